What follows belongs to an exercise in optimizing a design on an open flow for small area, a short achievable clock period and few clock cycles; a production flow would make more cautious choices. At most, simulation tests tie the RTL to the original design; equivalence was not proved. Order is by start time. A run may have started before the one above it ended, and the first run may already hold edits. Some runs may be left out. An edit can pass the tests and still lose a function that they never use. Only the layout flow was run in runs 15 to 17, 25 and 26; the RTL was not checked for function there.

<file path="config.mk">
export PLATFORM = sky130hd
export DESIGN_NAME = bignum_top
export DESIGN_NICKNAME = bignum_top
export VERILOG_FILES = /design/flow/design.v
export SDC_FILE = /design/flow/constraint.sdc
export NUM_CORES = 4
export LEC_CHECK = 0
export CAP_MARGIN = 20
export CORE_MARGIN = 5
export CORE_UTILIZATION = 40
export SLEW_MARGIN = 20
</file>
<file path="constraint.sdc">
create_clock -name core_clock -period 9.0 [get_ports {i_clk}]
set_input_delay 1.8000 -clock core_clock [delete_from_list [all_inputs] [get_ports {i_clk}]]
set_output_delay 1.8000 -clock core_clock [all_outputs]
set_load 0.01 [all_outputs]
</file>
<file path="design.v">
package bignum_pkg;
    localparam int WORD_W  = 16;
    localparam int ADDR_W  = 20;
    localparam int LEN_W   = 8;
    localparam int DWORD_W = 2 * WORD_W;  
    typedef logic [WORD_W-1:0] word_t;
    typedef logic [ADDR_W-1:0] addr_t;
    typedef logic [LEN_W-1:0]  len_t;
    typedef enum logic [1:0] {
        OP_ADD,
        OP_SUB,
        OP_MUL
    } op_e;
    typedef struct packed {
        op_e   op;
        addr_t a_addr;
        addr_t b_addr;
        addr_t dst_addr;
        len_t  a_len;
        len_t  b_len;
    } op_req_t;
endpackage
module add_sub_unit
(
    input  logic                i_clk,
    input  logic                i_rst_n,
    input  logic                i_start,
    input  logic                i_sub,
    input  bignum_pkg::op_req_t i_req,
    output logic                o_done,
    output bignum_pkg::addr_t   o_bus_addr,
    output logic                o_bus_we,
    output bignum_pkg::word_t   o_bus_wdata,
    input  bignum_pkg::word_t   i_bus_rdata
);
    typedef enum logic [2:0] {
        IDLE,
        READ_A,
        READ_B,
        STORE,
        CARRY
    } state_e;
    state_e          state;
    logic            done_q;
    logic            sub_q;
    bignum_pkg::len_t            idx;
    bignum_pkg::len_t            idx_nxt;
    bignum_pkg::len_t            n;
    logic            last;
    logic [bignum_pkg::WORD_W:0] acc;
    bignum_pkg::word_t           a_word;
    bignum_pkg::word_t           b_word;
    assign n       = (i_req.a_len > i_req.b_len) ? i_req.a_len : i_req.b_len;
    assign idx_nxt = idx + 8'd1;
    assign last    = (idx_nxt == n);
    assign o_done  = done_q;
    assign a_word = (idx < i_req.a_len) ? i_bus_rdata : '0;
    assign b_word = (idx < i_req.b_len) ? i_bus_rdata : '0;
    always_comb begin
        o_bus_we    = 1'b0;
        o_bus_wdata = acc[bignum_pkg::WORD_W-1:0];
        o_bus_addr  = i_req.dst_addr + {12'b0, idx};
        case (state)
            READ_A:       o_bus_addr = i_req.a_addr + {12'b0, idx};
            READ_B:       o_bus_addr = i_req.b_addr + {12'b0, idx};
            STORE, CARRY: o_bus_we   = 1'b1;
            default: ;
        endcase
    end
    always_ff @(posedge i_clk or negedge i_rst_n) begin
        if (!i_rst_n) begin
            state  <= IDLE;
            done_q <= 1'b0;
        end else begin
            done_q <= 1'b0;
            case (state)
                IDLE:   if (i_start) state <= READ_A;
                READ_A: state <= READ_B;
                READ_B: state <= STORE;
                STORE: begin
                    if (!last) begin
                        state <= READ_A;
                    end else if (sub_q) begin
                        state  <= IDLE;  
                        done_q <= 1'b1;
                    end else begin
                        state <= CARRY;
                    end
                end
                CARRY: begin
                    state  <= IDLE;
                    done_q <= 1'b1;
                end
                default: state <= IDLE;
            endcase
        end
    end
    always_ff @(posedge i_clk or negedge i_rst_n) begin
        if (!i_rst_n) begin
            idx <= '0;
        end else if (state == IDLE && i_start) begin
            idx <= '0;
        end else if (state == STORE) begin
            idx <= idx_nxt;
        end
    end
    always_ff @(posedge i_clk) begin
        case (state)
            IDLE: begin
                if (i_start) begin
                    sub_q <= i_sub;
                    acc   <= {{bignum_pkg::WORD_W{1'b0}}, i_sub};  
                end
            end
            READ_A: acc <= acc + {1'b0, a_word};
            READ_B: acc <= acc + {1'b0, (sub_q ? ~b_word : b_word)};
            STORE: begin
                acc <= {{bignum_pkg::WORD_W{1'b0}}, acc[bignum_pkg::WORD_W]};
            end
            default: ;
        endcase
    end
endmodule
module mul_unit
(
    input  logic                i_clk,
    input  logic                i_rst_n,
    input  logic                i_start,
    input  bignum_pkg::op_req_t i_req,
    output logic                o_done,
    output bignum_pkg::addr_t   o_bus_addr,
    output logic                o_bus_we,
    output bignum_pkg::word_t   o_bus_wdata,
    input  bignum_pkg::word_t   i_bus_rdata
);
    typedef enum logic [2:0] {
        IDLE,
        LOAD_A,
        MUL,
        SUM,
        STORE,
        CARRY
    } state_e;
    state_e             state;
    logic               done_q;
    logic               first_row;
    bignum_pkg::len_t               row;
    bignum_pkg::len_t               col;
    bignum_pkg::len_t               row_nxt;
    bignum_pkg::len_t               col_nxt;
    logic               row_last;
    logic               col_last;
    bignum_pkg::word_t              a_word;
    logic [bignum_pkg::DWORD_W-1:0] acc;
    logic [bignum_pkg::DWORD_W-1:0] prod;
    bignum_pkg::addr_t              dst_pos;
    assign row_nxt  = row + 8'd1;
    assign col_nxt  = col + 8'd1;
    assign row_last = (row_nxt == i_req.a_len);
    assign col_last = (col_nxt == i_req.b_len);
    assign dst_pos  = i_req.dst_addr + {12'b0, row} + {12'b0, col};
    assign o_done   = done_q;
    assign prod = {16'b0, i_bus_rdata} * {16'b0, a_word};
    always_comb begin
        o_bus_we    = 1'b0;
        o_bus_wdata = acc[bignum_pkg::WORD_W-1:0];
        o_bus_addr  = dst_pos;
        case (state)
            LOAD_A:       o_bus_addr = i_req.a_addr + {12'b0, row};
            MUL:          o_bus_addr = i_req.b_addr + {12'b0, col};
            STORE, CARRY: o_bus_we   = 1'b1;
            default: ;
        endcase
    end
    always_ff @(posedge i_clk or negedge i_rst_n) begin
        if (!i_rst_n) begin
            state     <= IDLE;
            done_q    <= 1'b0;
            first_row <= 1'b0;
        end else begin
            done_q <= 1'b0;
            case (state)
                IDLE: begin
                    if (i_start) begin
                        state     <= LOAD_A;
                        first_row <= 1'b1;
                    end
                end
                LOAD_A: state <= MUL;
                MUL:    state <= first_row ? STORE : SUM;  
                SUM:    state <= STORE;
                STORE:  state <= col_last ? CARRY : MUL;
                CARRY: begin
                    first_row <= 1'b0;
                    if (row_last) begin
                        state  <= IDLE;
                        done_q <= 1'b1;
                    end else begin
                        state <= LOAD_A;
                    end
                end
                default: state <= IDLE;
            endcase
        end
    end
    always_ff @(posedge i_clk or negedge i_rst_n) begin
        if (!i_rst_n) begin
            row <= '0;
            col <= '0;
        end else begin
            case (state)
                IDLE:   if (i_start) row <= '0;
                LOAD_A: col <= '0;
                STORE:  col <= col_nxt;
                CARRY:  row <= row_nxt;  
                default: ;
            endcase
        end
    end
    always_ff @(posedge i_clk) begin
        case (state)
            LOAD_A: begin
                a_word <= i_bus_rdata;
                acc    <= '0;
            end
            MUL: acc <= prod + acc;
            SUM: acc <= acc + {16'b0, i_bus_rdata};
            STORE: begin
                acc <= acc >> bignum_pkg::WORD_W;
            end
            default: ;
        endcase
    end
endmodule
module op_dispatch
(
    input  logic                i_clk,
    input  logic                i_rst_n,
    input  logic                i_req_valid,
    output logic                o_req_ready,
    input  bignum_pkg::op_req_t i_req,
    output logic                o_rsp_valid,
    input  logic                i_rsp_ready,
    output bignum_pkg::len_t    o_rsp_len,
    output logic                o_add_start,
    output logic                o_sub,
    input  logic                i_add_done,
    output logic                o_mul_start,
    input  logic                i_mul_done,
    output bignum_pkg::op_req_t o_req,
    input  bignum_pkg::addr_t   i_add_addr,
    input  logic                i_add_we,
    input  bignum_pkg::word_t   i_add_wdata,
    output bignum_pkg::word_t   o_add_rdata,
    input  bignum_pkg::addr_t   i_mul_addr,
    input  logic                i_mul_we,
    input  bignum_pkg::word_t   i_mul_wdata,
    output bignum_pkg::word_t   o_mul_rdata,
    output bignum_pkg::addr_t   o_mem_addr,
    output logic                o_mem_we,
    output bignum_pkg::word_t   o_mem_wdata,
    input  bignum_pkg::word_t   i_mem_rdata
);
    typedef enum logic [1:0] {
        IDLE,
        RUN_ADD,
        RUN_MUL,
        RESPOND
    } state_e;
    state_e  state;
    bignum_pkg::op_req_t req_q;
    bignum_pkg::len_t    rsp_len_q;
    bignum_pkg::len_t    rsp_len;
    bignum_pkg::len_t    max_len;
    logic    add_start_q;
    logic    mul_start_q;
    logic    accept;
    logic    unit_done;
    assign o_req_ready = (state == IDLE);
    assign o_rsp_valid = (state == RESPOND);
    assign o_rsp_len   = rsp_len_q;
    assign o_add_start = add_start_q;
    assign o_mul_start = mul_start_q;
    assign o_req       = req_q;
    assign o_sub       = (req_q.op == bignum_pkg::OP_SUB);
    assign accept      = i_req_valid && o_req_ready;
    assign unit_done   = (state == RUN_ADD && i_add_done) || (state == RUN_MUL && i_mul_done);
    always_comb begin
        max_len = (req_q.a_len > req_q.b_len) ? req_q.a_len : req_q.b_len;
        case (req_q.op)
            bignum_pkg::OP_SUB:  rsp_len = max_len;
            bignum_pkg::OP_MUL:  rsp_len = req_q.a_len + req_q.b_len;
            default: rsp_len = max_len + 8'd1;  
        endcase
    end
    always_comb begin
        o_mem_addr    = '0;
        o_mem_we      = 1'b0;
        o_mem_wdata   = '0;
        o_add_rdata = '0;
        o_mul_rdata = '0;
        case (state)
            RUN_ADD: begin
                o_mem_addr    = i_add_addr;
                o_mem_we      = i_add_we;
                o_mem_wdata   = i_add_wdata;
                o_add_rdata = i_mem_rdata;
            end
            RUN_MUL: begin
                o_mem_addr    = i_mul_addr;
                o_mem_we      = i_mul_we;
                o_mem_wdata   = i_mul_wdata;
                o_mul_rdata = i_mem_rdata;
            end
            default: ;
        endcase
    end
    always_ff @(posedge i_clk or negedge i_rst_n) begin
        if (!i_rst_n) begin
            state       <= IDLE;
            add_start_q <= 1'b0;
            mul_start_q <= 1'b0;
        end else begin
            add_start_q <= 1'b0;
            mul_start_q <= 1'b0;
            case (state)
                IDLE: begin
                    if (accept && i_req.op == bignum_pkg::OP_MUL) begin
                        state       <= RUN_MUL;
                        mul_start_q <= 1'b1;
                    end else if (accept) begin
                        state       <= RUN_ADD;
                        add_start_q <= 1'b1;
                    end
                end
                RUN_ADD: if (i_add_done) state <= RESPOND;
                RUN_MUL: if (i_mul_done) state <= RESPOND;
                RESPOND: if (i_rsp_ready) state <= IDLE;
                default: state <= IDLE;
            endcase
        end
    end
    always_ff @(posedge i_clk) begin
        if (accept) req_q <= i_req;
        if (unit_done) rsp_len_q <= rsp_len;
    end
endmodule
module bignum_top
(
    input  logic              i_clk,
    input  logic              i_rst_n,
    input  logic              i_req_valid,
    output logic              o_req_ready,
    input  logic [1:0]        i_req_op,
    input  logic [19:0]       i_req_a_addr,
    input  logic [19:0]       i_req_b_addr,
    input  logic [19:0]       i_req_dst_addr,
    input  logic [7:0]        i_req_a_len,
    input  logic [7:0]        i_req_b_len,
    output logic              o_rsp_valid,
    input  logic              i_rsp_ready,
    output logic [7:0]        o_rsp_len,
    output logic [19:0]       o_mem_addr,
    output logic              o_mem_we,
    output logic [15:0]       o_mem_wdata,
    input  logic [15:0]       i_mem_rdata
);
    bignum_pkg::op_req_t req;
    bignum_pkg::op_req_t req_q;  
    logic    add_start;
    logic    sub;
    logic    add_done;
    logic    mul_start;
    logic    mul_done;
    bignum_pkg::addr_t   add_addr;
    logic    add_we;
    bignum_pkg::word_t   add_wdata;
    bignum_pkg::word_t   add_rdata;
    bignum_pkg::addr_t   mul_addr;
    logic    mul_we;
    bignum_pkg::word_t   mul_wdata;
    bignum_pkg::word_t   mul_rdata;
    assign req = {i_req_op, i_req_a_addr, i_req_b_addr, i_req_dst_addr, i_req_a_len,
                  i_req_b_len};
    op_dispatch i_op_dispatch (
        .i_clk       (i_clk),
        .i_rst_n     (i_rst_n),
        .i_req_valid (i_req_valid),
        .o_req_ready (o_req_ready),
        .i_req       (req),
        .o_rsp_valid (o_rsp_valid),
        .i_rsp_ready (i_rsp_ready),
        .o_rsp_len   (o_rsp_len),
        .o_add_start (add_start),
        .o_sub       (sub),
        .i_add_done  (add_done),
        .o_mul_start (mul_start),
        .i_mul_done  (mul_done),
        .o_req       (req_q),
        .i_add_addr  (add_addr),
        .i_add_we    (add_we),
        .i_add_wdata (add_wdata),
        .o_add_rdata (add_rdata),
        .i_mul_addr  (mul_addr),
        .i_mul_we    (mul_we),
        .i_mul_wdata (mul_wdata),
        .o_mul_rdata (mul_rdata),
        .o_mem_addr  (o_mem_addr),
        .o_mem_we    (o_mem_we),
        .o_mem_wdata (o_mem_wdata),
        .i_mem_rdata (i_mem_rdata)
    );
    add_sub_unit i_add_sub_unit (
        .i_clk   (i_clk),
        .i_rst_n (i_rst_n),
        .i_start (add_start),
        .i_sub   (sub),
        .i_req   (req_q),
        .o_done  (add_done),
        .o_bus_addr  (add_addr),
        .o_bus_we    (add_we),
        .o_bus_wdata (add_wdata),
        .i_bus_rdata (add_rdata)
    );
    mul_unit i_mul_unit (
        .i_clk   (i_clk),
        .i_rst_n (i_rst_n),
        .i_start (mul_start),
        .i_req   (req_q),
        .o_done  (mul_done),
        .o_bus_addr  (mul_addr),
        .o_bus_we    (mul_we),
        .o_bus_wdata (mul_wdata),
        .i_bus_rdata (mul_rdata)
    );
endmodule
</file>
<file path="run.sh">
#!/bin/bash
# synth_recipe.tcl (not shown) runs the flow's synth.tcl, then flattens the netlist and writes it again
# the make line also repeats each setting of config.mk as NAME=value (left out here)
make -C /OpenROAD-flow-scripts/flow DESIGN_CONFIG=/design/flow/config.mk WORK_HOME=/design/flow/orfs CLKGATE_MAP_FILE= SYNTH_SCRIPT=/design/flow/synth_recipe.tcl finish
</file>
==> flow_summary.json, run 1 <==
{
  "outcome": "no timing/DRC/antenna violations",
  "io_pins": 145,
  "drive_gt1_share_pct": 4.31,
  "grt_pass1_wl_mm": 115,
  "ys_seq_elements": 189,
  "cts_made_buffers": 17,
  "drc_errors": 0,
  "hp-start": "i_mul_unit.first_row",
  "tightest_slew_ps": 1190,
  "place_congestion": 0.912,
  "cts_hold_buf": 0,
  "tns_ps": 0,
  "fin_nets": 3221,
  "dieArea_mm2": 0.0633,
  "cap_violations": 0,
  "cp-end-kind": "flop",
  "synth_cells": 2570,
  "antenna_found_initial": 0,
  "synth_edf_count": 152,
  "cts_buffer_depth": 2,
  "core_area_mm2": 0.0578,
  "clk-insertion-delay-late_ps": 500,
  "slowest_stage": "fa_1",
  "rrSetupSlack_ps": 1060,
  "period_share_pct": 94.6,
  "via_count": 19300,
  "ant_nets": 0,
  "routed_wl_mm": 73.7,
  "dp_hpwl_mm": 58.4,
  "cts.clk_slew.worst_paths_ps": 70,
  "start_kind": "primary input",
  "numPortBuffers": 144,
  "die_height_um": 252,
  "synth_top_area_share_pct": 20.6,
  "cts_tree": "done",
  "grt_max_degree": 81,
  "crit_type": "primary input to flop",
  "clkSinkCount": 189,
  "post_cts.repair.setup_buffers": 0,
  "wire_per_inst_um": 21.3,
  "max_freq_mhz": 117,
  "drt-initial-drc-count": 1582,
  "ys_seq_area_share_pct": 23.5,
  "finalCriticalPeriod_ps": 8520,
  "reg2reg_from": "i_op_dispatch.state[0]",
  "synth_area_leader_cell": "fa_1",
  "layout_common_cells": "inv_1 (409), nand2_1 (255), fa_1 (240), ha_1 (200), edfxtp_1 (152)",
  "grt_pass1_vias": 20000,
  "syn_area_mm2": 0.0234,
  "crit_chain": "clkdlybuf4s50_1 -> and2_1 -> buf_4 -> nand2_1 -> fa_1 -> fa_1 -> fa_1 -> inv_1 -> fa_1 -> fa_1 -> inv_1 -> fa_1 -> inv_1 -> ha_1 -> a21o_1 -> a221oi_1 -> o32ai_1 -> nor2_1 -> o21ai_2 -> o31ai_4 -> o211ai_1 -> and4b_1 -> or3_1",
  "crit_start": "i_mem_rdata[7]",
  "rsz0062_at_grt": "no",
  "final_common_cell": "inv_1",
  "yosysWarnings": 3,
  "synthesis.nets": 3110,
  "crit_fanout": 9,
  "synthToLayoutAreaGrowth_pct": 13.0,
  "hold_path_class": "flop to flop",
  "crit_arrival_ps": 8760,
  "num_rows": 88,
  "syn_area_per_cell_um2": 9.09,
  "finalHoldViolations": 0,
  "ys.flop_type": "edfxtp_1",
  "async_reset_ff_share_pct": 19.6,
  "slew_violations": 0,
  "fp.dieW_um": 252,
  "ys_top_cells_by_area": "fa_1 (21%), edfxtp_1 (20%), ha_1 (11%)",
  "start_util_pct": 40.4,
  "setup_viol_count_final": 0,
  "crit_top_cell": "fa_1",
  "slew_headroom_pct": 19.8,
  "first_pass_iters": 6,
  "drt-vias-per-instance": 5.58,
  "grt_usage_pct": 23.1,
  "cts_root_buffer": "clkbuf_16",
  "htree_levels": 4,
  "grt_overflow": 0,
  "critical_path_required_ps": 9240,
  "finClkSkew_ps": 14.7,
  "ctsResizeCount": 0,
  "critPathMaxStageDelay_ps": 560,
  "synth_cell_types": 77
}
==> stage by stage <==
step,area [µm²],std cells,hold slack (ps),util [%],setup slack [ps]
3_5_place_dp,25800,3426,552,44.6,86.3
6_report,26400,3460,584,45.7,482
3_3_place_gp,25800,3426,546,44.6,104
4_1_cts,26400,3458,582,45.6,587
2_1_floorplan,23400,2570,512,-,1110
5_1_grt,26400,3459,643,45.7,297
==> critical path, delay by kind of cell <==
kind / cells / cell delay [ps]
adders and majority gates: 7 / 3300
AOI/OAI and AO/OA: 6 / 1300
buffers and inverters: 5 / 910
and+or+nand+nor: 5 / 1420
==> routing by layer <==
layer	up-vias	wire, µm	GRT usage, %
li1	8896	-	-
met3	116	5420	4.87
met2	772	34000	37.0
met4	0	2310	7.69
met1	9508	32000	31.6
met5	-	0	0
==> cell families after synthesis <==
family / after synthesis / share of synthesized area (%)
compound gates: 488 / 13.9
xor+xnor: 186 / 7.04
fa+ha+maj: 442 / 31.4
buf+inv: 515 / 8.34
flops: 189 / 23.5
mux: 10 / 0.493
simple gates: 740 / 15.3
==> cell type report <==
type	instances	area (µm²)
diodes	1	2.50
clock buffers	20	457
inverters	409	1540
multi-input cells	1866	16000
fillers	5560	31400
clock inverters	12	143
flip-flops and latches	189	5490
repair buffers	198	1860
well taps	765	957
==> registers in the layout, summed over array words and instances (netlist names), 8 cells and up <==
signal,flops
i_op_dispatch.rsp_len_q,8
i_add_sub_unit.acc,17
i_mul_unit.a_word,16
i_add_sub_unit.idx,8
i_mul_unit.row,8
i_mul_unit.col,8
i_mul_unit.acc,32
i_op_dispatch.req_q,78
==> path summary, 6_finish.rpt <==
check	cells after the start	endpoint
max reg2reg	24	i_mul_unit.acc[29]
max in group asynchronous	1	i_mul_unit.state[1]
min	2	i_mul_unit.state[2]
min reg2reg	2	i_mul_unit.state[2]
min in group asynchronous	1	i_mul_unit.col[6]
max	23	i_mul_unit.acc[29]
==> cell usage after synthesis, drive strengths merged, types with 5 or more instances <==
cell / instances
a22oi: 51
fa: 240
a31oi: 5
o21ai: 101
o211ai: 8
mux2i: 8
a221oi: 13
nand2b: 16
or2: 10
o31ai: 8
nand3: 64
ha: 202
edfxtp: 152
xnor2: 100
a21oi: 102
nor3b: 5
inv: 409
nor2: 130
nand2: 255
a21o: 46
a2111oi: 5
and3: 141
nand4: 21
and2: 30
o21a: 10
or3: 6
nor3: 27
o22ai: 51
clkbuf: 94
o2bb2ai: 18
o21bai: 14
buf: 12
xor2: 85
a211oi: 14
dfrtp: 37
nor2b: 21
Testbench counts, summed over its fixed seeds: cycles 23,649.
Power of run 1 is not shown: the default activity estimate is doubtful for this run.
==> run 2, diff against run 1 <==
==> design.v (replaced) <==
module mul_unit (
    input  logic [15:0] i_x,
    input  logic [15:0] i_y,
    output logic [31:0] o_s,
    output logic [31:0] o_c
);
    logic p0_0;
    assign p0_0 = i_x[0] & i_y[0];
    logic p0_1;
    assign p0_1 = i_x[0] & i_y[1];
    logic p0_2;
    assign p0_2 = i_x[0] & i_y[2];
    logic p0_3;
    assign p0_3 = i_x[0] & i_y[3];
    logic p0_4;
    assign p0_4 = i_x[0] & i_y[4];
    logic p0_5;
    assign p0_5 = i_x[0] & i_y[5];
    logic p0_6;
    assign p0_6 = i_x[0] & i_y[6];
    logic p0_7;
    assign p0_7 = i_x[0] & i_y[7];
    logic p0_8;
    assign p0_8 = i_x[0] & i_y[8];
    logic p0_9;
    assign p0_9 = i_x[0] & i_y[9];
    logic p0_10;
    assign p0_10 = i_x[0] & i_y[10];
    logic p0_11;
    assign p0_11 = i_x[0] & i_y[11];
    logic p0_12;
    assign p0_12 = i_x[0] & i_y[12];
    logic p0_13;
    assign p0_13 = i_x[0] & i_y[13];
    logic p0_14;
    assign p0_14 = i_x[0] & i_y[14];
    logic p0_15;
    assign p0_15 = i_x[0] & i_y[15];
    logic p1_0;
    assign p1_0 = i_x[1] & i_y[0];
    logic p1_1;
    assign p1_1 = i_x[1] & i_y[1];
    logic p1_2;
    assign p1_2 = i_x[1] & i_y[2];
    logic p1_3;
    assign p1_3 = i_x[1] & i_y[3];
    logic p1_4;
    assign p1_4 = i_x[1] & i_y[4];
    logic p1_5;
    assign p1_5 = i_x[1] & i_y[5];
    logic p1_6;
    assign p1_6 = i_x[1] & i_y[6];
    logic p1_7;
    assign p1_7 = i_x[1] & i_y[7];
    logic p1_8;
    assign p1_8 = i_x[1] & i_y[8];
    logic p1_9;
    assign p1_9 = i_x[1] & i_y[9];
    logic p1_10;
    assign p1_10 = i_x[1] & i_y[10];
    logic p1_11;
    assign p1_11 = i_x[1] & i_y[11];
    logic p1_12;
    assign p1_12 = i_x[1] & i_y[12];
    logic p1_13;
    assign p1_13 = i_x[1] & i_y[13];
    logic p1_14;
    assign p1_14 = i_x[1] & i_y[14];
    logic p1_15;
    assign p1_15 = i_x[1] & i_y[15];
    logic p2_0;
    assign p2_0 = i_x[2] & i_y[0];
    logic p2_1;
    assign p2_1 = i_x[2] & i_y[1];
    logic p2_2;
    assign p2_2 = i_x[2] & i_y[2];
    logic p2_3;
    assign p2_3 = i_x[2] & i_y[3];
    logic p2_4;
    assign p2_4 = i_x[2] & i_y[4];
    logic p2_5;
    assign p2_5 = i_x[2] & i_y[5];
    logic p2_6;
    assign p2_6 = i_x[2] & i_y[6];
    logic p2_7;
    assign p2_7 = i_x[2] & i_y[7];
    logic p2_8;
    assign p2_8 = i_x[2] & i_y[8];
    logic p2_9;
    assign p2_9 = i_x[2] & i_y[9];
    logic p2_10;
    assign p2_10 = i_x[2] & i_y[10];
    logic p2_11;
    assign p2_11 = i_x[2] & i_y[11];
    logic p2_12;
    assign p2_12 = i_x[2] & i_y[12];
    logic p2_13;
    assign p2_13 = i_x[2] & i_y[13];
    logic p2_14;
    assign p2_14 = i_x[2] & i_y[14];
    logic p2_15;
    assign p2_15 = i_x[2] & i_y[15];
    logic p3_0;
    assign p3_0 = i_x[3] & i_y[0];
    logic p3_1;
    assign p3_1 = i_x[3] & i_y[1];
    logic p3_2;
    assign p3_2 = i_x[3] & i_y[2];
    logic p3_3;
    assign p3_3 = i_x[3] & i_y[3];
    logic p3_4;
    assign p3_4 = i_x[3] & i_y[4];
    logic p3_5;
    assign p3_5 = i_x[3] & i_y[5];
    logic p3_6;
    assign p3_6 = i_x[3] & i_y[6];
    logic p3_7;
    assign p3_7 = i_x[3] & i_y[7];
    logic p3_8;
    assign p3_8 = i_x[3] & i_y[8];
    logic p3_9;
    assign p3_9 = i_x[3] & i_y[9];
    logic p3_10;
    assign p3_10 = i_x[3] & i_y[10];
    logic p3_11;
    assign p3_11 = i_x[3] & i_y[11];
    logic p3_12;
    assign p3_12 = i_x[3] & i_y[12];
    logic p3_13;
    assign p3_13 = i_x[3] & i_y[13];
    logic p3_14;
    assign p3_14 = i_x[3] & i_y[14];
    logic p3_15;
    assign p3_15 = i_x[3] & i_y[15];
    logic p4_0;
    assign p4_0 = i_x[4] & i_y[0];
    logic p4_1;
    assign p4_1 = i_x[4] & i_y[1];
    logic p4_2;
    assign p4_2 = i_x[4] & i_y[2];
    logic p4_3;
    assign p4_3 = i_x[4] & i_y[3];
    logic p4_4;
    assign p4_4 = i_x[4] & i_y[4];
    logic p4_5;
    assign p4_5 = i_x[4] & i_y[5];
    logic p4_6;
    assign p4_6 = i_x[4] & i_y[6];
    logic p4_7;
    assign p4_7 = i_x[4] & i_y[7];
    logic p4_8;
    assign p4_8 = i_x[4] & i_y[8];
    logic p4_9;
    assign p4_9 = i_x[4] & i_y[9];
    logic p4_10;
    assign p4_10 = i_x[4] & i_y[10];
    logic p4_11;
    assign p4_11 = i_x[4] & i_y[11];
    logic p4_12;
    assign p4_12 = i_x[4] & i_y[12];
    logic p4_13;
    assign p4_13 = i_x[4] & i_y[13];
    logic p4_14;
    assign p4_14 = i_x[4] & i_y[14];
    logic p4_15;
    assign p4_15 = i_x[4] & i_y[15];
    logic p5_0;
    assign p5_0 = i_x[5] & i_y[0];
    logic p5_1;
    assign p5_1 = i_x[5] & i_y[1];
    logic p5_2;
    assign p5_2 = i_x[5] & i_y[2];
    logic p5_3;
    assign p5_3 = i_x[5] & i_y[3];
    logic p5_4;
    assign p5_4 = i_x[5] & i_y[4];
    logic p5_5;
    assign p5_5 = i_x[5] & i_y[5];
    logic p5_6;
    assign p5_6 = i_x[5] & i_y[6];
    logic p5_7;
    assign p5_7 = i_x[5] & i_y[7];
    logic p5_8;
    assign p5_8 = i_x[5] & i_y[8];
    logic p5_9;
    assign p5_9 = i_x[5] & i_y[9];
    logic p5_10;
    assign p5_10 = i_x[5] & i_y[10];
    logic p5_11;
    assign p5_11 = i_x[5] & i_y[11];
    logic p5_12;
    assign p5_12 = i_x[5] & i_y[12];
    logic p5_13;
    assign p5_13 = i_x[5] & i_y[13];
    logic p5_14;
    assign p5_14 = i_x[5] & i_y[14];
    logic p5_15;
    assign p5_15 = i_x[5] & i_y[15];
    logic p6_0;
    assign p6_0 = i_x[6] & i_y[0];
    logic p6_1;
    assign p6_1 = i_x[6] & i_y[1];
    logic p6_2;
    assign p6_2 = i_x[6] & i_y[2];
    logic p6_3;
    assign p6_3 = i_x[6] & i_y[3];
    logic p6_4;
    assign p6_4 = i_x[6] & i_y[4];
    logic p6_5;
    assign p6_5 = i_x[6] & i_y[5];
    logic p6_6;
    assign p6_6 = i_x[6] & i_y[6];
    logic p6_7;
    assign p6_7 = i_x[6] & i_y[7];
    logic p6_8;
    assign p6_8 = i_x[6] & i_y[8];
    logic p6_9;
    assign p6_9 = i_x[6] & i_y[9];
    logic p6_10;
    assign p6_10 = i_x[6] & i_y[10];
    logic p6_11;
    assign p6_11 = i_x[6] & i_y[11];
    logic p6_12;
    assign p6_12 = i_x[6] & i_y[12];
    logic p6_13;
    assign p6_13 = i_x[6] & i_y[13];
    logic p6_14;
    assign p6_14 = i_x[6] & i_y[14];
    logic p6_15;
    assign p6_15 = i_x[6] & i_y[15];
    logic p7_0;
    assign p7_0 = i_x[7] & i_y[0];
    logic p7_1;
    assign p7_1 = i_x[7] & i_y[1];
    logic p7_2;
    assign p7_2 = i_x[7] & i_y[2];
    logic p7_3;
    assign p7_3 = i_x[7] & i_y[3];
    logic p7_4;
    assign p7_4 = i_x[7] & i_y[4];
    logic p7_5;
    assign p7_5 = i_x[7] & i_y[5];
    logic p7_6;
    assign p7_6 = i_x[7] & i_y[6];
    logic p7_7;
    assign p7_7 = i_x[7] & i_y[7];
    logic p7_8;
    assign p7_8 = i_x[7] & i_y[8];
    logic p7_9;
    assign p7_9 = i_x[7] & i_y[9];
    logic p7_10;
    assign p7_10 = i_x[7] & i_y[10];
    logic p7_11;
    assign p7_11 = i_x[7] & i_y[11];
    logic p7_12;
    assign p7_12 = i_x[7] & i_y[12];
    logic p7_13;
    assign p7_13 = i_x[7] & i_y[13];
    logic p7_14;
    assign p7_14 = i_x[7] & i_y[14];
    logic p7_15;
    assign p7_15 = i_x[7] & i_y[15];
    logic p8_0;
    assign p8_0 = i_x[8] & i_y[0];
    logic p8_1;
    assign p8_1 = i_x[8] & i_y[1];
    logic p8_2;
    assign p8_2 = i_x[8] & i_y[2];
    logic p8_3;
    assign p8_3 = i_x[8] & i_y[3];
    logic p8_4;
    assign p8_4 = i_x[8] & i_y[4];
    logic p8_5;
    assign p8_5 = i_x[8] & i_y[5];
    logic p8_6;
    assign p8_6 = i_x[8] & i_y[6];
    logic p8_7;
    assign p8_7 = i_x[8] & i_y[7];
    logic p8_8;
    assign p8_8 = i_x[8] & i_y[8];
    logic p8_9;
    assign p8_9 = i_x[8] & i_y[9];
    logic p8_10;
    assign p8_10 = i_x[8] & i_y[10];
    logic p8_11;
    assign p8_11 = i_x[8] & i_y[11];
    logic p8_12;
    assign p8_12 = i_x[8] & i_y[12];
    logic p8_13;
    assign p8_13 = i_x[8] & i_y[13];
    logic p8_14;
    assign p8_14 = i_x[8] & i_y[14];
    logic p8_15;
    assign p8_15 = i_x[8] & i_y[15];
    logic p9_0;
    assign p9_0 = i_x[9] & i_y[0];
    logic p9_1;
    assign p9_1 = i_x[9] & i_y[1];
    logic p9_2;
    assign p9_2 = i_x[9] & i_y[2];
    logic p9_3;
    assign p9_3 = i_x[9] & i_y[3];
    logic p9_4;
    assign p9_4 = i_x[9] & i_y[4];
    logic p9_5;
    assign p9_5 = i_x[9] & i_y[5];
    logic p9_6;
    assign p9_6 = i_x[9] & i_y[6];
    logic p9_7;
    assign p9_7 = i_x[9] & i_y[7];
    logic p9_8;
    assign p9_8 = i_x[9] & i_y[8];
    logic p9_9;
    assign p9_9 = i_x[9] & i_y[9];
    logic p9_10;
    assign p9_10 = i_x[9] & i_y[10];
    logic p9_11;
    assign p9_11 = i_x[9] & i_y[11];
    logic p9_12;
    assign p9_12 = i_x[9] & i_y[12];
    logic p9_13;
    assign p9_13 = i_x[9] & i_y[13];
    logic p9_14;
    assign p9_14 = i_x[9] & i_y[14];
    logic p9_15;
    assign p9_15 = i_x[9] & i_y[15];
    logic p10_0;
    assign p10_0 = i_x[10] & i_y[0];
    logic p10_1;
    assign p10_1 = i_x[10] & i_y[1];
    logic p10_2;
    assign p10_2 = i_x[10] & i_y[2];
    logic p10_3;
    assign p10_3 = i_x[10] & i_y[3];
    logic p10_4;
    assign p10_4 = i_x[10] & i_y[4];
    logic p10_5;
    assign p10_5 = i_x[10] & i_y[5];
    logic p10_6;
    assign p10_6 = i_x[10] & i_y[6];
    logic p10_7;
    assign p10_7 = i_x[10] & i_y[7];
    logic p10_8;
    assign p10_8 = i_x[10] & i_y[8];
    logic p10_9;
    assign p10_9 = i_x[10] & i_y[9];
    logic p10_10;
    assign p10_10 = i_x[10] & i_y[10];
    logic p10_11;
    assign p10_11 = i_x[10] & i_y[11];
    logic p10_12;
    assign p10_12 = i_x[10] & i_y[12];
    logic p10_13;
    assign p10_13 = i_x[10] & i_y[13];
    logic p10_14;
    assign p10_14 = i_x[10] & i_y[14];
    logic p10_15;
    assign p10_15 = i_x[10] & i_y[15];
    logic p11_0;
    assign p11_0 = i_x[11] & i_y[0];
    logic p11_1;
    assign p11_1 = i_x[11] & i_y[1];
    logic p11_2;
    assign p11_2 = i_x[11] & i_y[2];
    logic p11_3;
    assign p11_3 = i_x[11] & i_y[3];
    logic p11_4;
    assign p11_4 = i_x[11] & i_y[4];
    logic p11_5;
    assign p11_5 = i_x[11] & i_y[5];
    logic p11_6;
    assign p11_6 = i_x[11] & i_y[6];
    logic p11_7;
    assign p11_7 = i_x[11] & i_y[7];
    logic p11_8;
    assign p11_8 = i_x[11] & i_y[8];
    logic p11_9;
    assign p11_9 = i_x[11] & i_y[9];
    logic p11_10;
    assign p11_10 = i_x[11] & i_y[10];
    logic p11_11;
    assign p11_11 = i_x[11] & i_y[11];
    logic p11_12;
    assign p11_12 = i_x[11] & i_y[12];
    logic p11_13;
    assign p11_13 = i_x[11] & i_y[13];
    logic p11_14;
    assign p11_14 = i_x[11] & i_y[14];
    logic p11_15;
    assign p11_15 = i_x[11] & i_y[15];
    logic p12_0;
    assign p12_0 = i_x[12] & i_y[0];
    logic p12_1;
    assign p12_1 = i_x[12] & i_y[1];
    logic p12_2;
    assign p12_2 = i_x[12] & i_y[2];
    logic p12_3;
    assign p12_3 = i_x[12] & i_y[3];
    logic p12_4;
    assign p12_4 = i_x[12] & i_y[4];
    logic p12_5;
    assign p12_5 = i_x[12] & i_y[5];
    logic p12_6;
    assign p12_6 = i_x[12] & i_y[6];
    logic p12_7;
    assign p12_7 = i_x[12] & i_y[7];
    logic p12_8;
    assign p12_8 = i_x[12] & i_y[8];
    logic p12_9;
    assign p12_9 = i_x[12] & i_y[9];
    logic p12_10;
    assign p12_10 = i_x[12] & i_y[10];
    logic p12_11;
    assign p12_11 = i_x[12] & i_y[11];
    logic p12_12;
    assign p12_12 = i_x[12] & i_y[12];
    logic p12_13;
    assign p12_13 = i_x[12] & i_y[13];
    logic p12_14;
    assign p12_14 = i_x[12] & i_y[14];
    logic p12_15;
    assign p12_15 = i_x[12] & i_y[15];
    logic p13_0;
    assign p13_0 = i_x[13] & i_y[0];
    logic p13_1;
    assign p13_1 = i_x[13] & i_y[1];
    logic p13_2;
    assign p13_2 = i_x[13] & i_y[2];
    logic p13_3;
    assign p13_3 = i_x[13] & i_y[3];
    logic p13_4;
    assign p13_4 = i_x[13] & i_y[4];
    logic p13_5;
    assign p13_5 = i_x[13] & i_y[5];
    logic p13_6;
    assign p13_6 = i_x[13] & i_y[6];
    logic p13_7;
    assign p13_7 = i_x[13] & i_y[7];
    logic p13_8;
    assign p13_8 = i_x[13] & i_y[8];
    logic p13_9;
    assign p13_9 = i_x[13] & i_y[9];
    logic p13_10;
    assign p13_10 = i_x[13] & i_y[10];
    logic p13_11;
    assign p13_11 = i_x[13] & i_y[11];
    logic p13_12;
    assign p13_12 = i_x[13] & i_y[12];
    logic p13_13;
    assign p13_13 = i_x[13] & i_y[13];
    logic p13_14;
    assign p13_14 = i_x[13] & i_y[14];
    logic p13_15;
    assign p13_15 = i_x[13] & i_y[15];
    logic p14_0;
    assign p14_0 = i_x[14] & i_y[0];
    logic p14_1;
    assign p14_1 = i_x[14] & i_y[1];
    logic p14_2;
    assign p14_2 = i_x[14] & i_y[2];
    logic p14_3;
    assign p14_3 = i_x[14] & i_y[3];
    logic p14_4;
    assign p14_4 = i_x[14] & i_y[4];
    logic p14_5;
    assign p14_5 = i_x[14] & i_y[5];
    logic p14_6;
    assign p14_6 = i_x[14] & i_y[6];
    logic p14_7;
    assign p14_7 = i_x[14] & i_y[7];
    logic p14_8;
    assign p14_8 = i_x[14] & i_y[8];
    logic p14_9;
    assign p14_9 = i_x[14] & i_y[9];
    logic p14_10;
    assign p14_10 = i_x[14] & i_y[10];
    logic p14_11;
    assign p14_11 = i_x[14] & i_y[11];
    logic p14_12;
    assign p14_12 = i_x[14] & i_y[12];
    logic p14_13;
    assign p14_13 = i_x[14] & i_y[13];
    logic p14_14;
    assign p14_14 = i_x[14] & i_y[14];
    logic p14_15;
    assign p14_15 = i_x[14] & i_y[15];
    logic p15_0;
    assign p15_0 = i_x[15] & i_y[0];
    logic p15_1;
    assign p15_1 = i_x[15] & i_y[1];
    logic p15_2;
    assign p15_2 = i_x[15] & i_y[2];
    logic p15_3;
    assign p15_3 = i_x[15] & i_y[3];
    logic p15_4;
    assign p15_4 = i_x[15] & i_y[4];
    logic p15_5;
    assign p15_5 = i_x[15] & i_y[5];
    logic p15_6;
    assign p15_6 = i_x[15] & i_y[6];
    logic p15_7;
    assign p15_7 = i_x[15] & i_y[7];
    logic p15_8;
    assign p15_8 = i_x[15] & i_y[8];
    logic p15_9;
    assign p15_9 = i_x[15] & i_y[9];
    logic p15_10;
    assign p15_10 = i_x[15] & i_y[10];
    logic p15_11;
    assign p15_11 = i_x[15] & i_y[11];
    logic p15_12;
    assign p15_12 = i_x[15] & i_y[12];
    logic p15_13;
    assign p15_13 = i_x[15] & i_y[13];
    logic p15_14;
    assign p15_14 = i_x[15] & i_y[14];
    logic p15_15;
    assign p15_15 = i_x[15] & i_y[15];
    logic s3;
    logic c4;
    logic s7;
    logic c8;
    logic s9;
    logic c10;
    logic s13;
    logic c14;
    logic s15;
    logic c16;
    logic s19;
    logic c20;
    logic s21;
    logic c22;
    logic s23;
    logic c24;
    logic s27;
    logic c28;
    logic s31;
    logic c32;
    logic s33;
    logic c34;
    logic s37;
    logic c38;
    logic s39;
    logic c40;
    logic s41;
    logic c42;
    logic s45;
    logic c46;
    logic s47;
    logic c48;
    logic s49;
    logic c50;
    logic s51;
    logic c52;
    logic s53;
    logic c54;
    logic s55;
    logic c56;
    logic s57;
    logic c58;
    logic s59;
    logic c60;
    logic s61;
    logic c62;
    logic s63;
    logic c64;
    logic s65;
    logic c66;
    logic s67;
    logic c68;
    logic s69;
    logic c70;
    logic s71;
    logic c72;
    logic s73;
    logic c74;
    logic s75;
    logic c76;
    logic s77;
    logic c78;
    logic s79;
    logic c80;
    logic s81;
    logic c82;
    logic s83;
    logic c84;
    logic s85;
    logic c86;
    logic s87;
    logic c88;
    logic s89;
    logic c90;
    logic s91;
    logic c92;
    logic s93;
    logic c94;
    logic s95;
    logic c96;
    logic s97;
    logic c98;
    logic s99;
    logic c100;
    logic s101;
    logic c102;
    logic s103;
    logic c104;
    logic s105;
    logic c106;
    logic s107;
    logic c108;
    logic s109;
    logic c110;
    logic s111;
    logic c112;
    logic s115;
    logic c116;
    logic s119;
    logic c120;
    logic s121;
    logic c122;
    logic s125;
    logic c126;
    logic s127;
    logic c128;
    logic s129;
    logic c130;
    logic s131;
    logic c132;
    logic s133;
    logic c134;
    logic s135;
    logic c136;
    logic s137;
    logic c138;
    logic s139;
    logic c140;
    logic s141;
    logic c142;
    logic s143;
    logic c144;
    logic s145;
    logic c146;
    logic s147;
    logic c148;
    logic s149;
    logic c150;
    logic s151;
    logic c152;
    logic s153;
    logic c154;
    logic s155;
    logic c156;
    logic s157;
    logic c158;
    logic s159;
    logic c160;
    logic s161;
    logic c162;
    logic s163;
    logic c164;
    logic s165;
    logic c166;
    logic s167;
    logic c168;
    logic s169;
    logic c170;
    logic s171;
    logic c172;
    logic s173;
    logic c174;
    logic s175;
    logic c176;
    logic s177;
    logic c178;
    logic s179;
    logic c180;
    logic s181;
    logic c182;
    logic s183;
    logic c184;
    logic s185;
    logic c186;
    logic s187;
    logic c188;
    logic s189;
    logic c190;
    logic s191;
    logic c192;
    logic s193;
    logic c194;
    logic s195;
    logic c196;
    logic s197;
    logic c198;
    logic s199;
    logic c200;
    logic s201;
    logic c202;
    logic s203;
    logic c204;
    logic s205;
    logic c206;
    logic s207;
    logic c208;
    logic s209;
    logic c210;
    logic s211;
    logic c212;
    logic s213;
    logic c214;
    logic s215;
    logic c216;
    logic s217;
    logic c218;
    logic s219;
    logic c220;
    logic s223;
    logic c224;
    logic s227;
    logic c228;
    logic s229;
    logic c230;
    logic s231;
    logic c232;
    logic s233;
    logic c234;
    logic s235;
    logic c236;
    logic s237;
    logic c238;
    logic s239;
    logic c240;
    logic s241;
    logic c242;
    logic s243;
    logic c244;
    logic s245;
    logic c246;
    logic s247;
    logic c248;
    logic s249;
    logic c250;
    logic s251;
    logic c252;
    logic s253;
    logic c254;
    logic s255;
    logic c256;
    logic s257;
    logic c258;
    logic s259;
    logic c260;
    logic s261;
    logic c262;
    logic s263;
    logic c264;
    logic s265;
    logic c266;
    logic s267;
    logic c268;
    logic s269;
    logic c270;
    logic s271;
    logic c272;
    logic s273;
    logic c274;
    logic s275;
    logic c276;
    logic s277;
    logic c278;
    logic s279;
    logic c280;
    logic s281;
    logic c282;
    logic s283;
    logic c284;
    logic s285;
    logic c286;
    logic s287;
    logic c288;
    logic s289;
    logic c290;
    logic s291;
    logic c292;
    logic s293;
    logic c294;
    logic s295;
    logic c296;
    logic s297;
    logic c298;
    logic s299;
    logic c300;
    logic s301;
    logic c302;
    logic s303;
    logic c304;
    logic s305;
    logic c306;
    logic s307;
    logic c308;
    logic s309;
    logic c310;
    logic s311;
    logic c312;
    logic s315;
    logic c316;
    logic s317;
    logic c318;
    logic s319;
    logic c320;
    logic s321;
    logic c322;
    logic s323;
    logic c324;
    logic s325;
    logic c326;
    logic s327;
    logic c328;
    logic s329;
    logic c330;
    logic s331;
    logic c332;
    logic s333;
    logic c334;
    logic s335;
    logic c336;
    logic s337;
    logic c338;
    logic s339;
    logic c340;
    logic s341;
    logic c342;
    logic s343;
    logic c344;
    logic s345;
    logic c346;
    logic s347;
    logic c348;
    logic s349;
    logic c350;
    logic s351;
    logic c352;
    logic s353;
    logic c354;
    logic s355;
    logic c356;
    logic s357;
    logic c358;
    logic s359;
    logic c360;
    logic s361;
    logic c362;
    logic s363;
    logic c364;
    logic s367;
    logic c368;
    logic s369;
    logic c370;
    logic s371;
    logic c372;
    logic s373;
    logic c374;
    logic s375;
    logic c376;
    logic s377;
    logic c378;
    logic s379;
    logic c380;
    logic s381;
    logic c382;
    logic s383;
    logic c384;
    logic s385;
    logic c386;
    logic s387;
    logic c388;
    logic s389;
    logic c390;
    logic s391;
    logic c392;
    logic s393;
    logic c394;
    logic s395;
    logic c396;
    logic s397;
    logic c398;
    logic s399;
    logic c400;
    logic s401;
    logic c402;
    logic s403;
    logic c404;
    logic s405;
    logic c406;
    logic s407;
    logic c408;
    logic s409;
    logic c410;
    logic s411;
    logic c412;
    logic s413;
    logic c414;
    logic s415;
    logic c416;
    logic s417;
    logic c418;
    logic s419;
    logic c420;
    logic s1;
    logic c2;
    logic s5;
    logic c6;
    logic s11;
    logic c12;
    logic s17;
    logic c18;
    logic s25;
    logic c26;
    logic s29;
    logic c30;
    logic s35;
    logic c36;
    logic s43;
    logic c44;
    logic s113;
    logic c114;
    logic s117;
    logic c118;
    logic s123;
    logic c124;
    logic s221;
    logic c222;
    logic s225;
    logic c226;
    logic s313;
    logic c314;
    logic s365;
    logic c366;
    assign s3 = p0_14 ^ p1_13 ^ p2_12;
    assign c4 = (p0_14 & p1_13) | (p2_12 & (p0_14 ^ p1_13));
    assign s7 = p0_15 ^ p1_14 ^ p2_13;
    assign c8 = (p0_15 & p1_14) | (p2_13 & (p0_15 ^ p1_14));
    assign s9 = p3_12 ^ p4_11 ^ p5_10;
    assign c10 = (p3_12 & p4_11) | (p5_10 & (p3_12 ^ p4_11));
    assign s13 = p1_15 ^ p2_14 ^ p3_13;
    assign c14 = (p1_15 & p2_14) | (p3_13 & (p1_15 ^ p2_14));
    assign s15 = p4_12 ^ p5_11 ^ p6_10;
    assign c16 = (p4_12 & p5_11) | (p6_10 & (p4_12 ^ p5_11));
    assign s19 = p2_15 ^ p3_14 ^ p4_13;
    assign c20 = (p2_15 & p3_14) | (p4_13 & (p2_15 ^ p3_14));
    assign s21 = p5_12 ^ p6_11 ^ p7_10;
    assign c22 = (p5_12 & p6_11) | (p7_10 & (p5_12 ^ p6_11));
    assign s23 = p3_15 ^ p4_14 ^ p5_13;
    assign c24 = (p3_15 & p4_14) | (p5_13 & (p3_15 ^ p4_14));
    assign s27 = p0_10 ^ p1_9 ^ p2_8;
    assign c28 = (p0_10 & p1_9) | (p2_8 & (p0_10 ^ p1_9));
    assign s31 = p0_11 ^ p1_10 ^ p2_9;
    assign c32 = (p0_11 & p1_10) | (p2_9 & (p0_11 ^ p1_10));
    assign s33 = p3_8 ^ p4_7 ^ p5_6;
    assign c34 = (p3_8 & p4_7) | (p5_6 & (p3_8 ^ p4_7));
    assign s37 = p0_12 ^ p1_11 ^ p2_10;
    assign c38 = (p0_12 & p1_11) | (p2_10 & (p0_12 ^ p1_11));
    assign s39 = p3_9 ^ p4_8 ^ p5_7;
    assign c40 = (p3_9 & p4_8) | (p5_7 & (p3_9 ^ p4_8));
    assign s41 = p6_6 ^ p7_5 ^ p8_4;
    assign c42 = (p6_6 & p7_5) | (p8_4 & (p6_6 ^ p7_5));
    assign s45 = s1 ^ p2_11 ^ p3_10;
    assign c46 = (s1 & p2_11) | (p3_10 & (s1 ^ p2_11));
    assign s47 = p4_9 ^ p5_8 ^ p6_7;
    assign c48 = (p4_9 & p5_8) | (p6_7 & (p4_9 ^ p5_8));
    assign s49 = p7_6 ^ p8_5 ^ p9_4;
    assign c50 = (p7_6 & p8_5) | (p9_4 & (p7_6 ^ p8_5));
    assign s51 = p10_3 ^ p11_2 ^ p12_1;
    assign c52 = (p10_3 & p11_2) | (p12_1 & (p10_3 ^ p11_2));
    assign s53 = c2 ^ s3 ^ s5;
    assign c54 = (c2 & s3) | (s5 & (c2 ^ s3));
    assign s55 = p5_9 ^ p6_8 ^ p7_7;
    assign c56 = (p5_9 & p6_8) | (p7_7 & (p5_9 ^ p6_8));
    assign s57 = p8_6 ^ p9_5 ^ p10_4;
    assign c58 = (p8_6 & p9_5) | (p10_4 & (p8_6 ^ p9_5));
    assign s59 = p11_3 ^ p12_2 ^ p13_1;
    assign c60 = (p11_3 & p12_2) | (p13_1 & (p11_3 ^ p12_2));
    assign s61 = c4 ^ c6 ^ s7;
    assign c62 = (c4 & c6) | (s7 & (c4 ^ c6));
    assign s63 = s9 ^ s11 ^ p8_7;
    assign c64 = (s9 & s11) | (p8_7 & (s9 ^ s11));
    assign s65 = p9_6 ^ p10_5 ^ p11_4;
    assign c66 = (p9_6 & p10_5) | (p11_4 & (p9_6 ^ p10_5));
    assign s67 = p12_3 ^ p13_2 ^ p14_1;
    assign c68 = (p12_3 & p13_2) | (p14_1 & (p12_3 ^ p13_2));
    assign s69 = c8 ^ c10 ^ c12;
    assign c70 = (c8 & c10) | (c12 & (c8 ^ c10));
    assign s71 = s13 ^ s15 ^ s17;
    assign c72 = (s13 & s15) | (s17 & (s13 ^ s15));
    assign s73 = p9_7 ^ p10_6 ^ p11_5;
    assign c74 = (p9_7 & p10_6) | (p11_5 & (p9_7 ^ p10_6));
    assign s75 = p12_4 ^ p13_3 ^ p14_2;
    assign c76 = (p12_4 & p13_3) | (p14_2 & (p12_4 ^ p13_3));
    assign s77 = c14 ^ c16 ^ c18;
    assign c78 = (c14 & c16) | (c18 & (c14 ^ c16));
    assign s79 = s19 ^ s21 ^ p8_9;
    assign c80 = (s19 & s21) | (p8_9 & (s19 ^ s21));
    assign s81 = p9_8 ^ p10_7 ^ p11_6;
    assign c82 = (p9_8 & p10_7) | (p11_6 & (p9_8 ^ p10_7));
    assign s83 = p12_5 ^ p13_4 ^ p14_3;
    assign c84 = (p12_5 & p13_4) | (p14_3 & (p12_5 ^ p13_4));
    assign s85 = c20 ^ c22 ^ s23;
    assign c86 = (c20 & c22) | (s23 & (c20 ^ c22));
    assign s87 = p6_12 ^ p7_11 ^ p8_10;
    assign c88 = (p6_12 & p7_11) | (p8_10 & (p6_12 ^ p7_11));
    assign s89 = p9_9 ^ p10_8 ^ p11_7;
    assign c90 = (p9_9 & p10_8) | (p11_7 & (p9_9 ^ p10_8));
    assign s91 = p12_6 ^ p13_5 ^ p14_4;
    assign c92 = (p12_6 & p13_5) | (p14_4 & (p12_6 ^ p13_5));
    assign s93 = c24 ^ p4_15 ^ p5_14;
    assign c94 = (c24 & p4_15) | (p5_14 & (c24 ^ p4_15));
    assign s95 = p6_13 ^ p7_12 ^ p8_11;
    assign c96 = (p6_13 & p7_12) | (p8_11 & (p6_13 ^ p7_12));
    assign s97 = p9_10 ^ p10_9 ^ p11_8;
    assign c98 = (p9_10 & p10_9) | (p11_8 & (p9_10 ^ p10_9));
    assign s99 = p12_7 ^ p13_6 ^ p14_5;
    assign c100 = (p12_7 & p13_6) | (p14_5 & (p12_7 ^ p13_6));
    assign s101 = p5_15 ^ p6_14 ^ p7_13;
    assign c102 = (p5_15 & p6_14) | (p7_13 & (p5_15 ^ p6_14));
    assign s103 = p8_12 ^ p9_11 ^ p10_10;
    assign c104 = (p8_12 & p9_11) | (p10_10 & (p8_12 ^ p9_11));
    assign s105 = p11_9 ^ p12_8 ^ p13_7;
    assign c106 = (p11_9 & p12_8) | (p13_7 & (p11_9 ^ p12_8));
    assign s107 = p6_15 ^ p7_14 ^ p8_13;
    assign c108 = (p6_15 & p7_14) | (p8_13 & (p6_15 ^ p7_14));
    assign s109 = p9_12 ^ p10_11 ^ p11_10;
    assign c110 = (p9_12 & p10_11) | (p11_10 & (p9_12 ^ p10_11));
    assign s111 = p7_15 ^ p8_14 ^ p9_13;
    assign c112 = (p7_15 & p8_14) | (p9_13 & (p7_15 ^ p8_14));
    assign s115 = p0_7 ^ p1_6 ^ p2_5;
    assign c116 = (p0_7 & p1_6) | (p2_5 & (p0_7 ^ p1_6));
    assign s119 = p0_8 ^ p1_7 ^ p2_6;
    assign c120 = (p0_8 & p1_7) | (p2_6 & (p0_8 ^ p1_7));
    assign s121 = p3_5 ^ p4_4 ^ p5_3;
    assign c122 = (p3_5 & p4_4) | (p5_3 & (p3_5 ^ p4_4));
    assign s125 = s25 ^ p2_7 ^ p3_6;
    assign c126 = (s25 & p2_7) | (p3_6 & (s25 ^ p2_7));
    assign s127 = p4_5 ^ p5_4 ^ p6_3;
    assign c128 = (p4_5 & p5_4) | (p6_3 & (p4_5 ^ p5_4));
    assign s129 = p7_2 ^ p8_1 ^ p9_0;
    assign c130 = (p7_2 & p8_1) | (p9_0 & (p7_2 ^ p8_1));
    assign s131 = c26 ^ s27 ^ s29;
    assign c132 = (c26 & s27) | (s29 & (c26 ^ s27));
    assign s133 = p5_5 ^ p6_4 ^ p7_3;
    assign c134 = (p5_5 & p6_4) | (p7_3 & (p5_5 ^ p6_4));
    assign s135 = p8_2 ^ p9_1 ^ p10_0;
    assign c136 = (p8_2 & p9_1) | (p10_0 & (p8_2 ^ p9_1));
    assign s137 = c28 ^ c30 ^ s31;
    assign c138 = (c28 & c30) | (s31 & (c28 ^ c30));
    assign s139 = s33 ^ s35 ^ p8_3;
    assign c140 = (s33 & s35) | (p8_3 & (s33 ^ s35));
    assign s141 = p9_2 ^ p10_1 ^ p11_0;
    assign c142 = (p9_2 & p10_1) | (p11_0 & (p9_2 ^ p10_1));
    assign s143 = c32 ^ c34 ^ c36;
    assign c144 = (c32 & c34) | (c36 & (c32 ^ c34));
    assign s145 = s37 ^ s39 ^ s41;
    assign c146 = (s37 & s39) | (s41 & (s37 ^ s39));
    assign s147 = s43 ^ p11_1 ^ p12_0;
    assign c148 = (s43 & p11_1) | (p12_0 & (s43 ^ p11_1));
    assign s149 = c38 ^ c40 ^ c42;
    assign c150 = (c38 & c40) | (c42 & (c38 ^ c40));
    assign s151 = c44 ^ s45 ^ s47;
    assign c152 = (c44 & s45) | (s47 & (c44 ^ s45));
    assign s153 = s49 ^ s51 ^ p13_0;
    assign c154 = (s49 & s51) | (p13_0 & (s49 ^ s51));
    assign s155 = c46 ^ c48 ^ c50;
    assign c156 = (c46 & c48) | (c50 & (c46 ^ c48));
    assign s157 = c52 ^ s53 ^ s55;
    assign c158 = (c52 & s53) | (s55 & (c52 ^ s53));
    assign s159 = s57 ^ s59 ^ p14_0;
    assign c160 = (s57 & s59) | (p14_0 & (s57 ^ s59));
    assign s161 = c54 ^ c56 ^ c58;
    assign c162 = (c54 & c56) | (c58 & (c54 ^ c56));
    assign s163 = c60 ^ s61 ^ s63;
    assign c164 = (c60 & s61) | (s63 & (c60 ^ s61));
    assign s165 = s65 ^ s67 ^ p15_0;
    assign c166 = (s65 & s67) | (p15_0 & (s65 ^ s67));
    assign s167 = c62 ^ c64 ^ c66;
    assign c168 = (c62 & c64) | (c66 & (c62 ^ c64));
    assign s169 = c68 ^ s69 ^ s71;
    assign c170 = (c68 & s69) | (s71 & (c68 ^ s69));
    assign s171 = s73 ^ s75 ^ p15_1;
    assign c172 = (s73 & s75) | (p15_1 & (s73 ^ s75));
    assign s173 = c70 ^ c72 ^ c74;
    assign c174 = (c70 & c72) | (c74 & (c70 ^ c72));
    assign s175 = c76 ^ s77 ^ s79;
    assign c176 = (c76 & s77) | (s79 & (c76 ^ s77));
    assign s177 = s81 ^ s83 ^ p15_2;
    assign c178 = (s81 & s83) | (p15_2 & (s81 ^ s83));
    assign s179 = c78 ^ c80 ^ c82;
    assign c180 = (c78 & c80) | (c82 & (c78 ^ c80));
    assign s181 = c84 ^ s85 ^ s87;
    assign c182 = (c84 & s85) | (s87 & (c84 ^ s85));
    assign s183 = s89 ^ s91 ^ p15_3;
    assign c184 = (s89 & s91) | (p15_3 & (s89 ^ s91));
    assign s185 = c86 ^ c88 ^ c90;
    assign c186 = (c86 & c88) | (c90 & (c86 ^ c88));
    assign s187 = c92 ^ s93 ^ s95;
    assign c188 = (c92 & s93) | (s95 & (c92 ^ s93));
    assign s189 = s97 ^ s99 ^ p15_4;
    assign c190 = (s97 & s99) | (p15_4 & (s97 ^ s99));
    assign s191 = c94 ^ c96 ^ c98;
    assign c192 = (c94 & c96) | (c98 & (c94 ^ c96));
    assign s193 = c100 ^ s101 ^ s103;
    assign c194 = (c100 & s101) | (s103 & (c100 ^ s101));
    assign s195 = s105 ^ p14_6 ^ p15_5;
    assign c196 = (s105 & p14_6) | (p15_5 & (s105 ^ p14_6));
    assign s197 = c102 ^ c104 ^ c106;
    assign c198 = (c102 & c104) | (c106 & (c102 ^ c104));
    assign s199 = s107 ^ s109 ^ p12_9;
    assign c200 = (s107 & s109) | (p12_9 & (s107 ^ s109));
    assign s201 = p13_8 ^ p14_7 ^ p15_6;
    assign c202 = (p13_8 & p14_7) | (p15_6 & (p13_8 ^ p14_7));
    assign s203 = c108 ^ c110 ^ s111;
    assign c204 = (c108 & c110) | (s111 & (c108 ^ c110));
    assign s205 = p10_12 ^ p11_11 ^ p12_10;
    assign c206 = (p10_12 & p11_11) | (p12_10 & (p10_12 ^ p11_11));
    assign s207 = p13_9 ^ p14_8 ^ p15_7;
    assign c208 = (p13_9 & p14_8) | (p15_7 & (p13_9 ^ p14_8));
    assign s209 = c112 ^ p8_15 ^ p9_14;
    assign c210 = (c112 & p8_15) | (p9_14 & (c112 ^ p8_15));
    assign s211 = p10_13 ^ p11_12 ^ p12_11;
    assign c212 = (p10_13 & p11_12) | (p12_11 & (p10_13 ^ p11_12));
    assign s213 = p13_10 ^ p14_9 ^ p15_8;
    assign c214 = (p13_10 & p14_9) | (p15_8 & (p13_10 ^ p14_9));
    assign s215 = p9_15 ^ p10_14 ^ p11_13;
    assign c216 = (p9_15 & p10_14) | (p11_13 & (p9_15 ^ p10_14));
    assign s217 = p12_12 ^ p13_11 ^ p14_10;
    assign c218 = (p12_12 & p13_11) | (p14_10 & (p12_12 ^ p13_11));
    assign s219 = p10_15 ^ p11_14 ^ p12_13;
    assign c220 = (p10_15 & p11_14) | (p12_13 & (p10_15 ^ p11_14));
    assign s223 = p0_5 ^ p1_4 ^ p2_3;
    assign c224 = (p0_5 & p1_4) | (p2_3 & (p0_5 ^ p1_4));
    assign s227 = s113 ^ p2_4 ^ p3_3;
    assign c228 = (s113 & p2_4) | (p3_3 & (s113 ^ p2_4));
    assign s229 = p4_2 ^ p5_1 ^ p6_0;
    assign c230 = (p4_2 & p5_1) | (p6_0 & (p4_2 ^ p5_1));
    assign s231 = c114 ^ s115 ^ s117;
    assign c232 = (c114 & s115) | (s117 & (c114 ^ s115));
    assign s233 = p5_2 ^ p6_1 ^ p7_0;
    assign c234 = (p5_2 & p6_1) | (p7_0 & (p5_2 ^ p6_1));
    assign s235 = c116 ^ c118 ^ s119;
    assign c236 = (c116 & c118) | (s119 & (c116 ^ c118));
    assign s237 = s121 ^ s123 ^ p8_0;
    assign c238 = (s121 & s123) | (p8_0 & (s121 ^ s123));
    assign s239 = c120 ^ c122 ^ c124;
    assign c240 = (c120 & c122) | (c124 & (c120 ^ c122));
    assign s241 = s125 ^ s127 ^ s129;
    assign c242 = (s125 & s127) | (s129 & (s125 ^ s127));
    assign s243 = c126 ^ c128 ^ c130;
    assign c244 = (c126 & c128) | (c130 & (c126 ^ c128));
    assign s245 = s131 ^ s133 ^ s135;
    assign c246 = (s131 & s133) | (s135 & (s131 ^ s133));
    assign s247 = c132 ^ c134 ^ c136;
    assign c248 = (c132 & c134) | (c136 & (c132 ^ c134));
    assign s249 = s137 ^ s139 ^ s141;
    assign c250 = (s137 & s139) | (s141 & (s137 ^ s139));
    assign s251 = c138 ^ c140 ^ c142;
    assign c252 = (c138 & c140) | (c142 & (c138 ^ c140));
    assign s253 = s143 ^ s145 ^ s147;
    assign c254 = (s143 & s145) | (s147 & (s143 ^ s145));
    assign s255 = c144 ^ c146 ^ c148;
    assign c256 = (c144 & c146) | (c148 & (c144 ^ c146));
    assign s257 = s149 ^ s151 ^ s153;
    assign c258 = (s149 & s151) | (s153 & (s149 ^ s151));
    assign s259 = c150 ^ c152 ^ c154;
    assign c260 = (c150 & c152) | (c154 & (c150 ^ c152));
    assign s261 = s155 ^ s157 ^ s159;
    assign c262 = (s155 & s157) | (s159 & (s155 ^ s157));
    assign s263 = c156 ^ c158 ^ c160;
    assign c264 = (c156 & c158) | (c160 & (c156 ^ c158));
    assign s265 = s161 ^ s163 ^ s165;
    assign c266 = (s161 & s163) | (s165 & (s161 ^ s163));
    assign s267 = c162 ^ c164 ^ c166;
    assign c268 = (c162 & c164) | (c166 & (c162 ^ c164));
    assign s269 = s167 ^ s169 ^ s171;
    assign c270 = (s167 & s169) | (s171 & (s167 ^ s169));
    assign s271 = c168 ^ c170 ^ c172;
    assign c272 = (c168 & c170) | (c172 & (c168 ^ c170));
    assign s273 = s173 ^ s175 ^ s177;
    assign c274 = (s173 & s175) | (s177 & (s173 ^ s175));
    assign s275 = c174 ^ c176 ^ c178;
    assign c276 = (c174 & c176) | (c178 & (c174 ^ c176));
    assign s277 = s179 ^ s181 ^ s183;
    assign c278 = (s179 & s181) | (s183 & (s179 ^ s181));
    assign s279 = c180 ^ c182 ^ c184;
    assign c280 = (c180 & c182) | (c184 & (c180 ^ c182));
    assign s281 = s185 ^ s187 ^ s189;
    assign c282 = (s185 & s187) | (s189 & (s185 ^ s187));
    assign s283 = c186 ^ c188 ^ c190;
    assign c284 = (c186 & c188) | (c190 & (c186 ^ c188));
    assign s285 = s191 ^ s193 ^ s195;
    assign c286 = (s191 & s193) | (s195 & (s191 ^ s193));
    assign s287 = c192 ^ c194 ^ c196;
    assign c288 = (c192 & c194) | (c196 & (c192 ^ c194));
    assign s289 = s197 ^ s199 ^ s201;
    assign c290 = (s197 & s199) | (s201 & (s197 ^ s199));
    assign s291 = c198 ^ c200 ^ c202;
    assign c292 = (c198 & c200) | (c202 & (c198 ^ c200));
    assign s293 = s203 ^ s205 ^ s207;
    assign c294 = (s203 & s205) | (s207 & (s203 ^ s205));
    assign s295 = c204 ^ c206 ^ c208;
    assign c296 = (c204 & c206) | (c208 & (c204 ^ c206));
    assign s297 = s209 ^ s211 ^ s213;
    assign c298 = (s209 & s211) | (s213 & (s209 ^ s211));
    assign s299 = c210 ^ c212 ^ c214;
    assign c300 = (c210 & c212) | (c214 & (c210 ^ c212));
    assign s301 = s215 ^ s217 ^ p15_9;
    assign c302 = (s215 & s217) | (p15_9 & (s215 ^ s217));
    assign s303 = c216 ^ c218 ^ s219;
    assign c304 = (c216 & c218) | (s219 & (c216 ^ c218));
    assign s305 = p13_12 ^ p14_11 ^ p15_10;
    assign c306 = (p13_12 & p14_11) | (p15_10 & (p13_12 ^ p14_11));
    assign s307 = c220 ^ p11_15 ^ p12_14;
    assign c308 = (c220 & p11_15) | (p12_14 & (c220 ^ p11_15));
    assign s309 = p13_13 ^ p14_12 ^ p15_11;
    assign c310 = (p13_13 & p14_12) | (p15_11 & (p13_13 ^ p14_12));
    assign s311 = p12_15 ^ p13_14 ^ p14_13;
    assign c312 = (p12_15 & p13_14) | (p14_13 & (p12_15 ^ p13_14));
    assign s315 = s221 ^ p2_2 ^ p3_1;
    assign c316 = (s221 & p2_2) | (p3_1 & (s221 ^ p2_2));
    assign s317 = c222 ^ s223 ^ s225;
    assign c318 = (c222 & s223) | (s225 & (c222 ^ s223));
    assign s319 = c224 ^ c226 ^ s227;
    assign c320 = (c224 & c226) | (s227 & (c224 ^ c226));
    assign s321 = c228 ^ c230 ^ s231;
    assign c322 = (c228 & c230) | (s231 & (c228 ^ c230));
    assign s323 = c232 ^ c234 ^ s235;
    assign c324 = (c232 & c234) | (s235 & (c232 ^ c234));
    assign s325 = c236 ^ c238 ^ s239;
    assign c326 = (c236 & c238) | (s239 & (c236 ^ c238));
    assign s327 = c240 ^ c242 ^ s243;
    assign c328 = (c240 & c242) | (s243 & (c240 ^ c242));
    assign s329 = c244 ^ c246 ^ s247;
    assign c330 = (c244 & c246) | (s247 & (c244 ^ c246));
    assign s331 = c248 ^ c250 ^ s251;
    assign c332 = (c248 & c250) | (s251 & (c248 ^ c250));
    assign s333 = c252 ^ c254 ^ s255;
    assign c334 = (c252 & c254) | (s255 & (c252 ^ c254));
    assign s335 = c256 ^ c258 ^ s259;
    assign c336 = (c256 & c258) | (s259 & (c256 ^ c258));
    assign s337 = c260 ^ c262 ^ s263;
    assign c338 = (c260 & c262) | (s263 & (c260 ^ c262));
    assign s339 = c264 ^ c266 ^ s267;
    assign c340 = (c264 & c266) | (s267 & (c264 ^ c266));
    assign s341 = c268 ^ c270 ^ s271;
    assign c342 = (c268 & c270) | (s271 & (c268 ^ c270));
    assign s343 = c272 ^ c274 ^ s275;
    assign c344 = (c272 & c274) | (s275 & (c272 ^ c274));
    assign s345 = c276 ^ c278 ^ s279;
    assign c346 = (c276 & c278) | (s279 & (c276 ^ c278));
    assign s347 = c280 ^ c282 ^ s283;
    assign c348 = (c280 & c282) | (s283 & (c280 ^ c282));
    assign s349 = c284 ^ c286 ^ s287;
    assign c350 = (c284 & c286) | (s287 & (c284 ^ c286));
    assign s351 = c288 ^ c290 ^ s291;
    assign c352 = (c288 & c290) | (s291 & (c288 ^ c290));
    assign s353 = c292 ^ c294 ^ s295;
    assign c354 = (c292 & c294) | (s295 & (c292 ^ c294));
    assign s355 = c296 ^ c298 ^ s299;
    assign c356 = (c296 & c298) | (s299 & (c296 ^ c298));
    assign s357 = c300 ^ c302 ^ s303;
    assign c358 = (c300 & c302) | (s303 & (c300 ^ c302));
    assign s359 = c304 ^ c306 ^ s307;
    assign c360 = (c304 & c306) | (s307 & (c304 ^ c306));
    assign s361 = c308 ^ c310 ^ s311;
    assign c362 = (c308 & c310) | (s311 & (c308 ^ c310));
    assign s363 = c312 ^ p13_15 ^ p14_14;
    assign c364 = (c312 & p13_15) | (p14_14 & (c312 ^ p13_15));
    assign s367 = s313 ^ p2_1 ^ p3_0;
    assign c368 = (s313 & p2_1) | (p3_0 & (s313 ^ p2_1));
    assign s369 = c314 ^ s315 ^ p4_0;
    assign c370 = (c314 & s315) | (p4_0 & (c314 ^ s315));
    assign s371 = c316 ^ s317 ^ p5_0;
    assign c372 = (c316 & s317) | (p5_0 & (c316 ^ s317));
    assign s373 = c318 ^ s319 ^ s229;
    assign c374 = (c318 & s319) | (s229 & (c318 ^ s319));
    assign s375 = c320 ^ s321 ^ s233;
    assign c376 = (c320 & s321) | (s233 & (c320 ^ s321));
    assign s377 = c322 ^ s323 ^ s237;
    assign c378 = (c322 & s323) | (s237 & (c322 ^ s323));
    assign s379 = c324 ^ s325 ^ s241;
    assign c380 = (c324 & s325) | (s241 & (c324 ^ s325));
    assign s381 = c326 ^ s327 ^ s245;
    assign c382 = (c326 & s327) | (s245 & (c326 ^ s327));
    assign s383 = c328 ^ s329 ^ s249;
    assign c384 = (c328 & s329) | (s249 & (c328 ^ s329));
    assign s385 = c330 ^ s331 ^ s253;
    assign c386 = (c330 & s331) | (s253 & (c330 ^ s331));
    assign s387 = c332 ^ s333 ^ s257;
    assign c388 = (c332 & s333) | (s257 & (c332 ^ s333));
    assign s389 = c334 ^ s335 ^ s261;
    assign c390 = (c334 & s335) | (s261 & (c334 ^ s335));
    assign s391 = c336 ^ s337 ^ s265;
    assign c392 = (c336 & s337) | (s265 & (c336 ^ s337));
    assign s393 = c338 ^ s339 ^ s269;
    assign c394 = (c338 & s339) | (s269 & (c338 ^ s339));
    assign s395 = c340 ^ s341 ^ s273;
    assign c396 = (c340 & s341) | (s273 & (c340 ^ s341));
    assign s397 = c342 ^ s343 ^ s277;
    assign c398 = (c342 & s343) | (s277 & (c342 ^ s343));
    assign s399 = c344 ^ s345 ^ s281;
    assign c400 = (c344 & s345) | (s281 & (c344 ^ s345));
    assign s401 = c346 ^ s347 ^ s285;
    assign c402 = (c346 & s347) | (s285 & (c346 ^ s347));
    assign s403 = c348 ^ s349 ^ s289;
    assign c404 = (c348 & s349) | (s289 & (c348 ^ s349));
    assign s405 = c350 ^ s351 ^ s293;
    assign c406 = (c350 & s351) | (s293 & (c350 ^ s351));
    assign s407 = c352 ^ s353 ^ s297;
    assign c408 = (c352 & s353) | (s297 & (c352 ^ s353));
    assign s409 = c354 ^ s355 ^ s301;
    assign c410 = (c354 & s355) | (s301 & (c354 ^ s355));
    assign s411 = c356 ^ s357 ^ s305;
    assign c412 = (c356 & s357) | (s305 & (c356 ^ s357));
    assign s413 = c358 ^ s359 ^ s309;
    assign c414 = (c358 & s359) | (s309 & (c358 ^ s359));
    assign s415 = c360 ^ s361 ^ p15_12;
    assign c416 = (c360 & s361) | (p15_12 & (c360 ^ s361));
    assign s417 = c362 ^ s363 ^ p15_13;
    assign c418 = (c362 & s363) | (p15_13 & (c362 ^ s363));
    assign s419 = c364 ^ p14_15 ^ p15_14;
    assign c420 = (c364 & p14_15) | (p15_14 & (c364 ^ p14_15));
    assign s1 = p0_13 ^ p1_12;
    assign c2 = p0_13 & p1_12;
    assign s5 = p3_11 ^ p4_10;
    assign c6 = p3_11 & p4_10;
    assign s11 = p6_9 ^ p7_8;
    assign c12 = p6_9 & p7_8;
    assign s17 = p7_9 ^ p8_8;
    assign c18 = p7_9 & p8_8;
    assign s25 = p0_9 ^ p1_8;
    assign c26 = p0_9 & p1_8;
    assign s29 = p3_7 ^ p4_6;
    assign c30 = p3_7 & p4_6;
    assign s35 = p6_5 ^ p7_4;
    assign c36 = p6_5 & p7_4;
    assign s43 = p9_3 ^ p10_2;
    assign c44 = p9_3 & p10_2;
    assign s113 = p0_6 ^ p1_5;
    assign c114 = p0_6 & p1_5;
    assign s117 = p3_4 ^ p4_3;
    assign c118 = p3_4 & p4_3;
    assign s123 = p6_2 ^ p7_1;
    assign c124 = p6_2 & p7_1;
    assign s221 = p0_4 ^ p1_3;
    assign c222 = p0_4 & p1_3;
    assign s225 = p3_2 ^ p4_1;
    assign c226 = p3_2 & p4_1;
    assign s313 = p0_3 ^ p1_2;
    assign c314 = p0_3 & p1_2;
    assign s365 = p0_2 ^ p1_1;
    assign c366 = p0_2 & p1_1;
    assign o_s[0] = p0_0;
    assign o_c[0] = 1'b0;
    assign o_s[1] = p0_1;
    assign o_c[1] = p1_0;
    assign o_s[2] = s365;
    assign o_c[2] = p2_0;
    assign o_s[3] = c366;
    assign o_c[3] = s367;
    assign o_s[4] = c368;
    assign o_c[4] = s369;
    assign o_s[5] = c370;
    assign o_c[5] = s371;
    assign o_s[6] = c372;
    assign o_c[6] = s373;
    assign o_s[7] = c374;
    assign o_c[7] = s375;
    assign o_s[8] = c376;
    assign o_c[8] = s377;
    assign o_s[9] = c378;
    assign o_c[9] = s379;
    assign o_s[10] = c380;
    assign o_c[10] = s381;
    assign o_s[11] = c382;
    assign o_c[11] = s383;
    assign o_s[12] = c384;
    assign o_c[12] = s385;
    assign o_s[13] = c386;
    assign o_c[13] = s387;
    assign o_s[14] = c388;
    assign o_c[14] = s389;
    assign o_s[15] = c390;
    assign o_c[15] = s391;
    assign o_s[16] = c392;
    assign o_c[16] = s393;
    assign o_s[17] = c394;
    assign o_c[17] = s395;
    assign o_s[18] = c396;
    assign o_c[18] = s397;
    assign o_s[19] = c398;
    assign o_c[19] = s399;
    assign o_s[20] = c400;
    assign o_c[20] = s401;
    assign o_s[21] = c402;
    assign o_c[21] = s403;
    assign o_s[22] = c404;
    assign o_c[22] = s405;
    assign o_s[23] = c406;
    assign o_c[23] = s407;
    assign o_s[24] = c408;
    assign o_c[24] = s409;
    assign o_s[25] = c410;
    assign o_c[25] = s411;
    assign o_s[26] = c412;
    assign o_c[26] = s413;
    assign o_s[27] = c414;
    assign o_c[27] = s415;
    assign o_s[28] = c416;
    assign o_c[28] = s417;
    assign o_s[29] = c418;
    assign o_c[29] = s419;
    assign o_s[30] = c420;
    assign o_c[30] = p15_15;
    assign o_s[31] = 1'b0;
    assign o_c[31] = 1'b0;
endmodule
module bignum_top
(
    input  logic              i_clk,
    input  logic              i_rst_n,
    input  logic              i_req_valid,
    output logic              o_req_ready,
    input  logic [1:0]        i_req_op,
    input  logic [19:0]       i_req_a_addr,
    input  logic [19:0]       i_req_b_addr,
    input  logic [19:0]       i_req_dst_addr,
    input  logic [7:0]        i_req_a_len,
    input  logic [7:0]        i_req_b_len,
    output logic              o_rsp_valid,
    input  logic              i_rsp_ready,
    output logic [7:0]        o_rsp_len,
    output logic [19:0]       o_mem_addr,
    output logic              o_mem_we,
    output logic [15:0]       o_mem_wdata,
    input  logic [15:0]       i_mem_rdata
);
    typedef enum logic [3:0] {
        S_IDLE,
        S_RESP,
        S_RA,    
        S_RB,    
        S_W,     
        S_BUB,   
        S_TW,    
        S_LB,    
        S_LX,    
        S_IT0,   
        S_IT1,   
        S_IT2,   
        S_FL     
    } state_e;
    state_e      state;
    logic        ready_q;
    logic        rsp_q;
    logic        we_q;
    logic [19:0] addr_q;
    logic [15:0] wdata_q;
    logic [7:0]  rsp_len_q;
    logic        first_q;    
    logic        is_sub;
    logic        is_add;
    logic [19:0] xp, yp, ya, dp, dbase;
    logic        xfirst, yfirst, dfirst;
    logic [7:0]  cnt_a, cnt_b, ylen;
    logic        elem0, was_ra, comp_q, carry_q, tw;
    logic [1:0]  k, lx, fl;
    logic        chunk0, j0;
    logic [15:0] x0, x1, x2;
    logic [15:0] r0, r1, r2;
    logic [15:0] breg, dreg;
    logic [31:0] s_q, c_q;
    logic        v3, f3, l3;
    logic [1:0]  m3;
    logic [15:0] creg;
    assign o_req_ready = ready_q;
    assign o_rsp_valid = rsp_q;
    assign o_rsp_len   = rsp_len_q;
    assign o_mem_addr  = addr_q;
    assign o_mem_we    = we_q;
    assign o_mem_wdata = wdata_q;
    logic        accept;
    logic        swap;
    logic [19:0] xp_inc, yp_inc, dp_inc;
    state_e      n_state;
    logic [19:0] n_addr;
    logic        n_we;
    logic        m1_valid;
    logic [1:0]  m1_slot;
    logic        last_it;
    assign accept = i_req_valid && ready_q;
    assign swap   = (i_req_b_len < i_req_a_len);
    assign xp_inc = xp + 20'd1;
    assign yp_inc = yp + 20'd1;
    assign dp_inc = dp + 20'd1;
    assign last_it = (cnt_b == 8'd1);
    always_comb begin
        n_state = state;
        n_addr  = addr_q;
        n_we    = 1'b0;
        case (state)
            S_IDLE: begin
                if (i_req_valid) begin
                    if (i_req_op[1]) begin
                        n_state = S_LB;
                        n_addr  = swap ? i_req_a_addr : i_req_b_addr;
                    end else begin
                        n_state = S_RA;
                        n_addr  = i_req_a_addr;
                    end
                end
            end
            S_RESP: if (i_rsp_ready) n_state = S_IDLE;
            S_RA: begin
                if (cnt_b != 8'd0) begin
                    n_state = S_RB;
                    n_addr  = yfirst ? yp : yp_inc;
                end else if (!elem0) begin
                    n_state = S_W;
                    n_addr  = dfirst ? dp : dp_inc;
                    n_we    = 1'b1;
                end else if (cnt_a != 8'd1) begin
                    n_state = S_RA;
                    n_addr  = xp_inc;
                end else begin
                    n_state = S_BUB;
                end
            end
            S_RB: begin
                if (!elem0) begin
                    n_state = S_W;
                    n_addr  = dfirst ? dp : dp_inc;
                    n_we    = 1'b1;
                end else if (cnt_a != 8'd0) begin
                    n_state = S_RA;
                    n_addr  = xp_inc;
                end else if (cnt_b != 8'd1) begin
                    n_state = S_RB;
                    n_addr  = yp_inc;
                end else begin
                    n_state = S_BUB;
                end
            end
            S_W: begin
                if (cnt_a != 8'd0) begin
                    n_state = S_RA;
                    n_addr  = xp_inc;
                end else if (cnt_b != 8'd0) begin
                    n_state = S_RB;
                    n_addr  = yp_inc;
                end else begin
                    n_state = S_TW;
                    n_addr  = dp_inc;
                    n_we    = 1'b1;
                end
            end
            S_BUB: begin
                n_state = S_TW;
                n_addr  = dp;
                n_we    = 1'b1;
            end
            S_TW: begin
                if (tw) begin
                    n_state = S_TW;
                    n_addr  = dp_inc;
                    n_we    = 1'b1;
                end else begin
                    n_state = S_RESP;
                end
            end
            S_LB: begin
                n_state = S_LX;
                n_addr  = xfirst ? xp : xp_inc;
            end
            S_LX: begin
                if (lx != 2'd1) begin
                    n_state = S_LX;
                    n_addr  = xp_inc;
                end else begin
                    n_state = S_IT0;
                    n_addr  = dp;
                end
            end
            S_IT0: begin
                n_state = S_IT1;
                n_addr  = dp;
                n_we    = !j0;
            end
            S_IT1: begin
                if (!last_it) begin
                    n_state = S_IT2;
                    n_addr  = yp_inc;
                end else begin
                    n_state = S_FL;
                    n_addr  = dp;
                    n_we    = 1'b1;
                end
            end
            S_IT2: begin
                n_state = S_IT0;
                n_addr  = dp_inc;
            end
            S_FL: begin
                if (fl != 2'd0) begin
                    n_state = S_FL;
                    n_addr  = dp_inc;
                    n_we    = 1'b1;
                end else if (cnt_a != 8'd0) begin
                    n_state = S_LB;
                    n_addr  = ya;
                end else begin
                    n_state = S_RESP;
                end
            end
            default: n_state = S_IDLE;
        endcase
    end
    always_ff @(posedge i_clk or negedge i_rst_n) begin
        if (!i_rst_n) begin
            state   <= S_IDLE;
            ready_q <= 1'b1;
            rsp_q   <= 1'b0;
            we_q    <= 1'b0;
        end else begin
            state   <= n_state;
            ready_q <= (n_state == S_IDLE);
            rsp_q   <= (n_state == S_RESP);
            we_q    <= n_we;
        end
    end
    always_ff @(posedge i_clk) begin
        addr_q  <= n_addr;
        first_q <= accept;
        case (state)
            S_IDLE: begin
                if (i_req_valid) begin
                    is_sub  <= (i_req_op == 2'd1);
                    is_add  <= (i_req_op == 2'd0);
                    elem0   <= 1'b1;
                    xfirst  <= 1'b1;
                    yfirst  <= 1'b1;
                    dfirst  <= 1'b1;
                    chunk0  <= 1'b1;
                    dp      <= i_req_dst_addr;
                    dbase   <= i_req_dst_addr;
                    if (i_req_op[1]) begin
                        xp    <= swap ? i_req_b_addr : i_req_a_addr;
                        ya    <= swap ? i_req_a_addr : i_req_b_addr;
                        yp    <= swap ? i_req_a_addr : i_req_b_addr;
                        cnt_a <= swap ? i_req_b_len : i_req_a_len;
                        ylen  <= swap ? i_req_a_len : i_req_b_len;
                    end else begin
                        xp    <= i_req_a_addr;
                        yp    <= i_req_b_addr;
                        cnt_a <= i_req_a_len;
                        cnt_b <= i_req_b_len;
                    end
                end
            end
            S_RA: begin
                cnt_a <= cnt_a - 8'd1;
                if (cnt_b != 8'd0) begin
                    yp     <= yfirst ? yp : yp_inc;
                    yfirst <= 1'b0;
                end else begin
                    elem0 <= 1'b0;
                    if (!elem0) begin
                        dp     <= dfirst ? dp : dp_inc;
                        dfirst <= 1'b0;
                    end else if (cnt_a != 8'd1) begin
                        xp <= xp_inc;
                    end
                end
            end
            S_RB: begin
                cnt_b <= cnt_b - 8'd1;
                elem0 <= 1'b0;
                if (!elem0) begin
                    dp     <= dfirst ? dp : dp_inc;
                    dfirst <= 1'b0;
                end else if (cnt_a != 8'd0) begin
                    xp <= xp_inc;
                end else if (cnt_b != 8'd1) begin
                    yp <= yp_inc;
                end
            end
            S_W: begin
                if (cnt_a != 8'd0) xp <= xp_inc;
                else if (cnt_b != 8'd0) yp <= yp_inc;
                else begin
                    dp <= dp_inc;
                    tw <= is_add;
                end
            end
            S_BUB: tw <= is_add;
            S_TW: if (tw) begin
                dp <= dp_inc;
                tw <= 1'b0;
            end
            S_LB: begin
                k      <= (cnt_a > 8'd2) ? 2'd3 : cnt_a[1:0];
                lx     <= (cnt_a > 8'd2) ? 2'd3 : cnt_a[1:0];
                cnt_b  <= ylen;
                j0     <= 1'b1;
                xp     <= xfirst ? xp : xp_inc;
                xfirst <= 1'b0;
            end
            S_LX: begin
                cnt_a <= cnt_a - 8'd1;
                dbase <= dbase + 20'd1;
                lx    <= lx - 2'd1;
                if (lx != 2'd1) xp <= xp_inc;
            end
            S_IT0: if (!j0) dp <= dp_inc;
            S_IT1: begin
                if (!last_it) yp <= yp_inc;
                else fl <= k;
            end
            S_IT2: begin
                cnt_b <= cnt_b - 8'd1;
                j0    <= 1'b0;
            end
            S_FL: begin
                if (fl != 2'd0) begin
                    fl <= fl - 2'd1;
                    dp <= dp_inc;
                end else if (cnt_a != 8'd0) begin
                    yp     <= ya;
                    dp     <= dbase;
                    chunk0 <= 1'b0;
                end
            end
            default: ;
        endcase
        if (first_q) begin
            if (state == S_LB) rsp_len_q <= cnt_a + ylen;
            else rsp_len_q <= ((cnt_a > cnt_b) ? cnt_a : cnt_b) + {7'd0, is_add};
        end
    end
    logic [16:0] sum;
    assign sum = {1'b0, dreg} + {1'b0, (is_sub ? ~breg : breg)} + {16'd0, carry_q};
    logic [31:0] ms, mc;
    logic [31:0] acc_r, acc_c;
    logic [31:0] t1s, t1c, t2s, t2c;
    logic [31:0] acc;
    mul_unit i_mul (
        .i_x (x0),
        .i_y (breg),
        .o_s (ms),
        .o_c (mc)
    );
    always_comb begin
        m1_valid = 1'b0;
        m1_slot  = 2'd0;
        case (state)
            S_IT0: begin
                m1_valid = 1'b1;
                m1_slot  = 2'd0;
            end
            S_IT1: begin
                m1_valid = (k != 2'd1);
                m1_slot  = 2'd1;
            end
            S_IT2: begin
                m1_valid = (k == 2'd3);
                m1_slot  = 2'd2;
            end
            S_FL: begin
                m1_valid = (k == 2'd3) && (fl == 2'd3);
                m1_slot  = 2'd2;
            end
            default: ;
        endcase
    end
    always_comb begin
        case (m3)
            2'd0:    acc_r = {16'd0, r0};
            2'd1:    acc_r = {16'd0, r1};
            default: acc_r = {16'd0, r2};
        endcase
        if (f3) acc_r = 32'd0;
        acc_c = {16'd0, (m3 == 2'd0) ? dreg : creg};
        t1s = s_q ^ c_q ^ acc_r;
        t1c = ((s_q & c_q) | (acc_r & (s_q ^ c_q))) << 1;
        t2s = t1s ^ t1c ^ acc_c;
        t2c = ((t1s & t1c) | (acc_c & (t1s ^ t1c))) << 1;
        acc = t2s + t2c;
    end
    always_ff @(posedge i_clk) begin
        s_q <= ms;
        c_q <= mc;
        v3  <= m1_valid;
        m3  <= m1_slot;
        f3  <= j0;
        l3  <= last_it || (state == S_FL);
        if (state == S_LX || m1_valid) begin
            x0 <= (k == 2'd1) ? ((state == S_LX) ? i_mem_rdata : x0) : x1;
            x1 <= (k == 2'd2) ? ((state == S_LX) ? i_mem_rdata : x0) : x2;
            x2 <= (state == S_LX) ? i_mem_rdata : x0;
        end
        case (state)
            S_RA: begin
                dreg <= i_mem_rdata;
                breg <= 16'd0;
            end
            S_RB: begin
                breg <= i_mem_rdata;
                if (!was_ra) dreg <= 16'd0;
            end
            S_LB, S_IT2: breg <= i_mem_rdata;
            S_IT0: dreg <= chunk0 ? 16'd0 : i_mem_rdata;
            default: ;
        endcase
        was_ra <= (state == S_RA);
        comp_q <= ((state == S_RA) && (cnt_b == 8'd0)) || (state == S_RB);
        if (v3) begin
            creg <= acc[31:16];
            if (m3 == 2'd1) r0 <= acc[15:0];
            if (m3 == 2'd2) r1 <= acc[15:0];
            if (m3 == k - 2'd1) begin
                case (m3)
                    2'd0:    r0 <= acc[31:16];
                    2'd1:    r1 <= acc[31:16];
                    default: r2 <= acc[31:16];
                endcase
            end
        end
        if (accept) carry_q <= (i_req_op == 2'd1);
        if (comp_q) begin
            wdata_q <= sum[15:0];
            carry_q <= sum[16];
        end else if (state == S_W || state == S_TW) begin
            wdata_q <= {15'd0, carry_q};
        end else if (v3 && (m3 == 2'd0 || l3)) begin
            wdata_q <= acc[15:0];
        end else if (state == S_FL) begin
            wdata_q <= creg;
        end
    end
endmodule
==> run 2 against run 1 <==
Net effect:
- still clean
- sequential share of layout area increased by 9.2 points
- first-iteration DRC count grew 91%
- clock-buffer cell count increased by 48
- register-to-register slack improved by 2300 ps
- final area rose by 44%
- worst hold slack got worse by 150 ps
- non-clock buffer count up 8
- global-route usage up 1.4 points
- synthesized cell count is 41% higher
- critical path depth decreased by 3
- wire length up 55%
- maximum frequency increased by 52%
- critical endpoint is now r0[15]
==> flow_summary.json, run 2 <==
{
  "outcome": "no timing/DRC/antenna violations",
  "synth_cells": 3625,
  "reg2reg_from": "m3[0]",
  "drt-initial-drc-count": 3015,
  "drc_errors": 0,
  "cts_tree": "done",
  "async_reset_ff_share_pct": 1.73,
  "grt_usage_pct": 24.6,
  "rsz0062_at_grt": "no",
  "postPlaceCellArea_mm2": 0.0364,
  "fin_nets": 4128,
  "io_pins": 145,
  "layout_common_cells": "inv_1 (356), edfxtp_1 (328), nor2_1 (295), a21oi_1 (276), nand2_1 (262)",
  "max_flop_register": "s_q",
  "routed_wl_mm": 114,
  "setup_viol_count_final": 0,
  "place_worst_setup_slack_ps": 3090,
  "die_height_um": 301,
  "largest_register_ff_count": 31,
  "critPathTopFamily": "adder cells",
  "finalCriticalPeriod_ps": 5600,
  "critical_path_required_ps": 9330,
  "hp-start": "j0",
  "crit_arrival_ps": 5930,
  "via_count": 27800,
  "final_common_cell": "inv_1",
  "ys_seq_area_share_pct": 33.7,
  "cts_made_buffers": 48,
  "wire_per_inst_um": 23.6,
  "synthesis.nets": 4082,
  "crit_fanout": 10,
  "ys_seq_elements": 404,
  "diodes": 0,
  "place_congestion": 0.970,
  "first_pass_iters": 8,
  "synth_area_leader_cell": "edfxtp_1",
  "core_area_mm2": 0.0838,
  "cap_violations": 0,
  "synth_common_cells": "inv_1 (356), edfxtp_1 (328), nor2_1 (298)",
  "ys_top_cells_by_area": "edfxtp_1 (29%), fa_1 (14%), ha_1 (4.8%)",
  "post_cts.repair.setup_buffers": 0,
  "ys.flop_type": "edfxtp_1",
  "finalWorstSetupSlack_ps": 3400,
  "synthToLayoutAreaGrowth_pct": 12.2,
  "syn_area_per_cell_um2": 9.35,
  "critPathMaxStageDelay_ps": 670,
  "cts_hold_buf": 0,
  "fp.dieW_um": 301,
  "grt_pass1_vias": 27000,
  "ant_nets": 0,
  "ctsResizeCount": 0,
  "cp_num_buf_inv": 3,
  "crit_type": "flop to flop",
  "syn_area_mm2": 0.0339,
  "crit_start": "m3[0]",
  "htree_levels": 2,
  "start_kind": "flop",
  "clkSinkCount": 404,
  "hold_slack_ps": 433,
  "hold_path_class": "flop to flop",
  "cts_buffer_depth": 3,
  "finalHoldViolations": 0,
  "clk-insertion-delay-late_ps": 610,
  "crit_chain": "mux2i_1 -> nor2_1 -> a21oi_1 -> nor2_1 -> fa_1 -> inv_1 -> fa_1 -> inv_1 -> ha_1 -> fa_1 -> a211o_1 -> a21oi_1 -> a2111oi_0 -> dlymetal6s2s_1 -> or4b_1 -> a21oi_1 -> o21ai_1 -> mux2i_1 -> o2111ai_1 -> a21o_1",
  "slowest_stage": "dfxtp_1",
  "fill_cells": 8154,
  "cts_root_buffer": "clkbuf_16",
  "cp-end-kind": "flop",
  "reg_top3": "s_q (31), c_q (30)",
  "drt-vias-per-instance": 5.74,
  "postLayoutCellArea_mm2": 0.0380,
  "synth_cell_types": 89,
  "tightest_slew_ps": 1230,
  "antenna_found_initial": 1,
  "synth_top_area_share_pct": 29.1,
  "cts.clk_slew.worst_paths_ps": 60,
  "finClkSkew_ps": 41.9,
  "synth_edf_count": 328,
  "drive_gt1_share_pct": 6.04,
  "tns_ps": 0,
  "synth.most_common_cell": "inv_1",
  "dieArea_mm2": 0.0906,
  "start_util_pct": 40.4,
  "num_rows": 106,
  "grt_overflow": 0,
  "max_freq_mhz": 178,
  "dp_hpwl_mm": 85.1,
  "slew_violations": 0,
  "period_share_pct": 62.3,
  "yosysWarnings": 1,
  "numPortBuffers": 144,
  "grt_max_degree": 63,
  "slew_headroom_pct": 17.9,
  "grt_pass1_wl_mm": 171
}
==> run 2: final cells by class <==
type | count | area [µm²] | share of cell area (%)
multi-input cells | 2652 | 20400 | 53.6
flip-flops and latches | 404 | 11400 | 30.0
repair buffers | 206 | 1910 | 5.03
well taps | 1134 | 1420 | 3.73
clock buffers | 68 | 1390 | 3.65
inverters | 359 | 1350 | 3.55
clock inverters | 21 | 173 | 0.454
==> run 2: worst paths after layout <==
| kind | end | slack, ps | cells after the start |
|---|---|---|---|
| setup / recovery | r0[15] | 3400 | 20 |
| hold / removal | f3 | 430 | 0 |
| setup reg to reg | r0[15] | 3400 | 20 |
| hold reg to reg | f3 | 430 | 0 |
| max in group asynchronous | ready_q | 7170 | 1 |
| min in group asynchronous | rsp_q | 1510 | 1 |
==> run 2: routing by layer <==
layer,part of all wire (%),vias up,global-route usage (%),routed length (µm)
li1,-,12600,-,-
met3,8.7,212,4.29,9910
met1,43,13700,35.0,49500
met4,3.5,0,7.96,4060
met5,0,-,0,0
met2,44,1345,38.2,50800
==> run 2: kinds of logic (layout without fill, tap and decap cells) <==
group,Yosys count,after routing,synth area share [%]
muxes,178,178,5.40
DFF,404,404,33.7
buffers and inverters,569,654,6.54
xor gates and xnor gates,198,198,5.12
and+or+nand+nor,1130,1130,16.5
adders and majority gates,359,359,18.4
AOI/OAI and AO/OA,787,787,14.4
==> run 2: stage by stage <==
step	utilization, %	std cells
after floorplan	-	3625
after global placement	43.5	4754
after detailed placement	43.5	4754
after CTS	45.3	4843
after global routing	45.3	4844
final	45.3	4844
Testbench counts for the RTL of run 2, summed over its fixed seeds: cycles 11,822.
Power of run 2 is not shown: the default activity estimate is doubtful for this run.
==> run 3, diff against run 2 <==
--- a/config.mk
+++ b/config.mk
@@ -5,7 +5,9 @@
 export SDC_FILE = /design/flow/constraint.sdc
 export NUM_CORES = 4
 export LEC_CHECK = 0
+export ABC_CLOCK_PERIOD_IN_PS = 3000
 export CAP_MARGIN = 20
 export CORE_MARGIN = 5
 export CORE_UTILIZATION = 40
+export SETUP_SLACK_MARGIN = 5
 export SLEW_MARGIN = 20
==> run 3 against run 2 <==
Net effect:
- still clean
- die area stayed put
- register-to-register slack better by 890 ps
- wire length is 3.2% higher
- first-iteration DRC count is 3.1% higher
- final cell count is 1.6% higher
- flip-flop and latch count stayed put
- final area is 4.6% higher
- sequential share of layout area is 1.3 points lower
- non-clock buffer count is 74 higher
- global-route usage is 0.66 points higher
- critical path type unchanged
==> flow_summary.json, run 3 <==
{
  "finClkSkew_ps": 39.4,
  "drc_errors": 0,
  "synth_top_area_share_pct": 29.1,
  "layout_common_cells": "inv_1 (344), edfxtp_1 (328), nor2_1 (292), nand2_1 (260), a21oi_1 (254)",
  "rrSetupSlack_ps": 4280,
  "core_area_mm2": 0.0838,
  "largest_register_ff_count": 31,
  "ys.flop_type": "edfxtp_1",
  "cts_root_buffer": "clkbuf_16",
  "critical_path_required_ps": 9360,
  "hold_path_class": "flop to flop",
  "start_kind": "flop",
  "syn_area_per_cell_um2": 9.35,
  "cts_tree": "done",
  "cts_buffer_depth": 3,
  "slew_headroom_pct": 25.6,
  "start_util_pct": 40.4,
  "reg_top3": "s_q (31), c_q (30)",
  "final_common_cell": "inv_1",
  "synth_cell_types": 89,
  "period_share_pct": 52.4,
  "synthesis.nets": 4082,
  "synth.most_common_cell": "inv_1",
  "num_rows": 106,
  "crit_type": "flop to flop",
  "busiest_layer": "met2",
  "drive_gt1_share_pct": 11.1,
  "ant_nets": 0,
  "ys_top_cells_by_area": "edfxtp_1 (29%), fa_1 (14%), ha_1 (4.8%)",
  "via_count": 28300,
  "tns_ps": 0,
  "routed_wl_mm": 118,
  "fin_nets": 4203,
  "async_reset_ff_share_pct": 1.73,
  "max_freq_mhz": 212,
  "htree_levels": 2,
  "final_util_pct": 47.4,
  "setup_viol_count_final": 0,
  "cp-end-kind": "flop",
  "synth_common_cells": "inv_1 (356), edfxtp_1 (328), nor2_1 (298)",
  "grt_usage_pct": 25.2,
  "die_height_um": 301,
  "wire_per_inst_um": 24.0,
  "slew_violations": 0,
  "max_flop_register": "s_q",
  "synthToLayoutAreaGrowth_pct": 17.4,
  "drt-initial-drc-count": 3108,
  "grt_max_degree": 62,
  "finalCriticalPeriod_ps": 4720,
  "dieArea_mm2": 0.0906,
  "fp.dieW_um": 301,
  "drt-vias-per-instance": 5.75,
  "io_pins": 145,
  "grtUsageMet3_pct": 5.17,
  "global_route.usage.met2_pct": 39.6,
  "yosysWarnings": 1,
  "ys_seq_area_share_pct": 33.7,
  "cap_violations": 0,
  "synth_area_leader_cell": "edfxtp_1",
  "dp_hpwl_mm": 85.6,
  "numPortBuffers": 144,
  "syn_area_mm2": 0.0339,
  "cts.clk_slew.worst_paths_ps": 60,
  "diodes": 0,
  "outcome": "no timing/DRC/antenna violations",
  "ys_seq_elements": 404,
  "grtUsageMet1_pct": 35.0,
  "cts_made_buffers": 49,
  "crit_arrival_ps": 5070,
  "place_congestion": 0.985,
  "finalHoldViolations": 0,
  "clk-insertion-delay-late_ps": 630,
  "synth_cells": 3625,
  "antenna_found_initial": 3,
  "grt_pass1_wl_mm": 174,
  "grt_pass1_vias": 27500,
  "tightest_slew_ps": 1120,
  "rsz0062_at_grt": "yes",
  "clkSinkCount": 404,
  "first_pass_iters": 7,
  "synth_edf_count": 328,
  "crit_fanout": 4,
  "grt_overflow": 0
}
[run 3: cell counts after synthesis]
No cell type changed its count.
[run 3: worst max-delay path: stages, from the launching register on]
cell	delay (ps)
dfxtp_4	370
buf_12	110
mux2i_1	170
nor2_1	50
a21oi_1	120
nor2_1	60
fa_1	490
inv_1	50
fa_1	470
inv_1	40
ha_2	190
fa_2	350
a211o_1	300
a21oi_4	210
a2111oi_4	130
or4b_4	530
a21oi_4	210
o21ai_4	70
mux2i_1	180
o2111ai_2	170
a21o_1	190
[run 3: kinds of logic (layout without fill, tap and decap cells)]
| group | after synthesis | count (layout) | synth area share, % |
|---|---|---|---|
| AO/OA/AOI/OAI | 787 | 787 | 14.4 |
| XOR/XNOR | 198 | 198 | 5.12 |
| adder cells (fa/ha/maj) | 359 | 359 | 18.4 |
| buffers and inverters | 569 | 730 | 6.54 |
| flip-flops | 404 | 404 | 33.7 |
| multiplexers | 178 | 178 | 5.40 |
| AND/OR/NAND/NOR | 1130 | 1130 | 16.5 |
[run 3: timing repair]
| item | 4_1_cts | 5_1_grt |
|---|---|---|
| gates resized for setup | 128 | 72 |
| pin swaps | 28 | 38 |
| gates cloned | 2 | 0 |
| endpoints found under the setup margin | 179 | 129 |
| setup buffers | 59 | 13 |
| hold buffers | 0 | 0 |
[run 3: cell type report]
| class | instances | area (µm²) |
|---|---|---|
| flip-flops and latches | 404 | 11400 |
| clock inverters | 25 | 224 |
| inverters | 359 | 1350 |
| repair buffers | 280 | 2710 |
| clock buffers | 66 | 1400 |
| multi-input cells | 2652 | 21300 |
| fillers | 7994 | 44100 |
| well taps | 1134 | 1420 |
[run 3: worst paths after layout]
check	start	cells past startpoint	endpoint
max	m3[0]	20	r1[15]
min	j0	0	f3
max reg2reg	m3[0]	20	r1[15]
min reg2reg	j0	0	f3
max in group asynchronous	i_rst_n	1	ready_q
min in group asynchronous	i_rst_n	1	rsp_q
[run 3: through the flow]
| stage | setup slack [ps] | hold slack (ps) | cells | area [µm²] |
|---|---|---|---|---|
| 4_1_cts | 4240 | 398 | 4906 | 39300 |
| 3_3_place_gp | 3000 | 394 | 4754 | 36500 |
| 5_1_grt | 4050 | 402 | 4920 | 39800 |
| 6_report | 4280 | 397 | 4920 | 39800 |
| 3_5_place_dp | 3030 | 385 | 4754 | 36500 |
| 2_1_floorplan | 4350 | 349 | 3625 | 34000 |
[run 3: routing by layer]
layer	part of all wire [%]	up-vias
met5	0.0093	-
met4	3.6	2
met3	9.0	247
met2	45	1350
met1	42	13900
li1	-	12800
Power of run 3 is left out: the tool's default activity adds up to more than one toggle a clock period on the data nets, which glitch-free logic cannot reach.
==> run 4, diff against run 3 <==
--- a/design.v
+++ b/design.v
@@ -1,8 +1,9 @@
 module mul_unit (
     input  logic [15:0] i_x,
     input  logic [15:0] i_y,
-    output logic [31:0] o_s,
-    output logic [31:0] o_c
+    output logic [31:0] o_r0,
+    output logic [31:0] o_r1,
+    output logic [31:0] o_r2
 );
     logic p0_0;
     assign p0_0 = i_x[0] & i_y[0];
@@ -852,60 +853,6 @@
     logic c362;
     logic s363;
     logic c364;
-    logic s367;
-    logic c368;
-    logic s369;
-    logic c370;
-    logic s371;
-    logic c372;
-    logic s373;
-    logic c374;
-    logic s375;
-    logic c376;
-    logic s377;
-    logic c378;
-    logic s379;
-    logic c380;
-    logic s381;
-    logic c382;
-    logic s383;
-    logic c384;
-    logic s385;
-    logic c386;
-    logic s387;
-    logic c388;
-    logic s389;
-    logic c390;
-    logic s391;
-    logic c392;
-    logic s393;
-    logic c394;
-    logic s395;
-    logic c396;
-    logic s397;
-    logic c398;
-    logic s399;
-    logic c400;
-    logic s401;
-    logic c402;
-    logic s403;
-    logic c404;
-    logic s405;
-    logic c406;
-    logic s407;
-    logic c408;
-    logic s409;
-    logic c410;
-    logic s411;
-    logic c412;
-    logic s413;
-    logic c414;
-    logic s415;
-    logic c416;
-    logic s417;
-    logic c418;
-    logic s419;
-    logic c420;
     logic s1;
     logic c2;
     logic s5;
@@ -934,8 +881,6 @@
     logic c226;
     logic s313;
     logic c314;
-    logic s365;
-    logic c366;
     assign s3 = p0_14 ^ p1_13 ^ p2_12;
     assign c4 = (p0_14 & p1_13) | (p2_12 & (p0_14 ^ p1_13));
     assign s7 = p0_15 ^ p1_14 ^ p2_13;
@@ -1272,60 +1217,6 @@
     assign c362 = (c308 & c310) | (s311 & (c308 ^ c310));
     assign s363 = c312 ^ p13_15 ^ p14_14;
     assign c364 = (c312 & p13_15) | (p14_14 & (c312 ^ p13_15));
-    assign s367 = s313 ^ p2_1 ^ p3_0;
-    assign c368 = (s313 & p2_1) | (p3_0 & (s313 ^ p2_1));
-    assign s369 = c314 ^ s315 ^ p4_0;
-    assign c370 = (c314 & s315) | (p4_0 & (c314 ^ s315));
-    assign s371 = c316 ^ s317 ^ p5_0;
-    assign c372 = (c316 & s317) | (p5_0 & (c316 ^ s317));
-    assign s373 = c318 ^ s319 ^ s229;
-    assign c374 = (c318 & s319) | (s229 & (c318 ^ s319));
-    assign s375 = c320 ^ s321 ^ s233;
-    assign c376 = (c320 & s321) | (s233 & (c320 ^ s321));
-    assign s377 = c322 ^ s323 ^ s237;
-    assign c378 = (c322 & s323) | (s237 & (c322 ^ s323));
-    assign s379 = c324 ^ s325 ^ s241;
-    assign c380 = (c324 & s325) | (s241 & (c324 ^ s325));
-    assign s381 = c326 ^ s327 ^ s245;
-    assign c382 = (c326 & s327) | (s245 & (c326 ^ s327));
-    assign s383 = c328 ^ s329 ^ s249;
-    assign c384 = (c328 & s329) | (s249 & (c328 ^ s329));
-    assign s385 = c330 ^ s331 ^ s253;
-    assign c386 = (c330 & s331) | (s253 & (c330 ^ s331));
-    assign s387 = c332 ^ s333 ^ s257;
-    assign c388 = (c332 & s333) | (s257 & (c332 ^ s333));
-    assign s389 = c334 ^ s335 ^ s261;
-    assign c390 = (c334 & s335) | (s261 & (c334 ^ s335));
-    assign s391 = c336 ^ s337 ^ s265;
-    assign c392 = (c336 & s337) | (s265 & (c336 ^ s337));
-    assign s393 = c338 ^ s339 ^ s269;
-    assign c394 = (c338 & s339) | (s269 & (c338 ^ s339));
-    assign s395 = c340 ^ s341 ^ s273;
-    assign c396 = (c340 & s341) | (s273 & (c340 ^ s341));
-    assign s397 = c342 ^ s343 ^ s277;
-    assign c398 = (c342 & s343) | (s277 & (c342 ^ s343));
-    assign s399 = c344 ^ s345 ^ s281;
-    assign c400 = (c344 & s345) | (s281 & (c344 ^ s345));
-    assign s401 = c346 ^ s347 ^ s285;
-    assign c402 = (c346 & s347) | (s285 & (c346 ^ s347));
-    assign s403 = c348 ^ s349 ^ s289;
-    assign c404 = (c348 & s349) | (s289 & (c348 ^ s349));
-    assign s405 = c350 ^ s351 ^ s293;
-    assign c406 = (c350 & s351) | (s293 & (c350 ^ s351));
-    assign s407 = c352 ^ s353 ^ s297;
-    assign c408 = (c352 & s353) | (s297 & (c352 ^ s353));
-    assign s409 = c354 ^ s355 ^ s301;
-    assign c410 = (c354 & s355) | (s301 & (c354 ^ s355));
-    assign s411 = c356 ^ s357 ^ s305;
-    assign c412 = (c356 & s357) | (s305 & (c356 ^ s357));
-    assign s413 = c358 ^ s359 ^ s309;
-    assign c414 = (c358 & s359) | (s309 & (c358 ^ s359));
-    assign s415 = c360 ^ s361 ^ p15_12;
-    assign c416 = (c360 & s361) | (p15_12 & (c360 ^ s361));
-    assign s417 = c362 ^ s363 ^ p15_13;
-    assign c418 = (c362 & s363) | (p15_13 & (c362 ^ s363));
-    assign s419 = c364 ^ p14_15 ^ p15_14;
-    assign c420 = (c364 & p14_15) | (p15_14 & (c364 ^ p14_15));
     assign s1 = p0_13 ^ p1_12;
     assign c2 = p0_13 & p1_12;
     assign s5 = p3_11 ^ p4_10;
@@ -1354,72 +1245,102 @@
     assign c226 = p3_2 & p4_1;
     assign s313 = p0_3 ^ p1_2;
     assign c314 = p0_3 & p1_2;
-    assign s365 = p0_2 ^ p1_1;
-    assign c366 = p0_2 & p1_1;
-    assign o_s[0] = p0_0;
-    assign o_c[0] = 1'b0;
-    assign o_s[1] = p0_1;
-    assign o_c[1] = p1_0;
-    assign o_s[2] = s365;
-    assign o_c[2] = p2_0;
-    assign o_s[3] = c366;
-    assign o_c[3] = s367;
-    assign o_s[4] = c368;
-    assign o_c[4] = s369;
-    assign o_s[5] = c370;
-    assign o_c[5] = s371;
-    assign o_s[6] = c372;
-    assign o_c[6] = s373;
-    assign o_s[7] = c374;
-    assign o_c[7] = s375;
-    assign o_s[8] = c376;
-    assign o_c[8] = s377;
-    assign o_s[9] = c378;
-    assign o_c[9] = s379;
-    assign o_s[10] = c380;
-    assign o_c[10] = s381;
-    assign o_s[11] = c382;
-    assign o_c[11] = s383;
-    assign o_s[12] = c384;
-    assign o_c[12] = s385;
-    assign o_s[13] = c386;
-    assign o_c[13] = s387;
-    assign o_s[14] = c388;
-    assign o_c[14] = s389;
-    assign o_s[15] = c390;
-    assign o_c[15] = s391;
-    assign o_s[16] = c392;
-    assign o_c[16] = s393;
-    assign o_s[17] = c394;
-    assign o_c[17] = s395;
-    assign o_s[18] = c396;
-    assign o_c[18] = s397;
-    assign o_s[19] = c398;
-    assign o_c[19] = s399;
-    assign o_s[20] = c400;
-    assign o_c[20] = s401;
-    assign o_s[21] = c402;
-    assign o_c[21] = s403;
-    assign o_s[22] = c404;
-    assign o_c[22] = s405;
-    assign o_s[23] = c406;
-    assign o_c[23] = s407;
-    assign o_s[24] = c408;
-    assign o_c[24] = s409;
-    assign o_s[25] = c410;
-    assign o_c[25] = s411;
-    assign o_s[26] = c412;
-    assign o_c[26] = s413;
-    assign o_s[27] = c414;
-    assign o_c[27] = s415;
-    assign o_s[28] = c416;
-    assign o_c[28] = s417;
-    assign o_s[29] = c418;
-    assign o_c[29] = s419;
-    assign o_s[30] = c420;
-    assign o_c[30] = p15_15;
-    assign o_s[31] = 1'b0;
-    assign o_c[31] = 1'b0;
+    assign o_r0[0] = p0_0;
+    assign o_r1[0] = 1'b0;
+    assign o_r2[0] = 1'b0;
+    assign o_r0[1] = p0_1;
+    assign o_r1[1] = p1_0;
+    assign o_r2[1] = 1'b0;
+    assign o_r0[2] = p0_2;
+    assign o_r1[2] = p1_1;
+    assign o_r2[2] = p2_0;
+    assign o_r0[3] = s313;
+    assign o_r1[3] = p2_1;
+    assign o_r2[3] = p3_0;
+    assign o_r0[4] = c314;
+    assign o_r1[4] = s315;
+    assign o_r2[4] = p4_0;
+    assign o_r0[5] = c316;
+    assign o_r1[5] = s317;
+    assign o_r2[5] = p5_0;
+    assign o_r0[6] = c318;
+    assign o_r1[6] = s319;
+    assign o_r2[6] = s229;
+    assign o_r0[7] = c320;
+    assign o_r1[7] = s321;
+    assign o_r2[7] = s233;
+    assign o_r0[8] = c322;
+    assign o_r1[8] = s323;
+    assign o_r2[8] = s237;
+    assign o_r0[9] = c324;
+    assign o_r1[9] = s325;
+    assign o_r2[9] = s241;
+    assign o_r0[10] = c326;
+    assign o_r1[10] = s327;
+    assign o_r2[10] = s245;
+    assign o_r0[11] = c328;
+    assign o_r1[11] = s329;
+    assign o_r2[11] = s249;
+    assign o_r0[12] = c330;
+    assign o_r1[12] = s331;
+    assign o_r2[12] = s253;
+    assign o_r0[13] = c332;
+    assign o_r1[13] = s333;
+    assign o_r2[13] = s257;
+    assign o_r0[14] = c334;
+    assign o_r1[14] = s335;
+    assign o_r2[14] = s261;
+    assign o_r0[15] = c336;
+    assign o_r1[15] = s337;
+    assign o_r2[15] = s265;
+    assign o_r0[16] = c338;
+    assign o_r1[16] = s339;
+    assign o_r2[16] = s269;
+    assign o_r0[17] = c340;
+    assign o_r1[17] = s341;
+    assign o_r2[17] = s273;
+    assign o_r0[18] = c342;
+    assign o_r1[18] = s343;
+    assign o_r2[18] = s277;
+    assign o_r0[19] = c344;
+    assign o_r1[19] = s345;
+    assign o_r2[19] = s281;
+    assign o_r0[20] = c346;
+    assign o_r1[20] = s347;
+    assign o_r2[20] = s285;
+    assign o_r0[21] = c348;
+    assign o_r1[21] = s349;
+    assign o_r2[21] = s289;
+    assign o_r0[22] = c350;
+    assign o_r1[22] = s351;
+    assign o_r2[22] = s293;
+    assign o_r0[23] = c352;
+    assign o_r1[23] = s353;
+    assign o_r2[23] = s297;
+    assign o_r0[24] = c354;
+    assign o_r1[24] = s355;
+    assign o_r2[24] = s301;
+    assign o_r0[25] = c356;
+    assign o_r1[25] = s357;
+    assign o_r2[25] = s305;
+    assign o_r0[26] = c358;
+    assign o_r1[26] = s359;
+    assign o_r2[26] = s309;
+    assign o_r0[27] = c360;
+    assign o_r1[27] = s361;
+    assign o_r2[27] = p15_12;
+    assign o_r0[28] = c362;
+    assign o_r1[28] = s363;
+    assign o_r2[28] = p15_13;
+    assign o_r0[29] = c364;
+    assign o_r1[29] = p14_15;
+    assign o_r2[29] = p15_14;
+    assign o_r0[30] = p15_15;
+    assign o_r1[30] = 1'b0;
+    assign o_r2[30] = 1'b0;
+    assign o_r0[31] = 1'b0;
+    assign o_r1[31] = 1'b0;
+    assign o_r2[31] = 1'b0;
 endmodule
 module bignum_top
 (
@@ -1475,9 +1396,10 @@
     logic [15:0] x0, x1, x2;
     logic [15:0] r0, r1, r2;
     logic [15:0] breg, dreg;
-    logic [31:0] s_q, c_q;
-    logic        v3, f3, l3;
-    logic [1:0]  m3;
+    logic [31:0] q0, q1, q2, p_q;
+    logic        v2, f2, l2, v3, l3;
+    logic [1:0]  m2, m3;
+    logic        swap_q, last_q;
     logic [15:0] creg;
     assign o_req_ready = ready_q;
     assign o_rsp_valid = rsp_q;
@@ -1493,13 +1415,17 @@
     logic        n_we;
     logic        m1_valid;
     logic [1:0]  m1_slot;
-    logic        last_it;
+    logic [19:0] x_base, y_base;
+    logic [7:0]  x_len, y_len;
     assign accept = i_req_valid && ready_q;
     assign swap   = (i_req_b_len < i_req_a_len);
     assign xp_inc = xp + 20'd1;
     assign yp_inc = yp + 20'd1;
     assign dp_inc = dp + 20'd1;
-    assign last_it = (cnt_b == 8'd1);
+    assign x_base = (xfirst && swap_q) ? ya : xp;
+    assign y_base = (xfirst && swap_q) ? xp : ya;
+    assign x_len  = (xfirst && swap_q) ? ylen : cnt_a;
+    assign y_len  = (xfirst && swap_q) ? cnt_a : ylen;
     always_comb begin
         n_state = state;
         n_addr  = addr_q;
@@ -1576,7 +1502,7 @@
             end
             S_LB: begin
                 n_state = S_LX;
-                n_addr  = xfirst ? xp : xp_inc;
+                n_addr  = xfirst ? x_base : xp_inc;
             end
             S_LX: begin
                 if (lx != 2'd1) begin
@@ -1589,22 +1515,16 @@
             end
             S_IT0: begin
                 n_state = S_IT1;
-                n_addr  = dp;
-                n_we    = !j0;
+                n_addr  = j0 ? dp : dp_inc;
             end
             S_IT1: begin
-                if (!last_it) begin
-                    n_state = S_IT2;
-                    n_addr  = yp_inc;
-                end else begin
-                    n_state = S_FL;
-                    n_addr  = dp;
-                    n_we    = 1'b1;
-                end
+                n_state = S_IT2;
+                n_addr  = yp_inc;
             end
             S_IT2: begin
-                n_state = S_IT0;
-                n_addr  = dp_inc;
+                n_state = last_q ? S_FL : S_IT0;
+                n_addr  = dp;
+                n_we    = 1'b1;
             end
             S_FL: begin
                 if (fl != 2'd0) begin
@@ -1649,18 +1569,13 @@
                     chunk0  <= 1'b1;
                     dp      <= i_req_dst_addr;
                     dbase   <= i_req_dst_addr;
-                    if (i_req_op[1]) begin
-                        xp    <= swap ? i_req_b_addr : i_req_a_addr;
-                        ya    <= swap ? i_req_a_addr : i_req_b_addr;
-                        yp    <= swap ? i_req_a_addr : i_req_b_addr;
-                        cnt_a <= swap ? i_req_b_len : i_req_a_len;
-                        ylen  <= swap ? i_req_a_len : i_req_b_len;
-                    end else begin
-                        xp    <= i_req_a_addr;
-                        yp    <= i_req_b_addr;
-                        cnt_a <= i_req_a_len;
-                        cnt_b <= i_req_b_len;
-                    end
+                    xp      <= i_req_a_addr;
+                    yp      <= i_req_b_addr;
+                    ya      <= i_req_b_addr;
+                    cnt_a   <= i_req_a_len;
+                    cnt_b   <= i_req_b_len;
+                    ylen    <= i_req_b_len;
+                    swap_q  <= (i_req_b_len < i_req_a_len);
                 end
             end
             S_RA: begin
@@ -1704,11 +1619,16 @@
                 tw <= 1'b0;
             end
             S_LB: begin
-                k      <= (cnt_a > 8'd2) ? 2'd3 : cnt_a[1:0];
-                lx     <= (cnt_a > 8'd2) ? 2'd3 : cnt_a[1:0];
-                cnt_b  <= ylen;
+                k      <= (x_len > 8'd2) ? 2'd3 : x_len[1:0];
+                lx     <= (x_len > 8'd2) ? 2'd3 : x_len[1:0];
+                cnt_a  <= x_len;
+                ylen   <= y_len;
+                cnt_b  <= y_len;
+                last_q <= (y_len == 8'd1);
+                ya     <= y_base;
+                yp     <= y_base;
                 j0     <= 1'b1;
-                xp     <= xfirst ? xp : xp_inc;
+                xp     <= xfirst ? x_base : xp_inc;
                 xfirst <= 1'b0;
             end
             S_LX: begin
@@ -1718,13 +1638,12 @@
                 if (lx != 2'd1) xp <= xp_inc;
             end
             S_IT0: if (!j0) dp <= dp_inc;
-            S_IT1: begin
-                if (!last_it) yp <= yp_inc;
-                else fl <= k;
-            end
+            S_IT1: yp <= yp_inc;
             S_IT2: begin
-                cnt_b <= cnt_b - 8'd1;
-                j0    <= 1'b0;
+                cnt_b  <= cnt_b - 8'd1;
+                last_q <= (cnt_b == 8'd2);
+                j0     <= 1'b0;
+                fl     <= k;
             end
             S_FL: begin
                 if (fl != 2'd0) begin
@@ -1745,15 +1664,17 @@
     end
     logic [16:0] sum;
     assign sum = {1'b0, dreg} + {1'b0, (is_sub ? ~breg : breg)} + {16'd0, carry_q};
-    logic [31:0] ms, mc;
-    logic [31:0] acc_r, acc_c;
+    logic [31:0] mr0, mr1, mr2;
+    logic [31:0] m2_r;
     logic [31:0] t1s, t1c, t2s, t2c;
-    logic [31:0] acc;
+    logic [16:0] lo;
+    logic [15:0] hi;
     mul_unit i_mul (
-        .i_x (x0),
-        .i_y (breg),
-        .o_s (ms),
-        .o_c (mc)
+        .i_x  (x0),
+        .i_y  (breg),
+        .o_r0 (mr0),
+        .o_r1 (mr1),
+        .o_r2 (mr2)
     );
     always_comb begin
         m1_valid = 1'b0;
@@ -1771,34 +1692,35 @@
                 m1_valid = (k == 2'd3);
                 m1_slot  = 2'd2;
             end
-            S_FL: begin
-                m1_valid = (k == 2'd3) && (fl == 2'd3);
-                m1_slot  = 2'd2;
-            end
             default: ;
         endcase
     end
     always_comb begin
-        case (m3)
-            2'd0:    acc_r = {16'd0, r0};
-            2'd1:    acc_r = {16'd0, r1};
-            default: acc_r = {16'd0, r2};
+        case (m2)
+            2'd0:    m2_r = {16'd0, r0};
+            2'd1:    m2_r = {16'd0, r1};
+            default: m2_r = {16'd0, r2};
         endcase
-        if (f3) acc_r = 32'd0;
-        acc_c = {16'd0, (m3 == 2'd0) ? dreg : creg};
-        t1s = s_q ^ c_q ^ acc_r;
-        t1c = ((s_q & c_q) | (acc_r & (s_q ^ c_q))) << 1;
-        t2s = t1s ^ t1c ^ acc_c;
-        t2c = ((t1s & t1c) | (acc_c & (t1s ^ t1c))) << 1;
-        acc = t2s + t2c;
+        if (f2) m2_r = 32'd0;
+        t1s = q0 ^ q1 ^ q2;
+        t1c = ((q0 & q1) | (q2 & (q0 ^ q1))) << 1;
+        t2s = t1s ^ t1c ^ m2_r;
+        t2c = ((t1s & t1c) | (m2_r & (t1s ^ t1c))) << 1;
     end
+    assign lo = {1'b0, p_q[15:0]} + {1'b0, creg};
+    assign hi = lo[16] ? (p_q[31:16] + 16'd1) : p_q[31:16];
     always_ff @(posedge i_clk) begin
-        s_q <= ms;
-        c_q <= mc;
-        v3  <= m1_valid;
-        m3  <= m1_slot;
-        f3  <= j0;
-        l3  <= last_it || (state == S_FL);
+        q0  <= mr0;
+        q1  <= mr1;
+        q2  <= mr2;
+        v2  <= m1_valid;
+        m2  <= m1_slot;
+        f2  <= j0;
+        l2  <= last_q;
+        p_q <= t2s + t2c;
+        v3  <= v2;
+        m3  <= m2;
+        l3  <= l2;
         if (state == S_LX || m1_valid) begin
             x0 <= (k == 2'd1) ? ((state == S_LX) ? i_mem_rdata : x0) : x1;
             x1 <= (k == 2'd2) ? ((state == S_LX) ? i_mem_rdata : x0) : x2;
@@ -1814,20 +1736,20 @@
                 if (!was_ra) dreg <= 16'd0;
             end
             S_LB, S_IT2: breg <= i_mem_rdata;
-            S_IT0: dreg <= chunk0 ? 16'd0 : i_mem_rdata;
             default: ;
         endcase
         was_ra <= (state == S_RA);
         comp_q <= ((state == S_RA) && (cnt_b == 8'd0)) || (state == S_RB);
+        if (state == S_IT1) creg <= chunk0 ? 16'd0 : i_mem_rdata;
+        else if (v3) creg <= hi;
         if (v3) begin
-            creg <= acc[31:16];
-            if (m3 == 2'd1) r0 <= acc[15:0];
-            if (m3 == 2'd2) r1 <= acc[15:0];
+            if (m3 == 2'd1) r0 <= lo[15:0];
+            if (m3 == 2'd2) r1 <= lo[15:0];
             if (m3 == k - 2'd1) begin
                 case (m3)
-                    2'd0:    r0 <= acc[31:16];
-                    2'd1:    r1 <= acc[31:16];
-                    default: r2 <= acc[31:16];
+                    2'd0:    r0 <= hi;
+                    2'd1:    r1 <= hi;
+                    default: r2 <= hi;
                 endcase
             end
         end
@@ -1838,7 +1760,7 @@
         end else if (state == S_W || state == S_TW) begin
             wdata_q <= {15'd0, carry_q};
         end else if (v3 && (m3 == 2'd0 || l3)) begin
-            wdata_q <= acc[15:0];
+            wdata_q <= lo[15:0];
         end else if (state == S_FL) begin
             wdata_q <= creg;
         end
==> run 4 against run 3 <==
Net effect:
- sequential share of layout area increased by 2.3 points
- clock-buffer cell count increased by 13
- register-to-register slack improved by 760 ps
- via count increased by 9.5%
==> flow_summary.json, run 4 <==
{
  "critPathMaxStageDelay_ps": 640,
  "clk-insertion-delay-late_ps": 670,
  "cts_hold_buf": 0,
  "synthToLayoutAreaGrowth_pct": 13.2,
  "yosysWarnings": 1,
  "synthesis.nets": 4362,
  "finalCriticalPeriod_ps": 3960,
  "cap_violations": 0,
  "via_count": 31000,
  "start_util_pct": 40.3,
  "grt_pass1_vias": 29400,
  "max_freq_mhz": 253,
  "synth_area_leader_cell": "edfxtp_1",
  "drc_errors": 0,
  "grt_overflow": 0,
  "dp_hpwl_mm": 100,
  "worstSetupEndpoint": "addr_q[18]",
  "outcome": "no timing/DRC/antenna violations",
  "max_flop_register": "p_q",
  "clkSinkCount": 469,
  "cts_root_buffer": "clkbuf_16",
  "hold_path_class": "flop to flop",
  "synth_common_cells": "nand2_1 (342), inv_1 (333), edfxtp_1 (330)",
  "cts.clk_slew.worst_paths_ps": 60,
  "start_kind": "flop",
  "drive_gt1_share_pct": 6.51,
  "grt_usage_pct": 26.7,
  "rsz0062_at_grt": "yes",
  "grt_max_degree": 51,
  "routed_wl_mm": 135,
  "synth_compound_area_share_pct": 15.8,
  "core_area_mm2": 0.0900,
  "cp-end-kind": "flop",
  "period_share_pct": 44.0,
  "slew_headroom_pct": 28.6,
  "ys_seq_area_share_pct": 35.0,
  "synth_edf_count": 330,
  "worstRegToRegCells": 9,
  "tightest_slew_ps": 1060,
  "synth_cells": 3916,
  "crit_type": "flop to flop",
  "grt_pass1_wl_mm": 198,
  "crit_chain": "ha_1 -> nand2_1 -> nor4_4 -> nand2_1 -> xnor2_1 -> o21ai_0 -> o32ai_1 -> a21oi_1 -> o211ai_1",
  "die_height_um": 311,
  "reg_top3": "p_q (32), q0 (31), q1 (29)",
  "fin_nets": 4407,
  "seq_area_mm2": 0.0127,
  "crit_top_cell": "nand2_1",
  "synthXorXnorAreaFrac_pct": 5.33,
  "reg2reg_from": "dp[0]",
  "fill_cells": 8696,
  "fp.dieW_um": 311,
  "crit_fanout": 10,
  "async_reset_ff_share_pct": 1.49,
  "num_rows": 110,
  "numPortBuffers": 144,
  "antenna_found_initial": 8,
  "htree_levels": 2,
  "finClkSkew_ps": 24.0,
  "ys_seq_elements": 469,
  "r2r_end": "addr_q[18]",
  "cts_buffer_depth": 3,
  "drt-vias-per-instance": 5.97,
  "ys.flop_type": "edfxtp_1",
  "syn_area_mm2": 0.0363,
  "drt-initial-drc-count": 3543,
  "hold_slack_ps": 330,
  "syn_area_per_cell_um2": 9.27,
  "first_pass_iters": 6,
  "critical_path_required_ps": 9360,
  "synth_comb_area_leader": "simple AND/OR/NAND/NOR gates",
  "synthAdderAreaFrac_pct": 16.4,
  "synth_top_area_share_pct": 27.3,
  "ant_nets": 0,
  "tns_ps": 0,
  "slew_violations": 0,
  "setup_viol_count_final": 0,
  "slowest_stage": "edfxtp_1",
  "crit_arrival_ps": 4320,
  "rrSetupSlack_ps": 5040,
  "io_pins": 145,
  "multi_input_area_mm2": 0.0215,
  "layout_common_cells": "nand2_1 (341), inv_1 (332), edfxtp_1 (330), nor2_1 (291), and2_1 (256)",
  "synth_mux_area_share_pct": 3.16,
  "hp-start": "v2",
  "synth.most_common_cell": "nand2_1",
  "wire_per_inst_um": 25.9,
  "dieArea_mm2": 0.0969,
  "largest_register_ff_count": 32,
  "place_congestion": 0.968,
  "cts_made_buffers": 58,
  "synth_cell_types": 97,
  "finalHoldViolations": 0,
  "yosys.area_share.simple_pct": 18.0,
  "crit_start": "dp[0]",
  "cts_tree": "done",
  "final_common_cell": "nand2_1",
  "ys_top_cells_by_area": "edfxtp_1 (27%), fa_1 (12%), dfxtp_1 (7.3%)"
}
-- run 4: cell count changes in the layout (fill, tap and decap cells not counted), sizes merged, moves of 25 or more --
cell   previous run  this run
a21oi           280       246
mux2             37         4
inv             358       333
dfxtp            69       132
nand2           266       344
buf             133        83
a31oi            14        50
o21ai           200       228
mux2i           141       110
-- run 4: worst min path at each step --
stage | to | slack [ps] | cells after the start
6_report | v3 | 330 | 0
2_1_floorplan | l3 | 310 | 0
4_1_cts | v3 | 330 | 0
5_1_grt | v3 | 340 | 0
3_5_place_dp | v3 | 320 | 0
3_3_place_gp | v3 | 310 | 0
-- run 4: layer usage --
metal	up-vias	global-route usage [%]	share of wire (%)
li1	13800	-	-
met1	15300	39.1	43
met2	1651	39.8	43
met3	253	4.97	9.7
met4	2	9.05	3.8
met5	-	0	0.0097
-- run 4: final cells by class --
| cell class | count | share of cell area, % |
|---|---|---|
| Multi-Input combinational cell | 2866 | 52.2 |
| Sequential cell | 469 | 31.0 |
| Timing Repair Buffer | 229 | 5.17 |
| Clock buffer | 79 | 3.92 |
| Tap cell | 1176 | 3.58 |
| Inverter | 337 | 3.09 |
| Clock inverter | 30 | 1.05 |
| Antenna cell | 4 | 0.0243 |
-- run 4: kinds of logic after synthesis --
group	count (synthesis)
compound gates	896
xor+xnor	221
fa+ha+maj	348
buf+inv	581
flops	469
mux	114
simple gates	1287
-- run 4: critical path, delay by kind of cell (launching register included) --
kind,cells,cell delay [ps]
simple gates,3,1160
compound gates,4,1110
flops,1,640
fa+ha+maj,1,510
xor+xnor,1,230
-- run 4: through the flow --
stage,util (%),std cells,setup slack (ps),instance area (µm²)
6_report,45.7,5190,5040,41100
4_1_cts,45.4,5168,5000,40900
2_1_floorplan,-,3916,5080,36300
3_3_place_gp,43.1,5056,4290,38800
3_5_place_dp,43.1,5056,4220,38800
5_1_grt,45.7,5188,4920,41100
-- run 4: repair_timing --
item,4_1_cts,5_1_grt
gates cloned,0,1
gates resized for setup,9,22
hold endpoints to repair,0,0
setup buffers,3,17
pin swaps,0,4
setup endpoints to repair,35,42
Testbench counts for the RTL of run 4, summed over its fixed seeds: cycles 12,022.
Power of run 4 is not shown: the default activity estimate is doubtful for this run.
==> run 5, diff against run 4 <==
--- a/design.v
+++ b/design.v
@@ -1377,83 +1377,75 @@
         S_IT2,   
         S_FL     
     } state_e;
+    localparam logic [1:0] B_A = 2'd0, B_B = 2'd1, B_D = 2'd2;
+    localparam logic [1:0] O_X = 2'd0, O_Y = 2'd1, O_D = 2'd2, O_W = 2'd3;
     state_e      state;
     logic        ready_q;
     logic        rsp_q;
     logic        we_q;
     logic [19:0] addr_q;
     logic [15:0] wdata_q;
-    logic [7:0]  rsp_len_q;
-    logic        first_q;    
-    logic        is_sub;
-    logic        is_add;
-    logic [19:0] xp, yp, ya, dp, dbase;
-    logic        xfirst, yfirst, dfirst;
+    logic [19:0] base_a, base_b, base_d;
+    logic [7:0]  o_x, o_y, o_d, o_w;    
+    logic        swap_q, mfirst;
+    logic        is_sub, is_add;
     logic [7:0]  cnt_a, cnt_b, ylen;
     logic        elem0, was_ra, comp_q, carry_q, tw;
     logic [1:0]  k, lx, fl;
-    logic        chunk0, j0;
+    logic        chunk0, j0, last_q;
     logic [15:0] x0, x1, x2;
     logic [15:0] r0, r1, r2;
     logic [15:0] breg, dreg;
     logic [31:0] q0, q1, q2, p_q;
     logic        v2, f2, l2, v3, l3;
     logic [1:0]  m2, m3;
-    logic        swap_q, last_q;
     logic [15:0] creg;
     assign o_req_ready = ready_q;
     assign o_rsp_valid = rsp_q;
-    assign o_rsp_len   = rsp_len_q;
+    assign o_rsp_len   = o_w;       
     assign o_mem_addr  = addr_q;
     assign o_mem_we    = we_q;
     assign o_mem_wdata = wdata_q;
     logic        accept;
     logic        swap;
-    logic [19:0] xp_inc, yp_inc, dp_inc;
     state_e      n_state;
-    logic [19:0] n_addr;
     logic        n_we;
+    logic [1:0]  n_bsel, n_osel;
+    logic        n_ozero;
+    logic [19:0] n_base;
+    logic [7:0]  n_off;
+    logic [19:0] n_addr;
+    logic [1:0]  b_x, b_y;
+    logic [7:0]  x_len, y_len;
     logic        m1_valid;
     logic [1:0]  m1_slot;
-    logic [19:0] x_base, y_base;
-    logic [7:0]  x_len, y_len;
     assign accept = i_req_valid && ready_q;
     assign swap   = (i_req_b_len < i_req_a_len);
-    assign xp_inc = xp + 20'd1;
-    assign yp_inc = yp + 20'd1;
-    assign dp_inc = dp + 20'd1;
-    assign x_base = (xfirst && swap_q) ? ya : xp;
-    assign y_base = (xfirst && swap_q) ? xp : ya;
-    assign x_len  = (xfirst && swap_q) ? ylen : cnt_a;
-    assign y_len  = (xfirst && swap_q) ? cnt_a : ylen;
+    assign b_x    = swap_q ? B_B : B_A;
+    assign b_y    = swap_q ? B_A : B_B;
+    assign x_len  = (mfirst && swap_q) ? ylen : cnt_a;
+    assign y_len  = (mfirst && swap_q) ? cnt_a : ylen;
     always_comb begin
         n_state = state;
-        n_addr  = addr_q;
         n_we    = 1'b0;
+        n_bsel  = B_D;
+        n_osel  = O_W;
+        n_ozero = 1'b0;
         case (state)
-            S_IDLE: begin
-                if (i_req_valid) begin
-                    if (i_req_op[1]) begin
-                        n_state = S_LB;
-                        n_addr  = swap ? i_req_a_addr : i_req_b_addr;
-                    end else begin
-                        n_state = S_RA;
-                        n_addr  = i_req_a_addr;
-                    end
-                end
-            end
+            S_IDLE: if (i_req_valid) n_state = i_req_op[1] ? S_LB : S_RA;
             S_RESP: if (i_rsp_ready) n_state = S_IDLE;
             S_RA: begin
                 if (cnt_b != 8'd0) begin
                     n_state = S_RB;
-                    n_addr  = yfirst ? yp : yp_inc;
+                    n_bsel  = B_B;
+                    n_osel  = O_Y;
                 end else if (!elem0) begin
                     n_state = S_W;
-                    n_addr  = dfirst ? dp : dp_inc;
                     n_we    = 1'b1;
                 end else if (cnt_a != 8'd1) begin
                     n_state = S_RA;
-                    n_addr  = xp_inc;
+                    n_bsel  = B_A;
+                    n_osel  = O_X;
                 end else begin
                     n_state = S_BUB;
                 end
@@ -1461,14 +1453,15 @@
             S_RB: begin
                 if (!elem0) begin
                     n_state = S_W;
-                    n_addr  = dfirst ? dp : dp_inc;
                     n_we    = 1'b1;
                 end else if (cnt_a != 8'd0) begin
                     n_state = S_RA;
-                    n_addr  = xp_inc;
+                    n_bsel  = B_A;
+                    n_osel  = O_X;
                 end else if (cnt_b != 8'd1) begin
                     n_state = S_RB;
-                    n_addr  = yp_inc;
+                    n_bsel  = B_B;
+                    n_osel  = O_Y;
                 end else begin
                     n_state = S_BUB;
                 end
@@ -1476,25 +1469,24 @@
             S_W: begin
                 if (cnt_a != 8'd0) begin
                     n_state = S_RA;
-                    n_addr  = xp_inc;
+                    n_bsel  = B_A;
+                    n_osel  = O_X;
                 end else if (cnt_b != 8'd0) begin
                     n_state = S_RB;
-                    n_addr  = yp_inc;
+                    n_bsel  = B_B;
+                    n_osel  = O_Y;
                 end else begin
                     n_state = S_TW;
-                    n_addr  = dp_inc;
                     n_we    = 1'b1;
                 end
             end
             S_BUB: begin
                 n_state = S_TW;
-                n_addr  = dp;
                 n_we    = 1'b1;
             end
             S_TW: begin
                 if (tw) begin
                     n_state = S_TW;
-                    n_addr  = dp_inc;
                     n_we    = 1'b1;
                 end else begin
                     n_state = S_RESP;
@@ -1502,38 +1494,39 @@
             end
             S_LB: begin
                 n_state = S_LX;
-                n_addr  = xfirst ? x_base : xp_inc;
+                n_bsel  = b_x;
+                n_osel  = O_X;
             end
             S_LX: begin
                 if (lx != 2'd1) begin
                     n_state = S_LX;
-                    n_addr  = xp_inc;
+                    n_bsel  = b_x;
+                    n_osel  = O_X;
                 end else begin
                     n_state = S_IT0;
-                    n_addr  = dp;
                 end
             end
             S_IT0: begin
                 n_state = S_IT1;
-                n_addr  = j0 ? dp : dp_inc;
+                n_osel  = O_D;
             end
             S_IT1: begin
                 n_state = S_IT2;
-                n_addr  = yp_inc;
+                n_bsel  = b_y;
+                n_osel  = O_Y;
             end
             S_IT2: begin
                 n_state = last_q ? S_FL : S_IT0;
-                n_addr  = dp;
                 n_we    = 1'b1;
             end
             S_FL: begin
                 if (fl != 2'd0) begin
                     n_state = S_FL;
-                    n_addr  = dp_inc;
                     n_we    = 1'b1;
                 end else if (cnt_a != 8'd0) begin
                     n_state = S_LB;
-                    n_addr  = ya;
+                    n_bsel  = b_y;
+                    n_ozero = 1'b1;
                 end else begin
                     n_state = S_RESP;
                 end
@@ -1541,6 +1534,24 @@
             default: n_state = S_IDLE;
         endcase
     end
+    always_comb begin
+        case (n_bsel)
+            B_A:     n_base = base_a;
+            B_B:     n_base = base_b;
+            default: n_base = base_d;
+        endcase
+        case (n_osel)
+            O_X:     n_off = o_x;
+            O_Y:     n_off = o_y;
+            O_D:     n_off = o_d;
+            default: n_off = o_w;
+        endcase
+        if (n_ozero) n_off = 8'd0;
+        if (state == S_IDLE)
+            n_addr = (i_req_op[1] && !swap) ? i_req_b_addr : i_req_a_addr;
+        else
+            n_addr = n_base + {12'd0, n_off};
+    end
     always_ff @(posedge i_clk or negedge i_rst_n) begin
         if (!i_rst_n) begin
             state   <= S_IDLE;
@@ -1555,111 +1566,75 @@
         end
     end
     always_ff @(posedge i_clk) begin
-        addr_q  <= n_addr;
-        first_q <= accept;
-        case (state)
-            S_IDLE: begin
-                if (i_req_valid) begin
-                    is_sub  <= (i_req_op == 2'd1);
-                    is_add  <= (i_req_op == 2'd0);
-                    elem0   <= 1'b1;
-                    xfirst  <= 1'b1;
-                    yfirst  <= 1'b1;
-                    dfirst  <= 1'b1;
-                    chunk0  <= 1'b1;
-                    dp      <= i_req_dst_addr;
-                    dbase   <= i_req_dst_addr;
-                    xp      <= i_req_a_addr;
-                    yp      <= i_req_b_addr;
-                    ya      <= i_req_b_addr;
-                    cnt_a   <= i_req_a_len;
-                    cnt_b   <= i_req_b_len;
-                    ylen    <= i_req_b_len;
-                    swap_q  <= (i_req_b_len < i_req_a_len);
+        addr_q <= n_addr;
+        if (accept) begin
+            base_a <= i_req_a_addr;
+            base_b <= i_req_b_addr;
+            base_d <= i_req_dst_addr;
+            o_x    <= i_req_op[1] ? 8'd0 : 8'd1;
+            o_y    <= i_req_op[1] ? 8'd1 : 8'd0;
+            o_w    <= 8'd0;
+            cnt_a  <= i_req_a_len;
+            cnt_b  <= i_req_b_len;
+            ylen   <= i_req_b_len;
+            swap_q <= swap;
+            is_sub <= (i_req_op == 2'd1);
+            is_add <= (i_req_op == 2'd0);
+            elem0  <= 1'b1;
+            mfirst <= 1'b1;
+            chunk0 <= 1'b1;
+        end else begin
+            if (state != S_IDLE && !n_ozero) begin
+                case (n_osel)
+                    O_X: o_x <= o_x + 8'd1;
+                    O_Y: o_y <= o_y + 8'd1;
+                    O_D: o_d <= o_d + 8'd1;
+                    default: if (n_we) o_w <= o_w + 8'd1;
+                endcase
+            end
+            case (state)
+                S_RA: begin
+                    cnt_a <= cnt_a - 8'd1;
+                    if (cnt_b == 8'd0) elem0 <= 1'b0;
                 end
-            end
-            S_RA: begin
-                cnt_a <= cnt_a - 8'd1;
-                if (cnt_b != 8'd0) begin
-                    yp     <= yfirst ? yp : yp_inc;
-                    yfirst <= 1'b0;
-                end else begin
+                S_RB: begin
+                    cnt_b <= cnt_b - 8'd1;
                     elem0 <= 1'b0;
-                    if (!elem0) begin
-                        dp     <= dfirst ? dp : dp_inc;
-                        dfirst <= 1'b0;
-                    end else if (cnt_a != 8'd1) begin
-                        xp <= xp_inc;
-                    end
                 end
-            end
-            S_RB: begin
-                cnt_b <= cnt_b - 8'd1;
-                elem0 <= 1'b0;
-                if (!elem0) begin
-                    dp     <= dfirst ? dp : dp_inc;
-                    dfirst <= 1'b0;
-                end else if (cnt_a != 8'd0) begin
-                    xp <= xp_inc;
-                end else if (cnt_b != 8'd1) begin
-                    yp <= yp_inc;
-                end
-            end
-            S_W: begin
-                if (cnt_a != 8'd0) xp <= xp_inc;
-                else if (cnt_b != 8'd0) yp <= yp_inc;
-                else begin
-                    dp <= dp_inc;
-                    tw <= is_add;
-                end
-            end
-            S_BUB: tw <= is_add;
-            S_TW: if (tw) begin
-                dp <= dp_inc;
-                tw <= 1'b0;
-            end
-            S_LB: begin
-                k      <= (x_len > 8'd2) ? 2'd3 : x_len[1:0];
-                lx     <= (x_len > 8'd2) ? 2'd3 : x_len[1:0];
-                cnt_a  <= x_len;
-                ylen   <= y_len;
-                cnt_b  <= y_len;
-                last_q <= (y_len == 8'd1);
-                ya     <= y_base;
-                yp     <= y_base;
-                j0     <= 1'b1;
-                xp     <= xfirst ? x_base : xp_inc;
-                xfirst <= 1'b0;
-            end
-            S_LX: begin
-                cnt_a <= cnt_a - 8'd1;
-                dbase <= dbase + 20'd1;
-                lx    <= lx - 2'd1;
-                if (lx != 2'd1) xp <= xp_inc;
-            end
-            S_IT0: if (!j0) dp <= dp_inc;
-            S_IT1: yp <= yp_inc;
-            S_IT2: begin
-                cnt_b  <= cnt_b - 8'd1;
-                last_q <= (cnt_b == 8'd2);
-                j0     <= 1'b0;
-                fl     <= k;
-            end
-            S_FL: begin
-                if (fl != 2'd0) begin
-                    fl <= fl - 2'd1;
-                    dp <= dp_inc;
-                end else if (cnt_a != 8'd0) begin
-                    yp     <= ya;
-                    dp     <= dbase;
-                    chunk0 <= 1'b0;
+                S_W:   if (cnt_a == 8'd0 && cnt_b == 8'd0) tw <= is_add;
+                S_BUB: tw <= is_add;
+                S_TW:  tw <= 1'b0;
+                S_LB: begin
+                    k      <= (x_len > 8'd2) ? 2'd3 : x_len[1:0];
+                    lx     <= (x_len > 8'd2) ? 2'd3 : x_len[1:0];
+                    cnt_a  <= x_len;
+                    ylen   <= y_len;
+                    cnt_b  <= y_len;
+                    last_q <= (y_len == 8'd1);
+                    j0     <= 1'b1;
+                    mfirst <= 1'b0;
+                    o_d    <= o_x;
+                    o_w    <= o_x;
+                end
+                S_LX: begin
+                    cnt_a <= cnt_a - 8'd1;
+                    lx    <= lx - 2'd1;
+                end
+                S_IT2: begin
+                    cnt_b  <= cnt_b - 8'd1;
+                    last_q <= (cnt_b == 8'd2);
+                    j0     <= 1'b0;
+                    fl     <= k;
+                end
+                S_FL: begin
+                    if (fl != 2'd0) fl <= fl - 2'd1;
+                    else begin
+                        o_y    <= 8'd1;
+                        chunk0 <= 1'b0;
+                    end
                 end
-            end
-            default: ;
-        endcase
-        if (first_q) begin
-            if (state == S_LB) rsp_len_q <= cnt_a + ylen;
-            else rsp_len_q <= ((cnt_a > cnt_b) ? cnt_a : cnt_b) + {7'd0, is_add};
+                default: ;
+            endcase
         end
     end
     logic [16:0] sum;
==> run 5 against run 4 <==
Net effect:
- maximum frequency shrank 9.0%
- critical path type unchanged
- clock-buffer cell count is 7 lower
- flip-flop and latch count down 19
- still clean
- wire length decreased by 39%
- critical path depth grew 15
- synthesized area shrank 21%
- sequential share of layout area increased by 3.0 points
- synthesized cell count decreased by 31%
- final cell count is 25% lower
- via count shrank 31%
- register-to-register slack lost 390 ps
- global-route usage shrank 6.0 points
==> flow_summary.json, run 5 <==
{
  "start_kind": "flop",
  "critPathTopFamily": "simple AND/OR/NAND/NOR gates",
  "start_util_pct": 40.4,
  "die_height_um": 279,
  "rrSetupSlack_ps": 4650,
  "cts_hold_buf": 0,
  "crit_chain": "or4_4 -> buf_12 -> o41ai_4 -> a32oi_4 -> and2_4 -> nand2_8 -> buf_4 -> o21a_1 -> inv_1 -> fa_2 -> nor2b_2 -> o21ai_2 -> buf_4 -> buf_4 -> buf_4 -> buf_4 -> buf_4 -> buf_4 -> buf_4 -> nand2_1 -> nor2_1 -> nor2_1 -> nor2_1 -> a21oi_1",
  "final_common_cell": "edfxtp_1",
  "synth_top_area_share_pct": 28.4,
  "synthesis.nets": 3149,
  "syn_area_per_cell_um2": 10.6,
  "crit_type": "flop to flop",
  "fin_nets": 3360,
  "slew_violations": 0,
  "fill_cells": 6402,
  "cap_violations": 0,
  "cp-end-kind": "flop",
  "period_share_pct": 48.3,
  "wire_per_inst_um": 21.1,
  "cts_made_buffers": 53,
  "grt_pass1_wl_mm": 127,
  "grt_usage_pct": 20.7,
  "antenna_found_initial": 2,
  "r2r_end": "addr_q[4]",
  "clk-insertion-delay-late_ps": 650,
  "drt-initial-drc-count": 1499,
  "finalCriticalPeriod_ps": 4350,
  "first_pass_iters": 6,
  "postPlaceCellArea_mm2": 0.0313,
  "htree_levels": 2,
  "async_reset_ff_share_pct": 1.56,
  "crit_start": "cnt_a[4]",
  "grt_pass1_vias": 22100,
  "synthToLayoutAreaGrowth_pct": 20.3,
  "finClkSkew_ps": 49.7,
  "ys_seq_area_share_pct": 40.8,
  "io_pins": 145,
  "finalHoldViolations": 0,
  "worstRegToRegCells": 24,
  "reg2reg_from": "cnt_a[4]",
  "diodes": 0,
  "num_rows": 98,
  "outcome": "no timing/DRC/antenna violations",
  "slowest_stage": "or4_4",
  "ys_seq_elements": 450,
  "via_count": 21400,
  "crit_fanout": 6,
  "critPathMaxStageDelay_ps": 600,
  "max_flop_register": "p_q",
  "synth_cell_types": 102,
  "worstSetupEndpoint": "addr_q[4]",
  "tightest_slew_ps": 1060,
  "ant_nets": 0,
  "reg_top3": "p_q (32), q0 (31), q1 (29)",
  "dieArea_mm2": 0.0776,
  "layout_common_cells": "edfxtp_1 (273), and2_1 (272), inv_1 (223), fa_1 (212), nor2_1 (203)",
  "core_area_mm2": 0.0715,
  "cp_num_buf_inv": 10,
  "postLayoutCellArea_mm2": 0.0347,
  "cts_tree": "done",
  "ys_top_cells_by_area": "edfxtp_1 (28%), fa_1 (15%), dfxtp_1 (12%)",
  "synth_common_cells": "and2_1 (273), edfxtp_1 (273), inv_1 (228)",
  "syn_area_mm2": 0.0289,
  "synth_edf_count": 273,
  "cts_buffer_depth": 3,
  "grt_max_degree": 77,
  "crit_top_cell": "buf_4",
  "setup_viol_count_final": 0,
  "numPortBuffers": 144,
  "synth_area_leader_cell": "edfxtp_1",
  "slew_headroom_pct": 29.1,
  "drive_gt1_share_pct": 12.6,
  "yosysWarnings": 1,
  "ys.flop_type": "edfxtp_1",
  "drt-vias-per-instance": 5.47,
  "tns_ps": 0,
  "grt_overflow": 0,
  "max_freq_mhz": 230,
  "drc_errors": 0,
  "critical_path_required_ps": 9580,
  "largest_register_ff_count": 32,
  "clkSinkCount": 450,
  "dp_hpwl_mm": 58.6,
  "cts.clk_slew.worst_paths_ps": 60,
  "synth_cells": 2712,
  "routed_wl_mm": 82.5,
  "hold_slack_ps": 325,
  "place_congestion": 0.923,
  "cts_root_buffer": "clkbuf_16",
  "final_util_pct": 48.5,
  "hold_path_class": "flop to flop",
  "crit_arrival_ps": 4930,
  "fp.dieW_um": 279,
  "cp.depth": 24,
  "rsz0062_at_grt": "yes"
}
-- run 5: changes by cell type after synthesis, sizes merged, moves of 71 or more --
| cell | change |
|---|---|
| inv | -104 |
| o21ai | -115 |
| nand2 | -191 |
| clkbuf | -77 |
| nor2 | -90 |
| a21oi | -71 |
-- run 5: cells by family after synthesis --
kind of cell / share of synthesized area (%)
muxes: 2.94
adders and majority gates: 20.3
DFF: 40.8
buffers and inverters: 4.66
xor gates and xnor gates: 3.58
and+or+nand+nor: 15.8
AOI/OAI and AO/OA: 11.9
-- run 5: worst min path at each step --
stage / cells after the start / slack, ps / end / start
5_1_grt: 0 / 330 / l3 / l2
3_5_place_dp: 0 / 310 / l3 / l2
4_1_cts: 0 / 330 / l3 / l2
2_1_floorplan: 0 / 310 / l3 / l2
3_3_place_gp: 0 / 310 / l3 / l2
6_report: 0 / 320 / l3 / l2
-- run 5: through the flow --
step	std cells	setup slack, ps
after detailed placement	3714	3490
after global placement	3714	3720
after floorplan	2712	4700
final	3918	4650
after CTS	3895	4640
after global routing	3918	4410
-- run 5: metal layers --
layer	up-vias	part of all wire [%]	GRT usage (%)
li1	9782	-	-
met1	10700	45	29.1
met2	761	46	33.4
met3	184	5.7	2.81
met4	2	3.6	6.67
met5	-	0.016	0
-- run 5: repair_timing --
item | CTS | global route
cloned | 2 | 0
resized for setup | 85 | 63
pin swaps | 41 | 31
setup buffers | 79 | 23
setup endpoints to repair | 59 | 97
-- run 5: cell type report --
| type | count | area, µm² | share of cell area (%) |
|---|---|---|---|
| Multi-Input combinational cell | 1916 | 16500 | 47.4 |
| Sequential cell | 450 | 11800 | 34.0 |
| Timing Repair Buffer | 272 | 2490 | 7.18 |
| Clock buffer | 72 | 1530 | 4.41 |
| Tap cell | 950 | 1190 | 3.42 |
| Inverter | 230 | 867 | 2.50 |
| Clock inverter | 28 | 375 | 1.08 |
-- run 5: worst reg2reg max path, cell delays in order, from the launching register on --
cell	delay, ps
edfxtp_1	410
or4_4	600
buf_12	160
o41ai_4	430
a32oi_4	120
and2_4	230
nand2_8	60
buf_4	140
o21a_1	150
inv_1	70
fa_2	370
nor2b_2	130
o21ai_2	80
buf_4	130
buf_4	120
buf_4	120
buf_4	120
buf_4	120
buf_4	120
buf_4	120
nand2_1	60
nor2_1	40
nor2_1	160
nor2_1	70
a21oi_1	140
Testbench counts for the RTL of run 5, summed over its fixed seeds: cycles 12,022.
Power of run 5 is not shown: the default activity estimate is doubtful for this run.
==> run 6, diff against run 5 <==
--- a/design.v
+++ b/design.v
@@ -1390,6 +1390,7 @@
     logic        swap_q, mfirst;
     logic        is_sub, is_add;
     logic [7:0]  cnt_a, cnt_b, ylen;
+    logic        a_z, a_o, b_z, b_o;      
     logic        elem0, was_ra, comp_q, carry_q, tw;
     logic [1:0]  k, lx, fl;
     logic        chunk0, j0, last_q;
@@ -1435,14 +1436,14 @@
             S_IDLE: if (i_req_valid) n_state = i_req_op[1] ? S_LB : S_RA;
             S_RESP: if (i_rsp_ready) n_state = S_IDLE;
             S_RA: begin
-                if (cnt_b != 8'd0) begin
+                if (!b_z) begin
                     n_state = S_RB;
                     n_bsel  = B_B;
                     n_osel  = O_Y;
                 end else if (!elem0) begin
                     n_state = S_W;
                     n_we    = 1'b1;
-                end else if (cnt_a != 8'd1) begin
+                end else if (!a_o) begin
                     n_state = S_RA;
                     n_bsel  = B_A;
                     n_osel  = O_X;
@@ -1454,11 +1455,11 @@
                 if (!elem0) begin
                     n_state = S_W;
                     n_we    = 1'b1;
-                end else if (cnt_a != 8'd0) begin
+                end else if (!a_z) begin
                     n_state = S_RA;
                     n_bsel  = B_A;
                     n_osel  = O_X;
-                end else if (cnt_b != 8'd1) begin
+                end else if (!b_o) begin
                     n_state = S_RB;
                     n_bsel  = B_B;
                     n_osel  = O_Y;
@@ -1467,11 +1468,11 @@
                 end
             end
             S_W: begin
-                if (cnt_a != 8'd0) begin
+                if (!a_z) begin
                     n_state = S_RA;
                     n_bsel  = B_A;
                     n_osel  = O_X;
-                end else if (cnt_b != 8'd0) begin
+                end else if (!b_z) begin
                     n_state = S_RB;
                     n_bsel  = B_B;
                     n_osel  = O_Y;
@@ -1523,7 +1524,7 @@
                 if (fl != 2'd0) begin
                     n_state = S_FL;
                     n_we    = 1'b1;
-                end else if (cnt_a != 8'd0) begin
+                end else if (!a_z) begin
                     n_state = S_LB;
                     n_bsel  = b_y;
                     n_ozero = 1'b1;
@@ -1576,6 +1577,10 @@
             o_w    <= 8'd0;
             cnt_a  <= i_req_a_len;
             cnt_b  <= i_req_b_len;
+            a_z    <= (i_req_a_len == 8'd0);
+            a_o    <= (i_req_a_len == 8'd1);
+            b_z    <= (i_req_b_len == 8'd0);
+            b_o    <= (i_req_b_len == 8'd1);
             ylen   <= i_req_b_len;
             swap_q <= swap;
             is_sub <= (i_req_op == 2'd1);
@@ -1595,19 +1600,25 @@
             case (state)
                 S_RA: begin
                     cnt_a <= cnt_a - 8'd1;
-                    if (cnt_b == 8'd0) elem0 <= 1'b0;
+                    a_z   <= a_o;
+                    a_o   <= (cnt_a == 8'd2);
+                    if (b_z) elem0 <= 1'b0;
                 end
                 S_RB: begin
                     cnt_b <= cnt_b - 8'd1;
+                    b_z   <= b_o;
+                    b_o   <= (cnt_b == 8'd2);
                     elem0 <= 1'b0;
                 end
-                S_W:   if (cnt_a == 8'd0 && cnt_b == 8'd0) tw <= is_add;
+                S_W:   if (a_z && b_z) tw <= is_add;
                 S_BUB: tw <= is_add;
                 S_TW:  tw <= 1'b0;
                 S_LB: begin
                     k      <= (x_len > 8'd2) ? 2'd3 : x_len[1:0];
                     lx     <= (x_len > 8'd2) ? 2'd3 : x_len[1:0];
                     cnt_a  <= x_len;
+                    a_z    <= (x_len == 8'd0);
+                    a_o    <= (x_len == 8'd1);
                     ylen   <= y_len;
                     cnt_b  <= y_len;
                     last_q <= (y_len == 8'd1);
@@ -1618,6 +1629,8 @@
                 end
                 S_LX: begin
                     cnt_a <= cnt_a - 8'd1;
+                    a_z   <= a_o;
+                    a_o   <= (cnt_a == 8'd2);
                     lx    <= lx - 2'd1;
                 end
                 S_IT2: begin
@@ -1714,7 +1727,7 @@
             default: ;
         endcase
         was_ra <= (state == S_RA);
-        comp_q <= ((state == S_RA) && (cnt_b == 8'd0)) || (state == S_RB);
+        comp_q <= ((state == S_RA) && b_z) || (state == S_RB);
         if (state == S_IT1) creg <= chunk0 ? 16'd0 : i_mem_rdata;
         else if (v3) creg <= hi;
         if (v3) begin
==> run 6 against run 5 <==
Net effect:
- flip-flop and latch count grew 4
- largest cell class unchanged
- critical endpoint is now addr_q[14]
- global-route usage is 1.0 points higher
- final area shrank 1.2%
- utilization is 0.60 points lower
- worst hold slack better by 7.7 ps
- register-to-register slack improved by 170 ps
- highest routed layer unchanged
- critical path depth shrank 3
==> flow_summary.json, run 6 <==
{
  "drt-vias-per-instance": 5.47,
  "crit_fanout": 6,
  "grt_usage_pct": 21.7,
  "cts_made_buffers": 52,
  "synth_top_area_share_pct": 28.8,
  "async_reset_ff_share_pct": 1.54,
  "tightest_slew_ps": 1150,
  "finClkSkew_ps": 35.1,
  "min_delay_worst_endpoint": "l3",
  "cp-end-kind": "flop",
  "drive_gt1_share_pct": 10.8,
  "max_freq_mhz": 239,
  "ys_top_cells_by_area": "edfxtp_1 (29%), fa_1 (15%), dfxtp_1 (12%)",
  "reg_top3": "p_q (32), q0 (31), q1 (29)",
  "outcome": "no timing/DRC/antenna violations",
  "period_share_pct": 46.5,
  "wire_per_inst_um": 22.0,
  "synth_common_cells": "edfxtp_1 (277), and2_1 (273), inv_1 (228)",
  "cts_tree": "done",
  "global_route.usage.met2_pct": 34.3,
  "largest_register_ff_count": 32,
  "crit_arrival_ps": 4660,
  "worstRegToRegCells": 21,
  "drc_errors": 0,
  "numPortBuffers": 144,
  "finalCriticalPeriod_ps": 4180,
  "cts_root_buffer": "clkbuf_16",
  "finalHoldViolations": 0,
  "die_height_um": 279,
  "dp.cells": 3757,
  "crit_type": "flop to flop",
  "ys.flop_type": "edfxtp_1",
  "synth_cell_types": 87,
  "grtUsageMet1_pct": 30.6,
  "syn_area_mm2": 0.0288,
  "finalNonFillerCells": 3925,
  "reg2reg_from": "state[3]",
  "htree_levels": 2,
  "drt-initial-drc-count": 1931,
  "num_rows": 98,
  "io_pins": 145,
  "diodes": 0,
  "max_flop_register": "p_q",
  "ys_seq_elements": 454,
  "synth_cells": 2753,
  "rsz0062_at_grt": "yes",
  "synthToLayoutAreaGrowth_pct": 18.9,
  "routed_wl_mm": 86.2,
  "cts_buffer_depth": 3,
  "layout_common_cells": "edfxtp_1 (277), and2_1 (272), inv_1 (225), fa_1 (214), nor2_1 (211)",
  "clkSinkCount": 454,
  "dieArea_mm2": 0.0776,
  "place_congestion": 0.899,
  "synth.most_common_cell": "edfxtp_1",
  "grt_pass1_wl_mm": 132,
  "syn_area_per_cell_um2": 10.5,
  "first_pass_iters": 7,
  "slew_headroom_pct": 23.3,
  "grt_overflow": 0,
  "dp_hpwl_mm": 61.4,
  "clk-insertion-delay-late_ps": 630,
  "synth_area_leader_cell": "edfxtp_1",
  "via_count": 21500,
  "tns_ps": 0,
  "start_kind": "flop",
  "hold_path_class": "flop to flop",
  "synth_edf_count": 277,
  "fin_nets": 3368,
  "start_util_pct": 40.3,
  "busiest_layer": "met2",
  "cts_hold_buf": 0,
  "final_common_cell": "edfxtp_1",
  "grt_pass1_vias": 22000,
  "yosysWarnings": 1,
  "critical_path_required_ps": 9480,
  "antenna_found_initial": 5,
  "grt_max_degree": 62,
  "setup_viol_count_final": 0,
  "slew_violations": 0,
  "grtUsageMet3_pct": 4.35,
  "cts.clk_slew.worst_paths_ps": 60,
  "cap_violations": 0,
  "synthesis.nets": 3189,
  "ys_seq_area_share_pct": 41.3,
  "rrSetupSlack_ps": 4820,
  "crit_start": "state[3]",
  "core_area_mm2": 0.0715,
  "r2r_end": "addr_q[14]",
  "holdPathStages": 0,
  "fp.dieW_um": 279,
  "hp-start": "l2",
  "ant_nets": 0
}
==> run 6: worst max-delay path, stage by stage (launching register included) <==
cell and delay, ps:
dfrtp_4 510, or4b_4 590, nor3_4 230, nor3_2 70
buf_4 150, o21ai_4 130, buf_12 170, buf_4 120
nor2_1 50, a21oi_1 150, a21oi_1 110, ha_1 340
nor2b_2 180, o21ai_2 160, a21boi_2 90, o21ai_2 150
a21oi_2 100, buf_4 150, nor2_4 140, and4bb_1 220
xnor2_1 130, a21oi_1 80
==> run 6: cell type report <==
cell class / count / area (µm²)
clock buffers: 65 / 1400
clock inverters: 32 / 410
fillers: 6436 / 37200
inverters: 229 / 861
multi-input cells: 1958 / 16200
flip-flops and latches: 454 / 11900
well taps: 950 / 1190
repair buffers: 237 / 2260
==> run 6: kinds of logic (layout without fill, tap and decap cells) <==
| group | after synthesis | count (layout) | synth area share, % |
|---|---|---|---|
| DFF | 454 | 454 | 41.3 |
| muxes | 80 | 80 | 2.88 |
| xor gates and xnor gates | 129 | 129 | 3.92 |
| adders and majority gates | 338 | 338 | 20.3 |
| and+or+nand+nor | 914 | 917 | 16.4 |
| buffers and inverters | 344 | 563 | 4.62 |
| AOI/OAI and AO/OA | 494 | 494 | 10.7 |
==> run 6: per-stage QoR <==
step | area, µm² | util (%) | hold WS (ps) | setup WS, ps
after global placement | 31300 | 43.7 | 315 | 3730
after global routing | 34300 | 47.9 | 346 | 4630
after floorplan | 28900 | - | 310 | 4980
final | 34300 | 47.9 | 332 | 4820
after detailed placement | 31300 | 43.7 | 323 | 3600
after CTS | 34000 | 47.5 | 337 | 4860
==> run 6: repair_timing <==
action,in CTS,in global routing
setup endpoints to repair,30,45
gates resized for setup,80,39
setup buffers,54,13
pin swaps,30,26
gates cloned,4,0
==> run 6: worst max path at each step <==
| stage | depth (start not counted) | endpoint |
|---|---|---|
| floorplan | 21 | addr_q[18] |
| global route | 21 | addr_q[14] |
| finish | 21 | addr_q[14] |
| detailed placement | 20 | addr_q[18] |
| global placement | 15 | p_q[29] |
| CTS | 20 | addr_q[18] |
==> run 6: per-layer routing <==
| layer | up-vias | share of wire [%] |
|---|---|---|
| met5 | - | 0.015 |
| met4 | 2 | 3.1 |
| met3 | 160 | 8.1 |
| met2 | 894 | 45 |
| met1 | 10700 | 44 |
| li1 | 9769 | - |
Testbench counts for the RTL of run 6, summed over its fixed seeds: cycles 12,022.
Power of run 6 is not shown: the default activity estimate is doubtful for this run.
==> run 7, diff against run 6 <==
==> flow/run.sh (new file) <==
#!/bin/bash
set -euo pipefail
bash standard.sh SETUP_SLACK_MARGIN=6 finish > standard.log 2>&1
==> standard.sh (new file) <==
#!/bin/bash
# synth_recipe.tcl (not shown) runs the flow's synth.tcl, then flattens the netlist and writes it again
# the make line also repeats each setting of config.mk as NAME=value (left out here)
make -C /OpenROAD-flow-scripts/flow DESIGN_CONFIG=/design/flow/config.mk WORK_HOME=/design/flow/orfs CLKGATE_MAP_FILE= SYNTH_SCRIPT=/design/flow/synth_recipe.tcl "${@:-finish}"
removed: run.sh
==> run 7 against run 6 <==
Net effect:
- still clean
- critical path type unchanged
- final cell count increased by 4.4%
- clock-buffer cell count increased by 7
- via count increased by 3.3%
- die area unchanged
- flip-flop and latch count unchanged
- sequential share of layout area decreased by 2.6 points
- highest routed layer unchanged
- non-clock buffer count increased by 165
==> flow_summary.json, run 7 <==
{
  "outcome": "no timing/DRC/antenna violations",
  "drt-vias-per-instance": 5.42,
  "cp.depth": 20,
  "finClkSkew_ps": 32.5,
  "routed_wl_mm": 91.1,
  "wire_per_inst_um": 22.2,
  "ys_seq_area_share_pct": 41.3,
  "ant_nets": 0,
  "period_share_pct": 45.8,
  "via_count": 22200,
  "crit_type": "flop to flop",
  "grt_usage_pct": 22.8,
  "setup_viol_count_final": 0,
  "synth_cells": 2753,
  "synthAdderAreaFrac_pct": 20.3,
  "synth_top_area_share_pct": 28.8,
  "synth_area_leader_cell": "edfxtp_1",
  "antenna_found_initial": 6,
  "synth_edf_count": 277,
  "cts_tree": "done",
  "ys_top_cells_by_area": "edfxtp_1 (29%), fa_1 (15%), dfxtp_1 (12%)",
  "critPathTopFamily": "simple AND/OR/NAND/NOR gates",
  "grt_max_degree": 70,
  "synthToLayoutAreaGrowth_pct": 28.8,
  "critPathMaxStageDelay_ps": 590,
  "numPortBuffers": 144,
  "finalCriticalPeriod_ps": 4130,
  "start_kind": "flop",
  "holdPathStages": 0,
  "layout_common_cells": "edfxtp_1 (277), and2_1 (239), buf_4 (197), nor2_1 (192), nand2_1 (184)",
  "slew_violations": 0,
  "synthesis.nets": 3189,
  "ys_seq_elements": 454,
  "worstSetupEndpoint": "addr_q[18]",
  "r2r_end": "addr_q[18]",
  "dp_hpwl_mm": 61.9,
  "critical_path_required_ps": 9460,
  "rsz0062_at_grt": "yes",
  "cp-end-kind": "flop",
  "place_congestion": 0.887,
  "drc_errors": 0,
  "fill_cells": 6211,
  "cp_num_buf_inv": 3,
  "synth_cell_types": 87,
  "cts.clk_slew.worst_paths_ps": 60,
  "async_reset_ff_share_pct": 1.54,
  "crit_chain": "or4b_4 -> nor3_4 -> nor3_2 -> buf_4 -> o21ai_4 -> buf_6 -> a21oi_2 -> nor2_2 -> o221a_4 -> inv_2 -> fa_2 -> nor2b_2 -> o21ai_2 -> a21boi_4 -> o21ai_2 -> a21oi_2 -> o2111ai_2 -> nor3_2 -> xor2_1 -> a21oi_1",
  "cap_violations": 0,
  "synth_compound_area_share_pct": 10.7,
  "clkSinkCount": 454,
  "largest_register_ff_count": 32,
  "cts_made_buffers": 54,
  "cts_hold_buf": 0,
  "start_util_pct": 40.3,
  "syn_area_mm2": 0.0288,
  "drive_gt1_share_pct": 27.2,
  "dieArea_mm2": 0.0776,
  "synth_comb_area_leader": "adder cells",
  "reg2reg_from": "state[3]",
  "io_pins": 145,
  "grt_pass1_wl_mm": 137,
  "finalHoldViolations": 0,
  "slew_headroom_pct": 22.9,
  "grt_pass1_vias": 22900,
  "grt_overflow": 0,
  "core_area_mm2": 0.0715,
  "syn_area_per_cell_um2": 10.5,
  "final_common_cell": "edfxtp_1",
  "slowest_stage": "or4b_4",
  "max_flop_register": "p_q",
  "yosysWarnings": 1,
  "max_freq_mhz": 242,
  "drt-initial-drc-count": 1746,
  "worstRegToRegCells": 20,
  "tns_ps": 0,
  "synth_common_cells": "edfxtp_1 (277), and2_1 (273), inv_1 (228)",
  "synth.most_common_cell": "edfxtp_1",
  "crit_start": "state[3]",
  "num_rows": 98,
  "rrSetupSlack_ps": 4870,
  "yosys.area_share.simple_pct": 16.4,
  "hold_path_class": "flop to flop",
  "cts_root_buffer": "clkbuf_16",
  "tightest_slew_ps": 1150,
  "first_pass_iters": 5,
  "ys.flop_type": "edfxtp_1",
  "synth_mux_area_share_pct": 2.88,
  "htree_levels": 2,
  "crit_fanout": 6,
  "reg_top3": "p_q (32), q0 (31), q1 (29)",
  "fin_nets": 3538,
  "fp.dieW_um": 279,
  "synthXorXnorAreaFrac_pct": 3.92,
  "crit_arrival_ps": 4590,
  "cts_buffer_depth": 3,
  "die_height_um": 279,
  "clk-insertion-delay-late_ps": 620
}
## run 7: cell count changes in the layout (fill, tap and decap cells not counted), sizes merged, moves of 2 or more
cell           delta
clkdlybuf4s15    +11
clkdlybuf4s50    -64
dlygate4sd2       +3
inv               +3
buf             +209
clkinv            -5
clkbuf           +12
clkinvlp          -2
## run 7: worst min path at each step
stage	startpoint	end	slack, ps
3_3_place_gp	v2	v3	310
2_1_floorplan	l2	l3	310
3_5_place_dp	l2	l3	310
6_report	l2	l3	330
4_1_cts	l2	l3	330
5_1_grt	v2	v3	330
## run 7: cells by family after synthesis
family	count (synthesis)
buf+inv	344
fa+ha+maj	338
flops	454
mux	80
simple gates	914
compound gates	494
xor+xnor	129
## run 7: layout make-up
cell class / count / area (µm²) / share of cell area [%]
Timing Repair inverter: 1 / 5.00 / 0.0135
Inverter: 229 / 878 / 2.36
Multi-Input combinational cell: 1960 / 17600 / 47.3
Sequential cell: 454 / 12000 / 32.2
Timing Repair Buffer: 402 / 3620 / 9.74
Antenna cell: 1 / 2.50 / 0.00673
Clock inverter: 28 / 362 / 0.973
Tap cell: 950 / 1190 / 3.20
Clock buffer: 72 / 1550 / 4.18
## run 7: stage by stage
stage / utilization, % / hold WS [ps] / std cells / worst slack [ps] / area, µm²
final: 52.0 / 327 / 4097 / 4870 / 37200
after detailed placement: 44.5 / 313 / 3756 / 3980 / 31800
after global placement: 44.4 / 313 / 3756 / 4050 / 31800
after CTS: 50.6 / 326 / 4037 / 4900 / 36200
after floorplan: - / 310 / 2753 / 5120 / 29600
after global routing: 52.0 / 329 / 4096 / 4730 / 37200
## run 7: repair_timing
item / 4_1_cts / 5_1_grt
gates resized for setup: 508 / 168
setup buffers: 171 / 57
cloned: 10 / 2
pin swaps: 167 / 136
setup endpoints to repair: 335 / 194
## run 7: routing by layer
metal / GRT usage, % / share of wire [%] / vias up
met1: 30.8 / 43 / 11000
met3: 4.60 / 6.9 / 195
met5: 0 / 0.049 / -
met2: 36.5 / 46 / 828
li1: - / - / 10100
met4: 8.20 / 4.0 / 6
Power of run 7 is not shown: the default activity estimate is doubtful for this run.
==> run 8, diff against run 7 <==
==> design.v (replaced) <==
module mul_unit (
    input  logic [15:0] i_x,
    input  logic [15:0] i_y,
    output logic [31:0] o_r0,
    output logic [31:0] o_r1
);
    logic neg0;
    logic one0;
    logic two0;
    logic pp0_0;
    logic pp0_1;
    logic pp0_2;
    logic pp0_3;
    logic pp0_4;
    logic pp0_5;
    logic pp0_6;
    logic pp0_7;
    logic pp0_8;
    logic pp0_9;
    logic pp0_10;
    logic pp0_11;
    logic pp0_12;
    logic pp0_13;
    logic pp0_14;
    logic pp0_15;
    logic pp0_16;
    logic nneg0;
    logic neg1;
    logic one1;
    logic two1;
    logic pp1_0;
    logic pp1_1;
    logic pp1_2;
    logic pp1_3;
    logic pp1_4;
    logic pp1_5;
    logic pp1_6;
    logic pp1_7;
    logic pp1_8;
    logic pp1_9;
    logic pp1_10;
    logic pp1_11;
    logic pp1_12;
    logic pp1_13;
    logic pp1_14;
    logic pp1_15;
    logic pp1_16;
    logic nneg1;
    logic neg2;
    logic one2;
    logic two2;
    logic pp2_0;
    logic pp2_1;
    logic pp2_2;
    logic pp2_3;
    logic pp2_4;
    logic pp2_5;
    logic pp2_6;
    logic pp2_7;
    logic pp2_8;
    logic pp2_9;
    logic pp2_10;
    logic pp2_11;
    logic pp2_12;
    logic pp2_13;
    logic pp2_14;
    logic pp2_15;
    logic pp2_16;
    logic nneg2;
    logic neg3;
    logic one3;
    logic two3;
    logic pp3_0;
    logic pp3_1;
    logic pp3_2;
    logic pp3_3;
    logic pp3_4;
    logic pp3_5;
    logic pp3_6;
    logic pp3_7;
    logic pp3_8;
    logic pp3_9;
    logic pp3_10;
    logic pp3_11;
    logic pp3_12;
    logic pp3_13;
    logic pp3_14;
    logic pp3_15;
    logic pp3_16;
    logic nneg3;
    logic neg4;
    logic one4;
    logic two4;
    logic pp4_0;
    logic pp4_1;
    logic pp4_2;
    logic pp4_3;
    logic pp4_4;
    logic pp4_5;
    logic pp4_6;
    logic pp4_7;
    logic pp4_8;
    logic pp4_9;
    logic pp4_10;
    logic pp4_11;
    logic pp4_12;
    logic pp4_13;
    logic pp4_14;
    logic pp4_15;
    logic pp4_16;
    logic nneg4;
    logic neg5;
    logic one5;
    logic two5;
    logic pp5_0;
    logic pp5_1;
    logic pp5_2;
    logic pp5_3;
    logic pp5_4;
    logic pp5_5;
    logic pp5_6;
    logic pp5_7;
    logic pp5_8;
    logic pp5_9;
    logic pp5_10;
    logic pp5_11;
    logic pp5_12;
    logic pp5_13;
    logic pp5_14;
    logic pp5_15;
    logic pp5_16;
    logic nneg5;
    logic neg6;
    logic one6;
    logic two6;
    logic pp6_0;
    logic pp6_1;
    logic pp6_2;
    logic pp6_3;
    logic pp6_4;
    logic pp6_5;
    logic pp6_6;
    logic pp6_7;
    logic pp6_8;
    logic pp6_9;
    logic pp6_10;
    logic pp6_11;
    logic pp6_12;
    logic pp6_13;
    logic pp6_14;
    logic pp6_15;
    logic pp6_16;
    logic nneg6;
    logic neg7;
    logic one7;
    logic two7;
    logic pp7_0;
    logic pp7_1;
    logic pp7_2;
    logic pp7_3;
    logic pp7_4;
    logic pp7_5;
    logic pp7_6;
    logic pp7_7;
    logic pp7_8;
    logic pp7_9;
    logic pp7_10;
    logic pp7_11;
    logic pp7_12;
    logic pp7_13;
    logic pp7_14;
    logic pp7_15;
    logic pp7_16;
    logic nneg7;
    logic neg8;
    logic one8;
    logic two8;
    logic pp8_0;
    logic pp8_1;
    logic pp8_2;
    logic pp8_3;
    logic pp8_4;
    logic pp8_5;
    logic pp8_6;
    logic pp8_7;
    logic pp8_8;
    logic pp8_9;
    logic pp8_10;
    logic pp8_11;
    logic pp8_12;
    logic pp8_13;
    logic pp8_14;
    logic pp8_15;
    logic s5;
    logic c6;
    logic s9;
    logic c10;
    logic s13;
    logic c14;
    logic s15;
    logic c16;
    logic s19;
    logic c20;
    logic s21;
    logic c22;
    logic s25;
    logic c26;
    logic s27;
    logic c28;
    logic s29;
    logic c30;
    logic s31;
    logic c32;
    logic s33;
    logic c34;
    logic s35;
    logic c36;
    logic s37;
    logic c38;
    logic s39;
    logic c40;
    logic s41;
    logic c42;
    logic s43;
    logic c44;
    logic s45;
    logic c46;
    logic s47;
    logic c48;
    logic s49;
    logic c50;
    logic s51;
    logic c52;
    logic s55;
    logic c56;
    logic s57;
    logic c58;
    logic s59;
    logic c60;
    logic s63;
    logic c64;
    logic s71;
    logic c72;
    logic s75;
    logic c76;
    logic s79;
    logic c80;
    logic s81;
    logic c82;
    logic s83;
    logic c84;
    logic s85;
    logic c86;
    logic s87;
    logic c88;
    logic s89;
    logic c90;
    logic s91;
    logic c92;
    logic s93;
    logic c94;
    logic s95;
    logic c96;
    logic s97;
    logic c98;
    logic s99;
    logic c100;
    logic s101;
    logic c102;
    logic s103;
    logic c104;
    logic s105;
    logic c106;
    logic s107;
    logic c108;
    logic s109;
    logic c110;
    logic s111;
    logic c112;
    logic s113;
    logic c114;
    logic s115;
    logic c116;
    logic s117;
    logic c118;
    logic s119;
    logic c120;
    logic s121;
    logic c122;
    logic s123;
    logic c124;
    logic s125;
    logic c126;
    logic s127;
    logic c128;
    logic s129;
    logic c130;
    logic s131;
    logic c132;
    logic s133;
    logic c134;
    logic s135;
    logic c136;
    logic s137;
    logic c138;
    logic s139;
    logic c140;
    logic s141;
    logic c142;
    logic s143;
    logic c144;
    logic s147;
    logic c148;
    logic s155;
    logic c156;
    logic s157;
    logic c158;
    logic s159;
    logic c160;
    logic s161;
    logic c162;
    logic s163;
    logic c164;
    logic s165;
    logic c166;
    logic s167;
    logic c168;
    logic s169;
    logic c170;
    logic s171;
    logic c172;
    logic s173;
    logic c174;
    logic s175;
    logic c176;
    logic s177;
    logic c178;
    logic s179;
    logic c180;
    logic s181;
    logic c182;
    logic s183;
    logic c184;
    logic s185;
    logic c186;
    logic s187;
    logic c188;
    logic s189;
    logic c190;
    logic s191;
    logic c192;
    logic s193;
    logic c194;
    logic s195;
    logic c196;
    logic s197;
    logic c198;
    logic s199;
    logic c200;
    logic s201;
    logic c202;
    logic s209;
    logic c210;
    logic s211;
    logic c212;
    logic s213;
    logic c214;
    logic s215;
    logic c216;
    logic s217;
    logic c218;
    logic s219;
    logic c220;
    logic s221;
    logic c222;
    logic s223;
    logic c224;
    logic s225;
    logic c226;
    logic s227;
    logic c228;
    logic s229;
    logic c230;
    logic s231;
    logic c232;
    logic s233;
    logic c234;
    logic s235;
    logic c236;
    logic s237;
    logic c238;
    logic s239;
    logic c240;
    logic s241;
    logic c242;
    logic s243;
    logic c244;
    logic s245;
    logic c246;
    logic s247;
    logic c248;
    logic s249;
    logic c250;
    logic s251;
    logic c252;
    logic s253;
    logic c254;
    logic s255;
    logic c256;
    logic s257;
    logic c258;
    logic s259;
    logic c260;
    logic s261;
    logic c262;
    logic s263;
    logic c264;
    logic s1;
    logic c2;
    logic s3;
    logic c4;
    logic s7;
    logic c8;
    logic s11;
    logic c12;
    logic s17;
    logic c18;
    logic s23;
    logic c24;
    logic s53;
    logic c54;
    logic s61;
    logic c62;
    logic s65;
    logic c66;
    logic s67;
    logic c68;
    logic s69;
    logic c70;
    logic s73;
    logic c74;
    logic s77;
    logic c78;
    logic s145;
    logic c146;
    logic s149;
    logic c150;
    logic s151;
    logic c152;
    logic s153;
    logic c154;
    logic s203;
    logic c204;
    logic s205;
    logic c206;
    logic s207;
    logic c208;
    assign neg0 = i_y[1];
    assign one0 = i_y[0] ^ 1'b0;
    assign two0 = (i_y[1] & ~i_y[0] & ~1'b0) | (~i_y[1] & i_y[0] & 1'b0);
    assign pp0_0 = ((one0 & i_x[0]) | (two0 & 1'b0)) ^ neg0;
    assign pp0_1 = ((one0 & i_x[1]) | (two0 & i_x[0])) ^ neg0;
    assign pp0_2 = ((one0 & i_x[2]) | (two0 & i_x[1])) ^ neg0;
    assign pp0_3 = ((one0 & i_x[3]) | (two0 & i_x[2])) ^ neg0;
    assign pp0_4 = ((one0 & i_x[4]) | (two0 & i_x[3])) ^ neg0;
    assign pp0_5 = ((one0 & i_x[5]) | (two0 & i_x[4])) ^ neg0;
    assign pp0_6 = ((one0 & i_x[6]) | (two0 & i_x[5])) ^ neg0;
    assign pp0_7 = ((one0 & i_x[7]) | (two0 & i_x[6])) ^ neg0;
    assign pp0_8 = ((one0 & i_x[8]) | (two0 & i_x[7])) ^ neg0;
    assign pp0_9 = ((one0 & i_x[9]) | (two0 & i_x[8])) ^ neg0;
    assign pp0_10 = ((one0 & i_x[10]) | (two0 & i_x[9])) ^ neg0;
    assign pp0_11 = ((one0 & i_x[11]) | (two0 & i_x[10])) ^ neg0;
    assign pp0_12 = ((one0 & i_x[12]) | (two0 & i_x[11])) ^ neg0;
    assign pp0_13 = ((one0 & i_x[13]) | (two0 & i_x[12])) ^ neg0;
    assign pp0_14 = ((one0 & i_x[14]) | (two0 & i_x[13])) ^ neg0;
    assign pp0_15 = ((one0 & i_x[15]) | (two0 & i_x[14])) ^ neg0;
    assign pp0_16 = ((one0 & 1'b0) | (two0 & i_x[15])) ^ neg0;
    assign nneg0 = ~neg0;
    assign neg1 = i_y[3];
    assign one1 = i_y[2] ^ i_y[1];
    assign two1 = (i_y[3] & ~i_y[2] & ~i_y[1]) | (~i_y[3] & i_y[2] & i_y[1]);
    assign pp1_0 = ((one1 & i_x[0]) | (two1 & 1'b0)) ^ neg1;
    assign pp1_1 = ((one1 & i_x[1]) | (two1 & i_x[0])) ^ neg1;
    assign pp1_2 = ((one1 & i_x[2]) | (two1 & i_x[1])) ^ neg1;
    assign pp1_3 = ((one1 & i_x[3]) | (two1 & i_x[2])) ^ neg1;
    assign pp1_4 = ((one1 & i_x[4]) | (two1 & i_x[3])) ^ neg1;
    assign pp1_5 = ((one1 & i_x[5]) | (two1 & i_x[4])) ^ neg1;
    assign pp1_6 = ((one1 & i_x[6]) | (two1 & i_x[5])) ^ neg1;
    assign pp1_7 = ((one1 & i_x[7]) | (two1 & i_x[6])) ^ neg1;
    assign pp1_8 = ((one1 & i_x[8]) | (two1 & i_x[7])) ^ neg1;
    assign pp1_9 = ((one1 & i_x[9]) | (two1 & i_x[8])) ^ neg1;
    assign pp1_10 = ((one1 & i_x[10]) | (two1 & i_x[9])) ^ neg1;
    assign pp1_11 = ((one1 & i_x[11]) | (two1 & i_x[10])) ^ neg1;
    assign pp1_12 = ((one1 & i_x[12]) | (two1 & i_x[11])) ^ neg1;
    assign pp1_13 = ((one1 & i_x[13]) | (two1 & i_x[12])) ^ neg1;
    assign pp1_14 = ((one1 & i_x[14]) | (two1 & i_x[13])) ^ neg1;
    assign pp1_15 = ((one1 & i_x[15]) | (two1 & i_x[14])) ^ neg1;
    assign pp1_16 = ((one1 & 1'b0) | (two1 & i_x[15])) ^ neg1;
    assign nneg1 = ~neg1;
    assign neg2 = i_y[5];
    assign one2 = i_y[4] ^ i_y[3];
    assign two2 = (i_y[5] & ~i_y[4] & ~i_y[3]) | (~i_y[5] & i_y[4] & i_y[3]);
    assign pp2_0 = ((one2 & i_x[0]) | (two2 & 1'b0)) ^ neg2;
    assign pp2_1 = ((one2 & i_x[1]) | (two2 & i_x[0])) ^ neg2;
    assign pp2_2 = ((one2 & i_x[2]) | (two2 & i_x[1])) ^ neg2;
    assign pp2_3 = ((one2 & i_x[3]) | (two2 & i_x[2])) ^ neg2;
    assign pp2_4 = ((one2 & i_x[4]) | (two2 & i_x[3])) ^ neg2;
    assign pp2_5 = ((one2 & i_x[5]) | (two2 & i_x[4])) ^ neg2;
    assign pp2_6 = ((one2 & i_x[6]) | (two2 & i_x[5])) ^ neg2;
    assign pp2_7 = ((one2 & i_x[7]) | (two2 & i_x[6])) ^ neg2;
    assign pp2_8 = ((one2 & i_x[8]) | (two2 & i_x[7])) ^ neg2;
    assign pp2_9 = ((one2 & i_x[9]) | (two2 & i_x[8])) ^ neg2;
    assign pp2_10 = ((one2 & i_x[10]) | (two2 & i_x[9])) ^ neg2;
    assign pp2_11 = ((one2 & i_x[11]) | (two2 & i_x[10])) ^ neg2;
    assign pp2_12 = ((one2 & i_x[12]) | (two2 & i_x[11])) ^ neg2;
    assign pp2_13 = ((one2 & i_x[13]) | (two2 & i_x[12])) ^ neg2;
    assign pp2_14 = ((one2 & i_x[14]) | (two2 & i_x[13])) ^ neg2;
    assign pp2_15 = ((one2 & i_x[15]) | (two2 & i_x[14])) ^ neg2;
    assign pp2_16 = ((one2 & 1'b0) | (two2 & i_x[15])) ^ neg2;
    assign nneg2 = ~neg2;
    assign neg3 = i_y[7];
    assign one3 = i_y[6] ^ i_y[5];
    assign two3 = (i_y[7] & ~i_y[6] & ~i_y[5]) | (~i_y[7] & i_y[6] & i_y[5]);
    assign pp3_0 = ((one3 & i_x[0]) | (two3 & 1'b0)) ^ neg3;
    assign pp3_1 = ((one3 & i_x[1]) | (two3 & i_x[0])) ^ neg3;
    assign pp3_2 = ((one3 & i_x[2]) | (two3 & i_x[1])) ^ neg3;
    assign pp3_3 = ((one3 & i_x[3]) | (two3 & i_x[2])) ^ neg3;
    assign pp3_4 = ((one3 & i_x[4]) | (two3 & i_x[3])) ^ neg3;
    assign pp3_5 = ((one3 & i_x[5]) | (two3 & i_x[4])) ^ neg3;
    assign pp3_6 = ((one3 & i_x[6]) | (two3 & i_x[5])) ^ neg3;
    assign pp3_7 = ((one3 & i_x[7]) | (two3 & i_x[6])) ^ neg3;
    assign pp3_8 = ((one3 & i_x[8]) | (two3 & i_x[7])) ^ neg3;
    assign pp3_9 = ((one3 & i_x[9]) | (two3 & i_x[8])) ^ neg3;
    assign pp3_10 = ((one3 & i_x[10]) | (two3 & i_x[9])) ^ neg3;
    assign pp3_11 = ((one3 & i_x[11]) | (two3 & i_x[10])) ^ neg3;
    assign pp3_12 = ((one3 & i_x[12]) | (two3 & i_x[11])) ^ neg3;
    assign pp3_13 = ((one3 & i_x[13]) | (two3 & i_x[12])) ^ neg3;
    assign pp3_14 = ((one3 & i_x[14]) | (two3 & i_x[13])) ^ neg3;
    assign pp3_15 = ((one3 & i_x[15]) | (two3 & i_x[14])) ^ neg3;
    assign pp3_16 = ((one3 & 1'b0) | (two3 & i_x[15])) ^ neg3;
    assign nneg3 = ~neg3;
    assign neg4 = i_y[9];
    assign one4 = i_y[8] ^ i_y[7];
    assign two4 = (i_y[9] & ~i_y[8] & ~i_y[7]) | (~i_y[9] & i_y[8] & i_y[7]);
    assign pp4_0 = ((one4 & i_x[0]) | (two4 & 1'b0)) ^ neg4;
    assign pp4_1 = ((one4 & i_x[1]) | (two4 & i_x[0])) ^ neg4;
    assign pp4_2 = ((one4 & i_x[2]) | (two4 & i_x[1])) ^ neg4;
    assign pp4_3 = ((one4 & i_x[3]) | (two4 & i_x[2])) ^ neg4;
    assign pp4_4 = ((one4 & i_x[4]) | (two4 & i_x[3])) ^ neg4;
    assign pp4_5 = ((one4 & i_x[5]) | (two4 & i_x[4])) ^ neg4;
    assign pp4_6 = ((one4 & i_x[6]) | (two4 & i_x[5])) ^ neg4;
    assign pp4_7 = ((one4 & i_x[7]) | (two4 & i_x[6])) ^ neg4;
    assign pp4_8 = ((one4 & i_x[8]) | (two4 & i_x[7])) ^ neg4;
    assign pp4_9 = ((one4 & i_x[9]) | (two4 & i_x[8])) ^ neg4;
    assign pp4_10 = ((one4 & i_x[10]) | (two4 & i_x[9])) ^ neg4;
    assign pp4_11 = ((one4 & i_x[11]) | (two4 & i_x[10])) ^ neg4;
    assign pp4_12 = ((one4 & i_x[12]) | (two4 & i_x[11])) ^ neg4;
    assign pp4_13 = ((one4 & i_x[13]) | (two4 & i_x[12])) ^ neg4;
    assign pp4_14 = ((one4 & i_x[14]) | (two4 & i_x[13])) ^ neg4;
    assign pp4_15 = ((one4 & i_x[15]) | (two4 & i_x[14])) ^ neg4;
    assign pp4_16 = ((one4 & 1'b0) | (two4 & i_x[15])) ^ neg4;
    assign nneg4 = ~neg4;
    assign neg5 = i_y[11];
    assign one5 = i_y[10] ^ i_y[9];
    assign two5 = (i_y[11] & ~i_y[10] & ~i_y[9]) | (~i_y[11] & i_y[10] & i_y[9]);
    assign pp5_0 = ((one5 & i_x[0]) | (two5 & 1'b0)) ^ neg5;
    assign pp5_1 = ((one5 & i_x[1]) | (two5 & i_x[0])) ^ neg5;
    assign pp5_2 = ((one5 & i_x[2]) | (two5 & i_x[1])) ^ neg5;
    assign pp5_3 = ((one5 & i_x[3]) | (two5 & i_x[2])) ^ neg5;
    assign pp5_4 = ((one5 & i_x[4]) | (two5 & i_x[3])) ^ neg5;
    assign pp5_5 = ((one5 & i_x[5]) | (two5 & i_x[4])) ^ neg5;
    assign pp5_6 = ((one5 & i_x[6]) | (two5 & i_x[5])) ^ neg5;
    assign pp5_7 = ((one5 & i_x[7]) | (two5 & i_x[6])) ^ neg5;
    assign pp5_8 = ((one5 & i_x[8]) | (two5 & i_x[7])) ^ neg5;
    assign pp5_9 = ((one5 & i_x[9]) | (two5 & i_x[8])) ^ neg5;
    assign pp5_10 = ((one5 & i_x[10]) | (two5 & i_x[9])) ^ neg5;
    assign pp5_11 = ((one5 & i_x[11]) | (two5 & i_x[10])) ^ neg5;
    assign pp5_12 = ((one5 & i_x[12]) | (two5 & i_x[11])) ^ neg5;
    assign pp5_13 = ((one5 & i_x[13]) | (two5 & i_x[12])) ^ neg5;
    assign pp5_14 = ((one5 & i_x[14]) | (two5 & i_x[13])) ^ neg5;
    assign pp5_15 = ((one5 & i_x[15]) | (two5 & i_x[14])) ^ neg5;
    assign pp5_16 = ((one5 & 1'b0) | (two5 & i_x[15])) ^ neg5;
    assign nneg5 = ~neg5;
    assign neg6 = i_y[13];
    assign one6 = i_y[12] ^ i_y[11];
    assign two6 = (i_y[13] & ~i_y[12] & ~i_y[11]) | (~i_y[13] & i_y[12] & i_y[11]);
    assign pp6_0 = ((one6 & i_x[0]) | (two6 & 1'b0)) ^ neg6;
    assign pp6_1 = ((one6 & i_x[1]) | (two6 & i_x[0])) ^ neg6;
    assign pp6_2 = ((one6 & i_x[2]) | (two6 & i_x[1])) ^ neg6;
    assign pp6_3 = ((one6 & i_x[3]) | (two6 & i_x[2])) ^ neg6;
    assign pp6_4 = ((one6 & i_x[4]) | (two6 & i_x[3])) ^ neg6;
    assign pp6_5 = ((one6 & i_x[5]) | (two6 & i_x[4])) ^ neg6;
    assign pp6_6 = ((one6 & i_x[6]) | (two6 & i_x[5])) ^ neg6;
    assign pp6_7 = ((one6 & i_x[7]) | (two6 & i_x[6])) ^ neg6;
    assign pp6_8 = ((one6 & i_x[8]) | (two6 & i_x[7])) ^ neg6;
    assign pp6_9 = ((one6 & i_x[9]) | (two6 & i_x[8])) ^ neg6;
    assign pp6_10 = ((one6 & i_x[10]) | (two6 & i_x[9])) ^ neg6;
    assign pp6_11 = ((one6 & i_x[11]) | (two6 & i_x[10])) ^ neg6;
    assign pp6_12 = ((one6 & i_x[12]) | (two6 & i_x[11])) ^ neg6;
    assign pp6_13 = ((one6 & i_x[13]) | (two6 & i_x[12])) ^ neg6;
    assign pp6_14 = ((one6 & i_x[14]) | (two6 & i_x[13])) ^ neg6;
    assign pp6_15 = ((one6 & i_x[15]) | (two6 & i_x[14])) ^ neg6;
    assign pp6_16 = ((one6 & 1'b0) | (two6 & i_x[15])) ^ neg6;
    assign nneg6 = ~neg6;
    assign neg7 = i_y[15];
    assign one7 = i_y[14] ^ i_y[13];
    assign two7 = (i_y[15] & ~i_y[14] & ~i_y[13]) | (~i_y[15] & i_y[14] & i_y[13]);
    assign pp7_0 = ((one7 & i_x[0]) | (two7 & 1'b0)) ^ neg7;
    assign pp7_1 = ((one7 & i_x[1]) | (two7 & i_x[0])) ^ neg7;
    assign pp7_2 = ((one7 & i_x[2]) | (two7 & i_x[1])) ^ neg7;
    assign pp7_3 = ((one7 & i_x[3]) | (two7 & i_x[2])) ^ neg7;
    assign pp7_4 = ((one7 & i_x[4]) | (two7 & i_x[3])) ^ neg7;
    assign pp7_5 = ((one7 & i_x[5]) | (two7 & i_x[4])) ^ neg7;
    assign pp7_6 = ((one7 & i_x[6]) | (two7 & i_x[5])) ^ neg7;
    assign pp7_7 = ((one7 & i_x[7]) | (two7 & i_x[6])) ^ neg7;
    assign pp7_8 = ((one7 & i_x[8]) | (two7 & i_x[7])) ^ neg7;
    assign pp7_9 = ((one7 & i_x[9]) | (two7 & i_x[8])) ^ neg7;
    assign pp7_10 = ((one7 & i_x[10]) | (two7 & i_x[9])) ^ neg7;
    assign pp7_11 = ((one7 & i_x[11]) | (two7 & i_x[10])) ^ neg7;
    assign pp7_12 = ((one7 & i_x[12]) | (two7 & i_x[11])) ^ neg7;
    assign pp7_13 = ((one7 & i_x[13]) | (two7 & i_x[12])) ^ neg7;
    assign pp7_14 = ((one7 & i_x[14]) | (two7 & i_x[13])) ^ neg7;
    assign pp7_15 = ((one7 & i_x[15]) | (two7 & i_x[14])) ^ neg7;
    assign pp7_16 = ((one7 & 1'b0) | (two7 & i_x[15])) ^ neg7;
    assign nneg7 = ~neg7;
    assign neg8 = 1'b0;
    assign one8 = 1'b0 ^ i_y[15];
    assign two8 = (1'b0 & ~1'b0 & ~i_y[15]) | (~1'b0 & 1'b0 & i_y[15]);
    assign pp8_0 = i_y[15] & i_x[0];
    assign pp8_1 = i_y[15] & i_x[1];
    assign pp8_2 = i_y[15] & i_x[2];
    assign pp8_3 = i_y[15] & i_x[3];
    assign pp8_4 = i_y[15] & i_x[4];
    assign pp8_5 = i_y[15] & i_x[5];
    assign pp8_6 = i_y[15] & i_x[6];
    assign pp8_7 = i_y[15] & i_x[7];
    assign pp8_8 = i_y[15] & i_x[8];
    assign pp8_9 = i_y[15] & i_x[9];
    assign pp8_10 = i_y[15] & i_x[10];
    assign pp8_11 = i_y[15] & i_x[11];
    assign pp8_12 = i_y[15] & i_x[12];
    assign pp8_13 = i_y[15] & i_x[13];
    assign pp8_14 = i_y[15] & i_x[14];
    assign pp8_15 = i_y[15] & i_x[15];
    assign s5 = pp0_12 ^ pp1_10 ^ pp2_8;
    assign c6 = (pp0_12 & pp1_10) | (pp2_8 & (pp0_12 ^ pp1_10));
    assign s9 = pp0_13 ^ pp1_11 ^ pp2_9;
    assign c10 = (pp0_13 & pp1_11) | (pp2_9 & (pp0_13 ^ pp1_11));
    assign s13 = pp0_14 ^ pp1_12 ^ pp2_10;
    assign c14 = (pp0_14 & pp1_12) | (pp2_10 & (pp0_14 ^ pp1_12));
    assign s15 = pp3_8 ^ pp4_6 ^ pp5_4;
    assign c16 = (pp3_8 & pp4_6) | (pp5_4 & (pp3_8 ^ pp4_6));
    assign s19 = pp0_15 ^ pp1_13 ^ pp2_11;
    assign c20 = (pp0_15 & pp1_13) | (pp2_11 & (pp0_15 ^ pp1_13));
    assign s21 = pp3_9 ^ pp4_7 ^ pp5_5;
    assign c22 = (pp3_9 & pp4_7) | (pp5_5 & (pp3_9 ^ pp4_7));
    assign s25 = pp0_16 ^ pp1_14 ^ pp2_12;
    assign c26 = (pp0_16 & pp1_14) | (pp2_12 & (pp0_16 ^ pp1_14));
    assign s27 = pp3_10 ^ pp4_8 ^ pp5_6;
    assign c28 = (pp3_10 & pp4_8) | (pp5_6 & (pp3_10 ^ pp4_8));
    assign s29 = pp6_4 ^ pp7_2 ^ pp8_0;
    assign c30 = (pp6_4 & pp7_2) | (pp8_0 & (pp6_4 ^ pp7_2));
    assign s31 = neg0 ^ pp1_15 ^ pp2_13;
    assign c32 = (neg0 & pp1_15) | (pp2_13 & (neg0 ^ pp1_15));
    assign s33 = pp3_11 ^ pp4_9 ^ pp5_7;
    assign c34 = (pp3_11 & pp4_9) | (pp5_7 & (pp3_11 ^ pp4_9));
    assign s35 = pp6_5 ^ pp7_3 ^ pp8_1;
    assign c36 = (pp6_5 & pp7_3) | (pp8_1 & (pp6_5 ^ pp7_3));
    assign s37 = neg0 ^ pp1_16 ^ pp2_14;
    assign c38 = (neg0 & pp1_16) | (pp2_14 & (neg0 ^ pp1_16));
    assign s39 = pp3_12 ^ pp4_10 ^ pp5_8;
    assign c40 = (pp3_12 & pp4_10) | (pp5_8 & (pp3_12 ^ pp4_10));
    assign s41 = pp6_6 ^ pp7_4 ^ pp8_2;
    assign c42 = (pp6_6 & pp7_4) | (pp8_2 & (pp6_6 ^ pp7_4));
    assign s43 = nneg0 ^ nneg1 ^ pp2_15;
    assign c44 = (nneg0 & nneg1) | (pp2_15 & (nneg0 ^ nneg1));
    assign s45 = pp3_13 ^ pp4_11 ^ pp5_9;
    assign c46 = (pp3_13 & pp4_11) | (pp5_9 & (pp3_13 ^ pp4_11));
    assign s47 = pp6_7 ^ pp7_5 ^ pp8_3;
    assign c48 = (pp6_7 & pp7_5) | (pp8_3 & (pp6_7 ^ pp7_5));
    assign s49 = 1'b1 ^ pp2_16 ^ pp3_14;
    assign c50 = (1'b1 & pp2_16) | (pp3_14 & (1'b1 ^ pp2_16));
    assign s51 = pp4_12 ^ pp5_10 ^ pp6_8;
    assign c52 = (pp4_12 & pp5_10) | (pp6_8 & (pp4_12 ^ pp5_10));
    assign s55 = nneg2 ^ pp3_15 ^ pp4_13;
    assign c56 = (nneg2 & pp3_15) | (pp4_13 & (nneg2 ^ pp3_15));
    assign s57 = pp5_11 ^ pp6_9 ^ pp7_7;
    assign c58 = (pp5_11 & pp6_9) | (pp7_7 & (pp5_11 ^ pp6_9));
    assign s59 = 1'b1 ^ pp3_16 ^ pp4_14;
    assign c60 = (1'b1 & pp3_16) | (pp4_14 & (1'b1 ^ pp3_16));
    assign s63 = nneg3 ^ pp4_15 ^ pp5_13;
    assign c64 = (nneg3 & pp4_15) | (pp5_13 & (nneg3 ^ pp4_15));
    assign s71 = pp0_8 ^ pp1_6 ^ pp2_4;
    assign c72 = (pp0_8 & pp1_6) | (pp2_4 & (pp0_8 ^ pp1_6));
    assign s75 = pp0_9 ^ pp1_7 ^ pp2_5;
    assign c76 = (pp0_9 & pp1_7) | (pp2_5 & (pp0_9 ^ pp1_7));
    assign s79 = s1 ^ pp2_6 ^ pp3_4;
    assign c80 = (s1 & pp2_6) | (pp3_4 & (s1 ^ pp2_6));
    assign s81 = pp4_2 ^ pp5_0 ^ neg5;
    assign c82 = (pp4_2 & pp5_0) | (neg5 & (pp4_2 ^ pp5_0));
    assign s83 = c2 ^ s3 ^ pp2_7;
    assign c84 = (c2 & s3) | (pp2_7 & (c2 ^ s3));
    assign s85 = pp3_5 ^ pp4_3 ^ pp5_1;
    assign c86 = (pp3_5 & pp4_3) | (pp5_1 & (pp3_5 ^ pp4_3));
    assign s87 = c4 ^ s5 ^ s7;
    assign c88 = (c4 & s5) | (s7 & (c4 ^ s5));
    assign s89 = pp5_2 ^ pp6_0 ^ neg6;
    assign c90 = (pp5_2 & pp6_0) | (neg6 & (pp5_2 ^ pp6_0));
    assign s91 = c6 ^ c8 ^ s9;
    assign c92 = (c6 & c8) | (s9 & (c6 ^ c8));
    assign s93 = s11 ^ pp5_3 ^ pp6_1;
    assign c94 = (s11 & pp5_3) | (pp6_1 & (s11 ^ pp5_3));
    assign s95 = c10 ^ c12 ^ s13;
    assign c96 = (c10 & c12) | (s13 & (c10 ^ c12));
    assign s97 = s15 ^ s17 ^ neg7;
    assign c98 = (s15 & s17) | (neg7 & (s15 ^ s17));
    assign s99 = c14 ^ c16 ^ c18;
    assign c100 = (c14 & c16) | (c18 & (c14 ^ c16));
    assign s101 = s19 ^ s21 ^ s23;
    assign c102 = (s19 & s21) | (s23 & (s19 ^ s21));
    assign s103 = c20 ^ c22 ^ c24;
    assign c104 = (c20 & c22) | (c24 & (c20 ^ c22));
    assign s105 = s25 ^ s27 ^ s29;
    assign c106 = (s25 & s27) | (s29 & (s25 ^ s27));
    assign s107 = c26 ^ c28 ^ c30;
    assign c108 = (c26 & c28) | (c30 & (c26 ^ c28));
    assign s109 = s31 ^ s33 ^ s35;
    assign c110 = (s31 & s33) | (s35 & (s31 ^ s33));
    assign s111 = c32 ^ c34 ^ c36;
    assign c112 = (c32 & c34) | (c36 & (c32 ^ c34));
    assign s113 = s37 ^ s39 ^ s41;
    assign c114 = (s37 & s39) | (s41 & (s37 ^ s39));
    assign s115 = c38 ^ c40 ^ c42;
    assign c116 = (c38 & c40) | (c42 & (c38 ^ c40));
    assign s117 = s43 ^ s45 ^ s47;
    assign c118 = (s43 & s45) | (s47 & (s43 ^ s45));
    assign s119 = c44 ^ c46 ^ c48;
    assign c120 = (c44 & c46) | (c48 & (c44 ^ c46));
    assign s121 = s49 ^ s51 ^ s53;
    assign c122 = (s49 & s51) | (s53 & (s49 ^ s51));
    assign s123 = c50 ^ c52 ^ c54;
    assign c124 = (c50 & c52) | (c54 & (c50 ^ c52));
    assign s125 = s55 ^ s57 ^ pp8_5;
    assign c126 = (s55 & s57) | (pp8_5 & (s55 ^ s57));
    assign s127 = c56 ^ c58 ^ s59;
    assign c128 = (c56 & c58) | (s59 & (c56 ^ c58));
    assign s129 = s61 ^ pp7_8 ^ pp8_6;
    assign c130 = (s61 & pp7_8) | (pp8_6 & (s61 ^ pp7_8));
    assign s131 = c60 ^ c62 ^ s63;
    assign c132 = (c60 & c62) | (s63 & (c60 ^ c62));
    assign s133 = pp6_11 ^ pp7_9 ^ pp8_7;
    assign c134 = (pp6_11 & pp7_9) | (pp8_7 & (pp6_11 ^ pp7_9));
    assign s135 = c64 ^ s65 ^ pp5_14;
    assign c136 = (c64 & s65) | (pp5_14 & (c64 ^ s65));
    assign s137 = pp6_12 ^ pp7_10 ^ pp8_8;
    assign c138 = (pp6_12 & pp7_10) | (pp8_8 & (pp6_12 ^ pp7_10));
    assign s139 = c66 ^ nneg4 ^ pp5_15;
    assign c140 = (c66 & nneg4) | (pp5_15 & (c66 ^ nneg4));
    assign s141 = pp6_13 ^ pp7_11 ^ pp8_9;
    assign c142 = (pp6_13 & pp7_11) | (pp8_9 & (pp6_13 ^ pp7_11));
    assign s143 = 1'b1 ^ pp5_16 ^ pp6_14;
    assign c144 = (1'b1 & pp5_16) | (pp6_14 & (1'b1 ^ pp5_16));
    assign s147 = nneg5 ^ pp6_15 ^ pp7_13;
    assign c148 = (nneg5 & pp6_15) | (pp7_13 & (nneg5 ^ pp6_15));
    assign s155 = s67 ^ pp2_2 ^ pp3_0;
    assign c156 = (s67 & pp2_2) | (pp3_0 & (s67 ^ pp2_2));
    assign s157 = c68 ^ s69 ^ pp2_3;
    assign c158 = (c68 & s69) | (pp2_3 & (c68 ^ s69));
    assign s159 = c70 ^ s71 ^ s73;
    assign c160 = (c70 & s71) | (s73 & (c70 ^ s71));
    assign s161 = c72 ^ c74 ^ s75;
    assign c162 = (c72 & c74) | (s75 & (c72 ^ c74));
    assign s163 = c76 ^ c78 ^ s79;
    assign c164 = (c76 & c78) | (s79 & (c76 ^ c78));
    assign s165 = c80 ^ c82 ^ s83;
    assign c166 = (c80 & c82) | (s83 & (c80 ^ c82));
    assign s167 = c84 ^ c86 ^ s87;
    assign c168 = (c84 & c86) | (s87 & (c84 ^ c86));
    assign s169 = c88 ^ c90 ^ s91;
    assign c170 = (c88 & c90) | (s91 & (c88 ^ c90));
    assign s171 = c92 ^ c94 ^ s95;
    assign c172 = (c92 & c94) | (s95 & (c92 ^ c94));
    assign s173 = c96 ^ c98 ^ s99;
    assign c174 = (c96 & c98) | (s99 & (c96 ^ c98));
    assign s175 = c100 ^ c102 ^ s103;
    assign c176 = (c100 & c102) | (s103 & (c100 ^ c102));
    assign s177 = c104 ^ c106 ^ s107;
    assign c178 = (c104 & c106) | (s107 & (c104 ^ c106));
    assign s179 = c108 ^ c110 ^ s111;
    assign c180 = (c108 & c110) | (s111 & (c108 ^ c110));
    assign s181 = c112 ^ c114 ^ s115;
    assign c182 = (c112 & c114) | (s115 & (c112 ^ c114));
    assign s183 = c116 ^ c118 ^ s119;
    assign c184 = (c116 & c118) | (s119 & (c116 ^ c118));
    assign s185 = c120 ^ c122 ^ s123;
    assign c186 = (c120 & c122) | (s123 & (c120 ^ c122));
    assign s187 = c124 ^ c126 ^ s127;
    assign c188 = (c124 & c126) | (s127 & (c124 ^ c126));
    assign s189 = c128 ^ c130 ^ s131;
    assign c190 = (c128 & c130) | (s131 & (c128 ^ c130));
    assign s191 = c132 ^ c134 ^ s135;
    assign c192 = (c132 & c134) | (s135 & (c132 ^ c134));
    assign s193 = c136 ^ c138 ^ s139;
    assign c194 = (c136 & c138) | (s139 & (c136 ^ c138));
    assign s195 = c140 ^ c142 ^ s143;
    assign c196 = (c140 & c142) | (s143 & (c140 ^ c142));
    assign s197 = c144 ^ c146 ^ s147;
    assign c198 = (c144 & c146) | (s147 & (c144 ^ c146));
    assign s199 = c148 ^ s149 ^ pp7_14;
    assign c200 = (c148 & s149) | (pp7_14 & (c148 ^ s149));
    assign s201 = c150 ^ nneg6 ^ pp7_15;
    assign c202 = (c150 & nneg6) | (pp7_15 & (c150 ^ nneg6));
    assign s209 = s151 ^ pp2_0 ^ neg2;
    assign c210 = (s151 & pp2_0) | (neg2 & (s151 ^ pp2_0));
    assign s211 = c152 ^ s153 ^ pp2_1;
    assign c212 = (c152 & s153) | (pp2_1 & (c152 ^ s153));
    assign s213 = c154 ^ s155 ^ neg3;
    assign c214 = (c154 & s155) | (neg3 & (c154 ^ s155));
    assign s215 = c156 ^ s157 ^ pp3_1;
    assign c216 = (c156 & s157) | (pp3_1 & (c156 ^ s157));
    assign s217 = c158 ^ s159 ^ neg4;
    assign c218 = (c158 & s159) | (neg4 & (c158 ^ s159));
    assign s219 = c160 ^ s161 ^ s77;
    assign c220 = (c160 & s161) | (s77 & (c160 ^ s161));
    assign s221 = c162 ^ s163 ^ s81;
    assign c222 = (c162 & s163) | (s81 & (c162 ^ s163));
    assign s223 = c164 ^ s165 ^ s85;
    assign c224 = (c164 & s165) | (s85 & (c164 ^ s165));
    assign s225 = c166 ^ s167 ^ s89;
    assign c226 = (c166 & s167) | (s89 & (c166 ^ s167));
    assign s227 = c168 ^ s169 ^ s93;
    assign c228 = (c168 & s169) | (s93 & (c168 ^ s169));
    assign s229 = c170 ^ s171 ^ s97;
    assign c230 = (c170 & s171) | (s97 & (c170 ^ s171));
    assign s231 = c172 ^ s173 ^ s101;
    assign c232 = (c172 & s173) | (s101 & (c172 ^ s173));
    assign s233 = c174 ^ s175 ^ s105;
    assign c234 = (c174 & s175) | (s105 & (c174 ^ s175));
    assign s235 = c176 ^ s177 ^ s109;
    assign c236 = (c176 & s177) | (s109 & (c176 ^ s177));
    assign s237 = c178 ^ s179 ^ s113;
    assign c238 = (c178 & s179) | (s113 & (c178 ^ s179));
    assign s239 = c180 ^ s181 ^ s117;
    assign c240 = (c180 & s181) | (s117 & (c180 ^ s181));
    assign s241 = c182 ^ s183 ^ s121;
    assign c242 = (c182 & s183) | (s121 & (c182 ^ s183));
    assign s243 = c184 ^ s185 ^ s125;
    assign c244 = (c184 & s185) | (s125 & (c184 ^ s185));
    assign s245 = c186 ^ s187 ^ s129;
    assign c246 = (c186 & s187) | (s129 & (c186 ^ s187));
    assign s247 = c188 ^ s189 ^ s133;
    assign c248 = (c188 & s189) | (s133 & (c188 ^ s189));
    assign s249 = c190 ^ s191 ^ s137;
    assign c250 = (c190 & s191) | (s137 & (c190 ^ s191));
    assign s251 = c192 ^ s193 ^ s141;
    assign c252 = (c192 & s193) | (s141 & (c192 ^ s193));
    assign s253 = c194 ^ s195 ^ s145;
    assign c254 = (c194 & s195) | (s145 & (c194 ^ s195));
    assign s255 = c196 ^ s197 ^ pp8_11;
    assign c256 = (c196 & s197) | (pp8_11 & (c196 ^ s197));
    assign s257 = c198 ^ s199 ^ pp8_12;
    assign c258 = (c198 & s199) | (pp8_12 & (c198 ^ s199));
    assign s259 = c200 ^ s201 ^ pp8_13;
    assign c260 = (c200 & s201) | (pp8_13 & (c200 ^ s201));
    assign s261 = c202 ^ s203 ^ pp8_14;
    assign c262 = (c202 & s203) | (pp8_14 & (c202 ^ s203));
    assign s263 = c204 ^ nneg7 ^ pp8_15;
    assign c264 = (c204 & nneg7) | (pp8_15 & (c204 ^ nneg7));
    assign s1 = pp0_10 ^ pp1_8;
    assign c2 = pp0_10 & pp1_8;
    assign s3 = pp0_11 ^ pp1_9;
    assign c4 = pp0_11 & pp1_9;
    assign s7 = pp3_6 ^ pp4_4;
    assign c8 = pp3_6 & pp4_4;
    assign s11 = pp3_7 ^ pp4_5;
    assign c12 = pp3_7 & pp4_5;
    assign s17 = pp6_2 ^ pp7_0;
    assign c18 = pp6_2 & pp7_0;
    assign s23 = pp6_3 ^ pp7_1;
    assign c24 = pp6_3 & pp7_1;
    assign s53 = pp7_6 ^ pp8_4;
    assign c54 = pp7_6 & pp8_4;
    assign s61 = pp5_12 ^ pp6_10;
    assign c62 = pp5_12 & pp6_10;
    assign s65 = 1'b1 ^ pp4_16;
    assign c66 = 1'b1 & pp4_16;
    assign s67 = pp0_6 ^ pp1_4;
    assign c68 = pp0_6 & pp1_4;
    assign s69 = pp0_7 ^ pp1_5;
    assign c70 = pp0_7 & pp1_5;
    assign s73 = pp3_2 ^ pp4_0;
    assign c74 = pp3_2 & pp4_0;
    assign s77 = pp3_3 ^ pp4_1;
    assign c78 = pp3_3 & pp4_1;
    assign s145 = pp7_12 ^ pp8_10;
    assign c146 = pp7_12 & pp8_10;
    assign s149 = 1'b1 ^ pp6_16;
    assign c150 = 1'b1 & pp6_16;
    assign s151 = pp0_4 ^ pp1_2;
    assign c152 = pp0_4 & pp1_2;
    assign s153 = pp0_5 ^ pp1_3;
    assign c154 = pp0_5 & pp1_3;
    assign s203 = 1'b1 ^ pp7_16;
    assign c204 = 1'b1 & pp7_16;
    assign s205 = pp0_2 ^ pp1_0;
    assign c206 = pp0_2 & pp1_0;
    assign s207 = pp0_3 ^ pp1_1;
    assign c208 = pp0_3 & pp1_1;
    assign o_r0[0] = pp0_0;
    assign o_r1[0] = neg0;
    assign o_r0[1] = pp0_1;
    assign o_r1[1] = 1'b0;
    assign o_r0[2] = s205;
    assign o_r1[2] = neg1;
    assign o_r0[3] = c206;
    assign o_r1[3] = s207;
    assign o_r0[4] = c208;
    assign o_r1[4] = s209;
    assign o_r0[5] = c210;
    assign o_r1[5] = s211;
    assign o_r0[6] = c212;
    assign o_r1[6] = s213;
    assign o_r0[7] = c214;
    assign o_r1[7] = s215;
    assign o_r0[8] = c216;
    assign o_r1[8] = s217;
    assign o_r0[9] = c218;
    assign o_r1[9] = s219;
    assign o_r0[10] = c220;
    assign o_r1[10] = s221;
    assign o_r0[11] = c222;
    assign o_r1[11] = s223;
    assign o_r0[12] = c224;
    assign o_r1[12] = s225;
    assign o_r0[13] = c226;
    assign o_r1[13] = s227;
    assign o_r0[14] = c228;
    assign o_r1[14] = s229;
    assign o_r0[15] = c230;
    assign o_r1[15] = s231;
    assign o_r0[16] = c232;
    assign o_r1[16] = s233;
    assign o_r0[17] = c234;
    assign o_r1[17] = s235;
    assign o_r0[18] = c236;
    assign o_r1[18] = s237;
    assign o_r0[19] = c238;
    assign o_r1[19] = s239;
    assign o_r0[20] = c240;
    assign o_r1[20] = s241;
    assign o_r0[21] = c242;
    assign o_r1[21] = s243;
    assign o_r0[22] = c244;
    assign o_r1[22] = s245;
    assign o_r0[23] = c246;
    assign o_r1[23] = s247;
    assign o_r0[24] = c248;
    assign o_r1[24] = s249;
    assign o_r0[25] = c250;
    assign o_r1[25] = s251;
    assign o_r0[26] = c252;
    assign o_r1[26] = s253;
    assign o_r0[27] = c254;
    assign o_r1[27] = s255;
    assign o_r0[28] = c256;
    assign o_r1[28] = s257;
    assign o_r0[29] = c258;
    assign o_r1[29] = s259;
    assign o_r0[30] = c260;
    assign o_r1[30] = s261;
    assign o_r0[31] = c262;
    assign o_r1[31] = s263;
endmodule
module bignum_top
(
    input  logic              i_clk,
    input  logic              i_rst_n,
    input  logic              i_req_valid,
    output logic              o_req_ready,
    input  logic [1:0]        i_req_op,
    input  logic [19:0]       i_req_a_addr,
    input  logic [19:0]       i_req_b_addr,
    input  logic [19:0]       i_req_dst_addr,
    input  logic [7:0]        i_req_a_len,
    input  logic [7:0]        i_req_b_len,
    output logic              o_rsp_valid,
    input  logic              i_rsp_ready,
    output logic [7:0]        o_rsp_len,
    output logic [19:0]       o_mem_addr,
    output logic              o_mem_we,
    output logic [15:0]       o_mem_wdata,
    input  logic [15:0]       i_mem_rdata
);
    typedef enum logic [3:0] {
        S_IDLE,
        S_NOP,   
        S_RESP,
        S_RA,    
        S_RB,    
        S_W,     
        S_BUB,   
        S_TW,    
        S_LB,    
        S_LX,    
        S_IT0,   
        S_IT1,   
        S_IT2,   
        S_FL     
    } state_e;
    localparam logic [1:0] B_A = 2'd0, B_B = 2'd1, B_D = 2'd2;
    localparam logic [1:0] O_X = 2'd0, O_Y = 2'd1, O_D = 2'd2, O_W = 2'd3;
    state_e      state, cur;
    logic        cur_j0, cur_last, cur_chunk0, cur_bz, cur_fl0, cur_xr;
    logic        we_f;                   
    logic [1:0]  sel_b, sel_o;           
    logic        sel_z;                  
    logic        ready_q;
    logic        rsp_q;
    logic        we_q;
    logic [19:0] addr_q;
    logic [15:0] wdata_q;
    logic [19:0] base_a, base_b, base_d;
    logic [7:0]  o_x, o_y, o_d, o_w;    
    logic        swap_q, mfirst;
    logic        is_sub, is_add;
    logic [7:0]  cnt_a, cnt_b, ylen;
    logic        a_z, a_o, b_z, b_o;      
    logic        elem0, was_ra, comp_q, carry_q, tw;
    logic [1:0]  k, lx, kx, fl;          
    logic        xr;                     
    logic        chunk0, j0, last_q;
    logic [15:0] x0, x1, x2;
    logic [15:0] r0, r1, r2;
    logic [15:0] breg;
    logic [31:0] q0, q1;
    logic        v3, f3, l3;
    logic [1:0]  m3;
    logic [15:0] creg;
    assign o_req_ready = ready_q;
    assign o_rsp_valid = rsp_q;
    assign o_rsp_len   = o_w;       
    assign o_mem_addr  = addr_q;
    assign o_mem_we    = we_q;
    assign o_mem_wdata = wdata_q;
    logic        accept;
    logic        swap;
    state_e      n_state;
    logic        n_we;
    logic [1:0]  n_bsel, n_osel;
    logic        n_ozero;
    logic [19:0] n_base;
    logic [7:0]  n_off;
    logic [19:0] n_addr;
    logic [1:0]  b_x, b_y;
    logic [7:0]  x_len, y_len;
    logic        m1_valid;
    logic [1:0]  m1_slot;
    assign accept = i_req_valid && ready_q && (state == S_IDLE);
    assign swap   = (i_req_b_len < i_req_a_len);
    assign b_x    = swap_q ? B_B : B_A;
    assign b_y    = swap_q ? B_A : B_B;
    assign x_len  = (mfirst && swap_q) ? ylen : cnt_a;
    assign y_len  = (mfirst && swap_q) ? cnt_a : ylen;
    always_comb begin
        n_state = state;
        n_we    = 1'b0;
        n_bsel  = B_D;
        n_osel  = O_W;
        n_ozero = 1'b0;
        case (state)
            S_IDLE: ;
            S_RESP: ;
            S_RA: begin
                if (!b_z) begin
                    n_state = S_RB;
                    n_bsel  = B_B;
                    n_osel  = O_Y;
                end else if (!elem0) begin
                    n_state = S_W;
                    n_we    = 1'b1;
                end else if (!a_o) begin
                    n_state = S_RA;
                    n_bsel  = B_A;
                    n_osel  = O_X;
                end else begin
                    n_state = S_BUB;
                end
            end
            S_RB: begin
                if (!elem0) begin
                    n_state = S_W;
                    n_we    = 1'b1;
                end else if (!a_z) begin
                    n_state = S_RA;
                    n_bsel  = B_A;
                    n_osel  = O_X;
                end else if (!b_o) begin
                    n_state = S_RB;
                    n_bsel  = B_B;
                    n_osel  = O_Y;
                end else begin
                    n_state = S_BUB;
                end
            end
            S_W: begin
                if (!a_z) begin
                    n_state = S_RA;
                    n_bsel  = B_A;
                    n_osel  = O_X;
                end else if (!b_z) begin
                    n_state = S_RB;
                    n_bsel  = B_B;
                    n_osel  = O_Y;
                end else begin
                    n_state = S_TW;
                    n_we    = 1'b1;
                end
            end
            S_BUB: begin
                n_state = S_TW;
                n_we    = 1'b1;
            end
            S_TW: begin
                if (tw) begin
                    n_state = S_TW;
                    n_we    = 1'b1;
                end else begin
                    n_state = S_RESP;
                end
            end
            S_LB: begin
                n_state = S_LX;
                n_bsel  = b_x;
                n_osel  = O_X;
            end
            S_LX: begin
                if (lx != 2'd1) begin
                    n_state = S_LX;
                    if (kx != 2'd0) begin
                        n_bsel = b_x;
                        n_osel = O_X;
                    end
                end else begin
                    n_state = S_IT0;
                    n_osel  = O_D;
                end
            end
            S_IT0: begin
                n_state = S_IT1;
                n_we    = !j0;
            end
            S_IT1: begin
                if (last_q) begin
                    n_state = S_FL;
                    n_we    = 1'b1;
                end else begin
                    n_state = S_IT2;
                    n_bsel  = b_y;
                    n_osel  = O_Y;
                end
            end
            S_IT2: begin
                n_state = S_IT0;
                n_osel  = O_D;
            end
            S_FL: begin
                if (fl != 2'd0) begin
                    n_state = S_FL;
                    n_we    = 1'b1;
                end else if (!a_z) begin
                    n_state = S_LB;
                    n_bsel  = b_y;
                    n_ozero = 1'b1;
                end else begin
                    n_state = S_RESP;
                end
            end
            default: n_state = S_IDLE;
        endcase
    end
    always_comb begin
        case (sel_b)
            B_A:     n_base = base_a;
            B_B:     n_base = base_b;
            default: n_base = base_d;
        endcase
        case (sel_o)
            O_X:     n_off = o_x;
            O_Y:     n_off = o_y;
            O_D:     n_off = o_d;
            default: n_off = o_w;
        endcase
        if (sel_z) n_off = 8'd0;
        if (accept)
            n_addr = i_req_a_addr;
        else
            n_addr = n_base + {12'd0, n_off};
    end
    always_ff @(posedge i_clk or negedge i_rst_n) begin
        if (!i_rst_n) begin
            state   <= S_IDLE;
            cur     <= S_IDLE;
            we_f    <= 1'b0;
            ready_q <= 1'b1;
            rsp_q   <= 1'b0;
            we_q    <= 1'b0;
        end else begin
            if (accept) begin
                state   <= i_req_op[1] ? S_LB : S_RB;
                cur     <= i_req_op[1] ? S_NOP : S_RA;
                we_f    <= 1'b0;
                ready_q <= 1'b0;
                rsp_q   <= 1'b0;
                we_q    <= 1'b0;
            end else if (cur == S_RESP && i_rsp_ready) begin
                state   <= S_IDLE;
                cur     <= S_IDLE;
                we_f    <= 1'b0;
                ready_q <= 1'b1;
                rsp_q   <= 1'b0;
                we_q    <= 1'b0;
            end else begin
                state   <= n_state;
                cur     <= state;
                we_f    <= n_we;
                ready_q <= (state == S_IDLE);
                rsp_q   <= (state == S_RESP);
                we_q    <= we_f;
            end
        end
    end
    always_ff @(posedge i_clk) begin
        if (accept) begin
            sel_b <= B_B;
            sel_o <= O_Y;
            sel_z <= i_req_op[1];
            if (i_req_op[1] && !swap) sel_b <= B_B;
            else if (i_req_op[1]) sel_b <= B_A;
        end else begin
            sel_b <= n_bsel;
            sel_o <= n_osel;
            sel_z <= n_ozero;
        end
        cur_j0     <= j0;
        cur_last   <= last_q;
        cur_chunk0 <= chunk0;
        cur_bz     <= b_z;
        cur_fl0    <= (state == S_FL) && (fl == k);
        cur_xr     <= xr;
    end
    always_ff @(posedge i_clk) begin
        addr_q <= n_addr;
        xr     <= accept ? 1'b0 : ((n_state == S_LX) && (n_osel == O_X));
        if (accept) begin
            base_a <= i_req_a_addr;
            base_b <= i_req_b_addr;
            base_d <= i_req_dst_addr;
            o_x    <= i_req_op[1] ? 8'd0 : 8'd1;
            o_y    <= i_req_op[1] ? 8'd1 : 8'd0;
            o_w    <= 8'd0;
            cnt_a  <= i_req_op[1] ? i_req_a_len : (i_req_a_len - 8'd1);
            cnt_b  <= i_req_b_len;
            a_z    <= i_req_op[1] ? 1'b0 : (i_req_a_len == 8'd1);
            a_o    <= i_req_op[1] ? (i_req_a_len == 8'd1) : (i_req_a_len == 8'd2);
            b_z    <= (i_req_b_len == 8'd0);
            b_o    <= (i_req_b_len == 8'd1);
            ylen   <= i_req_b_len;
            swap_q <= swap;
            is_sub <= (i_req_op == 2'd1);
            is_add <= (i_req_op == 2'd0);
            elem0  <= 1'b1;
            mfirst <= 1'b1;
            chunk0 <= 1'b1;
        end else begin
            if (state != S_IDLE && state != S_RESP && !sel_z) begin
                case (sel_o)
                    O_X: o_x <= o_x + 8'd1;
                    O_Y: o_y <= o_y + 8'd1;
                    O_D: o_d <= o_d + 8'd1;
                    default: if (we_f) o_w <= o_w + 8'd1;
                endcase
            end
            case (state)
                S_RA: begin
                    cnt_a <= cnt_a - 8'd1;
                    a_z   <= a_o;
                    a_o   <= (cnt_a == 8'd2);
                    if (b_z) elem0 <= 1'b0;
                end
                S_RB: begin
                    cnt_b <= cnt_b - 8'd1;
                    b_z   <= b_o;
                    b_o   <= (cnt_b == 8'd2);
                    elem0 <= 1'b0;
                end
                S_W:   if (a_z && b_z) tw <= is_add;
                S_BUB: tw <= is_add;
                S_TW:  tw <= 1'b0;
                S_LB: begin
                    k      <= (x_len > 8'd2) ? 2'd3 : x_len[1:0];
                    kx     <= (x_len > 8'd2) ? 2'd2 : (x_len[1:0] - 2'd1);
                    lx     <= 2'd3;
                    cnt_a  <= x_len;
                    a_z    <= (x_len == 8'd0);
                    a_o    <= (x_len == 8'd1);
                    ylen   <= y_len;
                    cnt_b  <= y_len;
                    last_q <= (y_len == 8'd1);
                    j0     <= 1'b1;
                    mfirst <= 1'b0;
                    o_d    <= o_x;
                    o_w    <= o_x;
                end
                S_LX: begin
                    if (xr) begin
                        cnt_a <= cnt_a - 8'd1;
                        a_z   <= a_o;
                        a_o   <= (cnt_a == 8'd2);
                    end
                    if (lx != 2'd1 && kx != 2'd0) kx <= kx - 2'd1;
                    lx    <= lx - 2'd1;
                end
                S_IT1: fl <= k;
                S_IT2: begin
                    cnt_b  <= cnt_b - 8'd1;
                    last_q <= (cnt_b == 8'd2);
                    j0     <= 1'b0;
                end
                S_FL: begin
                    if (fl != 2'd0) fl <= fl - 2'd1;
                    else begin
                        o_y    <= 8'd1;
                        chunk0 <= 1'b0;
                    end
                end
                default: ;
            endcase
        end
    end
    logic [16:0] sum;
    assign sum = {1'b0, creg} + {1'b0, (is_sub ? ~breg : breg)} + {16'd0, carry_q};
    logic [31:0] mr0, mr1;
    logic [31:0] acc_r;
    logic [31:0] t1s, t1c, t2s, t2c;
    logic [31:0] acc;
    logic [15:0] lo, hi;
    mul_unit i_mul (
        .i_x  (x0),
        .i_y  (breg),
        .o_r0 (mr0),
        .o_r1 (mr1)
    );
    always_comb begin
        m1_valid = 1'b0;
        m1_slot  = 2'd0;
        case (cur)
            S_IT0: begin
                m1_valid = 1'b1;
                m1_slot  = 2'd0;
            end
            S_IT1: begin
                m1_valid = 1'b1;
                m1_slot  = 2'd1;
            end
            S_IT2: begin
                m1_valid = 1'b1;
                m1_slot  = 2'd2;
            end
            S_FL: begin
                m1_valid = cur_fl0;
                m1_slot  = 2'd2;
            end
            default: ;
        endcase
    end
    always_comb begin
        case (m3)
            2'd0:    acc_r = {16'd0, r0};
            2'd1:    acc_r = {16'd0, r1};
            default: acc_r = {16'd0, r2};
        endcase
        if (f3) acc_r = 32'd0;
        t1s = q0 ^ q1 ^ acc_r;
        t1c = ((q0 & q1) | (acc_r & (q0 ^ q1))) << 1;
        t2s = t1s ^ t1c ^ {16'd0, creg};
        t2c = ((t1s & t1c) | ({16'd0, creg} & (t1s ^ t1c))) << 1;
        acc = t2s + t2c;
        lo  = acc[15:0];
        hi  = acc[31:16];
    end
    always_ff @(posedge i_clk) begin
        q0  <= mr0;
        q1  <= mr1;
        v3  <= m1_valid;
        m3  <= m1_slot;
        f3  <= cur_j0;
        l3  <= cur_last;
        x0 <= x1;
        x1 <= x2;
        x2 <= (cur == S_LX) ? (cur_xr ? i_mem_rdata : 16'd0) : x0;
        case (cur)
            S_RA: breg <= 16'd0;
            S_RB: breg <= i_mem_rdata;
            S_LB, S_IT2: breg <= i_mem_rdata;
            default: ;
        endcase
        was_ra <= (cur == S_RA);
        comp_q <= ((cur == S_RA) && cur_bz) || (cur == S_RB);
        if (cur == S_RA) creg <= i_mem_rdata;
        else if (cur == S_RB && !was_ra) creg <= 16'd0;
        else if (cur == S_IT0) creg <= cur_chunk0 ? 16'd0 : i_mem_rdata;
        else if (v3) creg <= hi;
        if (v3) begin
            if (m3 == 2'd1) r0 <= lo;
            if (m3 == 2'd2) begin
                r1 <= lo;
                r2 <= hi;
            end
        end
        if (accept) carry_q <= (i_req_op == 2'd1);
        if (comp_q) begin
            wdata_q <= sum[15:0];
            carry_q <= sum[16];
        end else if (cur == S_W || cur == S_TW) begin
            wdata_q <= {15'd0, carry_q};
        end else if (v3 && (m3 == 2'd0 || l3)) begin
            wdata_q <= lo;
        end else if (cur == S_FL) begin
            wdata_q <= creg;
        end
    end
endmodule
==> run.sh (new file) <==
#!/bin/bash
# synth_recipe.tcl (not shown) runs the flow's synth.tcl, then flattens the netlist and writes it again
# the make line also repeats each setting of config.mk as NAME=value (left out here)
make -C /OpenROAD-flow-scripts/flow DESIGN_CONFIG=/design/flow/config.mk WORK_HOME=/design/flow/orfs CLKGATE_MAP_FILE= SYNTH_SCRIPT=/design/flow/synth_recipe.tcl finish
removed: flow/run.sh
removed: standard.sh
==> run 8 against run 7 <==
Net effect:
- via count increased by 1.7%
- still clean on timing, DRC and antenna
- worst setup slack got worse by 81 ps
- final cell count decreased by 3.3%
- clock-buffer cell count decreased by 10
==> flow_summary.json, run 8 <==
{
  "crit_type": "flop to flop",
  "num_rows": 96,
  "ant_nets": 0,
  "cp-end-kind": "flop",
  "dp_hpwl_mm": 56.8,
  "synth.most_common_cell": "nand2_1",
  "finalCriticalPeriod_ps": 4210,
  "hp-start": "cur_j0",
  "largest_register_ff_count": 32,
  "start_kind": "flop",
  "critical_path_required_ps": 9350,
  "crit_fanout": 6,
  "clkSinkCount": 396,
  "slowest_stage": "fa_1",
  "die_height_um": 272,
  "period_share_pct": 46.7,
  "slew_violations": 0,
  "dieArea_mm2": 0.0740,
  "grt_usage_pct": 21.3,
  "htree_levels": 2,
  "fp.dieW_um": 272,
  "hold_path_class": "flop to flop",
  "cap_violations": 0,
  "crit_arrival_ps": 4550,
  "synth_top_area_share_pct": 23.5,
  "cts_made_buffers": 46,
  "ys.flop_type": "edfxtp_1",
  "ys_seq_elements": 396,
  "cts_root_buffer": "clkbuf_16",
  "grt_overflow": 0,
  "syn_area_per_cell_um2": 9.16,
  "final_common_cell": "nand2_1",
  "finalHoldViolations": 0,
  "synthesis.nets": 3363,
  "drc_errors": 0,
  "numPortBuffers": 144,
  "drt-vias-per-instance": 5.70,
  "io_pins": 145,
  "grt_pass1_vias": 22500,
  "yosysWarnings": 1,
  "synth_cell_types": 91,
  "tns_ps": 0,
  "ys_top_cells_by_area": "edfxtp_1 (24%), dfxtp_1 (12%), fa_1 (10%)",
  "crit_start": "m3[0]",
  "clk-insertion-delay-late_ps": 600,
  "fin_nets": 3401,
  "cts_buffer_depth": 3,
  "finClkSkew_ps": 28.6,
  "cts_hold_buf": 0,
  "routed_wl_mm": 80.3,
  "cts_tree": "done",
  "synth_edf_count": 215,
  "finalNonFillerCells": 3960,
  "ys_seq_area_share_pct": 36.9,
  "via_count": 22600,
  "tightest_slew_ps": 1090,
  "synth_common_cells": "nand2_1 (259), nor2_1 (252), inv_1 (234)",
  "reg2reg_from": "m3[0]",
  "grt_max_degree": 98,
  "outcome": "no timing/DRC/antenna violations",
  "start_util_pct": 40.2,
  "synthToLayoutAreaGrowth_pct": 16.9,
  "drt-initial-drc-count": 1943,
  "critPathMaxStageDelay_ps": 500,
  "crit_chain": "buf_12 -> mux2i_2 -> o21ai_0 -> nand2b_1 -> fa_1 -> fa_1 -> inv_1 -> ha_4 -> a21oi_2 -> nor2_1 -> o41ai_2 -> o211ai_1 -> nand3_2 -> a21oi_2 -> or3_4 -> a32o_2",
  "core_area_mm2": 0.0683,
  "async_reset_ff_share_pct": 3.03,
  "max_flop_register": "q0",
  "dp.cells": 3831,
  "syn_area_mm2": 0.0275,
  "slew_headroom_pct": 27.0,
  "synth_cells": 2998,
  "drive_gt1_share_pct": 9.79,
  "layout_common_cells": "nand2_1 (253), nor2_1 (244), inv_1 (226), edfxtp_1 (215), a21oi_1 (214)",
  "place_congestion": 0.926,
  "synth_area_leader_cell": "edfxtp_1",
  "max_freq_mhz": 238,
  "grt_pass1_wl_mm": 127,
  "wire_per_inst_um": 20.3,
  "cts.clk_slew.worst_paths_ps": 60,
  "setup_viol_count_final": 0,
  "antenna_found_initial": 9,
  "rsz0062_at_grt": "yes",
  "first_pass_iters": 6,
  "reg_top3": "q0 (32), q1 (31)"
}
run 8: metal layers:
metal	routed length (µm)	global-route usage (%)	up-vias
met5	49	0	-
met3	5650	4.28	160
met1	33400	27.9	10900
li1	-	-	10600
met2	38700	35.6	874
met4	2520	6.79	8
run 8: layout make-up:
class                      instances  area, µm²
sequential                       396      10100
tap                              882       1100
timing repair inverter             1       5.00
multi-input combinational       2124      16200
antenna                            4       10.0
clock inverter                    24        234
clock buffer                      62       1260
inverter                         237        897
timing repair buffer             230       2240
fill                            6321      36300
run 8: logic make-up (layout without fill, tap and decap cells):
logic type	after synthesis	in the layout	synth area share, %
AOI/OAI and AO/OA	838	838	18.9
and+or+nand+nor	781	781	13.2
buffers and inverters	478	554	6.63
DFF	396	396	36.9
adders and majority gates	292	292	16.8
xor gates and xnor gates	125	125	4.01
muxes	88	88	3.53
other	0	4	0
run 8: repair_timing:
action	in CTS	in global routing
pin swaps	47	39
endpoints found under the setup margin	80	78
gates cloned	2	1
setup buffers	18	18
gates resized for setup	102	55
run 8: worst paths after layout:
check,to,slack [ps],cells after the start
min in group asynchronous,we_f,1570,1
setup reg to reg,creg[10],4790,16
max in group asynchronous,cur[3],7020,1
setup / recovery,creg[10],4790,16
hold reg to reg,f3,320,0
hold / removal,f3,320,0
run 8: critical path: cells and delay by family (launching register included):
| kind | cells | cell delay [ps] |
|---|---|---|
| flops | 1 | 410 |
| compound gates | 6 | 1170 |
| mux | 1 | 290 |
| simple gates | 4 | 680 |
| fa+ha+maj | 3 | 1190 |
| buf+inv | 2 | 230 |
run 8: per-stage QoR:
step           setup WS (ps)  instance area, µm²  hold WS, ps  utilization (%)
3_5_place_dp            4180               29500          312             43.1
2_1_floorplan           5000               27500          310                -
6_report                4790               32100          325             46.9
4_1_cts                 4880               31700          326             46.3
3_3_place_gp            4370               29500          312             43.1
5_1_grt                 4620               32100          332             46.9
Testbench counts for the RTL of run 8, summed over its fixed seeds: cycles 11,993.
Power of run 8 is left out: the tool's default activity adds up to more than one toggle a clock period on the data nets, which glitch-free logic cannot reach.
==> run 9, diff against run 8 <==
--- a/design.v
+++ b/design.v
@@ -1033,7 +1033,8 @@
     logic [15:0] r0, r1, r2;
     logic [15:0] breg;
     logic [31:0] q0, q1;
-    logic        v3, f3, l3;
+    logic [15:0] rsel;                   
+    logic        v3, l3;
     logic [1:0]  m3;
     logic [15:0] creg;
     assign o_req_ready = ready_q;
@@ -1374,12 +1375,7 @@
         endcase
     end
     always_comb begin
-        case (m3)
-            2'd0:    acc_r = {16'd0, r0};
-            2'd1:    acc_r = {16'd0, r1};
-            default: acc_r = {16'd0, r2};
-        endcase
-        if (f3) acc_r = 32'd0;
+        acc_r = {16'd0, rsel};
         t1s = q0 ^ q1 ^ acc_r;
         t1c = ((q0 & q1) | (acc_r & (q0 ^ q1))) << 1;
         t2s = t1s ^ t1c ^ {16'd0, creg};
@@ -1393,7 +1389,14 @@
         q1  <= mr1;
         v3  <= m1_valid;
         m3  <= m1_slot;
-        f3  <= cur_j0;
+        if (cur_j0) rsel <= 16'd0;
+        else begin
+            case (m1_slot)
+                2'd0:    rsel <= r0;
+                2'd1:    rsel <= r1;
+                default: rsel <= r2;
+            endcase
+        end
         l3  <= cur_last;
         x0 <= x1;
         x1 <= x2;
==> run 9 against run 8 <==
Net effect:
- clock-buffer cell count is 7 higher
- worst setup slack better by 310 ps
- global-route usage is 0.056 points higher
- critical path type unchanged
- critical endpoint is now creg[11]
- largest cell class unchanged
==> flow_summary.json, run 9 <==
{
  "routed_wl_mm": 82.2,
  "cts_tree": "done",
  "num_rows": 96,
  "synth_top_area_share_pct": 23.3,
  "cts_made_buffers": 48,
  "synth_cells": 3037,
  "synthToLayoutAreaGrowth_pct": 14.2,
  "period_share_pct": 43.3,
  "max_flop_register": "q0",
  "synth_area_leader_cell": "edfxtp_1",
  "ys_seq_area_share_pct": 37.7,
  "reg_top3": "q0 (32), q1 (31)",
  "cts_hold_buf": 0,
  "numPortBuffers": 144,
  "fin_nets": 3414,
  "drt-initial-drc-count": 2254,
  "outcome": "no timing/DRC/antenna violations",
  "syn_area_mm2": 0.0277,
  "hold_slack_ps": 325,
  "slew_violations": 0,
  "syn_area_per_cell_um2": 9.12,
  "ant_nets": 0,
  "place_congestion": 0.950,
  "cts.clk_slew.worst_paths_ps": 60,
  "synth_common_cells": "nand2_1 (271), inv_1 (259), a21oi_1 (242)",
  "synthesis.nets": 3402,
  "final_common_cell": "nand2_1",
  "largest_register_ff_count": 32,
  "ys.flop_type": "edfxtp_1",
  "slew_headroom_pct": 29.1,
  "rsz0062_at_grt": "no",
  "fill_cells": 6535,
  "antenna_found_initial": 8,
  "crit_arrival_ps": 4230,
  "drc_errors": 0,
  "cts_buffer_depth": 3,
  "seq_area_mm2": 0.0104,
  "core_area_mm2": 0.0686,
  "hold_path_class": "flop to flop",
  "grt_usage_pct": 21.4,
  "start_kind": "flop",
  "tightest_slew_ps": 1060,
  "setup_viol_count_final": 0,
  "grt_pass1_vias": 22300,
  "synth.most_common_cell": "nand2_1",
  "finalCriticalPeriod_ps": 3900,
  "cts_root_buffer": "clkbuf_16",
  "tns_ps": 0,
  "finClkSkew_ps": 16.5,
  "synth_edf_count": 215,
  "first_pass_iters": 6,
  "async_reset_ff_share_pct": 2.92,
  "critical_path_required_ps": 9340,
  "crit_type": "flop to flop",
  "drive_gt1_share_pct": 6.35,
  "ys_top_cells_by_area": "edfxtp_1 (23%), dfxtp_1 (13%), fa_1 (9.9%)",
  "synth_cell_types": 82,
  "start_util_pct": 40.4,
  "dieArea_mm2": 0.0746,
  "max_freq_mhz": 257,
  "via_count": 22800,
  "cap_violations": 0,
  "wire_per_inst_um": 20.5,
  "drt-vias-per-instance": 5.68,
  "grt_overflow": 0,
  "grt_max_degree": 77,
  "io_pins": 145,
  "yosysWarnings": 1,
  "crit_fanout": 6,
  "multi_input_area_mm2": 0.0154,
  "rrSetupSlack_ps": 5100,
  "clk-insertion-delay-late_ps": 580,
  "cp-end-kind": "flop",
  "dp_hpwl_mm": 59.9,
  "ys_seq_elements": 411,
  "die_height_um": 273,
  "final_util_pct": 46.1,
  "htree_levels": 2,
  "grt_pass1_wl_mm": 128,
  "fp.dieW_um": 273,
  "finalHoldViolations": 0,
  "clkSinkCount": 411,
  "layout_common_cells": "nand2_1 (266), inv_1 (257), a21oi_1 (241), nor2_1 (229), edfxtp_1 (215)"
}
## run 9: cell count changes after synthesis, sizes merged, moves of 16 or more
| cell | before | now |
|---|---|---|
| a21oi | 226 | 242 |
| clkbuf | 180 | 197 |
| inv | 234 | 259 |
| mux2i | 74 | 48 |
| nor2 | 254 | 235 |
## run 9: final cells by class
type / instances / area share [%]
Multi-Input combinational cell: 2119 / 48.8
Sequential cell: 411 / 33.0
Timing Repair Buffer: 207 / 6.28
Clock buffer: 69 / 4.31
Tap cell: 931 / 3.69
Inverter: 260 / 3.13
Clock inverter: 20 / 0.736
Timing Repair inverter: 2 / 0.0317
Antenna cell: 2 / 0.0158
## run 9: cell families (layout without fill, tap and decap cells)
kind of cell	after synthesis	in the layout	synth area share [%]
AO/OA/AOI/OAI	859	859	19.1
XOR/XNOR	126	126	3.99
adder cells (fa/ha/maj)	291	291	16.6
buffers and inverters	507	558	6.96
flip-flops	411	411	37.7
multiplexers	64	64	2.67
other	0	2	0
AND/OR/NAND/NOR	779	779	12.9
## run 9: stage by stage
step	setup slack, ps	std cells	instance area, µm²
4_1_cts	5010	4007	31400
3_5_place_dp	4370	3909	29700
6_report	5100	4021	31600
5_1_grt	5000	4019	31600
2_1_floorplan	5280	3037	27700
3_3_place_gp	4450	3909	29700
## run 9: critical path, cell delays in order (launching register included)
cell and delay [ps]:
dfxtp_1 320, inv_1 60, fa_1 490, fa_1 490, inv_1 40, ha_1 370
a211oi_1 380, o21bai_1 190, a221oi_2 430, and2_1 260, o2bb2ai_1 160, xnor2_1 200
a22o_1 250
## run 9: final timing paths
check | startpoint | end | cells past startpoint
setup / recovery | q0[8] | creg[11] | 12
hold / removal | x2[9] | x1[9] | 0
setup reg to reg | q0[8] | creg[11] | 12
hold reg to reg | x2[9] | x1[9] | 0
max in group asynchronous | i_rst_n | ready_q | 1
min in group asynchronous | i_rst_n | we_q | 1
## run 9: per-layer routing
metal	vias up	part of all wire [%]	global-route usage, %
met5	-	0.060	0
met4	8	3.6	6.78
met3	166	7.5	4.21
met2	831	47	35.4
met1	11100	42	28.2
li1	10700	-	-
## run 9: what timing repair did
action                                  CTS  global route
endpoints found under the setup margin   38            44
pin swaps                                 1             0
cloned                                    2             0
gates resized for setup                  23            22
setup buffers                             7            12
Testbench counts for the RTL of run 9, summed over its fixed seeds: cycles 11,993.
Power of run 9 is not shown: the default activity estimate is doubtful for this run.
==> run 10, diff against run 9 <==
--- a/design.v
+++ b/design.v
@@ -993,7 +993,6 @@
 );
     typedef enum logic [3:0] {
         S_IDLE,
-        S_NOP,   
         S_RESP,
         S_RA,    
         S_RB,    
@@ -1021,7 +1020,7 @@
     logic [15:0] wdata_q;
     logic [19:0] base_a, base_b, base_d;
     logic [7:0]  o_x, o_y, o_d, o_w;    
-    logic        swap_q, mfirst;
+    logic        swap_q;
     logic        is_sub, is_add;
     logic [7:0]  cnt_a, cnt_b, ylen;
     logic        a_z, a_o, b_z, b_o;      
@@ -1053,15 +1052,15 @@
     logic [7:0]  n_off;
     logic [19:0] n_addr;
     logic [1:0]  b_x, b_y;
-    logic [7:0]  x_len, y_len;
+    logic [7:0]  x_len, y_len;           
     logic        m1_valid;
     logic [1:0]  m1_slot;
     assign accept = i_req_valid && ready_q && (state == S_IDLE);
     assign swap   = (i_req_b_len < i_req_a_len);
     assign b_x    = swap_q ? B_B : B_A;
     assign b_y    = swap_q ? B_A : B_B;
-    assign x_len  = (mfirst && swap_q) ? ylen : cnt_a;
-    assign y_len  = (mfirst && swap_q) ? cnt_a : ylen;
+    assign x_len  = swap ? i_req_b_len : i_req_a_len;
+    assign y_len  = swap ? i_req_a_len : i_req_b_len;
     always_comb begin
         n_state = state;
         n_we    = 1'b0;
@@ -1193,7 +1192,7 @@
         endcase
         if (sel_z) n_off = 8'd0;
         if (accept)
-            n_addr = i_req_a_addr;
+            n_addr = (i_req_op[1] && !swap) ? i_req_b_addr : i_req_a_addr;
         else
             n_addr = n_base + {12'd0, n_off};
     end
@@ -1207,8 +1206,8 @@
             we_q    <= 1'b0;
         end else begin
             if (accept) begin
-                state   <= i_req_op[1] ? S_LB : S_RB;
-                cur     <= i_req_op[1] ? S_NOP : S_RA;
+                state   <= i_req_op[1] ? S_LX : S_RB;
+                cur     <= i_req_op[1] ? S_LB : S_RA;
                 we_f    <= 1'b0;
                 ready_q <= 1'b0;
                 rsp_q   <= 1'b0;
@@ -1232,11 +1231,9 @@
     end
     always_ff @(posedge i_clk) begin
         if (accept) begin
-            sel_b <= B_B;
-            sel_o <= O_Y;
-            sel_z <= i_req_op[1];
-            if (i_req_op[1] && !swap) sel_b <= B_B;
-            else if (i_req_op[1]) sel_b <= B_A;
+            sel_b <= (i_req_op[1] && !swap) ? B_A : B_B;
+            sel_o <= i_req_op[1] ? O_X : O_Y;
+            sel_z <= 1'b0;
         end else begin
             sel_b <= n_bsel;
             sel_o <= n_osel;
@@ -1251,27 +1248,39 @@
     end
     always_ff @(posedge i_clk) begin
         addr_q <= n_addr;
-        xr     <= accept ? 1'b0 : ((n_state == S_LX) && (n_osel == O_X));
+        xr     <= accept ? i_req_op[1] : ((n_state == S_LX) && (n_osel == O_X));
         if (accept) begin
             base_a <= i_req_a_addr;
             base_b <= i_req_b_addr;
             base_d <= i_req_dst_addr;
             o_x    <= i_req_op[1] ? 8'd0 : 8'd1;
             o_y    <= i_req_op[1] ? 8'd1 : 8'd0;
+            o_d    <= 8'd0;
             o_w    <= 8'd0;
-            cnt_a  <= i_req_op[1] ? i_req_a_len : (i_req_a_len - 8'd1);
-            cnt_b  <= i_req_b_len;
-            a_z    <= i_req_op[1] ? 1'b0 : (i_req_a_len == 8'd1);
-            a_o    <= i_req_op[1] ? (i_req_a_len == 8'd1) : (i_req_a_len == 8'd2);
-            b_z    <= (i_req_b_len == 8'd0);
-            b_o    <= (i_req_b_len == 8'd1);
-            ylen   <= i_req_b_len;
             swap_q <= swap;
             is_sub <= (i_req_op == 2'd1);
             is_add <= (i_req_op == 2'd0);
             elem0  <= 1'b1;
-            mfirst <= 1'b1;
             chunk0 <= 1'b1;
+            if (i_req_op[1]) begin
+                k      <= (x_len > 8'd2) ? 2'd3 : x_len[1:0];
+                kx     <= (x_len > 8'd2) ? 2'd2 : (x_len[1:0] - 2'd1);
+                lx     <= 2'd3;
+                cnt_a  <= x_len;
+                a_z    <= 1'b0;
+                a_o    <= (x_len == 8'd1);
+                ylen   <= y_len;
+                cnt_b  <= y_len;
+                last_q <= (y_len == 8'd1);
+                j0     <= 1'b1;
+            end else begin
+                cnt_a  <= i_req_a_len - 8'd1;
+                a_z    <= (i_req_a_len == 8'd1);
+                a_o    <= (i_req_a_len == 8'd2);
+                cnt_b  <= i_req_b_len;
+                b_z    <= 1'b0;
+                b_o    <= (i_req_b_len == 8'd1);
+            end
         end else begin
             if (state != S_IDLE && state != S_RESP && !sel_z) begin
                 case (sel_o)
@@ -1298,17 +1307,12 @@
                 S_BUB: tw <= is_add;
                 S_TW:  tw <= 1'b0;
                 S_LB: begin
-                    k      <= (x_len > 8'd2) ? 2'd3 : x_len[1:0];
-                    kx     <= (x_len > 8'd2) ? 2'd2 : (x_len[1:0] - 2'd1);
+                    k      <= (cnt_a > 8'd2) ? 2'd3 : cnt_a[1:0];
+                    kx     <= (cnt_a > 8'd2) ? 2'd2 : (cnt_a[1:0] - 2'd1);
                     lx     <= 2'd3;
-                    cnt_a  <= x_len;
-                    a_z    <= (x_len == 8'd0);
-                    a_o    <= (x_len == 8'd1);
-                    ylen   <= y_len;
-                    cnt_b  <= y_len;
-                    last_q <= (y_len == 8'd1);
+                    cnt_b  <= ylen;
+                    last_q <= (ylen == 8'd1);
                     j0     <= 1'b1;
-                    mfirst <= 1'b0;
                     o_d    <= o_x;
                     o_w    <= o_x;
                 end
==> run 10 against run 9 <==
Net effect:
- worst setup slack got worse by 26 ps
- critical endpoint is now k[0]
- sequential share of layout area decreased by 0.83 points
- clock skew increased by 1.3 ps
- utilization increased by 0.49 points
- via count increased by 0.74%
- non-clock buffer count increased by 13
- clock-buffer cell count increased by 2
- synthesized cell count increased by 1.2%
- register-to-register slack improved by 20 ps
- critical path depth increased by 4
==> flow_summary.json, run 10 <==
{
  "outcome": "no timing/DRC/antenna violations",
  "routed_wl_mm": 81.7,
  "wire_per_inst_um": 20.1,
  "synth_cell_types": 90,
  "finalCriticalPeriod_ps": 3920,
  "slew_headroom_pct": 29.0,
  "cts_made_buffers": 47,
  "drc_errors": 0,
  "grt_pass1_wl_mm": 128,
  "synth.most_common_cell": "inv_1",
  "place_congestion": 0.902,
  "numPortBuffers": 144,
  "ant_nets": 0,
  "synthesis.nets": 3438,
  "synth_area_leader_cell": "edfxtp_1",
  "reg_top3": "q0 (32), q1 (31)",
  "via_count": 23000,
  "cts_root_buffer": "clkbuf_16",
  "layout_common_cells": "inv_1 (262), nor2_1 (259), nand2_1 (238), a21oi_1 (230), o21ai_0 (210)",
  "slew_violations": 0,
  "start_kind": "primary input",
  "critPathMaxStageDelay_ps": 500,
  "num_rows": 96,
  "htree_levels": 2,
  "drt-vias-per-instance": 5.65,
  "cts_tree": "done",
  "grt_max_degree": 98,
  "crit_chain": "clkbuf_4 -> clkinvlp_4 -> ha_4 -> a21o_1 -> a21oi_2 -> o21a_4 -> buf_6 -> nor2_4 -> clkinv_4 -> a21oi_4 -> inv_1 -> ha_2 -> or4_4 -> o221ai_4 -> buf_4 -> o21ba_2",
  "synth_top_area_share_pct": 22.3,
  "cap_violations": 0,
  "ys.flop_type": "edfxtp_1",
  "drive_gt1_share_pct": 8.53,
  "start_util_pct": 40.5,
  "drt-initial-drc-count": 2067,
  "slowest_stage": "or4_4",
  "hold_path_class": "flop to flop",
  "dieArea_mm2": 0.0752,
  "grt_overflow": 0,
  "finalHoldViolations": 0,
  "ys_top_cells_by_area": "edfxtp_1 (22%), dfxtp_1 (14%), fa_1 (9.8%)",
  "grt_pass1_vias": 22700,
  "max_freq_mhz": 255,
  "ys_seq_area_share_pct": 37.1,
  "grt_usage_pct": 21.3,
  "final_common_cell": "inv_1",
  "antenna_found_initial": 2,
  "place_worst_setup_slack_ps": 3250,
  "async_reset_ff_share_pct": 2.93,
  "fp.dieW_um": 274,
  "tns_ps": 0,
  "synth_cells": 3074,
  "clk-insertion-delay-late_ps": 600,
  "crit_type": "primary input to flop",
  "fin_nets": 3466,
  "cp_num_buf_inv": 6,
  "syn_area_per_cell_um2": 9.08,
  "cts_hold_buf": 0,
  "crit_fanout": 5,
  "syn_area_mm2": 0.0279,
  "io_pins": 145,
  "ys_seq_elements": 410,
  "synth_common_cells": "inv_1 (269), nor2_1 (266), nand2_1 (244)",
  "synth_edf_count": 207,
  "clkSinkCount": 410,
  "yosysWarnings": 1,
  "max_flop_register": "q0",
  "cp-end-kind": "flop",
  "tightest_slew_ps": 1060,
  "synthToLayoutAreaGrowth_pct": 15.1,
  "finClkSkew_ps": 17.8,
  "critPathTopFamily": "compound AO/OA/AOI/OAI gates",
  "period_share_pct": 43.6,
  "first_pass_iters": 5,
  "cts.clk_slew.worst_paths_ps": 60,
  "rsz0062_at_grt": "yes",
  "finalWorstSetupSlack_ps": 5080,
  "largest_register_ff_count": 32,
  "core_area_mm2": 0.0689,
  "crit_arrival_ps": 4390,
  "dp_hpwl_mm": 58.9,
  "setup_viol_count_final": 0,
  "cts_buffer_depth": 3,
  "die_height_um": 274,
  "critical_path_required_ps": 9470,
  "fill_cells": 6563
}
-- run 10: per-stage QoR --
stage          area, µm²  util, %  hold slack (ps)  instances
2_1_floorplan      28000        -              310       3074
3_3_place_gp       30100     43.6              313       3958
3_5_place_dp       30100     43.6              312       3958
4_1_cts            31900     46.2              325       4061
5_1_grt            32100     46.6              331       4072
6_report           32100     46.6              320       4073
-- run 10: repair_timing --
action | in CTS | in global routing
endpoints found under the setup margin | 91 | 69
pin swaps | 8 | 5
setup buffers | 15 | 11
gates resized for setup | 80 | 48
-- run 10: path summary, 6_finish.rpt --
check	cells past startpoint	end	slack (ps)	startpoint
hold reg to reg	0	x0[15]	320	x1[15]
hold / removal	0	x0[15]	320	x1[15]
setup / recovery	16	k[0]	5080	i_req_a_len[1]
max in group asynchronous	1	ready_q	7080	i_rst_n
setup reg to reg	12	creg[10]	5120	q0[9]
min in group asynchronous	1	cur[0]	1550	i_rst_n
-- run 10: per-layer routing --
metal  share of wire, %  global-route usage [%]  up-vias  wire length, µm
li1                   -                       -    10900                -
met1                 43                    28.7    11200            34900
met2                 48                    35.4      810            39100
met3                6.9                    3.74      128             5600
met4                2.5                    5.87        4             2050
met5              0.031                       0        -               25
-- run 10: kinds of logic after synthesis --
logic type	synth area share, %
AO/OA/AOI/OAI	19.4
XOR/XNOR	4.14
adder cells (fa/ha/maj)	16.1
buffers and inverters	6.96
flip-flops	37.1
multiplexers	3.70
AND/OR/NAND/NOR	12.6
-- run 10: layout make-up --
class                           count  area [µm²]  area share (%)
Clock inverter                     17         168           0.522
Clock buffer                       71        1370            4.25
Multi-Input combinational cell   2152       16000            49.9
Antenna cell                        1        2.50         0.00779
Inverter                          271        1030            3.21
Tap cell                          931        1160            3.63
Timing Repair Buffer              220        2030            6.31
Sequential cell                   410       10300            32.2
Testbench counts for the RTL of run 10, summed over its fixed seeds: cycles 11,912.
Power of run 10 is not shown: default switching activity piles up to over one toggle a cycle in this logic, so the estimate is an artifact.
==> run 11, diff against run 10 <==
==> flow/run.sh (new file) <==
#!/bin/bash
set -euo pipefail
bash standard.sh SETUP_SLACK_MARGIN=6 finish > standard.log 2>&1
==> standard.sh (new file) <==
#!/bin/bash
# synth_recipe.tcl (not shown) runs the flow's synth.tcl, then flattens the netlist and writes it again
# the make line also repeats each setting of config.mk as NAME=value (left out here)
make -C /OpenROAD-flow-scripts/flow DESIGN_CONFIG=/design/flow/config.mk WORK_HOME=/design/flow/orfs CLKGATE_MAP_FILE= SYNTH_SCRIPT=/design/flow/synth_recipe.tcl "${@:-finish}"
removed: run.sh
==> run 11 against run 10 <==
Net effect:
- flip-flop and latch count unchanged
- wire length increased by 15%
- worst hold slack improved by 0.99 ps
- via count increased by 7.5%
- worst setup slack improved by 150 ps
==> flow_summary.json, run 11 <==
{
  "finalCriticalPeriod_ps": 3770,
  "cts_made_buffers": 46,
  "crit_start": "rsel[12]",
  "syn_area_mm2": 0.0279,
  "die_height_um": 274,
  "finClkSkew_ps": 28.2,
  "crit_fanout": 4,
  "grt_max_degree": 50,
  "slew_headroom_pct": 30.7,
  "crit_type": "flop to flop",
  "start_util_pct": 40.5,
  "cap_violations": 0,
  "routed_wl_mm": 94.4,
  "clk-insertion-delay-late_ps": 600,
  "postPlaceCellArea_mm2": 0.0305,
  "finalNonFillerCells": 4306,
  "cts_buffer_depth": 3,
  "grt_pass1_vias": 24500,
  "period_share_pct": 41.9,
  "tns_ps": 0,
  "dp.cells": 3959,
  "core_area_mm2": 0.0689,
  "cp-end-kind": "flop",
  "slowest_stage": "or4_4",
  "synth_area_leader_cell": "edfxtp_1",
  "setup_viol_count_final": 0,
  "synth_top_area_share_pct": 22.3,
  "ys_seq_area_share_pct": 37.1,
  "synth_edf_count": 207,
  "ys.flop_type": "edfxtp_1",
  "dieArea_mm2": 0.0752,
  "cts.clk_slew.worst_paths_ps": 70,
  "grt_usage_pct": 23.8,
  "via_count": 24800,
  "synthesis.nets": 3438,
  "critical_path_required_ps": 9320,
  "numPortBuffers": 144,
  "reg_top3": "q0 (32), q1 (31)",
  "fill_cells": 6004,
  "crit_chain": "inv_2 -> fa_1 -> fa_1 -> inv_2 -> ha_4 -> nand2_4 -> or4_4 -> buf_6 -> nor3_4 -> nor4_4 -> o21ai_2 -> a2111oi_1 -> or3_1",
  "ant_nets": 0,
  "critPathMaxStageDelay_ps": 540,
  "wire_per_inst_um": 21.9,
  "drc_errors": 0,
  "reg2reg_from": "rsel[12]",
  "cts_root_buffer": "clkbuf_16",
  "max_freq_mhz": 265,
  "crit_arrival_ps": 4090,
  "start_kind": "flop",
  "grt_pass1_wl_mm": 141,
  "final_common_cell": "nor2_1",
  "hold_path_class": "flop to flop",
  "cts_hold_buf": 0,
  "rsz0062_at_grt": "yes",
  "ys_top_cells_by_area": "edfxtp_1 (22%), dfxtp_1 (14%), fa_1 (9.8%)",
  "drive_gt1_share_pct": 28.4,
  "place_congestion": 0.884,
  "num_rows": 96,
  "max_flop_register": "q0",
  "multi_input_area_mm2": 0.0182,
  "dp_hpwl_mm": 59.7,
  "finalHoldViolations": 0,
  "grt_overflow": 0,
  "fin_nets": 3701,
  "synth_cells": 3074,
  "drt-initial-drc-count": 2182,
  "antenna_found_initial": 5,
  "slew_violations": 0,
  "yosysWarnings": 1,
  "async_reset_ff_share_pct": 2.93,
  "synth_cell_types": 90,
  "htree_levels": 2,
  "seq_area_mm2": 0.0104,
  "drt-vias-per-instance": 5.75,
  "rrSetupSlack_ps": 5230,
  "outcome": "no timing/DRC/antenna violations",
  "cts_tree": "done",
  "tightest_slew_ps": 1040,
  "synth.most_common_cell": "inv_1",
  "postLayoutCellArea_mm2": 0.0375,
  "largest_register_ff_count": 32,
  "hp-start": "x1[10]",
  "clkSinkCount": 410,
  "io_pins": 145,
  "fp.dieW_um": 274,
  "synthToLayoutAreaGrowth_pct": 34.3,
  "layout_common_cells": "nor2_1 (247), nand2_1 (229), edfxtp_1 (207), inv_1 (201), a21oi_1 (200)",
  "final_util_pct": 54.4,
  "ys_seq_elements": 410,
  "syn_area_per_cell_um2": 9.08,
  "first_pass_iters": 6,
  "synth_common_cells": "inv_1 (269), nor2_1 (266), nand2_1 (244)"
}
==> run 11: cell counts after synthesis <==
No cell type changed its count.
==> run 11: worst max-delay path, delay by kind of cell, from the launching register on <==
family | cells | cell delay (ps)
AND/OR/NAND/NOR | 5 | 1290
flip-flops | 1 | 360
AO/OA/AOI/OAI | 2 | 350
adder cells (fa/ha/maj) | 3 | 1290
buffers and inverters | 3 | 240
==> run 11: per-layer routing <==
layer	wire length [µm]	up-vias	track usage (%)
li1	-	11400	-
met1	37200	12100	29.8
met2	46300	1026	41.1
met3	6680	247	4.30
met4	4120	10	8.73
met5	59	-	0
==> run 11: final timing paths <==
check | endpoint | cells past startpoint
max in group asynchronous | ready_q | 1
setup / recovery | creg[10] | 13
min in group asynchronous | state[3] | 1
hold reg to reg | x0[10] | 0
setup reg to reg | creg[10] | 13
hold / removal | x0[10] | 0
==> run 11: logic make-up (layout without fill, tap and decap cells) <==
logic type | count (synthesis) | count (layout) | synth area share, %
adder cells (fa/ha/maj) | 281 | 281 | 16.1
AO/OA/AOI/OAI | 878 | 878 | 19.4
buffers and inverters | 512 | 810 | 6.96
XOR/XNOR | 131 | 131 | 4.14
AND/OR/NAND/NOR | 769 | 771 | 12.6
flip-flops | 410 | 410 | 37.1
multiplexers | 93 | 93 | 3.70
other | 0 | 1 | 0
==> run 11: cell type report <==
type / instances / share of cell area [%]
Multi-Input combinational cell: 2154 / 48.5
Sequential cell: 410 / 27.7
Timing Repair Buffer: 454 / 13.5
Clock buffer: 61 / 3.49
Tap cell: 931 / 3.11
Inverter: 271 / 2.84
Clock inverter: 24 / 0.851
Antenna cell: 1 / 0.00667
==> run 11: what timing repair did <==
action	4_1_cts	5_1_grt
setup buffers	161	67
gates cloned	27	6
gates resized for setup	643	262
pin swaps	175	170
endpoints found under the hold margin	0	0
setup endpoints to repair	306	195
==> run 11: stage by stage <==
stage	setup WS (ps)	hold WS, ps
after floorplan	4660	310
after global placement	3400	312
after detailed placement	3300	312
after CTS	5190	326
after global routing	5140	329
final	5230	321
Power of run 11 is left out for the same reason.
==> run 12, diff against run 11 <==
==> run.sh (new file) <==
#!/bin/bash
# synth_recipe.tcl (not shown) runs the flow's synth.tcl, then flattens the netlist and writes it again
# the make line also repeats each setting of config.mk as NAME=value (left out here)
make -C /OpenROAD-flow-scripts/flow DESIGN_CONFIG=/design/flow/config.mk WORK_HOME=/design/flow/orfs CLKGATE_MAP_FILE= SYNTH_SCRIPT=/design/flow/synth_recipe.tcl finish
--- a/config.mk
+++ b/config.mk
@@ -5,6 +5,7 @@
 export SDC_FILE = /design/flow/constraint.sdc
 export NUM_CORES = 4
 export LEC_CHECK = 0
+export ABC_AREA = 1
 export ABC_CLOCK_PERIOD_IN_PS = 3000
 export CAP_MARGIN = 20
 export CORE_MARGIN = 5
removed: flow/run.sh
removed: standard.sh
==> run 12 against run 11 <==
Net effect:
- final area is 19% lower
- still clean
- maximum frequency down 2.8%
- die area fell by 5.0%
- sequential share of layout area grew 6.2 points
- first-iteration DRC count down 24%
- largest cell class unchanged
- via count shrank 15%
- final cell count shrank 4.1%
- wire length decreased by 19%
- worst hold slack lost 3.8 ps
- non-clock buffer count shrank 272
==> flow_summary.json, run 12 <==
{
  "outcome": "no timing/DRC/antenna violations",
  "cts_tree": "done",
  "hold_path_class": "flop to flop",
  "slew_headroom_pct": 29.0,
  "synth.most_common_cell": "nand2_1",
  "grt_pass1_vias": 20900,
  "drt-vias-per-instance": 5.11,
  "min_delay_worst_endpoint": "x0[7]",
  "cts_made_buffers": 46,
  "start_util_pct": 40.3,
  "fill_cells": 6434,
  "synthesis.nets": 3460,
  "via_count": 21100,
  "yosysWarnings": 1,
  "crit_arrival_ps": 4220,
  "finalCriticalPeriod_ps": 3880,
  "synth_edf_count": 207,
  "ys_seq_area_share_pct": 39.1,
  "largest_register_ff_count": 32,
  "grt_overflow": 0,
  "cts_buffer_depth": 3,
  "drt-initial-drc-count": 1665,
  "r2r_end": "q1[14]",
  "io_pins": 145,
  "ant_nets": 0,
  "numPortBuffers": 144,
  "synth_cell_types": 64,
  "synth_cells": 3096,
  "rsz0062_at_grt": "no",
  "hp-start": "x1[7]",
  "num_rows": 94,
  "ys_top_cells_by_area": "edfxtp_1 (23%), dfxtp_1 (14%), fa_1 (10%)",
  "ys.flop_type": "edfxtp_1",
  "cts_hold_buf": 0,
  "start_kind": "primary input",
  "critical_path_required_ps": 9340,
  "worstRegToRegCells": 11,
  "max_freq_mhz": 258,
  "syn_area_mm2": 0.0265,
  "grt_pass1_wl_mm": 119,
  "wire_per_inst_um": 18.6,
  "htree_levels": 2,
  "tightest_slew_ps": 1070,
  "crit_fanout": 9,
  "slew_violations": 0,
  "routed_wl_mm": 76.9,
  "die_height_um": 267,
  "reg_top3": "q0 (32), q1 (31)",
  "synthToLayoutAreaGrowth_pct": 15.2,
  "syn_area_per_cell_um2": 8.55,
  "finClkSkew_ps": 23.1,
  "tns_ps": 0,
  "holdPathStages": 0,
  "synth_area_leader_cell": "edfxtp_1",
  "ys_seq_elements": 410,
  "drc_errors": 0,
  "place_congestion": 0.924,
  "synth_common_cells": "nand2_1 (595), inv_1 (492), nor2_1 (254)",
  "fin_nets": 3591,
  "dieArea_mm2": 0.0714,
  "cts.clk_slew.worst_paths_ps": 60,
  "dp_hpwl_mm": 58.8,
  "fp.dieW_um": 267,
  "cp-end-kind": "flop",
  "period_share_pct": 43.1,
  "setup_viol_count_final": 0,
  "antenna_found_initial": 4,
  "final_common_cell": "nand2_1",
  "grt_usage_pct": 21.2,
  "grt_max_degree": 73,
  "max_flop_register": "q0",
  "clkSinkCount": 410,
  "reg2reg_from": "breg[0]",
  "hold_slack_ps": 317,
  "core_area_mm2": 0.0656,
  "cts_root_buffer": "clkbuf_16",
  "cap_violations": 0,
  "layout_common_cells": "nand2_1 (590), inv_1 (487), nor2_1 (250), edfxtp_1 (207), dfxtp_1 (190)",
  "clk-insertion-delay-late_ps": 590,
  "rrSetupSlack_ps": 5130,
  "finalHoldViolations": 0,
  "drive_gt1_share_pct": 5.67,
  "crit_type": "primary input to flop",
  "first_pass_iters": 8,
  "async_reset_ff_share_pct": 2.93,
  "synth_top_area_share_pct": 23.5
}
-- run 12: changes by cell type after synthesis, moves of 31 or more --
cell / previous run / this run
mux2i_1: 75 / 1
inv_1: 269 / 492
clkbuf_1: 180 / 48
a21oi_1: 234 / 102
xor2_1: 74 / 184
nand3_1: 58 / 152
a21o_1: 37 / 6
a22oi_1: 63 / 3
nand2_1: 244 / 595
buf_1: 52 / 10
o21ai_0: 214 / 128
xnor2_1: 56 / 8
a221oi_1: 49 / 7
-- run 12: how the worst max path moves through the flow --
stage                         from          to  slack [ps]  cells past startpoint
detailed placement  i_req_a_len[5]  addr_q[19]        3680                     13
global route           i_req_valid  addr_q[17]        4990                      8
floorplan           i_req_a_len[5]       kx[1]        5170                     14
CTS                        breg[7]      q1[20]        5000                      9
global placement    i_req_a_len[5]  addr_q[16]        3730                     13
finish              i_req_a_len[5]        k[0]        5120                     17
-- run 12: kinds of logic after synthesis --
| kind of cell | synth area share [%] |
|---|---|
| buffers and inverters | 9.20 |
| AOI/OAI and AO/OA | 11.0 |
| xor gates and xnor gates | 6.36 |
| and+or+nand+nor | 17.8 |
| adders and majority gates | 16.5 |
| DFF | 39.1 |
| muxes | 0.0378 |
-- run 12: per-stage QoR --
stage / worst slack [ps] / util (%) / cell area (µm²) / cells
after detailed placement: 3680 / 43.7 / 28700 / 4022
after CTS: 5000 / 46.2 / 30300 / 4116
after global routing: 4990 / 46.4 / 30500 / 4129
after floorplan: 5170 / - / 26500 / 3096
after global placement: 3730 / 43.7 / 28700 / 4021
final: 5120 / 46.4 / 30500 / 4130
-- run 12: critical path, cell delays in order --
cell and delay, ps:
clkdlybuf4s50_1 550, inv_1 100, ha_1 310, a21oi_1 170, nor2_1 80, nor3_4 130
buf_4 170, nand2_8 80, nand2_1 70, nand2_1 90, inv_1 110, ha_1 150
nor2_1 50, nor2_2 130, nand3_1 90, nand2_1 60, nand2_1 60
-- run 12: what timing repair did --
item,in CTS,in global routing
setup buffers,8,12
pin swaps,1,2
gates resized for setup,6,13
endpoints found under the setup margin,51,78
gates cloned,0,1
-- run 12: final cells by class --
type | instances | area, µm² | area share [%]
antenna | 1 | 2.50 | 0.00821
clock inverter | 22 | 292 | 0.956
tap | 864 | 1080 | 3.55
multi-input combinational | 2062 | 13700 | 45.1
clock buffer | 64 | 1300 | 4.27
timing repair buffer | 182 | 1730 | 5.68
inverter | 525 | 1990 | 6.54
sequential | 410 | 10300 | 33.9
-- run 12: layer usage --
| layer | wire [µm] | part of all wire, % | up-vias | global-route usage [%] |
|---|---|---|---|---|
| li1 | - | - | 10400 | - |
| met1 | 33400 | 43 | 9884 | 28.5 |
| met2 | 35200 | 46 | 706 | 34.3 |
| met3 | 5330 | 6.9 | 148 | 3.93 |
| met4 | 2920 | 3.8 | 4 | 7.64 |
| met5 | 36 | 0.047 | - | 0 |
Power of run 12 is left out for the same reason.
==> run 13, diff against run 12 <==
--- a/config.mk
+++ b/config.mk
@@ -9,6 +9,6 @@
 export ABC_CLOCK_PERIOD_IN_PS = 3000
 export CAP_MARGIN = 20
 export CORE_MARGIN = 5
-export CORE_UTILIZATION = 40
+export CORE_UTILIZATION = 60
 export SETUP_SLACK_MARGIN = 5
 export SLEW_MARGIN = 20
==> run 13 against run 12 <==
Net effect:
- still clean on timing, DRC and antenna
- worst setup slack lost 8.3 ps
- utilization grew 22 points
- sequential share of layout area grew 0.46 points
- global-route usage grew 12 points
- wire length grew 4.1%
- first-iteration DRC count grew 37%
- synthesized area is the same
- non-clock buffer count shrank 5
- final cell count shrank 6.8%
- maximum frequency shrank 0.21%
- via count grew 5.5%
- clock skew grew 3.2 ps
- critical path type is now flop to flop
- highest routed layer is now met4
==> flow_summary.json, run 13 <==
{
  "cap_violations": 0,
  "period_share_pct": 43.2,
  "postLayoutCellArea_mm2": 0.0301,
  "cp-end-kind": "flop",
  "layout_common_cells": "nand2_1 (592), inv_1 (489), nor2_1 (249), edfxtp_1 (207), dfxtp_1 (191)",
  "synthesis.nets": 3460,
  "dp_hpwl_mm": 59.9,
  "synth_comb_area_leader": "simple AND/OR/NAND/NOR gates",
  "start_util_pct": 60.2,
  "crit_arrival_ps": 4360,
  "start_kind": "flop",
  "grt_pass1_wl_mm": 122,
  "synthAdderAreaFrac_pct": 16.5,
  "yosys.area_share.simple_pct": 17.8,
  "cp_num_buf_inv": 4,
  "synth_area_leader_cell": "edfxtp_1",
  "clkSinkCount": 410,
  "max_flop_register": "q0",
  "drt-vias-per-instance": 5.78,
  "ys_seq_elements": 410,
  "cts_buffer_depth": 3,
  "crit_chain": "buf_4 -> a21oi_2 -> buf_4 -> o22ai_1 -> xor2_1 -> fa_1 -> fa_1 -> inv_1 -> fa_1 -> inv_1 -> fa_1",
  "critPathMaxStageDelay_ps": 540,
  "num_rows": 77,
  "grt_pass1_vias": 21900,
  "crit_fanout": 8,
  "synthToLayoutAreaGrowth_pct": 13.7,
  "finalCriticalPeriod_ps": 3890,
  "postPlaceCellArea_mm2": 0.0283,
  "ys.flop_type": "edfxtp_1",
  "grt_overflow": 0,
  "cts_hold_buf": 0,
  "grt_max_degree": 66,
  "final_util_pct": 68.5,
  "synth_mux_area_share_pct": 0.0378,
  "drc_errors": 0,
  "dieArea_mm2": 0.0484,
  "cts.clk_slew.worst_paths_ps": 60,
  "crit_top_cell": "fa_1",
  "fin_nets": 3585,
  "synth_compound_area_share_pct": 11.0,
  "numPortBuffers": 144,
  "drive_gt1_share_pct": 5.56,
  "synth_common_cells": "nand2_1 (595), inv_1 (492), nor2_1 (254)",
  "rsz0062_at_grt": "yes",
  "max_freq_mhz": 257,
  "io_pins": 145,
  "setup_viol_count_final": 0,
  "finalHoldViolations": 0,
  "synthXorXnorAreaFrac_pct": 6.36,
  "cts_made_buffers": 44,
  "via_count": 22300,
  "slew_violations": 0,
  "synth.most_common_cell": "nand2_1",
  "outcome": "no timing/DRC/antenna violations",
  "ant_nets": 0,
  "tightest_slew_ps": 1070,
  "htree_levels": 2,
  "hold_path_class": "flop to flop",
  "antenna_found_initial": 1,
  "routed_wl_mm": 80.0,
  "clk-insertion-delay-late_ps": 610,
  "syn_area_per_cell_um2": 8.55,
  "cts_root_buffer": "clkbuf_16",
  "synth_cells": 3096,
  "reg_top3": "q0 (32), q1 (31)",
  "first_pass_iters": 6,
  "slew_headroom_pct": 28.1,
  "ys_seq_area_share_pct": 39.1,
  "tns_ps": 0,
  "syn_area_mm2": 0.0265,
  "wire_per_inst_um": 20.8,
  "async_reset_ff_share_pct": 2.93,
  "die_height_um": 220,
  "fp.dieW_um": 220,
  "cts_tree": "done",
  "final_common_cell": "nand2_1",
  "yosysWarnings": 1,
  "critPathTopFamily": "adder cells",
  "slowest_stage": "edfxtp_1",
  "critical_path_required_ps": 9470,
  "finClkSkew_ps": 26.3,
  "place_congestion": 0.986,
  "core_area_mm2": 0.0439,
  "crit_type": "flop to flop",
  "synth_edf_count": 207,
  "synth_cell_types": 64,
  "fill_cells": 3529,
  "largest_register_ff_count": 32,
  "synth_top_area_share_pct": 23.5,
  "grt_usage_pct": 32.7,
  "drt-initial-drc-count": 2282,
  "ys_top_cells_by_area": "edfxtp_1 (23%), dfxtp_1 (14%), fa_1 (10%)"
}
-- run 13: final cells by class --
cell class | count | area, µm² | share of cell area (%)
inverter | 525 | 2000 | 6.64
sequential | 410 | 10300 | 34.4
clock inverter | 30 | 337 | 1.12
multi-input combinational | 2063 | 13800 | 45.8
clock buffer | 52 | 1190 | 3.97
antenna | 1 | 2.50 | 0.00832
timing repair buffer | 177 | 1700 | 5.65
tap | 592 | 741 | 2.46
-- run 13: layer usage --
layer / vias up / global-route usage [%] / share of wire (%)
met5: - / 0 / 0
met4: 0 / 17.3 / 6.1
met3: 241 / 5.28 / 7.7
met2: 1149 / 54.3 / 48
met1: 10500 / 41.3 / 38
li1: 10300 / - / -
-- run 13: path summary, 6_finish.rpt --
kind | slack [ps] | from | endpoint | depth (start not counted)
setup / recovery | 5110 | breg[11] | q1[23] | 11
hold / removal | 330 | x1[14] | x0[14] | 0
setup reg to reg | 5110 | breg[11] | q1[23] | 11
hold reg to reg | 330 | x1[14] | x0[14] | 0
max in group asynchronous | 7000 | i_rst_n | cur[1] | 1
min in group asynchronous | 1580 | i_rst_n | we_q | 1
-- run 13: logic make-up (layout without fill, tap and decap cells) --
logic type	after synthesis	after routing
fa+ha+maj	266	266
flops	410	410
other cells	0	1
compound gates	489	489
mux	1	1
xor+xnor	192	192
buf+inv	625	784
simple gates	1113	1115
-- run 13: through the flow --
step           hold slack [ps]  worst slack [ps]  cells
2_1_floorplan              310              5170   3096
3_3_place_gp               310              4210   3748
3_5_place_dp               312              4040   3748
4_1_cts                    326              5000   3838
5_1_grt                    330              4980   3849
6_report                   326              5110   3850
-- run 13: timing repair --
| action | in CTS | in global routing |
|---|---|---|
| setup endpoints to repair | 99 | 34 |
| gates cloned | 2 | 0 |
| pin swaps | 3 | 3 |
| setup buffers | 6 | 11 |
| gates resized for setup | 13 | 7 |
Power of run 13 is left out for the same reason.
==> run 14, diff against run 13 <==
--- a/config.mk
+++ b/config.mk
@@ -9,6 +9,6 @@
 export ABC_CLOCK_PERIOD_IN_PS = 3000
 export CAP_MARGIN = 20
 export CORE_MARGIN = 5
-export CORE_UTILIZATION = 60
-export SETUP_SLACK_MARGIN = 5
+export CORE_UTILIZATION = 40
+export SETUP_SLACK_MARGIN = 4
 export SLEW_MARGIN = 20
==> run 14 against run 13 <==
Net effect:
- still clean on timing, DRC and antenna
- utilization fell by 22 points
- flip-flop and latch count did not move
- maximum frequency fell by 17%
- die area rose by 48%
- non-clock buffer count fell by 15
- worst setup slack got worse by 820 ps
- critical path depth rose by 2
- clock-buffer cell count rose by 12
- highest routed layer is now met5
==> flow_summary.json, run 14 <==
{
  "outcome": "no timing/DRC/antenna violations",
  "hold_path_class": "flop to flop",
  "clk-insertion-delay-late_ps": 590,
  "num_rows": 94,
  "dieArea_mm2": 0.0714,
  "cp-end-kind": "flop",
  "syn_area_mm2": 0.0265,
  "cts.clk_slew.worst_paths_ps": 60,
  "ys_seq_elements": 410,
  "crit_type": "primary input to flop",
  "ys_top_cells_by_area": "edfxtp_1 (23%), dfxtp_1 (14%), fa_1 (10%)",
  "cts_root_buffer": "clkbuf_16",
  "routed_wl_mm": 76.4,
  "cts_hold_buf": 0,
  "finClkSkew_ps": 22.0,
  "reg_top3": "q0 (32), q1 (31)",
  "synthToLayoutAreaGrowth_pct": 14.4,
  "cap_violations": 0,
  "max_freq_mhz": 212,
  "drive_gt1_share_pct": 4.62,
  "finalHoldViolations": 0,
  "ant_nets": 0,
  "grt_overflow": 0,
  "ctsResizeCount": 0,
  "place_worst_setup_slack_ps": 3680,
  "ys.flop_type": "edfxtp_1",
  "grt_pass1_vias": 20800,
  "io_pins": 145,
  "die_height_um": 267,
  "synth.most_common_cell": "nand2_1",
  "period_share_pct": 52.3,
  "tns_ps": 0,
  "setup_viol_count_final": 0,
  "largest_register_ff_count": 32,
  "first_pass_iters": 6,
  "dp_hpwl_mm": 58.8,
  "async_reset_ff_share_pct": 2.93,
  "fill_cells": 6452,
  "synth_cells": 3096,
  "slew_violations": 0,
  "synth_cell_types": 64,
  "final_common_cell": "nand2_1",
  "critical_path_required_ps": 9460,
  "yosysWarnings": 1,
  "numPortBuffers": 144,
  "grt_pass1_wl_mm": 119,
  "slew_headroom_pct": 29.5,
  "post_cts.repair.setup_buffers": 0,
  "start_util_pct": 40.3,
  "drt-initial-drc-count": 1714,
  "grt_max_degree": 73,
  "fp.dieW_um": 267,
  "layout_common_cells": "nand2_1 (595), inv_1 (492), nor2_1 (251), edfxtp_1 (207), dfxtp_1 (191)",
  "cts_tree": "done",
  "cts_buffer_depth": 3,
  "fin_nets": 3570,
  "drc_errors": 0,
  "grt_usage_pct": 21.1,
  "antenna_found_initial": 5,
  "clkSinkCount": 410,
  "crit_arrival_ps": 5170,
  "ys_seq_area_share_pct": 39.1,
  "synthesis.nets": 3460,
  "synth_common_cells": "nand2_1 (595), inv_1 (492), nor2_1 (254)",
  "rsz0062_at_grt": "no",
  "place_congestion": 0.924,
  "synth_area_leader_cell": "edfxtp_1",
  "core_area_mm2": 0.0656,
  "finalWorstSetupSlack_ps": 4290,
  "drt-vias-per-instance": 5.14,
  "crit_fanout": 27,
  "finalCriticalPeriod_ps": 4710,
  "max_flop_register": "q0",
  "wire_per_inst_um": 18.6,
  "start_kind": "primary input",
  "synth_top_area_share_pct": 23.5,
  "htree_levels": 2,
  "synth_edf_count": 207,
  "cts_made_buffers": 46,
  "syn_area_per_cell_um2": 8.55,
  "tightest_slew_ps": 1060,
  "via_count": 21100
}
[run 14: cell types whose count changed in the layout (fill, tap and decap cells not counted), sizes merged]
cell and delta:
clkdlybuf4s50 +1, clkinv -3, buf -15, dlymetal6s2s -1
bufinv +1, clkinvlp -6, nand2 -1, nand3 -1
clkbuf +12
[run 14: metrics by stage]
step	instances	area [µm²]	hold slack (ps)	util, %
floorplan	3096	26500	310	-
global placement	4021	28700	310	43.7
detailed placement	4022	28700	312	43.7
CTS	4108	30300	316	46.1
global route	4108	30300	329	46.1
finish	4109	30300	318	46.1
[run 14: logic make-up after synthesis]
kind of cell	Yosys count	share of synthesized area, %
adder cells (fa/ha/maj)	266	16.5
multiplexers	1	0.0378
XOR/XNOR	192	6.36
buffers and inverters	625	9.20
AO/OA/AOI/OAI	489	11.0
AND/OR/NAND/NOR	1113	17.8
flip-flops	410	39.1
[run 14: worst max-delay path, cell delays in order]
cell and delay (ps):
clkdlybuf4s50_1 550, inv_1 100, ha_1 310, a21oi_1 170
nor2_1 80, nor3_4 290, nand2_4 270, nand2_1 700
inv_2 420, nor2_1 190, nor2_1 50, o21ai_0 100
o21ai_1 100
[run 14: routing by layer]
metal / share of wire [%] / vias to the layer above / wire length [µm] / global-route usage, %
met5: 0.065 / - / 50 / 0
met4: 3.7 / 6 / 2830 / 7.09
met3: 7.0 / 148 / 5380 / 3.87
met2: 46 / 739 / 35000 / 34.4
met1: 43 / 9907 / 33200 / 28.6
li1: - / 10300 / - / -
[run 14: worst paths after layout]
check                      cells past startpoint  slack (ps)    endpoint           start
setup / recovery                              13        4290  addr_q[16]  i_req_a_len[5]
hold / removal                                 0         320       x0[7]           x1[7]
setup reg to reg                              11        4620      q1[20]         breg[9]
hold reg to reg                                0         320       x0[7]           x1[7]
max in group asynchronous                      1        7070      cur[1]         i_rst_n
min in group asynchronous                      1        1570       rsp_q         i_rst_n
[run 14: layout make-up]
| class | count | area, µm² | area share (%) |
|---|---|---|---|
| Clock buffer | 64 | 1300 | 4.30 |
| Tap cell | 864 | 1080 | 3.57 |
| Inverter | 525 | 1980 | 6.53 |
| Clock inverter | 22 | 292 | 0.963 |
| Antenna cell | 1 | 2.50 | 0.00827 |
| Sequential cell | 410 | 10300 | 34.2 |
| Multi-Input combinational cell | 2061 | 13700 | 45.2 |
| Timing Repair Buffer | 162 | 1580 | 5.21 |
Power of run 14 is left out for the same reason.
==> run 15, diff against run 14 <==
--- a/design.v
+++ b/design.v
@@ -1191,7 +1191,7 @@
             default: n_off = o_w;
         endcase
         if (sel_z) n_off = 8'd0;
-        if (accept)
+        if (ready_q)
             n_addr = (i_req_op[1] && !swap) ? i_req_b_addr : i_req_a_addr;
         else
             n_addr = n_base + {12'd0, n_off};
@@ -1230,7 +1230,7 @@
         end
     end
     always_ff @(posedge i_clk) begin
-        if (accept) begin
+        if (ready_q) begin
             sel_b <= (i_req_op[1] && !swap) ? B_A : B_B;
             sel_o <= i_req_op[1] ? O_X : O_Y;
             sel_z <= 1'b0;
@@ -1248,8 +1248,8 @@
     end
     always_ff @(posedge i_clk) begin
         addr_q <= n_addr;
-        xr     <= accept ? i_req_op[1] : ((n_state == S_LX) && (n_osel == O_X));
-        if (accept) begin
+        xr     <= ready_q ? i_req_op[1] : ((n_state == S_LX) && (n_osel == O_X));
+        if (ready_q) begin
             base_a <= i_req_a_addr;
             base_b <= i_req_b_addr;
             base_d <= i_req_dst_addr;
@@ -1424,7 +1424,7 @@
                 r2 <= hi;
             end
         end
-        if (accept) carry_q <= (i_req_op == 2'd1);
+        if (ready_q) carry_q <= (i_req_op == 2'd1);
         if (comp_q) begin
             wdata_q <= sum[15:0];
             carry_q <= sum[16];
--- a/config.mk
+++ b/config.mk
@@ -10,5 +10,5 @@
 export CAP_MARGIN = 20
 export CORE_MARGIN = 5
 export CORE_UTILIZATION = 40
-export SETUP_SLACK_MARGIN = 4
+export SETUP_SLACK_MARGIN = 5
 export SLEW_MARGIN = 20
==> run 15 against run 14 <==
Net effect:
- non-clock buffer count up 15
- flip-flop and latch count unchanged
- first-iteration DRC count up 5.3%
- critical path depth down 8
- highest routed layer unchanged
- still clean on timing, DRC and antenna
- worst setup slack better by 800 ps
- synthesized cell count about the same
==> flow_summary.json, run 15 <==
{
  "outcome": "no timing/DRC/antenna violations",
  "place_congestion": 0.926,
  "antenna_found_initial": 9,
  "crit_type": "primary input to flop",
  "synth_top_area_share_pct": 23.5,
  "synth.most_common_cell": "nand2_1",
  "die_height_um": 267,
  "cts_tree": "done",
  "synth_edf_count": 207,
  "global_route.usage.met2_pct": 33.6,
  "grt_overflow": 0,
  "grt_pass1_vias": 20700,
  "crit_arrival_ps": 4240,
  "drt-vias-per-instance": 5.16,
  "fp.dieW_um": 267,
  "grt_usage_pct": 21.7,
  "async_reset_ff_share_pct": 2.93,
  "drt-initial-drc-count": 1805,
  "hold_slack_ps": 321,
  "yosysWarnings": 1,
  "synth_area_leader_cell": "edfxtp_1",
  "start_util_pct": 40.3,
  "syn_area_per_cell_um2": 8.54,
  "cp-end-kind": "flop",
  "grtUsageMet3_pct": 4.22,
  "clk-insertion-delay-late_ps": 590,
  "grt_max_degree": 55,
  "fin_nets": 3596,
  "grtUsageMet1_pct": 31.2,
  "reg_top3": "q0 (32), q1 (31)",
  "layout_common_cells": "nand2_1 (578), inv_1 (485), nor2_1 (253), edfxtp_1 (207), dfxtp_1 (191)",
  "hp-start": "x1[2]",
  "routed_wl_mm": 78.5,
  "finalCriticalPeriod_ps": 3910,
  "htree_levels": 2,
  "ys_top_cells_by_area": "edfxtp_1 (23%), dfxtp_1 (14%), fa_1 (10%)",
  "cts_root_buffer": "clkbuf_16",
  "core_area_mm2": 0.0657,
  "finClkSkew_ps": 24.8,
  "setup_viol_count_final": 0,
  "drc_errors": 0,
  "final_common_cell": "nand2_1",
  "cts_buffer_depth": 3,
  "synthToLayoutAreaGrowth_pct": 15.8,
  "finalHoldViolations": 0,
  "slew_headroom_pct": 34.5,
  "tightest_slew_ps": 982,
  "synthesis.nets": 3462,
  "period_share_pct": 43.4,
  "synth_common_cells": "nand2_1 (581), inv_1 (490), nor2_1 (260)",
  "synth_cell_types": 56,
  "max_freq_mhz": 256,
  "hold_path_class": "flop to flop",
  "dp_hpwl_mm": 59.7,
  "io_pins": 145,
  "syn_area_mm2": 0.0265,
  "drive_gt1_share_pct": 5.84,
  "cts.clk_slew.worst_paths_ps": 70,
  "slew_violations": 0,
  "via_count": 21300,
  "ant_nets": 0,
  "cts_made_buffers": 47,
  "ys.flop_type": "edfxtp_1",
  "max_flop_register": "q0",
  "crit_fanout": 15,
  "first_pass_iters": 6,
  "rsz0062_at_grt": "yes",
  "crit_start": "i_req_op[1]",
  "grt_pass1_wl_mm": 122,
  "numPortBuffers": 144,
  "reg2reg_from": "breg[8]",
  "cap_violations": 0,
  "num_rows": 94,
  "wire_per_inst_um": 19.0,
  "busiest_layer": "met2",
  "dieArea_mm2": 0.0714,
  "synth_cells": 3098,
  "ys_seq_elements": 410,
  "critical_path_required_ps": 9330,
  "largest_register_ff_count": 32,
  "start_kind": "primary input",
  "tns_ps": 0,
  "clkSinkCount": 410,
  "ys_seq_area_share_pct": 39.1,
  "final_util_pct": 46.6
}
==> run 15: logic make-up after synthesis <==
family                   count (synthesis)  share of synthesized area, %
AND/OR/NAND/NOR                       1111                          18.0
XOR/XNOR                               194                          6.42
buffers and inverters                  617                          9.03
AO/OA/AOI/OAI                          500                          11.0
adder cells (fa/ha/maj)                266                          16.5
flip-flops                             410                          39.1
==> run 15: final timing paths <==
kind | endpoint | slack (ps) | depth (start not counted)
setup / recovery | lx[1] | 5090 | 5
hold / removal | x0[2] | 320 | 0
setup reg to reg | q1[23] | 5130 | 10
hold reg to reg | x0[2] | 320 | 0
max in group asynchronous | cur[2] | 6970 | 1
min in group asynchronous | we_f | 1610 | 1
==> run 15: cell type report <==
type                            count  area, µm²
Antenna cell                        7       17.5
Clock buffer                       64       1340
Clock inverter                     22        303
Fill cell                        6299      35100
Inverter                          521       1980
Multi-Input combinational cell   2072      13800
Sequential cell                   410      10300
Tap cell                          864       1080
Timing Repair Buffer              177       1730
Timing Repair inverter              3       22.5
==> run 15: what timing repair did <==
| item | 4_1_cts | 5_1_grt |
|---|---|---|
| cloned | 2 | 2 |
| hold buffers | 0 | 0 |
| pin swaps | 1 | 3 |
| setup buffers | 4 | 7 |
| hold endpoints to repair | 0 | 0 |
| resized for setup | 17 | 16 |
| endpoints found under the setup margin | 56 | 51 |
==> run 15: critical path, stage by stage <==
cell and delay [ps]:
clkdlybuf4s50_1 650, nor2_1 790, inv_1 550, o21ai_0 310, inv_1 130
==> run 15: through the flow <==
step           cell area, µm²  cells  worst slack, ps
2_1_floorplan           26500   3098             5160
3_5_place_dp            28700   4032             4020
4_1_cts                 30500   4124             5000
5_1_grt                 30600   4133             4970
3_3_place_gp            28700   4031             4050
6_report                30600   4140             5090
==> run 15: metal layers <==
layer | share of wire [%] | wire length (µm)
met5 | 0.088 | 69
met4 | 2.9 | 2240
met3 | 7.8 | 6120
met2 | 44 | 34800
met1 | 45 | 35300
Power of run 15 is left out for the same reason.
==> run 16, diff against run 15 <==
==> flow/run.sh (new file) <==
#!/bin/bash
# The standard layout flow (standard.sh: the standard synthesis, then
# ORFS to the final layout with the same SDC and clock period), except that
# every input and output port gets a sky130_fd_sc_hd__buf_1 as its port
# buffer instead of the cell buffer_ports picks by default. Each tool's full
# output goes to its ORFS log under orfs/logs; make's output to standard.log.
set -euo pipefail
bash standard.sh "BUFFER_PORTS_ARGS=-buffer_cell sky130_fd_sc_hd__buf_1" finish > standard.log 2>&1
==> standard.sh (new file) <==
#!/bin/bash
# synth_recipe.tcl (not shown) runs the flow's synth.tcl, then flattens the netlist and writes it again
# the make line also repeats each setting of config.mk as NAME=value (left out here)
make -C /OpenROAD-flow-scripts/flow DESIGN_CONFIG=/design/flow/config.mk WORK_HOME=/design/flow/orfs CLKGATE_MAP_FILE= SYNTH_SCRIPT=/design/flow/synth_recipe.tcl "${@:-finish}"
removed: run.sh
==> run 16 against run 15 <==
Net effect:
- wire length is 0.66% lower
- register-to-register slack hardly changed
- non-clock buffer count increased by 8
- synthesized cell count is the same
- critical path depth rose by 6
- worst hold slack improved by 2.2 ps
- global-route usage fell by 0.30 points
- synthesized area stayed put
- worst setup slack improved by 46 ps
- final area down 3.8%
- die area did not move
- critical endpoint is now q1[18]
==> flow_summary.json, run 16 <==
{
  "min_delay_worst_endpoint": "x0[13]",
  "wire_per_inst_um": 18.8,
  "grt_pass1_vias": 20700,
  "setup_viol_count_final": 0,
  "clk-insertion-delay-late_ps": 600,
  "async_reset_ff_share_pct": 2.93,
  "synth_common_cells": "nand2_1 (581), inv_1 (490), nor2_1 (260)",
  "cts_made_buffers": 46,
  "synth_top_area_share_pct": 23.5,
  "ys_seq_area_share_pct": 39.1,
  "crit_start": "breg[15]",
  "finalCriticalPeriod_ps": 3860,
  "start_util_pct": 40.3,
  "period_share_pct": 42.9,
  "ys_seq_elements": 410,
  "synth_cells": 3098,
  "dp_hpwl_mm": 59.4,
  "finalHoldViolations": 0,
  "routed_wl_mm": 77.9,
  "slew_violations": 0,
  "tns_ps": 0,
  "reg2reg_from": "breg[15]",
  "cap_violations": 0,
  "syn_area_per_cell_um2": 8.54,
  "yosysWarnings": 1,
  "synthXorXnorAreaFrac_pct": 6.42,
  "synth_compound_area_share_pct": 11.0,
  "crit_type": "flop to flop",
  "cts_buffer_depth": 3,
  "slew_headroom_pct": 25.5,
  "multi_input_area_mm2": 0.0138,
  "core_area_mm2": 0.0657,
  "via_count": 21500,
  "cts_root_buffer": "clkbuf_16",
  "critical_path_required_ps": 9470,
  "drive_gt1_share_pct": 5.83,
  "finClkSkew_ps": 30.8,
  "synthToLayoutAreaGrowth_pct": 11.4,
  "synthAdderAreaFrac_pct": 16.5,
  "crit_chain": "clkinv_1 -> o21ai_4 -> buf_4 -> o22ai_1 -> xor2_1 -> fa_1 -> inv_1 -> fa_1 -> fa_1 -> inv_1 -> fa_1",
  "worstRegToRegCells": 11,
  "max_flop_register": "q0",
  "io_pins": 145,
  "layout_common_cells": "nand2_1 (577), inv_1 (483), nor2_1 (256), edfxtp_1 (207), dfxtp_1 (191)",
  "first_pass_iters": 5,
  "die_height_um": 267,
  "synth_edf_count": 207,
  "grt_overflow": 0,
  "synth_area_leader_cell": "edfxtp_1",
  "holdPathStages": 0,
  "drt-vias-per-instance": 5.18,
  "synth.most_common_cell": "nand2_1",
  "antenna_found_initial": 9,
  "start_kind": "flop",
  "grt_max_degree": 65,
  "synth_cell_types": 56,
  "ant_nets": 0,
  "cts_hold_buf": 0,
  "r2r_end": "q1[18]",
  "fill_cells": 6486,
  "rrSetupSlack_ps": 5140,
  "crit_fanout": 9,
  "cp-end-kind": "flop",
  "synthesis.nets": 3462,
  "hold_path_class": "flop to flop",
  "outcome": "no timing/DRC/antenna violations",
  "crit_top_cell": "fa_1",
  "synth_comb_area_leader": "simple AND/OR/NAND/NOR gates",
  "syn_area_mm2": 0.0265,
  "max_freq_mhz": 259,
  "slowest_stage": "fa_1",
  "final_common_cell": "nand2_1",
  "fin_nets": 3601,
  "crit_arrival_ps": 4340,
  "yosys.area_share.simple_pct": 18.0,
  "tightest_slew_ps": 1110,
  "reg_top3": "q0 (32), q1 (31)",
  "grt_pass1_wl_mm": 121,
  "drt-initial-drc-count": 1895,
  "drc_errors": 0,
  "place_congestion": 0.916,
  "htree_levels": 2,
  "critPathMaxStageDelay_ps": 530,
  "rsz0062_at_grt": "no",
  "numPortBuffers": 144,
  "hp-start": "x1[13]",
  "clkSinkCount": 410,
  "synth_mux_area_share_pct": 0,
  "largest_register_ff_count": 32,
  "dieArea_mm2": 0.0714,
  "grt_usage_pct": 21.4,
  "ys_top_cells_by_area": "edfxtp_1 (23%), dfxtp_1 (14%), fa_1 (10%)",
  "cts.clk_slew.worst_paths_ps": 60,
  "cts_tree": "done",
  "seq_area_mm2": 0.0103,
  "num_rows": 94,
  "ys.flop_type": "edfxtp_1",
  "fp.dieW_um": 267
}
==> run 16: cell count changes in the layout (fill, tap and decap cells not counted), sizes merged, moves of 3 or more <==
cell / previous run / this run
buf: 33 / 185
bufinv: 6 / 1
clkbuf: 64 / 54
clkdlybuf4s50: 142 / 0
clkinv: 26 / 43
diode: 7 / 4
inv: 504 / 498
==> run 16: layout make-up <==
class,instances,area share (%)
Timing Repair Buffer,185,2.92
Antenna cell,4,0.0339
Clock buffer,54,4.11
Sequential cell,410,35.1
Clock inverter,31,0.747
Timing Repair inverter,2,0.0424
Inverter,521,6.70
Tap cell,864,3.67
Multi-Input combinational cell,2071,46.7
==> run 16: cells by family (layout without fill, tap and decap cells) <==
family	after synthesis	after routing
buffers and inverters	617	793
AO/OA/AOI/OAI	500	500
other	0	4
AND/OR/NAND/NOR	1111	1111
XOR/XNOR	194	194
adder cells (fa/ha/maj)	266	266
flip-flops	410	410
==> run 16: worst max path at each step <==
stage            endpoint  cells after the start  slack [ps]
6_report           q1[18]                     11        5140
5_1_grt         addr_q[7]                     13        5010
4_1_cts        addr_q[13]                     14        5000
3_5_place_dp       q1[23]                     12        4330
3_3_place_gp   addr_q[13]                     14        4400
2_1_floorplan       kx[1]                     14        5160
==> run 16: per-stage QoR <==
step	setup slack (ps)	area [µm²]	hold slack, ps	instances	util (%)
6_report	5140	29500	323	4142	44.9
4_1_cts	5000	29300	323	4120	44.6
3_5_place_dp	4330	27800	312	4032	42.3
3_3_place_gp	4400	27800	310	4032	42.3
2_1_floorplan	5160	26500	310	3098	-
5_1_grt	5010	29500	327	4139	44.8
==> run 16: worst max-delay path, delay by kind of cell (launching register included) <==
kind / cells / cell delay [ps]
adder cells (fa/ha/maj): 4 / 1890
buffers and inverters: 4 / 740
AO/OA/AOI/OAI: 2 / 550
flip-flops: 1 / 370
XOR/XNOR: 1 / 190
==> run 16: repair_timing <==
action                                  4_1_cts  5_1_grt
resized for setup                             6       10
cloned                                        0        2
pin swaps                                     0        1
setup buffers                                 3       16
endpoints found under the setup margin       31       47
==> run 16: metal layers <==
metal | routed length [µm] | track usage (%) | vias up
li1 | - | - | 10400
met1 | 35400 | 30.5 | 10200
met2 | 34300 | 32.9 | 697
met3 | 5550 | 3.99 | 148
met4 | 2610 | 7.28 | 10
met5 | 71 | 0 | -
Power of run 16 is left out for the same reason.
==> run 17, diff against run 16 <==
==> run.sh (new file) <==
#!/bin/bash
# synth_recipe.tcl (not shown) runs the flow's synth.tcl, then flattens the netlist and writes it again
# the make line also repeats each setting of config.mk as NAME=value (left out here)
make -C /OpenROAD-flow-scripts/flow DESIGN_CONFIG=/design/flow/config.mk WORK_HOME=/design/flow/orfs CLKGATE_MAP_FILE= SYNTH_SCRIPT=/design/flow/synth_recipe.tcl finish
--- a/config.mk
+++ b/config.mk
@@ -10,5 +10,6 @@
 export CAP_MARGIN = 20
 export CORE_MARGIN = 5
 export CORE_UTILIZATION = 40
+export CTS_BUF_LIST = sky130_fd_sc_hd__clkbuf_4 sky130_fd_sc_hd__clkbuf_8
 export SETUP_SLACK_MARGIN = 5
 export SLEW_MARGIN = 20
removed: flow/run.sh
removed: standard.sh
==> run 17 against run 16 <==
Net effect:
- critical path depth grew 1
- non-clock buffer count shrank 4
- die area is the same
- worst hold slack lost 0.94 ps
- final area grew 4.2%
- critical endpoint is now q1[20]
- highest routed layer unchanged
- largest cell class unchanged
- final cell count grew 1.3%
- flip-flop and latch count is the same
- sequential share of layout area shrank 1.4 points
- via count grew 0.52%
- clock skew grew 20 ps
- still clean on timing, DRC and antenna
- register-to-register slack is essentially flat
- synthesized area is the same
==> flow_summary.json, run 17 <==
{
  "syn_area_mm2": 0.0265,
  "fp.dieW_um": 267,
  "drive_gt1_share_pct": 7.72,
  "grt_max_degree": 55,
  "finalHoldViolations": 0,
  "synth_area_leader_cell": "edfxtp_1",
  "worstSetupEndpoint": "q1[20]",
  "crit_fanout": 21,
  "finalCriticalPeriod_ps": 3850,
  "drc_errors": 0,
  "crit_start": "breg[3]",
  "max_flop_register": "q0",
  "period_share_pct": 42.8,
  "reg2reg_from": "breg[3]",
  "critical_path_required_ps": 9500,
  "ys_seq_elements": 410,
  "drt-initial-drc-count": 1744,
  "slew_headroom_pct": 32.2,
  "routed_wl_mm": 78.8,
  "slowest_stage": "fa_1",
  "hold_path_class": "flop to flop",
  "dieArea_mm2": 0.0714,
  "clkSinkCount": 410,
  "synth_common_cells": "nand2_1 (581), inv_1 (490), nor2_1 (260)",
  "clk-insertion-delay-late_ps": 660,
  "antenna_found_initial": 10,
  "cts_buffer_depth": 3,
  "drt-vias-per-instance": 5.14,
  "cts.clk_slew.worst_paths_ps": 60,
  "ys_seq_area_share_pct": 39.1,
  "die_height_um": 267,
  "synthToLayoutAreaGrowth_pct": 16.1,
  "worstRegToRegCells": 12,
  "reg_top3": "q0 (32), q1 (31)",
  "crit_arrival_ps": 4350,
  "synth_cells": 3098,
  "cts_made_buffers": 76,
  "rrSetupSlack_ps": 5150,
  "wire_per_inst_um": 18.8,
  "outcome": "no timing/DRC/antenna violations",
  "syn_area_per_cell_um2": 8.54,
  "crit_chain": "buf_8 -> nand2_1 -> inv_1 -> nor2_4 -> clkinvlp_4 -> o22ai_1 -> xor2_1 -> fa_1 -> fa_1 -> fa_1 -> inv_1 -> fa_1",
  "first_pass_iters": 6,
  "via_count": 21600,
  "cts_root_buffer": "clkbuf_8",
  "ys_top_cells_by_area": "edfxtp_1 (23%), dfxtp_1 (14%), fa_1 (10%)",
  "start_kind": "flop",
  "layout_common_cells": "nand2_1 (577), inv_1 (484), nor2_1 (253), edfxtp_1 (207), dfxtp_1 (191)",
  "num_rows": 94,
  "fill_cells": 6373,
  "tns_ps": 0,
  "ys.flop_type": "edfxtp_1",
  "finClkSkew_ps": 50.6,
  "max_freq_mhz": 260,
  "cp-end-kind": "flop",
  "core_area_mm2": 0.0657,
  "rsz0062_at_grt": "no",
  "crit_top_cell": "fa_1",
  "synth.most_common_cell": "nand2_1",
  "ant_nets": 0,
  "yosysWarnings": 1,
  "io_pins": 145,
  "start_util_pct": 40.3,
  "synth_top_area_share_pct": 23.5,
  "critPathMaxStageDelay_ps": 510,
  "dp_hpwl_mm": 59.7,
  "crit_type": "flop to flop",
  "r2r_end": "q1[20]",
  "largest_register_ff_count": 32,
  "tightest_slew_ps": 1020,
  "fin_nets": 3629,
  "place_congestion": 0.926,
  "setup_viol_count_final": 0,
  "grt_pass1_vias": 21000,
  "cts_hold_buf": 0,
  "async_reset_ff_share_pct": 2.93,
  "final_common_cell": "nand2_1",
  "numPortBuffers": 144,
  "synth_cell_types": 56,
  "grt_overflow": 0,
  "synth_edf_count": 207,
  "grt_pass1_wl_mm": 122,
  "grt_usage_pct": 21.9,
  "cap_violations": 0,
  "cts_tree": "done",
  "final_util_pct": 46.7,
  "htree_levels": 3,
  "slew_violations": 0,
  "synthesis.nets": 3462
}
-- run 17: changes by cell type in the layout (fill, tap and decap cells not counted), sizes merged --
| cell | before | now |
|---|---|---|
| bufinv | 1 | 4 |
| diode | 4 | 6 |
| nand2 | 590 | 591 |
| clkinv | 43 | 33 |
| clkdlybuf4s50 | 0 | 143 |
| dlymetal6s2s | 0 | 1 |
| clkbuf | 54 | 118 |
| buf | 185 | 37 |
| clkinvlp | 12 | 11 |
-- run 17: routing by layer --
metal  routed length [µm]  part of all wire, %  vias up  global-route usage, %
met2                34700                   44      795                   33.8
met1                35800                   45    10100                   31.2
met5                   68                0.086        -                      0
li1                     -                    -    10500                      -
met3                 6020                  7.6      136                   4.18
met4                 2260                  2.9       12                   6.87
-- run 17: final cells by class --
type                       instances  area [µm²]  share of cell area (%)
sequential                       410       10300                    33.7
tap                              864        1080                    3.52
timing repair buffer             181        1760                    5.74
antenna                            6        15.0                  0.0489
inverter                         521        1980                    6.44
clock inverter                    22         229                   0.745
clock buffer                     118        1460                    4.76
timing repair inverter             3        20.0                  0.0652
multi-input combinational       2072       13800                    45.0
-- run 17: cell families after synthesis --
family                     share of synthesized area (%)
DFF                                                 39.1
and+or+nand+nor                                     18.0
adders and majority gates                           16.5
AOI/OAI and AO/OA                                   11.0
buffers and inverters                               9.03
xor gates and xnor gates                            6.42
-- run 17: worst max-delay path: cells and delay by family, from the launching register on --
kind / cells / cell delay (ps)
adders and majority gates: 4 / 1890
buffers and inverters: 4 / 580
DFF: 1 / 440
and+or+nand+nor: 2 / 280
xor gates and xnor gates: 1 / 270
AOI/OAI and AO/OA: 1 / 230
-- run 17: how the worst min path moves through the flow --
stage                  start      to  slack, ps  depth (start not counted)
finish                 x1[7]   x0[7]        320                          0
global placement      x2[10]  x1[10]        310                          0
floorplan           cur_last      l3        310                          0
global route           x1[7]   x0[7]        330                          0
CTS                    x1[7]   x0[7]        320                          0
detailed placement     x1[2]   x0[2]        310                          0
-- run 17: stage by stage --
stage               area, µm²  instances  worst slack, ps  hold WS (ps)
floorplan               26500       3098             5160           310
global placement        28700       4031             4050           310
detailed placement      28700       4032             4020           312
CTS                     30500       4180             5000           323
global route            30700       4192             5020           325
finish                  30700       4197             5150           322
-- run 17: repair_timing --
item                                    CTS  global route
hold endpoints to repair                  0             0
cloned                                    3             1
gates resized for setup                  16            16
setup buffers                             5            10
pin swaps                                 1             2
endpoints found under the setup margin   55            49
Power of run 17 is left out for the same reason.
==> run 18, diff against run 17 <==
--- a/design.v
+++ b/design.v
@@ -1013,13 +1013,14 @@
     logic        we_f;                   
     logic [1:0]  sel_b, sel_o;           
     logic        sel_z;                  
+    logic        sel_c;                  
     logic        ready_q;
     logic        rsp_q;
     logic        we_q;
     logic [19:0] addr_q;
     logic [15:0] wdata_q;
     logic [19:0] base_a, base_b, base_d;
-    logic [7:0]  o_x, o_y, o_d, o_w;    
+    logic [7:0]  o_x, o_y, o_w;         
     logic        swap_q;
     logic        is_sub, is_add;
     logic [7:0]  cnt_a, cnt_b, ylen;
@@ -1048,6 +1049,7 @@
     logic        n_we;
     logic [1:0]  n_bsel, n_osel;
     logic        n_ozero;
+    logic        n_oinc;
     logic [19:0] n_base;
     logic [7:0]  n_off;
     logic [19:0] n_addr;
@@ -1061,12 +1063,23 @@
     assign b_y    = swap_q ? B_A : B_B;
     assign x_len  = swap ? i_req_b_len : i_req_a_len;
     assign y_len  = swap ? i_req_a_len : i_req_b_len;
+    logic        a_gt2, b_gt2, a_eq1, b_eq1;
+    logic [1:0]  a_k, b_k, a_kx, b_kx;
+    assign a_gt2 = (i_req_a_len > 8'd2);
+    assign b_gt2 = (i_req_b_len > 8'd2);
+    assign a_eq1 = (i_req_a_len == 8'd1);
+    assign b_eq1 = (i_req_b_len == 8'd1);
+    assign a_k   = a_gt2 ? 2'd3 : i_req_a_len[1:0];
+    assign b_k   = b_gt2 ? 2'd3 : i_req_b_len[1:0];
+    assign a_kx  = a_gt2 ? 2'd2 : (i_req_a_len[1:0] - 2'd1);
+    assign b_kx  = b_gt2 ? 2'd2 : (i_req_b_len[1:0] - 2'd1);
     always_comb begin
         n_state = state;
         n_we    = 1'b0;
         n_bsel  = B_D;
         n_osel  = O_W;
         n_ozero = 1'b0;
+        n_oinc  = 1'b0;
         case (state)
             S_IDLE: ;
             S_RESP: ;
@@ -1162,6 +1175,7 @@
             S_IT2: begin
                 n_state = S_IT0;
                 n_osel  = O_D;
+                n_oinc  = 1'b1;
             end
             S_FL: begin
                 if (fl != 2'd0) begin
@@ -1187,14 +1201,13 @@
         case (sel_o)
             O_X:     n_off = o_x;
             O_Y:     n_off = o_y;
-            O_D:     n_off = o_d;
             default: n_off = o_w;
         endcase
         if (sel_z) n_off = 8'd0;
         if (ready_q)
             n_addr = (i_req_op[1] && !swap) ? i_req_b_addr : i_req_a_addr;
         else
-            n_addr = n_base + {12'd0, n_off};
+            n_addr = n_base + {12'd0, n_off} + {19'd0, sel_c};
     end
     always_ff @(posedge i_clk or negedge i_rst_n) begin
         if (!i_rst_n) begin
@@ -1234,10 +1247,12 @@
             sel_b <= (i_req_op[1] && !swap) ? B_A : B_B;
             sel_o <= i_req_op[1] ? O_X : O_Y;
             sel_z <= 1'b0;
+            sel_c <= 1'b0;
         end else begin
             sel_b <= n_bsel;
             sel_o <= n_osel;
             sel_z <= n_ozero;
+            sel_c <= n_oinc;
         end
         cur_j0     <= j0;
         cur_last   <= last_q;
@@ -1255,7 +1270,6 @@
             base_d <= i_req_dst_addr;
             o_x    <= i_req_op[1] ? 8'd0 : 8'd1;
             o_y    <= i_req_op[1] ? 8'd1 : 8'd0;
-            o_d    <= 8'd0;
             o_w    <= 8'd0;
             swap_q <= swap;
             is_sub <= (i_req_op == 2'd1);
@@ -1263,15 +1277,15 @@
             elem0  <= 1'b1;
             chunk0 <= 1'b1;
             if (i_req_op[1]) begin
-                k      <= (x_len > 8'd2) ? 2'd3 : x_len[1:0];
-                kx     <= (x_len > 8'd2) ? 2'd2 : (x_len[1:0] - 2'd1);
+                k      <= swap ? b_k : a_k;
+                kx     <= swap ? b_kx : a_kx;
                 lx     <= 2'd3;
                 cnt_a  <= x_len;
                 a_z    <= 1'b0;
-                a_o    <= (x_len == 8'd1);
+                a_o    <= swap ? b_eq1 : a_eq1;
                 ylen   <= y_len;
                 cnt_b  <= y_len;
-                last_q <= (y_len == 8'd1);
+                last_q <= swap ? a_eq1 : b_eq1;
                 j0     <= 1'b1;
             end else begin
                 cnt_a  <= i_req_a_len - 8'd1;
@@ -1286,7 +1300,6 @@
                 case (sel_o)
                     O_X: o_x <= o_x + 8'd1;
                     O_Y: o_y <= o_y + 8'd1;
-                    O_D: o_d <= o_d + 8'd1;
                     default: if (we_f) o_w <= o_w + 8'd1;
                 endcase
             end
@@ -1313,7 +1326,6 @@
                     cnt_b  <= ylen;
                     last_q <= (ylen == 8'd1);
                     j0     <= 1'b1;
-                    o_d    <= o_x;
                     o_w    <= o_x;
                 end
                 S_LX: begin
==> flow/run.sh (new file) <==
#!/bin/bash
# The standard layout flow (standard.sh: the standard synthesis, then
# ORFS to the final layout with the same SDC and clock period), except that
# every input and output port gets a sky130_fd_sc_hd__buf_1 as its port
# buffer instead of the cell buffer_ports picks by default. Each tool's full
# output goes to its ORFS log under orfs/logs; make's output to standard.log.
set -euo pipefail
bash standard.sh "BUFFER_PORTS_ARGS=-buffer_cell sky130_fd_sc_hd__buf_1" finish > standard.log 2>&1
==> standard.sh (new file) <==
#!/bin/bash
# synth_recipe.tcl (not shown) runs the flow's synth.tcl, then flattens the netlist and writes it again
# the make line also repeats each setting of config.mk as NAME=value (left out here)
make -C /OpenROAD-flow-scripts/flow DESIGN_CONFIG=/design/flow/config.mk WORK_HOME=/design/flow/orfs CLKGATE_MAP_FILE= SYNTH_SCRIPT=/design/flow/synth_recipe.tcl "${@:-finish}"
--- a/config.mk
+++ b/config.mk
@@ -10,6 +10,5 @@
 export CAP_MARGIN = 20
 export CORE_MARGIN = 5
 export CORE_UTILIZATION = 40
-export CTS_BUF_LIST = sky130_fd_sc_hd__clkbuf_4 sky130_fd_sc_hd__clkbuf_8
 export SETUP_SLACK_MARGIN = 5
 export SLEW_MARGIN = 20
removed: run.sh
==> run 18 against run 17 <==
Net effect:
- worst setup slack got worse by 85 ps
- worst hold slack improved by 2.6 ps
- clock skew down 19 ps
- final area decreased by 2.8%
- non-clock buffer count increased by 5
- synthesized area rose by 0.48%
- via count down 0.23%
- sequential share of layout area grew 0.48 points
- critical path type is now flop to output port
- critical endpoint is now o_req_ready
- still clean
- final cell count is 0.86% higher
==> flow_summary.json, run 18 <==
{
  "outcome": "no timing/DRC/antenna violations",
  "worstRegToRegCells": 13,
  "drt-initial-drc-count": 1688,
  "layout_common_cells": "nand2_1 (634), inv_1 (565), nor2_1 (234), edfxtp_1 (207)",
  "ant_nets": 0,
  "slew_headroom_pct": 32.1,
  "place_worst_setup_slack_ps": 4090,
  "via_count": 21500,
  "rsz0062_at_grt": "yes",
  "place_congestion": 0.955,
  "final_common_cell": "nand2_1",
  "critPathMaxStageDelay_ps": 800,
  "finalHoldViolations": 0,
  "start_util_pct": 40.4,
  "drt-vias-per-instance": 5.09,
  "cp_num_buf_inv": 2,
  "grt_pass1_vias": 21100,
  "ys_seq_elements": 403,
  "largest_register_ff_count": 32,
  "syn_area_per_cell_um2": 8.33,
  "hold_path_class": "flop to flop",
  "ys_seq_area_share_pct": 38.4,
  "setup_viol_count_final": 0,
  "synth_area_leader_cell": "edfxtp_1",
  "clkSinkCount": 403,
  "crit_chain": "buf_6 -> buf_1",
  "drive_gt1_share_pct": 5.74,
  "synthesis.nets": 3554,
  "slowest_stage": "dfstp_4",
  "syn_area_mm2": 0.0266,
  "cts.clk_slew.worst_paths_ps": 60,
  "ys.flop_type": "edfxtp_1",
  "max_flop_register": "q0",
  "cts_buffer_depth": 3,
  "cts_hold_buf": 0,
  "wire_per_inst_um": 18.5,
  "crit_fanout": 62,
  "ys_top_cells_by_area": "edfxtp_1 (23%), dfxtp_1 (14%), fa_1 (10%)",
  "hold_slack_ps": 325,
  "cp-end-kind": "output port",
  "grt_pass1_wl_mm": 121,
  "crit_arrival_ps": 2140,
  "routed_wl_mm": 78.5,
  "num_rows": 94,
  "synth_top_area_share_pct": 23.4,
  "finalCriticalPeriod_ps": 3940,
  "cts_made_buffers": 47,
  "cts_root_buffer": "clkbuf_16",
  "cts_tree": "done",
  "holdPathStages": 0,
  "fin_nets": 3687,
  "antenna_found_initial": 11,
  "yosysWarnings": 1,
  "synth_cell_types": 59,
  "dieArea_mm2": 0.0717,
  "grt_max_degree": 63,
  "synthToLayoutAreaGrowth_pct": 12.3,
  "core_area_mm2": 0.0659,
  "die_height_um": 268,
  "grt_overflow": 0,
  "reg_top3": "q0 (32), q1 (31)",
  "slew_violations": 0,
  "tightest_slew_ps": 1020,
  "finClkSkew_ps": 31.9,
  "synth_edf_count": 207,
  "start_kind": "flop",
  "drc_errors": 0,
  "tns_ps": 0,
  "period_share_pct": 43.7,
  "critical_path_required_ps": 7200,
  "finalWorstSetupSlack_ps": 5060,
  "synth_cells": 3191,
  "io_pins": 145,
  "clk-insertion-delay-late_ps": 600,
  "fp.dieW_um": 268,
  "max_freq_mhz": 254,
  "htree_levels": 2,
  "synth.most_common_cell": "nand2_1",
  "async_reset_ff_share_pct": 2.98,
  "crit_type": "flop to output port",
  "numPortBuffers": 144,
  "cp.depth": 2,
  "grt_usage_pct": 21.6,
  "critPathTopFamily": "flip-flops",
  "synth_common_cells": "nand2_1 (639), inv_1 (570), nor2_1 (240)",
  "cap_violations": 0,
  "first_pass_iters": 5,
  "dp_hpwl_mm": 60.6
}
-- run 18: cell types whose count changed after synthesis, moves of 12 or more --
cell      delta
nor2_1      -20
inv_1       +80
nand2_1     +58
buf_2       +15
a31oi_1     -12
nand3_1     +39
o21ai_0     -17
nor3_2      -12
nand3b_1    +16
-- run 18: final cells by class --
class	instances	area, µm²
multi-input combinational	2088	13700
clock inverter	14	146
fill	6598	36000
clock buffer	74	1540
sequential	403	10200
antenna	6	15.0
inverter	598	2260
tap	864	1080
timing repair buffer	186	886
-- run 18: cell families (layout without fill, tap and decap cells) --
group,after synthesis,count (layout),share of synthesized area [%]
and+or+nand+nor,1193,1193,19.3
DFF,403,403,38.4
xor gates and xnor gates,185,185,6.09
AOI/OAI and AO/OA,444,444,9.68
other,0,6,0
muxes,1,1,0.0376
adders and majority gates,265,265,16.4
buffers and inverters,700,872,10.2
-- run 18: timing repair --
action                                  CTS  global route
endpoints found under the setup margin   55            40
gates resized for setup                   6            17
gates cloned                              0             0
setup buffers                            11            10
-- run 18: path summary, 6_finish.rpt --
check	start	endpoint	slack, ps
worst max-delay path	ready_q	o_req_ready	5060
worst min-delay path	x1[12]	x0[12]	320
worst max register to register	breg[6]	q1[22]	5120
worst min register to register	x1[12]	x0[12]	320
max in group asynchronous	i_rst_n	state[3]	7400
min in group asynchronous	i_rst_n	state[0]	1190
-- run 18: layer usage --
layer | up-vias | wire, µm | track usage, %
li1 | 10500 | - | -
met1 | 10100 | 33400 | 28.1
met2 | 697 | 37000 | 36.6
met3 | 151 | 5990 | 5.40
met4 | 8 | 2020 | 5.08
met5 | - | 61 | 0
-- run 18: stage by stage --
step                      util, %  std cells  instance area (µm²)
final                        45.4       4233                29900
after CTS                    45.1       4217                29700
after detailed placement     42.4       4118                27900
after global routing         45.3       4227                29900
after floorplan                 -       3191                26600
after global placement       42.4       4118                27900
Testbench counts for the RTL of run 18, summed over its fixed seeds: cycles 11,912.
Power of run 18 is left out for the same reason.
==> run 19, diff against run 18 <==
--- a/design.v
+++ b/design.v
@@ -1009,7 +1009,7 @@
     localparam logic [1:0] B_A = 2'd0, B_B = 2'd1, B_D = 2'd2;
     localparam logic [1:0] O_X = 2'd0, O_Y = 2'd1, O_D = 2'd2, O_W = 2'd3;
     state_e      state, cur;
-    logic        cur_j0, cur_last, cur_chunk0, cur_bz, cur_fl0, cur_xr;
+    logic        cur_j0, cur_last, cur_chunk0, cur_bz, cur_fl0, cur_xr, cur_p2;
     logic        we_f;                   
     logic [1:0]  sel_b, sel_o;           
     logic        sel_z;                  
@@ -1028,6 +1028,9 @@
     logic        elem0, was_ra, comp_q, carry_q, tw;
     logic [1:0]  k, lx, kx, fl;          
     logic        xr;                     
+    logic        xc;                     
+    logic        p2;                     
+    logic        p2_3;                   
     logic        chunk0, j0, last_q;
     logic [15:0] x0, x1, x2;
     logic [15:0] r0, r1, r2;
@@ -1063,16 +1066,22 @@
     assign b_y    = swap_q ? B_A : B_B;
     assign x_len  = swap ? i_req_b_len : i_req_a_len;
     assign y_len  = swap ? i_req_a_len : i_req_b_len;
-    logic        a_gt2, b_gt2, a_eq1, b_eq1;
-    logic [1:0]  a_k, b_k, a_kx, b_kx;
-    assign a_gt2 = (i_req_a_len > 8'd2);
-    assign b_gt2 = (i_req_b_len > 8'd2);
+    logic        a_eq1, b_eq1;
+    logic [1:0]  a_k, b_k;
+    function automatic logic [1:0] mod3(input logic [7:0] v);
+        logic [3:0] t;
+        t = {2'd0, v[0]} + {2'd0, v[2]} + {2'd0, v[4]} + {2'd0, v[6]}
+          + {2'd0, v[1], 1'b0} + {2'd0, v[3], 1'b0} + {2'd0, v[5], 1'b0} + {2'd0, v[7], 1'b0};
+        case (t)
+            4'd0, 4'd3, 4'd6, 4'd9, 4'd12: mod3 = 2'd0;
+            4'd1, 4'd4, 4'd7, 4'd10:        mod3 = 2'd1;
+            default:                        mod3 = 2'd2;
+        endcase
+    endfunction
+    assign a_k   = (mod3(i_req_a_len) == 2'd0) ? 2'd3 : mod3(i_req_a_len);
+    assign b_k   = (mod3(i_req_b_len) == 2'd0) ? 2'd3 : mod3(i_req_b_len);
     assign a_eq1 = (i_req_a_len == 8'd1);
     assign b_eq1 = (i_req_b_len == 8'd1);
-    assign a_k   = a_gt2 ? 2'd3 : i_req_a_len[1:0];
-    assign b_k   = b_gt2 ? 2'd3 : i_req_b_len[1:0];
-    assign a_kx  = a_gt2 ? 2'd2 : (i_req_a_len[1:0] - 2'd1);
-    assign b_kx  = b_gt2 ? 2'd2 : (i_req_b_len[1:0] - 2'd1);
     always_comb begin
         n_state = state;
         n_we    = 1'b0;
@@ -1152,7 +1161,13 @@
                     if (kx != 2'd0) begin
                         n_bsel = b_x;
                         n_osel = O_X;
+                    end else if (p2) begin
+                        n_bsel  = b_x;
+                        n_osel  = O_X;
+                        n_ozero = 1'b1;
                     end
+                end else if (p2) begin
+                    n_state = S_IT1;
                 end else begin
                     n_state = S_IT0;
                     n_osel  = O_D;
@@ -1163,7 +1178,7 @@
                 n_we    = !j0;
             end
             S_IT1: begin
-                if (last_q) begin
+                if (last_q && !p2) begin
                     n_state = S_FL;
                     n_we    = 1'b1;
                 end else begin
@@ -1173,9 +1188,14 @@
                 end
             end
             S_IT2: begin
-                n_state = S_IT0;
-                n_osel  = O_D;
-                n_oinc  = 1'b1;
+                if (!p2) begin
+                    n_state = S_IT0;
+                    n_osel  = O_D;
+                    n_oinc  = 1'b1;
+                end else begin
+                    n_state = last_q ? S_FL : S_IT1;
+                    n_we    = 1'b1;
+                end
             end
             S_FL: begin
                 if (fl != 2'd0) begin
@@ -1260,10 +1280,12 @@
         cur_bz     <= b_z;
         cur_fl0    <= (state == S_FL) && (fl == k);
         cur_xr     <= xr;
+        cur_p2     <= p2;
     end
     always_ff @(posedge i_clk) begin
         addr_q <= n_addr;
         xr     <= ready_q ? i_req_op[1] : ((n_state == S_LX) && (n_osel == O_X));
+        xc     <= ready_q ? i_req_op[1] : ((n_state == S_LX) && (n_osel == O_X) && !n_ozero);
         if (ready_q) begin
             base_a <= i_req_a_addr;
             base_b <= i_req_b_addr;
@@ -1278,7 +1300,8 @@
             chunk0 <= 1'b1;
             if (i_req_op[1]) begin
                 k      <= swap ? b_k : a_k;
-                kx     <= swap ? b_kx : a_kx;
+                kx     <= (swap ? b_k : a_k) - 2'd1;
+                p2     <= ((swap ? b_k : a_k) == 2'd1);
                 lx     <= 2'd3;
                 cnt_a  <= x_len;
                 a_z    <= 1'b0;
@@ -1320,8 +1343,9 @@
                 S_BUB: tw <= is_add;
                 S_TW:  tw <= 1'b0;
                 S_LB: begin
-                    k      <= (cnt_a > 8'd2) ? 2'd3 : cnt_a[1:0];
-                    kx     <= (cnt_a > 8'd2) ? 2'd2 : (cnt_a[1:0] - 2'd1);
+                    k      <= 2'd3;
+                    kx     <= 2'd2;
+                    p2     <= 1'b0;
                     lx     <= 2'd3;
                     cnt_b  <= ylen;
                     last_q <= (ylen == 8'd1);
@@ -1329,7 +1353,7 @@
                     o_w    <= o_x;
                 end
                 S_LX: begin
-                    if (xr) begin
+                    if (xc) begin
                         cnt_a <= cnt_a - 8'd1;
                         a_z   <= a_o;
                         a_o   <= (cnt_a == 8'd2);
@@ -1377,14 +1401,14 @@
             end
             S_IT1: begin
                 m1_valid = 1'b1;
-                m1_slot  = 2'd1;
+                m1_slot  = cur_p2 ? 2'd0 : 2'd1;
             end
             S_IT2: begin
-                m1_valid = 1'b1;
+                m1_valid = !cur_p2;
                 m1_slot  = 2'd2;
             end
             S_FL: begin
-                m1_valid = cur_fl0;
+                m1_valid = cur_fl0 && !cur_p2;
                 m1_slot  = 2'd2;
             end
             default: ;
@@ -1414,6 +1438,7 @@
             endcase
         end
         l3  <= cur_last;
+        p2_3 <= cur_p2;
         x0 <= x1;
         x1 <= x2;
         x2 <= (cur == S_LX) ? (cur_xr ? i_mem_rdata : 16'd0) : x0;
@@ -1428,8 +1453,10 @@
         if (cur == S_RA) creg <= i_mem_rdata;
         else if (cur == S_RB && !was_ra) creg <= 16'd0;
         else if (cur == S_IT0) creg <= cur_chunk0 ? 16'd0 : i_mem_rdata;
+        else if (cur == S_IT1 && cur_p2) creg <= 16'd0;
         else if (v3) creg <= hi;
         if (v3) begin
+            if (m3 == 2'd0 && p2_3) r0 <= hi;
             if (m3 == 2'd1) r0 <= lo;
             if (m3 == 2'd2) begin
                 r1 <= lo;
==> run 19 against run 18 <==
Net effect:
- maximum frequency shrank 7.2%
- clock skew grew 8.7 ps
- via count grew 2.4%
- critical path type is now primary input to flop
- first-iteration DRC count grew 8.9%
- final cell count grew 1.6%
- utilization grew 0.11 points
- clock-buffer cell count shrank 4
- global-route usage shrank 0.33 points
- still clean on timing, DRC and antenna
- register-to-register slack is essentially flat
==> flow_summary.json, run 19 <==
{
  "synth_comb_area_leader": "simple AND/OR/NAND/NOR gates",
  "critPathMaxStageDelay_ps": 610,
  "period_share_pct": 47.1,
  "drive_gt1_share_pct": 6.23,
  "io_pins": 145,
  "cts_buffer_depth": 3,
  "synth_compound_area_share_pct": 11.5,
  "ys.flop_type": "edfxtp_1",
  "fp.dieW_um": 270,
  "reg_top3": "q0 (32), q1 (31)",
  "drt-vias-per-instance": 5.13,
  "crit_chain": "buf_6 -> fa_1 -> fa_1 -> ha_2 -> fa_2 -> nor2_1 -> a21oi_1 -> o21ai_2 -> o21ai_1 -> nand2_1 -> inv_2 -> ha_4 -> nor2_2 -> a21oi_1",
  "critPathTopFamily": "adder cells",
  "synth_cells": 3245,
  "tns_ps": 0,
  "slowest_stage": "fa_2",
  "crit_start": "i_req_b_len[5]",
  "max_flop_register": "q0",
  "cts_tree": "done",
  "outcome": "no timing/DRC/antenna violations",
  "ys_seq_area_share_pct": 38.0,
  "first_pass_iters": 9,
  "largest_register_ff_count": 32,
  "drt-initial-drc-count": 1839,
  "place_congestion": 0.937,
  "num_rows": 95,
  "cts_root_buffer": "clkbuf_16",
  "synthAdderAreaFrac_pct": 17.1,
  "dieArea_mm2": 0.0730,
  "dp_hpwl_mm": 60.5,
  "cts_hold_buf": 0,
  "r2r_end": "q1[22]",
  "cp_num_buf_inv": 2,
  "synthXorXnorAreaFrac_pct": 6.11,
  "via_count": 22100,
  "clkSinkCount": 407,
  "critical_path_required_ps": 9370,
  "synth_top_area_share_pct": 23.1,
  "crit_type": "primary input to flop",
  "hold_path_class": "flop to flop",
  "yosys.area_share.simple_pct": 17.3,
  "synth_mux_area_share_pct": 0.0370,
  "synth.most_common_cell": "nand2_1",
  "worstSetupEndpoint": "kx[1]",
  "grt_pass1_wl_mm": 124,
  "ant_nets": 0,
  "finalCriticalPeriod_ps": 4240,
  "holdPathStages": 0,
  "fill_cells": 6654,
  "drc_errors": 0,
  "slew_headroom_pct": 32.0,
  "synth_cell_types": 59,
  "grt_overflow": 0,
  "layout_common_cells": "nand2_1 (615), inv_1 (552), nor2_1 (257), edfxtp_1 (208), dfxtp_1 (187)",
  "crit_fanout": 5,
  "synthesis.nets": 3625,
  "start_kind": "primary input",
  "cts_made_buffers": 49,
  "tightest_slew_ps": 1020,
  "yosysWarnings": 1,
  "grt_pass1_vias": 21300,
  "core_area_mm2": 0.0672,
  "wire_per_inst_um": 18.6,
  "rrSetupSlack_ps": 5130,
  "clk-insertion-delay-late_ps": 630,
  "final_common_cell": "nand2_1",
  "cts.clk_slew.worst_paths_ps": 60,
  "antenna_found_initial": 9,
  "finalHoldViolations": 0,
  "grt_max_degree": 60,
  "numPortBuffers": 144,
  "cap_violations": 0,
  "slew_violations": 0,
  "rsz0062_at_grt": "yes",
  "synthToLayoutAreaGrowth_pct": 12.8,
  "finClkSkew_ps": 40.6,
  "worstRegToRegCells": 10,
  "async_reset_ff_share_pct": 2.95,
  "ys_top_cells_by_area": "edfxtp_1 (23%), dfxtp_1 (14%), fa_1 (11%)",
  "synth_common_cells": "nand2_1 (621), inv_1 (559), nor2_1 (261)",
  "crit_arrival_ps": 4610,
  "start_util_pct": 40.3,
  "grt_usage_pct": 21.3,
  "synth_edf_count": 208,
  "setup_viol_count_final": 0,
  "cp.depth": 14,
  "syn_area_mm2": 0.0271,
  "routed_wl_mm": 80.2,
  "ys_seq_elements": 407,
  "syn_area_per_cell_um2": 8.34,
  "synth_area_leader_cell": "edfxtp_1",
  "reg2reg_from": "breg[10]",
  "max_freq_mhz": 236,
  "cp-end-kind": "flop",
  "die_height_um": 270,
  "htree_levels": 2,
  "fin_nets": 3759
}
[run 19: cell types whose count changed in the layout (fill, tap and decap cells not counted), moves of 19 or more]
cell | before | now
nand3_1 | 184 | 129
o21ai_0 | 118 | 169
a21oi_1 | 104 | 146
nor2_1 | 234 | 257
a31oi_1 | 10 | 32
nand2_1 | 634 | 615
[run 19: final cells by class]
class                   count  area [µm²]  area share, %
inverters                 586        2220           7.27
clock buffers              70        1430           4.67
clock inverters            22         285          0.934
multi-input cells        2145       14200           46.6
flip-flops and latches    407       10300           33.7
well taps                 873        1090           3.58
diodes                      6        15.0         0.0492
repair buffers            189         953           3.12
repair inverters            1        5.00         0.0164
[run 19: worst min-delay path by stage]
stage | startpoint | end
5_1_grt | x2[11] | x1[11]
4_1_cts | x2[5] | x1[5]
3_5_place_dp | x1[15] | x0[15]
3_3_place_gp | x2[13] | x1[13]
2_1_floorplan | xr | cur_xr
6_report | x2[5] | x1[5]
[run 19: repair_timing]
item / in CTS / in global routing
pin swaps: 13 / 16
setup buffers: 12 / 12
endpoints found under the setup margin: 43 / 32
cloned: 0 / 1
resized for setup: 24 / 38
[run 19: per-stage QoR]
| step | instances | instance area, µm² | util [%] | hold WS [ps] | setup slack [ps] |
|---|---|---|---|---|---|
| finish | 4299 | 30500 | 45.5 | 324 | 4760 |
| detailed placement | 4176 | 28400 | 42.3 | 312 | 3990 |
| global placement | 4175 | 28400 | 42.3 | 310 | 4030 |
| global route | 4296 | 30500 | 45.5 | 327 | 4620 |
| CTS | 4280 | 30300 | 45.1 | 324 | 4720 |
| floorplan | 3245 | 27100 | - | 310 | 4370 |
[run 19: worst reg2reg max path: stages (launching register included)]
cell,delay (ps)
edfxtp_1,480
nor2_1,280
nor2_1,80
inv_1,520
o22ai_1,190
xor2_1,200
fa_1,560
inv_1,70
fa_1,420
fa_1,540
fa_1,410
[run 19: routing by layer]
layer	GRT usage, %	vias up	share of wire [%]
li1	-	10800	-
met1	29.7	10400	45
met2	34.0	734	45
met3	4.06	128	7.3
met4	5.87	6	2.8
met5	0	-	0.027
[run 19: kinds of logic after synthesis]
kind of cell / Yosys count
AOI/OAI and AO/OA: 554
buffers and inverters: 693
muxes: 1
adders and majority gates: 282
and+or+nand+nor: 1119
DFF: 407
xor gates and xnor gates: 189
Testbench counts for the RTL of run 19, summed over its fixed seeds: cycles 11,635.
Power of run 19 is left out for the same reason.
==> run 20, diff against run 19 <==
--- a/config.mk
+++ b/config.mk
@@ -10,5 +10,6 @@
 export CAP_MARGIN = 20
 export CORE_MARGIN = 5
 export CORE_UTILIZATION = 40
+export GPL_TIMING_DRIVEN = 1
 export SETUP_SLACK_MARGIN = 5
 export SLEW_MARGIN = 20
==> run 20 against run 19 <==
Net effect:
- final cell count stayed put
- flip-flop and latch count stayed put
- worst setup slack unchanged
- critical endpoint unchanged
- clock-buffer cell count stayed put
- die area did not move
- global-route usage stayed put
- critical path depth is the same
- wire length stayed put
- final area did not move
- register-to-register slack about the same
==> flow_summary.json, run 20 <==
{
  "max_flop_register": "q0",
  "io_pins": 145,
  "num_rows": 95,
  "cts_buffer_depth": 3,
  "syn_area_mm2": 0.0271,
  "hp-start": "x2[5]",
  "synth_top_area_share_pct": 23.1,
  "final_common_cell": "nand2_1",
  "ant_nets": 0,
  "numPortBuffers": 144,
  "critical_path_required_ps": 9370,
  "core_area_mm2": 0.0672,
  "dp_hpwl_mm": 60.5,
  "ys_seq_elements": 407,
  "synth_cell_types": 59,
  "tightest_slew_ps": 1020,
  "via_count": 22100,
  "cp-end-kind": "flop",
  "dieArea_mm2": 0.0730,
  "outcome": "no timing/DRC/antenna violations",
  "syn_area_per_cell_um2": 8.34,
  "setup_viol_count_final": 0,
  "layout_common_cells": "nand2_1 (615), inv_1 (552), nor2_1 (257), edfxtp_1 (208), dfxtp_1 (187)",
  "rrSetupSlack_ps": 5130,
  "grt_pass1_wl_mm": 124,
  "crit_fanout": 5,
  "cts_made_buffers": 49,
  "ys_seq_area_share_pct": 38.0,
  "place_congestion": 0.937,
  "reg_top3": "q0 (32), q1 (31)",
  "slew_headroom_pct": 32.0,
  "r2r_end": "q1[22]",
  "yosysWarnings": 1,
  "synthToLayoutAreaGrowth_pct": 12.8,
  "crit_arrival_ps": 4610,
  "antenna_found_initial": 9,
  "ys_top_cells_by_area": "edfxtp_1 (23%), dfxtp_1 (14%), fa_1 (11%)",
  "fp.dieW_um": 270,
  "worstRegToRegCells": 10,
  "die_height_um": 270,
  "synth_common_cells": "nand2_1 (621), inv_1 (559), nor2_1 (261)",
  "slew_violations": 0,
  "rsz0062_at_grt": "yes",
  "cts_tree": "done",
  "start_kind": "primary input",
  "ys.flop_type": "edfxtp_1",
  "hold_path_class": "flop to flop",
  "largest_register_ff_count": 32,
  "fill_cells": 6654,
  "cts_root_buffer": "clkbuf_16",
  "grt_overflow": 0,
  "htree_levels": 2,
  "holdPathStages": 0,
  "fin_nets": 3759,
  "grt_usage_pct": 21.3,
  "cap_violations": 0,
  "max_freq_mhz": 236,
  "synthesis.nets": 3625,
  "synth_cells": 3245,
  "synth_edf_count": 208,
  "crit_type": "primary input to flop",
  "finalHoldViolations": 0,
  "drt-vias-per-instance": 5.13,
  "routed_wl_mm": 80.2,
  "clkSinkCount": 407,
  "first_pass_iters": 9,
  "drive_gt1_share_pct": 6.23,
  "final_util_pct": 45.5,
  "clk-insertion-delay-late_ps": 630,
  "wire_per_inst_um": 18.6,
  "tns_ps": 0,
  "synth_area_leader_cell": "edfxtp_1",
  "grt_pass1_vias": 21300,
  "finClkSkew_ps": 40.6,
  "cts.clk_slew.worst_paths_ps": 60,
  "drt-initial-drc-count": 1839,
  "period_share_pct": 47.1,
  "drc_errors": 0,
  "async_reset_ff_share_pct": 2.95,
  "synth.most_common_cell": "nand2_1",
  "start_util_pct": 40.3,
  "min_delay_worst_endpoint": "x1[5]",
  "finalCriticalPeriod_ps": 4240,
  "grt_max_degree": 60,
  "reg2reg_from": "breg[10]"
}
==> run 20: how the worst max path moves through the flow <==
| stage | start | to | slack (ps) | cells after the start |
|---|---|---|---|---|
| 6_report | i_req_b_len[5] | kx[1] | 4760 | 14 |
| 5_1_grt | i_req_a_len[3] | kx[1] | 4620 | 16 |
| 4_1_cts | i_req_a_len[5] | kx[1] | 4720 | 15 |
| 3_5_place_dp | i_req_a_len[3] | kx[1] | 3990 | 15 |
| 3_3_place_gp | i_req_b_len[1] | kx[1] | 4030 | 14 |
| 2_1_floorplan | i_req_a_len[1] | kx[1] | 4370 | 14 |
==> run 20: layer usage <==
metal | global-route usage, % | part of all wire (%) | vias to the layer above | routed length, µm
met1 | 29.7 | 45 | 10400 | 35800
met4 | 5.87 | 2.8 | 6 | 2250
met3 | 4.06 | 7.3 | 128 | 5820
met5 | 0 | 0.027 | - | 22
met2 | 34.0 | 45 | 734 | 36300
li1 | - | - | 10800 | -
==> run 20: metrics by stage <==
step	worst slack [ps]	cell area (µm²)	instances	hold slack, ps
2_1_floorplan	4370	27100	3245	310
3_3_place_gp	4030	28400	4175	310
3_5_place_dp	3990	28400	4176	312
4_1_cts	4720	30300	4280	324
5_1_grt	4620	30500	4296	327
6_report	4760	30500	4299	324
==> run 20: cell type report <==
type	instances	area [µm²]	area share (%)
well taps	873	1090	3.58
clock inverters	22	285	0.934
flip-flops and latches	407	10300	33.7
repair buffers	189	953	3.12
clock buffers	70	1430	4.67
multi-input cells	2145	14200	46.6
inverters	586	2220	7.27
diodes	6	15.0	0.0492
repair inverters	1	5.00	0.0164
==> run 20: worst max-delay path, stage by stage <==
cell and delay [ps]:
buf_6 110, fa_1 550, fa_1 420, ha_2 200, fa_2 610, nor2_1 70
a21oi_1 150, o21ai_2 90, o21ai_1 140, nand2_1 80, inv_2 80, ha_4 200
nor2_2 70, a21oi_1 40
==> run 20: cells by family (layout without fill, tap and decap cells) <==
logic type | after synthesis | after routing | synth area share (%)
buffers and inverters | 693 | 868 | 9.91
flip-flops | 407 | 407 | 38.0
XOR/XNOR | 189 | 189 | 6.11
other | 0 | 6 | 0
adder cells (fa/ha/maj) | 282 | 282 | 17.1
AO/OA/AOI/OAI | 554 | 554 | 11.5
AND/OR/NAND/NOR | 1119 | 1119 | 17.3
multiplexers | 1 | 1 | 0.0370
==> run 20: timing repair <==
item / CTS / global route
endpoints found under the setup margin: 43 / 32
hold endpoints to repair: 0 / 0
setup buffers: 12 / 12
gates resized for setup: 24 / 38
hold buffers: 0 / 0
gates cloned: 0 / 1
pin swaps: 13 / 16
Power of run 20 is left out for the same reason.
==> run 21, diff against run 20 <==
--- a/design.v
+++ b/design.v
@@ -1,6 +1,8 @@
 module mul_unit (
     input  logic [15:0] i_x,
     input  logic [15:0] i_y,
+    input  logic [7:0]  i_one,   
+    input  logic [7:0]  i_two,   
     output logic [31:0] o_r0,
     output logic [31:0] o_r1
 );
@@ -173,8 +175,6 @@
     logic pp7_16;
     logic nneg7;
     logic neg8;
-    logic one8;
-    logic two8;
     logic pp8_0;
     logic pp8_1;
     logic pp8_2;
@@ -456,8 +456,8 @@
     logic s207;
     logic c208;
     assign neg0 = i_y[1];
-    assign one0 = i_y[0] ^ 1'b0;
-    assign two0 = (i_y[1] & ~i_y[0] & ~1'b0) | (~i_y[1] & i_y[0] & 1'b0);
+    assign one0 = i_one[0];
+    assign two0 = i_two[0];
     assign pp0_0 = ((one0 & i_x[0]) | (two0 & 1'b0)) ^ neg0;
     assign pp0_1 = ((one0 & i_x[1]) | (two0 & i_x[0])) ^ neg0;
     assign pp0_2 = ((one0 & i_x[2]) | (two0 & i_x[1])) ^ neg0;
@@ -477,8 +477,8 @@
     assign pp0_16 = ((one0 & 1'b0) | (two0 & i_x[15])) ^ neg0;
     assign nneg0 = ~neg0;
     assign neg1 = i_y[3];
-    assign one1 = i_y[2] ^ i_y[1];
-    assign two1 = (i_y[3] & ~i_y[2] & ~i_y[1]) | (~i_y[3] & i_y[2] & i_y[1]);
+    assign one1 = i_one[1];
+    assign two1 = i_two[1];
     assign pp1_0 = ((one1 & i_x[0]) | (two1 & 1'b0)) ^ neg1;
     assign pp1_1 = ((one1 & i_x[1]) | (two1 & i_x[0])) ^ neg1;
     assign pp1_2 = ((one1 & i_x[2]) | (two1 & i_x[1])) ^ neg1;
@@ -498,8 +498,8 @@
     assign pp1_16 = ((one1 & 1'b0) | (two1 & i_x[15])) ^ neg1;
     assign nneg1 = ~neg1;
     assign neg2 = i_y[5];
-    assign one2 = i_y[4] ^ i_y[3];
-    assign two2 = (i_y[5] & ~i_y[4] & ~i_y[3]) | (~i_y[5] & i_y[4] & i_y[3]);
+    assign one2 = i_one[2];
+    assign two2 = i_two[2];
     assign pp2_0 = ((one2 & i_x[0]) | (two2 & 1'b0)) ^ neg2;
     assign pp2_1 = ((one2 & i_x[1]) | (two2 & i_x[0])) ^ neg2;
     assign pp2_2 = ((one2 & i_x[2]) | (two2 & i_x[1])) ^ neg2;
@@ -519,8 +519,8 @@
     assign pp2_16 = ((one2 & 1'b0) | (two2 & i_x[15])) ^ neg2;
     assign nneg2 = ~neg2;
     assign neg3 = i_y[7];
-    assign one3 = i_y[6] ^ i_y[5];
-    assign two3 = (i_y[7] & ~i_y[6] & ~i_y[5]) | (~i_y[7] & i_y[6] & i_y[5]);
+    assign one3 = i_one[3];
+    assign two3 = i_two[3];
     assign pp3_0 = ((one3 & i_x[0]) | (two3 & 1'b0)) ^ neg3;
     assign pp3_1 = ((one3 & i_x[1]) | (two3 & i_x[0])) ^ neg3;
     assign pp3_2 = ((one3 & i_x[2]) | (two3 & i_x[1])) ^ neg3;
@@ -540,8 +540,8 @@
     assign pp3_16 = ((one3 & 1'b0) | (two3 & i_x[15])) ^ neg3;
     assign nneg3 = ~neg3;
     assign neg4 = i_y[9];
-    assign one4 = i_y[8] ^ i_y[7];
-    assign two4 = (i_y[9] & ~i_y[8] & ~i_y[7]) | (~i_y[9] & i_y[8] & i_y[7]);
+    assign one4 = i_one[4];
+    assign two4 = i_two[4];
     assign pp4_0 = ((one4 & i_x[0]) | (two4 & 1'b0)) ^ neg4;
     assign pp4_1 = ((one4 & i_x[1]) | (two4 & i_x[0])) ^ neg4;
     assign pp4_2 = ((one4 & i_x[2]) | (two4 & i_x[1])) ^ neg4;
@@ -561,8 +561,8 @@
     assign pp4_16 = ((one4 & 1'b0) | (two4 & i_x[15])) ^ neg4;
     assign nneg4 = ~neg4;
     assign neg5 = i_y[11];
-    assign one5 = i_y[10] ^ i_y[9];
-    assign two5 = (i_y[11] & ~i_y[10] & ~i_y[9]) | (~i_y[11] & i_y[10] & i_y[9]);
+    assign one5 = i_one[5];
+    assign two5 = i_two[5];
     assign pp5_0 = ((one5 & i_x[0]) | (two5 & 1'b0)) ^ neg5;
     assign pp5_1 = ((one5 & i_x[1]) | (two5 & i_x[0])) ^ neg5;
     assign pp5_2 = ((one5 & i_x[2]) | (two5 & i_x[1])) ^ neg5;
@@ -582,8 +582,8 @@
     assign pp5_16 = ((one5 & 1'b0) | (two5 & i_x[15])) ^ neg5;
     assign nneg5 = ~neg5;
     assign neg6 = i_y[13];
-    assign one6 = i_y[12] ^ i_y[11];
-    assign two6 = (i_y[13] & ~i_y[12] & ~i_y[11]) | (~i_y[13] & i_y[12] & i_y[11]);
+    assign one6 = i_one[6];
+    assign two6 = i_two[6];
     assign pp6_0 = ((one6 & i_x[0]) | (two6 & 1'b0)) ^ neg6;
     assign pp6_1 = ((one6 & i_x[1]) | (two6 & i_x[0])) ^ neg6;
     assign pp6_2 = ((one6 & i_x[2]) | (two6 & i_x[1])) ^ neg6;
@@ -603,8 +603,8 @@
     assign pp6_16 = ((one6 & 1'b0) | (two6 & i_x[15])) ^ neg6;
     assign nneg6 = ~neg6;
     assign neg7 = i_y[15];
-    assign one7 = i_y[14] ^ i_y[13];
-    assign two7 = (i_y[15] & ~i_y[14] & ~i_y[13]) | (~i_y[15] & i_y[14] & i_y[13]);
+    assign one7 = i_one[7];
+    assign two7 = i_two[7];
     assign pp7_0 = ((one7 & i_x[0]) | (two7 & 1'b0)) ^ neg7;
     assign pp7_1 = ((one7 & i_x[1]) | (two7 & i_x[0])) ^ neg7;
     assign pp7_2 = ((one7 & i_x[2]) | (two7 & i_x[1])) ^ neg7;
@@ -624,8 +624,6 @@
     assign pp7_16 = ((one7 & 1'b0) | (two7 & i_x[15])) ^ neg7;
     assign nneg7 = ~neg7;
     assign neg8 = 1'b0;
-    assign one8 = 1'b0 ^ i_y[15];
-    assign two8 = (1'b0 & ~1'b0 & ~i_y[15]) | (~1'b0 & 1'b0 & i_y[15]);
     assign pp8_0 = i_y[15] & i_x[0];
     assign pp8_1 = i_y[15] & i_x[1];
     assign pp8_2 = i_y[15] & i_x[2];
@@ -993,6 +991,7 @@
 );
     typedef enum logic [3:0] {
         S_IDLE,
+        S_NOP,   
         S_RESP,
         S_RA,    
         S_RB,    
@@ -1021,7 +1020,7 @@
     logic [15:0] wdata_q;
     logic [19:0] base_a, base_b, base_d;
     logic [7:0]  o_x, o_y, o_w;         
-    logic        swap_q;
+    logic        swap_q, mfirst;
     logic        is_sub, is_add;
     logic [7:0]  cnt_a, cnt_b, ylen;
     logic        a_z, a_o, b_z, b_o;      
@@ -1035,6 +1034,7 @@
     logic [15:0] x0, x1, x2;
     logic [15:0] r0, r1, r2;
     logic [15:0] breg;
+    logic [7:0]  b_one, b_two;           
     logic [31:0] q0, q1;
     logic [15:0] rsel;                   
     logic        v3, l3;
@@ -1064,13 +1064,12 @@
     assign swap   = (i_req_b_len < i_req_a_len);
     assign b_x    = swap_q ? B_B : B_A;
     assign b_y    = swap_q ? B_A : B_B;
-    assign x_len  = swap ? i_req_b_len : i_req_a_len;
-    assign y_len  = swap ? i_req_a_len : i_req_b_len;
-    logic        a_eq1, b_eq1;
-    logic [1:0]  a_k, b_k;
+    assign x_len  = (mfirst && swap_q) ? ylen : cnt_a;
+    assign y_len  = (mfirst && swap_q) ? cnt_a : ylen;
+    logic [1:0]  x_k1;
     function automatic logic [1:0] mod3(input logic [7:0] v);
         logic [3:0] t;
-        t = {2'd0, v[0]} + {2'd0, v[2]} + {2'd0, v[4]} + {2'd0, v[6]}
+        t = {3'd0, v[0]} + {3'd0, v[2]} + {3'd0, v[4]} + {3'd0, v[6]}
           + {2'd0, v[1], 1'b0} + {2'd0, v[3], 1'b0} + {2'd0, v[5], 1'b0} + {2'd0, v[7], 1'b0};
         case (t)
             4'd0, 4'd3, 4'd6, 4'd9, 4'd12: mod3 = 2'd0;
@@ -1078,10 +1077,7 @@
             default:                        mod3 = 2'd2;
         endcase
     endfunction
-    assign a_k   = (mod3(i_req_a_len) == 2'd0) ? 2'd3 : mod3(i_req_a_len);
-    assign b_k   = (mod3(i_req_b_len) == 2'd0) ? 2'd3 : mod3(i_req_b_len);
-    assign a_eq1 = (i_req_a_len == 8'd1);
-    assign b_eq1 = (i_req_b_len == 8'd1);
+    assign x_k1 = (mod3(x_len) == 2'd0) ? 2'd3 : mod3(x_len);
     always_comb begin
         n_state = state;
         n_we    = 1'b0;
@@ -1225,7 +1221,7 @@
         endcase
         if (sel_z) n_off = 8'd0;
         if (ready_q)
-            n_addr = (i_req_op[1] && !swap) ? i_req_b_addr : i_req_a_addr;
+            n_addr = i_req_a_addr;
         else
             n_addr = n_base + {12'd0, n_off} + {19'd0, sel_c};
     end
@@ -1239,8 +1235,8 @@
             we_q    <= 1'b0;
         end else begin
             if (accept) begin
-                state   <= i_req_op[1] ? S_LX : S_RB;
-                cur     <= i_req_op[1] ? S_LB : S_RA;
+                state   <= i_req_op[1] ? S_LB : S_RB;
+                cur     <= i_req_op[1] ? S_NOP : S_RA;
                 we_f    <= 1'b0;
                 ready_q <= 1'b0;
                 rsp_q   <= 1'b0;
@@ -1264,9 +1260,9 @@
     end
     always_ff @(posedge i_clk) begin
         if (ready_q) begin
-            sel_b <= (i_req_op[1] && !swap) ? B_A : B_B;
-            sel_o <= i_req_op[1] ? O_X : O_Y;
-            sel_z <= 1'b0;
+            sel_b <= (i_req_op[1] && swap) ? B_A : B_B;
+            sel_o <= O_Y;
+            sel_z <= i_req_op[1];
             sel_c <= 1'b0;
         end else begin
             sel_b <= n_bsel;
@@ -1284,8 +1280,8 @@
     end
     always_ff @(posedge i_clk) begin
         addr_q <= n_addr;
-        xr     <= ready_q ? i_req_op[1] : ((n_state == S_LX) && (n_osel == O_X));
-        xc     <= ready_q ? i_req_op[1] : ((n_state == S_LX) && (n_osel == O_X) && !n_ozero);
+        xr     <= !ready_q && (n_state == S_LX) && (n_osel == O_X);
+        xc     <= !ready_q && (n_state == S_LX) && (n_osel == O_X) && !n_ozero;
         if (ready_q) begin
             base_a <= i_req_a_addr;
             base_b <= i_req_b_addr;
@@ -1298,18 +1294,10 @@
             is_add <= (i_req_op == 2'd0);
             elem0  <= 1'b1;
             chunk0 <= 1'b1;
+            mfirst <= 1'b1;
             if (i_req_op[1]) begin
-                k      <= swap ? b_k : a_k;
-                kx     <= (swap ? b_k : a_k) - 2'd1;
-                p2     <= ((swap ? b_k : a_k) == 2'd1);
-                lx     <= 2'd3;
-                cnt_a  <= x_len;
-                a_z    <= 1'b0;
-                a_o    <= swap ? b_eq1 : a_eq1;
-                ylen   <= y_len;
-                cnt_b  <= y_len;
-                last_q <= swap ? a_eq1 : b_eq1;
-                j0     <= 1'b1;
+                cnt_a  <= i_req_a_len;
+                ylen   <= i_req_b_len;
             end else begin
                 cnt_a  <= i_req_a_len - 8'd1;
                 a_z    <= (i_req_a_len == 8'd1);
@@ -1343,13 +1331,18 @@
                 S_BUB: tw <= is_add;
                 S_TW:  tw <= 1'b0;
                 S_LB: begin
-                    k      <= 2'd3;
-                    kx     <= 2'd2;
-                    p2     <= 1'b0;
+                    k      <= mfirst ? x_k1 : 2'd3;
+                    kx     <= mfirst ? (x_k1 - 2'd1) : 2'd2;
+                    p2     <= mfirst && (x_k1 == 2'd1);
                     lx     <= 2'd3;
-                    cnt_b  <= ylen;
-                    last_q <= (ylen == 8'd1);
+                    cnt_a  <= x_len;
+                    a_z    <= 1'b0;
+                    a_o    <= (x_len == 8'd1);
+                    ylen   <= y_len;
+                    cnt_b  <= y_len;
+                    last_q <= (y_len == 8'd1);
                     j0     <= 1'b1;
+                    mfirst <= 1'b0;
                     o_w    <= o_x;
                 end
                 S_LX: begin
@@ -1386,8 +1379,10 @@
     logic [31:0] acc;
     logic [15:0] lo, hi;
     mul_unit i_mul (
-        .i_x  (x0),
-        .i_y  (breg),
+        .i_x   (x0),
+        .i_y   (breg),
+        .i_one (b_one),
+        .i_two (b_two),
         .o_r0 (mr0),
         .o_r1 (mr1)
     );
@@ -1444,8 +1439,14 @@
         x2 <= (cur == S_LX) ? (cur_xr ? i_mem_rdata : 16'd0) : x0;
         case (cur)
             S_RA: breg <= 16'd0;
-            S_RB: breg <= i_mem_rdata;
-            S_LB, S_IT2: breg <= i_mem_rdata;
+            S_RB, S_LB, S_IT2: begin
+                breg <= i_mem_rdata;
+                for (int i = 0; i < 8; i++) begin
+                    b_one[i] <= i_mem_rdata[2*i] ^ ((i == 0) ? 1'b0 : i_mem_rdata[2*i-1]);
+                    b_two[i] <= (i_mem_rdata[2*i+1] & ~i_mem_rdata[2*i] & ((i == 0) ? 1'b1 : ~i_mem_rdata[2*i-1]))
+                              | (~i_mem_rdata[2*i+1] & i_mem_rdata[2*i] & ((i == 0) ? 1'b0 : i_mem_rdata[2*i-1]));
+                end
+            end
             default: ;
         endcase
         was_ra <= (cur == S_RA);
--- a/config.mk
+++ b/config.mk
@@ -10,6 +10,5 @@
 export CAP_MARGIN = 20
 export CORE_MARGIN = 5
 export CORE_UTILIZATION = 40
-export GPL_TIMING_DRIVEN = 1
 export SETUP_SLACK_MARGIN = 5
 export SLEW_MARGIN = 20
==> run 21 against run 20 <==
Net effect:
- worst setup slack better by 400 ps
- clock skew down 8.3 ps
- final cell count shrank 1.5%
- critical path type is now flop to flop
- largest cell class unchanged
==> flow_summary.json, run 21 <==
{
  "finalHoldViolations": 0,
  "routed_wl_mm": 79.5,
  "via_count": 21600,
  "grt_pass1_vias": 20800,
  "finalCriticalPeriod_ps": 3840,
  "synth_edf_count": 224,
  "synth_common_cells": "nand2_1 (636), inv_1 (545), nor2_1 (271)",
  "drc_errors": 0,
  "finClkSkew_ps": 32.3,
  "core_area_mm2": 0.0673,
  "crit_fanout": 11,
  "place_congestion": 0.905,
  "cts_buffer_depth": 3,
  "yosys.area_share.simple_pct": 17.9,
  "io_pins": 145,
  "tightest_slew_ps": 1040,
  "grt_max_degree": 72,
  "cp-end-kind": "flop",
  "fin_nets": 3688,
  "dieArea_mm2": 0.0732,
  "rsz0062_at_grt": "no",
  "synth_area_leader_cell": "edfxtp_1",
  "wl_met2_mm": 35.9,
  "syn_area_per_cell_um2": 8.50,
  "reg_top3": "q0 (32), q1 (31)",
  "htree_levels": 2,
  "wire_per_inst_um": 18.8,
  "ys_seq_area_share_pct": 39.7,
  "first_pass_iters": 6,
  "drive_gt1_share_pct": 5.24,
  "async_reset_ff_share_pct": 2.83,
  "period_share_pct": 42.6,
  "cts_made_buffers": 49,
  "grt_pass1_wl_mm": 121,
  "num_rows": 95,
  "max_freq_mhz": 261,
  "cts_tree": "done",
  "ys.flop_type": "edfxtp_1",
  "drt-vias-per-instance": 5.10,
  "synth_top_area_share_pct": 24.8,
  "holdPathStages": 0,
  "final_util_pct": 45.1,
  "outcome": "no timing/DRC/antenna violations",
  "crit_arrival_ps": 4300,
  "start_util_pct": 40.4,
  "crit_type": "flop to flop",
  "ys_seq_elements": 424,
  "drt-initial-drc-count": 1883,
  "met3WireLength_mm": 5.72,
  "clkSinkCount": 424,
  "syn_area_mm2": 0.0272,
  "grt_overflow": 0,
  "layout_common_cells": "nand2_1 (634), inv_1 (545), nor2_1 (271), edfxtp_1 (224), dfxtp_1 (187)",
  "synthToLayoutAreaGrowth_pct": 11.6,
  "cts.clk_slew.worst_paths_ps": 60,
  "worstRegToRegCells": 7,
  "critical_path_required_ps": 9460,
  "synthAdderAreaFrac_pct": 16.6,
  "ant_nets": 0,
  "fill_cells": 6681,
  "synthXorXnorAreaFrac_pct": 6.19,
  "largest_register_ff_count": 32,
  "synth_comb_area_leader": "simple AND/OR/NAND/NOR gates",
  "finalNonFillerCells": 4236,
  "multi_input_area_mm2": 0.0138,
  "synth_mux_area_share_pct": 0,
  "start_kind": "flop",
  "hold_path_class": "flop to flop",
  "final_common_cell": "nand2_1",
  "highest_layer": "met5",
  "synth.most_common_cell": "nand2_1",
  "synthesis.nets": 3570,
  "slew_violations": 0,
  "clk-insertion-delay-late_ps": 610,
  "dp.cells": 4129,
  "seq_area_mm2": 0.0108,
  "max_flop_register": "q0",
  "tns_ps": 0,
  "cap_violations": 0,
  "synth_compound_area_share_pct": 10.0,
  "slew_headroom_pct": 30.5,
  "yosysWarnings": 1,
  "synth_cell_types": 54,
  "synth_cells": 3197,
  "die_height_um": 271,
  "fp.dieW_um": 271,
  "setup_viol_count_final": 0,
  "ys_top_cells_by_area": "edfxtp_1 (25%), dfxtp_1 (14%), fa_1 (10%)",
  "cts_root_buffer": "clkbuf_16",
  "hold_slack_ps": 325,
  "dp_hpwl_mm": 61.1,
  "antenna_found_initial": 7,
  "grt_usage_pct": 21.0,
  "wl_met1_mm": 35.6,
  "numPortBuffers": 144
}
[run 21: cell types whose count changed in the layout (fill, tap and decap cells not counted), sizes merged, moves of 6 or more]
cell,change
o21ai,-54
a21oi,-41
buf,-24
nand2,+19
edfxtp,+16
o221ai,+15
nor3,+13
o211ai,-12
nand3,-11
nor2,+11
or2,+6
[run 21: worst paths after layout]
check	endpoint	slack [ps]	startpoint
max reg2reg	q1[19]	5160	breg[7]
max	q1[19]	5160	breg[7]
min in group asynchronous	state[1]	1200	i_rst_n
min reg2reg	l3	330	cur_last
max in group asynchronous	state[2]	7360	i_rst_n
min	l3	330	cur_last
[run 21: cells by family (layout without fill, tap and decap cells)]
| family | after synthesis | after routing |
|---|---|---|
| AO/OA/AOI/OAI | 467 | 467 |
| XOR/XNOR | 192 | 192 |
| adder cells (fa/ha/maj) | 275 | 275 |
| buffers and inverters | 685 | 843 |
| flip-flops | 424 | 424 |
| other | 0 | 7 |
| AND/OR/NAND/NOR | 1154 | 1155 |
[run 21: area by class of cell]
| type | instances | area share [%] |
|---|---|---|
| well taps | 873 | 3.60 |
| clock inverters | 25 | 0.887 |
| repair buffers | 164 | 2.29 |
| flip-flops and latches | 424 | 35.6 |
| clock buffers | 67 | 4.64 |
| diodes | 7 | 0.0578 |
| inverters | 587 | 7.27 |
| multi-input cells | 2089 | 45.7 |
[run 21: repair_timing]
action | CTS | global route
setup buffers | 0 | 7
cloned | 1 | 0
endpoints found under the setup margin | 5 | 4
pin swaps | 1 | 2
gates resized for setup | 4 | 15
hold buffers | 0 | 0
[run 21: metal layers]
layer  vias up  GRT usage (%)
met2       721           33.7
met5         -              0
met4         4           5.62
met3       125           3.74
met1     10200           29.6
li1      10600              -
[run 21: through the flow]
stage,cell area [µm²],setup slack (ps)
finish,30300,5160
global route,30300,5010
CTS,30200,5030
detailed placement,28500,4410
global placement,28500,4410
floorplan,27200,5130
[run 21: critical path, cell delays in order (launching register included)]
cell and delay (ps):
edfxtp_1 780, inv_1 560, xor2_1 310, fa_1 480, fa_1 510, inv_1 50, fa_1 580, fa_1 430
Testbench counts for the RTL of run 21, summed over its fixed seeds: cycles 11,716.
Power of run 21 is left out for the same reason.
==> run 22, diff against run 21 <==
--- a/flow/run.sh
+++ b/flow/run.sh
@@ -5,4 +5,4 @@
 # buffer instead of the cell buffer_ports picks by default. Each tool's full
 # output goes to its ORFS log under orfs/logs; make's output to standard.log.
 set -euo pipefail
-bash standard.sh "BUFFER_PORTS_ARGS=-buffer_cell sky130_fd_sc_hd__buf_1" finish > standard.log 2>&1
+bash standard.sh "BUFFER_PORTS_ARGS=-buffer_cell sky130_fd_sc_hd__buf_1" SETUP_SLACK_MARGIN=5.4 finish > standard.log 2>&1
==> run 22 against run 21 <==
Net effect:
- sequential share of layout area fell by 0.41 points
- flip-flop and latch count is the same
- via count is 0.16% higher
- global-route usage about the same
- first-iteration DRC count rose by 5.2%
- clock-buffer cell count unchanged
- synthesized area did not move
- final area up 1.1%
- synthesized cell count did not move
- worst setup slack gained 190 ps
- final cell count is 0.28% higher
- register-to-register slack better by 190 ps
- critical endpoint is now p2
==> flow_summary.json, run 22 <==
{
  "num_rows": 95,
  "fin_nets": 3702,
  "crit_type": "flop to flop",
  "cts.clk_slew.worst_paths_ps": 60,
  "synth_top_area_share_pct": 24.8,
  "async_reset_ff_share_pct": 2.83,
  "synth.most_common_cell": "nand2_1",
  "synthesis.nets": 3570,
  "wl_met1_mm": 35.2,
  "numPortBuffers": 144,
  "htree_levels": 2,
  "via_count": 21600,
  "reg_top3": "q0 (32), q1 (31)",
  "grt_usage_pct": 21.1,
  "ant_nets": 0,
  "largest_register_ff_count": 32,
  "start_util_pct": 40.4,
  "wl_met2_mm": 35.9,
  "max_freq_mhz": 275,
  "finalNonFillerCells": 4248,
  "holdPathStages": 0,
  "cts_tree": "done",
  "synth_area_leader_cell": "edfxtp_1",
  "first_pass_iters": 6,
  "ys_top_cells_by_area": "edfxtp_1 (25%), dfxtp_1 (14%), fa_1 (10%)",
  "worstRegToRegCells": 18,
  "ys_seq_elements": 424,
  "routed_wl_mm": 79.9,
  "finalCriticalPeriod_ps": 3640,
  "tns_ps": 0,
  "met3WireLength_mm": 6.32,
  "hold_path_class": "flop to flop",
  "rrSetupSlack_ps": 5360,
  "grt_overflow": 0,
  "fill_cells": 6610,
  "synthToLayoutAreaGrowth_pct": 12.9,
  "setup_viol_count_final": 0,
  "syn_area_per_cell_um2": 8.50,
  "finalHoldViolations": 0,
  "place_congestion": 0.942,
  "cap_violations": 0,
  "synth_cells": 3197,
  "ys_seq_area_share_pct": 39.7,
  "core_area_mm2": 0.0673,
  "max_flop_register": "q0",
  "critical_path_required_ps": 9370,
  "syn_area_mm2": 0.0272,
  "clk-insertion-delay-late_ps": 600,
  "layout_common_cells": "nand2_1 (626), inv_1 (541), nor2_1 (266), edfxtp_1 (224), dfxtp_1 (187)",
  "crit_fanout": 7,
  "dp_hpwl_mm": 61.0,
  "ys.flop_type": "edfxtp_1",
  "grt_max_degree": 55,
  "tightest_slew_ps": 1020,
  "postPlaceCellArea_mm2": 0.0285,
  "grt_pass1_vias": 20600,
  "drive_gt1_share_pct": 7.13,
  "antenna_found_initial": 9,
  "worstSetupEndpoint": "p2",
  "reg2reg_from": "swap_q",
  "r2r_end": "p2",
  "finClkSkew_ps": 41.5,
  "period_share_pct": 40.5,
  "grt_pass1_wl_mm": 122,
  "outcome": "no timing/DRC/antenna violations",
  "cts_buffer_depth": 3,
  "cts_made_buffers": 48,
  "dieArea_mm2": 0.0732,
  "clkSinkCount": 424,
  "final_common_cell": "nand2_1",
  "synth_common_cells": "nand2_1 (636), inv_1 (545), nor2_1 (271)",
  "dp.cells": 4128,
  "highest_layer": "met5",
  "crit_start": "swap_q",
  "cts_hold_buf": 0,
  "synth_edf_count": 224,
  "io_pins": 145,
  "cts_root_buffer": "clkbuf_16",
  "slew_headroom_pct": 31.4,
  "rsz0062_at_grt": "yes",
  "cp-end-kind": "flop",
  "drt-initial-drc-count": 1980,
  "drc_errors": 0,
  "final_util_pct": 45.6,
  "fp.dieW_um": 271,
  "synth_cell_types": 54,
  "die_height_um": 271,
  "start_kind": "flop",
  "postLayoutCellArea_mm2": 0.0307,
  "wire_per_inst_um": 18.8,
  "slew_violations": 0,
  "yosysWarnings": 1,
  "drt-vias-per-instance": 5.10,
  "crit_arrival_ps": 4010
}
==> run 22: cell counts after synthesis <==
Identical to the previous run, type by type.
==> run 22: what timing repair did <==
item,4_1_cts,5_1_grt
setup buffers,12,10
resized for setup,15,46
cloned,2,0
setup endpoints to repair,27,60
pin swaps,11,7
==> run 22: kinds of logic after synthesis <==
| kind of cell | Yosys count | synth area share (%) |
|---|---|---|
| buffers and inverters | 685 | 9.61 |
| AOI/OAI and AO/OA | 467 | 10.0 |
| and+or+nand+nor | 1154 | 17.9 |
| adders and majority gates | 275 | 16.6 |
| DFF | 424 | 39.7 |
| xor gates and xnor gates | 192 | 6.19 |
==> run 22: layout make-up <==
type	count	area (µm²)	area share, %
multi-input combinational	2090	14000	45.6
clock inverter	22	218	0.710
inverter	587	2270	7.39
antenna	7	17.5	0.0571
timing repair buffer	178	820	2.67
clock buffer	67	1470	4.79
tap	873	1090	3.56
sequential	424	10800	35.2
==> run 22: metrics by stage <==
step | hold slack, ps | setup slack [ps]
after floorplan | 310 | 5380
after global placement | 310 | 5020
after detailed placement | 312 | 4950
after CTS | 326 | 5310
after global routing | 331 | 5220
final | 321 | 5360
==> run 22: worst min-delay path by stage <==
stage	to	slack (ps)	from
after floorplan	cur_xr	310	xr
after global placement	x0[5]	310	x1[5]
after detailed placement	x0[13]	310	x1[13]
after global routing	x0[12]	330	x1[12]
after CTS	x0[13]	330	x1[13]
final	x0[15]	320	x1[15]
==> run 22: critical path, stage by stage (launching register included) <==
cell	delay (ps)
edfxtp_1	520
nand2_8	140
nand2_2	40
o21ai_1	70
inv_1	90
fa_1	520
fa_1	410
inv_1	70
ha_2	160
inv_2	30
fa_2	590
nand2_1	80
o211ai_1	100
o21ai_2	90
buf_4	140
buf_6	110
ha_4	140
nand2_2	60
inv_2	30
==> run 22: per-layer routing <==
metal	GRT usage, %	up-vias
met5	0	-
met4	6.12	8
met3	4.81	141
met2	33.3	763
met1	29.1	10200
li1	-	10600
Power of run 22 is left out for the same reason.
==> run 23, diff against run 22 <==
--- a/flow/run.sh
+++ b/flow/run.sh
@@ -5,4 +5,4 @@
 # buffer instead of the cell buffer_ports picks by default. Each tool's full
 # output goes to its ORFS log under orfs/logs; make's output to standard.log.
 set -euo pipefail
-bash standard.sh "BUFFER_PORTS_ARGS=-buffer_cell sky130_fd_sc_hd__buf_1" SETUP_SLACK_MARGIN=5.4 finish > standard.log 2>&1
+bash standard.sh "BUFFER_PORTS_ARGS=-buffer_cell sky130_fd_sc_hd__buf_1" SETUP_SLACK_MARGIN=5.8 finish > standard.log 2>&1
==> run 23 against run 22 <==
Net effect:
- critical path depth is 2 lower
- final cell count grew 2.5%
- register-to-register slack about the same
- flip-flop and latch count is the same
- first-iteration DRC count up 5.0%
- die area unchanged
- maximum frequency fell by 0.27%
- final area increased by 8.2%
- critical path type unchanged
- critical endpoint is now kx[1]
- largest cell class unchanged
==> flow_summary.json, run 23 <==
{
  "grt_overflow": 0,
  "synth_cell_types": 54,
  "layout_common_cells": "nand2_1 (550), inv_1 (508), nor2_1 (258), edfxtp_1 (224), dfxtp_1 (180)",
  "period_share_pct": 40.6,
  "synthToLayoutAreaGrowth_pct": 22.1,
  "grt_pass1_vias": 21600,
  "clk-insertion-delay-late_ps": 610,
  "wl_met2_mm": 38.8,
  "ys_seq_area_share_pct": 39.7,
  "cp_num_buf_inv": 4,
  "drt-vias-per-instance": 5.25,
  "ys_top_cells_by_area": "edfxtp_1 (25%), dfxtp_1 (14%), fa_1 (10%)",
  "syn_area_per_cell_um2": 8.50,
  "critPathMaxStageDelay_ps": 550,
  "wire_per_inst_um": 19.6,
  "cts_made_buffers": 47,
  "cts_root_buffer": "clkbuf_16",
  "max_flop_register": "q0",
  "highest_layer": "met5",
  "first_pass_iters": 5,
  "numPortBuffers": 144,
  "final_common_cell": "nand2_1",
  "routed_wl_mm": 85.3,
  "finalCriticalPeriod_ps": 3650,
  "synth_top_area_share_pct": 24.8,
  "ys_seq_elements": 424,
  "synth_cells": 3197,
  "synth_area_leader_cell": "edfxtp_1",
  "clkSinkCount": 424,
  "start_util_pct": 40.4,
  "dp_hpwl_mm": 61.5,
  "grt_usage_pct": 21.9,
  "wl_met1_mm": 36.9,
  "finalHoldViolations": 0,
  "via_count": 22900,
  "outcome": "no timing/DRC/antenna violations",
  "die_height_um": 271,
  "largest_register_ff_count": 32,
  "rsz0062_at_grt": "yes",
  "cap_violations": 0,
  "drc_errors": 0,
  "async_reset_ff_share_pct": 2.83,
  "critical_path_required_ps": 9360,
  "met3WireLength_mm": 6.58,
  "crit_fanout": 7,
  "setup_viol_count_final": 0,
  "ant_nets": 0,
  "max_freq_mhz": 274,
  "synth.most_common_cell": "nand2_1",
  "io_pins": 145,
  "hold_path_class": "flop to flop",
  "cts.clk_slew.worst_paths_ps": 60,
  "dieArea_mm2": 0.0732,
  "antenna_found_initial": 7,
  "drt-initial-drc-count": 2079,
  "htree_levels": 2,
  "fp.dieW_um": 271,
  "postPlaceCellArea_mm2": 0.0285,
  "start_kind": "flop",
  "yosysWarnings": 1,
  "grt_max_degree": 78,
  "crit_chain": "buf_6 -> nand2_8 -> nand2_2 -> o21ai_2 -> inv_2 -> fa_1 -> fa_1 -> inv_1 -> ha_2 -> inv_2 -> fa_2 -> or2_4 -> a31oi_4 -> ha_1 -> o21ai_1 -> o21ai_1",
  "slowest_stage": "fa_1",
  "place_congestion": 0.933,
  "tightest_slew_ps": 1010,
  "num_rows": 95,
  "reg_top3": "q0 (32), q1 (31)",
  "fin_nets": 3813,
  "finClkSkew_ps": 55.1,
  "hold_slack_ps": 324,
  "drive_gt1_share_pct": 18.4,
  "tns_ps": 0,
  "ys.flop_type": "edfxtp_1",
  "syn_area_mm2": 0.0272,
  "cts_buffer_depth": 3,
  "slew_headroom_pct": 32.2,
  "postLayoutCellArea_mm2": 0.0332,
  "core_area_mm2": 0.0673,
  "grt_pass1_wl_mm": 127,
  "crit_arrival_ps": 4010,
  "crit_type": "flop to flop",
  "cp-end-kind": "flop",
  "synth_common_cells": "nand2_1 (636), inv_1 (545), nor2_1 (271)",
  "slew_violations": 0,
  "critPathTopFamily": "adder cells",
  "final_util_pct": 49.3,
  "synth_edf_count": 224,
  "cts_tree": "done",
  "synthesis.nets": 3570,
  "rrSetupSlack_ps": 5350
}
-- run 23: cell type report --
cell class	count	area, µm²
fillers	6364	34100
clock inverters	25	226
diodes	4	10.0
multi-input cells	2090	15500
inverters	587	2340
clock buffers	62	1360
flip-flops and latches	424	10800
well taps	873	1090
repair inverters	7	47.5
repair buffers	283	1760
-- run 23: worst register-to-register path: stages, from the launching register on --
cell and delay (ps):
edfxtp_1 410, buf_6 150, nand2_8 80, nand2_2 50, o21ai_2 60, inv_2 70, fa_1 550, fa_1 410
inv_1 70, ha_2 160, inv_2 40, fa_2 500, or2_4 270, a31oi_4 150, ha_1 250, o21ai_1 120
o21ai_1 70
-- run 23: kinds of logic (layout without fill, tap and decap cells) --
kind of cell / after synthesis / after routing / share of synthesized area (%)
simple gates: 1154 / 1156 / 17.9
xor+xnor: 192 / 192 / 6.19
compound gates: 467 / 467 / 10.0
flops: 424 / 424 / 39.7
other cells: 0 / 4 / 0
fa+ha+maj: 275 / 275 / 16.6
buf+inv: 685 / 964 / 9.61
-- run 23: repair_timing --
action                                  CTS  global route
setup buffers                            62            65
endpoints found under the setup margin  122            95
gates cloned                              4             5
resized for setup                       148           335
hold buffers                              0             0
pin swaps                                29           133
-- run 23: final timing paths --
kind	from	cells after the start	endpoint
worst max-delay path	swap_q	16	kx[1]
worst min-delay path	x1[15]	0	x0[15]
worst max register to register	swap_q	16	kx[1]
worst min register to register	x1[15]	0	x0[15]
max in group asynchronous	i_rst_n	1	cur[3]
min in group asynchronous	i_rst_n	1	state[3]
-- run 23: layer usage --
layer	vias up	track usage, %
met5	-	0
met1	10900	30.7
li1	10800	-
met2	972	35.4
met3	200	3.77
met4	6	5.50
-- run 23: stage by stage --
stage	worst slack, ps	instances
global route	5250	4351
CTS	5270	4281
floorplan	5380	3197
global placement	5000	4128
finish	5350	4355
detailed placement	4960	4128
Power of run 23 is left out for the same reason.
==> run 24, diff against run 23 <==
--- a/flow/run.sh
+++ b/flow/run.sh
@@ -5,4 +5,4 @@
 # buffer instead of the cell buffer_ports picks by default. Each tool's full
 # output goes to its ORFS log under orfs/logs; make's output to standard.log.
 set -euo pipefail
-bash standard.sh "BUFFER_PORTS_ARGS=-buffer_cell sky130_fd_sc_hd__buf_1" SETUP_SLACK_MARGIN=5.8 finish > standard.log 2>&1
+bash standard.sh "BUFFER_PORTS_ARGS=-buffer_cell sky130_fd_sc_hd__buf_1" SETUP_SLACK_MARGIN=6.2 finish > standard.log 2>&1
==> run 24 against run 23 <==
Net effect:
- final cell count is 2.4% higher
- global-route usage rose by 1.0 points
- critical path depth is 1 higher
- maximum frequency is 0.55% lower
- die area did not move
- clock skew decreased by 15 ps
- sequential share of layout area shrank 2.4 points
- synthesized cell count stayed put
- critical endpoint unchanged
==> flow_summary.json, run 24 <==
{
  "finClkSkew_ps": 40.4,
  "critical_path_required_ps": 9370,
  "crit_arrival_ps": 4040,
  "async_reset_ff_share_pct": 2.83,
  "syn_area_per_cell_um2": 8.50,
  "reg_top3": "q0 (32), q1 (31)",
  "grt_pass1_vias": 22800,
  "synthesis.nets": 3570,
  "critPathTopFamily": "adder cells",
  "start_util_pct": 40.4,
  "fp.dieW_um": 271,
  "dp_hpwl_mm": 61.6,
  "layout_common_cells": "nand2_1 (484), inv_1 (440), nor2_1 (249), edfxtp_1 (224), buf_4 (165)",
  "grt_usage_pct": 22.9,
  "cts_root_buffer": "clkbuf_16",
  "place_congestion": 0.919,
  "global_route.usage.met2_pct": 38.2,
  "synth_top_area_share_pct": 24.8,
  "critPathMaxStageDelay_ps": 510,
  "final_common_cell": "nand2_1",
  "drt-initial-drc-count": 2396,
  "drt-vias-per-instance": 5.28,
  "cp-end-kind": "flop",
  "clk-insertion-delay-late_ps": 610,
  "fin_nets": 3916,
  "cp_num_buf_inv": 4,
  "grt_max_degree": 92,
  "max_flop_register": "q0",
  "tns_ps": 0,
  "cts_made_buffers": 49,
  "synthToLayoutAreaGrowth_pct": 32.9,
  "routed_wl_mm": 90.6,
  "crit_chain": "nand2_8 -> nand2_1 -> o21ai_1 -> inv_1 -> fa_1 -> fa_1 -> inv_1 -> ha_2 -> inv_2 -> fa_2 -> nand2_1 -> o21ai_1 -> o21ai_2 -> inv_1 -> ha_1 -> o21ai_1 -> o21ai_1",
  "ys_seq_area_share_pct": 39.7,
  "crit_type": "flop to flop",
  "finalCriticalPeriod_ps": 3670,
  "grt_overflow": 0,
  "numPortBuffers": 144,
  "ys_seq_elements": 424,
  "cts_tree": "done",
  "via_count": 23600,
  "rsz0062_at_grt": "yes",
  "htree_levels": 2,
  "yosysWarnings": 1,
  "dieArea_mm2": 0.0732,
  "synth_cell_types": 54,
  "grt_pass1_wl_mm": 132,
  "io_pins": 145,
  "clkSinkCount": 424,
  "grtUsageMet3_pct": 4.44,
  "synth.most_common_cell": "nand2_1",
  "first_pass_iters": 6,
  "slew_headroom_pct": 28.3,
  "tightest_slew_ps": 1080,
  "syn_area_mm2": 0.0272,
  "hold_path_class": "flop to flop",
  "crit_fanout": 13,
  "num_rows": 95,
  "slowest_stage": "fa_1",
  "period_share_pct": 40.8,
  "start_kind": "flop",
  "die_height_um": 271,
  "cap_violations": 0,
  "cts_hold_buf": 0,
  "synth_cells": 3197,
  "crit_top_cell": "o21ai_1",
  "cts.clk_slew.worst_paths_ps": 70,
  "core_area_mm2": 0.0673,
  "synth_edf_count": 224,
  "outcome": "no timing/DRC/antenna violations",
  "setup_viol_count_final": 0,
  "ant_nets": 0,
  "drc_errors": 0,
  "slew_violations": 0,
  "cts_buffer_depth": 3,
  "busiest_layer": "met2",
  "grtUsageMet1_pct": 30.3,
  "synth_area_leader_cell": "edfxtp_1",
  "ys_top_cells_by_area": "edfxtp_1 (25%), dfxtp_1 (14%), fa_1 (10%)",
  "largest_register_ff_count": 32,
  "max_freq_mhz": 272,
  "synth_common_cells": "nand2_1 (636), inv_1 (545), nor2_1 (271)",
  "wire_per_inst_um": 20.3,
  "ys.flop_type": "edfxtp_1",
  "drive_gt1_share_pct": 30.5,
  "finalHoldViolations": 0,
  "antenna_found_initial": 9
}
## run 24: cell counts after synthesis
No cell type changed its count.
## run 24: path summary, 6_finish.rpt
path	from	to	slack, ps	cells after the start
worst max register to register	swap_q	kx[1]	5330	17
worst max-delay path	swap_q	kx[1]	5330	17
max in group asynchronous	i_rst_n	cur[3]	7250	1
min in group asynchronous	i_rst_n	rsp_q	1240	1
worst min register to register	x1[3]	x0[3]	320	0
worst min-delay path	x1[3]	x0[3]	320	0
## run 24: repair_timing
action / 4_1_cts / 5_1_grt
setup buffers: 172 / 58
gates cloned: 6 / 1
setup endpoints to repair: 225 / 192
resized for setup: 520 / 369
pin swaps: 161 / 206
## run 24: cell type report
type	instances	area, µm²
multi-input cells	2089	16800
fillers	5906	31200
diodes	4	10.0
clock inverters	33	370
inverters	587	2440
well taps	873	1090
repair inverters	6	55.1
clock buffers	59	1360
flip-flops and latches	424	10900
repair buffers	386	3050
## run 24: through the flow
step | setup slack, ps | hold slack (ps) | utilization, % | area, µm² | cells
after floorplan | 5380 | 310 | - | 28300 | 3197
after global placement | 5000 | 310 | 43.5 | 29200 | 4126
after detailed placement | 4970 | 312 | 43.5 | 29300 | 4128
after CTS | 5300 | 325 | 51.0 | 34300 | 4398
after global routing | 5160 | 330 | 53.7 | 36100 | 4459
final | 5330 | 323 | 53.7 | 36100 | 4461
## run 24: cells by family after synthesis
| group | share of synthesized area, % |
|---|---|
| and+or+nand+nor | 17.9 |
| AOI/OAI and AO/OA | 10.0 |
| DFF | 39.7 |
| adders and majority gates | 16.6 |
| xor gates and xnor gates | 6.19 |
| buffers and inverters | 9.61 |
## run 24: layer usage
layer | wire (µm) | vias up | part of all wire (%)
met3 | 7510 | 252 | 8.3
li1 | - | 11000 | -
met5 | 59 | - | 0.065
met4 | 3840 | 8 | 4.2
met1 | 36800 | 11300 | 41
met2 | 42400 | 1032 | 47
Power of run 24 is left out for the same reason.
==> run 25, diff against run 24 <==
--- a/design.v
+++ b/design.v
@@ -1066,7 +1066,8 @@
     assign b_y    = swap_q ? B_A : B_B;
     assign x_len  = (mfirst && swap_q) ? ylen : cnt_a;
     assign y_len  = (mfirst && swap_q) ? cnt_a : ylen;
-    logic [1:0]  x_k1;
+    logic [1:0]  x_k1, a_k1, b_k1;
+    logic [1:0]  k1_q;                   
     function automatic logic [1:0] mod3(input logic [7:0] v);
         logic [3:0] t;
         t = {3'd0, v[0]} + {3'd0, v[2]} + {3'd0, v[4]} + {3'd0, v[6]}
@@ -1077,7 +1078,9 @@
             default:                        mod3 = 2'd2;
         endcase
     endfunction
-    assign x_k1 = (mod3(x_len) == 2'd0) ? 2'd3 : mod3(x_len);
+    assign a_k1 = (mod3(i_req_a_len) == 2'd0) ? 2'd3 : mod3(i_req_a_len);
+    assign b_k1 = (mod3(i_req_b_len) == 2'd0) ? 2'd3 : mod3(i_req_b_len);
+    assign x_k1 = k1_q;
     always_comb begin
         n_state = state;
         n_we    = 1'b0;
@@ -1295,6 +1298,7 @@
             elem0  <= 1'b1;
             chunk0 <= 1'b1;
             mfirst <= 1'b1;
+            k1_q   <= swap ? b_k1 : a_k1;
             if (i_req_op[1]) begin
                 cnt_a  <= i_req_a_len;
                 ylen   <= i_req_b_len;
--- a/flow/run.sh
+++ b/flow/run.sh
@@ -5,4 +5,4 @@
 # buffer instead of the cell buffer_ports picks by default. Each tool's full
 # output goes to its ORFS log under orfs/logs; make's output to standard.log.
 set -euo pipefail
-bash standard.sh "BUFFER_PORTS_ARGS=-buffer_cell sky130_fd_sc_hd__buf_1" SETUP_SLACK_MARGIN=6.2 finish > standard.log 2>&1
+bash standard.sh "BUFFER_PORTS_ARGS=-buffer_cell sky130_fd_sc_hd__buf_1" SETUP_SLACK_MARGIN=5.4 finish > standard.log 2>&1
==> run 25 against run 24 <==
Net effect:
- final cell count decreased by 4.2%
- die area grew 0.76%
- wire length fell by 12%
- critical path depth fell by 6
- synthesized area grew 0.79%
- worst setup slack got worse by 320 ps
- synthesized cell count is 0.88% higher
- critical endpoint is now k1_q[0]
==> flow_summary.json, run 25 <==
{
  "synth_cells": 3225,
  "postLayoutCellArea_mm2": 0.0306,
  "synth_edf_count": 226,
  "ant_nets": 0,
  "hold_slack_ps": 325,
  "crit_type": "primary input to flop",
  "antenna_found_initial": 9,
  "max_freq_mhz": 251,
  "crit_arrival_ps": 4340,
  "fin_nets": 3728,
  "clkSinkCount": 426,
  "slew_violations": 0,
  "setup_viol_count_final": 0,
  "ys.flop_type": "edfxtp_1",
  "synthToLayoutAreaGrowth_pct": 11.8,
  "reg2reg_from": "b_one[4]",
  "start_util_pct": 40.1,
  "start_kind": "primary input",
  "finalHoldViolations": 0,
  "synth_area_leader_cell": "edfxtp_1",
  "syn_area_per_cell_um2": 8.49,
  "cts_made_buffers": 48,
  "slew_headroom_pct": 27.4,
  "ys_seq_elements": 426,
  "layout_common_cells": "nand2_1 (623), inv_1 (554), nor2_1 (282), edfxtp_1 (226), dfxtp_1 (187)",
  "synth_cell_types": 57,
  "wire_per_inst_um": 18.7,
  "grt_usage_pct": 21.3,
  "die_height_um": 272,
  "grt_overflow": 0,
  "busiest_layer": "met2",
  "cts_tree": "done",
  "via_count": 21900,
  "largest_register_ff_count": 32,
  "htree_levels": 2,
  "worstRegToRegCells": 8,
  "postPlaceCellArea_mm2": 0.0288,
  "place_congestion": 0.926,
  "synth.most_common_cell": "nand2_1",
  "core_area_mm2": 0.0682,
  "drt-initial-drc-count": 1817,
  "synth_top_area_share_pct": 24.8,
  "drive_gt1_share_pct": 6.00,
  "outcome": "no timing/DRC/antenna violations",
  "routed_wl_mm": 80.0,
  "cap_violations": 0,
  "synthesis.nets": 3605,
  "grt_pass1_vias": 21400,
  "final_util_pct": 44.9,
  "dieArea_mm2": 0.0738,
  "crit_fanout": 4,
  "cts_root_buffer": "clkbuf_16",
  "grt_max_degree": 93,
  "cts.clk_slew.worst_paths_ps": 60,
  "rrSetupSlack_ps": 5540,
  "drt-vias-per-instance": 5.12,
  "r2r_end": "q1[23]",
  "cp-end-kind": "flop",
  "global_route.usage.met2_pct": 34.6,
  "cts_hold_buf": 0,
  "first_pass_iters": 5,
  "synth_common_cells": "nand2_1 (626), inv_1 (556), nor2_1 (285)",
  "grtUsageMet3_pct": 4.20,
  "num_rows": 96,
  "io_pins": 145,
  "reg_top3": "q0 (32), q1 (31)",
  "finalCriticalPeriod_ps": 3990,
  "max_flop_register": "q0",
  "hp-start": "x1[3]",
  "rsz0062_at_grt": "yes",
  "final_common_cell": "nand2_1",
  "drc_errors": 0,
  "hold_path_class": "flop to flop",
  "grtUsageMet1_pct": 28.6,
  "tns_ps": 0,
  "period_share_pct": 44.3,
  "critical_path_required_ps": 9350,
  "finClkSkew_ps": 42.8,
  "yosysWarnings": 1,
  "fp.dieW_um": 272,
  "syn_area_mm2": 0.0274,
  "clk-insertion-delay-late_ps": 610,
  "async_reset_ff_share_pct": 2.82,
  "numPortBuffers": 144,
  "ys_top_cells_by_area": "edfxtp_1 (25%), dfxtp_1 (14%), fa_1 (11%)",
  "min_delay_worst_endpoint": "x0[3]",
  "ys_seq_area_share_pct": 39.6,
  "tightest_slew_ps": 1090,
  "cts_buffer_depth": 3,
  "holdPathStages": 0,
  "grt_pass1_wl_mm": 124,
  "dp_hpwl_mm": 61.1
}
[run 25: kinds of logic (layout without fill, tap and decap cells)]
kind of cell               count (synthesis)  count (layout)  share of synthesized area (%)
other                                      0               5                              0
xor gates and xnor gates                 190             190                           6.08
AOI/OAI and AO/OA                        483             483                           10.3
and+or+nand+nor                         1157            1157                           17.6
buffers and inverters                    687             847                           9.52
adders and majority gates                282             282                           16.9
DFF                                      426             426                           39.6
[run 25: final cells by class]
type / instances / area [µm²]
fill: 6821 / 37600
antenna: 5 / 12.5
tap: 882 / 1100
clock buffer: 69 / 1390
inverter: 591 / 2270
sequential: 426 / 10900
clock inverter: 18 / 140
multi-input combinational: 2112 / 14100
timing repair buffer: 169 / 773
[run 25: critical path: stages]
cell     delay (ps)
buf_8           100
fa_1            540
fa_1            440
ha_2            210
fa_2            550
inv_2            50
or2_4           220
a32oi_1         150
inv_1            80
o21ai_1         130
o21ai_1          80
[run 25: worst max path at each step]
stage,from,to
after floorplan,i_req_a_len[5],k1_q[0]
after global placement,i_req_a_len[5],k1_q[0]
after detailed placement,i_req_a_len[5],k1_q[0]
after CTS,i_req_a_len[3],k1_q[0]
after global routing,i_req_a_len[3],k1_q[0]
final,i_req_a_len[3],k1_q[0]
[run 25: stage by stage]
step,instances,setup WS (ps)
6_report,4272,5010
5_1_grt,4267,4880
4_1_cts,4260,5030
3_5_place_dp,4167,4240
3_3_place_gp,4167,4290
2_1_floorplan,3225,4610
[run 25: metal layers]
| layer | vias up | share of wire, % | wire [µm] |
|---|---|---|---|
| met5 | - | 0.042 | 34 |
| met4 | 4 | 3.4 | 2740 |
| met3 | 142 | 7.3 | 5850 |
| met2 | 779 | 46 | 36900 |
| met1 | 10300 | 43 | 34600 |
| li1 | 10700 | - | - |
[run 25: repair_timing]
action | CTS | global route
setup endpoints to repair | 27 | 42
gates resized for setup | 20 | 32
pin swaps | 14 | 3
setup buffers | 6 | 7
Power of run 25 is left out for the same reason.
==> run 26, diff against run 25 <==
--- a/flow/run.sh
+++ b/flow/run.sh
@@ -5,4 +5,4 @@
 # buffer instead of the cell buffer_ports picks by default. Each tool's full
 # output goes to its ORFS log under orfs/logs; make's output to standard.log.
 set -euo pipefail
-bash standard.sh "BUFFER_PORTS_ARGS=-buffer_cell sky130_fd_sc_hd__buf_1" SETUP_SLACK_MARGIN=5.4 finish > standard.log 2>&1
+bash standard.sh "BUFFER_PORTS_ARGS=-buffer_cell sky130_fd_sc_hd__buf_1" SETUP_SLACK_MARGIN=5.7 finish > standard.log 2>&1
==> run 26 against run 25 <==
Net effect:
- final area grew 3.9%
- utilization grew 1.8 points
- highest routed layer unchanged
- synthesized cell count is the same
- critical path depth is the same
- clock skew grew 0.52 ps
- final cell count grew 1.4%
- via count grew 1.9%
==> flow_summary.json, run 26 <==
{
  "outcome": "no timing/DRC/antenna violations",
  "cts_buffer_depth": 3,
  "global_route.usage.met2_pct": 34.6,
  "finalCriticalPeriod_ps": 3950,
  "synthesis.nets": 3605,
  "cts_made_buffers": 47,
  "rsz0062_at_grt": "yes",
  "ys_top_cells_by_area": "edfxtp_1 (25%), dfxtp_1 (14%), fa_1 (11%)",
  "postLayoutCellArea_mm2": 0.0318,
  "fill_cells": 6626,
  "syn_area_mm2": 0.0274,
  "via_count": 22300,
  "grt_pass1_wl_mm": 123,
  "grt_pass1_vias": 21600,
  "htree_levels": 2,
  "drc_errors": 0,
  "hold_path_class": "flop to flop",
  "setup_viol_count_final": 0,
  "max_flop_register": "q0",
  "wire_per_inst_um": 18.8,
  "final_common_cell": "nand2_1",
  "grt_max_degree": 75,
  "grt_usage_pct": 21.1,
  "numPortBuffers": 144,
  "busiest_layer": "met2",
  "clkSinkCount": 426,
  "finalHoldViolations": 0,
  "layout_common_cells": "nand2_1 (598), inv_1 (530), nor2_1 (272), edfxtp_1 (226), dfxtp_1 (180)",
  "drive_gt1_share_pct": 11.5,
  "synth_cells": 3225,
  "fp.dieW_um": 272,
  "syn_area_per_cell_um2": 8.49,
  "clk-insertion-delay-late_ps": 610,
  "die_height_um": 272,
  "place_congestion": 0.977,
  "synth_top_area_share_pct": 24.8,
  "crit_fanout": 3,
  "grtUsageMet1_pct": 28.2,
  "crit_type": "primary input to flop",
  "grt_overflow": 0,
  "period_share_pct": 43.9,
  "slew_violations": 0,
  "synth.most_common_cell": "nand2_1",
  "reg_top3": "q0 (32), q1 (31)",
  "cts_hold_buf": 0,
  "first_pass_iters": 7,
  "synth_edf_count": 226,
  "largest_register_ff_count": 32,
  "synthToLayoutAreaGrowth_pct": 16.2,
  "synth_area_leader_cell": "edfxtp_1",
  "finClkSkew_ps": 43.3,
  "core_area_mm2": 0.0682,
  "crit_arrival_ps": 4310,
  "grtUsageMet3_pct": 4.01,
  "critical_path_required_ps": 9350,
  "antenna_found_initial": 8,
  "cap_violations": 0,
  "max_freq_mhz": 253,
  "ys_seq_elements": 426,
  "start_kind": "primary input",
  "routed_wl_mm": 81.2,
  "fin_nets": 3788,
  "postPlaceCellArea_mm2": 0.0288,
  "start_util_pct": 40.1,
  "synth_common_cells": "nand2_1 (626), inv_1 (556), nor2_1 (285)",
  "slew_headroom_pct": 25.4,
  "synth_cell_types": 57,
  "async_reset_ff_share_pct": 2.82,
  "ys.flop_type": "edfxtp_1",
  "drt-vias-per-instance": 5.15,
  "ys_seq_area_share_pct": 39.6,
  "yosysWarnings": 1,
  "cp-end-kind": "flop",
  "ant_nets": 0,
  "cts_tree": "done",
  "tightest_slew_ps": 1120,
  "drt-initial-drc-count": 1848,
  "num_rows": 96,
  "tns_ps": 0,
  "io_pins": 145,
  "dp_hpwl_mm": 60.3,
  "cts_root_buffer": "clkbuf_16",
  "cts.clk_slew.worst_paths_ps": 60,
  "dieArea_mm2": 0.0738
}
## run 26: path summary, 6_finish.rpt
check,startpoint,endpoint,slack (ps),cells past startpoint
hold / removal,x2[2],x1[2],320,0
setup reg to reg,cur[3],creg[4],5610,8
min in group asynchronous,i_rst_n,we_q,1210,1
setup / recovery,i_req_a_len[1],k1_q[0],5050,11
max in group asynchronous,i_rst_n,state[1],7370,1
hold reg to reg,x2[2],x1[2],320,0
## run 26: logic make-up (layout without fill, tap and decap cells)
| logic type | count (synthesis) | in the layout | synth area share [%] |
|---|---|---|---|
| other | 0 | 5 | 0 |
| xor gates and xnor gates | 190 | 190 | 6.08 |
| buffers and inverters | 687 | 905 | 9.52 |
| adders and majority gates | 282 | 282 | 16.9 |
| AOI/OAI and AO/OA | 483 | 483 | 10.3 |
| DFF | 426 | 426 | 39.6 |
| and+or+nand+nor | 1157 | 1157 | 17.6 |
## run 26: worst max-delay path, stage by stage
cell and delay [ps]:
buf_8 100, fa_1 550, fa_1 430, ha_2 200, fa_1 520, inv_2 60
or2_4 220, a32oi_1 160, inv_1 70, o21ai_1 130, o21ai_1 70
## run 26: area by class of cell
class,count,area [µm²],area share [%]
multi-input cells,2112,14600,46.1
flip-flops and latches,426,10900,34.2
inverters,591,2340,7.37
clock buffers,64,1360,4.29
repair buffers,223,1210,3.81
well taps,882,1100,3.47
clock inverters,20,213,0.669
repair inverters,7,42.5,0.134
diodes,5,12.5,0.0393
## run 26: repair_timing
action	in CTS	in global routing
gates cloned	0	7
resized for setup	103	127
pin swaps	20	41
hold endpoints to repair	0	0
setup endpoints to repair	74	73
setup buffers	31	35
## run 26: routing by layer
metal	part of all wire, %	vias up	wire [µm]
li1	-	10800	-
met1	42	10500	34000
met3	7.9	176	6450
met2	46	814	37500
met4	4.0	6	3240
met5	0.066	-	54
## run 26: through the flow
stage | setup slack (ps) | cells | util (%) | hold slack [ps]
6_report | 5050 | 4330 | 46.6 | 321
3_5_place_dp | 4280 | 4167 | 42.2 | 312
2_1_floorplan | 4610 | 3225 | - | 310
4_1_cts | 5080 | 4282 | 45.4 | 322
3_3_place_gp | 4290 | 4167 | 42.2 | 310
5_1_grt | 4970 | 4325 | 46.6 | 329
Power of run 26 is left out for the same reason.
==> run 27, diff against run 26 <==
--- a/design.v
+++ b/design.v
@@ -1068,14 +1068,21 @@
     assign y_len  = (mfirst && swap_q) ? cnt_a : ylen;
     logic [1:0]  x_k1, a_k1, b_k1;
     logic [1:0]  k1_q;                   
+    function automatic logic [1:0] mod3n(input logic [3:0] n);
+        case (n)
+            4'd0, 4'd3, 4'd6, 4'd9, 4'd12, 4'd15: mod3n = 2'd0;
+            4'd1, 4'd4, 4'd7, 4'd10, 4'd13:       mod3n = 2'd1;
+            default:                              mod3n = 2'd2;
+        endcase
+    endfunction
     function automatic logic [1:0] mod3(input logic [7:0] v);
-        logic [3:0] t;
-        t = {3'd0, v[0]} + {3'd0, v[2]} + {3'd0, v[4]} + {3'd0, v[6]}
-          + {2'd0, v[1], 1'b0} + {2'd0, v[3], 1'b0} + {2'd0, v[5], 1'b0} + {2'd0, v[7], 1'b0};
-        case (t)
-            4'd0, 4'd3, 4'd6, 4'd9, 4'd12: mod3 = 2'd0;
-            4'd1, 4'd4, 4'd7, 4'd10:        mod3 = 2'd1;
-            default:                        mod3 = 2'd2;
+        logic [1:0] l, h;
+        l = mod3n(v[3:0]);
+        h = mod3n(v[7:4]);
+        case ({l, h})
+            4'b0000, 4'b0110, 4'b1001: mod3 = 2'd0;
+            4'b0001, 4'b0100, 4'b1010: mod3 = 2'd1;
+            default:                   mod3 = 2'd2;
         endcase
     endfunction
     assign a_k1 = (mod3(i_req_a_len) == 2'd0) ? 2'd3 : mod3(i_req_a_len);
--- a/flow/run.sh
+++ b/flow/run.sh
@@ -5,4 +5,4 @@
 # buffer instead of the cell buffer_ports picks by default. Each tool's full
 # output goes to its ORFS log under orfs/logs; make's output to standard.log.
 set -euo pipefail
-bash standard.sh "BUFFER_PORTS_ARGS=-buffer_cell sky130_fd_sc_hd__buf_1" SETUP_SLACK_MARGIN=5.7 finish > standard.log 2>&1
+bash standard.sh "BUFFER_PORTS_ARGS=-buffer_cell sky130_fd_sc_hd__buf_1" SETUP_SLACK_MARGIN=5.4 finish > standard.log 2>&1
==> run 27 against run 26 <==
Net effect:
- synthesized area increased by 0.26%
- flip-flop and latch count unchanged
- final area shrank 3.5%
- worst hold slack gained 1.4 ps
- critical path type is now flop to flop
- maximum frequency increased by 14%
==> flow_summary.json, run 27 <==
{
  "fill_cells": 6704,
  "final_util_pct": 44.9,
  "numPortBuffers": 144,
  "crit_start": "q0[0]",
  "yosys.area_share.simple_pct": 18.2,
  "finalHoldViolations": 0,
  "grt_pass1_wl_mm": 123,
  "r2r_end": "creg[7]",
  "setup_viol_count_final": 0,
  "cap_violations": 0,
  "io_pins": 145,
  "multi_input_area_mm2": 0.0141,
  "dp_hpwl_mm": 62.4,
  "synthToLayoutAreaGrowth_pct": 11.8,
  "largest_register_ff_count": 32,
  "grt_pass1_vias": 21300,
  "synth_cells": 3274,
  "finalNonFillerCells": 4324,
  "synth.most_common_cell": "nand2_1",
  "synthAdderAreaFrac_pct": 16.2,
  "synth_area_leader_cell": "edfxtp_1",
  "place_congestion": 0.947,
  "num_rows": 96,
  "die_height_um": 272,
  "worstSetupEndpoint": "creg[7]",
  "slew_headroom_pct": 31.0,
  "syn_area_mm2": 0.0274,
  "core_area_mm2": 0.0683,
  "syn_area_per_cell_um2": 8.38,
  "period_share_pct": 38.5,
  "async_reset_ff_share_pct": 2.82,
  "synth_mux_area_share_pct": 0.0775,
  "dp.cells": 4217,
  "drive_gt1_share_pct": 5.12,
  "ys_top_cells_by_area": "edfxtp_1 (25%), dfxtp_1 (14%), fa_1 (10%)",
  "ys_seq_elements": 426,
  "fp.dieW_um": 272,
  "synth_edf_count": 226,
  "grt_overflow": 0,
  "dieArea_mm2": 0.0740,
  "max_flop_register": "q0",
  "yosysWarnings": 1,
  "cp-end-kind": "flop",
  "cts_root_buffer": "clkbuf_16",
  "synthXorXnorAreaFrac_pct": 5.97,
  "crit_type": "flop to flop",
  "htree_levels": 2,
  "wire_per_inst_um": 18.8,
  "final_common_cell": "nand2_1",
  "reg2reg_from": "q0[0]",
  "cts.clk_slew.worst_paths_ps": 60,
  "first_pass_iters": 5,
  "layout_common_cells": "nand2_1 (697), inv_1 (559), nor2_1 (248), edfxtp_1 (226), dfxtp_1 (187)",
  "start_kind": "flop",
  "routed_wl_mm": 81.2,
  "tns_ps": 0,
  "ys.flop_type": "edfxtp_1",
  "tightest_slew_ps": 1030,
  "synthesis.nets": 3644,
  "rrSetupSlack_ps": 5530,
  "place_worst_setup_slack_ps": 5280,
  "via_count": 22200,
  "seq_area_mm2": 0.0109,
  "rsz0062_at_grt": "no",
  "cts_made_buffers": 48,
  "hold_path_class": "flop to flop",
  "critical_path_required_ps": 9370,
  "synth_comb_area_leader": "simple AND/OR/NAND/NOR gates",
  "antenna_found_initial": 10,
  "start_util_pct": 40.2,
  "drc_errors": 0,
  "worstRegToRegCells": 19,
  "cts_buffer_depth": 3,
  "synth_compound_area_share_pct": 10.5,
  "clk-insertion-delay-late_ps": 640,
  "clkSinkCount": 426,
  "synth_top_area_share_pct": 24.7,
  "ant_nets": 0,
  "drt-vias-per-instance": 5.13,
  "fin_nets": 3766,
  "synth_cell_types": 57,
  "max_freq_mhz": 288,
  "ys_seq_area_share_pct": 39.5,
  "finalCriticalPeriod_ps": 3470,
  "drt-initial-drc-count": 1957,
  "crit_arrival_ps": 3840,
  "crit_fanout": 5,
  "finClkSkew_ps": 54.7,
  "grt_max_degree": 62,
  "grt_usage_pct": 21.2,
  "synth_common_cells": "nand2_1 (699), inv_1 (561), nor2_1 (248)",
  "cts_tree": "done",
  "slew_violations": 0,
  "finalWorstSetupSlack_ps": 5530,
  "reg_top3": "q0 (32), q1 (31)",
  "outcome": "no timing/DRC/antenna violations"
}
==> run 27: cell type report <==
cell class / instances / share of cell area (%)
repair buffers: 169 / 2.48
inverters: 593 / 7.44
flip-flops and latches: 426 / 35.4
multi-input cells: 2158 / 45.8
diodes: 6 / 0.0489
clock inverters: 24 / 0.922
clock buffers: 66 / 4.33
well taps: 882 / 3.60
==> run 27: worst min path at each step <==
stage,startpoint,to,slack (ps),cells past startpoint
2_1_floorplan,xr,cur_xr,310,0
3_3_place_gp,x1[1],x0[1],310,0
3_5_place_dp,x2[7],x1[7],310,0
4_1_cts,x1[6],x0[6],320,0
5_1_grt,x2[7],x1[7],330,0
6_report,x1[6],x0[6],320,0
==> run 27: cell families (layout without fill, tap and decap cells) <==
| kind of cell | count (synthesis) | in the layout |
|---|---|---|
| adder cells (fa/ha/maj) | 272 | 272 |
| AND/OR/NAND/NOR | 1200 | 1200 |
| flip-flops | 426 | 426 |
| XOR/XNOR | 187 | 187 |
| multiplexers | 2 | 2 |
| AO/OA/AOI/OAI | 497 | 497 |
| other | 0 | 6 |
| buffers and inverters | 690 | 852 |
==> run 27: critical path: stages, from the launching register on <==
cell and delay, ps:
dfxtp_1 310, fa_1 420, inv_1 80, fa_1 410
inv_1 100, ha_4 180, inv_1 60, fa_1 460
inv_2 110, nand2_1 60, nand3_1 120, nand2_1 90
nand2_1 170, nand2_1 100, nand2_1 60, nand2_1 60
nand3_1 200, nand2_1 100, nand2_1 70, nand2_1 90
==> run 27: layer usage <==
metal	wire length (µm)	global-route usage [%]
met1	34200	28.4
met2	37300	34.7
met3	6800	4.52
met4	2870	6.85
met5	35	0
==> run 27: per-stage QoR <==
stage	hold WS, ps	instance area, µm²
2_1_floorplan	310	27400
3_3_place_gp	310	28800
3_5_place_dp	312	28800
4_1_cts	323	30500
5_1_grt	330	30700
6_report	322	30700
==> run 27: what timing repair did <==
item                       in CTS  in global routing
setup buffers                   3                  8
hold buffers                    0                  0
gates resized for setup         3                 25
setup endpoints to repair      28                 44
hold endpoints to repair        0                  0
Testbench counts for the RTL of run 27, summed over its fixed seeds: cycles 11,716.
Power of run 27 is left out for the same reason.
==> run 28, diff against run 27 <==
--- a/flow/run.sh
+++ b/flow/run.sh
@@ -5,4 +5,4 @@
 # buffer instead of the cell buffer_ports picks by default. Each tool's full
 # output goes to its ORFS log under orfs/logs; make's output to standard.log.
 set -euo pipefail
-bash standard.sh "BUFFER_PORTS_ARGS=-buffer_cell sky130_fd_sc_hd__buf_1" SETUP_SLACK_MARGIN=5.4 finish > standard.log 2>&1
+bash standard.sh "BUFFER_PORTS_ARGS=-buffer_cell sky130_fd_sc_hd__buf_1" SETUP_SLACK_MARGIN=5.7 finish > standard.log 2>&1
==> run 28 against run 27 <==
Net effect:
- wire length is 1.2% higher
- synthesized cell count unchanged
- die area stayed put
- register-to-register slack better by 190 ps
- flip-flop and latch count did not move
- synthesized area unchanged
==> flow_summary.json, run 28 <==
{
  "numPortBuffers": 144,
  "start_util_pct": 40.2,
  "grt_pass1_vias": 21400,
  "max_freq_mhz": 305,
  "drt-initial-drc-count": 2196,
  "finalHoldViolations": 0,
  "critical_path_required_ps": 9450,
  "tightest_slew_ps": 1070,
  "cts.clk_slew.worst_paths_ps": 60,
  "postPlaceCellArea_mm2": 0.0288,
  "wire_per_inst_um": 18.8,
  "ant_nets": 0,
  "worstRegToRegCells": 8,
  "syn_area_mm2": 0.0274,
  "critPathMaxStageDelay_ps": 510,
  "max_flop_register": "q0",
  "slew_violations": 0,
  "period_share_pct": 36.4,
  "cap_violations": 0,
  "hold_slack_ps": 321,
  "grt_max_degree": 69,
  "first_pass_iters": 6,
  "postLayoutCellArea_mm2": 0.0319,
  "ys_seq_area_share_pct": 39.5,
  "crit_arrival_ps": 3730,
  "synth_cells": 3274,
  "grt_pass1_wl_mm": 124,
  "grt_usage_pct": 21.3,
  "final_common_cell": "nand2_1",
  "clkSinkCount": 426,
  "core_area_mm2": 0.0683,
  "io_pins": 145,
  "synthesis.nets": 3644,
  "outcome": "no timing/DRC/antenna violations",
  "drt-vias-per-instance": 5.17,
  "reg_top3": "q0 (32), q1 (31)",
  "slowest_stage": "edfxtp_1",
  "synth_area_leader_cell": "edfxtp_1",
  "start_kind": "flop",
  "crit_top_cell": "fa_1",
  "tns_ps": 0,
  "slew_headroom_pct": 28.4,
  "cts_buffer_depth": 3,
  "crit_fanout": 4,
  "ys_seq_elements": 426,
  "synth_common_cells": "nand2_1 (699), inv_1 (561), nor2_1 (248)",
  "crit_chain": "clkinvlp_2 -> o22ai_1 -> xor2_1 -> fa_1 -> fa_1 -> inv_1 -> fa_1 -> fa_1",
  "dieArea_mm2": 0.0740,
  "rsz0062_at_grt": "yes",
  "antenna_found_initial": 7,
  "ys.flop_type": "edfxtp_1",
  "dp_hpwl_mm": 61.9,
  "hold_path_class": "flop to flop",
  "num_rows": 96,
  "synth.most_common_cell": "nand2_1",
  "cts_made_buffers": 48,
  "synth_cell_types": 57,
  "largest_register_ff_count": 32,
  "holdPathStages": 0,
  "synth_top_area_share_pct": 24.7,
  "place_congestion": 0.993,
  "layout_common_cells": "nand2_1 (681), inv_1 (540), nor2_1 (239), edfxtp_1 (226), dfxtp_1 (184)",
  "setup_viol_count_final": 0,
  "drc_errors": 0,
  "die_height_um": 272,
  "async_reset_ff_share_pct": 2.82,
  "drive_gt1_share_pct": 10.2,
  "cts_root_buffer": "clkbuf_16",
  "cts_tree": "done",
  "finClkSkew_ps": 67.0,
  "grt_overflow": 0,
  "crit_type": "flop to flop",
  "syn_area_per_cell_um2": 8.38,
  "fin_nets": 3822,
  "finalCriticalPeriod_ps": 3280,
  "finalWorstSetupSlack_ps": 5720,
  "synth_edf_count": 226,
  "yosysWarnings": 1,
  "clk-insertion-delay-late_ps": 640,
  "htree_levels": 2,
  "ys_top_cells_by_area": "edfxtp_1 (25%), dfxtp_1 (14%), fa_1 (10%)",
  "routed_wl_mm": 82.2,
  "synthToLayoutAreaGrowth_pct": 16.1,
  "fp.dieW_um": 272,
  "cp-end-kind": "flop",
  "place_worst_setup_slack_ps": 5240,
  "via_count": 22600
}
run 28: final timing paths:
check | start | end | slack, ps
hold / removal | x1[11] | x0[11] | 320
setup reg to reg | b_one[2] | q1[16] | 5720
max in group asynchronous | i_rst_n | rsp_q | 7280
setup / recovery | b_one[2] | q1[16] | 5720
hold reg to reg | x1[11] | x0[11] | 320
min in group asynchronous | i_rst_n | state[2] | 1220
run 28: final cells by class:
cell class                 count  area (µm²)
timing repair buffer         221        1170
sequential                   426       10900
clock buffer                  71        1500
multi-input combinational   2158       14600
timing repair inverter         4        27.5
antenna                        6        15.0
inverter                     593        2340
clock inverter                19         263
fill                        6658       36500
tap                          882        1100
run 28: cell families after synthesis:
group	count (synthesis)	synth area share, %
AOI/OAI and AO/OA	497	10.5
muxes	2	0.0775
xor gates and xnor gates	187	5.97
buffers and inverters	690	9.57
adders and majority gates	272	16.2
and+or+nand+nor	1200	18.2
DFF	426	39.5
run 28: per-stage QoR:
| stage | util, % | cells |
|---|---|---|
| 6_report | 46.6 | 4380 |
| 5_1_grt | 46.6 | 4375 |
| 4_1_cts | 45.2 | 4324 |
| 3_5_place_dp | 42.2 | 4217 |
| 3_3_place_gp | 42.2 | 4216 |
| 2_1_floorplan | - | 3274 |
run 28: worst max-delay path: cells and delay by family (launching register included):
kind,cells,cell delay (ps)
adder cells (fa/ha/maj),4,1820
AO/OA/AOI/OAI,1,260
XOR/XNOR,1,210
buffers and inverters,2,350
flip-flops,1,510
run 28: routing by layer:
layer	track usage [%]	wire length, µm	up-vias
met4	6.14	2640	2
li1	-	-	10900
met1	28.7	35300	10700
met2	34.7	37700	872
met5	0	13	-
met3	4.57	6580	170
run 28: what timing repair did:
| action | CTS | global route |
|---|---|---|
| pin swaps | 2 | 30 |
| setup endpoints to repair | 69 | 95 |
| setup buffers | 17 | 46 |
| hold endpoints to repair | 0 | 0 |
| gates cloned | 0 | 4 |
| hold buffers | 0 | 0 |
| resized for setup | 54 | 129 |
Power of run 28 is left out for the same reason.
==> run 29, diff against run 28 <==
--- a/flow/run.sh
+++ b/flow/run.sh
@@ -5,4 +5,4 @@
 # buffer instead of the cell buffer_ports picks by default. Each tool's full
 # output goes to its ORFS log under orfs/logs; make's output to standard.log.
 set -euo pipefail
-bash standard.sh "BUFFER_PORTS_ARGS=-buffer_cell sky130_fd_sc_hd__buf_1" SETUP_SLACK_MARGIN=5.7 finish > standard.log 2>&1
+bash standard.sh "BUFFER_PORTS_ARGS=-buffer_cell sky130_fd_sc_hd__buf_1" SETUP_SLACK_MARGIN=6.0 finish > standard.log 2>&1
==> run 29 against run 28 <==
Net effect:
- largest cell class unchanged
- critical endpoint is now q1[15]
- clock skew is 4.1 ps lower
- first-iteration DRC count is 17% lower
- critical path depth is 1 higher
- flip-flop and latch count unchanged
- worst hold slack worse by 1.6 ps
- highest routed layer unchanged
==> flow_summary.json, run 29 <==
{
  "layout_common_cells": "nand2_1 (541), inv_1 (470), nor2_1 (234), edfxtp_1 (226), dfxtp_1 (160)",
  "grt_pass1_wl_mm": 130,
  "num_rows": 96,
  "antenna_found_initial": 11,
  "ys.flop_type": "edfxtp_1",
  "drive_gt1_share_pct": 23.4,
  "crit_fanout": 5,
  "clk-insertion-delay-late_ps": 640,
  "slew_violations": 0,
  "cp_num_buf_inv": 3,
  "wire_per_inst_um": 19.5,
  "syn_area_per_cell_um2": 8.38,
  "first_pass_iters": 6,
  "hold_slack_ps": 320,
  "grt_overflow": 0,
  "grt_usage_pct": 22.2,
  "start_kind": "flop",
  "min_delay_worst_endpoint": "x0[15]",
  "period_share_pct": 36.7,
  "synth_area_leader_cell": "edfxtp_1",
  "routed_wl_mm": 86.7,
  "synth.most_common_cell": "nand2_1",
  "via_count": 23400,
  "critPathMaxStageDelay_ps": 570,
  "r2r_end": "q1[15]",
  "max_flop_register": "q0",
  "syn_area_mm2": 0.0274,
  "hold_path_class": "flop to flop",
  "synthesis.nets": 3644,
  "cts_made_buffers": 48,
  "numPortBuffers": 144,
  "place_worst_setup_slack_ps": 5180,
  "synthToLayoutAreaGrowth_pct": 25.8,
  "cts_root_buffer": "clkbuf_16",
  "drt-initial-drc-count": 1819,
  "die_height_um": 272,
  "tns_ps": 0,
  "grt_max_degree": 69,
  "ant_nets": 0,
  "io_pins": 145,
  "fill_cells": 6215,
  "synth_edf_count": 226,
  "reg_top3": "q0 (32), q1 (31)",
  "drc_errors": 0,
  "drt-vias-per-instance": 5.26,
  "cts_buffer_depth": 3,
  "slowest_stage": "fa_2",
  "cap_violations": 0,
  "tightest_slew_ps": 963,
  "place_congestion": 0.984,
  "outcome": "no timing/DRC/antenna violations",
  "dp_hpwl_mm": 62.1,
  "rrSetupSlack_ps": 5690,
  "holdPathStages": 0,
  "fin_nets": 3892,
  "largest_register_ff_count": 32,
  "worstRegToRegCells": 9,
  "rsz0062_at_grt": "yes",
  "cp-end-kind": "flop",
  "htree_levels": 2,
  "finClkSkew_ps": 62.9,
  "core_area_mm2": 0.0683,
  "finalWorstSetupSlack_ps": 5690,
  "cts.clk_slew.worst_paths_ps": 70,
  "crit_type": "flop to flop",
  "async_reset_ff_share_pct": 2.82,
  "slew_headroom_pct": 35.6,
  "synth_top_area_share_pct": 24.7,
  "ys_seq_elements": 426,
  "crit_chain": "buf_4 -> clkinvlp_2 -> o22ai_1 -> xor2_1 -> fa_1 -> inv_1 -> fa_1 -> fa_2 -> fa_2",
  "critical_path_required_ps": 9470,
  "hp-start": "x1[15]",
  "reg2reg_from": "b_two[5]",
  "synth_cells": 3274,
  "grt_pass1_vias": 22600,
  "final_common_cell": "nand2_1",
  "ys_seq_area_share_pct": 39.5,
  "start_util_pct": 40.2,
  "clkSinkCount": 426,
  "synth_common_cells": "nand2_1 (699), inv_1 (561), nor2_1 (248)",
  "finalCriticalPeriod_ps": 3310,
  "dieArea_mm2": 0.0740,
  "max_freq_mhz": 303,
  "cts_tree": "done",
  "setup_viol_count_final": 0,
  "fp.dieW_um": 272,
  "crit_arrival_ps": 3780,
  "finalHoldViolations": 0,
  "critPathTopFamily": "adder cells",
  "yosysWarnings": 1,
  "synth_cell_types": 57,
  "ys_top_cells_by_area": "edfxtp_1 (25%), dfxtp_1 (14%), fa_1 (10%)"
}
==> run 29: cell count changes in the layout (fill, tap and decap cells not counted), moves of 29 or more <==
cell and change:
nand2_1 -140, nand2_2 +80, inv_1 -70, inv_2 +56, nand2_4 +54, fa_1 -45
fa_2 +45, buf_6 +37, buf_4 +36, nand3_1 -29
==> run 29: cells by family (layout without fill, tap and decap cells) <==
kind of cell	after synthesis	count (layout)	synth area share [%]
AOI/OAI and AO/OA	497	497	10.5
xor gates and xnor gates	187	187	5.97
adders and majority gates	272	272	16.2
buffers and inverters	690	978	9.57
DFF	426	426	39.5
muxes	2	2	0.0775
other	0	6	0
and+or+nand+nor	1200	1200	18.2
==> run 29: how the worst max path moves through the flow <==
stage | start | end | slack, ps | depth (start not counted)
after global routing | b_two[5] | q1[15] | 5620 | 9
after floorplan | i_req_b_len[0] | k1_q[0] | 5900 | 12
after CTS | ready_q | o_req_ready | 5740 | 1
after detailed placement | breg[13] | q1[22] | 5180 | 7
after global placement | breg[13] | q1[22] | 5190 | 7
final | b_two[5] | q1[15] | 5690 | 9
==> run 29: layout make-up <==
cell class	count	area (µm²)	share of cell area, %
Multi-Input combinational cell	2158	16500	47.8
Sequential cell	426	10900	31.6
Inverter	593	2430	7.04
Timing Repair Buffer	291	1920	5.57
Clock buffer	61	1290	3.74
Tap cell	882	1100	3.20
Clock inverter	29	318	0.921
Timing Repair inverter	4	27.5	0.0797
Antenna cell	6	15.0	0.0435
==> run 29: metal layers <==
| metal | up-vias | wire (µm) | GRT usage (%) | part of all wire, % |
|---|---|---|---|---|
| li1 | 11100 | - | - | - |
| met2 | 948 | 40400 | 36.5 | 47 |
| met3 | 258 | 6890 | 4.46 | 8.0 |
| met5 | - | 61 | 0 | 0.070 |
| met4 | 8 | 3810 | 7.60 | 4.4 |
| met1 | 11100 | 35500 | 29.5 | 41 |
==> run 29: per-stage QoR <==
stage | cell area [µm²] | cells | util [%]
floorplan | 27700 | 3274 | -
global placement | 29000 | 4216 | 42.4
detailed placement | 29000 | 4217 | 42.4
CTS | 32700 | 4387 | 47.9
global route | 34500 | 4447 | 50.5
finish | 34500 | 4450 | 50.5
==> run 29: repair_timing <==
action	4_1_cts	5_1_grt
hold buffers	0	0
endpoints found under the setup margin	144	141
pin swaps	122	162
gates cloned	4	0
setup buffers	76	57
gates resized for setup	405	366
Power of run 29 is left out for the same reason.
==> run 30, diff against run 29 <==
--- a/flow/run.sh
+++ b/flow/run.sh
@@ -5,4 +5,4 @@
 # buffer instead of the cell buffer_ports picks by default. Each tool's full
 # output goes to its ORFS log under orfs/logs; make's output to standard.log.
 set -euo pipefail
-bash standard.sh "BUFFER_PORTS_ARGS=-buffer_cell sky130_fd_sc_hd__buf_1" SETUP_SLACK_MARGIN=6.0 finish > standard.log 2>&1
+bash standard.sh "BUFFER_PORTS_ARGS=-buffer_cell sky130_fd_sc_hd__buf_1" SETUP_SLACK_MARGIN=5.7 finish > standard.log 2>&1
--- a/config.mk
+++ b/config.mk
@@ -9,6 +9,6 @@
 export ABC_CLOCK_PERIOD_IN_PS = 3000
 export CAP_MARGIN = 20
 export CORE_MARGIN = 5
-export CORE_UTILIZATION = 40
+export CORE_UTILIZATION = 55
 export SETUP_SLACK_MARGIN = 5
 export SLEW_MARGIN = 20
==> run 30 against run 29 <==
Net effect:
- utilization increased by 14 points
- via count rose by 0.33%
- wire length fell by 0.37%
- final area down 8.1%
- synthesized cell count stayed put
- clock-buffer cell count is the same
- final cell count decreased by 6.3%
- global-route usage rose by 8.7 points
- maximum frequency increased by 1.2%
==> flow_summary.json, run 30 <==
{
  "critical_path_required_ps": 9460,
  "crit_fanout": 6,
  "hold_path_class": "flop to flop",
  "rrSetupSlack_ps": 5730,
  "drt-vias-per-instance": 5.63,
  "ys.flop_type": "edfxtp_1",
  "clk-insertion-delay-late_ps": 610,
  "synth_cells": 3274,
  "global_route.usage.met2_pct": 49.7,
  "fin_nets": 3830,
  "grt_pass1_wl_mm": 130,
  "cts_tree": "done",
  "hp-start": "x2[5]",
  "slew_headroom_pct": 25.2,
  "antenna_found_initial": 8,
  "grt_overflow": 0,
  "grt_usage_pct": 30.9,
  "crit_top_cell": "fa_1",
  "num_rows": 81,
  "via_count": 23500,
  "grtUsageMet3_pct": 6.94,
  "synth_edf_count": 226,
  "drt-initial-drc-count": 2628,
  "rsz0062_at_grt": "yes",
  "min_delay_worst_endpoint": "x1[5]",
  "max_freq_mhz": 306,
  "r2r_end": "q1[14]",
  "cts_buffer_depth": 3,
  "synth_area_leader_cell": "edfxtp_1",
  "grt_pass1_vias": 22700,
  "slew_violations": 0,
  "yosysWarnings": 1,
  "cts.clk_slew.worst_paths_ps": 60,
  "outcome": "no timing/DRC/antenna violations",
  "setup_viol_count_final": 0,
  "fill_cells": 4199,
  "largest_register_ff_count": 32,
  "period_share_pct": 36.3,
  "ys_seq_area_share_pct": 39.5,
  "cap_violations": 0,
  "reg_top3": "q0 (32), q1 (31)",
  "dieArea_mm2": 0.0545,
  "clkSinkCount": 426,
  "fp.dieW_um": 233,
  "crit_arrival_ps": 3730,
  "drive_gt1_share_pct": 12.2,
  "start_util_pct": 55.8,
  "grt_max_degree": 91,
  "drc_errors": 0,
  "finalCriticalPeriod_ps": 3270,
  "slowest_stage": "fa_1",
  "ys_seq_elements": 426,
  "dp_hpwl_mm": 64.5,
  "synth_top_area_share_pct": 24.7,
  "synth_common_cells": "nand2_1 (699), inv_1 (561), nor2_1 (248)",
  "grtUsageMet1_pct": 40.6,
  "max_flop_register": "q0",
  "synthesis.nets": 3644,
  "reg2reg_from": "b_one[3]",
  "cts_made_buffers": 47,
  "routed_wl_mm": 86.3,
  "crit_type": "flop to flop",
  "synth.most_common_cell": "nand2_1",
  "tightest_slew_ps": 1120,
  "finClkSkew_ps": 28.5,
  "finalHoldViolations": 0,
  "wire_per_inst_um": 20.7,
  "ant_nets": 0,
  "core_area_mm2": 0.0492,
  "cts_root_buffer": "clkbuf_16",
  "syn_area_per_cell_um2": 8.38,
  "start_kind": "flop",
  "numPortBuffers": 144,
  "die_height_um": 233,
  "synthToLayoutAreaGrowth_pct": 15.6,
  "crit_chain": "clkinvlp_2 -> buf_4 -> o22ai_1 -> xor2_1 -> ha_1 -> inv_1 -> fa_1 -> inv_1 -> fa_1 -> fa_1",
  "busiest_layer": "met2",
  "first_pass_iters": 7,
  "htree_levels": 2,
  "async_reset_ff_share_pct": 2.82,
  "tns_ps": 0,
  "layout_common_cells": "nand2_1 (654), inv_1 (516), nor2_1 (237), edfxtp_1 (226), dfxtp_1 (178)",
  "synth_cell_types": 57,
  "worstRegToRegCells": 10,
  "place_congestion": 0.990,
  "cp-end-kind": "flop",
  "holdPathStages": 0,
  "ys_top_cells_by_area": "edfxtp_1 (25%), dfxtp_1 (14%), fa_1 (10%)",
  "syn_area_mm2": 0.0274,
  "critPathMaxStageDelay_ps": 470,
  "final_common_cell": "nand2_1",
  "io_pins": 145
}
[run 30: cell counts after synthesis]
Identical to the previous run, type by type.
[run 30: layout make-up]
| type | instances | area (µm²) | area share (%) |
|---|---|---|---|
| multi-input combinational | 2158 | 14700 | 46.5 |
| sequential | 426 | 10900 | 34.3 |
| inverter | 593 | 2340 | 7.36 |
| clock buffer | 61 | 1300 | 4.10 |
| timing repair buffer | 230 | 1300 | 4.10 |
| tap | 664 | 831 | 2.62 |
| clock inverter | 27 | 297 | 0.935 |
| timing repair inverter | 4 | 22.5 | 0.0710 |
| antenna | 6 | 15.0 | 0.0473 |
[run 30: what timing repair did]
| action | in CTS | in global routing |
|---|---|---|
| setup endpoints to repair | 85 | 76 |
| setup buffers | 19 | 55 |
| pin swaps | 4 | 47 |
| resized for setup | 86 | 177 |
| hold buffers | 0 | 0 |
| cloned | 0 | 4 |
[run 30: how the worst max path moves through the flow]
| stage | startpoint | end | slack, ps |
|---|---|---|---|
| floorplan | breg[1] | q1[12] | 5760 |
| global placement | breg[9] | q1[23] | 5370 |
| detailed placement | breg[9] | q1[22] | 5270 |
| CTS | b_two[3] | q1[22] | 5680 |
| global route | q1[9] | creg[11] | 5650 |
| finish | b_one[3] | q1[14] | 5730 |
[run 30: metrics by stage]
step / hold slack, ps / utilization, % / instance area (µm²) / worst slack [ps] / std cells
floorplan: 310 / - / 27400 / 5760 / 3274
global placement: 311 / 58.1 / 28500 / 5370 / 3997
detailed placement: 312 / 58.1 / 28500 / 5270 / 3997
CTS: 326 / 62.4 / 30700 / 5680 / 4104
global route: 331 / 64.5 / 31700 / 5650 / 4166
finish: 325 / 64.5 / 31700 / 5730 / 4169
[run 30: per-layer routing]
metal	share of wire, %	vias up	wire length (µm)
met3	8.6	206	7420
met1	40	11200	34900
met4	4.8	4	4180
met2	46	1103	39800
li1	-	11000	-
met5	0.024	-	21
[run 30: logic make-up after synthesis]
family,synth area share [%]
AO/OA/AOI/OAI,10.5
XOR/XNOR,5.97
adder cells (fa/ha/maj),16.2
buffers and inverters,9.57
flip-flops,39.5
multiplexers,0.0775
AND/OR/NAND/NOR,18.2
[run 30: critical path, delay by kind of cell (launching register included)]
kind	cells	cell delay, ps
xor+xnor	1	90
buf+inv	4	770
fa+ha+maj	4	1650
compound gates	1	170
flops	1	450
Power of run 30 is left out for the same reason.
==> run 31, diff against run 30 <==
==> flow/run.sh (replaced) <==
#!/bin/bash
# The standard layout flow (standard.sh: the standard synthesis, then
# ORFS to the final layout with the same SDC and clock period) with two
# changes to how the layout is made:
#  - every input and output port still gets a buffer, but a
#    sky130_fd_sc_hd__buf_1 instead of the cell buffer_ports picks by default;
set -euo pipefail
bash standard.sh "BUFFER_PORTS_ARGS=-buffer_cell sky130_fd_sc_hd__buf_1" SETUP_SLACK_MARGIN=5.7 finish > standard.log 2>&1
--- a/config.mk
+++ b/config.mk
@@ -9,6 +9,6 @@
 export ABC_CLOCK_PERIOD_IN_PS = 3000
 export CAP_MARGIN = 20
 export CORE_MARGIN = 5
-export CORE_UTILIZATION = 55
+export CORE_UTILIZATION = 40
 export SETUP_SLACK_MARGIN = 5
 export SLEW_MARGIN = 20
==> run 31 against run 30 <==
Net effect:
- still clean on timing, DRC and antenna
- non-clock buffer count fell by 9
- worst hold slack got worse by 3.6 ps
- clock-buffer cell count rose by 10
- die area rose by 36%
- register-to-register slack barely moved
- final area rose by 0.45%
- synthesized cell count did not move
- largest cell class unchanged
==> flow_summary.json, run 31 <==
{
  "outcome": "no timing/DRC/antenna violations",
  "clkSinkCount": 426,
  "synth_mux_area_share_pct": 0.0775,
  "cts_buffer_depth": 3,
  "synth_comb_area_leader": "simple AND/OR/NAND/NOR gates",
  "first_pass_iters": 6,
  "ys_seq_area_share_pct": 39.5,
  "tns_ps": 0,
  "start_util_pct": 40.2,
  "ys_seq_elements": 426,
  "final_common_cell": "nand2_1",
  "crit_arrival_ps": 3730,
  "ys.flop_type": "edfxtp_1",
  "crit_type": "flop to flop",
  "synth_edf_count": 226,
  "via_count": 22600,
  "synth_area_leader_cell": "edfxtp_1",
  "drt-initial-drc-count": 2196,
  "start_kind": "flop",
  "crit_top_cell": "fa_1",
  "ant_nets": 0,
  "syn_area_mm2": 0.0274,
  "finalCriticalPeriod_ps": 3280,
  "layout_common_cells": "nand2_1 (681), inv_1 (540), nor2_1 (239), edfxtp_1 (226), dfxtp_1 (184)",
  "routed_wl_mm": 82.2,
  "numPortBuffers": 144,
  "cts_root_buffer": "clkbuf_16",
  "clk-insertion-delay-late_ps": 640,
  "finClkSkew_ps": 67.0,
  "crit_chain": "clkinvlp_2 -> o22ai_1 -> xor2_1 -> fa_1 -> fa_1 -> inv_1 -> fa_1 -> fa_1",
  "period_share_pct": 36.4,
  "cts_made_buffers": 48,
  "synth_common_cells": "nand2_1 (699), inv_1 (561), nor2_1 (248)",
  "cts.clk_slew.worst_paths_ps": 60,
  "slowest_stage": "edfxtp_1",
  "fp.dieW_um": 272,
  "core_area_mm2": 0.0683,
  "wire_per_inst_um": 18.8,
  "grt_overflow": 0,
  "grt_pass1_wl_mm": 124,
  "ys_top_cells_by_area": "edfxtp_1 (25%), dfxtp_1 (14%), fa_1 (10%)",
  "synthToLayoutAreaGrowth_pct": 16.1,
  "cap_violations": 0,
  "cts_hold_buf": 0,
  "critical_path_required_ps": 9450,
  "syn_area_per_cell_um2": 8.38,
  "async_reset_ff_share_pct": 2.82,
  "synthXorXnorAreaFrac_pct": 5.97,
  "io_pins": 145,
  "setup_viol_count_final": 0,
  "synth_compound_area_share_pct": 10.5,
  "slew_headroom_pct": 28.4,
  "max_flop_register": "q0",
  "yosysWarnings": 1,
  "dp_hpwl_mm": 61.9,
  "max_freq_mhz": 305,
  "tightest_slew_ps": 1070,
  "synth_top_area_share_pct": 24.7,
  "critPathMaxStageDelay_ps": 510,
  "largest_register_ff_count": 32,
  "crit_fanout": 4,
  "fin_nets": 3822,
  "synth.most_common_cell": "nand2_1",
  "dieArea_mm2": 0.0740,
  "place_congestion": 0.993,
  "drive_gt1_share_pct": 10.2,
  "htree_levels": 2,
  "grt_usage_pct": 21.3,
  "synthesis.nets": 3644,
  "reg_top3": "q0 (32), q1 (31)",
  "synth_cell_types": 57,
  "antenna_found_initial": 7,
  "slew_violations": 0,
  "cp-end-kind": "flop",
  "cts_tree": "done",
  "synthAdderAreaFrac_pct": 16.2,
  "num_rows": 96,
  "rsz0062_at_grt": "yes",
  "synth_cells": 3274,
  "finalHoldViolations": 0,
  "grt_pass1_vias": 21400,
  "grt_max_degree": 69,
  "die_height_um": 272,
  "hold_path_class": "flop to flop",
  "yosys.area_share.simple_pct": 18.2,
  "drt-vias-per-instance": 5.17,
  "drc_errors": 0
}
[run 31: per-stage QoR]
stage          cells  area (µm²)  setup WS [ps]  util [%]  hold slack, ps
2_1_floorplan   3274       27400           5760         -             310
3_3_place_gp    4216       28800           5250      42.2             310
3_5_place_dp    4217       28800           5240      42.2             312
4_1_cts         4324       30900           5690      45.2             321
5_1_grt         4375       31800           5570      46.6             331
6_report        4380       31900           5720      46.6             321
[run 31: cells by family (layout without fill, tap and decap cells)]
kind of cell / count (synthesis) / after routing
AOI/OAI and AO/OA: 497 / 497
xor gates and xnor gates: 187 / 187
adders and majority gates: 272 / 272
buffers and inverters: 690 / 908
DFF: 426 / 426
muxes: 2 / 2
other: 0 / 6
and+or+nand+nor: 1200 / 1200
[run 31: layout make-up]
| cell class | instances | area [µm²] |
|---|---|---|
| clock buffer | 71 | 1500 |
| inverter | 593 | 2340 |
| timing repair inverter | 4 | 27.5 |
| clock inverter | 19 | 263 |
| tap | 882 | 1100 |
| multi-input combinational | 2158 | 14600 |
| sequential | 426 | 10900 |
| antenna | 6 | 15.0 |
| fill | 6658 | 36500 |
| timing repair buffer | 221 | 1170 |
[run 31: what timing repair did]
action | in CTS | in global routing
pin swaps | 2 | 30
cloned | 0 | 4
setup buffers | 17 | 46
endpoints found under the setup margin | 69 | 95
gates resized for setup | 54 | 129
[run 31: critical path: cells and delay by family (launching register included)]
family | cells | cell delay [ps]
fa+ha+maj | 4 | 1820
flops | 1 | 510
buf+inv | 2 | 350
compound gates | 1 | 260
xor+xnor | 1 | 210
[run 31: routing by layer]
layer  routed length [µm]  global-route usage [%]  part of all wire, %
met5                   13                       0                0.016
met4                 2640                    6.14                  3.2
met1                35300                    28.7                   43
met2                37700                    34.7                   46
met3                 6580                    4.57                  8.0
[run 31: final timing paths]
| path | endpoint | startpoint | slack (ps) | cells past startpoint |
|---|---|---|---|---|
| max | q1[16] | b_one[2] | 5720 | 8 |
| min in group asynchronous | state[2] | i_rst_n | 1220 | 1 |
| min reg2reg | x0[11] | x1[11] | 320 | 0 |
| min | x0[11] | x1[11] | 320 | 0 |
| max in group asynchronous | rsp_q | i_rst_n | 7280 | 1 |
| max reg2reg | q1[16] | b_one[2] | 5720 | 8 |
Power of run 31 is left out for the same reason.
==> run 32, diff against run 31 <==
--- a/flow/run.sh
+++ b/flow/run.sh
@@ -5,4 +5,4 @@
 #  - every input and output port still gets a buffer, but a
 #    sky130_fd_sc_hd__buf_1 instead of the cell buffer_ports picks by default;
 set -euo pipefail
-bash standard.sh "BUFFER_PORTS_ARGS=-buffer_cell sky130_fd_sc_hd__buf_1" SETUP_SLACK_MARGIN=5.7 finish > standard.log 2>&1
+bash standard.sh "BUFFER_PORTS_ARGS=-buffer_cell sky130_fd_sc_hd__buf_1" SETUP_SLACK_MARGIN=5.85 finish > standard.log 2>&1
==> run 32 against run 31 <==
Net effect:
- register-to-register slack improved by 20 ps
- die area did not move
- utilization rose by 2.0 points
- maximum frequency rose by 0.67%
- wire length rose by 4.9%
- sequential share of layout area fell by 1.3 points
- non-clock buffer count rose by 29
- critical path depth rose by 8
- critical endpoint is now r0[14]
- largest cell class unchanged
- highest routed layer unchanged
==> flow_summary.json, run 32 <==
{
  "synth_edf_count": 226,
  "cts_made_buffers": 48,
  "finalHoldViolations": 0,
  "max_flop_register": "q0",
  "cap_violations": 0,
  "critical_path_required_ps": 9380,
  "num_rows": 96,
  "dp_hpwl_mm": 62.6,
  "crit_fanout": 5,
  "wire_per_inst_um": 19.5,
  "synth_cell_types": 57,
  "drive_gt1_share_pct": 17.3,
  "ant_nets": 0,
  "start_kind": "flop",
  "rrSetupSlack_ps": 5740,
  "crit_top_cell": "nand2_1",
  "grt_overflow": 0,
  "cts.clk_slew.worst_paths_ps": 60,
  "tightest_slew_ps": 1060,
  "worstRegToRegCells": 16,
  "grt_pass1_wl_mm": 128,
  "slew_headroom_pct": 29.1,
  "synth_common_cells": "nand2_1 (699), inv_1 (561), nor2_1 (248)",
  "layout_common_cells": "nand2_1 (591), inv_1 (505), nor2_1 (233), edfxtp_1 (226), dfxtp_1 (174)",
  "ys.flop_type": "edfxtp_1",
  "highest_layer": "met5",
  "synth_cells": 3274,
  "cts_buffer_depth": 3,
  "dieArea_mm2": 0.0740,
  "htree_levels": 2,
  "syn_area_mm2": 0.0274,
  "clkSinkCount": 426,
  "largest_register_ff_count": 32,
  "die_height_um": 272,
  "synthesis.nets": 3644,
  "tns_ps": 0,
  "core_area_mm2": 0.0683,
  "slowest_stage": "fa_1",
  "crit_chain": "inv_1 -> fa_1 -> fa_1 -> inv_1 -> ha_4 -> nand2_4 -> inv_1 -> nand2_1 -> nand2_1 -> a21oi_2 -> nand2_4 -> nand2_4 -> nand3_4 -> and2_4 -> nand2_1 -> nand2_1",
  "hold_path_class": "flop to flop",
  "met3WireLength_mm": 6.98,
  "fin_nets": 3853,
  "drc_errors": 0,
  "via_count": 23300,
  "grt_max_degree": 62,
  "drt-vias-per-instance": 5.28,
  "ys_seq_elements": 426,
  "fp.dieW_um": 272,
  "setup_viol_count_final": 0,
  "critPathTopFamily": "adder cells",
  "drt-initial-drc-count": 2323,
  "synth.most_common_cell": "nand2_1",
  "cp.depth": 16,
  "period_share_pct": 36.2,
  "crit_start": "q0[9]",
  "hold_slack_ps": 320,
  "cts_tree": "done",
  "synth_area_leader_cell": "edfxtp_1",
  "async_reset_ff_share_pct": 2.82,
  "wl_met1_mm": 36.0,
  "crit_type": "flop to flop",
  "cp_num_buf_inv": 3,
  "finClkSkew_ps": 56.7,
  "max_freq_mhz": 307,
  "crit_arrival_ps": 3630,
  "synth_top_area_share_pct": 24.7,
  "final_common_cell": "nand2_1",
  "grt_usage_pct": 22.0,
  "grt_pass1_vias": 22000,
  "ys_top_cells_by_area": "edfxtp_1 (25%), dfxtp_1 (14%), fa_1 (10%)",
  "r2r_end": "r0[14]",
  "critPathMaxStageDelay_ps": 490,
  "wl_met2_mm": 39.9,
  "hp-start": "x1[2]",
  "slew_violations": 0,
  "cp-end-kind": "flop",
  "antenna_found_initial": 10,
  "outcome": "no timing/DRC/antenna violations",
  "place_congestion": 0.989,
  "synthToLayoutAreaGrowth_pct": 21.0,
  "numPortBuffers": 144,
  "syn_area_per_cell_um2": 8.38,
  "reg_top3": "q0 (32), q1 (31)",
  "cts_root_buffer": "clkbuf_16",
  "reg2reg_from": "q0[9]",
  "fill_cells": 6382,
  "clk-insertion-delay-late_ps": 630,
  "start_util_pct": 40.2,
  "rsz0062_at_grt": "yes",
  "routed_wl_mm": 86.2,
  "first_pass_iters": 6,
  "yosysWarnings": 1,
  "worstSetupEndpoint": "r0[14]",
  "ys_seq_area_share_pct": 39.5,
  "finalCriticalPeriod_ps": 3260,
  "cts_hold_buf": 0,
  "io_pins": 145
}
## run 32: cell count changes in the layout (fill, tap and decap cells not counted), sizes merged
cell,delta
inv,-4
clkbuf,-7
bufinv,+1
clkinvlp,+1
clkinv,+11
buf,+29
diode,+1
## run 32: what timing repair did
item,in CTS,in global routing
gates resized for setup,156,352
pin swaps,23,118
cloned,3,3
endpoints found under the hold margin,0,0
setup buffers,56,35
setup endpoints to repair,99,120
## run 32: per-layer routing
| metal | track usage (%) | up-vias |
|---|---|---|
| li1 | - | 11000 |
| met1 | 29.8 | 11100 |
| met5 | 0 | - |
| met2 | 36.0 | 979 |
| met4 | 7.03 | 6 |
| met3 | 4.03 | 225 |
## run 32: area by class of cell
cell class,instances,area [µm²],share of cell area [%]
antenna,7,17.5,0.0527
clock buffer,64,1400,4.20
clock inverter,26,315,0.949
inverter,593,2390,7.20
multi-input combinational,2158,15600,47.0
sequential,426,10900,32.7
tap,882,1100,3.32
timing repair buffer,250,1480,4.44
timing repair inverter,6,45.0,0.136
## run 32: how the worst min path moves through the flow
stage              to  slack (ps)  depth (start not counted)
2_1_floorplan  cur_xr         310                          0
3_3_place_gp    x0[1]         310                          0
4_1_cts         x0[3]         330                          0
6_report        x0[2]         320                          0
3_5_place_dp    x0[9]         310                          0
5_1_grt         x1[3]         330                          0
## run 32: cell families after synthesis
kind of cell | after synthesis | synth area share (%)
xor gates and xnor gates | 187 | 5.97
and+or+nand+nor | 1200 | 18.2
muxes | 2 | 0.0775
DFF | 426 | 39.5
adders and majority gates | 272 | 16.2
buffers and inverters | 690 | 9.57
AOI/OAI and AO/OA | 497 | 10.5
## run 32: metrics by stage
step | util, % | std cells | area [µm²] | worst slack (ps)
2_1_floorplan | - | 3274 | 27500 | 5850
3_3_place_gp | 42.2 | 4218 | 28900 | 5250
3_5_place_dp | 42.2 | 4218 | 28900 | 5190
4_1_cts | 46.3 | 4367 | 31700 | 5760
5_1_grt | 48.6 | 4407 | 33200 | 5640
6_report | 48.6 | 4412 | 33200 | 5740
## run 32: worst register-to-register path, cell delays in order, from the launching register on
cell and delay, ps:
dfxtp_1 310, inv_1 60, fa_1 490, fa_1 490, inv_1 60, ha_4 260, nand2_4 140, inv_1 70
nand2_1 70, nand2_1 110, a21oi_2 240, nand2_4 160, nand2_4 130, nand3_4 100, and2_4 210, nand2_1 60
nand2_1 70
Power of run 32 is left out for the same reason.

-- static timing again, ports no longer ideal --
How much do the figures lean on ideal ports? The routed layouts below were timed once more, with nothing changed but the port constraints. Step 1, drivers: a clkbuf_16 drives i_clk and a buf_2 each remaining input, both assumed. Step 2, shift: input delay + t, output delay - t, t = (earliest + latest rising clock arrival at the registers) / 2. This alone moves slack from input paths to output paths. Three values: no drivers, after step 1, after step 2; two values: the first two.
| run | shift t [ns] | setup WS [ns] | worst register clock-pin slew, ns | cell pins on the clock port's net |
|---|---|---|---|---|
| run 1 | 0.548 | 0.482 / 0.515 / -0.033 | 0.08 / 0.08 | 1 |
| run 2 | 0.654 | 3.397 / 3.397 / 3.022 | 0.07 / 0.07 | 1 |
| run 3 | 0.671 | 4.283 / 4.283 / 4.283 | 0.07 / 0.07 | 1 |
| run 4 | 0.724 | 5.042 / 5.042 / 4.412 | 0.06 / 0.06 | 1 |
| run 5 | 0.688 | 4.650 / 4.650 / 4.446 | 0.07 / 0.07 | 1 |
| run 6 | 0.675 | 4.817 / 4.817 / 4.503 | 0.07 / 0.07 | 1 |
| run 7 | 0.659 | 4.874 / 4.874 / 4.874 | 0.06 / 0.06 | 1 |
| run 8 | 0.638 | 4.794 / 4.794 / 4.660 | 0.07 / 0.07 | 1 |
| run 9 | 0.630 | 5.103 / 5.103 / 4.654 | 0.06 / 0.06 | 1 |
| run 10 | 0.655 | 5.077 / 5.115 / 4.460 | 0.06 / 0.06 | 1 |
| run 11 | 0.643 | 5.229 / 5.229 / 4.600 | 0.07 / 0.07 | 1 |
| run 12 | 0.636 | 5.122 / 5.126 / 4.523 | 0.06 / 0.06 | 1 |
| run 13 | 0.658 | 5.114 / 5.114 / 4.567 | 0.07 / 0.07 | 1 |
| run 14 | 0.639 | 4.293 / 4.331 / 3.691 | 0.07 / 0.07 | 1 |
| run 15 | 0.637 | 5.090 / 5.068 / 4.468 | 0.07 / 0.07 | 1 |
| run 16 | 0.645 | 5.135 / 5.135 / 4.564 | 0.06 / 0.06 | 1 |
| run 17 | 0.696 | 5.149 / 5.108 / 4.507 | 0.07 / 0.07 | 1 |
| run 18 | 0.649 | 5.064 / 5.002 / 4.712 | 0.07 / 0.07 | 1 |
| run 19 | 0.670 | 4.760 / 4.787 / 4.117 | 0.06 / 0.06 | 1 |
| run 20 | 0.670 | 4.760 / 4.787 / 4.117 | 0.06 / 0.06 | 1 |
| run 21 | 0.658 | 5.165 / 5.165 / 5.165 | 0.07 / 0.07 | 1 |
| run 22 | 0.643 | 5.357 / 5.357 / 5.357 | 0.07 / 0.07 | 1 |
| run 23 | 0.641 | 5.348 / 5.348 / 5.348 | 0.07 / 0.07 | 1 |
| run 24 | 0.655 | 5.327 / 5.327 / 5.327 | 0.07 / 0.07 | 1 |
| run 25 | 0.657 | 5.011 / 5.035 / 4.378 | 0.07 / 0.07 | 1 |
| run 26 | 0.647 | 5.047 / 5.067 / 4.420 | 0.07 / 0.07 | 1 |
| run 27 | 0.669 | 5.532 / 5.495 / 5.319 | 0.07 / 0.07 | 1 |
| run 28 | 0.677 | 5.721 / 5.690 / 5.304 | 0.07 / 0.07 | 1 |
| run 29 | 0.674 | 5.695 / 5.695 / 5.501 | 0.07 / 0.07 | 1 |
| run 30 | 0.661 | 5.733 / 5.733 / 5.264 | 0.08 / 0.08 | 1 |
| run 31 | 0.677 | 5.721 / 5.690 / 5.304 | 0.07 / 0.07 | 1 |
| run 32 | 0.663 | 5.743 / 5.743 / 5.448 | 0.07 / 0.07 | 1 |
Met with ideal ports but missed after step 2: setup timing in run 1.
